This is an optimization exercise on Yosys and OpenROAD, whose aim is small area, a short achievable clock period and few clock cycles per item, not a production implementation. At most, simulation tests tie the RTL to the original design; equivalence was not proved. The runs stand in the order in which they began. Some may have run side by side, so a run need not build on the results above it, and the first need not be the original design. Not every run is shown, and edits may drop behaviour that the tests do not exercise. No functional check of the RTL was part of runs 2 to 6 and 14. Power figures rest on the tool's default switching activity, not on a simulated workload.

==> flow/design.v <==
`default_nettype none
package dipsc_pkg;
    localparam int SAMPLE_WIDTH       = 16;
    localparam int GAIN_FRACTION_BITS = 14;
    localparam int GAIN_WIDTH         = 16;
    localparam int ERR_WIDTH   = SAMPLE_WIDTH + 1;
    localparam int LIMIT_WIDTH = SAMPLE_WIDTH - 1;
    localparam int PROD_WIDTH  = ERR_WIDTH + GAIN_WIDTH;
    localparam int FB_WIDTH    = SAMPLE_WIDTH + GAIN_FRACTION_BITS;
    localparam int ACC_WIDTH   = ((PROD_WIDTH > FB_WIDTH) ? PROD_WIDTH : FB_WIDTH) + 2;
    localparam int SHIFT_WIDTH = ACC_WIDTH - GAIN_FRACTION_BITS;
    localparam int CFG_INDEX_WIDTH = 3;
    localparam int CFG_DATA_WIDTH  = (GAIN_WIDTH > SAMPLE_WIDTH) ? GAIN_WIDTH : SAMPLE_WIDTH;
    localparam int IN_FIELDS_WIDTH  = 1 + 2 * SAMPLE_WIDTH;
    localparam int IN_DATA_WIDTH    = ((IN_FIELDS_WIDTH + 7) / 8) * 8;
    localparam int OUT_FIELDS_WIDTH = 2 * SAMPLE_WIDTH + 2 * ERR_WIDTH;
    localparam int OUT_DATA_WIDTH   = ((OUT_FIELDS_WIDTH + 7) / 8) * 8;
    localparam logic [CFG_INDEX_WIDTH-1:0] REG_REFERENCE_SPEED = 3'd0;
    localparam logic [CFG_INDEX_WIDTH-1:0] REG_VOLTAGE_LIMIT   = 3'd1;
    localparam logic [CFG_INDEX_WIDTH-1:0] REG_GAIN_NOW_A      = 3'd2;
    localparam logic [CFG_INDEX_WIDTH-1:0] REG_GAIN_PREV_A     = 3'd3;
    localparam logic [CFG_INDEX_WIDTH-1:0] REG_GAIN_NOW_B      = 3'd4;
    localparam logic [CFG_INDEX_WIDTH-1:0] REG_GAIN_PREV_B     = 3'd5;
    localparam logic signed [SAMPLE_WIDTH-1:0] RESET_REFERENCE_SPEED = 16'sd2560;
    localparam logic        [LIMIT_WIDTH-1:0]  RESET_VOLTAGE_LIMIT   = 15'd3072;
    localparam logic signed [GAIN_WIDTH-1:0]   RESET_GAIN_NOW_A      = 16'sd10476;
    localparam logic signed [GAIN_WIDTH-1:0]   RESET_GAIN_PREV_A     = -16'sd9667;
    localparam logic signed [GAIN_WIDTH-1:0]   RESET_GAIN_NOW_B      = 16'sd10210;
    localparam logic signed [GAIN_WIDTH-1:0]   RESET_GAIN_PREV_B     = -16'sd9421;
endpackage
`default_nettype wire
`default_nettype none
import dipsc_pkg::*;
module dual_incremental_pi_speed_control (
    input  wire                        aclk,
    input  wire                        aresetn,
    input  wire                        cfg_wr_en,
    input  wire [CFG_INDEX_WIDTH-1:0]  cfg_index,
    input  wire [CFG_DATA_WIDTH-1:0]   cfg_wr_data,
    input  wire                        s_tvalid,
    output logic                       s_tready,
    input  wire [IN_DATA_WIDTH-1:0]    s_tdata,
    output logic                       m_tvalid,
    input  wire                        m_tready,
    output logic [OUT_DATA_WIDTH-1:0]  m_tdata
);
    logic signed [SAMPLE_WIDTH-1:0] reference_speed_reg;
    logic        [LIMIT_WIDTH-1:0]  voltage_limit_reg;
    logic signed [GAIN_WIDTH-1:0]   gain_now_a_reg, gain_prev_a_reg;
    logic signed [GAIN_WIDTH-1:0]   gain_now_b_reg, gain_prev_b_reg;
    logic signed [ERR_WIDTH-1:0]    last_error_a_reg, last_error_b_reg;
    logic signed [SAMPLE_WIDTH-1:0] last_drive_a_reg, last_drive_b_reg;
    logic                           in_valid_reg;
    logic                           enable_reg;
    logic signed [SAMPLE_WIDTH-1:0] speed_a_reg, speed_b_reg;
    logic                           out_open;
    logic                           advance;
    logic signed [ERR_WIDTH-1:0]    error_a, error_b;
    logic signed [SAMPLE_WIDTH-1:0] drive_a, drive_b;
    logic signed [SAMPLE_WIDTH-1:0] drive_a_next, drive_b_next;
    logic [OUT_FIELDS_WIDTH-1:0]    out_fields;
    function automatic logic signed [SAMPLE_WIDTH-1:0] pi_update(
        input logic signed [ERR_WIDTH-1:0]    e,
        input logic signed [GAIN_WIDTH-1:0]   g_now,
        input logic signed [GAIN_WIDTH-1:0]   g_prev,
        input logic signed [ERR_WIDTH-1:0]    e_prev,
        input logic signed [SAMPLE_WIDTH-1:0] u_prev,
        input logic        [LIMIT_WIDTH-1:0]  limit
    );
        logic signed [PROD_WIDTH-1:0]  p_now;
        logic signed [PROD_WIDTH-1:0]  p_prev;
        logic signed [ACC_WIDTH-1:0]   acc;
        logic signed [SHIFT_WIDTH-1:0] u;
        logic signed [SHIFT_WIDTH-1:0] hi;
        logic signed [SHIFT_WIDTH-1:0] lo;
        p_now  = PROD_WIDTH'(e) * PROD_WIDTH'(g_now);
        p_prev = PROD_WIDTH'(e_prev) * PROD_WIDTH'(g_prev);
        acc    = ACC_WIDTH'(p_now) + ACC_WIDTH'(p_prev)
               + (ACC_WIDTH'(u_prev) <<< GAIN_FRACTION_BITS);
        u      = acc[ACC_WIDTH-1:GAIN_FRACTION_BITS];
        hi     = $signed({{(SHIFT_WIDTH-LIMIT_WIDTH){1'b0}}, limit});
        lo     = -hi;
        if (u > hi) begin
            u = hi;
        end else if (u < lo) begin
            u = lo;
        end
        pi_update = u[SAMPLE_WIDTH-1:0];
    endfunction
    assign out_open = !m_tvalid || m_tready;
    assign advance  = in_valid_reg && out_open;
    assign s_tready = !in_valid_reg || out_open;
    assign error_a = ERR_WIDTH'(reference_speed_reg) - ERR_WIDTH'(speed_a_reg);
    assign error_b = ERR_WIDTH'(reference_speed_reg) - ERR_WIDTH'(speed_b_reg);
    assign drive_a_next = pi_update(error_a, gain_now_a_reg, gain_prev_a_reg,
                                    last_error_a_reg, last_drive_a_reg, voltage_limit_reg);
    assign drive_b_next = pi_update(error_b, gain_now_b_reg, gain_prev_b_reg,
                                    last_error_b_reg, last_drive_b_reg, voltage_limit_reg);
    assign drive_a = enable_reg ? drive_a_next : '0;
    assign drive_b = enable_reg ? drive_b_next : '0;
    assign out_fields = {error_b, error_a, drive_b, drive_a};
    always_ff @(posedge aclk) begin
        if (!aresetn) begin
            reference_speed_reg <= RESET_REFERENCE_SPEED;
            voltage_limit_reg   <= RESET_VOLTAGE_LIMIT;
            gain_now_a_reg      <= RESET_GAIN_NOW_A;
            gain_prev_a_reg     <= RESET_GAIN_PREV_A;
            gain_now_b_reg      <= RESET_GAIN_NOW_B;
            gain_prev_b_reg     <= RESET_GAIN_PREV_B;
        end else if (cfg_wr_en) begin
            case (cfg_index)
                REG_REFERENCE_SPEED: reference_speed_reg <= cfg_wr_data[SAMPLE_WIDTH-1:0];
                REG_VOLTAGE_LIMIT:   voltage_limit_reg   <= cfg_wr_data[LIMIT_WIDTH-1:0];
                REG_GAIN_NOW_A:      gain_now_a_reg      <= cfg_wr_data[GAIN_WIDTH-1:0];
                REG_GAIN_PREV_A:     gain_prev_a_reg     <= cfg_wr_data[GAIN_WIDTH-1:0];
                REG_GAIN_NOW_B:      gain_now_b_reg      <= cfg_wr_data[GAIN_WIDTH-1:0];
                REG_GAIN_PREV_B:     gain_prev_b_reg     <= cfg_wr_data[GAIN_WIDTH-1:0];
                default: ;
            endcase
        end
    end
    always_ff @(posedge aclk) begin
        if (!aresetn) begin
            in_valid_reg <= 1'b0;
        end else if (s_tready) begin
            in_valid_reg <= s_tvalid;
        end
    end
    always_ff @(posedge aclk) begin
        if (s_tvalid && s_tready) begin
            enable_reg  <= s_tdata[0];
            speed_a_reg <= s_tdata[SAMPLE_WIDTH:1];
            speed_b_reg <= s_tdata[2*SAMPLE_WIDTH:SAMPLE_WIDTH+1];
        end
    end
    always_ff @(posedge aclk) begin
        if (!aresetn) begin
            last_error_a_reg <= '0;
            last_error_b_reg <= '0;
            last_drive_a_reg <= '0;
            last_drive_b_reg <= '0;
        end else if (advance) begin
            last_error_a_reg <= enable_reg ? error_a : '0;
            last_error_b_reg <= enable_reg ? error_b : '0;
            last_drive_a_reg <= drive_a;
            last_drive_b_reg <= drive_b;
        end
    end
    always_ff @(posedge aclk) begin
        if (!aresetn) begin
            m_tvalid <= 1'b0;
        end else if (out_open) begin
            m_tvalid <= in_valid_reg;
        end
    end
    always_ff @(posedge aclk) begin
        if (advance) begin
            m_tdata <= OUT_DATA_WIDTH'(out_fields);
        end
    end
endmodule
`default_nettype wire
==> flow/run.sh <==
#!/bin/bash
# synth_recipe.tcl (not shown) runs the flow's synth.tcl, then flattens the netlist and writes it again
# the make line also repeats each setting of config.mk as NAME=value (left out here)
make -C /OpenROAD-flow-scripts/flow DESIGN_CONFIG=/design/flow/config.mk WORK_HOME=/design/flow/orfs CLKGATE_MAP_FILE= SYNTH_SCRIPT=/design/flow/synth_recipe.tcl finish
==> flow/config.mk <==
export PLATFORM = sky130hd
export DESIGN_NAME = dual_incremental_pi_speed_control
export DESIGN_NICKNAME = dual_incremental_pi_speed_control
export VERILOG_FILES = /design/flow/design.v
export SDC_FILE = /design/flow/constraint.sdc
export NUM_CORES = 4
export LEC_CHECK = 0
export CAP_MARGIN = 20
export CORE_MARGIN = 2
export CORE_UTILIZATION = 40
export SLEW_MARGIN = 20
==> flow/constraint.sdc <==
create_clock -name core_clock -period 13.0 [get_ports {aclk}]
set_input_delay 2.6000 -clock core_clock [delete_from_list [all_inputs] [get_ports {aclk}]]
set_output_delay 2.6000 -clock core_clock [all_outputs]
set_load 0.01 [all_outputs]
==> qor.yml, run 1 <==
required_ps: 13340
synth.area.top_cells: "fa_1 (45%), inv_1 (10%), ha_1 (8.9%), and2_1 (6.4%), dfxtp_1 (5.7%)"
drt_iter0_markers: 2947
core-area_um2: 142000
slew_headroom_pct: 23.3
layout-area-overhead-vs-synth_pct: 8.77
wl_per_cell_um: 19.8
netlist.area_leader.share_pct: 45.2
end_kind: "flop"
gp_congestion: 0.923
antenna_found_initial: 10
grt_overflow_total: 0
grt_use_met1_pct: 33.3
critPathKind: "reg2reg"
first_global_vias: 43600
ant_nets: 0
nets: 7893
die_area_um2: 146000
critPathLaunchType: "flop"
grt_max_degree: 90
num_vias: 40600
seq_area_um2: 6240
max_stage_delay_ps: 620
routed_via_density: 5.04
clkSinkCount: 262
netlist_instances: 6096
design_area_um2: 62200
path_common_cell: "fa_1"
wl_um: 159000
synth_area_um2: 57200
outcome: "finished clean"
slew_violations: 0
final_layout_size_suffix_gt1_share_pct: 3.80
worstPathMaxFanout: 9
cpMaxStageDelayCell: "fa_1"
grt_use_total_pct: 22.8
syn_avg_cell_area_um2: 9.38
max_freq_mhz: 79.3
synth-simple-area-share_pct: 15.5
start_util_pct: 40.3
clockRootBuffer: "clkbuf_16"
clk_pin_slew_worst_paths_ps: 60
seq_area_frac_synth_pct: 10.9
hold_viol_final: 0
synth_fa_ha_area_share_pct: 54.1
synth_compound_area_share_pct: 5.49
chipWidth_um: 382
die_y_um: 382
yosys_warnings: 1
rows: 138
clock_skew_ps: 49.9
synth_top_cell_by_area: "fa_1"
arrival_ps: 12940
top_usage_layer: "met2"
placed_area_um2: 60800
dr.pass1.iters: 6
synth_mux_area_share_pct: 0.551
synth-async-reset-ratio_pct: 0
cap_violations: 0
drcViolationCount: 0
clock_latency_ps: 610
largest_register_ffs: 66
dp.final_hpwl_um: 131000
finalSetupViolations: 0
final_cell_mix: "inv_1 (1,537), fa_1 (1,290), nand2_1 (694), and2_1 (585), ha_1 (409)"
yosys.cell_types.count: 79
port_buffers: 124
synth_flop_cell: "dfxtp_1"
cts.htree.levels: 2
final_common_cell: "inv_1"
synth_edf_count: 99
synth_comb_area_leader: "adder cells"
nFillCells: 13700
grt_pass1_wl_um: 256000
multi_input_area_um2: 44700
hp-class: "reg2reg"
cts_tree: "done"
synth_xor_area_share_pct: 1.73
ys_ff_latch: 262
fin_crit_ps: 12600
worst_pin_slew_ps: 1150
critPathTopFamily: "adder cells"
cts_buffers: 35
crit_buf_inv: 7
ios: 138
met2_usage_pct: 35.5
cts_buffer_depth: 3
fin_crit_sh_pct: 96.9
grt_use_met3_pct: 2.85
-- cell type report --
| cell class | count | share of cell area [%] |
|---|---|---|
| Clock buffer | 45 | 1.52 |
| Tap cell | 1890 | 3.80 |
| Multi-Input combinational cell | 4067 | 71.8 |
| Inverter | 1544 | 9.32 |
| Sequential cell | 262 | 10.0 |
| Timing Repair Buffer | 220 | 3.19 |
| Antenna cell | 1 | 0.00402 |
| Clock inverter | 18 | 0.318 |
-- worst reg2reg max path: cells and delay by family (launching register included) --
family	cells	cell delay [ps]
buffers and inverters	7	520
adder cells (fa/ha/maj)	12	5340
flip-flops	1	310
XOR/XNOR	1	320
AND/OR/NAND/NOR	7	1660
AO/OA/AOI/OAI	17	4210
-- repair_timing --
action                     4_1_cts  5_1_grt
resized for setup                1       40
hold endpoints to repair         0        0
pin swaps                        0        4
setup endpoints to repair        2       64
hold buffers                     0        0
setup buffers                    0        5
-- per-stage QoR --
stage	util, %	hold WS, ps	std cells	setup slack (ps)	setup TNS [ps]
after floorplan	-	425	6101	1500	0
after global placement	42.9	440	7978	91.2	0
after detailed placement	42.9	445	7978	98.3	0
after CTS	43.7	453	8041	164	0
after global routing	43.9	478	8046	-59.5	-215
final	43.9	451	8047	397	0
-- routing by layer --
layer / up-vias / part of all wire (%)
met3: 214 / 6.8
met4: 8 / 3.6
li1: 18100 / -
met2: 1274 / 45
met5: - / 0.029
met1: 21000 / 45
-- cell families (layout without fill, tap and decap cells) --
group           count (synthesis)  count (layout)
flops                         262             262
other cells                     1               7
fa+ha+maj                    1699            1699
simple gates                 1760            1760
mux                            30              30
compound gates                461             461
xor+xnor                      111             111
buf+inv                      1772            1827
-- cells in the mapped netlist, types with 9 or more instances --
cell / number
nand2b_1: 66
a211oi_1: 12
and3_1: 24
a31oi_1: 10
ha_1: 409
nor2_1: 117
a22o_1: 11
fa_1: 1290
xor2_1: 16
a21boi_0: 67
nand4_1: 21
a22oi_1: 26
nand2_1: 694
a21o_1: 45
mux2i_1: 18
inv_1: 1538
or3_1: 9
nand3_1: 76
xnor2_1: 93
nor3_1: 45
mux2_2: 12
edfxtp_1: 99
and2_1: 586
o211ai_1: 17
a21oi_1: 116
dfxtp_1: 163
nor2b_1: 91
clkbuf_1: 216
o21ai_0: 64
o21a_1: 17
-- worst paths after layout --
kind | start | to | slack (ps) | cells after the start
worst min register to register | last_drive_b_reg[1] | last_drive_b_reg[1] | 450 | 2
worst max-delay path | reference_speed_reg[0] | m_tdata[18] | 400 | 44
worst max register to register | reference_speed_reg[0] | m_tdata[18] | 400 | 44
worst min-delay path | last_drive_b_reg[1] | last_drive_b_reg[1] | 450 | 2
Testbench counts, summed over its fixed seeds: cycles 48,384, items 48,000.
Power of run 1 is left out: the tool's default activity adds up to more than one toggle a clock period on the data nets, which glitch-free logic cannot reach.
==> run 2, diff against run 1 <==
==> flow/design.v (replaced) <==
`default_nettype none
package dipsc_pkg;
    localparam int SAMPLE_WIDTH       = 16;
    localparam int GAIN_FRACTION_BITS = 14;
    localparam int GAIN_WIDTH         = 16;
    localparam int ERR_WIDTH   = SAMPLE_WIDTH + 1;
    localparam int LIMIT_WIDTH = SAMPLE_WIDTH - 1;
    localparam int PROD_WIDTH  = ERR_WIDTH + GAIN_WIDTH;
    localparam int FB_WIDTH    = SAMPLE_WIDTH + GAIN_FRACTION_BITS;
    localparam int ACC_WIDTH   = ((PROD_WIDTH > FB_WIDTH) ? PROD_WIDTH : FB_WIDTH) + 2;
    localparam int SHIFT_WIDTH = ACC_WIDTH - GAIN_FRACTION_BITS;
    localparam int DA_ROWS = 2;
    localparam int DA_LOW  = 8;
    localparam int CFG_INDEX_WIDTH = 3;
    localparam int CFG_DATA_WIDTH  = (GAIN_WIDTH > SAMPLE_WIDTH) ? GAIN_WIDTH : SAMPLE_WIDTH;
    localparam int IN_FIELDS_WIDTH  = 1 + 2 * SAMPLE_WIDTH;
    localparam int IN_DATA_WIDTH    = ((IN_FIELDS_WIDTH + 7) / 8) * 8;
    localparam int OUT_FIELDS_WIDTH = 2 * SAMPLE_WIDTH + 2 * ERR_WIDTH;
    localparam int OUT_DATA_WIDTH   = ((OUT_FIELDS_WIDTH + 7) / 8) * 8;
    localparam logic [CFG_INDEX_WIDTH-1:0] REG_REFERENCE_SPEED = 3'd0;
    localparam logic [CFG_INDEX_WIDTH-1:0] REG_VOLTAGE_LIMIT   = 3'd1;
    localparam logic [CFG_INDEX_WIDTH-1:0] REG_GAIN_NOW_A      = 3'd2;
    localparam logic [CFG_INDEX_WIDTH-1:0] REG_GAIN_PREV_A     = 3'd3;
    localparam logic [CFG_INDEX_WIDTH-1:0] REG_GAIN_NOW_B      = 3'd4;
    localparam logic [CFG_INDEX_WIDTH-1:0] REG_GAIN_PREV_B     = 3'd5;
    localparam logic signed [SAMPLE_WIDTH-1:0] RESET_REFERENCE_SPEED = 16'sd2560;
    localparam logic        [LIMIT_WIDTH-1:0]  RESET_VOLTAGE_LIMIT   = 15'd3072;
    localparam logic signed [GAIN_WIDTH-1:0]   RESET_GAIN_NOW_A      = 16'sd10476;
    localparam logic signed [GAIN_WIDTH-1:0]   RESET_GAIN_PREV_A     = -16'sd9667;
    localparam logic signed [GAIN_WIDTH-1:0]   RESET_GAIN_NOW_B      = 16'sd10210;
    localparam logic signed [GAIN_WIDTH-1:0]   RESET_GAIN_PREV_B     = -16'sd9421;
endpackage
`default_nettype wire
`default_nettype none
module dipsc_sa (
    input  wire [16:0] e,
    input  wire [16:0] ep,
    input  wire [15:0] gn,
    input  wire [15:0] gp,
    input  wire [16:0] gs,
    output wire [51:0] rows,
    output wire        cl
);
    wire [16:0] d10, d01, d11;
    wire a0_1;
    wire a1_2;
    wire a2_3;
    wire a3_4;
    wire a4_5;
    wire a5_6;
    wire a6_7;
    wire a7_8;
    wire a8_9;
    wire a9_10;
    wire a10_11;
    wire a11_12;
    wire a12_13;
    wire a13_14;
    wire a14_15;
    wire a15_16;
    wire a16_17;
    wire a1_18;
    wire a2_19;
    wire a3_20;
    wire a4_21;
    wire a5_22;
    wire a6_23;
    wire a7_24;
    wire a8_25;
    wire a9_26;
    wire a10_27;
    wire a11_28;
    wire a12_29;
    wire a13_30;
    wire a14_31;
    wire a15_32;
    wire a16_33;
    wire a17_34;
    wire a18_35;
    wire a2_36;
    wire a3_37;
    wire a4_38;
    wire a5_39;
    wire a6_40;
    wire a7_41;
    wire a8_42;
    wire a9_43;
    wire a10_44;
    wire a11_45;
    wire a12_46;
    wire a13_47;
    wire a14_48;
    wire a15_49;
    wire a16_50;
    wire a17_51;
    wire a18_52;
    wire a3_53;
    wire a4_54;
    wire a5_55;
    wire a6_56;
    wire a7_57;
    wire a8_58;
    wire a9_59;
    wire a10_60;
    wire a11_61;
    wire a12_62;
    wire a13_63;
    wire a14_64;
    wire a15_65;
    wire a16_66;
    wire a17_67;
    wire a18_68;
    wire a19_69;
    wire a4_70;
    wire a5_71;
    wire a6_72;
    wire a7_73;
    wire a8_74;
    wire a9_75;
    wire a10_76;
    wire a11_77;
    wire a12_78;
    wire a13_79;
    wire a14_80;
    wire a15_81;
    wire a16_82;
    wire a17_83;
    wire a18_84;
    wire a19_85;
    wire a20_86;
    wire a5_87;
    wire a6_88;
    wire a7_89;
    wire a8_90;
    wire a9_91;
    wire a10_92;
    wire a11_93;
    wire a12_94;
    wire a13_95;
    wire a14_96;
    wire a15_97;
    wire a16_98;
    wire a17_99;
    wire a18_100;
    wire a19_101;
    wire a20_102;
    wire a21_103;
    wire a6_104;
    wire a7_105;
    wire a8_106;
    wire a9_107;
    wire a10_108;
    wire a11_109;
    wire a12_110;
    wire a13_111;
    wire a14_112;
    wire a15_113;
    wire a16_114;
    wire a17_115;
    wire a18_116;
    wire a19_117;
    wire a20_118;
    wire a21_119;
    wire a22_120;
    wire a7_121;
    wire a8_122;
    wire a9_123;
    wire a10_124;
    wire a11_125;
    wire a12_126;
    wire a13_127;
    wire a14_128;
    wire a15_129;
    wire a16_130;
    wire a17_131;
    wire a18_132;
    wire a19_133;
    wire a20_134;
    wire a21_135;
    wire a22_136;
    wire a23_137;
    wire a8_138;
    wire a9_139;
    wire a10_140;
    wire a11_141;
    wire a12_142;
    wire a13_143;
    wire a14_144;
    wire a15_145;
    wire a16_146;
    wire a17_147;
    wire a18_148;
    wire a19_149;
    wire a20_150;
    wire a21_151;
    wire a22_152;
    wire a23_153;
    wire a24_154;
    wire a9_155;
    wire a10_156;
    wire a11_157;
    wire a12_158;
    wire a13_159;
    wire a14_160;
    wire a15_161;
    wire a16_162;
    wire a17_163;
    wire a18_164;
    wire a19_165;
    wire a20_166;
    wire a21_167;
    wire a22_168;
    wire a23_169;
    wire a24_170;
    wire a25_171;
    wire a10_172;
    wire a11_173;
    wire a12_174;
    wire a13_175;
    wire a14_176;
    wire a15_177;
    wire a16_178;
    wire a17_179;
    wire a18_180;
    wire a19_181;
    wire a20_182;
    wire a21_183;
    wire a22_184;
    wire a23_185;
    wire a24_186;
    wire a25_187;
    wire a26_188;
    wire a11_189;
    wire a12_190;
    wire a13_191;
    wire a14_192;
    wire a15_193;
    wire a16_194;
    wire a17_195;
    wire a18_196;
    wire a19_197;
    wire a20_198;
    wire a21_199;
    wire a22_200;
    wire a23_201;
    wire a24_202;
    wire a25_203;
    wire a26_204;
    wire a27_205;
    wire a12_206;
    wire a13_207;
    wire a14_208;
    wire a15_209;
    wire a16_210;
    wire a17_211;
    wire a18_212;
    wire a19_213;
    wire a20_214;
    wire a21_215;
    wire a22_216;
    wire a23_217;
    wire a24_218;
    wire a25_219;
    wire a26_220;
    wire a27_221;
    wire a28_222;
    wire a13_223;
    wire a14_224;
    wire a15_225;
    wire a16_226;
    wire a17_227;
    wire a18_228;
    wire a19_229;
    wire a20_230;
    wire a21_231;
    wire a22_232;
    wire a23_233;
    wire a24_234;
    wire a25_235;
    wire a26_236;
    wire a27_237;
    wire a28_238;
    wire a29_239;
    wire a14_240;
    wire a15_241;
    wire a16_242;
    wire a17_243;
    wire a18_244;
    wire a19_245;
    wire a20_246;
    wire a21_247;
    wire a22_248;
    wire a23_249;
    wire a24_250;
    wire a25_251;
    wire a26_252;
    wire a27_253;
    wire a28_254;
    wire a29_255;
    wire a30_256;
    wire a15_257;
    wire a16_258;
    wire a17_259;
    wire a18_260;
    wire a19_261;
    wire a20_262;
    wire a21_263;
    wire a22_264;
    wire a23_265;
    wire a24_266;
    wire a25_267;
    wire a26_268;
    wire a27_269;
    wire a28_270;
    wire a29_271;
    wire a30_272;
    wire a31_273;
    wire a16_274;
    wire a17_275;
    wire a18_276;
    wire a19_277;
    wire a20_278;
    wire a21_279;
    wire a22_280;
    wire a23_281;
    wire a24_282;
    wire a25_283;
    wire a26_284;
    wire a27_285;
    wire a28_286;
    wire a29_287;
    wire a30_288;
    wire a31_289;
    wire a32_290;
    wire a2_291;
    wire a2_292;
    wire a3_293;
    wire a3_294;
    wire a3_295;
    wire a3_296;
    wire a4_297;
    wire a4_298;
    wire a4_299;
    wire a4_300;
    wire a4_301;
    wire a4_302;
    wire a5_303;
    wire a5_304;
    wire a5_305;
    wire a5_306;
    wire a5_307;
    wire a5_308;
    wire a5_309;
    wire a5_310;
    wire a6_311;
    wire a6_312;
    wire a6_313;
    wire a6_314;
    wire a6_315;
    wire a6_316;
    wire a6_317;
    wire a6_318;
    wire a6_319;
    wire a6_320;
    wire a7_321;
    wire a7_322;
    wire a7_323;
    wire a7_324;
    wire a7_325;
    wire a7_326;
    wire a7_327;
    wire a7_328;
    wire a7_329;
    wire a7_330;
    wire a7_331;
    wire a7_332;
    wire a8_333;
    wire a8_334;
    wire a8_335;
    wire a8_336;
    wire a8_337;
    wire a8_338;
    wire a8_339;
    wire a8_340;
    wire a8_341;
    wire a8_342;
    wire a8_343;
    wire a8_344;
    wire a8_345;
    wire a8_346;
    wire a9_347;
    wire a9_348;
    wire a9_349;
    wire a9_350;
    wire a9_351;
    wire a9_352;
    wire a9_353;
    wire a9_354;
    wire a9_355;
    wire a9_356;
    wire a9_357;
    wire a9_358;
    wire a9_359;
    wire a9_360;
    wire a9_361;
    wire a9_362;
    wire a10_363;
    wire a10_364;
    wire a10_365;
    wire a10_366;
    wire a10_367;
    wire a10_368;
    wire a10_369;
    wire a10_370;
    wire a10_371;
    wire a10_372;
    wire a10_373;
    wire a10_374;
    wire a10_375;
    wire a10_376;
    wire a10_377;
    wire a10_378;
    wire a10_379;
    wire a10_380;
    wire a11_381;
    wire a11_382;
    wire a11_383;
    wire a11_384;
    wire a11_385;
    wire a11_386;
    wire a11_387;
    wire a11_388;
    wire a11_389;
    wire a11_390;
    wire a11_391;
    wire a11_392;
    wire a11_393;
    wire a11_394;
    wire a11_395;
    wire a11_396;
    wire a11_397;
    wire a11_398;
    wire a11_399;
    wire a11_400;
    wire a12_401;
    wire a12_402;
    wire a12_403;
    wire a12_404;
    wire a12_405;
    wire a12_406;
    wire a12_407;
    wire a12_408;
    wire a12_409;
    wire a12_410;
    wire a12_411;
    wire a12_412;
    wire a12_413;
    wire a12_414;
    wire a12_415;
    wire a12_416;
    wire a12_417;
    wire a12_418;
    wire a12_419;
    wire a12_420;
    wire a12_421;
    wire a12_422;
    wire a13_423;
    wire a13_424;
    wire a13_425;
    wire a13_426;
    wire a13_427;
    wire a13_428;
    wire a13_429;
    wire a13_430;
    wire a13_431;
    wire a13_432;
    wire a13_433;
    wire a13_434;
    wire a13_435;
    wire a13_436;
    wire a13_437;
    wire a13_438;
    wire a13_439;
    wire a13_440;
    wire a13_441;
    wire a13_442;
    wire a13_443;
    wire a13_444;
    wire a13_445;
    wire a13_446;
    wire a14_447;
    wire a14_448;
    wire a14_449;
    wire a14_450;
    wire a14_451;
    wire a14_452;
    wire a14_453;
    wire a14_454;
    wire a14_455;
    wire a14_456;
    wire a14_457;
    wire a14_458;
    wire a14_459;
    wire a14_460;
    wire a14_461;
    wire a14_462;
    wire a14_463;
    wire a14_464;
    wire a14_465;
    wire a14_466;
    wire a14_467;
    wire a14_468;
    wire a14_469;
    wire a14_470;
    wire a14_471;
    wire a14_472;
    wire a15_473;
    wire a15_474;
    wire a15_475;
    wire a15_476;
    wire a15_477;
    wire a15_478;
    wire a15_479;
    wire a15_480;
    wire a15_481;
    wire a15_482;
    wire a15_483;
    wire a15_484;
    wire a15_485;
    wire a15_486;
    wire a15_487;
    wire a15_488;
    wire a15_489;
    wire a15_490;
    wire a15_491;
    wire a15_492;
    wire a15_493;
    wire a15_494;
    wire a15_495;
    wire a15_496;
    wire a15_497;
    wire a15_498;
    wire a15_499;
    wire a15_500;
    wire a16_501;
    wire a16_502;
    wire a16_503;
    wire a16_504;
    wire a16_505;
    wire a16_506;
    wire a16_507;
    wire a16_508;
    wire a16_509;
    wire a16_510;
    wire a16_511;
    wire a16_512;
    wire a16_513;
    wire a16_514;
    wire a16_515;
    wire a16_516;
    wire a16_517;
    wire a16_518;
    wire a16_519;
    wire a16_520;
    wire a16_521;
    wire a16_522;
    wire a16_523;
    wire a16_524;
    wire a16_525;
    wire a16_526;
    wire a16_527;
    wire a16_528;
    wire a16_529;
    wire a16_530;
    wire a17_531;
    wire a17_532;
    wire a17_533;
    wire a17_534;
    wire a17_535;
    wire a17_536;
    wire a17_537;
    wire a17_538;
    wire a17_539;
    wire a17_540;
    wire a17_541;
    wire a17_542;
    wire a17_543;
    wire a17_544;
    wire a17_545;
    wire a17_546;
    wire a17_547;
    wire a17_548;
    wire a17_549;
    wire a17_550;
    wire a17_551;
    wire a17_552;
    wire a17_553;
    wire a17_554;
    wire a17_555;
    wire a17_556;
    wire a17_557;
    wire a17_558;
    wire a17_559;
    wire a17_560;
    wire a18_561;
    wire a18_562;
    wire a18_563;
    wire a18_564;
    wire a18_565;
    wire a18_566;
    wire a18_567;
    wire a18_568;
    wire a18_569;
    wire a18_570;
    wire a18_571;
    wire a18_572;
    wire a18_573;
    wire a18_574;
    wire a18_575;
    wire a18_576;
    wire a18_577;
    wire a18_578;
    wire a18_579;
    wire a18_580;
    wire a18_581;
    wire a18_582;
    wire a18_583;
    wire a18_584;
    wire a18_585;
    wire a18_586;
    wire a18_587;
    wire a18_588;
    wire a18_589;
    wire a18_590;
    wire a19_591;
    wire a19_592;
    wire a19_593;
    wire a19_594;
    wire a19_595;
    wire a19_596;
    wire a19_597;
    wire a19_598;
    wire a19_599;
    wire a19_600;
    wire a19_601;
    wire a19_602;
    wire a19_603;
    wire a19_604;
    wire a19_605;
    wire a19_606;
    wire a19_607;
    wire a19_608;
    wire a19_609;
    wire a19_610;
    wire a19_611;
    wire a19_612;
    wire a19_613;
    wire a19_614;
    wire a19_615;
    wire a19_616;
    wire a19_617;
    wire a19_618;
    wire a20_619;
    wire a20_620;
    wire a20_621;
    wire a20_622;
    wire a20_623;
    wire a20_624;
    wire a20_625;
    wire a20_626;
    wire a20_627;
    wire a20_628;
    wire a20_629;
    wire a20_630;
    wire a20_631;
    wire a20_632;
    wire a20_633;
    wire a20_634;
    wire a20_635;
    wire a20_636;
    wire a20_637;
    wire a20_638;
    wire a20_639;
    wire a20_640;
    wire a20_641;
    wire a20_642;
    wire a20_643;
    wire a20_644;
    wire a21_645;
    wire a21_646;
    wire a21_647;
    wire a21_648;
    wire a21_649;
    wire a21_650;
    wire a21_651;
    wire a21_652;
    wire a21_653;
    wire a21_654;
    wire a21_655;
    wire a21_656;
    wire a21_657;
    wire a21_658;
    wire a21_659;
    wire a21_660;
    wire a21_661;
    wire a21_662;
    wire a21_663;
    wire a21_664;
    wire a21_665;
    wire a21_666;
    wire a21_667;
    wire a21_668;
    wire a22_669;
    wire a22_670;
    wire a22_671;
    wire a22_672;
    wire a22_673;
    wire a22_674;
    wire a22_675;
    wire a22_676;
    wire a22_677;
    wire a22_678;
    wire a22_679;
    wire a22_680;
    wire a22_681;
    wire a22_682;
    wire a22_683;
    wire a22_684;
    wire a22_685;
    wire a22_686;
    wire a22_687;
    wire a22_688;
    wire a22_689;
    wire a22_690;
    wire a23_691;
    wire a23_692;
    wire a23_693;
    wire a23_694;
    wire a23_695;
    wire a23_696;
    wire a23_697;
    wire a23_698;
    wire a23_699;
    wire a23_700;
    wire a23_701;
    wire a23_702;
    wire a23_703;
    wire a23_704;
    wire a23_705;
    wire a23_706;
    wire a23_707;
    wire a23_708;
    wire a23_709;
    wire a23_710;
    wire a24_711;
    wire a24_712;
    wire a24_713;
    wire a24_714;
    wire a24_715;
    wire a24_716;
    wire a24_717;
    wire a24_718;
    wire a24_719;
    wire a24_720;
    wire a24_721;
    wire a24_722;
    wire a24_723;
    wire a24_724;
    wire a24_725;
    wire a24_726;
    wire a24_727;
    wire a24_728;
    wire a25_729;
    wire a25_730;
    wire a25_731;
    wire a25_732;
    wire a25_733;
    wire a25_734;
    wire a25_735;
    wire a25_736;
    wire a25_737;
    wire a25_738;
    wire a25_739;
    wire a25_740;
    wire a25_741;
    wire a25_742;
    wire a25_743;
    wire a25_744;
    wire a26_745;
    wire a26_746;
    wire a26_747;
    wire a26_748;
    wire a26_749;
    wire a26_750;
    wire a26_751;
    wire a26_752;
    wire a26_753;
    wire a26_754;
    wire a26_755;
    wire a26_756;
    wire a26_757;
    wire a26_758;
    wire a27_759;
    wire a27_760;
    wire a27_761;
    wire a27_762;
    wire a27_763;
    wire a27_764;
    wire a27_765;
    wire a27_766;
    wire a27_767;
    wire a27_768;
    wire a27_769;
    wire a27_770;
    wire a28_771;
    wire a28_772;
    wire a28_773;
    wire a28_774;
    wire a28_775;
    wire a28_776;
    wire a28_777;
    wire a28_778;
    wire a28_779;
    wire a28_780;
    wire a29_781;
    wire a29_782;
    wire a29_783;
    wire a29_784;
    wire a29_785;
    wire a29_786;
    wire a29_787;
    wire a29_788;
    wire a30_789;
    wire a30_790;
    wire a30_791;
    wire a30_792;
    wire a30_793;
    wire a30_794;
    wire a31_795;
    wire a31_796;
    wire a31_797;
    wire a31_798;
    wire a32_799;
    wire a32_800;
    assign d10[0] = e[0] & ~ep[0];
    assign d01[0] = ~e[0] & ep[0];
    assign d11[0] = e[0] & ep[0];
    assign d10[1] = e[1] & ~ep[1];
    assign d01[1] = ~e[1] & ep[1];
    assign d11[1] = e[1] & ep[1];
    assign d10[2] = e[2] & ~ep[2];
    assign d01[2] = ~e[2] & ep[2];
    assign d11[2] = e[2] & ep[2];
    assign d10[3] = e[3] & ~ep[3];
    assign d01[3] = ~e[3] & ep[3];
    assign d11[3] = e[3] & ep[3];
    assign d10[4] = e[4] & ~ep[4];
    assign d01[4] = ~e[4] & ep[4];
    assign d11[4] = e[4] & ep[4];
    assign d10[5] = e[5] & ~ep[5];
    assign d01[5] = ~e[5] & ep[5];
    assign d11[5] = e[5] & ep[5];
    assign d10[6] = e[6] & ~ep[6];
    assign d01[6] = ~e[6] & ep[6];
    assign d11[6] = e[6] & ep[6];
    assign d10[7] = e[7] & ~ep[7];
    assign d01[7] = ~e[7] & ep[7];
    assign d11[7] = e[7] & ep[7];
    assign d10[8] = e[8] & ~ep[8];
    assign d01[8] = ~e[8] & ep[8];
    assign d11[8] = e[8] & ep[8];
    assign d10[9] = e[9] & ~ep[9];
    assign d01[9] = ~e[9] & ep[9];
    assign d11[9] = e[9] & ep[9];
    assign d10[10] = e[10] & ~ep[10];
    assign d01[10] = ~e[10] & ep[10];
    assign d11[10] = e[10] & ep[10];
    assign d10[11] = e[11] & ~ep[11];
    assign d01[11] = ~e[11] & ep[11];
    assign d11[11] = e[11] & ep[11];
    assign d10[12] = e[12] & ~ep[12];
    assign d01[12] = ~e[12] & ep[12];
    assign d11[12] = e[12] & ep[12];
    assign d10[13] = e[13] & ~ep[13];
    assign d01[13] = ~e[13] & ep[13];
    assign d11[13] = e[13] & ep[13];
    assign d10[14] = e[14] & ~ep[14];
    assign d01[14] = ~e[14] & ep[14];
    assign d11[14] = e[14] & ep[14];
    assign d10[15] = e[15] & ~ep[15];
    assign d01[15] = ~e[15] & ep[15];
    assign d11[15] = e[15] & ep[15];
    assign d10[16] = e[16] & ~ep[16];
    assign d01[16] = ~e[16] & ep[16];
    assign d11[16] = e[16] & ep[16];
    assign a0_1 = (d10[0] & gn[0] | d01[0] & gp[0] | d11[0] & gs[0]);
    assign a1_2 = (d10[0] & gn[1] | d01[0] & gp[1] | d11[0] & gs[1]);
    assign a2_3 = (d10[0] & gn[2] | d01[0] & gp[2] | d11[0] & gs[2]);
    assign a3_4 = (d10[0] & gn[3] | d01[0] & gp[3] | d11[0] & gs[3]);
    assign a4_5 = (d10[0] & gn[4] | d01[0] & gp[4] | d11[0] & gs[4]);
    assign a5_6 = (d10[0] & gn[5] | d01[0] & gp[5] | d11[0] & gs[5]);
    assign a6_7 = (d10[0] & gn[6] | d01[0] & gp[6] | d11[0] & gs[6]);
    assign a7_8 = (d10[0] & gn[7] | d01[0] & gp[7] | d11[0] & gs[7]);
    assign a8_9 = (d10[0] & gn[8] | d01[0] & gp[8] | d11[0] & gs[8]);
    assign a9_10 = (d10[0] & gn[9] | d01[0] & gp[9] | d11[0] & gs[9]);
    assign a10_11 = (d10[0] & gn[10] | d01[0] & gp[10] | d11[0] & gs[10]);
    assign a11_12 = (d10[0] & gn[11] | d01[0] & gp[11] | d11[0] & gs[11]);
    assign a12_13 = (d10[0] & gn[12] | d01[0] & gp[12] | d11[0] & gs[12]);
    assign a13_14 = (d10[0] & gn[13] | d01[0] & gp[13] | d11[0] & gs[13]);
    assign a14_15 = (d10[0] & gn[14] | d01[0] & gp[14] | d11[0] & gs[14]);
    assign a15_16 = (d10[0] & gn[15] | d01[0] & gp[15] | d11[0] & gs[15]);
    assign a16_17 = ~(d10[0] & gn[15] | d01[0] & gp[15] | d11[0] & gs[16]);
    assign a1_18 = (d10[1] & gn[0] | d01[1] & gp[0] | d11[1] & gs[0]);
    assign a2_19 = (d10[1] & gn[1] | d01[1] & gp[1] | d11[1] & gs[1]);
    assign a3_20 = (d10[1] & gn[2] | d01[1] & gp[2] | d11[1] & gs[2]);
    assign a4_21 = (d10[1] & gn[3] | d01[1] & gp[3] | d11[1] & gs[3]);
    assign a5_22 = (d10[1] & gn[4] | d01[1] & gp[4] | d11[1] & gs[4]);
    assign a6_23 = (d10[1] & gn[5] | d01[1] & gp[5] | d11[1] & gs[5]);
    assign a7_24 = (d10[1] & gn[6] | d01[1] & gp[6] | d11[1] & gs[6]);
    assign a8_25 = (d10[1] & gn[7] | d01[1] & gp[7] | d11[1] & gs[7]);
    assign a9_26 = (d10[1] & gn[8] | d01[1] & gp[8] | d11[1] & gs[8]);
    assign a10_27 = (d10[1] & gn[9] | d01[1] & gp[9] | d11[1] & gs[9]);
    assign a11_28 = (d10[1] & gn[10] | d01[1] & gp[10] | d11[1] & gs[10]);
    assign a12_29 = (d10[1] & gn[11] | d01[1] & gp[11] | d11[1] & gs[11]);
    assign a13_30 = (d10[1] & gn[12] | d01[1] & gp[12] | d11[1] & gs[12]);
    assign a14_31 = (d10[1] & gn[13] | d01[1] & gp[13] | d11[1] & gs[13]);
    assign a15_32 = (d10[1] & gn[14] | d01[1] & gp[14] | d11[1] & gs[14]);
    assign a16_33 = (d10[1] & gn[15] | d01[1] & gp[15] | d11[1] & gs[15]);
    assign a17_34 = (d10[1] & gn[15] | d01[1] & gp[15] | d11[1] & gs[16]);
    assign a18_35 = ~(d10[1] & gn[15] | d01[1] & gp[15] | d11[1] & gs[16]);
    assign a2_36 = (d10[2] & gn[0] | d01[2] & gp[0] | d11[2] & gs[0]);
    assign a3_37 = (d10[2] & gn[1] | d01[2] & gp[1] | d11[2] & gs[1]);
    assign a4_38 = (d10[2] & gn[2] | d01[2] & gp[2] | d11[2] & gs[2]);
    assign a5_39 = (d10[2] & gn[3] | d01[2] & gp[3] | d11[2] & gs[3]);
    assign a6_40 = (d10[2] & gn[4] | d01[2] & gp[4] | d11[2] & gs[4]);
    assign a7_41 = (d10[2] & gn[5] | d01[2] & gp[5] | d11[2] & gs[5]);
    assign a8_42 = (d10[2] & gn[6] | d01[2] & gp[6] | d11[2] & gs[6]);
    assign a9_43 = (d10[2] & gn[7] | d01[2] & gp[7] | d11[2] & gs[7]);
    assign a10_44 = (d10[2] & gn[8] | d01[2] & gp[8] | d11[2] & gs[8]);
    assign a11_45 = (d10[2] & gn[9] | d01[2] & gp[9] | d11[2] & gs[9]);
    assign a12_46 = (d10[2] & gn[10] | d01[2] & gp[10] | d11[2] & gs[10]);
    assign a13_47 = (d10[2] & gn[11] | d01[2] & gp[11] | d11[2] & gs[11]);
    assign a14_48 = (d10[2] & gn[12] | d01[2] & gp[12] | d11[2] & gs[12]);
    assign a15_49 = (d10[2] & gn[13] | d01[2] & gp[13] | d11[2] & gs[13]);
    assign a16_50 = (d10[2] & gn[14] | d01[2] & gp[14] | d11[2] & gs[14]);
    assign a17_51 = (d10[2] & gn[15] | d01[2] & gp[15] | d11[2] & gs[15]);
    assign a18_52 = ~(d10[2] & gn[15] | d01[2] & gp[15] | d11[2] & gs[16]);
    assign a3_53 = (d10[3] & gn[0] | d01[3] & gp[0] | d11[3] & gs[0]);
    assign a4_54 = (d10[3] & gn[1] | d01[3] & gp[1] | d11[3] & gs[1]);
    assign a5_55 = (d10[3] & gn[2] | d01[3] & gp[2] | d11[3] & gs[2]);
    assign a6_56 = (d10[3] & gn[3] | d01[3] & gp[3] | d11[3] & gs[3]);
    assign a7_57 = (d10[3] & gn[4] | d01[3] & gp[4] | d11[3] & gs[4]);
    assign a8_58 = (d10[3] & gn[5] | d01[3] & gp[5] | d11[3] & gs[5]);
    assign a9_59 = (d10[3] & gn[6] | d01[3] & gp[6] | d11[3] & gs[6]);
    assign a10_60 = (d10[3] & gn[7] | d01[3] & gp[7] | d11[3] & gs[7]);
    assign a11_61 = (d10[3] & gn[8] | d01[3] & gp[8] | d11[3] & gs[8]);
    assign a12_62 = (d10[3] & gn[9] | d01[3] & gp[9] | d11[3] & gs[9]);
    assign a13_63 = (d10[3] & gn[10] | d01[3] & gp[10] | d11[3] & gs[10]);
    assign a14_64 = (d10[3] & gn[11] | d01[3] & gp[11] | d11[3] & gs[11]);
    assign a15_65 = (d10[3] & gn[12] | d01[3] & gp[12] | d11[3] & gs[12]);
    assign a16_66 = (d10[3] & gn[13] | d01[3] & gp[13] | d11[3] & gs[13]);
    assign a17_67 = (d10[3] & gn[14] | d01[3] & gp[14] | d11[3] & gs[14]);
    assign a18_68 = (d10[3] & gn[15] | d01[3] & gp[15] | d11[3] & gs[15]);
    assign a19_69 = ~(d10[3] & gn[15] | d01[3] & gp[15] | d11[3] & gs[16]);
    assign a4_70 = (d10[4] & gn[0] | d01[4] & gp[0] | d11[4] & gs[0]);
    assign a5_71 = (d10[4] & gn[1] | d01[4] & gp[1] | d11[4] & gs[1]);
    assign a6_72 = (d10[4] & gn[2] | d01[4] & gp[2] | d11[4] & gs[2]);
    assign a7_73 = (d10[4] & gn[3] | d01[4] & gp[3] | d11[4] & gs[3]);
    assign a8_74 = (d10[4] & gn[4] | d01[4] & gp[4] | d11[4] & gs[4]);
    assign a9_75 = (d10[4] & gn[5] | d01[4] & gp[5] | d11[4] & gs[5]);
    assign a10_76 = (d10[4] & gn[6] | d01[4] & gp[6] | d11[4] & gs[6]);
    assign a11_77 = (d10[4] & gn[7] | d01[4] & gp[7] | d11[4] & gs[7]);
    assign a12_78 = (d10[4] & gn[8] | d01[4] & gp[8] | d11[4] & gs[8]);
    assign a13_79 = (d10[4] & gn[9] | d01[4] & gp[9] | d11[4] & gs[9]);
    assign a14_80 = (d10[4] & gn[10] | d01[4] & gp[10] | d11[4] & gs[10]);
    assign a15_81 = (d10[4] & gn[11] | d01[4] & gp[11] | d11[4] & gs[11]);
    assign a16_82 = (d10[4] & gn[12] | d01[4] & gp[12] | d11[4] & gs[12]);
    assign a17_83 = (d10[4] & gn[13] | d01[4] & gp[13] | d11[4] & gs[13]);
    assign a18_84 = (d10[4] & gn[14] | d01[4] & gp[14] | d11[4] & gs[14]);
    assign a19_85 = (d10[4] & gn[15] | d01[4] & gp[15] | d11[4] & gs[15]);
    assign a20_86 = ~(d10[4] & gn[15] | d01[4] & gp[15] | d11[4] & gs[16]);
    assign a5_87 = (d10[5] & gn[0] | d01[5] & gp[0] | d11[5] & gs[0]);
    assign a6_88 = (d10[5] & gn[1] | d01[5] & gp[1] | d11[5] & gs[1]);
    assign a7_89 = (d10[5] & gn[2] | d01[5] & gp[2] | d11[5] & gs[2]);
    assign a8_90 = (d10[5] & gn[3] | d01[5] & gp[3] | d11[5] & gs[3]);
    assign a9_91 = (d10[5] & gn[4] | d01[5] & gp[4] | d11[5] & gs[4]);
    assign a10_92 = (d10[5] & gn[5] | d01[5] & gp[5] | d11[5] & gs[5]);
    assign a11_93 = (d10[5] & gn[6] | d01[5] & gp[6] | d11[5] & gs[6]);
    assign a12_94 = (d10[5] & gn[7] | d01[5] & gp[7] | d11[5] & gs[7]);
    assign a13_95 = (d10[5] & gn[8] | d01[5] & gp[8] | d11[5] & gs[8]);
    assign a14_96 = (d10[5] & gn[9] | d01[5] & gp[9] | d11[5] & gs[9]);
    assign a15_97 = (d10[5] & gn[10] | d01[5] & gp[10] | d11[5] & gs[10]);
    assign a16_98 = (d10[5] & gn[11] | d01[5] & gp[11] | d11[5] & gs[11]);
    assign a17_99 = (d10[5] & gn[12] | d01[5] & gp[12] | d11[5] & gs[12]);
    assign a18_100 = (d10[5] & gn[13] | d01[5] & gp[13] | d11[5] & gs[13]);
    assign a19_101 = (d10[5] & gn[14] | d01[5] & gp[14] | d11[5] & gs[14]);
    assign a20_102 = (d10[5] & gn[15] | d01[5] & gp[15] | d11[5] & gs[15]);
    assign a21_103 = ~(d10[5] & gn[15] | d01[5] & gp[15] | d11[5] & gs[16]);
    assign a6_104 = (d10[6] & gn[0] | d01[6] & gp[0] | d11[6] & gs[0]);
    assign a7_105 = (d10[6] & gn[1] | d01[6] & gp[1] | d11[6] & gs[1]);
    assign a8_106 = (d10[6] & gn[2] | d01[6] & gp[2] | d11[6] & gs[2]);
    assign a9_107 = (d10[6] & gn[3] | d01[6] & gp[3] | d11[6] & gs[3]);
    assign a10_108 = (d10[6] & gn[4] | d01[6] & gp[4] | d11[6] & gs[4]);
    assign a11_109 = (d10[6] & gn[5] | d01[6] & gp[5] | d11[6] & gs[5]);
    assign a12_110 = (d10[6] & gn[6] | d01[6] & gp[6] | d11[6] & gs[6]);
    assign a13_111 = (d10[6] & gn[7] | d01[6] & gp[7] | d11[6] & gs[7]);
    assign a14_112 = (d10[6] & gn[8] | d01[6] & gp[8] | d11[6] & gs[8]);
    assign a15_113 = (d10[6] & gn[9] | d01[6] & gp[9] | d11[6] & gs[9]);
    assign a16_114 = (d10[6] & gn[10] | d01[6] & gp[10] | d11[6] & gs[10]);
    assign a17_115 = (d10[6] & gn[11] | d01[6] & gp[11] | d11[6] & gs[11]);
    assign a18_116 = (d10[6] & gn[12] | d01[6] & gp[12] | d11[6] & gs[12]);
    assign a19_117 = (d10[6] & gn[13] | d01[6] & gp[13] | d11[6] & gs[13]);
    assign a20_118 = (d10[6] & gn[14] | d01[6] & gp[14] | d11[6] & gs[14]);
    assign a21_119 = (d10[6] & gn[15] | d01[6] & gp[15] | d11[6] & gs[15]);
    assign a22_120 = ~(d10[6] & gn[15] | d01[6] & gp[15] | d11[6] & gs[16]);
    assign a7_121 = (d10[7] & gn[0] | d01[7] & gp[0] | d11[7] & gs[0]);
    assign a8_122 = (d10[7] & gn[1] | d01[7] & gp[1] | d11[7] & gs[1]);
    assign a9_123 = (d10[7] & gn[2] | d01[7] & gp[2] | d11[7] & gs[2]);
    assign a10_124 = (d10[7] & gn[3] | d01[7] & gp[3] | d11[7] & gs[3]);
    assign a11_125 = (d10[7] & gn[4] | d01[7] & gp[4] | d11[7] & gs[4]);
    assign a12_126 = (d10[7] & gn[5] | d01[7] & gp[5] | d11[7] & gs[5]);
    assign a13_127 = (d10[7] & gn[6] | d01[7] & gp[6] | d11[7] & gs[6]);
    assign a14_128 = (d10[7] & gn[7] | d01[7] & gp[7] | d11[7] & gs[7]);
    assign a15_129 = (d10[7] & gn[8] | d01[7] & gp[8] | d11[7] & gs[8]);
    assign a16_130 = (d10[7] & gn[9] | d01[7] & gp[9] | d11[7] & gs[9]);
    assign a17_131 = (d10[7] & gn[10] | d01[7] & gp[10] | d11[7] & gs[10]);
    assign a18_132 = (d10[7] & gn[11] | d01[7] & gp[11] | d11[7] & gs[11]);
    assign a19_133 = (d10[7] & gn[12] | d01[7] & gp[12] | d11[7] & gs[12]);
    assign a20_134 = (d10[7] & gn[13] | d01[7] & gp[13] | d11[7] & gs[13]);
    assign a21_135 = (d10[7] & gn[14] | d01[7] & gp[14] | d11[7] & gs[14]);
    assign a22_136 = (d10[7] & gn[15] | d01[7] & gp[15] | d11[7] & gs[15]);
    assign a23_137 = ~(d10[7] & gn[15] | d01[7] & gp[15] | d11[7] & gs[16]);
    assign a8_138 = (d10[8] & gn[0] | d01[8] & gp[0] | d11[8] & gs[0]);
    assign a9_139 = (d10[8] & gn[1] | d01[8] & gp[1] | d11[8] & gs[1]);
    assign a10_140 = (d10[8] & gn[2] | d01[8] & gp[2] | d11[8] & gs[2]);
    assign a11_141 = (d10[8] & gn[3] | d01[8] & gp[3] | d11[8] & gs[3]);
    assign a12_142 = (d10[8] & gn[4] | d01[8] & gp[4] | d11[8] & gs[4]);
    assign a13_143 = (d10[8] & gn[5] | d01[8] & gp[5] | d11[8] & gs[5]);
    assign a14_144 = (d10[8] & gn[6] | d01[8] & gp[6] | d11[8] & gs[6]);
    assign a15_145 = (d10[8] & gn[7] | d01[8] & gp[7] | d11[8] & gs[7]);
    assign a16_146 = (d10[8] & gn[8] | d01[8] & gp[8] | d11[8] & gs[8]);
    assign a17_147 = (d10[8] & gn[9] | d01[8] & gp[9] | d11[8] & gs[9]);
    assign a18_148 = (d10[8] & gn[10] | d01[8] & gp[10] | d11[8] & gs[10]);
    assign a19_149 = (d10[8] & gn[11] | d01[8] & gp[11] | d11[8] & gs[11]);
    assign a20_150 = (d10[8] & gn[12] | d01[8] & gp[12] | d11[8] & gs[12]);
    assign a21_151 = (d10[8] & gn[13] | d01[8] & gp[13] | d11[8] & gs[13]);
    assign a22_152 = (d10[8] & gn[14] | d01[8] & gp[14] | d11[8] & gs[14]);
    assign a23_153 = (d10[8] & gn[15] | d01[8] & gp[15] | d11[8] & gs[15]);
    assign a24_154 = ~(d10[8] & gn[15] | d01[8] & gp[15] | d11[8] & gs[16]);
    assign a9_155 = (d10[9] & gn[0] | d01[9] & gp[0] | d11[9] & gs[0]);
    assign a10_156 = (d10[9] & gn[1] | d01[9] & gp[1] | d11[9] & gs[1]);
    assign a11_157 = (d10[9] & gn[2] | d01[9] & gp[2] | d11[9] & gs[2]);
    assign a12_158 = (d10[9] & gn[3] | d01[9] & gp[3] | d11[9] & gs[3]);
    assign a13_159 = (d10[9] & gn[4] | d01[9] & gp[4] | d11[9] & gs[4]);
    assign a14_160 = (d10[9] & gn[5] | d01[9] & gp[5] | d11[9] & gs[5]);
    assign a15_161 = (d10[9] & gn[6] | d01[9] & gp[6] | d11[9] & gs[6]);
    assign a16_162 = (d10[9] & gn[7] | d01[9] & gp[7] | d11[9] & gs[7]);
    assign a17_163 = (d10[9] & gn[8] | d01[9] & gp[8] | d11[9] & gs[8]);
    assign a18_164 = (d10[9] & gn[9] | d01[9] & gp[9] | d11[9] & gs[9]);
    assign a19_165 = (d10[9] & gn[10] | d01[9] & gp[10] | d11[9] & gs[10]);
    assign a20_166 = (d10[9] & gn[11] | d01[9] & gp[11] | d11[9] & gs[11]);
    assign a21_167 = (d10[9] & gn[12] | d01[9] & gp[12] | d11[9] & gs[12]);
    assign a22_168 = (d10[9] & gn[13] | d01[9] & gp[13] | d11[9] & gs[13]);
    assign a23_169 = (d10[9] & gn[14] | d01[9] & gp[14] | d11[9] & gs[14]);
    assign a24_170 = (d10[9] & gn[15] | d01[9] & gp[15] | d11[9] & gs[15]);
    assign a25_171 = ~(d10[9] & gn[15] | d01[9] & gp[15] | d11[9] & gs[16]);
    assign a10_172 = (d10[10] & gn[0] | d01[10] & gp[0] | d11[10] & gs[0]);
    assign a11_173 = (d10[10] & gn[1] | d01[10] & gp[1] | d11[10] & gs[1]);
    assign a12_174 = (d10[10] & gn[2] | d01[10] & gp[2] | d11[10] & gs[2]);
    assign a13_175 = (d10[10] & gn[3] | d01[10] & gp[3] | d11[10] & gs[3]);
    assign a14_176 = (d10[10] & gn[4] | d01[10] & gp[4] | d11[10] & gs[4]);
    assign a15_177 = (d10[10] & gn[5] | d01[10] & gp[5] | d11[10] & gs[5]);
    assign a16_178 = (d10[10] & gn[6] | d01[10] & gp[6] | d11[10] & gs[6]);
    assign a17_179 = (d10[10] & gn[7] | d01[10] & gp[7] | d11[10] & gs[7]);
    assign a18_180 = (d10[10] & gn[8] | d01[10] & gp[8] | d11[10] & gs[8]);
    assign a19_181 = (d10[10] & gn[9] | d01[10] & gp[9] | d11[10] & gs[9]);
    assign a20_182 = (d10[10] & gn[10] | d01[10] & gp[10] | d11[10] & gs[10]);
    assign a21_183 = (d10[10] & gn[11] | d01[10] & gp[11] | d11[10] & gs[11]);
    assign a22_184 = (d10[10] & gn[12] | d01[10] & gp[12] | d11[10] & gs[12]);
    assign a23_185 = (d10[10] & gn[13] | d01[10] & gp[13] | d11[10] & gs[13]);
    assign a24_186 = (d10[10] & gn[14] | d01[10] & gp[14] | d11[10] & gs[14]);
    assign a25_187 = (d10[10] & gn[15] | d01[10] & gp[15] | d11[10] & gs[15]);
    assign a26_188 = ~(d10[10] & gn[15] | d01[10] & gp[15] | d11[10] & gs[16]);
    assign a11_189 = (d10[11] & gn[0] | d01[11] & gp[0] | d11[11] & gs[0]);
    assign a12_190 = (d10[11] & gn[1] | d01[11] & gp[1] | d11[11] & gs[1]);
    assign a13_191 = (d10[11] & gn[2] | d01[11] & gp[2] | d11[11] & gs[2]);
    assign a14_192 = (d10[11] & gn[3] | d01[11] & gp[3] | d11[11] & gs[3]);
    assign a15_193 = (d10[11] & gn[4] | d01[11] & gp[4] | d11[11] & gs[4]);
    assign a16_194 = (d10[11] & gn[5] | d01[11] & gp[5] | d11[11] & gs[5]);
    assign a17_195 = (d10[11] & gn[6] | d01[11] & gp[6] | d11[11] & gs[6]);
    assign a18_196 = (d10[11] & gn[7] | d01[11] & gp[7] | d11[11] & gs[7]);
    assign a19_197 = (d10[11] & gn[8] | d01[11] & gp[8] | d11[11] & gs[8]);
    assign a20_198 = (d10[11] & gn[9] | d01[11] & gp[9] | d11[11] & gs[9]);
    assign a21_199 = (d10[11] & gn[10] | d01[11] & gp[10] | d11[11] & gs[10]);
    assign a22_200 = (d10[11] & gn[11] | d01[11] & gp[11] | d11[11] & gs[11]);
    assign a23_201 = (d10[11] & gn[12] | d01[11] & gp[12] | d11[11] & gs[12]);
    assign a24_202 = (d10[11] & gn[13] | d01[11] & gp[13] | d11[11] & gs[13]);
    assign a25_203 = (d10[11] & gn[14] | d01[11] & gp[14] | d11[11] & gs[14]);
    assign a26_204 = (d10[11] & gn[15] | d01[11] & gp[15] | d11[11] & gs[15]);
    assign a27_205 = ~(d10[11] & gn[15] | d01[11] & gp[15] | d11[11] & gs[16]);
    assign a12_206 = (d10[12] & gn[0] | d01[12] & gp[0] | d11[12] & gs[0]);
    assign a13_207 = (d10[12] & gn[1] | d01[12] & gp[1] | d11[12] & gs[1]);
    assign a14_208 = (d10[12] & gn[2] | d01[12] & gp[2] | d11[12] & gs[2]);
    assign a15_209 = (d10[12] & gn[3] | d01[12] & gp[3] | d11[12] & gs[3]);
    assign a16_210 = (d10[12] & gn[4] | d01[12] & gp[4] | d11[12] & gs[4]);
    assign a17_211 = (d10[12] & gn[5] | d01[12] & gp[5] | d11[12] & gs[5]);
    assign a18_212 = (d10[12] & gn[6] | d01[12] & gp[6] | d11[12] & gs[6]);
    assign a19_213 = (d10[12] & gn[7] | d01[12] & gp[7] | d11[12] & gs[7]);
    assign a20_214 = (d10[12] & gn[8] | d01[12] & gp[8] | d11[12] & gs[8]);
    assign a21_215 = (d10[12] & gn[9] | d01[12] & gp[9] | d11[12] & gs[9]);
    assign a22_216 = (d10[12] & gn[10] | d01[12] & gp[10] | d11[12] & gs[10]);
    assign a23_217 = (d10[12] & gn[11] | d01[12] & gp[11] | d11[12] & gs[11]);
    assign a24_218 = (d10[12] & gn[12] | d01[12] & gp[12] | d11[12] & gs[12]);
    assign a25_219 = (d10[12] & gn[13] | d01[12] & gp[13] | d11[12] & gs[13]);
    assign a26_220 = (d10[12] & gn[14] | d01[12] & gp[14] | d11[12] & gs[14]);
    assign a27_221 = (d10[12] & gn[15] | d01[12] & gp[15] | d11[12] & gs[15]);
    assign a28_222 = ~(d10[12] & gn[15] | d01[12] & gp[15] | d11[12] & gs[16]);
    assign a13_223 = (d10[13] & gn[0] | d01[13] & gp[0] | d11[13] & gs[0]);
    assign a14_224 = (d10[13] & gn[1] | d01[13] & gp[1] | d11[13] & gs[1]);
    assign a15_225 = (d10[13] & gn[2] | d01[13] & gp[2] | d11[13] & gs[2]);
    assign a16_226 = (d10[13] & gn[3] | d01[13] & gp[3] | d11[13] & gs[3]);
    assign a17_227 = (d10[13] & gn[4] | d01[13] & gp[4] | d11[13] & gs[4]);
    assign a18_228 = (d10[13] & gn[5] | d01[13] & gp[5] | d11[13] & gs[5]);
    assign a19_229 = (d10[13] & gn[6] | d01[13] & gp[6] | d11[13] & gs[6]);
    assign a20_230 = (d10[13] & gn[7] | d01[13] & gp[7] | d11[13] & gs[7]);
    assign a21_231 = (d10[13] & gn[8] | d01[13] & gp[8] | d11[13] & gs[8]);
    assign a22_232 = (d10[13] & gn[9] | d01[13] & gp[9] | d11[13] & gs[9]);
    assign a23_233 = (d10[13] & gn[10] | d01[13] & gp[10] | d11[13] & gs[10]);
    assign a24_234 = (d10[13] & gn[11] | d01[13] & gp[11] | d11[13] & gs[11]);
    assign a25_235 = (d10[13] & gn[12] | d01[13] & gp[12] | d11[13] & gs[12]);
    assign a26_236 = (d10[13] & gn[13] | d01[13] & gp[13] | d11[13] & gs[13]);
    assign a27_237 = (d10[13] & gn[14] | d01[13] & gp[14] | d11[13] & gs[14]);
    assign a28_238 = (d10[13] & gn[15] | d01[13] & gp[15] | d11[13] & gs[15]);
    assign a29_239 = ~(d10[13] & gn[15] | d01[13] & gp[15] | d11[13] & gs[16]);
    assign a14_240 = (d10[14] & gn[0] | d01[14] & gp[0] | d11[14] & gs[0]);
    assign a15_241 = (d10[14] & gn[1] | d01[14] & gp[1] | d11[14] & gs[1]);
    assign a16_242 = (d10[14] & gn[2] | d01[14] & gp[2] | d11[14] & gs[2]);
    assign a17_243 = (d10[14] & gn[3] | d01[14] & gp[3] | d11[14] & gs[3]);
    assign a18_244 = (d10[14] & gn[4] | d01[14] & gp[4] | d11[14] & gs[4]);
    assign a19_245 = (d10[14] & gn[5] | d01[14] & gp[5] | d11[14] & gs[5]);
    assign a20_246 = (d10[14] & gn[6] | d01[14] & gp[6] | d11[14] & gs[6]);
    assign a21_247 = (d10[14] & gn[7] | d01[14] & gp[7] | d11[14] & gs[7]);
    assign a22_248 = (d10[14] & gn[8] | d01[14] & gp[8] | d11[14] & gs[8]);
    assign a23_249 = (d10[14] & gn[9] | d01[14] & gp[9] | d11[14] & gs[9]);
    assign a24_250 = (d10[14] & gn[10] | d01[14] & gp[10] | d11[14] & gs[10]);
    assign a25_251 = (d10[14] & gn[11] | d01[14] & gp[11] | d11[14] & gs[11]);
    assign a26_252 = (d10[14] & gn[12] | d01[14] & gp[12] | d11[14] & gs[12]);
    assign a27_253 = (d10[14] & gn[13] | d01[14] & gp[13] | d11[14] & gs[13]);
    assign a28_254 = (d10[14] & gn[14] | d01[14] & gp[14] | d11[14] & gs[14]);
    assign a29_255 = (d10[14] & gn[15] | d01[14] & gp[15] | d11[14] & gs[15]);
    assign a30_256 = ~(d10[14] & gn[15] | d01[14] & gp[15] | d11[14] & gs[16]);
    assign a15_257 = (d10[15] & gn[0] | d01[15] & gp[0] | d11[15] & gs[0]);
    assign a16_258 = (d10[15] & gn[1] | d01[15] & gp[1] | d11[15] & gs[1]);
    assign a17_259 = (d10[15] & gn[2] | d01[15] & gp[2] | d11[15] & gs[2]);
    assign a18_260 = (d10[15] & gn[3] | d01[15] & gp[3] | d11[15] & gs[3]);
    assign a19_261 = (d10[15] & gn[4] | d01[15] & gp[4] | d11[15] & gs[4]);
    assign a20_262 = (d10[15] & gn[5] | d01[15] & gp[5] | d11[15] & gs[5]);
    assign a21_263 = (d10[15] & gn[6] | d01[15] & gp[6] | d11[15] & gs[6]);
    assign a22_264 = (d10[15] & gn[7] | d01[15] & gp[7] | d11[15] & gs[7]);
    assign a23_265 = (d10[15] & gn[8] | d01[15] & gp[8] | d11[15] & gs[8]);
    assign a24_266 = (d10[15] & gn[9] | d01[15] & gp[9] | d11[15] & gs[9]);
    assign a25_267 = (d10[15] & gn[10] | d01[15] & gp[10] | d11[15] & gs[10]);
    assign a26_268 = (d10[15] & gn[11] | d01[15] & gp[11] | d11[15] & gs[11]);
    assign a27_269 = (d10[15] & gn[12] | d01[15] & gp[12] | d11[15] & gs[12]);
    assign a28_270 = (d10[15] & gn[13] | d01[15] & gp[13] | d11[15] & gs[13]);
    assign a29_271 = (d10[15] & gn[14] | d01[15] & gp[14] | d11[15] & gs[14]);
    assign a30_272 = (d10[15] & gn[15] | d01[15] & gp[15] | d11[15] & gs[15]);
    assign a31_273 = ~(d10[15] & gn[15] | d01[15] & gp[15] | d11[15] & gs[16]);
    assign a16_274 = ~(d10[16] & gn[0] | d01[16] & gp[0] | d11[16] & gs[0]);
    assign a17_275 = ~(d10[16] & gn[1] | d01[16] & gp[1] | d11[16] & gs[1]);
    assign a18_276 = ~(d10[16] & gn[2] | d01[16] & gp[2] | d11[16] & gs[2]);
    assign a19_277 = ~(d10[16] & gn[3] | d01[16] & gp[3] | d11[16] & gs[3]);
    assign a20_278 = ~(d10[16] & gn[4] | d01[16] & gp[4] | d11[16] & gs[4]);
    assign a21_279 = ~(d10[16] & gn[5] | d01[16] & gp[5] | d11[16] & gs[5]);
    assign a22_280 = ~(d10[16] & gn[6] | d01[16] & gp[6] | d11[16] & gs[6]);
    assign a23_281 = ~(d10[16] & gn[7] | d01[16] & gp[7] | d11[16] & gs[7]);
    assign a24_282 = ~(d10[16] & gn[8] | d01[16] & gp[8] | d11[16] & gs[8]);
    assign a25_283 = ~(d10[16] & gn[9] | d01[16] & gp[9] | d11[16] & gs[9]);
    assign a26_284 = ~(d10[16] & gn[10] | d01[16] & gp[10] | d11[16] & gs[10]);
    assign a27_285 = ~(d10[16] & gn[11] | d01[16] & gp[11] | d11[16] & gs[11]);
    assign a28_286 = ~(d10[16] & gn[12] | d01[16] & gp[12] | d11[16] & gs[12]);
    assign a29_287 = ~(d10[16] & gn[13] | d01[16] & gp[13] | d11[16] & gs[13]);
    assign a30_288 = ~(d10[16] & gn[14] | d01[16] & gp[14] | d11[16] & gs[14]);
    assign a31_289 = ~(d10[16] & gn[15] | d01[16] & gp[15] | d11[16] & gs[15]);
    assign a32_290 = (d10[16] & gn[15] | d01[16] & gp[15] | d11[16] & gs[16]);
    assign a2_291 = a2_19 ^ a2_3;
    assign a2_292 = a2_19 & a2_3;
    assign {a3_294, a3_293} = {1'b0, a3_20} + {1'b0, a3_37} + {1'b0, a3_4};
    assign a3_295 = a3_53 ^ a2_292;
    assign a3_296 = a3_53 & a2_292;
    assign {a4_298, a4_297} = {1'b0, a4_21} + {1'b0, a4_38} + {1'b0, a4_5};
    assign {a4_300, a4_299} = {1'b0, a4_54} + {1'b0, a4_70} + {1'b0, a3_294};
    assign a4_301 = a4_297 ^ a3_296;
    assign a4_302 = a4_297 & a3_296;
    assign {a5_304, a5_303} = {1'b0, a5_22} + {1'b0, a5_39} + {1'b0, a5_55};
    assign {a5_306, a5_305} = {1'b0, a5_6} + {1'b0, a5_71} + {1'b0, a5_87};
    assign {a5_308, a5_307} = {1'b0, a4_298} + {1'b0, a5_303} + {1'b0, a5_305};
    assign a5_309 = a4_300 ^ a4_302;
    assign a5_310 = a4_300 & a4_302;
    assign {a6_312, a6_311} = {1'b0, a6_104} + {1'b0, a6_23} + {1'b0, a6_40};
    assign {a6_314, a6_313} = {1'b0, a6_56} + {1'b0, a6_7} + {1'b0, a6_72};
    assign {a6_316, a6_315} = {1'b0, a6_88} + {1'b0, a5_304} + {1'b0, a5_306};
    assign {a6_318, a6_317} = {1'b0, a6_311} + {1'b0, a6_313} + {1'b0, a5_308};
    assign a6_319 = a6_315 ^ a5_310;
    assign a6_320 = a6_315 & a5_310;
    assign {a7_322, a7_321} = {1'b0, a7_105} + {1'b0, a7_121} + {1'b0, a7_24};
    assign {a7_324, a7_323} = {1'b0, a7_41} + {1'b0, a7_57} + {1'b0, a7_73};
    assign {a7_326, a7_325} = {1'b0, a7_8} + {1'b0, a7_89} + {1'b0, a6_312};
    assign {a7_328, a7_327} = {1'b0, a6_314} + {1'b0, a7_321} + {1'b0, a7_323};
    assign {a7_330, a7_329} = {1'b0, a6_316} + {1'b0, a7_325} + {1'b0, a7_327};
    assign a7_331 = a6_318 ^ a6_320;
    assign a7_332 = a6_318 & a6_320;
    assign {a8_334, a8_333} = {1'b0, a8_106} + {1'b0, a8_122} + {1'b0, a8_138};
    assign {a8_336, a8_335} = {1'b0, a8_25} + {1'b0, a8_42} + {1'b0, a8_58};
    assign {a8_338, a8_337} = {1'b0, a8_74} + {1'b0, a8_9} + {1'b0, a8_90};
    assign {a8_340, a8_339} = {1'b0, a7_322} + {1'b0, a7_324} + {1'b0, a8_333};
    assign {a8_342, a8_341} = {1'b0, a8_335} + {1'b0, a8_337} + {1'b0, a7_326};
    assign {a8_344, a8_343} = {1'b0, a7_328} + {1'b0, a8_339} + {1'b0, a8_341};
    assign a8_345 = a7_330 ^ a7_332;
    assign a8_346 = a7_330 & a7_332;
    assign {a9_348, a9_347} = {1'b0, a9_10} + {1'b0, a9_107} + {1'b0, a9_123};
    assign {a9_350, a9_349} = {1'b0, a9_139} + {1'b0, a9_155} + {1'b0, a9_26};
    assign {a9_352, a9_351} = {1'b0, a9_43} + {1'b0, a9_59} + {1'b0, a9_75};
    assign {a9_354, a9_353} = {1'b0, a9_91} + {1'b0, a8_334} + {1'b0, a8_336};
    assign {a9_356, a9_355} = {1'b0, a8_338} + {1'b0, a9_347} + {1'b0, a9_349};
    assign {a9_358, a9_357} = {1'b0, a9_351} + {1'b0, a8_340} + {1'b0, a9_353};
    assign {a9_360, a9_359} = {1'b0, a9_355} + {1'b0, a8_342} + {1'b0, a9_357};
    assign a9_361 = a8_344 ^ a9_359;
    assign a9_362 = a8_344 & a9_359;
    assign {a10_364, a10_363} = {1'b0, a10_108} + {1'b0, a10_11} + {1'b0, a10_124};
    assign {a10_366, a10_365} = {1'b0, a10_140} + {1'b0, a10_156} + {1'b0, a10_172};
    assign {a10_368, a10_367} = {1'b0, a10_27} + {1'b0, a10_44} + {1'b0, a10_60};
    assign {a10_370, a10_369} = {1'b0, a10_76} + {1'b0, a10_92} + {1'b0, a9_348};
    assign {a10_372, a10_371} = {1'b0, a9_350} + {1'b0, a9_352} + {1'b0, a10_363};
    assign {a10_374, a10_373} = {1'b0, a10_365} + {1'b0, a10_367} + {1'b0, a9_354};
    assign {a10_376, a10_375} = {1'b0, a10_369} + {1'b0, a9_356} + {1'b0, a10_371};
    assign {a10_378, a10_377} = {1'b0, a10_373} + {1'b0, a9_358} + {1'b0, a10_375};
    assign a10_379 = a9_360 ^ a10_377;
    assign a10_380 = a9_360 & a10_377;
    assign {a11_382, a11_381} = {1'b0, a11_109} + {1'b0, a11_12} + {1'b0, a11_125};
    assign {a11_384, a11_383} = {1'b0, a11_141} + {1'b0, a11_157} + {1'b0, a11_173};
    assign {a11_386, a11_385} = {1'b0, a11_189} + {1'b0, a11_28} + {1'b0, a11_45};
    assign {a11_388, a11_387} = {1'b0, a11_61} + {1'b0, a11_77} + {1'b0, a11_93};
    assign {a11_390, a11_389} = {1'b0, a10_364} + {1'b0, a10_366} + {1'b0, a10_368};
    assign {a11_392, a11_391} = {1'b0, a11_381} + {1'b0, a11_383} + {1'b0, a11_385};
    assign {a11_394, a11_393} = {1'b0, a11_387} + {1'b0, a10_370} + {1'b0, a10_372};
    assign {a11_396, a11_395} = {1'b0, a11_389} + {1'b0, a11_391} + {1'b0, a10_374};
    assign {a11_398, a11_397} = {1'b0, a10_376} + {1'b0, a11_393} + {1'b0, a11_395};
    assign a11_399 = a10_378 ^ a10_380;
    assign a11_400 = a10_378 & a10_380;
    assign {a12_402, a12_401} = {1'b0, a12_110} + {1'b0, a12_126} + {1'b0, a12_13};
    assign {a12_404, a12_403} = {1'b0, a12_142} + {1'b0, a12_158} + {1'b0, a12_174};
    assign {a12_406, a12_405} = {1'b0, a12_190} + {1'b0, a12_206} + {1'b0, a12_29};
    assign {a12_408, a12_407} = {1'b0, a12_46} + {1'b0, a12_62} + {1'b0, a12_78};
    assign {a12_410, a12_409} = {1'b0, a12_94} + {1'b0, a11_382} + {1'b0, a11_384};
    assign {a12_412, a12_411} = {1'b0, a11_386} + {1'b0, a11_388} + {1'b0, a12_401};
    assign {a12_414, a12_413} = {1'b0, a12_403} + {1'b0, a12_405} + {1'b0, a12_407};
    assign {a12_416, a12_415} = {1'b0, a11_390} + {1'b0, a11_392} + {1'b0, a12_409};
    assign {a12_418, a12_417} = {1'b0, a12_411} + {1'b0, a12_413} + {1'b0, a11_394};
    assign {a12_420, a12_419} = {1'b0, a12_415} + {1'b0, a11_396} + {1'b0, a12_417};
    assign a12_421 = a11_398 ^ a12_419;
    assign a12_422 = a11_398 & a12_419;
    assign {a13_424, a13_423} = {1'b0, a13_111} + {1'b0, a13_127} + {1'b0, a13_14};
    assign {a13_426, a13_425} = {1'b0, a13_143} + {1'b0, a13_159} + {1'b0, a13_175};
    assign {a13_428, a13_427} = {1'b0, a13_191} + {1'b0, a13_207} + {1'b0, a13_223};
    assign {a13_430, a13_429} = {1'b0, a13_30} + {1'b0, a13_47} + {1'b0, a13_63};
    assign {a13_432, a13_431} = {1'b0, a13_79} + {1'b0, a13_95} + {1'b0, a12_402};
    assign {a13_434, a13_433} = {1'b0, a12_404} + {1'b0, a12_406} + {1'b0, a12_408};
    assign {a13_436, a13_435} = {1'b0, a13_423} + {1'b0, a13_425} + {1'b0, a13_427};
    assign {a13_438, a13_437} = {1'b0, a13_429} + {1'b0, a12_410} + {1'b0, a12_412};
    assign {a13_440, a13_439} = {1'b0, a12_414} + {1'b0, a13_431} + {1'b0, a13_433};
    assign {a13_442, a13_441} = {1'b0, a13_435} + {1'b0, a12_416} + {1'b0, a13_437};
    assign {a13_444, a13_443} = {1'b0, a13_439} + {1'b0, a12_418} + {1'b0, a13_441};
    assign a13_445 = a12_420 ^ a13_443;
    assign a13_446 = a12_420 & a13_443;
    assign {a14_448, a14_447} = {1'b0, a14_112} + {1'b0, a14_128} + {1'b0, a14_144};
    assign {a14_450, a14_449} = {1'b0, a14_15} + {1'b0, a14_160} + {1'b0, a14_176};
    assign {a14_452, a14_451} = {1'b0, a14_192} + {1'b0, a14_208} + {1'b0, a14_224};
    assign {a14_454, a14_453} = {1'b0, a14_240} + {1'b0, a14_31} + {1'b0, a14_48};
    assign {a14_456, a14_455} = {1'b0, a14_64} + {1'b0, a14_80} + {1'b0, a14_96};
    assign {a14_458, a14_457} = {1'b0, a13_424} + {1'b0, a13_426} + {1'b0, a13_428};
    assign {a14_460, a14_459} = {1'b0, a13_430} + {1'b0, a14_447} + {1'b0, a14_449};
    assign {a14_462, a14_461} = {1'b0, a14_451} + {1'b0, a14_453} + {1'b0, a14_455};
    assign {a14_464, a14_463} = {1'b0, a13_432} + {1'b0, a13_434} + {1'b0, a13_436};
    assign {a14_466, a14_465} = {1'b0, a14_457} + {1'b0, a14_459} + {1'b0, a14_461};
    assign {a14_468, a14_467} = {1'b0, a13_438} + {1'b0, a13_440} + {1'b0, a14_463};
    assign {a14_470, a14_469} = {1'b0, a14_465} + {1'b0, a13_442} + {1'b0, a14_467};
    assign a14_471 = a13_444 ^ a14_469;
    assign a14_472 = a13_444 & a14_469;
    assign {a15_474, a15_473} = {1'b0, a15_113} + {1'b0, a15_129} + {1'b0, a15_145};
    assign {a15_476, a15_475} = {1'b0, a15_16} + {1'b0, a15_161} + {1'b0, a15_177};
    assign {a15_478, a15_477} = {1'b0, a15_193} + {1'b0, a15_209} + {1'b0, a15_225};
    assign {a15_480, a15_479} = {1'b0, a15_241} + {1'b0, a15_257} + {1'b0, a15_32};
    assign {a15_482, a15_481} = {1'b0, a15_49} + {1'b0, a15_65} + {1'b0, a15_81};
    assign {a15_484, a15_483} = {1'b0, a15_97} + {1'b0, a14_448} + {1'b0, a14_450};
    assign {a15_486, a15_485} = {1'b0, a14_452} + {1'b0, a14_454} + {1'b0, a14_456};
    assign {a15_488, a15_487} = {1'b0, a15_473} + {1'b0, a15_475} + {1'b0, a15_477};
    assign {a15_490, a15_489} = {1'b0, a15_479} + {1'b0, a15_481} + {1'b0, a14_458};
    assign {a15_492, a15_491} = {1'b0, a14_460} + {1'b0, a14_462} + {1'b0, a15_483};
    assign {a15_494, a15_493} = {1'b0, a15_485} + {1'b0, a15_487} + {1'b0, a14_464};
    assign {a15_496, a15_495} = {1'b0, a15_489} + {1'b0, a14_466} + {1'b0, a15_491};
    assign {a15_498, a15_497} = {1'b0, a14_468} + {1'b0, a15_493} + {1'b0, a15_495};
    assign a15_499 = a14_470 ^ a15_497;
    assign a15_500 = a14_470 & a15_497;
    assign {a16_502, a16_501} = {1'b0, a16_114} + {1'b0, a16_130} + {1'b0, a16_146};
    assign {a16_504, a16_503} = {1'b0, a16_162} + {1'b0, a16_17} + {1'b0, a16_178};
    assign {a16_506, a16_505} = {1'b0, a16_194} + {1'b0, a16_210} + {1'b0, a16_226};
    assign {a16_508, a16_507} = {1'b0, a16_242} + {1'b0, a16_258} + {1'b0, a16_274};
    assign {a16_510, a16_509} = {1'b0, a16_33} + {1'b0, a16_50} + {1'b0, a16_66};
    assign {a16_512, a16_511} = {1'b0, a16_82} + {1'b0, a16_98} + {1'b0, a15_474};
    assign {a16_514, a16_513} = {1'b0, a15_476} + {1'b0, a15_478} + {1'b0, a15_480};
    assign {a16_516, a16_515} = {1'b0, a15_482} + {1'b0, a16_501} + {1'b0, a16_503};
    assign {a16_518, a16_517} = {1'b0, a16_505} + {1'b0, a16_507} + {1'b0, a16_509};
    assign {a16_520, a16_519} = {1'b0, a15_484} + {1'b0, a15_486} + {1'b0, a15_488};
    assign {a16_522, a16_521} = {1'b0, a16_511} + {1'b0, a16_513} + {1'b0, a16_515};
    assign {a16_524, a16_523} = {1'b0, a16_517} + {1'b0, a15_490} + {1'b0, a15_492};
    assign {a16_526, a16_525} = {1'b0, a16_519} + {1'b0, a16_521} + {1'b0, a15_494};
    assign {a16_528, a16_527} = {1'b0, a15_496} + {1'b0, a16_523} + {1'b0, a16_525};
    assign a16_529 = a15_498 ^ a15_500;
    assign a16_530 = a15_498 & a15_500;
    assign {a17_532, a17_531} = {1'b0, a17_115} + {1'b0, a17_131} + {1'b0, a17_147};
    assign {a17_534, a17_533} = {1'b0, a17_163} + {1'b0, a17_179} + {1'b0, a17_195};
    assign {a17_536, a17_535} = {1'b0, a17_211} + {1'b0, a17_227} + {1'b0, a17_243};
    assign {a17_538, a17_537} = {1'b0, a17_259} + {1'b0, a17_275} + {1'b0, a17_34};
    assign {a17_540, a17_539} = {1'b0, a17_51} + {1'b0, a17_67} + {1'b0, a17_83};
    assign {a17_542, a17_541} = {1'b0, a17_99} + {1'b0, a16_502} + {1'b0, a16_504};
    assign {a17_544, a17_543} = {1'b0, a16_506} + {1'b0, a16_508} + {1'b0, a16_510};
    assign {a17_546, a17_545} = {1'b0, a17_531} + {1'b0, a17_533} + {1'b0, a17_535};
    assign {a17_548, a17_547} = {1'b0, a17_537} + {1'b0, a17_539} + {1'b0, a16_512};
    assign {a17_550, a17_549} = {1'b0, a16_514} + {1'b0, a16_516} + {1'b0, a16_518};
    assign {a17_552, a17_551} = {1'b0, a17_541} + {1'b0, a17_543} + {1'b0, a17_545};
    assign {a17_554, a17_553} = {1'b0, a16_520} + {1'b0, a17_547} + {1'b0, a16_522};
    assign {a17_556, a17_555} = {1'b0, a17_549} + {1'b0, a17_551} + {1'b0, a16_524};
    assign {a17_558, a17_557} = {1'b0, a17_553} + {1'b0, a16_526} + {1'b0, a17_555};
    assign a17_559 = a16_528 ^ a17_557;
    assign a17_560 = a16_528 & a17_557;
    assign {a18_562, a18_561} = {1'b0, a18_100} + {1'b0, a18_116} + {1'b0, a18_132};
    assign {a18_564, a18_563} = {1'b0, a18_148} + {1'b0, a18_164} + {1'b0, a18_180};
    assign {a18_566, a18_565} = {1'b0, a18_196} + {1'b0, a18_212} + {1'b0, a18_228};
    assign {a18_568, a18_567} = {1'b0, a18_244} + {1'b0, a18_260} + {1'b0, a18_276};
    assign {a18_570, a18_569} = {1'b0, a18_35} + {1'b0, a18_52} + {1'b0, a18_68};
    assign {a18_572, a18_571} = {1'b0, a18_84} + {1'b0, a17_532} + {1'b0, a17_534};
    assign {a18_574, a18_573} = {1'b0, a17_536} + {1'b0, a17_538} + {1'b0, a17_540};
    assign {a18_576, a18_575} = {1'b0, a18_561} + {1'b0, a18_563} + {1'b0, a18_565};
    assign {a18_578, a18_577} = {1'b0, a18_567} + {1'b0, a18_569} + {1'b0, a17_542};
    assign {a18_580, a18_579} = {1'b0, a17_544} + {1'b0, a17_546} + {1'b0, a18_571};
    assign {a18_582, a18_581} = {1'b0, a18_573} + {1'b0, a18_575} + {1'b0, a17_548};
    assign {a18_584, a18_583} = {1'b0, a17_550} + {1'b0, a18_577} + {1'b0, a17_552};
    assign {a18_586, a18_585} = {1'b0, a18_579} + {1'b0, a18_581} + {1'b0, a17_554};
    assign {a18_588, a18_587} = {1'b0, a18_583} + {1'b0, a17_556} + {1'b0, a18_585};
    assign a18_589 = a17_558 ^ a18_587;
    assign a18_590 = a17_558 & a18_587;
    assign {a19_592, a19_591} = {1'b0, a19_101} + {1'b0, a19_117} + {1'b0, a19_133};
    assign {a19_594, a19_593} = {1'b0, a19_149} + {1'b0, a19_165} + {1'b0, a19_181};
    assign {a19_596, a19_595} = {1'b0, a19_197} + {1'b0, a19_213} + {1'b0, a19_229};
    assign {a19_598, a19_597} = {1'b0, a19_245} + {1'b0, a19_261} + {1'b0, a19_277};
    assign {a19_600, a19_599} = {1'b0, a19_69} + {1'b0, a19_85} + {1'b0, a18_562};
    assign {a19_602, a19_601} = {1'b0, a18_564} + {1'b0, a18_566} + {1'b0, a18_568};
    assign {a19_604, a19_603} = {1'b0, a18_570} + {1'b0, a19_591} + {1'b0, a19_593};
    assign {a19_606, a19_605} = {1'b0, a19_595} + {1'b0, a19_597} + {1'b0, a18_572};
    assign {a19_608, a19_607} = {1'b0, a18_574} + {1'b0, a18_576} + {1'b0, a19_599};
    assign {a19_610, a19_609} = {1'b0, a19_601} + {1'b0, a19_603} + {1'b0, a18_578};
    assign {a19_612, a19_611} = {1'b0, a18_580} + {1'b0, a19_605} + {1'b0, a19_607};
    assign {a19_614, a19_613} = {1'b0, a18_582} + {1'b0, a19_609} + {1'b0, a18_584};
    assign {a19_616, a19_615} = {1'b0, a19_611} + {1'b0, a18_586} + {1'b0, a19_613};
    assign a19_617 = a18_588 ^ a19_615;
    assign a19_618 = a18_588 & a19_615;
    assign {a20_620, a20_619} = {1'b0, a20_102} + {1'b0, a20_118} + {1'b0, a20_134};
    assign {a20_622, a20_621} = {1'b0, a20_150} + {1'b0, a20_166} + {1'b0, a20_182};
    assign {a20_624, a20_623} = {1'b0, a20_198} + {1'b0, a20_214} + {1'b0, a20_230};
    assign {a20_626, a20_625} = {1'b0, a20_246} + {1'b0, a20_262} + {1'b0, a20_278};
    assign {a20_628, a20_627} = {1'b0, a20_86} + {1'b0, a19_592} + {1'b0, a19_594};
    assign {a20_630, a20_629} = {1'b0, a19_596} + {1'b0, a19_598} + {1'b0, a20_619};
    assign {a20_632, a20_631} = {1'b0, a20_621} + {1'b0, a20_623} + {1'b0, a20_625};
    assign {a20_634, a20_633} = {1'b0, a19_600} + {1'b0, a19_602} + {1'b0, a19_604};
    assign {a20_636, a20_635} = {1'b0, a20_627} + {1'b0, a20_629} + {1'b0, a20_631};
    assign {a20_638, a20_637} = {1'b0, a19_606} + {1'b0, a19_608} + {1'b0, a20_633};
    assign {a20_640, a20_639} = {1'b0, a20_635} + {1'b0, a19_610} + {1'b0, a19_612};
    assign {a20_642, a20_641} = {1'b0, a20_637} + {1'b0, a19_614} + {1'b0, a20_639};
    assign a20_643 = a19_616 ^ a20_641;
    assign a20_644 = a19_616 & a20_641;
    assign {a21_646, a21_645} = {1'b0, a21_103} + {1'b0, a21_119} + {1'b0, a21_135};
    assign {a21_648, a21_647} = {1'b0, a21_151} + {1'b0, a21_167} + {1'b0, a21_183};
    assign {a21_650, a21_649} = {1'b0, a21_199} + {1'b0, a21_215} + {1'b0, a21_231};
    assign {a21_652, a21_651} = {1'b0, a21_247} + {1'b0, a21_263} + {1'b0, a21_279};
    assign {a21_654, a21_653} = {1'b0, a20_620} + {1'b0, a20_622} + {1'b0, a20_624};
    assign {a21_656, a21_655} = {1'b0, a20_626} + {1'b0, a21_645} + {1'b0, a21_647};
    assign {a21_658, a21_657} = {1'b0, a21_649} + {1'b0, a21_651} + {1'b0, a20_628};
    assign {a21_660, a21_659} = {1'b0, a20_630} + {1'b0, a20_632} + {1'b0, a21_653};
    assign {a21_662, a21_661} = {1'b0, a21_655} + {1'b0, a20_634} + {1'b0, a21_657};
    assign {a21_664, a21_663} = {1'b0, a20_636} + {1'b0, a21_659} + {1'b0, a20_638};
    assign {a21_666, a21_665} = {1'b0, a21_661} + {1'b0, a20_640} + {1'b0, a21_663};
    assign a21_667 = a20_642 ^ a21_665;
    assign a21_668 = a20_642 & a21_665;
    assign {a22_670, a22_669} = {1'b0, a22_120} + {1'b0, a22_136} + {1'b0, a22_152};
    assign {a22_672, a22_671} = {1'b0, a22_168} + {1'b0, a22_184} + {1'b0, a22_200};
    assign {a22_674, a22_673} = {1'b0, a22_216} + {1'b0, a22_232} + {1'b0, a22_248};
    assign {a22_676, a22_675} = {1'b0, a22_264} + {1'b0, a22_280} + {1'b0, a21_646};
    assign {a22_678, a22_677} = {1'b0, a21_648} + {1'b0, a21_650} + {1'b0, a21_652};
    assign {a22_680, a22_679} = {1'b0, a22_669} + {1'b0, a22_671} + {1'b0, a22_673};
    assign {a22_682, a22_681} = {1'b0, a21_654} + {1'b0, a21_656} + {1'b0, a22_675};
    assign {a22_684, a22_683} = {1'b0, a22_677} + {1'b0, a22_679} + {1'b0, a21_658};
    assign {a22_686, a22_685} = {1'b0, a21_660} + {1'b0, a22_681} + {1'b0, a22_683};
    assign {a22_688, a22_687} = {1'b0, a21_662} + {1'b0, a22_685} + {1'b0, a21_664};
    assign a22_689 = a21_666 ^ a22_687;
    assign a22_690 = a21_666 & a22_687;
    assign {a23_692, a23_691} = {1'b0, a23_137} + {1'b0, a23_153} + {1'b0, a23_169};
    assign {a23_694, a23_693} = {1'b0, a23_185} + {1'b0, a23_201} + {1'b0, a23_217};
    assign {a23_696, a23_695} = {1'b0, a23_233} + {1'b0, a23_249} + {1'b0, a23_265};
    assign {a23_698, a23_697} = {1'b0, a23_281} + {1'b0, a22_670} + {1'b0, a22_672};
    assign {a23_700, a23_699} = {1'b0, a22_674} + {1'b0, a23_691} + {1'b0, a23_693};
    assign {a23_702, a23_701} = {1'b0, a23_695} + {1'b0, a22_676} + {1'b0, a22_678};
    assign {a23_704, a23_703} = {1'b0, a22_680} + {1'b0, a23_697} + {1'b0, a23_699};
    assign {a23_706, a23_705} = {1'b0, a22_682} + {1'b0, a23_701} + {1'b0, a23_703};
    assign {a23_708, a23_707} = {1'b0, a22_684} + {1'b0, a23_705} + {1'b0, a22_686};
    assign a23_709 = a23_707 ^ a22_688;
    assign a23_710 = a23_707 & a22_688;
    assign {a24_712, a24_711} = {1'b0, a24_154} + {1'b0, a24_170} + {1'b0, a24_186};
    assign {a24_714, a24_713} = {1'b0, a24_202} + {1'b0, a24_218} + {1'b0, a24_234};
    assign {a24_716, a24_715} = {1'b0, a24_250} + {1'b0, a24_266} + {1'b0, a24_282};
    assign {a24_718, a24_717} = {1'b0, a23_692} + {1'b0, a23_694} + {1'b0, a23_696};
    assign {a24_720, a24_719} = {1'b0, a24_711} + {1'b0, a24_713} + {1'b0, a24_715};
    assign {a24_722, a24_721} = {1'b0, a23_698} + {1'b0, a23_700} + {1'b0, a24_717};
    assign {a24_724, a24_723} = {1'b0, a24_719} + {1'b0, a23_702} + {1'b0, a23_704};
    assign {a24_726, a24_725} = {1'b0, a24_721} + {1'b0, a23_706} + {1'b0, a24_723};
    assign a24_727 = a24_725 ^ a23_708;
    assign a24_728 = a24_725 & a23_708;
    assign {a25_730, a25_729} = {1'b0, a25_171} + {1'b0, a25_187} + {1'b0, a25_203};
    assign {a25_732, a25_731} = {1'b0, a25_219} + {1'b0, a25_235} + {1'b0, a25_251};
    assign {a25_734, a25_733} = {1'b0, a25_267} + {1'b0, a25_283} + {1'b0, a24_712};
    assign {a25_736, a25_735} = {1'b0, a24_714} + {1'b0, a24_716} + {1'b0, a25_729};
    assign {a25_738, a25_737} = {1'b0, a25_731} + {1'b0, a24_718} + {1'b0, a24_720};
    assign {a25_740, a25_739} = {1'b0, a25_733} + {1'b0, a25_735} + {1'b0, a24_722};
    assign {a25_742, a25_741} = {1'b0, a25_737} + {1'b0, a24_724} + {1'b0, a25_739};
    assign a25_743 = a25_741 ^ a24_726;
    assign a25_744 = a25_741 & a24_726;
    assign {a26_746, a26_745} = {1'b0, a26_188} + {1'b0, a26_204} + {1'b0, a26_220};
    assign {a26_748, a26_747} = {1'b0, a26_236} + {1'b0, a26_252} + {1'b0, a26_268};
    assign {a26_750, a26_749} = {1'b0, a26_284} + {1'b0, a25_730} + {1'b0, a25_732};
    assign {a26_752, a26_751} = {1'b0, a26_745} + {1'b0, a26_747} + {1'b0, a25_734};
    assign {a26_754, a26_753} = {1'b0, a25_736} + {1'b0, a26_749} + {1'b0, a25_738};
    assign {a26_756, a26_755} = {1'b0, a26_751} + {1'b0, a25_740} + {1'b0, a26_753};
    assign a26_757 = a25_742 ^ a26_755;
    assign a26_758 = a25_742 & a26_755;
    assign {a27_760, a27_759} = {1'b0, a27_205} + {1'b0, a27_221} + {1'b0, a27_237};
    assign {a27_762, a27_761} = {1'b0, a27_253} + {1'b0, a27_269} + {1'b0, a27_285};
    assign {a27_764, a27_763} = {1'b0, a26_746} + {1'b0, a26_748} + {1'b0, a27_759};
    assign {a27_766, a27_765} = {1'b0, a27_761} + {1'b0, a26_750} + {1'b0, a27_763};
    assign {a27_768, a27_767} = {1'b0, a26_752} + {1'b0, a27_765} + {1'b0, a26_754};
    assign a27_769 = a26_756 ^ a27_767;
    assign a27_770 = a26_756 & a27_767;
    assign {a28_772, a28_771} = {1'b0, a28_222} + {1'b0, a28_238} + {1'b0, a28_254};
    assign {a28_774, a28_773} = {1'b0, a28_270} + {1'b0, a28_286} + {1'b0, a27_760};
    assign {a28_776, a28_775} = {1'b0, a27_762} + {1'b0, a28_771} + {1'b0, a27_764};
    assign {a28_778, a28_777} = {1'b0, a28_773} + {1'b0, a27_766} + {1'b0, a28_775};
    assign a28_779 = a28_777 ^ a27_768;
    assign a28_780 = a28_777 & a27_768;
    assign {a29_782, a29_781} = {1'b0, a29_239} + {1'b0, a29_255} + {1'b0, a29_271};
    assign {a29_784, a29_783} = {1'b0, a29_287} + {1'b0, a28_772} + {1'b0, a29_781};
    assign {a29_786, a29_785} = {1'b0, a28_774} + {1'b0, a29_783} + {1'b0, a28_776};
    assign a29_787 = a28_778 ^ a29_785;
    assign a29_788 = a28_778 & a29_785;
    assign {a30_790, a30_789} = {1'b0, a30_256} + {1'b0, a30_272} + {1'b0, a30_288};
    assign {a30_792, a30_791} = {1'b0, a29_782} + {1'b0, a30_789} + {1'b0, a29_784};
    assign a30_793 = a30_791 ^ a29_786;
    assign a30_794 = a30_791 & a29_786;
    assign {a31_796, a31_795} = {1'b0, a31_273} + {1'b0, a31_289} + {1'b0, a30_790};
    assign a31_797 = a31_795 ^ a30_792;
    assign a31_798 = a31_795 & a30_792;
    assign a32_799 = a32_290 ^ a31_796;
    assign a32_800 = a32_290 & a31_796;
    wire [7:0] la = {a7_329, a6_317, a5_307, a4_299, a3_293, a2_36, a1_18, a0_1};
    wire [7:0] lb = {a7_331, a6_319, a5_309, a4_301, a3_295, a2_291, a1_2, 1'b0};
    wire [8:0] lsum = {1'b0, la} + {1'b0, lb};
    assign cl = lsum[8];
    assign rows = {a32_800, a32_799, a31_797, a30_793, a29_787, a28_779, a27_769, a26_757, a25_743, a24_727, a23_709, a22_689, a21_667, a20_643, a19_617, a18_589, a17_559, a16_529, a15_499, a14_471, a13_445, a12_421, a11_399, a10_379, a9_361, a8_345, 1'b1, a31_798, a30_794, a29_788, a28_780, a27_770, a26_758, a25_744, a24_728, a23_710, a22_690, a21_668, a20_644, a19_618, a18_590, a17_560, a16_530, a16_527, a14_472, a13_446, a12_422, a11_400, a11_397, a9_362, a8_346, a8_343};
endmodule
module dipsc_sb (
    input  wire [51:0] rows,
    input  wire        cl,
    input  wire [15:0] u,
    output wire [19:0] s
);
    wire b8_1;
    wire b8_2;
    wire b9_3;
    wire b9_4;
    wire b10_5;
    wire b10_6;
    wire b11_7;
    wire b11_8;
    wire b12_9;
    wire b12_10;
    wire b13_11;
    wire b13_12;
    wire b14_13;
    wire b14_14;
    wire b15_15;
    wire b15_16;
    wire b16_17;
    wire b16_18;
    wire b17_19;
    wire b17_20;
    wire b18_21;
    wire b18_22;
    wire b19_23;
    wire b19_24;
    wire b20_25;
    wire b20_26;
    wire b21_27;
    wire b21_28;
    wire b22_29;
    wire b22_30;
    wire b23_31;
    wire b23_32;
    wire b24_33;
    wire b24_34;
    wire b25_35;
    wire b25_36;
    wire b26_37;
    wire b26_38;
    wire b27_39;
    wire b27_40;
    wire b28_41;
    wire b28_42;
    wire b29_43;
    wire b29_44;
    wire b30_45;
    wire b30_46;
    wire b31_47;
    wire b31_48;
    wire b32_49;
    wire b32_50;
    wire b33_51;
    wire b33_52;
    assign b8_1 = cl ^ rows[0];
    assign b8_2 = cl & rows[0];
    assign b9_3 = rows[1] ^ rows[27];
    assign b9_4 = rows[1] & rows[27];
    assign b10_5 = rows[28] ^ rows[2];
    assign b10_6 = rows[28] & rows[2];
    assign b11_7 = rows[29] ^ rows[3];
    assign b11_8 = rows[29] & rows[3];
    assign b12_9 = rows[30] ^ rows[4];
    assign b12_10 = rows[30] & rows[4];
    assign b13_11 = rows[31] ^ rows[5];
    assign b13_12 = rows[31] & rows[5];
    assign {b14_14, b14_13} = {1'b0, rows[32]} + {1'b0, rows[6]} + {1'b0, u[0]};
    assign {b15_16, b15_15} = {1'b0, rows[33]} + {1'b0, rows[7]} + {1'b0, u[1]};
    assign {b16_18, b16_17} = {1'b0, rows[34]} + {1'b0, rows[8]} + {1'b0, u[2]};
    assign {b17_20, b17_19} = {1'b0, rows[35]} + {1'b0, rows[9]} + {1'b0, u[3]};
    assign {b18_22, b18_21} = {1'b0, rows[10]} + {1'b0, rows[36]} + {1'b0, u[4]};
    assign {b19_24, b19_23} = {1'b0, rows[11]} + {1'b0, rows[37]} + {1'b0, u[5]};
    assign {b20_26, b20_25} = {1'b0, rows[12]} + {1'b0, rows[38]} + {1'b0, u[6]};
    assign {b21_28, b21_27} = {1'b0, rows[13]} + {1'b0, rows[39]} + {1'b0, u[7]};
    assign {b22_30, b22_29} = {1'b0, rows[14]} + {1'b0, rows[40]} + {1'b0, u[8]};
    assign {b23_32, b23_31} = {1'b0, rows[15]} + {1'b0, rows[41]} + {1'b0, u[9]};
    assign {b24_34, b24_33} = {1'b0, rows[16]} + {1'b0, rows[42]} + {1'b0, u[10]};
    assign {b25_36, b25_35} = {1'b0, rows[17]} + {1'b0, rows[43]} + {1'b0, u[11]};
    assign {b26_38, b26_37} = {1'b0, rows[18]} + {1'b0, rows[44]} + {1'b0, u[12]};
    assign {b27_40, b27_39} = {1'b0, rows[19]} + {1'b0, rows[45]} + {1'b0, u[13]};
    assign {b28_42, b28_41} = {1'b0, rows[20]} + {1'b0, rows[46]} + {1'b0, u[14]};
    assign {b29_44, b29_43} = {1'b0, rows[21]} + {1'b0, rows[47]} + {1'b0, u[15]};
    assign {b30_46, b30_45} = {1'b0, rows[22]} + {1'b0, rows[48]} + {1'b0, u[15]};
    assign {b31_48, b31_47} = {1'b0, rows[23]} + {1'b0, rows[49]} + {1'b0, u[15]};
    assign {b32_50, b32_49} = {1'b0, rows[24]} + {1'b0, rows[50]} + {1'b0, u[15]};
    assign {b33_52, b33_51} = {1'b0, rows[25]} + {1'b0, rows[51]} + {1'b0, u[15]};
    wire [25:0] ra = {b32_50, b31_48, b30_46, b29_44, b28_42, b27_40, b26_38, b25_36, b24_34, b23_32, b22_30, b21_28, b20_26, b19_24, b18_22, b17_20, b16_18, b15_16, b14_14, b13_12, b12_10, b11_8, b10_6, b9_4, b8_2, rows[26]};
    wire [25:0] rb = {b33_51, b32_49, b31_47, b30_45, b29_43, b28_41, b27_39, b26_37, b25_35, b24_33, b23_31, b22_29, b21_27, b20_25, b19_23, b18_21, b17_19, b16_17, b15_15, b14_13, b13_11, b12_9, b11_7, b10_5, b9_3, b8_1};
    wire [25:0] sum = ra + rb;
    assign s = sum[25:6];
endmodule
`default_nettype wire
`default_nettype none
import dipsc_pkg::*;
module dual_incremental_pi_speed_control (
    input  wire                        aclk,
    input  wire                        aresetn,
    input  wire                        cfg_wr_en,
    input  wire [CFG_INDEX_WIDTH-1:0]  cfg_index,
    input  wire [CFG_DATA_WIDTH-1:0]   cfg_wr_data,
    input  wire                        s_tvalid,
    output logic                       s_tready,
    input  wire [IN_DATA_WIDTH-1:0]    s_tdata,
    output logic                       m_tvalid,
    input  wire                        m_tready,
    output logic [OUT_DATA_WIDTH-1:0]  m_tdata
);
    localparam int RW = DA_ROWS * (34 - DA_LOW);
    logic signed [15:0] ref_r;
    logic        [14:0] lim_r;
    logic signed [15:0] gna_r, gpa_r, gnb_r, gpb_r;
    logic signed [16:0] gsa_r, gsb_r;    
    always_ff @(posedge aclk) begin
        if (!aresetn) begin
            ref_r <= RESET_REFERENCE_SPEED;
            lim_r <= RESET_VOLTAGE_LIMIT;
            gna_r <= RESET_GAIN_NOW_A;
            gpa_r <= RESET_GAIN_PREV_A;
            gnb_r <= RESET_GAIN_NOW_B;
            gpb_r <= RESET_GAIN_PREV_B;
        end else if (cfg_wr_en) begin
            case (cfg_index)
                REG_REFERENCE_SPEED: ref_r <= cfg_wr_data;
                REG_VOLTAGE_LIMIT:   lim_r <= cfg_wr_data[14:0];
                REG_GAIN_NOW_A:      gna_r <= cfg_wr_data;
                REG_GAIN_PREV_A:     gpa_r <= cfg_wr_data;
                REG_GAIN_NOW_B:      gnb_r <= cfg_wr_data;
                REG_GAIN_PREV_B:     gpb_r <= cfg_wr_data;
                default: ;
            endcase
        end
    end
    always_ff @(posedge aclk) begin
        gsa_r <= 17'(gna_r) + 17'(gpa_r);
        gsb_r <= 17'(gnb_r) + 17'(gpb_r);
    end
    logic               go, r0_load, accept;
    logic               v0, vs, v1;
    logic               en_in;
    logic signed [16:0] ea_in, eb_in;
    logic               en_sk, en0;
    logic signed [16:0] ea_sk, eb_sk, ea0, eb0;
    logic               en_l;
    logic signed [16:0] ea_l, eb_l;
    logic [RW-1:0]      ra1, rb1;
    logic               cla1, clb1;
    logic signed [15:0] da_o, db_o;
    logic signed [16:0] ea_o, eb_o;
    assign en_in = s_tdata[0];
    assign ea_in = 17'(ref_r) - 17'($signed(s_tdata[16:1]));
    assign eb_in = 17'(ref_r) - 17'($signed(s_tdata[32:17]));
    assign go       = !m_tvalid || m_tready;
    assign r0_load  = go || !v0;
    assign s_tready = !vs;
    assign accept   = s_tvalid && !vs;
    always_ff @(posedge aclk) begin
        if (!aresetn) begin
            v0 <= 1'b0;
            vs <= 1'b0;
        end else if (r0_load) begin
            v0 <= vs || accept;
            vs <= 1'b0;
        end else if (accept) begin
            vs <= 1'b1;
        end
    end
    always_ff @(posedge aclk) begin
        if (r0_load) begin
            if (vs) begin
                en0 <= en_sk; ea0 <= ea_sk; eb0 <= eb_sk;
            end else begin
                en0 <= en_in; ea0 <= ea_in; eb0 <= eb_in;
            end
        end
        if (!r0_load && accept) begin
            en_sk <= en_in; ea_sk <= ea_in; eb_sk <= eb_in;
        end
    end
    logic [16:0] epa, epb;
    assign epa = en_l ? ea_l : 17'h0;
    assign epb = en_l ? eb_l : 17'h0;
    always_ff @(posedge aclk) begin
        if (!aresetn) begin
            v1   <= 1'b0;
            en_l <= 1'b0;
        end else if (go) begin
            v1 <= v0;
            if (v0) en_l <= en0;
        end
    end
    logic [RW-1:0] ra, rb;
    logic          cla, clb;
    dipsc_sa u_sa_a (.e(ea0), .ep(epa), .gn(gna_r), .gp(gpa_r), .gs(gsa_r), .rows(ra), .cl(cla));
    dipsc_sa u_sa_b (.e(eb0), .ep(epb), .gn(gnb_r), .gp(gpb_r), .gs(gsb_r), .rows(rb), .cl(clb));
    always_ff @(posedge aclk) begin
        if (go && v0) begin
            ea_l <= ea0;
            eb_l <= eb0;
            ra1  <= ra;
            cla1 <= cla;
            rb1  <= rb;
            clb1 <= clb;
        end
    end
    function automatic logic [15:0] clamp(
        input logic signed [19:0] s, input logic [14:0] lim
    );
        logic signed [19:0] hi;
        hi = 20'($signed({1'b0, lim}));
        if (s > hi)            clamp = 16'(hi);
        else if (s + hi < 0)   clamp = 16'(-hi);
        else                   clamp = s[15:0];
    endfunction
    logic [19:0] sa, sb;
    dipsc_sb u_sb_a (.rows(ra1), .cl(cla1), .u(da_o), .s(sa));
    dipsc_sb u_sb_b (.rows(rb1), .cl(clb1), .u(db_o), .s(sb));
    always_ff @(posedge aclk) begin
        if (!aresetn) begin
            m_tvalid <= 1'b0;
        end else if (go) begin
            m_tvalid <= v1;
        end
    end
    always_ff @(posedge aclk) begin
        if (!aresetn) begin
            da_o <= 16'h0;
            db_o <= 16'h0;
        end else if (go && v1) begin
            da_o <= en_l ? clamp(sa, lim_r) : 16'h0;
            db_o <= en_l ? clamp(sb, lim_r) : 16'h0;
        end
    end
    always_ff @(posedge aclk) begin
        if (go && v1) begin
            ea_o <= ea_l;
            eb_o <= eb_l;
        end
    end
    assign m_tdata = {6'b0, eb_o, ea_o, db_o, da_o};
endmodule
`default_nettype wire
==> run 2 against run 1 <==
- cell area fell by 22%
- critical path depth fell by 32
- via count fell by 12%
- clock skew fell by 0.63 ps
- first-iteration DRC count rose by 40%
- maximum frequency rose by 73%
- area after synthesis fell by 23%
- die area fell by 22%
- global-route usage rose by 5.0 points
- sequential share of layout area rose by 12 points
==> qor.yml, run 2 <==
fin_crit_ps: 7280
grt_max_degree: 91
holdPathEnd: "gnb_r[11]"
antenna_cells: 0
synthTopCellsByCount: "mux2_2 (536), fa_1 (490), a22oi_1 (489)"
placed_area_um2: 47100
required_ps: 13440
r2r_end: "rb1[39]"
nFillCells: 10700
yosys.cell_types.count: 93
synth.area.top_cells: "fa_1 (22%), edfxtp_1 (16%), mux2_2 (14%), a22oi_1 (8.3%), ha_1 (7.7%)"
synth_flop_cell: "edfxtp_1"
grt_use_total_pct: 27.8
final_common_cell: "mux2_2"
critPathLaunchType: "flop"
max_freq_mhz: 137
chipWidth_um: 337
grt_overflow_total: 0
slew_headroom_pct: 17.4
die_area_um2: 113000
synth_area_um2: 44300
clkSinkCount: 408
p_int_mw: 5.40
die_y_um: 337
nets: 5120
postCtsHoldBufs: 0
rsz0062_at_grt: "no"
antenna_found_initial: 1
netlist_instances: 4333
gp_congestion: 0.941
synth_top_cell_by_area: "fa_1"
rows: 122
outcome: "finished clean"
clockRootBuffer: "clkbuf_16"
yosys_warnings: 1
power_frac_comb_pct: 64.4
start_util_pct: 40.2
final_layout_size_suffix_gt1_share_pct: 18.4
whs_path_depth: 2
worst_pin_slew_ps: 1240
cts_tree: "done"
port_buffers: 124
drt_iter0_markers: 4130
p_sw_share_pct: 45.8
timing.setup.tns_ps: 0
critPathKind: "reg2reg"
arrival_ps: 7720
hp-class: "reg2reg"
fin_crit_sh_pct: 56.0
power.clock.fraction_pct: 13.9
dr.pass1.iters: 8
num_vias: 35800
hold_viol_final: 0
wl_per_cell_um: 27.2
clock_skew_ps: 49.3
ant_nets: 0
final_cell_mix: "mux2_2 (536), fa_1 (490), a22oi_1 (489), nand2_1 (424), inv_1 (330)"
powerDensity_nw_per_um2: 205
design_area_um2: 48700
slew_violations: 0
vdd_drop_max_uv: 134
ios: 138
switching_power_mw: 4.56
synth_edf_count: 242
cts.htree.levels: 2
cts_setup_buffers: 0
cap_violations: 0
ys_ff_latch: 408
p_leak_nw: 19.5
first_global_vias: 36100
wl_um: 158000
clock_latency_ps: 660
cts_buffers: 50
grt_pass1_wl_um: 237000
min_from: "gnb_r[11]"
reg2reg_depth: 12
synth-async-reset-ratio_pct: 0
clk_pin_slew_worst_paths_ps: 60
reg2reg_from: "en_l"
worstPathMaxFanout: 52
p_seq_share_pct: 21.7
syn_avg_cell_area_um2: 10.2
layout-area-overhead-vs-synth_pct: 9.96
seq_area_frac_synth_pct: 23.9
core-area_um2: 110000
netlist.area_leader.share_pct: 22.1
synth.most_common_cell: "mux2_2"
cts.repair.resized: 0
dp.final_hpwl_um: 111000
cts_buffer_depth: 3
routed_via_density: 6.14
end_kind: "flop"
r2r_setup_slack_ps: 5720
finalSetupViolations: 0
drcViolationCount: 0
[run 2: worst max-delay path: stages, from the launching register on]
cell	delay, ps
dfxtp_4	670
buf_4	550
nand2_1	830
nor2_2	1240
a22oi_1	270
fa_1	540
fa_1	500
fa_1	560
fa_1	480
fa_1	520
fa_1	540
inv_1	40
ha_1	260
[run 2: cells by family after synthesis]
| logic type | after synthesis | share of synthesized area (%) |
|---|---|---|
| compound gates | 1003 | 16.3 |
| simple gates | 848 | 8.48 |
| fa+ha+maj | 761 | 29.8 |
| buf+inv | 682 | 5.87 |
| mux | 551 | 14.0 |
| flops | 408 | 23.9 |
| xor+xnor | 79 | 1.60 |
| other cells | 1 | 0.00847 |
[run 2: cell type report]
type                            count  area (um2)  share of cell area, %
Inverter                          333        1250                   2.58
Sequential cell                   408       10600                   21.7
Tap cell                         1488        1860                   3.82
Timing Repair Buffer              254        2210                   4.54
Multi-Input combinational cell   3248       31200                   64.0
Clock inverter                     26         246                  0.506
Clock buffer                       68        1360                   2.80
[run 2: metal layers]
| metal | GRT usage, % | routed length [um] | vias to the layer above |
|---|---|---|---|
| li1 | - | - | 15500 |
| met1 | 37.0 | 64400 | 17600 |
| met2 | 42.5 | 68200 | 2255 |
| met3 | 7.50 | 17400 | 466 |
| met4 | 12.2 | 8200 | 2 |
| met5 | 0 | 13 | - |
[run 2: power groups by stage]
stage	logic, mW	registers [mW]	clock network [mW]
global route	7.40	2.18	1.47
CTS	6.46	2.15	1.42
finish	6.42	2.16	1.39
global placement	6.25	2.18	0
detailed placement	6.41	2.18	0
floorplan	4.70	2.05	0
[run 2: how the worst max path moves through the flow]
stage / from / to / slack, ps
4_1_cts: en_l / rb1[39] / 5960
2_1_floorplan: m_tready / ea_sk[0] / 6230
3_3_place_gp: en_l / rb1[39] / 6010
5_1_grt: en_l / rb1[37] / 5580
3_5_place_dp: en_l / rb1[39] / 5940
6_report: en_l / rb1[39] / 5720
[run 2: through the flow]
stage                     utilization [%]  total power [mW]  instances  setup WS, ps  hold WS, ps
final                                44.2              9.97       5825          5720          456
after global routing                 44.2              11.1       5825          5580          476
after CTS                            44.2              10.0       5825          5960          457
after detailed placement             42.7              8.58       5731          5940          450
after global placement               42.7              8.43       5731          6010          442
after floorplan                         -              6.75       4338          6230          424
## Run 3: large edit since run 2, in outline
flow/design.v: 1722 -> 1700 lines; modules unchanged: 1
  dipsc_sa: edited, 1443 -> 1366 lines, shown in part
  dipsc_sb: edited, 95 -> 150 lines
  code outside the modules changed too, not shown
==> module dipsc_sa, changes in run 3, first 92 of 1206 lines <==
@@ -4,7 +4,7 @@
     input  wire [15:0] gn,
     input  wire [15:0] gp,
     input  wire [16:0] gs,
-    output wire [51:0] rows,
+    output wire [77:0] rows,
     output wire        cl
 );
     wire [16:0] d10, d01, d11;
@@ -352,8 +352,8 @@
     wire a8_342;
     wire a8_343;
     wire a8_344;
-    wire a8_345;
-    wire a8_346;
+    wire a9_345;
+    wire a9_346;
     wire a9_347;
     wire a9_348;
     wire a9_349;
@@ -366,10 +366,10 @@
     wire a9_356;
     wire a9_357;
     wire a9_358;
-    wire a9_359;
-    wire a9_360;
-    wire a9_361;
-    wire a9_362;
+    wire a10_359;
+    wire a10_360;
+    wire a10_361;
+    wire a10_362;
     wire a10_363;
     wire a10_364;
     wire a10_365;
@@ -382,12 +382,12 @@
     wire a10_372;
     wire a10_373;
     wire a10_374;
-    wire a10_375;
-    wire a10_376;
-    wire a10_377;
-    wire a10_378;
-    wire a10_379;
-    wire a10_380;
+    wire a11_375;
+    wire a11_376;
+    wire a11_377;
+    wire a11_378;
+    wire a11_379;
+    wire a11_380;
     wire a11_381;
     wire a11_382;
     wire a11_383;
@@ -400,14 +400,14 @@
     wire a11_390;
     wire a11_391;
     wire a11_392;
-    wire a11_393;
-    wire a11_394;
-    wire a11_395;
-    wire a11_396;
-    wire a11_397;
-    wire a11_398;
-    wire a11_399;
-    wire a11_400;
+    wire a12_393;
+    wire a12_394;
+    wire a12_395;
+    wire a12_396;
+    wire a12_397;
+    wire a12_398;
+    wire a12_399;
+    wire a12_400;
     wire a12_401;
     wire a12_402;
     wire a12_403;
@@ -420,16 +420,16 @@
     wire a12_410;
     wire a12_411;
     wire a12_412;
-    wire a12_413;
-    wire a12_414;
-    wire a12_415;
-    wire a12_416;
-    wire a12_417;
-    wire a12_418;
-    wire a12_419;
-    wire a12_420;
-    wire a12_421;
-    wire a12_422;
+    wire a13_413;
==> module dipsc_sb as of run 3 <==
module dipsc_sb (
    input  wire [77:0] rows,
    input  wire        cl,
    input  wire [15:0] u,
    output wire [19:0] s
);
    wire b8_1;
    wire b8_2;
    wire b9_3;
    wire b9_4;
    wire b10_5;
    wire b10_6;
    wire b11_7;
    wire b11_8;
    wire b12_9;
    wire b12_10;
    wire b13_11;
    wire b13_12;
    wire b14_13;
    wire b14_14;
    wire b14_15;
    wire b14_16;
    wire b15_17;
    wire b15_18;
    wire b15_19;
    wire b15_20;
    wire b16_21;
    wire b16_22;
    wire b16_23;
    wire b16_24;
    wire b17_25;
    wire b17_26;
    wire b17_27;
    wire b17_28;
    wire b18_29;
    wire b18_30;
    wire b18_31;
    wire b18_32;
    wire b19_33;
    wire b19_34;
    wire b19_35;
    wire b19_36;
    wire b20_37;
    wire b20_38;
    wire b20_39;
    wire b20_40;
    wire b21_41;
    wire b21_42;
    wire b21_43;
    wire b21_44;
    wire b22_45;
    wire b22_46;
    wire b22_47;
    wire b22_48;
    wire b23_49;
    wire b23_50;
    wire b23_51;
    wire b23_52;
    wire b24_53;
    wire b24_54;
    wire b24_55;
    wire b24_56;
    wire b25_57;
    wire b25_58;
    wire b25_59;
    wire b25_60;
    wire b26_61;
    wire b26_62;
    wire b26_63;
    wire b26_64;
    wire b27_65;
    wire b27_66;
    wire b27_67;
    wire b27_68;
    wire b28_69;
    wire b28_70;
    wire b28_71;
    wire b28_72;
    wire b29_73;
    wire b29_74;
    wire b29_75;
    wire b29_76;
    wire b30_77;
    wire b30_78;
    wire b30_79;
    wire b30_80;
    wire b31_81;
    wire b31_82;
    wire b31_83;
    wire b31_84;
    wire b32_85;
    wire b32_86;
    wire b32_87;
    wire b32_88;
    wire b33_89;
    wire b33_90;
    wire b33_91;
    wire b33_92;
    assign {b8_2, b8_1} = {1'b0, cl} + {1'b0, rows[0]} + {1'b0, rows[26]};
    assign {b9_4, b9_3} = {1'b0, rows[1]} + {1'b0, rows[27]} + {1'b0, rows[53]};
    assign {b10_6, b10_5} = {1'b0, rows[28]} + {1'b0, rows[2]} + {1'b0, rows[54]};
    assign {b11_8, b11_7} = {1'b0, rows[29]} + {1'b0, rows[3]} + {1'b0, rows[55]};
    assign {b12_10, b12_9} = {1'b0, rows[30]} + {1'b0, rows[4]} + {1'b0, rows[56]};
    assign {b13_12, b13_11} = {1'b0, rows[31]} + {1'b0, rows[57]} + {1'b0, rows[5]};
    assign {b14_14, b14_13} = {1'b0, rows[32]} + {1'b0, rows[58]} + {1'b0, rows[6]};
    assign b14_15 = u[0] ^ b13_12;
    assign b14_16 = u[0] & b13_12;
    assign {b15_18, b15_17} = {1'b0, rows[33]} + {1'b0, rows[59]} + {1'b0, rows[7]};
    assign {b15_20, b15_19} = {1'b0, u[1]} + {1'b0, b14_14} + {1'b0, b15_17};
    assign {b16_22, b16_21} = {1'b0, rows[34]} + {1'b0, rows[60]} + {1'b0, rows[8]};
    assign {b16_24, b16_23} = {1'b0, u[2]} + {1'b0, b15_18} + {1'b0, b16_21};
    assign {b17_26, b17_25} = {1'b0, rows[35]} + {1'b0, rows[61]} + {1'b0, rows[9]};
    assign {b17_28, b17_27} = {1'b0, u[3]} + {1'b0, b16_22} + {1'b0, b17_25};
    assign {b18_30, b18_29} = {1'b0, rows[10]} + {1'b0, rows[36]} + {1'b0, rows[62]};
    assign {b18_32, b18_31} = {1'b0, u[4]} + {1'b0, b17_26} + {1'b0, b18_29};
    assign {b19_34, b19_33} = {1'b0, rows[11]} + {1'b0, rows[37]} + {1'b0, rows[63]};
    assign {b19_36, b19_35} = {1'b0, u[5]} + {1'b0, b18_30} + {1'b0, b19_33};
    assign {b20_38, b20_37} = {1'b0, rows[12]} + {1'b0, rows[38]} + {1'b0, rows[64]};
    assign {b20_40, b20_39} = {1'b0, u[6]} + {1'b0, b19_34} + {1'b0, b20_37};
    assign {b21_42, b21_41} = {1'b0, rows[13]} + {1'b0, rows[39]} + {1'b0, rows[65]};
    assign {b21_44, b21_43} = {1'b0, u[7]} + {1'b0, b20_38} + {1'b0, b21_41};
    assign {b22_46, b22_45} = {1'b0, rows[14]} + {1'b0, rows[40]} + {1'b0, rows[66]};
    assign {b22_48, b22_47} = {1'b0, u[8]} + {1'b0, b21_42} + {1'b0, b22_45};
    assign {b23_50, b23_49} = {1'b0, rows[15]} + {1'b0, rows[41]} + {1'b0, rows[67]};
    assign {b23_52, b23_51} = {1'b0, u[9]} + {1'b0, b22_46} + {1'b0, b23_49};
    assign {b24_54, b24_53} = {1'b0, rows[16]} + {1'b0, rows[42]} + {1'b0, rows[68]};
    assign {b24_56, b24_55} = {1'b0, u[10]} + {1'b0, b23_50} + {1'b0, b24_53};
    assign {b25_58, b25_57} = {1'b0, rows[17]} + {1'b0, rows[43]} + {1'b0, rows[69]};
    assign {b25_60, b25_59} = {1'b0, u[11]} + {1'b0, b24_54} + {1'b0, b25_57};
    assign {b26_62, b26_61} = {1'b0, rows[18]} + {1'b0, rows[44]} + {1'b0, rows[70]};
    assign {b26_64, b26_63} = {1'b0, u[12]} + {1'b0, b25_58} + {1'b0, b26_61};
    assign {b27_66, b27_65} = {1'b0, rows[19]} + {1'b0, rows[45]} + {1'b0, rows[71]};
    assign {b27_68, b27_67} = {1'b0, u[13]} + {1'b0, b26_62} + {1'b0, b27_65};
    assign {b28_70, b28_69} = {1'b0, rows[20]} + {1'b0, rows[46]} + {1'b0, rows[72]};
    assign {b28_72, b28_71} = {1'b0, u[14]} + {1'b0, b27_66} + {1'b0, b28_69};
    assign {b29_74, b29_73} = {1'b0, rows[21]} + {1'b0, rows[47]} + {1'b0, rows[73]};
    assign {b29_76, b29_75} = {1'b0, u[15]} + {1'b0, b28_70} + {1'b0, b29_73};
    assign {b30_78, b30_77} = {1'b0, rows[22]} + {1'b0, rows[48]} + {1'b0, rows[74]};
    assign {b30_80, b30_79} = {1'b0, u[15]} + {1'b0, b29_74} + {1'b0, b30_77};
    assign {b31_82, b31_81} = {1'b0, rows[23]} + {1'b0, rows[49]} + {1'b0, rows[75]};
    assign {b31_84, b31_83} = {1'b0, u[15]} + {1'b0, b30_78} + {1'b0, b31_81};
    assign {b32_86, b32_85} = {1'b0, rows[24]} + {1'b0, rows[50]} + {1'b0, rows[76]};
    assign {b32_88, b32_87} = {1'b0, u[15]} + {1'b0, b31_82} + {1'b0, b32_85};
    assign {b33_90, b33_89} = {1'b0, rows[25]} + {1'b0, rows[51]} + {1'b0, rows[77]};
    assign {b33_92, b33_91} = {1'b0, u[15]} + {1'b0, b32_86} + {1'b0, b33_89};
    wire [25:0] ra = {b32_88, b31_84, b30_80, b29_76, b28_72, b27_68, b26_64, b25_60, b24_56, b23_52, b22_48, b21_44, b20_40, b19_36, b18_32, b17_28, b16_24, b15_20, b14_16, b14_13, b12_10, b11_8, b10_6, b9_4, b8_2, rows[52]};
    wire [25:0] rb = {b33_91, b32_87, b31_83, b30_79, b29_75, b28_71, b27_67, b26_63, b25_59, b24_55, b23_51, b22_47, b21_43, b20_39, b19_35, b18_31, b17_27, b16_23, b15_19, b14_15, b13_11, b12_9, b11_7, b10_5, b9_3, b8_1};
    wire [25:0] sum = ra + rb;
    assign s = sum[25:6];
endmodule
==> run 3 against run 2 <==
- worst hold slack got worse by 5.8 ps
- clock skew decreased by 10 ps
- power increased by 13%
- still clean on timing, DRC and antenna
- synthesized cell count increased by 2.9%
- clock-buffer cell count decreased by 12
- clock power increased by 7%
- non-clock buffer count decreased by 16
- die area increased by 3.8%
- sequential cell count increased by 46
- worst setup slack improved by 560 ps
- cell area increased by 3.6%
- global-route usage increased by 0.10 points
==> qor.yml, run 3 <==
outcome: "finished clean"
powerDensity_nw_per_um2: 223
cts.repair.resized: 0
cts_setup_buffers: 0
synthTopCellsByCount: "mux2_2 (543), a22oi_1 (494), fa_1 (490)"
slew_violations: 0
netlist_instances: 4459
max_freq_mhz: 149
p_seq_share_pct: 19.8
place_inst: 5867
critPathLaunchType: "flop"
drcViolationCount: 0
end_kind: "flop"
synth.most_common_cell: "mux2_2"
switching_power_mw: 5.44
clk_pin_slew_worst_paths_ps: 70
grt_overflow_total: 0
p_sw_share_pct: 48.5
num_vias: 37000
cts_buffer_depth: 3
postCtsHoldBufs: 0
final_cell_mix: "mux2_2 (543), a22oi_1 (494), fa_1 (490), nand2_1 (408), inv_1 (401)"
vdd_drop_max_uv: 181
clkSinkCount: 454
holdPathEnd: "eb_o[1]"
critPathTopFamily: "compound AO/OA/AOI/OAI gates"
holdWs_ps: 450
cts.htree.levels: 2
worst_pin_slew_ps: 1260
final_common_cell: "mux2_2"
clock_latency_ps: 650
die_area_um2: 118000
crit_buf_inv: 2
drt_iter0_markers: 4635
cpMaxStageDelayCell: "a2111oi_0"
core-area_um2: 114000
cts_buffers: 50
synth_edf_count: 288
arrival_ps: 7240
fin_crit_ps: 6720
p_int_mw: 5.78
r2r_end: "db_o[12]"
hp-class: "reg2reg"
worstPathMaxFanout: 17
max_stage_delay_ps: 660
final_cells: 5962
dp.final_hpwl_um: 117000
final_layout_size_suffix_gt1_share_pct: 18.2
port_buffers: 124
layout-area-overhead-vs-synth_pct: 9.70
gp_congestion: 0.967
rows: 124
ios: 138
worstPathCellList: "fa_1 -> ha_1 -> ha_1 -> nand2_1 -> a211oi_2 -> o2111ai_2 -> nand2_1 -> a21oi_1 -> o21bai_1 -> a41o_1 -> xnor2_1 -> inv_1 -> ha_1 -> inv_1 -> a2111oi_0 -> o2111ai_1 -> o221ai_1 -> nor3_1 -> nand4_1 -> nand2_2 -> mux2_2 -> a221o_1"
grt_pass1_wl_um: 246000
start_util_pct: 40.3
reg2reg_depth: 22
seq_area_frac_synth_pct: 26.0
slew_headroom_pct: 16.0
dr.pass1.iters: 7
design_area_um2: 50500
clockRootBuffer: "clkbuf_16"
chipWidth_um: 343
r2r_setup_slack_ps: 6280
fin_crit_sh_pct: 51.7
synth-async-reset-ratio_pct: 0
synth.area.top_cells: "fa_1 (21%), edfxtp_1 (19%), mux2_2 (13%), a22oi_1 (8.1%), dfxtp_1 (7.2%)"
yosys.cell_types.count: 81
yosys_warnings: 1
finalSetupViolations: 0
ant_nets: 0
p_leak_nw: 20.3
power.clock.fraction_pct: 13.3
placed_area_um2: 48700
wl_per_cell_um: 28.0
synth_top_cell_by_area: "fa_1"
syn_avg_cell_area_um2: 10.3
cts_tree: "done"
rsz0062_at_grt: "no"
first_global_vias: 36600
grt_use_total_pct: 27.9
ys_ff_latch: 454
netlist.area_leader.share_pct: 21.3
power_frac_comb_pct: 66.9
critPathKind: "reg2reg"
required_ps: 13520
hold_viol_final: 0
path_common_cell: "ha_1"
cap_violations: 0
synth_flop_cell: "edfxtp_1"
grt_max_degree: 121
timing.setup.tns_ps: 0
clock_skew_ps: 39.2
die_y_um: 343
wl_um: 167000
nets: 5220
reg2reg_from: "rb1[5]"
routed_via_density: 6.21
min_from: "eb_l[1]"
antenna_found_initial: 8
synth_area_um2: 46000
whs_path_depth: 0
==> run 3: changes by cell type after synthesis, moves of 9 or more <==
cell / change
inv_1: +71
edfxtp_1: +46
nand2_1: -15
nor2b_1: +14
ha_1: -12
a21o_1: -11
a21oi_1: +11
mux2i_1: +10
a21boi_0: -9
and3_1: -9
nor3_1: -9
==> run 3: through the flow <==
stage / utilization (%) / total power, mW / worst slack [ps]
floorplan: - / 7.29 / 6100
global placement: 42.7 / 9.53 / 6250
detailed placement: 42.7 / 9.64 / 6170
global route: 44.2 / 12.2 / 5840
finish: 44.2 / 11.2 / 6280
CTS: 44.2 / 11.2 / 6130
==> run 3: worst max-delay path by stage <==
| stage | cells after the start | to | slack [ps] | startpoint |
|---|---|---|---|---|
| after floorplan | 3 | cla1 | 6100 | m_tready |
| after global placement | 22 | db_o[12] | 6250 | rb1[5] |
| after detailed placement | 22 | db_o[10] | 6170 | rb1[5] |
| after CTS | 22 | db_o[10] | 6130 | rb1[5] |
| after global routing | 22 | db_o[10] | 5840 | rb1[7] |
| final | 22 | db_o[12] | 6280 | rb1[5] |
==> run 3: layout make-up <==
cell class | count | area (um2)
antenna | 1 | 2.50
clock buffer | 56 | 1330
timing repair buffer | 238 | 2090
tap | 1512 | 1890
multi-input combinational | 3258 | 31300
clock inverter | 38 | 370
inverter | 405 | 1530
fill | 10900 | 63700
sequential | 454 | 12000
==> run 3: logic make-up (layout without fill, tap and decap cells) <==
logic type / Yosys count / count (layout) / share of synthesized area [%]
AO/OA/AOI/OAI: 1016 / 1016 / 15.8
AND/OR/NAND/NOR: 842 / 842 / 8.22
buffers and inverters: 752 / 737 / 6.25
adder cells (fa/ha/maj): 749 / 749 / 28.4
multiplexers: 567 / 567 / 13.8
flip-flops: 454 / 454 / 26.0
XOR/XNOR: 78 / 78 / 1.50
other: 1 / 7 / 0.00815
==> run 3: routing by layer <==
metal  track usage, %  vias up  wire length, um  share of wire, %
met5                0        -               66             0.040
li1                 -    15800                -                 -
met2             41.1     2488            70200                42
met3             9.51      491            21000                13
met1             38.0    18200            68600                41
met4             10.3       10             7030               4.2
==> run 3: power groups by stage <==
stage	sequential [mW]	clock, mW	combinational [mW]
final	2.22	1.49	7.51
after global routing	2.24	1.57	8.39
after CTS	2.21	1.52	7.45
after detailed placement	2.24	0	7.40
after global placement	2.23	0	7.30
after floorplan	2.09	0	5.20
==> run 4: too many edits to list; what changed since run 3 <==
flow/design.v: 1700 -> 1740 lines; modules unchanged: 0
  dipsc_sa: edited, 1366 -> 1384 lines, shown in part
  dipsc_sb: edited, 150 -> 132 lines
  dual_incremental_pi_speed_control: edited, 146 -> 186 lines
  code outside the modules changed too, not shown
==> module dipsc_sa, changes in run 4, first 92 of 1043 lines <==
@@ -4,7 +4,7 @@
     input  wire [15:0] gn,
     input  wire [15:0] gp,
     input  wire [16:0] gs,
-    output wire [77:0] rows,
+    output wire [59:0] rows,
     output wire        cl
 );
     wire [16:0] d10, d01, d11;
@@ -352,8 +352,8 @@
     wire a8_342;
     wire a8_343;
     wire a8_344;
-    wire a9_345;
-    wire a9_346;
+    wire a8_345;
+    wire a8_346;
     wire a9_347;
     wire a9_348;
     wire a9_349;
@@ -366,10 +366,10 @@
     wire a9_356;
     wire a9_357;
     wire a9_358;
-    wire a10_359;
-    wire a10_360;
-    wire a10_361;
-    wire a10_362;
+    wire a9_359;
+    wire a9_360;
+    wire a9_361;
+    wire a9_362;
     wire a10_363;
     wire a10_364;
     wire a10_365;
@@ -382,12 +382,12 @@
     wire a10_372;
     wire a10_373;
     wire a10_374;
-    wire a11_375;
-    wire a11_376;
-    wire a11_377;
-    wire a11_378;
-    wire a11_379;
-    wire a11_380;
+    wire a10_375;
+    wire a10_376;
+    wire a10_377;
+    wire a10_378;
+    wire a10_379;
+    wire a10_380;
     wire a11_381;
     wire a11_382;
     wire a11_383;
@@ -400,14 +400,14 @@
     wire a11_390;
     wire a11_391;
     wire a11_392;
-    wire a12_393;
-    wire a12_394;
-    wire a12_395;
-    wire a12_396;
-    wire a12_397;
-    wire a12_398;
-    wire a12_399;
-    wire a12_400;
+    wire a11_393;
+    wire a11_394;
+    wire a11_395;
+    wire a11_396;
+    wire a11_397;
+    wire a11_398;
+    wire a11_399;
+    wire a11_400;
     wire a12_401;
     wire a12_402;
     wire a12_403;
@@ -420,16 +420,16 @@
     wire a12_410;
     wire a12_411;
     wire a12_412;
-    wire a13_413;
-    wire a13_414;
-    wire a13_415;
-    wire a13_416;
-    wire a13_417;
-    wire a13_418;
-    wire a13_419;
-    wire a13_420;
-    wire a13_421;
-    wire a13_422;
+    wire a12_413;
==> module dipsc_sb as of run 4 <==
module dipsc_sb (
    input  wire [59:0] rows,
    input  wire        cl,
    input  wire [15:0] u,
    output wire [19:0] s
);
    wire b14_1;
    wire b14_2;
    wire b14_3;
    wire b14_4;
    wire b15_5;
    wire b15_6;
    wire b15_7;
    wire b15_8;
    wire b16_9;
    wire b16_10;
    wire b16_11;
    wire b16_12;
    wire b17_13;
    wire b17_14;
    wire b17_15;
    wire b17_16;
    wire b18_17;
    wire b18_18;
    wire b18_19;
    wire b18_20;
    wire b19_21;
    wire b19_22;
    wire b19_23;
    wire b19_24;
    wire b20_25;
    wire b20_26;
    wire b20_27;
    wire b20_28;
    wire b21_29;
    wire b21_30;
    wire b21_31;
    wire b21_32;
    wire b22_33;
    wire b22_34;
    wire b22_35;
    wire b22_36;
    wire b23_37;
    wire b23_38;
    wire b23_39;
    wire b23_40;
    wire b24_41;
    wire b24_42;
    wire b24_43;
    wire b24_44;
    wire b25_45;
    wire b25_46;
    wire b25_47;
    wire b25_48;
    wire b26_49;
    wire b26_50;
    wire b26_51;
    wire b26_52;
    wire b27_53;
    wire b27_54;
    wire b27_55;
    wire b27_56;
    wire b28_57;
    wire b28_58;
    wire b28_59;
    wire b28_60;
    wire b29_61;
    wire b29_62;
    wire b29_63;
    wire b29_64;
    wire b30_65;
    wire b30_66;
    wire b30_67;
    wire b30_68;
    wire b31_69;
    wire b31_70;
    wire b31_71;
    wire b31_72;
    wire b32_73;
    wire b32_74;
    wire b32_75;
    wire b32_76;
    wire b33_77;
    wire b33_78;
    wire b33_79;
    wire b33_80;
    assign {b14_2, b14_1} = {1'b0, cl} + {1'b0, rows[0]} + {1'b0, rows[20]};
    assign b14_3 = rows[40] ^ u[0];
    assign b14_4 = rows[40] & u[0];
    assign {b15_6, b15_5} = {1'b0, rows[1]} + {1'b0, rows[21]} + {1'b0, rows[41]};
    assign {b15_8, b15_7} = {1'b0, u[1]} + {1'b0, b14_4} + {1'b0, b14_2};
    assign {b16_10, b16_9} = {1'b0, rows[22]} + {1'b0, rows[2]} + {1'b0, rows[42]};
    assign {b16_12, b16_11} = {1'b0, u[2]} + {1'b0, b15_6} + {1'b0, b16_9};
    assign {b17_14, b17_13} = {1'b0, rows[23]} + {1'b0, rows[3]} + {1'b0, rows[43]};
    assign {b17_16, b17_15} = {1'b0, u[3]} + {1'b0, b16_10} + {1'b0, b17_13};
    assign {b18_18, b18_17} = {1'b0, rows[24]} + {1'b0, rows[44]} + {1'b0, rows[4]};
    assign {b18_20, b18_19} = {1'b0, u[4]} + {1'b0, b17_14} + {1'b0, b18_17};
    assign {b19_22, b19_21} = {1'b0, rows[25]} + {1'b0, rows[45]} + {1'b0, rows[5]};
    assign {b19_24, b19_23} = {1'b0, u[5]} + {1'b0, b18_18} + {1'b0, b19_21};
    assign {b20_26, b20_25} = {1'b0, rows[26]} + {1'b0, rows[46]} + {1'b0, rows[6]};
    assign {b20_28, b20_27} = {1'b0, u[6]} + {1'b0, b19_22} + {1'b0, b20_25};
    assign {b21_30, b21_29} = {1'b0, rows[27]} + {1'b0, rows[47]} + {1'b0, rows[7]};
    assign {b21_32, b21_31} = {1'b0, u[7]} + {1'b0, b20_26} + {1'b0, b21_29};
    assign {b22_34, b22_33} = {1'b0, rows[28]} + {1'b0, rows[48]} + {1'b0, rows[8]};
    assign {b22_36, b22_35} = {1'b0, u[8]} + {1'b0, b21_30} + {1'b0, b22_33};
    assign {b23_38, b23_37} = {1'b0, rows[29]} + {1'b0, rows[49]} + {1'b0, rows[9]};
    assign {b23_40, b23_39} = {1'b0, u[9]} + {1'b0, b22_34} + {1'b0, b23_37};
    assign {b24_42, b24_41} = {1'b0, rows[10]} + {1'b0, rows[30]} + {1'b0, rows[50]};
    assign {b24_44, b24_43} = {1'b0, u[10]} + {1'b0, b23_38} + {1'b0, b24_41};
    assign {b25_46, b25_45} = {1'b0, rows[11]} + {1'b0, rows[31]} + {1'b0, rows[51]};
    assign {b25_48, b25_47} = {1'b0, u[11]} + {1'b0, b24_42} + {1'b0, b25_45};
    assign {b26_50, b26_49} = {1'b0, rows[12]} + {1'b0, rows[32]} + {1'b0, rows[52]};
    assign {b26_52, b26_51} = {1'b0, u[12]} + {1'b0, b25_46} + {1'b0, b26_49};
    assign {b27_54, b27_53} = {1'b0, rows[13]} + {1'b0, rows[33]} + {1'b0, rows[53]};
    assign {b27_56, b27_55} = {1'b0, u[13]} + {1'b0, b26_50} + {1'b0, b27_53};
    assign {b28_58, b28_57} = {1'b0, rows[14]} + {1'b0, rows[34]} + {1'b0, rows[54]};
    assign {b28_60, b28_59} = {1'b0, u[14]} + {1'b0, b27_54} + {1'b0, b28_57};
    assign {b29_62, b29_61} = {1'b0, rows[15]} + {1'b0, rows[35]} + {1'b0, rows[55]};
    assign {b29_64, b29_63} = {1'b0, u[15]} + {1'b0, b28_58} + {1'b0, b29_61};
    assign {b30_66, b30_65} = {1'b0, rows[16]} + {1'b0, rows[36]} + {1'b0, rows[56]};
    assign {b30_68, b30_67} = {1'b0, u[15]} + {1'b0, b29_62} + {1'b0, b30_65};
    assign {b31_70, b31_69} = {1'b0, rows[17]} + {1'b0, rows[37]} + {1'b0, rows[57]};
    assign {b31_72, b31_71} = {1'b0, u[15]} + {1'b0, b30_66} + {1'b0, b31_69};
    assign {b32_74, b32_73} = {1'b0, rows[18]} + {1'b0, rows[38]} + {1'b0, rows[58]};
    assign {b32_76, b32_75} = {1'b0, u[15]} + {1'b0, b31_70} + {1'b0, b32_73};
    assign {b33_78, b33_77} = {1'b0, rows[19]} + {1'b0, rows[39]} + {1'b0, rows[59]};
    assign {b33_80, b33_79} = {1'b0, u[15]} + {1'b0, b32_74} + {1'b0, b33_77};
    wire [19:0] ra = {b32_76, b31_72, b30_68, b29_64, b28_60, b27_56, b26_52, b25_48, b24_44, b23_40, b22_36, b21_32, b20_28, b19_24, b18_20, b17_16, b16_12, b15_8, b15_5, b14_1};
    wire [19:0] rb = {b33_79, b32_75, b31_71, b30_67, b29_63, b28_59, b27_55, b26_51, b25_47, b24_43, b23_39, b22_35, b21_31, b20_27, b19_23, b18_19, b17_15, b16_11, b15_7, b14_3};
    wire [19:0] sum = ra + rb;
    assign s = sum[19:0];
endmodule
==> module dual_incremental_pi_speed_control, changes in run 4 <==
@@ -36,9 +36,43 @@
             endcase
         end
     end
+    function automatic logic [6:0] add6(input logic [5:0] a, input logic [5:0] b,
+                                        input logic ci);
+        logic c;
+        c = ci;
+        for (int i = 0; i < 6; i++) begin
+            {c, add6[i]} = {1'b0, a[i]} + {1'b0, b[i]} + {1'b0, c};
+        end
+        add6[6] = c;
+    endfunction
+    logic [16:0] gna_x, gpa_x, gnb_x, gpb_x;
+    logic [6:0]  gsa_0, gsa_1, gsa_2, gsb_0, gsb_1, gsb_2;
+    logic        gca_6, gca_12, gcb_6, gcb_12;
+    logic [1:0]  cfg_hold;
+    assign gna_x = {gna_r[15], gna_r};
+    assign gpa_x = {gpa_r[15], gpa_r};
+    assign gnb_x = {gnb_r[15], gnb_r};
+    assign gpb_x = {gpb_r[15], gpb_r};
+    assign gsa_0 = add6(gna_x[5:0], gpa_x[5:0], 1'b0);
+    assign gsa_1 = add6(gna_x[11:6], gpa_x[11:6], gca_6);
+    assign gsa_2 = add6({1'b0, gna_x[16:12]}, {1'b0, gpa_x[16:12]}, gca_12);
+    assign gsb_0 = add6(gnb_x[5:0], gpb_x[5:0], 1'b0);
+    assign gsb_1 = add6(gnb_x[11:6], gpb_x[11:6], gcb_6);
+    assign gsb_2 = add6({1'b0, gnb_x[16:12]}, {1'b0, gpb_x[16:12]}, gcb_12);
     always_ff @(posedge aclk) begin
-        gsa_r <= 17'(gna_r) + 17'(gpa_r);
-        gsb_r <= 17'(gnb_r) + 17'(gpb_r);
+        gsa_r  <= {gsa_2[4:0], gsa_1[5:0], gsa_0[5:0]};
+        gca_6  <= gsa_0[6];
+        gca_12 <= gsa_1[6];
+        gsb_r  <= {gsb_2[4:0], gsb_1[5:0], gsb_0[5:0]};
+        gcb_6  <= gsb_0[6];
+        gcb_12 <= gsb_1[6];
+    end
+    always_ff @(posedge aclk) begin
+        if (!aresetn || cfg_wr_en) begin
+            cfg_hold <= 2'd2;
+        end else if (cfg_hold != 2'd0) begin
+            cfg_hold <= cfg_hold - 2'd1;
+        end
     end
     logic               go, r0_load, accept;
     logic               v0, vs, v1;
@@ -57,8 +91,8 @@
     assign eb_in = 17'(ref_r) - 17'($signed(s_tdata[32:17]));
     assign go       = !m_tvalid || m_tready;
     assign r0_load  = go || !v0;
-    assign s_tready = !vs;
-    assign accept   = s_tvalid && !vs;
+    assign s_tready = !vs && (cfg_hold == 2'd0);
+    assign accept   = s_tvalid && s_tready;
     always_ff @(posedge aclk) begin
         if (!aresetn) begin
             v0 <= 1'b0;
@@ -109,14 +143,20 @@
         end
     end
     function automatic logic [15:0] clamp(
-        input logic signed [19:0] s, input logic [14:0] lim
+        input logic [19:0] s, input logic [14:0] lim, input logic [15:0] nlim
     );
-        logic signed [19:0] hi;
-        hi = 20'($signed({1'b0, lim}));
-        if (s > hi)            clamp = 16'(hi);
-        else if (s + hi < 0)   clamp = 16'(-hi);
-        else                   clamp = s[15:0];
+        logic [15:0] tp, tn;
+        logic        gt, lt;
+        tp = {1'b0, s[14:0]} + {1'b0, ~lim};
+        tn = {1'b0, s[14:0]} + {1'b0, lim};
+        gt = !s[19] && (s[18:15] != 4'h0 || tp[15]);
+        lt =  s[19] && (s[18:15] != 4'hf || !tn[15]);
+        if (gt)      clamp = {1'b0, lim};
+        else if (lt) clamp = nlim;
+        else         clamp = s[15:0];
     endfunction
+    logic [15:0] nlim;
+    assign nlim = -{1'b0, lim_r};
     logic [19:0] sa, sb;
     dipsc_sb u_sb_a (.rows(ra1), .cl(cla1), .u(da_o), .s(sa));
     dipsc_sb u_sb_b (.rows(rb1), .cl(clb1), .u(db_o), .s(sb));
@@ -132,8 +172,8 @@
             da_o <= 16'h0;
             db_o <= 16'h0;
         end else if (go && v1) begin
-            da_o <= en_l ? clamp(sa, lim_r) : 16'h0;
-            db_o <= en_l ? clamp(sb, lim_r) : 16'h0;
+            da_o <= en_l ? clamp(sa, lim_r, nlim) : 16'h0;
+            db_o <= en_l ? clamp(sb, lim_r, nlim) : 16'h0;
         end
     end
     always_ff @(posedge aclk) begin
removed: flow/run.sh
==> flow/flow/run.sh (new file) <==
#!/bin/bash
set -euo pipefail
MARGIN=$(cat flow/margin.txt)
bash standard.sh SETUP_SLACK_MARGIN=$MARGIN finish > standard.log 2>&1
==> flow/flow/margin.txt (new file) <==
8.5
==> flow/standard.sh (new file) <==
#!/bin/bash
# synth_recipe.tcl (not shown) runs the flow's synth.tcl, then flattens the netlist and writes it again
# the make line also repeats each setting of config.mk as NAME=value (left out here)
make -C /OpenROAD-flow-scripts/flow DESIGN_CONFIG=/design/flow/config.mk WORK_HOME=/design/flow/orfs CLKGATE_MAP_FILE= SYNTH_SCRIPT=/design/flow/synth_recipe.tcl "${@:-finish}"
==> run 4 against run 3 <==
- still clean
- via count is 0.85% lower
- routed wire length is 3.6% lower
- first-iteration DRC count is 1.6% lower
- cell area is 6.8% higher
- non-clock buffer count is 287 higher
- clock power is 3% higher
- largest cell class unchanged
==> qor.yml, run 4 <==
synth_xor_area_share_pct: 1.11
clock_skew_ps: 27.7
multi_input_area_um2: 33000
port_buffers: 124
dr.pass1.iters: 8
outcome: "finished clean"
yosys_warnings: 1
clockRootBuffer: "clkbuf_16"
routed_via_density: 6.10
synth-simple-area-share_pct: 7.67
grt_overflow_total: 0
layout-area-overhead-vs-synth_pct: 22.2
critPathLaunchType: "flop"
cap_violations: 0
seq_area_frac_synth_pct: 25.0
hp-class: "reg2reg"
syn_avg_cell_area_um2: 10.4
nets: 5299
fin_crit_ps: 5530
die_y_um: 336
critPathTopFamily: "compound AO/OA/AOI/OAI gates"
yosys.cell_types.count: 78
core-area_um2: 109000
final_layout_size_suffix_gt1_share_pct: 32.1
cts_buffer_depth: 3
hold_viol_final: 0
synth_top_cell_by_area: "fa_1"
gp_congestion: 0.957
synth-async-reset-ratio_pct: 0
final_cells: 6017
seq_area_um2: 11000
antenna_found_initial: 3
start_util_pct: 40.4
grt_max_degree: 135
ant_nets: 0
synth.area.top_cells: "fa_1 (24%), edfxtp_1 (17%), mux2_2 (14%), a22oi_1 (8.4%), dfxtp_1 (7.8%)"
clk_pin_slew_worst_paths_ps: 60
ys_ff_latch: 424
nFillCells: 9844
cpMaxStageDelayCell: "fa_2"
cts_tree: "done"
synth_comb_area_leader: "adder cells"
chipWidth_um: 336
netlist_instances: 4255
power_mw: 7.04
rsz0062_at_grt: "yes"
postCtsHoldBufs: 0
met3_length_um: 18700
rows: 121
critPathKind: "reg2reg"
worstPathMaxFanout: 7
synth_mux_area_share_pct: 14.1
grt_pass1_wl_um: 239000
clkSinkCount: 424
netlist.area_leader.share_pct: 23.7
wl_um: 161000
place_inst: 5639
worstPathCellList: "fa_2 -> fa_1 -> ha_4 -> a211o_1 -> o211ai_1 -> a21oi_2 -> nor2_2 -> o21ai_1 -> xor2_2 -> ha_4 -> nor4b_4 -> o211ai_1 -> a31oi_2 -> a311oi_2 -> a2111oi_2 -> o2111ai_2 -> buf_4 -> buf_4 -> nor3_2 -> a21oi_2 -> o221ai_1 -> o21ai_1"
max_freq_mhz: 181
p_leak_nw: 21.3
synth_edf_count: 252
drt_iter0_markers: 4560
timing.setup.tns_ps: 0
vdd_drop_max_uv: 132
wl_per_cell_um: 26.7
synth_compound_area_share_pct: 16.0
num_vias: 36700
met1_length_um: 68500
synth_area_um2: 44100
finalSetupViolations: 0
crit_buf_inv: 2
max_stage_delay_ps: 630
cts.htree.levels: 2
powerDensity_nw_per_um2: 131
clock_latency_ps: 620
grt_use_total_pct: 28.1
top_layer: "met5"
synth_flop_cell: "edfxtp_1"
end_kind: "flop"
final_cell_mix: "mux2_2 (526), fa_1 (451), a22oi_1 (446), nand2_1 (374), inv_1 (359)"
ios: 138
slew_violations: 0
synth.most_common_cell: "mux2_2"
synth_fa_ha_area_share_pct: 29.9
arrival_ps: 6040
wl_met2_um: 66600
drcViolationCount: 0
cts_buffers: 52
dp.final_hpwl_um: 109000
fin_crit_sh_pct: 42.5
first_global_vias: 36500
die_area_um2: 113000
required_ps: 13510
final_common_cell: "mux2_2"
slew_headroom_pct: 21.7
synthTopCellsByCount: "mux2_2 (542), fa_1 (522), a22oi_1 (496)"
worst_pin_slew_ps: 1170
[run 4: cell count changes in the layout (fill, tap and decap cells not counted), moves of 35 or more]
cell | before | now
buf_4 | 114 | 339
ha_1 | 259 | 178
fa_2 | 0 | 71
o21ai_0 | 78 | 26
a22oi_2 | 0 | 50
a22oi_1 | 494 | 446
nor2_1 | 109 | 63
inv_1 | 401 | 359
fa_1 | 490 | 451
edfxtp_1 | 288 | 252
a21oi_1 | 160 | 125
[run 4: path summary, 6_finish.rpt]
check | endpoint | start | depth (start not counted) | slack [ps]
max reg2reg | db_o[6] | rb1[2] | 22 | 7470
min | gpb_r[4] | gpb_r[4] | 2 | 470
min reg2reg | gpb_r[4] | gpb_r[4] | 2 | 470
max | db_o[6] | rb1[2] | 22 | 7470
[run 4: cell families (layout without fill, tap and decap cells)]
kind of cell    count (synthesis)  count (layout)
flops                         424             424
other cells                     1               8
simple gates                  767             768
compound gates                988             990
mux                           555             555
buf+inv                       724            1000
fa+ha+maj                     740             740
xor+xnor                       56              56
[run 4: final cells by class]
| class | instances | area share [%] |
|---|---|---|
| Clock inverter | 25 | 0.529 |
| Sequential cell | 424 | 20.4 |
| Inverter | 377 | 2.66 |
| Antenna cell | 2 | 0.00928 |
| Clock buffer | 73 | 2.85 |
| Multi-Input combinational cell | 3115 | 61.2 |
| Tap cell | 1476 | 3.43 |
| Timing Repair Buffer | 525 | 8.92 |
[run 4: layer usage]
layer / up-vias / global-route usage (%)
met5: - / 0
met4: 4 / 11.1
met3: 496 / 7.85
met2: 2395 / 40.0
met1: 18100 / 40.1
li1: 15700 / -
[run 4: worst register-to-register path, delay by kind of cell, from the launching register on]
kind            cells  cell delay [ps]
buf+inv             2              340
xor+xnor            1              310
flops               1              410
compound gates     12             2190
simple gates        3              500
fa+ha+maj           4             1660
[run 4: timing repair]
action | in CTS | in global routing
setup endpoints to repair | 190 | 70
gates resized for setup | 237 | 169
pin swaps | 140 | 119
setup buffers | 188 | 79
cloned | 8 | 2
[run 4: power by group]
group | total (mW) | switching, mW | internal (mW)
combinational | 3.77 | 2.10 | 1.67
clock | 1.53 | 0.621 | 0.911
sequential | 1.73 | 0.0957 | 1.64
[run 4: stage by stage]
stage	cell area [um2]	hold slack [ps]	setup WS [ps]	utilization (%)
after global placement	48000	448	5890	44.0
after detailed placement	48000	456	5900	44.0
after global routing	53900	495	7190	49.4
after floorplan	45700	424	7600	-
final	53900	471	7470	49.4
after CTS	52500	472	7380	48.1
==> run 5, diff against run 4 <==
--- a/flow/design.v
+++ b/flow/design.v
@@ -10,7 +10,7 @@
     localparam int ACC_WIDTH   = ((PROD_WIDTH > FB_WIDTH) ? PROD_WIDTH : FB_WIDTH) + 2;
     localparam int SHIFT_WIDTH = ACC_WIDTH - GAIN_FRACTION_BITS;
     localparam int DA_ROWS = 3;
-    localparam int DA_LOW  = 14;
+    localparam int DA_LOW  = 10;
     localparam int CFG_INDEX_WIDTH = 3;
     localparam int CFG_DATA_WIDTH  = (GAIN_WIDTH > SAMPLE_WIDTH) ? GAIN_WIDTH : SAMPLE_WIDTH;
     localparam int IN_FIELDS_WIDTH  = 1 + 2 * SAMPLE_WIDTH;
@@ -38,7 +38,7 @@
     input  wire [15:0] gn,
     input  wire [15:0] gp,
     input  wire [16:0] gs,
-    output wire [59:0] rows,
+    output wire [71:0] rows,
     output wire        cl
 );
     wire [16:0] d10, d01, d11;
@@ -420,8 +420,8 @@
     wire a10_376;
     wire a10_377;
     wire a10_378;
-    wire a10_379;
-    wire a10_380;
+    wire a11_379;
+    wire a11_380;
     wire a11_381;
     wire a11_382;
     wire a11_383;
@@ -438,10 +438,10 @@
     wire a11_394;
     wire a11_395;
     wire a11_396;
-    wire a11_397;
-    wire a11_398;
-    wire a11_399;
-    wire a11_400;
+    wire a12_397;
+    wire a12_398;
+    wire a12_399;
+    wire a12_400;
     wire a12_401;
     wire a12_402;
     wire a12_403;
@@ -458,12 +458,12 @@
     wire a12_414;
     wire a12_415;
     wire a12_416;
-    wire a12_417;
-    wire a12_418;
-    wire a12_419;
-    wire a12_420;
-    wire a12_421;
-    wire a12_422;
+    wire a13_417;
+    wire a13_418;
+    wire a13_419;
+    wire a13_420;
+    wire a13_421;
+    wire a13_422;
     wire a13_423;
     wire a13_424;
     wire a13_425;
@@ -480,14 +480,14 @@
     wire a13_436;
     wire a13_437;
     wire a13_438;
-    wire a13_439;
-    wire a13_440;
-    wire a13_441;
-    wire a13_442;
-    wire a13_443;
-    wire a13_444;
-    wire a13_445;
-    wire a13_446;
+    wire a14_439;
+    wire a14_440;
+    wire a14_441;
+    wire a14_442;
+    wire a14_443;
+    wire a14_444;
+    wire a14_445;
+    wire a14_446;
     wire a14_447;
     wire a14_448;
     wire a14_449;
@@ -504,14 +504,14 @@
     wire a14_460;
     wire a14_461;
     wire a14_462;
-    wire a14_463;
-    wire a14_464;
-    wire a14_465;
-    wire a14_466;
-    wire a14_467;
-    wire a14_468;
-    wire a14_469;
-    wire a14_470;
+    wire a15_463;
+    wire a15_464;
+    wire a15_465;
+    wire a15_466;
+    wire a15_467;
+    wire a15_468;
+    wire a15_469;
+    wire a15_470;
     wire a15_471;
     wire a15_472;
     wire a15_473;
@@ -530,14 +530,14 @@
     wire a15_486;
     wire a15_487;
     wire a15_488;
-    wire a15_489;
-    wire a15_490;
-    wire a15_491;
-    wire a15_492;
-    wire a15_493;
-    wire a15_494;
-    wire a15_495;
-    wire a15_496;
+    wire a16_489;
+    wire a16_490;
+    wire a16_491;
+    wire a16_492;
+    wire a16_493;
+    wire a16_494;
+    wire a16_495;
+    wire a16_496;
     wire a16_497;
     wire a16_498;
     wire a16_499;
@@ -558,14 +558,14 @@
     wire a16_514;
     wire a16_515;
     wire a16_516;
-    wire a16_517;
-    wire a16_518;
-    wire a16_519;
-    wire a16_520;
-    wire a16_521;
-    wire a16_522;
-    wire a16_523;
-    wire a16_524;
+    wire a17_517;
+    wire a17_518;
+    wire a17_519;
+    wire a17_520;
+    wire a17_521;
+    wire a17_522;
+    wire a17_523;
+    wire a17_524;
     wire a17_525;
     wire a17_526;
     wire a17_527;
@@ -586,14 +586,14 @@
     wire a17_542;
     wire a17_543;
     wire a17_544;
-    wire a17_545;
-    wire a17_546;
-    wire a17_547;
-    wire a17_548;
-    wire a17_549;
-    wire a17_550;
-    wire a17_551;
-    wire a17_552;
+    wire a18_545;
+    wire a18_546;
+    wire a18_547;
+    wire a18_548;
+    wire a18_549;
+    wire a18_550;
+    wire a18_551;
+    wire a18_552;
     wire a18_553;
     wire a18_554;
     wire a18_555;
@@ -614,14 +614,14 @@
     wire a18_570;
     wire a18_571;
     wire a18_572;
-    wire a18_573;
-    wire a18_574;
-    wire a18_575;
-    wire a18_576;
-    wire a18_577;
-    wire a18_578;
-    wire a18_579;
-    wire a18_580;
+    wire a19_573;
+    wire a19_574;
+    wire a19_575;
+    wire a19_576;
+    wire a19_577;
+    wire a19_578;
+    wire a19_579;
+    wire a19_580;
     wire a19_581;
     wire a19_582;
     wire a19_583;
@@ -640,14 +640,14 @@
     wire a19_596;
     wire a19_597;
     wire a19_598;
-    wire a19_599;
-    wire a19_600;
-    wire a19_601;
-    wire a19_602;
-    wire a19_603;
-    wire a19_604;
-    wire a19_605;
-    wire a19_606;
+    wire a20_599;
+    wire a20_600;
+    wire a20_601;
+    wire a20_602;
+    wire a20_603;
+    wire a20_604;
+    wire a20_605;
+    wire a20_606;
     wire a20_607;
     wire a20_608;
     wire a20_609;
@@ -664,14 +664,14 @@
     wire a20_620;
     wire a20_621;
     wire a20_622;
-    wire a20_623;
-    wire a20_624;
-    wire a20_625;
-    wire a20_626;
-    wire a20_627;
-    wire a20_628;
-    wire a20_629;
-    wire a20_630;
+    wire a21_623;
+    wire a21_624;
+    wire a21_625;
+    wire a21_626;
+    wire a21_627;
+    wire a21_628;
+    wire a21_629;
+    wire a21_630;
     wire a21_631;
     wire a21_632;
     wire a21_633;
@@ -686,14 +686,14 @@
     wire a21_642;
     wire a21_643;
     wire a21_644;
-    wire a21_645;
-    wire a21_646;
-    wire a21_647;
-    wire a21_648;
-    wire a21_649;
-    wire a21_650;
-    wire a21_651;
-    wire a21_652;
+    wire a22_645;
+    wire a22_646;
+    wire a22_647;
+    wire a22_648;
+    wire a22_649;
+    wire a22_650;
+    wire a22_651;
+    wire a22_652;
     wire a22_653;
     wire a22_654;
     wire a22_655;
@@ -706,14 +706,14 @@
     wire a22_662;
     wire a22_663;
     wire a22_664;
-    wire a22_665;
-    wire a22_666;
-    wire a22_667;
-    wire a22_668;
-    wire a22_669;
-    wire a22_670;
-    wire a22_671;
-    wire a22_672;
+    wire a23_665;
+    wire a23_666;
+    wire a23_667;
+    wire a23_668;
+    wire a23_669;
+    wire a23_670;
+    wire a23_671;
+    wire a23_672;
     wire a23_673;
     wire a23_674;
     wire a23_675;
@@ -724,14 +724,14 @@
     wire a23_680;
     wire a23_681;
     wire a23_682;
-    wire a23_683;
-    wire a23_684;
-    wire a23_685;
-    wire a23_686;
-    wire a23_687;
-    wire a23_688;
-    wire a23_689;
-    wire a23_690;
+    wire a24_683;
+    wire a24_684;
+    wire a24_685;
+    wire a24_686;
+    wire a24_687;
+    wire a24_688;
+    wire a24_689;
+    wire a24_690;
     wire a24_691;
     wire a24_692;
     wire a24_693;
@@ -740,70 +740,62 @@
     wire a24_696;
     wire a24_697;
     wire a24_698;
-    wire a24_699;
-    wire a24_700;
-    wire a24_701;
-    wire a24_702;
-    wire a24_703;
-    wire a24_704;
-    wire a24_705;
-    wire a24_706;
+    wire a25_699;
+    wire a25_700;
+    wire a25_701;
+    wire a25_702;
+    wire a25_703;
+    wire a25_704;
+    wire a25_705;
+    wire a25_706;
     wire a25_707;
     wire a25_708;
     wire a25_709;
     wire a25_710;
     wire a25_711;
     wire a25_712;
-    wire a25_713;
-    wire a25_714;
-    wire a25_715;
-    wire a25_716;
-    wire a25_717;
-    wire a25_718;
-    wire a25_719;
-    wire a25_720;
+    wire a26_713;
+    wire a26_714;
+    wire a26_715;
+    wire a26_716;
+    wire a26_717;
+    wire a26_718;
+    wire a26_719;
+    wire a26_720;
     wire a26_721;
     wire a26_722;
     wire a26_723;
     wire a26_724;
-    wire a26_725;
-    wire a26_726;
-    wire a26_727;
-    wire a26_728;
-    wire a26_729;
-    wire a26_730;
-    wire a26_731;
-    wire a26_732;
+    wire a27_725;
+    wire a27_726;
+    wire a27_727;
+    wire a27_728;
+    wire a27_729;
+    wire a27_730;
+    wire a27_731;
+    wire a27_732;
     wire a27_733;
     wire a27_734;
-    wire a27_735;
-    wire a27_736;
-    wire a27_737;
-    wire a27_738;
-    wire a27_739;
-    wire a27_740;
-    wire a27_741;
-    wire a27_742;
-    wire a28_743;
-    wire a28_744;
-    wire a28_745;
-    wire a28_746;
-    wire a28_747;
-    wire a28_748;
-    wire a28_749;
-    wire a28_750;
-    wire a29_751;
-    wire a29_752;
-    wire a29_753;
-    wire a29_754;
-    wire a29_755;
-    wire a29_756;
-    wire a30_757;
-    wire a30_758;
-    wire a30_759;
-    wire a30_760;
-    wire a31_761;
-    wire a31_762;
+    wire a28_735;
+    wire a28_736;
+    wire a28_737;
+    wire a28_738;
+    wire a28_739;
+    wire a28_740;
+    wire a28_741;
+    wire a28_742;
+    wire a29_743;
+    wire a29_744;
+    wire a29_745;
+    wire a29_746;
+    wire a29_747;
+    wire a29_748;
+    wire a30_749;
+    wire a30_750;
+    wire a30_751;
+    wire a30_752;
+    wire a31_753;
+    wire a31_754;
     assign d10[0] = e[0] & ~ep[0];
     assign d01[0] = ~e[0] & ep[0];
     assign d11[0] = e[0] & ep[0];
@@ -1197,356 +1189,377 @@
     assign {a10_374, a10_373} = {1'b0, a10_365} + {1'b0, a10_367} + {1'b0, a9_354};
     assign {a10_376, a10_375} = {1'b0, a10_369} + {1'b0, a9_356} + {1'b0, a10_371};
     assign {a10_378, a10_377} = {1'b0, a10_373} + {1'b0, a9_358} + {1'b0, a10_375};
-    assign a10_379 = a9_360 ^ a10_377;
-    assign a10_380 = a9_360 & a10_377;
-    assign {a11_382, a11_381} = {1'b0, a11_109} + {1'b0, a11_12} + {1'b0, a11_125};
-    assign {a11_384, a11_383} = {1'b0, a11_141} + {1'b0, a11_157} + {1'b0, a11_173};
-    assign {a11_386, a11_385} = {1'b0, a11_189} + {1'b0, a11_28} + {1'b0, a11_45};
-    assign {a11_388, a11_387} = {1'b0, a11_61} + {1'b0, a11_77} + {1'b0, a11_93};
-    assign {a11_390, a11_389} = {1'b0, a10_364} + {1'b0, a10_366} + {1'b0, a10_368};
-    assign {a11_392, a11_391} = {1'b0, a11_381} + {1'b0, a11_383} + {1'b0, a11_385};
-    assign {a11_394, a11_393} = {1'b0, a11_387} + {1'b0, a10_370} + {1'b0, a10_372};
-    assign {a11_396, a11_395} = {1'b0, a11_389} + {1'b0, a11_391} + {1'b0, a10_374};
-    assign {a11_398, a11_397} = {1'b0, a10_376} + {1'b0, a11_393} + {1'b0, a11_395};
-    assign a11_399 = a10_378 ^ a10_380;
-    assign a11_400 = a10_378 & a10_380;
-    assign {a12_402, a12_401} = {1'b0, a12_110} + {1'b0, a12_126} + {1'b0, a12_13};
-    assign {a12_404, a12_403} = {1'b0, a12_142} + {1'b0, a12_158} + {1'b0, a12_174};
-    assign {a12_406, a12_405} = {1'b0, a12_190} + {1'b0, a12_206} + {1'b0, a12_29};
-    assign {a12_408, a12_407} = {1'b0, a12_46} + {1'b0, a12_62} + {1'b0, a12_78};
-    assign {a12_410, a12_409} = {1'b0, a12_94} + {1'b0, a11_382} + {1'b0, a11_384};
-    assign {a12_412, a12_411} = {1'b0, a11_386} + {1'b0, a11_388} + {1'b0, a12_401};
-    assign {a12_414, a12_413} = {1'b0, a12_403} + {1'b0, a12_405} + {1'b0, a12_407};
-    assign {a12_416, a12_415} = {1'b0, a11_390} + {1'b0, a11_392} + {1'b0, a12_409};
-    assign {a12_418, a12_417} = {1'b0, a12_411} + {1'b0, a12_413} + {1'b0, a11_394};
-    assign {a12_420, a12_419} = {1'b0, a12_415} + {1'b0, a11_396} + {1'b0, a12_417};
-    assign a12_421 = a11_398 ^ a12_419;
-    assign a12_422 = a11_398 & a12_419;
-    assign {a13_424, a13_423} = {1'b0, a13_111} + {1'b0, a13_127} + {1'b0, a13_14};
-    assign {a13_426, a13_425} = {1'b0, a13_143} + {1'b0, a13_159} + {1'b0, a13_175};
-    assign {a13_428, a13_427} = {1'b0, a13_191} + {1'b0, a13_207} + {1'b0, a13_223};
-    assign {a13_430, a13_429} = {1'b0, a13_30} + {1'b0, a13_47} + {1'b0, a13_63};
-    assign {a13_432, a13_431} = {1'b0, a13_79} + {1'b0, a13_95} + {1'b0, a12_402};
-    assign {a13_434, a13_433} = {1'b0, a12_404} + {1'b0, a12_406} + {1'b0, a12_408};
-    assign {a13_436, a13_435} = {1'b0, a13_423} + {1'b0, a13_425} + {1'b0, a13_427};
-    assign {a13_438, a13_437} = {1'b0, a13_429} + {1'b0, a12_410} + {1'b0, a12_412};
-    assign {a13_440, a13_439} = {1'b0, a12_414} + {1'b0, a13_431} + {1'b0, a13_433};
-    assign {a13_442, a13_441} = {1'b0, a13_435} + {1'b0, a12_416} + {1'b0, a13_437};
-    assign {a13_444, a13_443} = {1'b0, a13_439} + {1'b0, a12_418} + {1'b0, a13_441};
-    assign a13_445 = a12_420 ^ a13_443;
-    assign a13_446 = a12_420 & a13_443;
-    assign {a14_448, a14_447} = {1'b0, a14_112} + {1'b0, a14_128} + {1'b0, a14_144};
-    assign {a14_450, a14_449} = {1'b0, a14_15} + {1'b0, a14_160} + {1'b0, a14_176};
-    assign {a14_452, a14_451} = {1'b0, a14_192} + {1'b0, a14_208} + {1'b0, a14_224};
-    assign {a14_454, a14_453} = {1'b0, a14_240} + {1'b0, a14_31} + {1'b0, a14_48};
-    assign {a14_456, a14_455} = {1'b0, a14_64} + {1'b0, a14_80} + {1'b0, a14_96};
-    assign {a14_458, a14_457} = {1'b0, a13_424} + {1'b0, a13_426} + {1'b0, a13_428};
-    assign {a14_460, a14_459} = {1'b0, a13_430} + {1'b0, a14_447} + {1'b0, a14_449};
-    assign {a14_462, a14_461} = {1'b0, a14_451} + {1'b0, a14_453} + {1'b0, a14_455};
-    assign {a14_464, a14_463} = {1'b0, a13_432} + {1'b0, a13_434} + {1'b0, a13_436};
-    assign {a14_466, a14_465} = {1'b0, a14_457} + {1'b0, a14_459} + {1'b0, a14_461};
-    assign {a14_468, a14_467} = {1'b0, a13_438} + {1'b0, a13_440} + {1'b0, a14_463};
-    assign {a14_470, a14_469} = {1'b0, a14_465} + {1'b0, a13_442} + {1'b0, a14_467};
-    assign {a15_472, a15_471} = {1'b0, a15_113} + {1'b0, a15_129} + {1'b0, a15_145};
-    assign {a15_474, a15_473} = {1'b0, a15_16} + {1'b0, a15_161} + {1'b0, a15_177};
-    assign {a15_476, a15_475} = {1'b0, a15_193} + {1'b0, a15_209} + {1'b0, a15_225};
-    assign {a15_478, a15_477} = {1'b0, a15_241} + {1'b0, a15_257} + {1'b0, a15_32};
-    assign {a15_480, a15_479} = {1'b0, a15_49} + {1'b0, a15_65} + {1'b0, a15_81};
-    assign {a15_482, a15_481} = {1'b0, a15_97} + {1'b0, a14_448} + {1'b0, a14_450};
-    assign {a15_484, a15_483} = {1'b0, a14_452} + {1'b0, a14_454} + {1'b0, a14_456};
-    assign {a15_486, a15_485} = {1'b0, a15_471} + {1'b0, a15_473} + {1'b0, a15_475};
-    assign {a15_488, a15_487} = {1'b0, a15_477} + {1'b0, a15_479} + {1'b0, a14_458};
-    assign {a15_490, a15_489} = {1'b0, a14_460} + {1'b0, a14_462} + {1'b0, a15_481};
-    assign {a15_492, a15_491} = {1'b0, a15_483} + {1'b0, a15_485} + {1'b0, a14_464};
-    assign {a15_494, a15_493} = {1'b0, a15_487} + {1'b0, a14_466} + {1'b0, a15_489};
-    assign a15_495 = a14_468 ^ a15_491;
-    assign a15_496 = a14_468 & a15_491;
-    assign {a16_498, a16_497} = {1'b0, a16_114} + {1'b0, a16_130} + {1'b0, a16_146};
-    assign {a16_500, a16_499} = {1'b0, a16_162} + {1'b0, a16_17} + {1'b0, a16_178};
-    assign {a16_502, a16_501} = {1'b0, a16_194} + {1'b0, a16_210} + {1'b0, a16_226};
-    assign {a16_504, a16_503} = {1'b0, a16_242} + {1'b0, a16_258} + {1'b0, a16_274};
-    assign {a16_506, a16_505} = {1'b0, a16_33} + {1'b0, a16_50} + {1'b0, a16_66};
-    assign {a16_508, a16_507} = {1'b0, a16_82} + {1'b0, a16_98} + {1'b0, a15_472};
-    assign {a16_510, a16_509} = {1'b0, a15_474} + {1'b0, a15_476} + {1'b0, a15_478};
-    assign {a16_512, a16_511} = {1'b0, a15_480} + {1'b0, a16_497} + {1'b0, a16_499};
-    assign {a16_514, a16_513} = {1'b0, a16_501} + {1'b0, a16_503} + {1'b0, a16_505};
-    assign {a16_516, a16_515} = {1'b0, a15_482} + {1'b0, a15_484} + {1'b0, a15_486};
-    assign {a16_518, a16_517} = {1'b0, a16_507} + {1'b0, a16_509} + {1'b0, a16_511};
-    assign {a16_520, a16_519} = {1'b0, a16_513} + {1'b0, a15_488} + {1'b0, a15_490};
-    assign {a16_522, a16_521} = {1'b0, a16_515} + {1'b0, a16_517} + {1'b0, a15_492};
-    assign a16_523 = a15_494 ^ a16_519;
-    assign a16_524 = a15_494 & a16_519;
-    assign {a17_526, a17_525} = {1'b0, a17_115} + {1'b0, a17_131} + {1'b0, a17_147};
-    assign {a17_528, a17_527} = {1'b0, a17_163} + {1'b0, a17_179} + {1'b0, a17_195};
-    assign {a17_530, a17_529} = {1'b0, a17_211} + {1'b0, a17_227} + {1'b0, a17_243};
-    assign {a17_532, a17_531} = {1'b0, a17_259} + {1'b0, a17_275} + {1'b0, a17_34};
-    assign {a17_534, a17_533} = {1'b0, a17_51} + {1'b0, a17_67} + {1'b0, a17_83};
-    assign {a17_536, a17_535} = {1'b0, a17_99} + {1'b0, a16_498} + {1'b0, a16_500};
-    assign {a17_538, a17_537} = {1'b0, a16_502} + {1'b0, a16_504} + {1'b0, a16_506};
-    assign {a17_540, a17_539} = {1'b0, a17_525} + {1'b0, a17_527} + {1'b0, a17_529};
-    assign {a17_542, a17_541} = {1'b0, a17_531} + {1'b0, a17_533} + {1'b0, a16_508};
-    assign {a17_544, a17_543} = {1'b0, a16_510} + {1'b0, a16_512} + {1'b0, a16_514};
-    assign {a17_546, a17_545} = {1'b0, a17_535} + {1'b0, a17_537} + {1'b0, a17_539};
-    assign {a17_548, a17_547} = {1'b0, a16_516} + {1'b0, a17_541} + {1'b0, a16_518};
-    assign {a17_550, a17_549} = {1'b0, a17_543} + {1'b0, a17_545} + {1'b0, a16_520};
-    assign a17_551 = a17_547 ^ a16_524;
-    assign a17_552 = a17_547 & a16_524;
-    assign {a18_554, a18_553} = {1'b0, a18_100} + {1'b0, a18_116} + {1'b0, a18_132};
-    assign {a18_556, a18_555} = {1'b0, a18_148} + {1'b0, a18_164} + {1'b0, a18_180};
-    assign {a18_558, a18_557} = {1'b0, a18_196} + {1'b0, a18_212} + {1'b0, a18_228};
-    assign {a18_560, a18_559} = {1'b0, a18_244} + {1'b0, a18_260} + {1'b0, a18_276};
-    assign {a18_562, a18_561} = {1'b0, a18_35} + {1'b0, a18_52} + {1'b0, a18_68};
-    assign {a18_564, a18_563} = {1'b0, a18_84} + {1'b0, a17_526} + {1'b0, a17_528};
-    assign {a18_566, a18_565} = {1'b0, a17_530} + {1'b0, a17_532} + {1'b0, a17_534};
-    assign {a18_568, a18_567} = {1'b0, a18_553} + {1'b0, a18_555} + {1'b0, a18_557};
-    assign {a18_570, a18_569} = {1'b0, a18_559} + {1'b0, a18_561} + {1'b0, a17_536};
-    assign {a18_572, a18_571} = {1'b0, a17_538} + {1'b0, a17_540} + {1'b0, a18_563};
-    assign {a18_574, a18_573} = {1'b0, a18_565} + {1'b0, a18_567} + {1'b0, a17_542};
-    assign {a18_576, a18_575} = {1'b0, a17_544} + {1'b0, a18_569} + {1'b0, a17_546};
-    assign {a18_578, a18_577} = {1'b0, a18_571} + {1'b0, a18_573} + {1'b0, a17_548};
-    assign a18_579 = a18_575 ^ a17_550;
-    assign a18_580 = a18_575 & a17_550;
-    assign {a19_582, a19_581} = {1'b0, a19_101} + {1'b0, a19_117} + {1'b0, a19_133};
-    assign {a19_584, a19_583} = {1'b0, a19_149} + {1'b0, a19_165} + {1'b0, a19_181};
-    assign {a19_586, a19_585} = {1'b0, a19_197} + {1'b0, a19_213} + {1'b0, a19_229};
-    assign {a19_588, a19_587} = {1'b0, a19_245} + {1'b0, a19_261} + {1'b0, a19_277};
-    assign {a19_590, a19_589} = {1'b0, a19_69} + {1'b0, a19_85} + {1'b0, a18_554};
-    assign {a19_592, a19_591} = {1'b0, a18_556} + {1'b0, a18_558} + {1'b0, a18_560};
-    assign {a19_594, a19_593} = {1'b0, a18_562} + {1'b0, a19_581} + {1'b0, a19_583};
-    assign {a19_596, a19_595} = {1'b0, a19_585} + {1'b0, a19_587} + {1'b0, a18_564};
-    assign {a19_598, a19_597} = {1'b0, a18_566} + {1'b0, a18_568} + {1'b0, a19_589};
-    assign {a19_600, a19_599} = {1'b0, a19_591} + {1'b0, a19_593} + {1'b0, a18_570};
-    assign {a19_602, a19_601} = {1'b0, a18_572} + {1'b0, a19_595} + {1'b0, a19_597};
-    assign {a19_604, a19_603} = {1'b0, a18_574} + {1'b0, a19_599} + {1'b0, a18_576};
-    assign a19_605 = a19_601 ^ a18_578;
-    assign a19_606 = a19_601 & a18_578;
-    assign {a20_608, a20_607} = {1'b0, a20_102} + {1'b0, a20_118} + {1'b0, a20_134};
-    assign {a20_610, a20_609} = {1'b0, a20_150} + {1'b0, a20_166} + {1'b0, a20_182};
-    assign {a20_612, a20_611} = {1'b0, a20_198} + {1'b0, a20_214} + {1'b0, a20_230};
-    assign {a20_614, a20_613} = {1'b0, a20_246} + {1'b0, a20_262} + {1'b0, a20_278};
-    assign {a20_616, a20_615} = {1'b0, a20_86} + {1'b0, a19_582} + {1'b0, a19_584};
-    assign {a20_618, a20_617} = {1'b0, a19_586} + {1'b0, a19_588} + {1'b0, a20_607};
-    assign {a20_620, a20_619} = {1'b0, a20_609} + {1'b0, a20_611} + {1'b0, a20_613};
-    assign {a20_622, a20_621} = {1'b0, a19_590} + {1'b0, a19_592} + {1'b0, a19_594};
-    assign {a20_624, a20_623} = {1'b0, a20_615} + {1'b0, a20_617} + {1'b0, a20_619};
-    assign {a20_626, a20_625} = {1'b0, a19_596} + {1'b0, a19_598} + {1'b0, a20_621};
-    assign {a20_628, a20_627} = {1'b0, a20_623} + {1'b0, a19_600} + {1'b0, a19_602};
-    assign a20_629 = a20_625 ^ a19_604;
-    assign a20_630 = a20_625 & a19_604;
-    assign {a21_632, a21_631} = {1'b0, a21_103} + {1'b0, a21_119} + {1'b0, a21_135};
-    assign {a21_634, a21_633} = {1'b0, a21_151} + {1'b0, a21_167} + {1'b0, a21_183};
-    assign {a21_636, a21_635} = {1'b0, a21_199} + {1'b0, a21_215} + {1'b0, a21_231};
-    assign {a21_638, a21_637} = {1'b0, a21_247} + {1'b0, a21_263} + {1'b0, a21_279};
-    assign {a21_640, a21_639} = {1'b0, a20_608} + {1'b0, a20_610} + {1'b0, a20_612};
-    assign {a21_642, a21_641} = {1'b0, a20_614} + {1'b0, a21_631} + {1'b0, a21_633};
-    assign {a21_644, a21_643} = {1'b0, a21_635} + {1'b0, a21_637} + {1'b0, a20_616};
-    assign {a21_646, a21_645} = {1'b0, a20_618} + {1'b0, a20_620} + {1'b0, a21_639};
-    assign {a21_648, a21_647} = {1'b0, a21_641} + {1'b0, a20_622} + {1'b0, a21_643};
-    assign {a21_650, a21_649} = {1'b0, a20_624} + {1'b0, a21_645} + {1'b0, a20_626};
-    assign a21_651 = a21_647 ^ a20_628;
-    assign a21_652 = a21_647 & a20_628;
-    assign {a22_654, a22_653} = {1'b0, a22_120} + {1'b0, a22_136} + {1'b0, a22_152};
-    assign {a22_656, a22_655} = {1'b0, a22_168} + {1'b0, a22_184} + {1'b0, a22_200};
-    assign {a22_658, a22_657} = {1'b0, a22_216} + {1'b0, a22_232} + {1'b0, a22_248};
-    assign {a22_660, a22_659} = {1'b0, a22_264} + {1'b0, a22_280} + {1'b0, a21_632};
-    assign {a22_662, a22_661} = {1'b0, a21_634} + {1'b0, a21_636} + {1'b0, a21_638};
-    assign {a22_664, a22_663} = {1'b0, a22_653} + {1'b0, a22_655} + {1'b0, a22_657};
-    assign {a22_666, a22_665} = {1'b0, a21_640} + {1'b0, a21_642} + {1'b0, a22_659};
-    assign {a22_668, a22_667} = {1'b0, a22_661} + {1'b0, a22_663} + {1'b0, a21_644};
-    assign {a22_670, a22_669} = {1'b0, a21_646} + {1'b0, a22_665} + {1'b0, a22_667};
-    assign a22_671 = a21_648 ^ a22_669;
-    assign a22_672 = a21_648 & a22_669;
-    assign {a23_674, a23_673} = {1'b0, a23_137} + {1'b0, a23_153} + {1'b0, a23_169};
-    assign {a23_676, a23_675} = {1'b0, a23_185} + {1'b0, a23_201} + {1'b0, a23_217};
-    assign {a23_678, a23_677} = {1'b0, a23_233} + {1'b0, a23_249} + {1'b0, a23_265};
-    assign {a23_680, a23_679} = {1'b0, a23_281} + {1'b0, a22_654} + {1'b0, a22_656};
-    assign {a23_682, a23_681} = {1'b0, a22_658} + {1'b0, a23_673} + {1'b0, a23_675};
-    assign {a23_684, a23_683} = {1'b0, a23_677} + {1'b0, a22_660} + {1'b0, a22_662};
-    assign {a23_686, a23_685} = {1'b0, a22_664} + {1'b0, a23_679} + {1'b0, a23_681};
-    assign {a23_688, a23_687} = {1'b0, a22_666} + {1'b0, a23_683} + {1'b0, a23_685};
-    assign a23_689 = a22_668 ^ a23_687;
-    assign a23_690 = a22_668 & a23_687;
-    assign {a24_692, a24_691} = {1'b0, a24_154} + {1'b0, a24_170} + {1'b0, a24_186};
-    assign {a24_694, a24_693} = {1'b0, a24_202} + {1'b0, a24_218} + {1'b0, a24_234};
-    assign {a24_696, a24_695} = {1'b0, a24_250} + {1'b0, a24_266} + {1'b0, a24_282};
-    assign {a24_698, a24_697} = {1'b0, a23_674} + {1'b0, a23_676} + {1'b0, a23_678};
-    assign {a24_700, a24_699} = {1'b0, a24_691} + {1'b0, a24_693} + {1'b0, a24_695};
-    assign {a24_702, a24_701} = {1'b0, a23_680} + {1'b0, a23_682} + {1'b0, a24_697};
-    assign {a24_704, a24_703} = {1'b0, a24_699} + {1'b0, a23_684} + {1'b0, a23_686};
-    assign a24_705 = a24_701 ^ a23_688;
-    assign a24_706 = a24_701 & a23_688;
-    assign {a25_708, a25_707} = {1'b0, a25_171} + {1'b0, a25_187} + {1'b0, a25_203};
-    assign {a25_710, a25_709} = {1'b0, a25_219} + {1'b0, a25_235} + {1'b0, a25_251};
-    assign {a25_712, a25_711} = {1'b0, a25_267} + {1'b0, a25_283} + {1'b0, a24_692};
-    assign {a25_714, a25_713} = {1'b0, a24_694} + {1'b0, a24_696} + {1'b0, a25_707};
-    assign {a25_716, a25_715} = {1'b0, a25_709} + {1'b0, a24_698} + {1'b0, a24_700};
-    assign {a25_718, a25_717} = {1'b0, a25_711} + {1'b0, a25_713} + {1'b0, a24_702};
-    assign a25_719 = a25_715 ^ a24_704;
-    assign a25_720 = a25_715 & a24_704;
-    assign {a26_722, a26_721} = {1'b0, a26_188} + {1'b0, a26_204} + {1'b0, a26_220};
-    assign {a26_724, a26_723} = {1'b0, a26_236} + {1'b0, a26_252} + {1'b0, a26_268};
-    assign {a26_726, a26_725} = {1'b0, a26_284} + {1'b0, a25_708} + {1'b0, a25_710};
-    assign {a26_728, a26_727} = {1'b0, a26_721} + {1'b0, a26_723} + {1'b0, a25_712};
-    assign {a26_730, a26_729} = {1'b0, a25_714} + {1'b0, a26_725} + {1'b0, a25_716};
-    assign a26_731 = a26_727 ^ a25_718;
-    assign a26_732 = a26_727 & a25_718;
-    assign {a27_734, a27_733} = {1'b0, a27_205} + {1'b0, a27_221} + {1'b0, a27_237};
-    assign {a27_736, a27_735} = {1'b0, a27_253} + {1'b0, a27_269} + {1'b0, a27_285};
-    assign {a27_738, a27_737} = {1'b0, a26_722} + {1'b0, a26_724} + {1'b0, a27_733};
-    assign {a27_740, a27_739} = {1'b0, a27_735} + {1'b0, a26_726} + {1'b0, a27_737};
-    assign a27_741 = a26_728 ^ a27_739;
-    assign a27_742 = a26_728 & a27_739;
-    assign {a28_744, a28_743} = {1'b0, a28_222} + {1'b0, a28_238} + {1'b0, a28_254};
-    assign {a28_746, a28_745} = {1'b0, a28_270} + {1'b0, a28_286} + {1'b0, a27_734};
-    assign {a28_748, a28_747} = {1'b0, a27_736} + {1'b0, a28_743} + {1'b0, a27_738};
-    assign a28_749 = a28_745 ^ a27_740;
-    assign a28_750 = a28_745 & a27_740;
-    assign {a29_752, a29_751} = {1'b0, a29_239} + {1'b0, a29_255} + {1'b0, a29_271};
-    assign {a29_754, a29_753} = {1'b0, a29_287} + {1'b0, a28_744} + {1'b0, a29_751};
-    assign a29_755 = a28_746 ^ a29_753;
-    assign a29_756 = a28_746 & a29_753;
-    assign {a30_758, a30_757} = {1'b0, a30_256} + {1'b0, a30_272} + {1'b0, a30_288};
-    assign a30_759 = a29_752 ^ a30_757;
-    assign a30_760 = a29_752 & a30_757;
-    assign a31_761 = a31_273 ^ a31_289;
-    assign a31_762 = a31_273 & a31_289;
-    wire [13:0] la = {a12_422, a11_400, a11_397, a9_362, a8_346, a8_343, a7_329, a6_317, a5_307, a4_299, a3_293, a2_36, a1_18, a0_1};
-    wire [13:0] lb = {a13_445, a12_421, a11_399, a10_379, a9_361, a8_345, a7_331, a6_319, a5_309, a4_301, a3_295, a2_291, a1_2, 1'b0};
-    wire [14:0] lsum = {1'b0, la} + {1'b0, lb};
-    assign cl = lsum[14];
-    assign rows = {1'b0, 1'b0, a31_761, a30_759, a29_755, a28_749, a27_741, a26_731, a25_719, a24_705, a23_689, a22_671, a21_651, a20_629, a19_605, a18_579, a17_551, a16_523, a15_495, a14_469, 1'b0, a31_762, a30_760, a29_756, a28_750, a27_742, a26_732, a25_720, a24_706, a23_690, a22_672, a21_652, a20_630, a19_606, a18_580, a17_552, a17_549, a16_521, a14_470, a13_446, 1'b1, a32_290, a30_758, a29_754, a28_748, a28_747, a26_730, a26_729, a25_717, a24_703, a22_670, a21_650, a21_649, a20_627, a19_603, a18_577, a16_522, a15_496, a15_493, a13_444};
+    assign {a11_380, a11_379} = {1'b0, a11_109} + {1'b0, a11_12} + {1'b0, a11_125};
+    assign {a11_382, a11_381} = {1'b0, a11_141} + {1'b0, a11_157} + {1'b0, a11_173};
+    assign {a11_384, a11_383} = {1'b0, a11_189} + {1'b0, a11_28} + {1'b0, a11_45};
+    assign {a11_386, a11_385} = {1'b0, a11_61} + {1'b0, a11_77} + {1'b0, a11_93};
+    assign {a11_388, a11_387} = {1'b0, a10_364} + {1'b0, a10_366} + {1'b0, a10_368};
+    assign {a11_390, a11_389} = {1'b0, a11_379} + {1'b0, a11_381} + {1'b0, a11_383};
+    assign {a11_392, a11_391} = {1'b0, a11_385} + {1'b0, a10_370} + {1'b0, a10_372};
+    assign {a11_394, a11_393} = {1'b0, a11_387} + {1'b0, a11_389} + {1'b0, a10_374};
+    assign a11_395 = a10_376 ^ a11_391;
+    assign a11_396 = a10_376 & a11_391;
+    assign {a12_398, a12_397} = {1'b0, a12_110} + {1'b0, a12_126} + {1'b0, a12_13};
+    assign {a12_400, a12_399} = {1'b0, a12_142} + {1'b0, a12_158} + {1'b0, a12_174};
+    assign {a12_402, a12_401} = {1'b0, a12_190} + {1'b0, a12_206} + {1'b0, a12_29};
+    assign {a12_404, a12_403} = {1'b0, a12_46} + {1'b0, a12_62} + {1'b0, a12_78};
+    assign {a12_406, a12_405} = {1'b0, a12_94} + {1'b0, a11_380} + {1'b0, a11_382};
+    assign {a12_408, a12_407} = {1'b0, a11_384} + {1'b0, a11_386} + {1'b0, a12_397};
+    assign {a12_410, a12_409} = {1'b0, a12_399} + {1'b0, a12_401} + {1'b0, a12_403};
+    assign {a12_412, a12_411} = {1'b0, a11_388} + {1'b0, a11_390} + {1'b0, a12_405};
+    assign {a12_414, a12_413} = {1'b0, a12_407} + {1'b0, a12_409} + {1'b0, a11_392};
+    assign a12_415 = a12_411 ^ a11_396;
+    assign a12_416 = a12_411 & a11_396;
+    assign {a13_418, a13_417} = {1'b0, a13_111} + {1'b0, a13_127} + {1'b0, a13_14};
+    assign {a13_420, a13_419} = {1'b0, a13_143} + {1'b0, a13_159} + {1'b0, a13_175};
+    assign {a13_422, a13_421} = {1'b0, a13_191} + {1'b0, a13_207} + {1'b0, a13_223};
+    assign {a13_424, a13_423} = {1'b0, a13_30} + {1'b0, a13_47} + {1'b0, a13_63};
+    assign {a13_426, a13_425} = {1'b0, a13_79} + {1'b0, a13_95} + {1'b0, a12_398};
+    assign {a13_428, a13_427} = {1'b0, a12_400} + {1'b0, a12_402} + {1'b0, a12_404};
+    assign {a13_430, a13_429} = {1'b0, a13_417} + {1'b0, a13_419} + {1'b0, a13_421};
+    assign {a13_432, a13_431} = {1'b0, a13_423} + {1'b0, a12_406} + {1'b0, a12_408};
+    assign {a13_434, a13_433} = {1'b0, a12_410} + {1'b0, a13_425} + {1'b0, a13_427};
+    assign {a13_436, a13_435} = {1'b0, a13_429} + {1'b0, a12_412} + {1'b0, a13_431};
+    assign a13_437 = a13_433 ^ a12_414;
+    assign a13_438 = a13_433 & a12_414;
+    assign {a14_440, a14_439} = {1'b0, a14_112} + {1'b0, a14_128} + {1'b0, a14_144};
+    assign {a14_442, a14_441} = {1'b0, a14_15} + {1'b0, a14_160} + {1'b0, a14_176};
+    assign {a14_444, a14_443} = {1'b0, a14_192} + {1'b0, a14_208} + {1'b0, a14_224};
+    assign {a14_446, a14_445} = {1'b0, a14_240} + {1'b0, a14_31} + {1'b0, a14_48};
+    assign {a14_448, a14_447} = {1'b0, a14_64} + {1'b0, a14_80} + {1'b0, a14_96};
+    assign {a14_450, a14_449} = {1'b0, a13_418} + {1'b0, a13_420} + {1'b0, a13_422};
+    assign {a14_452, a14_451} = {1'b0, a13_424} + {1'b0, a14_439} + {1'b0, a14_441};
+    assign {a14_454, a14_453} = {1'b0, a14_443} + {1'b0, a14_445} + {1'b0, a14_447};
+    assign {a14_456, a14_455} = {1'b0, a13_426} + {1'b0, a13_428} + {1'b0, a13_430};
+    assign {a14_458, a14_457} = {1'b0, a14_449} + {1'b0, a14_451} + {1'b0, a14_453};
+    assign {a14_460, a14_459} = {1'b0, a13_432} + {1'b0, a13_434} + {1'b0, a14_455};
+    assign a14_461 = a14_457 ^ a13_436;
+    assign a14_462 = a14_457 & a13_436;
+    assign {a15_464, a15_463} = {1'b0, a15_113} + {1'b0, a15_129} + {1'b0, a15_145};
+    assign {a15_466, a15_465} = {1'b0, a15_16} + {1'b0, a15_161} + {1'b0, a15_177};
+    assign {a15_468, a15_467} = {1'b0, a15_193} + {1'b0, a15_209} + {1'b0, a15_225};
+    assign {a15_470, a15_469} = {1'b0, a15_241} + {1'b0, a15_257} + {1'b0, a15_32};
+    assign {a15_472, a15_471} = {1'b0, a15_49} + {1'b0, a15_65} + {1'b0, a15_81};
+    assign {a15_474, a15_473} = {1'b0, a15_97} + {1'b0, a14_440} + {1'b0, a14_442};
+    assign {a15_476, a15_475} = {1'b0, a14_444} + {1'b0, a14_446} + {1'b0, a14_448};
+    assign {a15_478, a15_477} = {1'b0, a15_463} + {1'b0, a15_465} + {1'b0, a15_467};
+    assign {a15_480, a15_479} = {1'b0, a15_469} + {1'b0, a15_471} + {1'b0, a14_450};
+    assign {a15_482, a15_481} = {1'b0, a14_452} + {1'b0, a14_454} + {1'b0, a15_473};
+    assign {a15_484, a15_483} = {1'b0, a15_475} + {1'b0, a15_477} + {1'b0, a14_456};
+    assign {a15_486, a15_485} = {1'b0, a15_479} + {1'b0, a14_458} + {1'b0, a15_481};
+    assign a15_487 = a14_460 ^ a15_483;
+    assign a15_488 = a14_460 & a15_483;
+    assign {a16_490, a16_489} = {1'b0, a16_114} + {1'b0, a16_130} + {1'b0, a16_146};
+    assign {a16_492, a16_491} = {1'b0, a16_162} + {1'b0, a16_17} + {1'b0, a16_178};
+    assign {a16_494, a16_493} = {1'b0, a16_194} + {1'b0, a16_210} + {1'b0, a16_226};
+    assign {a16_496, a16_495} = {1'b0, a16_242} + {1'b0, a16_258} + {1'b0, a16_274};
+    assign {a16_498, a16_497} = {1'b0, a16_33} + {1'b0, a16_50} + {1'b0, a16_66};
+    assign {a16_500, a16_499} = {1'b0, a16_82} + {1'b0, a16_98} + {1'b0, a15_464};
+    assign {a16_502, a16_501} = {1'b0, a15_466} + {1'b0, a15_468} + {1'b0, a15_470};
+    assign {a16_504, a16_503} = {1'b0, a15_472} + {1'b0, a16_489} + {1'b0, a16_491};
+    assign {a16_506, a16_505} = {1'b0, a16_493} + {1'b0, a16_495} + {1'b0, a16_497};
+    assign {a16_508, a16_507} = {1'b0, a15_474} + {1'b0, a15_476} + {1'b0, a15_478};
+    assign {a16_510, a16_509} = {1'b0, a16_499} + {1'b0, a16_501} + {1'b0, a16_503};
+    assign {a16_512, a16_511} = {1'b0, a16_505} + {1'b0, a15_480} + {1'b0, a15_482};
+    assign {a16_514, a16_513} = {1'b0, a16_507} + {1'b0, a16_509} + {1'b0, a15_484};
+    assign a16_515 = a15_486 ^ a16_511;
+    assign a16_516 = a15_486 & a16_511;
+    assign {a17_518, a17_517} = {1'b0, a17_115} + {1'b0, a17_131} + {1'b0, a17_147};
+    assign {a17_520, a17_519} = {1'b0, a17_163} + {1'b0, a17_179} + {1'b0, a17_195};
+    assign {a17_522, a17_521} = {1'b0, a17_211} + {1'b0, a17_227} + {1'b0, a17_243};
+    assign {a17_524, a17_523} = {1'b0, a17_259} + {1'b0, a17_275} + {1'b0, a17_34};
+    assign {a17_526, a17_525} = {1'b0, a17_51} + {1'b0, a17_67} + {1'b0, a17_83};
+    assign {a17_528, a17_527} = {1'b0, a17_99} + {1'b0, a16_490} + {1'b0, a16_492};
+    assign {a17_530, a17_529} = {1'b0, a16_494} + {1'b0, a16_496} + {1'b0, a16_498};
+    assign {a17_532, a17_531} = {1'b0, a17_517} + {1'b0, a17_519} + {1'b0, a17_521};
+    assign {a17_534, a17_533} = {1'b0, a17_523} + {1'b0, a17_525} + {1'b0, a16_500};
+    assign {a17_536, a17_535} = {1'b0, a16_502} + {1'b0, a16_504} + {1'b0, a16_506};
+    assign {a17_538, a17_537} = {1'b0, a17_527} + {1'b0, a17_529} + {1'b0, a17_531};
+    assign {a17_540, a17_539} = {1'b0, a16_508} + {1'b0, a17_533} + {1'b0, a16_510};
+    assign {a17_542, a17_541} = {1'b0, a17_535} + {1'b0, a17_537} + {1'b0, a16_512};
+    assign a17_543 = a17_539 ^ a16_516;
+    assign a17_544 = a17_539 & a16_516;
+    assign {a18_546, a18_545} = {1'b0, a18_100} + {1'b0, a18_116} + {1'b0, a18_132};
+    assign {a18_548, a18_547} = {1'b0, a18_148} + {1'b0, a18_164} + {1'b0, a18_180};
+    assign {a18_550, a18_549} = {1'b0, a18_196} + {1'b0, a18_212} + {1'b0, a18_228};
+    assign {a18_552, a18_551} = {1'b0, a18_244} + {1'b0, a18_260} + {1'b0, a18_276};
+    assign {a18_554, a18_553} = {1'b0, a18_35} + {1'b0, a18_52} + {1'b0, a18_68};
+    assign {a18_556, a18_555} = {1'b0, a18_84} + {1'b0, a17_518} + {1'b0, a17_520};
+    assign {a18_558, a18_557} = {1'b0, a17_522} + {1'b0, a17_524} + {1'b0, a17_526};
+    assign {a18_560, a18_559} = {1'b0, a18_545} + {1'b0, a18_547} + {1'b0, a18_549};
+    assign {a18_562, a18_561} = {1'b0, a18_551} + {1'b0, a18_553} + {1'b0, a17_528};
+    assign {a18_564, a18_563} = {1'b0, a17_530} + {1'b0, a17_532} + {1'b0, a18_555};
+    assign {a18_566, a18_565} = {1'b0, a18_557} + {1'b0, a18_559} + {1'b0, a17_534};
+    assign {a18_568, a18_567} = {1'b0, a17_536} + {1'b0, a18_561} + {1'b0, a17_538};
+    assign {a18_570, a18_569} = {1'b0, a18_563} + {1'b0, a18_565} + {1'b0, a17_540};
+    assign a18_571 = a18_567 ^ a17_542;
+    assign a18_572 = a18_567 & a17_542;
+    assign {a19_574, a19_573} = {1'b0, a19_101} + {1'b0, a19_117} + {1'b0, a19_133};
+    assign {a19_576, a19_575} = {1'b0, a19_149} + {1'b0, a19_165} + {1'b0, a19_181};
+    assign {a19_578, a19_577} = {1'b0, a19_197} + {1'b0, a19_213} + {1'b0, a19_229};
+    assign {a19_580, a19_579} = {1'b0, a19_245} + {1'b0, a19_261} + {1'b0, a19_277};
+    assign {a19_582, a19_581} = {1'b0, a19_69} + {1'b0, a19_85} + {1'b0, a18_546};
+    assign {a19_584, a19_583} = {1'b0, a18_548} + {1'b0, a18_550} + {1'b0, a18_552};
+    assign {a19_586, a19_585} = {1'b0, a18_554} + {1'b0, a19_573} + {1'b0, a19_575};
+    assign {a19_588, a19_587} = {1'b0, a19_577} + {1'b0, a19_579} + {1'b0, a18_556};
+    assign {a19_590, a19_589} = {1'b0, a18_558} + {1'b0, a18_560} + {1'b0, a19_581};
+    assign {a19_592, a19_591} = {1'b0, a19_583} + {1'b0, a19_585} + {1'b0, a18_562};
+    assign {a19_594, a19_593} = {1'b0, a18_564} + {1'b0, a19_587} + {1'b0, a19_589};
+    assign {a19_596, a19_595} = {1'b0, a18_566} + {1'b0, a19_591} + {1'b0, a18_568};
+    assign a19_597 = a19_593 ^ a18_570;
+    assign a19_598 = a19_593 & a18_570;
+    assign {a20_600, a20_599} = {1'b0, a20_102} + {1'b0, a20_118} + {1'b0, a20_134};
+    assign {a20_602, a20_601} = {1'b0, a20_150} + {1'b0, a20_166} + {1'b0, a20_182};
+    assign {a20_604, a20_603} = {1'b0, a20_198} + {1'b0, a20_214} + {1'b0, a20_230};
+    assign {a20_606, a20_605} = {1'b0, a20_246} + {1'b0, a20_262} + {1'b0, a20_278};
+    assign {a20_608, a20_607} = {1'b0, a20_86} + {1'b0, a19_574} + {1'b0, a19_576};
+    assign {a20_610, a20_609} = {1'b0, a19_578} + {1'b0, a19_580} + {1'b0, a20_599};
+    assign {a20_612, a20_611} = {1'b0, a20_601} + {1'b0, a20_603} + {1'b0, a20_605};
+    assign {a20_614, a20_613} = {1'b0, a19_582} + {1'b0, a19_584} + {1'b0, a19_586};
+    assign {a20_616, a20_615} = {1'b0, a20_607} + {1'b0, a20_609} + {1'b0, a20_611};
+    assign {a20_618, a20_617} = {1'b0, a19_588} + {1'b0, a19_590} + {1'b0, a20_613};
+    assign {a20_620, a20_619} = {1'b0, a20_615} + {1'b0, a19_592} + {1'b0, a19_594};
+    assign a20_621 = a20_617 ^ a19_596;
+    assign a20_622 = a20_617 & a19_596;
+    assign {a21_624, a21_623} = {1'b0, a21_103} + {1'b0, a21_119} + {1'b0, a21_135};
+    assign {a21_626, a21_625} = {1'b0, a21_151} + {1'b0, a21_167} + {1'b0, a21_183};
+    assign {a21_628, a21_627} = {1'b0, a21_199} + {1'b0, a21_215} + {1'b0, a21_231};
+    assign {a21_630, a21_629} = {1'b0, a21_247} + {1'b0, a21_263} + {1'b0, a21_279};
+    assign {a21_632, a21_631} = {1'b0, a20_600} + {1'b0, a20_602} + {1'b0, a20_604};
+    assign {a21_634, a21_633} = {1'b0, a20_606} + {1'b0, a21_623} + {1'b0, a21_625};
+    assign {a21_636, a21_635} = {1'b0, a21_627} + {1'b0, a21_629} + {1'b0, a20_608};
+    assign {a21_638, a21_637} = {1'b0, a20_610} + {1'b0, a20_612} + {1'b0, a21_631};
+    assign {a21_640, a21_639} = {1'b0, a21_633} + {1'b0, a20_614} + {1'b0, a21_635};
+    assign {a21_642, a21_641} = {1'b0, a20_616} + {1'b0, a21_637} + {1'b0, a20_618};
+    assign a21_643 = a21_639 ^ a20_620;
+    assign a21_644 = a21_639 & a20_620;
+    assign {a22_646, a22_645} = {1'b0, a22_120} + {1'b0, a22_136} + {1'b0, a22_152};
+    assign {a22_648, a22_647} = {1'b0, a22_168} + {1'b0, a22_184} + {1'b0, a22_200};
+    assign {a22_650, a22_649} = {1'b0, a22_216} + {1'b0, a22_232} + {1'b0, a22_248};
+    assign {a22_652, a22_651} = {1'b0, a22_264} + {1'b0, a22_280} + {1'b0, a21_624};
+    assign {a22_654, a22_653} = {1'b0, a21_626} + {1'b0, a21_628} + {1'b0, a21_630};
+    assign {a22_656, a22_655} = {1'b0, a22_645} + {1'b0, a22_647} + {1'b0, a22_649};
+    assign {a22_658, a22_657} = {1'b0, a21_632} + {1'b0, a21_634} + {1'b0, a22_651};
+    assign {a22_660, a22_659} = {1'b0, a22_653} + {1'b0, a22_655} + {1'b0, a21_636};
+    assign {a22_662, a22_661} = {1'b0, a21_638} + {1'b0, a22_657} + {1'b0, a22_659};
+    assign a22_663 = a21_640 ^ a22_661;
+    assign a22_664 = a21_640 & a22_661;
+    assign {a23_666, a23_665} = {1'b0, a23_137} + {1'b0, a23_153} + {1'b0, a23_169};
+    assign {a23_668, a23_667} = {1'b0, a23_185} + {1'b0, a23_201} + {1'b0, a23_217};
+    assign {a23_670, a23_669} = {1'b0, a23_233} + {1'b0, a23_249} + {1'b0, a23_265};
+    assign {a23_672, a23_671} = {1'b0, a23_281} + {1'b0, a22_646} + {1'b0, a22_648};
+    assign {a23_674, a23_673} = {1'b0, a22_650} + {1'b0, a23_665} + {1'b0, a23_667};
+    assign {a23_676, a23_675} = {1'b0, a23_669} + {1'b0, a22_652} + {1'b0, a22_654};
+    assign {a23_678, a23_677} = {1'b0, a22_656} + {1'b0, a23_671} + {1'b0, a23_673};
+    assign {a23_680, a23_679} = {1'b0, a22_658} + {1'b0, a23_675} + {1'b0, a23_677};
+    assign a23_681 = a22_660 ^ a23_679;
+    assign a23_682 = a22_660 & a23_679;
+    assign {a24_684, a24_683} = {1'b0, a24_154} + {1'b0, a24_170} + {1'b0, a24_186};
+    assign {a24_686, a24_685} = {1'b0, a24_202} + {1'b0, a24_218} + {1'b0, a24_234};
+    assign {a24_688, a24_687} = {1'b0, a24_250} + {1'b0, a24_266} + {1'b0, a24_282};
+    assign {a24_690, a24_689} = {1'b0, a23_666} + {1'b0, a23_668} + {1'b0, a23_670};
+    assign {a24_692, a24_691} = {1'b0, a24_683} + {1'b0, a24_685} + {1'b0, a24_687};
+    assign {a24_694, a24_693} = {1'b0, a23_672} + {1'b0, a23_674} + {1'b0, a24_689};
+    assign {a24_696, a24_695} = {1'b0, a24_691} + {1'b0, a23_676} + {1'b0, a23_678};
+    assign a24_697 = a24_693 ^ a23_680;
+    assign a24_698 = a24_693 & a23_680;
+    assign {a25_700, a25_699} = {1'b0, a25_171} + {1'b0, a25_187} + {1'b0, a25_203};
+    assign {a25_702, a25_701} = {1'b0, a25_219} + {1'b0, a25_235} + {1'b0, a25_251};
+    assign {a25_704, a25_703} = {1'b0, a25_267} + {1'b0, a25_283} + {1'b0, a24_684};
+    assign {a25_706, a25_705} = {1'b0, a24_686} + {1'b0, a24_688} + {1'b0, a25_699};
+    assign {a25_708, a25_707} = {1'b0, a25_701} + {1'b0, a24_690} + {1'b0, a24_692};
+    assign {a25_710, a25_709} = {1'b0, a25_703} + {1'b0, a25_705} + {1'b0, a24_694};
+    assign a25_711 = a25_707 ^ a24_696;
+    assign a25_712 = a25_707 & a24_696;
+    assign {a26_714, a26_713} = {1'b0, a26_188} + {1'b0, a26_204} + {1'b0, a26_220};
+    assign {a26_716, a26_715} = {1'b0, a26_236} + {1'b0, a26_252} + {1'b0, a26_268};
+    assign {a26_718, a26_717} = {1'b0, a26_284} + {1'b0, a25_700} + {1'b0, a25_702};
+    assign {a26_720, a26_719} = {1'b0, a26_713} + {1'b0, a26_715} + {1'b0, a25_704};
+    assign {a26_722, a26_721} = {1'b0, a25_706} + {1'b0, a26_717} + {1'b0, a25_708};
+    assign a26_723 = a26_719 ^ a25_710;
+    assign a26_724 = a26_719 & a25_710;
+    assign {a27_726, a27_725} = {1'b0, a27_205} + {1'b0, a27_221} + {1'b0, a27_237};
+    assign {a27_728, a27_727} = {1'b0, a27_253} + {1'b0, a27_269} + {1'b0, a27_285};
+    assign {a27_730, a27_729} = {1'b0, a26_714} + {1'b0, a26_716} + {1'b0, a27_725};
+    assign {a27_732, a27_731} = {1'b0, a27_727} + {1'b0, a26_718} + {1'b0, a27_729};
+    assign a27_733 = a26_720 ^ a27_731;
+    assign a27_734 = a26_720 & a27_731;
+    assign {a28_736, a28_735} = {1'b0, a28_222} + {1'b0, a28_238} + {1'b0, a28_254};
+    assign {a28_738, a28_737} = {1'b0, a28_270} + {1'b0, a28_286} + {1'b0, a27_726};
+    assign {a28_740, a28_739} = {1'b0, a27_728} + {1'b0, a28_735} + {1'b0, a27_730};
+    assign a28_741 = a28_737 ^ a27_732;
+    assign a28_742 = a28_737 & a27_732;
+    assign {a29_744, a29_743} = {1'b0, a29_239} + {1'b0, a29_255} + {1'b0, a29_271};
+    assign {a29_746, a29_745} = {1'b0, a29_287} + {1'b0, a28_736} + {1'b0, a29_743};
+    assign a29_747 = a28_738 ^ a29_745;
+    assign a29_748 = a28_738 & a29_745;
+    assign {a30_750, a30_749} = {1'b0, a30_256} + {1'b0, a30_272} + {1'b0, a30_288};
+    assign a30_751 = a29_744 ^ a30_749;
+    assign a30_752 = a29_744 & a30_749;
+    assign a31_753 = a31_273 ^ a31_289;
+    assign a31_754 = a31_273 & a31_289;
+    wire [9:0] la = {a8_346, a8_343, a7_329, a6_317, a5_307, a4_299, a3_293, a2_36, a1_18, a0_1};
+    wire [9:0] lb = {a9_361, a8_345, a7_331, a6_319, a5_309, a4_301, a3_295, a2_291, a1_2, 1'b0};
+    wire [10:0] lsum = {1'b0, la} + {1'b0, lb};
+    assign cl = lsum[10];
+    assign rows = {1'b0, 1'b0, a31_753, a30_751, a29_747, a28_741, a27_733, a26_723, a25_711, a24_697, a23_681, a22_663, a21_643, a20_621, a19_597, a18_571, a17_543, a16_515, a15_487, a14_461, a13_437, a12_415, a11_395, a10_377, 1'b0, a31_754, a30_752, a29_748, a28_742, a27_734, a26_724, a25_712, a24_698, a23_682, a22_664, a21_644, a20_622, a19_598, a18_572, a17_544, a17_541, a16_513, a14_462, a13_438, a12_416, a12_413, a10_378, a9_362, 1'b1, a32_290, a30_750, a29_746, a28_740, a28_739, a26_722, a26_721, a25_709, a24_695, a22_662, a21_642, a21_641, a20_619, a19_595, a18_569, a16_514, a15_488, a15_485, a14_459, a13_435, a11_394, a11_393, a9_360};
 endmodule
 module dipsc_sb (
-    input  wire [59:0] rows,
+    input  wire [71:0] rows,
     input  wire        cl,
     input  wire [15:0] u,
-    output wire [19:0] s
+    input  wire [14:0] lim,
+    output wire [15:0] s,
+    output wire        gt,
+    output wire        lt
 );
-    wire b14_1;
-    wire b14_2;
-    wire b14_3;
-    wire b14_4;
-    wire b15_5;
-    wire b15_6;
-    wire b15_7;
-    wire b15_8;
-    wire b16_9;
-    wire b16_10;
-    wire b16_11;
-    wire b16_12;
-    wire b17_13;
-    wire b17_14;
-    wire b17_15;
-    wire b17_16;
-    wire b18_17;
-    wire b18_18;
-    wire b18_19;
-    wire b18_20;
-    wire b19_21;
-    wire b19_22;
-    wire b19_23;
-    wire b19_24;
-    wire b20_25;
-    wire b20_26;
-    wire b20_27;
-    wire b20_28;
-    wire b21_29;
-    wire b21_30;
-    wire b21_31;
-    wire b21_32;
-    wire b22_33;
-    wire b22_34;
-    wire b22_35;
-    wire b22_36;
-    wire b23_37;
-    wire b23_38;
-    wire b23_39;
-    wire b23_40;
-    wire b24_41;
-    wire b24_42;
-    wire b24_43;
-    wire b24_44;
-    wire b25_45;
-    wire b25_46;
-    wire b25_47;
-    wire b25_48;
-    wire b26_49;
-    wire b26_50;
-    wire b26_51;
-    wire b26_52;
-    wire b27_53;
-    wire b27_54;
-    wire b27_55;
-    wire b27_56;
-    wire b28_57;
-    wire b28_58;
-    wire b28_59;
-    wire b28_60;
-    wire b29_61;
-    wire b29_62;
-    wire b29_63;
-    wire b29_64;
-    wire b30_65;
-    wire b30_66;
-    wire b30_67;
-    wire b30_68;
-    wire b31_69;
-    wire b31_70;
-    wire b31_71;
-    wire b31_72;
-    wire b32_73;
-    wire b32_74;
-    wire b32_75;
-    wire b32_76;
-    wire b33_77;
-    wire b33_78;
-    wire b33_79;
-    wire b33_80;
-    assign {b14_2, b14_1} = {1'b0, cl} + {1'b0, rows[0]} + {1'b0, rows[20]};
-    assign b14_3 = rows[40] ^ u[0];
-    assign b14_4 = rows[40] & u[0];
-    assign {b15_6, b15_5} = {1'b0, rows[1]} + {1'b0, rows[21]} + {1'b0, rows[41]};
-    assign {b15_8, b15_7} = {1'b0, u[1]} + {1'b0, b14_4} + {1'b0, b14_2};
-    assign {b16_10, b16_9} = {1'b0, rows[22]} + {1'b0, rows[2]} + {1'b0, rows[42]};
-    assign {b16_12, b16_11} = {1'b0, u[2]} + {1'b0, b15_6} + {1'b0, b16_9};
-    assign {b17_14, b17_13} = {1'b0, rows[23]} + {1'b0, rows[3]} + {1'b0, rows[43]};
-    assign {b17_16, b17_15} = {1'b0, u[3]} + {1'b0, b16_10} + {1'b0, b17_13};
-    assign {b18_18, b18_17} = {1'b0, rows[24]} + {1'b0, rows[44]} + {1'b0, rows[4]};
-    assign {b18_20, b18_19} = {1'b0, u[4]} + {1'b0, b17_14} + {1'b0, b18_17};
-    assign {b19_22, b19_21} = {1'b0, rows[25]} + {1'b0, rows[45]} + {1'b0, rows[5]};
-    assign {b19_24, b19_23} = {1'b0, u[5]} + {1'b0, b18_18} + {1'b0, b19_21};
-    assign {b20_26, b20_25} = {1'b0, rows[26]} + {1'b0, rows[46]} + {1'b0, rows[6]};
-    assign {b20_28, b20_27} = {1'b0, u[6]} + {1'b0, b19_22} + {1'b0, b20_25};
-    assign {b21_30, b21_29} = {1'b0, rows[27]} + {1'b0, rows[47]} + {1'b0, rows[7]};
-    assign {b21_32, b21_31} = {1'b0, u[7]} + {1'b0, b20_26} + {1'b0, b21_29};
-    assign {b22_34, b22_33} = {1'b0, rows[28]} + {1'b0, rows[48]} + {1'b0, rows[8]};
-    assign {b22_36, b22_35} = {1'b0, u[8]} + {1'b0, b21_30} + {1'b0, b22_33};
-    assign {b23_38, b23_37} = {1'b0, rows[29]} + {1'b0, rows[49]} + {1'b0, rows[9]};
-    assign {b23_40, b23_39} = {1'b0, u[9]} + {1'b0, b22_34} + {1'b0, b23_37};
-    assign {b24_42, b24_41} = {1'b0, rows[10]} + {1'b0, rows[30]} + {1'b0, rows[50]};
-    assign {b24_44, b24_43} = {1'b0, u[10]} + {1'b0, b23_38} + {1'b0, b24_41};
-    assign {b25_46, b25_45} = {1'b0, rows[11]} + {1'b0, rows[31]} + {1'b0, rows[51]};
-    assign {b25_48, b25_47} = {1'b0, u[11]} + {1'b0, b24_42} + {1'b0, b25_45};
-    assign {b26_50, b26_49} = {1'b0, rows[12]} + {1'b0, rows[32]} + {1'b0, rows[52]};
-    assign {b26_52, b26_51} = {1'b0, u[12]} + {1'b0, b25_46} + {1'b0, b26_49};
-    assign {b27_54, b27_53} = {1'b0, rows[13]} + {1'b0, rows[33]} + {1'b0, rows[53]};
-    assign {b27_56, b27_55} = {1'b0, u[13]} + {1'b0, b26_50} + {1'b0, b27_53};
-    assign {b28_58, b28_57} = {1'b0, rows[14]} + {1'b0, rows[34]} + {1'b0, rows[54]};
-    assign {b28_60, b28_59} = {1'b0, u[14]} + {1'b0, b27_54} + {1'b0, b28_57};
-    assign {b29_62, b29_61} = {1'b0, rows[15]} + {1'b0, rows[35]} + {1'b0, rows[55]};
-    assign {b29_64, b29_63} = {1'b0, u[15]} + {1'b0, b28_58} + {1'b0, b29_61};
-    assign {b30_66, b30_65} = {1'b0, rows[16]} + {1'b0, rows[36]} + {1'b0, rows[56]};
-    assign {b30_68, b30_67} = {1'b0, u[15]} + {1'b0, b29_62} + {1'b0, b30_65};
-    assign {b31_70, b31_69} = {1'b0, rows[17]} + {1'b0, rows[37]} + {1'b0, rows[57]};
-    assign {b31_72, b31_71} = {1'b0, u[15]} + {1'b0, b30_66} + {1'b0, b31_69};
-    assign {b32_74, b32_73} = {1'b0, rows[18]} + {1'b0, rows[38]} + {1'b0, rows[58]};
-    assign {b32_76, b32_75} = {1'b0, u[15]} + {1'b0, b31_70} + {1'b0, b32_73};
-    assign {b33_78, b33_77} = {1'b0, rows[19]} + {1'b0, rows[39]} + {1'b0, rows[59]};
-    assign {b33_80, b33_79} = {1'b0, u[15]} + {1'b0, b32_74} + {1'b0, b33_77};
-    wire [19:0] ra = {b32_76, b31_72, b30_68, b29_64, b28_60, b27_56, b26_52, b25_48, b24_44, b23_40, b22_36, b21_32, b20_28, b19_24, b18_20, b17_16, b16_12, b15_8, b15_5, b14_1};
-    wire [19:0] rb = {b33_79, b32_75, b31_71, b30_67, b29_63, b28_59, b27_55, b26_51, b25_47, b24_43, b23_39, b22_35, b21_31, b20_27, b19_23, b18_19, b17_15, b16_11, b15_7, b14_3};
-    wire [19:0] sum = ra + rb;
-    assign s = sum[19:0];
+    wire b10_1;
+    wire b10_2;
+    wire b11_3;
+    wire b11_4;
+    wire b12_5;
+    wire b12_6;
+    wire b13_7;
+    wire b13_8;
+    wire b14_9;
+    wire b14_10;
+    wire b14_11;
+    wire b14_12;
+    wire b15_13;
+    wire b15_14;
+    wire b15_15;
+    wire b15_16;
+    wire b16_17;
+    wire b16_18;
+    wire b16_19;
+    wire b16_20;
+    wire b17_21;
+    wire b17_22;
+    wire b17_23;
+    wire b17_24;
+    wire b18_25;
+    wire b18_26;
+    wire b18_27;
+    wire b18_28;
+    wire b19_29;
+    wire b19_30;
+    wire b19_31;
+    wire b19_32;
+    wire b20_33;
+    wire b20_34;
+    wire b20_35;
+    wire b20_36;
+    wire b21_37;
+    wire b21_38;
+    wire b21_39;
+    wire b21_40;
+    wire b22_41;
+    wire b22_42;
+    wire b22_43;
+    wire b22_44;
+    wire b23_45;
+    wire b23_46;
+    wire b23_47;
+    wire b23_48;
+    wire b24_49;
+    wire b24_50;
+    wire b24_51;
+    wire b24_52;
+    wire b25_53;
+    wire b25_54;
+    wire b25_55;
+    wire b25_56;
+    wire b26_57;
+    wire b26_58;
+    wire b26_59;
+    wire b26_60;
+    wire b27_61;
+    wire b27_62;
+    wire b27_63;
+    wire b27_64;
+    wire b28_65;
+    wire b28_66;
+    wire b28_67;
+    wire b28_68;
+    wire b29_69;
+    wire b29_70;
+    wire b29_71;
+    wire b29_72;
+    wire b30_73;
+    wire b30_74;
+    wire b30_75;
+    wire b30_76;
+    wire b31_77;
+    wire b31_78;
+    wire b31_79;
+    wire b31_80;
+    wire b32_81;
+    wire b32_82;
+    wire b32_83;
+    wire b32_84;
+    wire b33_85;
+    wire b33_86;
+    wire b33_87;
+    wire b33_88;
+    assign {b10_2, b10_1} = {1'b0, cl} + {1'b0, rows[0]} + {1'b0, rows[24]};
+    assign {b11_4, b11_3} = {1'b0, rows[1]} + {1'b0, rows[25]} + {1'b0, rows[49]};
+    assign {b12_6, b12_5} = {1'b0, rows[26]} + {1'b0, rows[2]} + {1'b0, rows[50]};
+    assign {b13_8, b13_7} = {1'b0, rows[27]} + {1'b0, rows[3]} + {1'b0, rows[51]};
+    assign {b14_10, b14_9} = {1'b0, rows[28]} + {1'b0, rows[4]} + {1'b0, rows[52]};
+    assign b14_11 = u[0] ^ b13_8;
+    assign b14_12 = u[0] & b13_8;
+    assign {b15_14, b15_13} = {1'b0, rows[29]} + {1'b0, rows[53]} + {1'b0, rows[5]};
+    assign {b15_16, b15_15} = {1'b0, u[1]} + {1'b0, b14_10} + {1'b0, b15_13};
+    assign {b16_18, b16_17} = {1'b0, rows[30]} + {1'b0, rows[54]} + {1'b0, rows[6]};
+    assign {b16_20, b16_19} = {1'b0, u[2]} + {1'b0, b15_14} + {1'b0, b16_17};
+    assign {b17_22, b17_21} = {1'b0, rows[31]} + {1'b0, rows[55]} + {1'b0, rows[7]};
+    assign {b17_24, b17_23} = {1'b0, u[3]} + {1'b0, b16_18} + {1'b0, b17_21};
+    assign {b18_26, b18_25} = {1'b0, rows[32]} + {1'b0, rows[56]} + {1'b0, rows[8]};
+    assign {b18_28, b18_27} = {1'b0, u[4]} + {1'b0, b17_22} + {1'b0, b18_25};
+    assign {b19_30, b19_29} = {1'b0, rows[33]} + {1'b0, rows[57]} + {1'b0, rows[9]};
+    assign {b19_32, b19_31} = {1'b0, u[5]} + {1'b0, b18_26} + {1'b0, b19_29};
+    assign {b20_34, b20_33} = {1'b0, rows[10]} + {1'b0, rows[34]} + {1'b0, rows[58]};
+    assign {b20_36, b20_35} = {1'b0, u[6]} + {1'b0, b19_30} + {1'b0, b20_33};
+    assign {b21_38, b21_37} = {1'b0, rows[11]} + {1'b0, rows[35]} + {1'b0, rows[59]};
+    assign {b21_40, b21_39} = {1'b0, u[7]} + {1'b0, b20_34} + {1'b0, b21_37};
+    assign {b22_42, b22_41} = {1'b0, rows[12]} + {1'b0, rows[36]} + {1'b0, rows[60]};
+    assign {b22_44, b22_43} = {1'b0, u[8]} + {1'b0, b21_38} + {1'b0, b22_41};
+    assign {b23_46, b23_45} = {1'b0, rows[13]} + {1'b0, rows[37]} + {1'b0, rows[61]};
+    assign {b23_48, b23_47} = {1'b0, u[9]} + {1'b0, b22_42} + {1'b0, b23_45};
+    assign {b24_50, b24_49} = {1'b0, rows[14]} + {1'b0, rows[38]} + {1'b0, rows[62]};
+    assign {b24_52, b24_51} = {1'b0, u[10]} + {1'b0, b23_46} + {1'b0, b24_49};
+    assign {b25_54, b25_53} = {1'b0, rows[15]} + {1'b0, rows[39]} + {1'b0, rows[63]};
+    assign {b25_56, b25_55} = {1'b0, u[11]} + {1'b0, b24_50} + {1'b0, b25_53};
+    assign {b26_58, b26_57} = {1'b0, rows[16]} + {1'b0, rows[40]} + {1'b0, rows[64]};
+    assign {b26_60, b26_59} = {1'b0, u[12]} + {1'b0, b25_54} + {1'b0, b26_57};
+    assign {b27_62, b27_61} = {1'b0, rows[17]} + {1'b0, rows[41]} + {1'b0, rows[65]};
+    assign {b27_64, b27_63} = {1'b0, u[13]} + {1'b0, b26_58} + {1'b0, b27_61};
+    assign {b28_66, b28_65} = {1'b0, rows[18]} + {1'b0, rows[42]} + {1'b0, rows[66]};
+    assign {b28_68, b28_67} = {1'b0, u[14]} + {1'b0, b27_62} + {1'b0, b28_65};
+    assign {b29_70, b29_69} = {1'b0, rows[19]} + {1'b0, rows[43]} + {1'b0, rows[67]};
+    assign {b29_72, b29_71} = {1'b0, u[15]} + {1'b0, b28_66} + {1'b0, b29_69};
+    assign {b30_74, b30_73} = {1'b0, rows[20]} + {1'b0, rows[44]} + {1'b0, rows[68]};
+    assign {b30_76, b30_75} = {1'b0, u[15]} + {1'b0, b29_70} + {1'b0, b30_73};
+    assign {b31_78, b31_77} = {1'b0, rows[21]} + {1'b0, rows[45]} + {1'b0, rows[69]};
+    assign {b31_80, b31_79} = {1'b0, u[15]} + {1'b0, b30_74} + {1'b0, b31_77};
+    assign {b32_82, b32_81} = {1'b0, rows[22]} + {1'b0, rows[46]} + {1'b0, rows[70]};
+    assign {b32_84, b32_83} = {1'b0, u[15]} + {1'b0, b31_78} + {1'b0, b32_81};
+    assign {b33_86, b33_85} = {1'b0, rows[23]} + {1'b0, rows[47]} + {1'b0, rows[71]};
+    assign {b33_88, b33_87} = {1'b0, u[15]} + {1'b0, b32_82} + {1'b0, b33_85};
+    wire [23:0] ra = {b32_84, b31_80, b30_76, b29_72, b28_68, b27_64, b26_60, b25_56, b24_52, b23_48, b22_44, b21_40, b20_36, b19_32, b18_28, b17_24, b16_20, b15_16, b14_12, b14_9, b12_6, b11_4, b10_2, rows[48]};
+    wire [23:0] rb = {b33_87, b32_83, b31_79, b30_75, b29_71, b28_67, b27_63, b26_59, b25_55, b24_51, b23_47, b22_43, b21_39, b20_35, b19_31, b18_27, b17_23, b16_19, b15_15, b14_11, b13_7, b12_5, b11_3, b10_1};
+    wire [19:0] sum = ra[19:0] + rb[19:0];
+    assign s = sum[19:4];
+    wire [23:0] k1 = {5'b11111, ~lim, 4'b0};
+    wire [23:0] k2 = {5'b00000, lim, 4'b0};
+    wire [23:0] x1 = ra ^ rb ^ k1;
+    wire [23:0] y1 = {(ra[22:0] & rb[22:0]) | (ra[22:0] & k1[22:0]) | (rb[22:0] & k1[22:0]), 1'b0};
+    wire [23:0] t1 = x1 + y1;
+    wire [23:0] x2 = ra ^ rb ^ k2;
+    wire [23:0] y2 = {(ra[22:0] & rb[22:0]) | (ra[22:0] & k2[22:0]) | (rb[22:0] & k2[22:0]), 1'b0};
+    wire [23:0] t2 = x2 + y2;
+    assign gt = !t1[23];
+    assign lt = t2[23];
 endmodule
 `default_nettype wire
 `default_nettype none
@@ -1695,24 +1708,12 @@
             clb1 <= clb;
         end
     end
-    function automatic logic [15:0] clamp(
-        input logic [19:0] s, input logic [14:0] lim, input logic [15:0] nlim
-    );
-        logic [15:0] tp, tn;
-        logic        gt, lt;
-        tp = {1'b0, s[14:0]} + {1'b0, ~lim};
-        tn = {1'b0, s[14:0]} + {1'b0, lim};
-        gt = !s[19] && (s[18:15] != 4'h0 || tp[15]);
-        lt =  s[19] && (s[18:15] != 4'hf || !tn[15]);
-        if (gt)      clamp = {1'b0, lim};
-        else if (lt) clamp = nlim;
-        else         clamp = s[15:0];
-    endfunction
     logic [15:0] nlim;
+    logic [15:0] sa, sb;
+    logic        gta, lta, gtb, ltb;
     assign nlim = -{1'b0, lim_r};
-    logic [19:0] sa, sb;
-    dipsc_sb u_sb_a (.rows(ra1), .cl(cla1), .u(da_o), .s(sa));
-    dipsc_sb u_sb_b (.rows(rb1), .cl(clb1), .u(db_o), .s(sb));
+    dipsc_sb u_sb_a (.rows(ra1), .cl(cla1), .u(da_o), .lim(lim_r), .s(sa), .gt(gta), .lt(lta));
+    dipsc_sb u_sb_b (.rows(rb1), .cl(clb1), .u(db_o), .lim(lim_r), .s(sb), .gt(gtb), .lt(ltb));
     always_ff @(posedge aclk) begin
         if (!aresetn) begin
             m_tvalid <= 1'b0;
@@ -1725,8 +1726,8 @@
             da_o <= 16'h0;
             db_o <= 16'h0;
         end else if (go && v1) begin
-            da_o <= en_l ? clamp(sa, lim_r, nlim) : 16'h0;
-            db_o <= en_l ? clamp(sb, lim_r, nlim) : 16'h0;
+            da_o <= !en_l ? 16'h0 : gta ? {1'b0, lim_r} : lta ? nlim : sa;
+            db_o <= !en_l ? 16'h0 : gtb ? {1'b0, lim_r} : ltb ? nlim : sb;
         end
     end
     always_ff @(posedge aclk) begin
==> flow/flow/margin.txt (replaced) <==
9
--- a/flow/config.mk
+++ b/flow/config.mk
@@ -5,6 +5,7 @@
 export SDC_FILE = /design/flow/constraint.sdc
 export NUM_CORES = 4
 export LEC_CHECK = 0
+export ABC_AREA = 1
 export CAP_MARGIN = 20
 export CORE_MARGIN = 2
 export CORE_UTILIZATION = 40
==> run 5 against run 4 <==
- cell area grew 5.7%
- area after synthesis fell by 0.52%
- worst setup slack gained 1100 ps
- synthesized cell count rose by 16%
- critical path depth fell by 3
- sequential power rose by 12%
- routed wire length rose by 16%
- clock-buffer cell count shrank 7
- largest cell class unchanged
==> qor.yml, run 5 <==
slew_headroom_pct: 25.0
cts_buffers: 54
clkSinkCount: 448
cts_tree: "done"
timing.setup.tns_ps: 0
synth.most_common_cell: "inv_1"
layout-area-overhead-vs-synth_pct: 29.8
clock_latency_ps: 660
slew_violations: 0
critPathLaunchType: "flop"
clockRootBuffer: "clkbuf_16"
grt_pass1_wl_um: 265000
synth_comb_area_leader: "adder cells"
yosys_warnings: 1
final_cell_mix: "inv_1 (646), a21oi_1 (572), nand2_1 (568), o22ai_1 (404), fa_1 (381)"
syn_avg_cell_area_um2: 8.91
hp-class: "reg2reg"
rows: 121
cts_buffer_depth: 3
synth_edf_count: 276
grt_max_degree: 159
dr.pass1.iters: 9
synth_fa_ha_area_share_pct: 33.8
holdWs_ps: 470
ios: 138
dp_slack_ps: 7500
holdPathEnd: "eb_o[1]"
end_kind: "flop"
worstPathMaxFanout: 7
hold_viol_final: 0
grt_overflow_total: 0
start_util_pct: 40.3
drt_iter0_markers: 5844
wl_um: 186000
antenna_cells: 0
arrival_ps: 4750
cap_violations: 0
seq_area_frac_synth_pct: 26.7
synth_area_um2: 43900
outcome: "finished clean"
final_layout_size_suffix_gt1_share_pct: 29.0
synthTopCellsByCount: "inv_1 (792), a21oi_1 (691), nand2_1 (659)"
dp.final_hpwl_um: 127000
grt_use_total_pct: 31.8
critPathTopFamily: "adder cells"
port_buffers: 124
reg2reg_depth: 19
worstPathCellList: "buf_12 -> nand2_2 -> nor2_4 -> clkinvlp_4 -> buf_4 -> buf_4 -> o22ai_1 -> a21oi_1 -> fa_1 -> fa_1 -> fa_1 -> inv_1 -> ha_1 -> ha_1 -> ha_1 -> nand2_4 -> inv_2 -> nand4_1 -> o211ai_1"
r2r_end: "clb1"
design_area_um2: 57000
synth_flop_cell: "edfxtp_1"
die_area_um2: 112000
netlist_instances: 4929
max_freq_mhz: 227
crit_buf_inv: 6
setup_ws_ps: 8600
core-area_um2: 109000
critPathKind: "reg2reg"
routed_via_density: 6.11
yosys.cell_types.count: 50
cts.htree.levels: 2
whs_path_depth: 0
max_stage_delay_ps: 490
p_leak_nw: 23.1
reg2reg_from: "en_l"
die_y_um: 335
vdd_drop_max_uv: 128
rsz0062_at_grt: "yes"
ant_nets: 0
drcViolationCount: 0
gp_congestion: 1.00
clock_skew_ps: 53.8
num_vias: 41700
synth-async-reset-ratio_pct: 0
ys_ff_latch: 448
nets: 6272
chipWidth_um: 335
cpMaxStageDelayCell: "fa_1"
placed_area_um2: 46700
min_from: "eb_l[1]"
nFillCells: 9655
wl_per_cell_um: 27.2
worst_pin_slew_ps: 1120
first_global_vias: 39900
final_common_cell: "inv_1"
synth_top_cell_by_area: "fa_1"
r2r_setup_slack_ps: 8600
fin_crit_sh_pct: 33.9
synth_compound_area_share_pct: 19.0
antenna_found_initial: 9
synth_mux_area_share_pct: 0
synth-simple-area-share_pct: 10.1
powerDensity_nw_per_um2: 142
postCtsHoldBufs: 0
netlist.area_leader.share_pct: 26.8
synth_xor_area_share_pct: 1.04
clk_pin_slew_worst_paths_ps: 60
fin_crit_ps: 4400
synth.area.top_cells: "fa_1 (27%), edfxtp_1 (19%), a21oi_1 (7.9%), dfxtp_1 (7.8%), ha_1 (7.0%)"
finalSetupViolations: 0
required_ps: 13340
[run 5: changes by cell type after synthesis, moves of 249 or more]
cell and delta:
mux2_2 -542, inv_1 +415, a21oi_1 +538, nand2_1 +249, a22oi_1 -474, o22ai_1 +467
[run 5: worst max-delay path by stage]
stage | startpoint | slack [ps] | to | cells after the start
after floorplan | m_tready | 7210 | cla1 | 4
after global placement | cfg_wr_en | 7560 | ref_r[1] | 8
after detailed placement | cfg_wr_en | 7500 | ref_r[1] | 8
after CTS | gpb_r[6] | 8590 | clb1 | 14
after global routing | en_l | 8490 | clb1 | 18
final | en_l | 8600 | clb1 | 19
[run 5: final cells by class]
class	count	area, um2	area share [%]
multi-input combinational	3428	32200	56.5
sequential	448	11800	20.8
timing repair buffer	625	6000	10.5
inverter	813	3390	5.94
tap	1414	1770	3.10
clock buffer	66	1480	2.60
clock inverter	35	319	0.560
timing repair inverter	4	27.5	0.0483
[run 5: repair_timing]
action,4_1_cts,5_1_grt
cloned,11,13
resized for setup,674,607
setup buffers,258,192
setup endpoints to repair,472,199
pin swaps,146,299
[run 5: cells by family after synthesis]
family	after synthesis
other	1
AO/OA/AOI/OAI	1460
XOR/XNOR	52
flip-flops	448
buffers and inverters	1070
adder cells (fa/ha/maj)	834
AND/OR/NAND/NOR	1064
[run 5: power breakdown]
| part | internal [mW] | total [mW] | switching [mW] | leakage, nW |
|---|---|---|---|---|
| registers | 1.82 | 1.93 | 0.116 | 3.97 |
| logic | 1.93 | 4.62 | 2.69 | 18.3 |
| clock network | 0.863 | 1.54 | 0.674 | 0.888 |
| total | 4.61 | 8.09 | 3.48 | 23.1 |
[run 5: per-stage QoR]
| stage | utilization [%] | power, mW | cells |
|---|---|---|---|
| after global routing | 52.3 | 8.76 | 6833 |
| after CTS | 48.6 | 7.59 | 6628 |
| after floorplan | - | 4.54 | 4934 |
| after detailed placement | 42.9 | 5.73 | 6258 |
| after global placement | 42.9 | 5.66 | 6258 |
| final | 52.3 | 8.09 | 6833 |
[run 5: per-layer routing]
metal	global-route usage [%]	routed length, um	up-vias
met5	0	39	-
met4	14.0	11300	6
met3	10.6	25600	807
met2	46.4	76900	3200
met1	42.7	72000	20100
li1	-	-	17600
==> run 6, diff against run 5 <==
--- a/flow/config.mk
+++ b/flow/config.mk
@@ -5,7 +5,6 @@
 export SDC_FILE = /design/flow/constraint.sdc
 export NUM_CORES = 4
 export LEC_CHECK = 0
-export ABC_AREA = 1
 export CAP_MARGIN = 20
 export CORE_MARGIN = 2
 export CORE_UTILIZATION = 40
==> run 6 against run 5 <==
- still clean
- final cell count decreased by 7.2%
- clock-buffer cell count increased by 2
- combinational power decreased by 21%
- critical path type unchanged
==> qor.yml, run 6 <==
finalSetupViolations: 0
timing.setup.tns_ps: 0
rsz0062_at_grt: "yes"
gp_congestion: 0.944
clock_skew_ps: 24.5
power_mw: 7.09
critPathLaunchType: "flop"
fin_crit_sh_pct: 34.2
vdd_drop_max_uv: 105
synth_top_cell_by_area: "fa_1"
wl_per_cell_um: 27.6
num_vias: 39100
p_leak_nw: 23.5
end_kind: "flop"
cts.htree.levels: 2
cts_buffer_depth: 3
worstPathCellList: "fa_1 -> fa_2 -> fa_1 -> inv_2 -> ha_4 -> nand4_1 -> nor3_2 -> a211oi_2 -> o221ai_2 -> mux2i_4 -> nor2_4 -> buf_6 -> nor2_4 -> a21oi_2 -> a32o_2"
ys_ff_latch: 448
critPathTopFamily: "adder cells"
worst_pin_slew_ps: 1170
drt_iter0_markers: 4780
syn_avg_cell_area_um2: 10.6
synth_edf_count: 276
ios: 138
crit_buf_inv: 2
die_area_um2: 120000
placed_area_um2: 50300
dp.final_hpwl_um: 114000
start_util_pct: 40.4
hold_viol_final: 0
synth-async-reset-ratio_pct: 0
synth_area_um2: 46900
ant_nets: 0
drcViolationCount: 0
cpMaxStageDelayCell: "fa_1"
postCtsHoldBufs: 0
cts_tree: "done"
powerDensity_nw_per_um2: 120
arrival_ps: 4960
clock_latency_ps: 650
die_y_um: 347
yosys.cell_types.count: 78
clkSinkCount: 448
grt_pass1_wl_um: 256000
nets: 5672
hp-class: "reg2reg"
synthTopCellsByCount: "fa_1 (588), mux2_2 (547), a22oi_1 (497)"
synth_flop_cell: "edfxtp_1"
yosys_warnings: 1
final_cell_mix: "mux2_2 (514), fa_1 (417), inv_1 (402), a22oi_1 (389), nand2_1 (353)"
clk_pin_slew_worst_paths_ps: 60
worstPathMaxFanout: 6
routed_via_density: 6.16
dr.pass1.iters: 8
required_ps: 13520
wl_um: 175000
final_common_cell: "mux2_2"
critPathKind: "reg2reg"
slew_violations: 0
chipWidth_um: 347
layout-area-overhead-vs-synth_pct: 25.7
grt_overflow_total: 0
rows: 125
port_buffers: 124
max_stage_delay_ps: 600
antenna_found_initial: 4
grt_use_total_pct: 28.1
seq_area_frac_synth_pct: 25.0
synth.area.top_cells: "fa_1 (25%), edfxtp_1 (18%), mux2_2 (13%), a22oi_1 (8.0%), dfxtp_1 (7.3%)"
final_layout_size_suffix_gt1_share_pct: 38.8
first_global_vias: 38800
cap_violations: 0
synth.most_common_cell: "fa_1"
core-area_um2: 116000
multi_input_area_um2: 35700
cts_buffers: 52
grt_max_degree: 70
fin_crit_ps: 4440
antenna_cells: 0
clockRootBuffer: "clkbuf_16"
nFillCells: 10100
max_freq_mhz: 225
netlist.area_leader.share_pct: 25.1
outcome: "finished clean"
fin_util_pct: 50.8
slew_headroom_pct: 21.7
seq_area_um2: 11800
design_area_um2: 59000
netlist_instances: 4437
-- run 6: cell count changes after synthesis, moves of 267 or more --
| cell | change |
|---|---|
| a21oi_1 | -599 |
| mux2_2 | +547 |
| a22oi_1 | +475 |
| o22ai_1 | -467 |
| inv_1 | -311 |
| nand2_1 | -267 |
-- run 6: per-layer routing --
layer  GRT usage, %  share of wire, %
met1           38.4                40
met2           41.4                42
met4           13.4               5.9
met3           7.57                12
met5              0             0.015
-- run 6: layout make-up --
type | instances | share of cell area [%]
Clock inverter | 30 | 0.626
Timing Repair Buffer | 614 | 10.1
Timing Repair inverter | 2 | 0.0212
Tap cell | 1524 | 3.23
Sequential cell | 448 | 20.1
Clock buffer | 68 | 2.40
Inverter | 481 | 3.10
Multi-Input combinational cell | 3175 | 60.5
-- run 6: repair_timing --
item,4_1_cts,5_1_grt
cloned,18,2
endpoints found under the setup margin,442,196
pin swaps,237,281
setup buffers,286,111
gates resized for setup,615,380
-- run 6: stage by stage --
step	instances	hold slack (ps)	setup slack (ps)
after global routing	6342	491	8350
after detailed placement	5827	472	6880
after floorplan	4442	424	7250
final	6342	481	8560
after CTS	6229	480	8520
after global placement	5827	452	6880
-- run 6: report_power, final --
part | total (mW) | switching, mW | internal, mW
Sequential | 1.87 | 0.138 | 1.73
Combinational | 3.66 | 2.01 | 1.65
Clock | 1.55 | 0.657 | 0.897
Total | 7.09 | 2.81 | 4.28
-- run 6: final timing paths --
path                            cells after the start  endpoint     start  slack, ps
worst min register to register                      2  gpa_r[9]  gpa_r[9]        480
worst min-delay path                                2  gpa_r[9]  gpa_r[9]        480
worst max-delay path                               15  da_o[11]   ra1[56]       8560
worst max register to register                     15  da_o[11]   ra1[56]       8560
-- run 6: kinds of logic (layout without fill, tap and decap cells) --
| logic type | after synthesis | in the layout | synth area share (%) |
|---|---|---|---|
| xor+xnor | 69 | 69 | 1.32 |
| mux | 559 | 559 | 13.4 |
| other cells | 1 | 6 | 0.00799 |
| buf+inv | 829 | 1195 | 6.75 |
| fa+ha+maj | 834 | 834 | 31.6 |
| flops | 448 | 448 | 25.0 |
| compound gates | 972 | 972 | 15.0 |
| simple gates | 725 | 735 | 6.88 |
-- run 6: tightest hold or removal path: stages (launching register included) --
cell	delay, ps
dfxtp_1	320
nand2_1	60
nand3_1	60
==> run 7, diff against run 6 <==
--- a/flow/design.v
+++ b/flow/design.v
@@ -1683,15 +1683,19 @@
         end
     end
     logic [16:0] epa, epb;
-    assign epa = en_l ? ea_l : 17'h0;
-    assign epb = en_l ? eb_l : 17'h0;
     always_ff @(posedge aclk) begin
         if (!aresetn) begin
             v1   <= 1'b0;
             en_l <= 1'b0;
+            epa  <= 17'h0;
+            epb  <= 17'h0;
         end else if (go) begin
             v1 <= v0;
-            if (v0) en_l <= en0;
+            if (v0) begin
+                en_l <= en0;
+                epa  <= en0 ? ea0 : 17'h0;
+                epb  <= en0 ? eb0 : 17'h0;
+            end
         end
     end
     logic [RW-1:0] ra, rb;
==> flow/flow/margin.txt (replaced) <==
8.7
--- a/flow/config.mk
+++ b/flow/config.mk
@@ -5,6 +5,7 @@
 export SDC_FILE = /design/flow/constraint.sdc
 export NUM_CORES = 4
 export LEC_CHECK = 0
+export ABC_AREA = 1
 export CAP_MARGIN = 20
 export CORE_MARGIN = 2
 export CORE_UTILIZATION = 40
==> run 7 against run 6 <==
- area after synthesis down 3.3%
- final cell count up 7.5%
- clock-buffer cell count unchanged
- core utilization down 3.9 points
- synthesized cell count up 15%
- die area down 3.3%
- worst hold slack worse by 61 ps
- non-clock buffer count down 241
- still clean on timing, DRC and antenna
- critical path type unchanged
- maximum frequency up 1.1%
- worst setup slack better by 47 ps
==> qor.yml, run 7 <==
yosys_warnings: 1
cap_violations: 0
ant_nets: 0
clockRootBuffer: "clkbuf_16"
dp_slack_ps: 6800
seq_area_frac_synth_pct: 27.3
clock_latency_ps: 690
critPathLaunchType: "flop"
worst_pin_slew_ps: 1040
place_inst: 6525
layout-area-overhead-vs-synth_pct: 16.0
end_kind: "flop"
final_cell_mix: "inv_1 (764), a21oi_1 (671), nand2_1 (665), fa_1 (560), o22ai_1 (472)"
core-area_um2: 112000
chipWidth_um: 341
grt_pass1_wl_um: 255000
setup_ws_ps: 8600
hold_viol_final: 0
antenna_found_initial: 3
routed_via_density: 5.96
clock_skew_ps: 46.9
cts_tree: "done"
final_layout_size_suffix_gt1_share_pct: 12.7
netlist.area_leader.share_pct: 26.2
worstPathCellList: "nor2_4 -> clkinvlp_4 -> buf_4 -> o22ai_2 -> a21oi_2 -> fa_2 -> fa_1 -> fa_1 -> inv_2 -> fa_1 -> ha_4 -> ha_4 -> nand4_1 -> inv_1 -> a21oi_2 -> o41ai_4"
wl_per_cell_um: 25.4
final_cells: 6818
fin_crit_sh_pct: 33.8
path_common_cell: "fa_1"
rows: 123
ios: 138
worstPathMaxFanout: 4
grt_max_degree: 87
grt_overflow_total: 0
p_leak_nw: 21.7
synth_edf_count: 276
ys_ff_latch: 482
fin_crit_ps: 4400
drt_iter0_markers: 4915
gp_congestion: 0.987
max_freq_mhz: 227
clk_pin_slew_worst_paths_ps: 60
synth_flop_cell: "edfxtp_1"
drcViolationCount: 0
rsz0062_at_grt: "yes"
vdd_drop_max_uv: 112
cts_buffer_depth: 3
synth_area_um2: 45400
slew_headroom_pct: 30.8
arrival_ps: 4800
wl_um: 173000
postCtsHoldBufs: 0
cpMaxStageDelayCell: "fa_1"
synthTopCellsByCount: "inv_1 (812), nand2_1 (699), a21oi_1 (686)"
start_util_pct: 40.3
dr.pass1.iters: 8
syn_avg_cell_area_um2: 8.89
yosys.cell_types.count: 51
timing.setup.tns_ps: 0
synth.most_common_cell: "inv_1"
grt_use_total_pct: 29.1
final_common_cell: "inv_1"
first_global_vias: 39200
outcome: "finished clean"
dp.final_hpwl_um: 125000
clkSinkCount: 482
slew_violations: 0
port_buffers: 124
synth.area.top_cells: "fa_1 (26%), edfxtp_1 (18%), dfxtp_1 (9.1%), a21oi_1 (7.6%), ha_1 (6.8%)"
cts_buffers: 58
die_area_um2: 116000
netlist_instances: 5106
power_mw: 7.78
critPathKind: "reg2reg"
num_vias: 40600
die_y_um: 341
nets: 6170
hp-class: "reg2reg"
required_ps: 13400
synth-async-reset-ratio_pct: 0
finalSetupViolations: 0
max_stage_delay_ps: 550
cts.htree.levels: 2
powerDensity_nw_per_um2: 148
synth_top_cell_by_area: "fa_1"
## run 7: cell types whose count changed after synthesis, moves of 34 or more
cell / before / now
a21boi_0: 60 / 1
a21oi_1: 92 / 686
a22o_1: 84 / 0
a22oi_1: 497 / 0
clkbuf_1: 302 / 228
dfxtp_1: 172 / 206
inv_1: 481 / 812
mux2_2: 547 / 0
nand2_1: 392 / 699
nand3_1: 108 / 176
nor2_1: 87 / 167
o221ai_1: 4 / 53
o22ai_1: 5 / 482
## run 7: final timing paths
check        cells past startpoint  slack, ps      end  startpoint
min                              0        420  ea_o[3]     ea_l[3]
max reg2reg                     16       8600     cla1      ea0[3]
max                             16       8600     cla1      ea0[3]
min reg2reg                      0        420  ea_o[3]     ea_l[3]
## run 7: what timing repair did
item                                    in CTS  in global routing
endpoints found under the setup margin     272                194
setup buffers                              108                 67
pin swaps                                   39                 38
cloned                                       2                  4
resized for setup                          237                160
## run 7: through the flow
stage               util (%)  hold WS, ps  cell area [um2]
floorplan                  -          400            45500
global placement        42.7          403            48000
detailed placement      42.7          405            48000
CTS                     45.8          421            51500
global route            46.8          423            52700
finish                  46.8          420            52700
## run 7: cell type report
class | count | area [um2]
fillers | 10700 | 59800
inverters | 850 | 3380
clock buffers | 68 | 1490
clock inverters | 41 | 507
repair buffers | 373 | 3360
multi-input cells | 3498 | 29500
repair inverters | 3 | 20.0
diodes | 3 | 7.51
well taps | 1500 | 1880
flip-flops and latches | 482 | 12500
## run 7: per-layer routing
metal	vias to the layer above	GRT usage [%]	part of all wire (%)
met2	2857	43.0	42
met4	0	11.7	4.5
met3	497	8.51	13
li1	17600	-	-
met5	-	0.286	0
met1	19700	39.9	40
## run 7: power breakdown
part / internal, mW / switching [mW] / total (mW) / leakage (nW)
Clock: 0.992 / 0.730 / 1.72 / 0.926
Sequential: 1.92 / 0.111 / 2.03 / 4.25
Combinational: 1.61 / 2.42 / 4.03 / 16.6
## run 7: logic make-up (layout without fill, tap and decap cells)
| kind of cell | Yosys count | count (layout) | synth area share [%] |
|---|---|---|---|
| xor+xnor | 51 | 51 | 0.984 |
| fa+ha+maj | 840 | 840 | 33.0 |
| buf+inv | 1132 | 1335 | 9.53 |
| other cells | 1 | 9 | 0.00826 |
| simple gates | 1137 | 1138 | 10.6 |
| flops | 482 | 482 | 27.3 |
| compound gates | 1463 | 1463 | 18.5 |
## run 7: critical path: cells and delay by family (launching register included)
family                   cells  cell delay, ps
flip-flops                   1             510
AND/OR/NAND/NOR              2             340
buffers and inverters        4             430
AO/OA/AOI/OAI                4             490
adder cells (fa/ha/maj)      6            2370
Testbench counts for the RTL of run 7, summed over its fixed seeds: cycles 48,528, items 48,000.
==> run 8, diff against run 7 <==
--- a/flow/design.v
+++ b/flow/design.v
@@ -10,7 +10,7 @@
     localparam int ACC_WIDTH   = ((PROD_WIDTH > FB_WIDTH) ? PROD_WIDTH : FB_WIDTH) + 2;
     localparam int SHIFT_WIDTH = ACC_WIDTH - GAIN_FRACTION_BITS;
     localparam int DA_ROWS = 3;
-    localparam int DA_LOW  = 10;
+    localparam int DA_LOW  = 8;
     localparam int CFG_INDEX_WIDTH = 3;
     localparam int CFG_DATA_WIDTH  = (GAIN_WIDTH > SAMPLE_WIDTH) ? GAIN_WIDTH : SAMPLE_WIDTH;
     localparam int IN_FIELDS_WIDTH  = 1 + 2 * SAMPLE_WIDTH;
@@ -38,7 +38,7 @@
     input  wire [15:0] gn,
     input  wire [15:0] gp,
     input  wire [16:0] gs,
-    output wire [71:0] rows,
+    output wire [77:0] rows,
     output wire        cl
 );
     wire [16:0] d10, d01, d11;
@@ -386,8 +386,8 @@
     wire a8_342;
     wire a8_343;
     wire a8_344;
-    wire a8_345;
-    wire a8_346;
+    wire a9_345;
+    wire a9_346;
     wire a9_347;
     wire a9_348;
     wire a9_349;
@@ -400,10 +400,10 @@
     wire a9_356;
     wire a9_357;
     wire a9_358;
-    wire a9_359;
-    wire a9_360;
-    wire a9_361;
-    wire a9_362;
+    wire a10_359;
+    wire a10_360;
+    wire a10_361;
+    wire a10_362;
     wire a10_363;
     wire a10_364;
     wire a10_365;
@@ -416,10 +416,10 @@
     wire a10_372;
     wire a10_373;
     wire a10_374;
-    wire a10_375;
-    wire a10_376;
-    wire a10_377;
-    wire a10_378;
+    wire a11_375;
+    wire a11_376;
+    wire a11_377;
+    wire a11_378;
     wire a11_379;
     wire a11_380;
     wire a11_381;
@@ -434,10 +434,10 @@
     wire a11_390;
     wire a11_391;
     wire a11_392;
-    wire a11_393;
-    wire a11_394;
-    wire a11_395;
-    wire a11_396;
+    wire a12_393;
+    wire a12_394;
+    wire a12_395;
+    wire a12_396;
     wire a12_397;
     wire a12_398;
     wire a12_399;
@@ -454,10 +454,10 @@
     wire a12_410;
     wire a12_411;
     wire a12_412;
-    wire a12_413;
-    wire a12_414;
-    wire a12_415;
-    wire a12_416;
+    wire a13_413;
+    wire a13_414;
+    wire a13_415;
+    wire a13_416;
     wire a13_417;
     wire a13_418;
     wire a13_419;
@@ -476,10 +476,10 @@
     wire a13_432;
     wire a13_433;
     wire a13_434;
-    wire a13_435;
-    wire a13_436;
-    wire a13_437;
-    wire a13_438;
+    wire a14_435;
+    wire a14_436;
+    wire a14_437;
+    wire a14_438;
     wire a14_439;
     wire a14_440;
     wire a14_441;
@@ -500,10 +500,10 @@
     wire a14_456;
     wire a14_457;
     wire a14_458;
-    wire a14_459;
-    wire a14_460;
-    wire a14_461;
-    wire a14_462;
+    wire a15_459;
+    wire a15_460;
+    wire a15_461;
+    wire a15_462;
     wire a15_463;
     wire a15_464;
     wire a15_465;
@@ -526,10 +526,10 @@
     wire a15_482;
     wire a15_483;
     wire a15_484;
-    wire a15_485;
-    wire a15_486;
-    wire a15_487;
-    wire a15_488;
+    wire a16_485;
+    wire a16_486;
+    wire a16_487;
+    wire a16_488;
     wire a16_489;
     wire a16_490;
     wire a16_491;
@@ -554,10 +554,10 @@
     wire a16_510;
     wire a16_511;
     wire a16_512;
-    wire a16_513;
-    wire a16_514;
-    wire a16_515;
-    wire a16_516;
+    wire a17_513;
+    wire a17_514;
+    wire a17_515;
+    wire a17_516;
     wire a17_517;
     wire a17_518;
     wire a17_519;
@@ -582,10 +582,10 @@
     wire a17_538;
     wire a17_539;
     wire a17_540;
-    wire a17_541;
-    wire a17_542;
-    wire a17_543;
-    wire a17_544;
+    wire a18_541;
+    wire a18_542;
+    wire a18_543;
+    wire a18_544;
     wire a18_545;
     wire a18_546;
     wire a18_547;
@@ -610,10 +610,10 @@
     wire a18_566;
     wire a18_567;
     wire a18_568;
-    wire a18_569;
-    wire a18_570;
-    wire a18_571;
-    wire a18_572;
+    wire a19_569;
+    wire a19_570;
+    wire a19_571;
+    wire a19_572;
     wire a19_573;
     wire a19_574;
     wire a19_575;
@@ -636,10 +636,10 @@
     wire a19_592;
     wire a19_593;
     wire a19_594;
-    wire a19_595;
-    wire a19_596;
-    wire a19_597;
-    wire a19_598;
+    wire a20_595;
+    wire a20_596;
+    wire a20_597;
+    wire a20_598;
     wire a20_599;
     wire a20_600;
     wire a20_601;
@@ -660,10 +660,10 @@
     wire a20_616;
     wire a20_617;
     wire a20_618;
-    wire a20_619;
-    wire a20_620;
-    wire a20_621;
-    wire a20_622;
+    wire a21_619;
+    wire a21_620;
+    wire a21_621;
+    wire a21_622;
     wire a21_623;
     wire a21_624;
     wire a21_625;
@@ -682,10 +682,10 @@
     wire a21_638;
     wire a21_639;
     wire a21_640;
-    wire a21_641;
-    wire a21_642;
-    wire a21_643;
-    wire a21_644;
+    wire a22_641;
+    wire a22_642;
+    wire a22_643;
+    wire a22_644;
     wire a22_645;
     wire a22_646;
     wire a22_647;
@@ -702,10 +702,10 @@
     wire a22_658;
     wire a22_659;
     wire a22_660;
-    wire a22_661;
-    wire a22_662;
-    wire a22_663;
-    wire a22_664;
+    wire a23_661;
+    wire a23_662;
+    wire a23_663;
+    wire a23_664;
     wire a23_665;
     wire a23_666;
     wire a23_667;
@@ -720,10 +720,10 @@
     wire a23_676;
     wire a23_677;
     wire a23_678;
-    wire a23_679;
-    wire a23_680;
-    wire a23_681;
-    wire a23_682;
+    wire a24_679;
+    wire a24_680;
+    wire a24_681;
+    wire a24_682;
     wire a24_683;
     wire a24_684;
     wire a24_685;
@@ -736,10 +736,10 @@
     wire a24_692;
     wire a24_693;
     wire a24_694;
-    wire a24_695;
-    wire a24_696;
-    wire a24_697;
-    wire a24_698;
+    wire a25_695;
+    wire a25_696;
+    wire a25_697;
+    wire a25_698;
     wire a25_699;
     wire a25_700;
     wire a25_701;
@@ -750,10 +750,10 @@
     wire a25_706;
     wire a25_707;
     wire a25_708;
-    wire a25_709;
-    wire a25_710;
-    wire a25_711;
-    wire a25_712;
+    wire a26_709;
+    wire a26_710;
+    wire a26_711;
+    wire a26_712;
     wire a26_713;
     wire a26_714;
     wire a26_715;
@@ -762,40 +762,36 @@
     wire a26_718;
     wire a26_719;
     wire a26_720;
-    wire a26_721;
-    wire a26_722;
-    wire a26_723;
-    wire a26_724;
+    wire a27_721;
+    wire a27_722;
+    wire a27_723;
+    wire a27_724;
     wire a27_725;
     wire a27_726;
     wire a27_727;
     wire a27_728;
     wire a27_729;
     wire a27_730;
-    wire a27_731;
-    wire a27_732;
-    wire a27_733;
-    wire a27_734;
+    wire a28_731;
+    wire a28_732;
+    wire a28_733;
+    wire a28_734;
     wire a28_735;
     wire a28_736;
     wire a28_737;
     wire a28_738;
-    wire a28_739;
-    wire a28_740;
-    wire a28_741;
-    wire a28_742;
+    wire a29_739;
+    wire a29_740;
+    wire a29_741;
+    wire a29_742;
     wire a29_743;
     wire a29_744;
-    wire a29_745;
-    wire a29_746;
-    wire a29_747;
-    wire a29_748;
-    wire a30_749;
-    wire a30_750;
-    wire a30_751;
-    wire a30_752;
-    wire a31_753;
-    wire a31_754;
+    wire a30_745;
+    wire a30_746;
+    wire a30_747;
+    wire a30_748;
+    wire a31_749;
+    wire a31_750;
     assign d10[0] = e[0] & ~ep[0];
     assign d01[0] = ~e[0] & ep[0];
     assign d11[0] = e[0] & ep[0];
@@ -1170,242 +1166,240 @@
     assign {a8_340, a8_339} = {1'b0, a7_322} + {1'b0, a7_324} + {1'b0, a8_333};
     assign {a8_342, a8_341} = {1'b0, a8_335} + {1'b0, a8_337} + {1'b0, a7_326};
     assign {a8_344, a8_343} = {1'b0, a7_328} + {1'b0, a8_339} + {1'b0, a8_341};
-    assign a8_345 = a7_330 ^ a7_332;
-    assign a8_346 = a7_330 & a7_332;
-    assign {a9_348, a9_347} = {1'b0, a9_10} + {1'b0, a9_107} + {1'b0, a9_123};
-    assign {a9_350, a9_349} = {1'b0, a9_139} + {1'b0, a9_155} + {1'b0, a9_26};
-    assign {a9_352, a9_351} = {1'b0, a9_43} + {1'b0, a9_59} + {1'b0, a9_75};
-    assign {a9_354, a9_353} = {1'b0, a9_91} + {1'b0, a8_334} + {1'b0, a8_336};
-    assign {a9_356, a9_355} = {1'b0, a8_338} + {1'b0, a9_347} + {1'b0, a9_349};
-    assign {a9_358, a9_357} = {1'b0, a9_351} + {1'b0, a8_340} + {1'b0, a9_353};
-    assign {a9_360, a9_359} = {1'b0, a9_355} + {1'b0, a8_342} + {1'b0, a9_357};
-    assign a9_361 = a8_344 ^ a9_359;
-    assign a9_362 = a8_344 & a9_359;
-    assign {a10_364, a10_363} = {1'b0, a10_108} + {1'b0, a10_11} + {1'b0, a10_124};
-    assign {a10_366, a10_365} = {1'b0, a10_140} + {1'b0, a10_156} + {1'b0, a10_172};
-    assign {a10_368, a10_367} = {1'b0, a10_27} + {1'b0, a10_44} + {1'b0, a10_60};
-    assign {a10_370, a10_369} = {1'b0, a10_76} + {1'b0, a10_92} + {1'b0, a9_348};
-    assign {a10_372, a10_371} = {1'b0, a9_350} + {1'b0, a9_352} + {1'b0, a10_363};
-    assign {a10_374, a10_373} = {1'b0, a10_365} + {1'b0, a10_367} + {1'b0, a9_354};
-    assign {a10_376, a10_375} = {1'b0, a10_369} + {1'b0, a9_356} + {1'b0, a10_371};
-    assign {a10_378, a10_377} = {1'b0, a10_373} + {1'b0, a9_358} + {1'b0, a10_375};
-    assign {a11_380, a11_379} = {1'b0, a11_109} + {1'b0, a11_12} + {1'b0, a11_125};
-    assign {a11_382, a11_381} = {1'b0, a11_141} + {1'b0, a11_157} + {1'b0, a11_173};
-    assign {a11_384, a11_383} = {1'b0, a11_189} + {1'b0, a11_28} + {1'b0, a11_45};
-    assign {a11_386, a11_385} = {1'b0, a11_61} + {1'b0, a11_77} + {1'b0, a11_93};
-    assign {a11_388, a11_387} = {1'b0, a10_364} + {1'b0, a10_366} + {1'b0, a10_368};
-    assign {a11_390, a11_389} = {1'b0, a11_379} + {1'b0, a11_381} + {1'b0, a11_383};
-    assign {a11_392, a11_391} = {1'b0, a11_385} + {1'b0, a10_370} + {1'b0, a10_372};
-    assign {a11_394, a11_393} = {1'b0, a11_387} + {1'b0, a11_389} + {1'b0, a10_374};
-    assign a11_395 = a10_376 ^ a11_391;
-    assign a11_396 = a10_376 & a11_391;
-    assign {a12_398, a12_397} = {1'b0, a12_110} + {1'b0, a12_126} + {1'b0, a12_13};
-    assign {a12_400, a12_399} = {1'b0, a12_142} + {1'b0, a12_158} + {1'b0, a12_174};
-    assign {a12_402, a12_401} = {1'b0, a12_190} + {1'b0, a12_206} + {1'b0, a12_29};
-    assign {a12_404, a12_403} = {1'b0, a12_46} + {1'b0, a12_62} + {1'b0, a12_78};
-    assign {a12_406, a12_405} = {1'b0, a12_94} + {1'b0, a11_380} + {1'b0, a11_382};
-    assign {a12_408, a12_407} = {1'b0, a11_384} + {1'b0, a11_386} + {1'b0, a12_397};
-    assign {a12_410, a12_409} = {1'b0, a12_399} + {1'b0, a12_401} + {1'b0, a12_403};
-    assign {a12_412, a12_411} = {1'b0, a11_388} + {1'b0, a11_390} + {1'b0, a12_405};
-    assign {a12_414, a12_413} = {1'b0, a12_407} + {1'b0, a12_409} + {1'b0, a11_392};
-    assign a12_415 = a12_411 ^ a11_396;
-    assign a12_416 = a12_411 & a11_396;
-    assign {a13_418, a13_417} = {1'b0, a13_111} + {1'b0, a13_127} + {1'b0, a13_14};
-    assign {a13_420, a13_419} = {1'b0, a13_143} + {1'b0, a13_159} + {1'b0, a13_175};
-    assign {a13_422, a13_421} = {1'b0, a13_191} + {1'b0, a13_207} + {1'b0, a13_223};
-    assign {a13_424, a13_423} = {1'b0, a13_30} + {1'b0, a13_47} + {1'b0, a13_63};
-    assign {a13_426, a13_425} = {1'b0, a13_79} + {1'b0, a13_95} + {1'b0, a12_398};
-    assign {a13_428, a13_427} = {1'b0, a12_400} + {1'b0, a12_402} + {1'b0, a12_404};
-    assign {a13_430, a13_429} = {1'b0, a13_417} + {1'b0, a13_419} + {1'b0, a13_421};
-    assign {a13_432, a13_431} = {1'b0, a13_423} + {1'b0, a12_406} + {1'b0, a12_408};
-    assign {a13_434, a13_433} = {1'b0, a12_410} + {1'b0, a13_425} + {1'b0, a13_427};
-    assign {a13_436, a13_435} = {1'b0, a13_429} + {1'b0, a12_412} + {1'b0, a13_431};
-    assign a13_437 = a13_433 ^ a12_414;
-    assign a13_438 = a13_433 & a12_414;
-    assign {a14_440, a14_439} = {1'b0, a14_112} + {1'b0, a14_128} + {1'b0, a14_144};
-    assign {a14_442, a14_441} = {1'b0, a14_15} + {1'b0, a14_160} + {1'b0, a14_176};
-    assign {a14_444, a14_443} = {1'b0, a14_192} + {1'b0, a14_208} + {1'b0, a14_224};
-    assign {a14_446, a14_445} = {1'b0, a14_240} + {1'b0, a14_31} + {1'b0, a14_48};
-    assign {a14_448, a14_447} = {1'b0, a14_64} + {1'b0, a14_80} + {1'b0, a14_96};
-    assign {a14_450, a14_449} = {1'b0, a13_418} + {1'b0, a13_420} + {1'b0, a13_422};
-    assign {a14_452, a14_451} = {1'b0, a13_424} + {1'b0, a14_439} + {1'b0, a14_441};
-    assign {a14_454, a14_453} = {1'b0, a14_443} + {1'b0, a14_445} + {1'b0, a14_447};
-    assign {a14_456, a14_455} = {1'b0, a13_426} + {1'b0, a13_428} + {1'b0, a13_430};
-    assign {a14_458, a14_457} = {1'b0, a14_449} + {1'b0, a14_451} + {1'b0, a14_453};
-    assign {a14_460, a14_459} = {1'b0, a13_432} + {1'b0, a13_434} + {1'b0, a14_455};
-    assign a14_461 = a14_457 ^ a13_436;
-    assign a14_462 = a14_457 & a13_436;
-    assign {a15_464, a15_463} = {1'b0, a15_113} + {1'b0, a15_129} + {1'b0, a15_145};
-    assign {a15_466, a15_465} = {1'b0, a15_16} + {1'b0, a15_161} + {1'b0, a15_177};
-    assign {a15_468, a15_467} = {1'b0, a15_193} + {1'b0, a15_209} + {1'b0, a15_225};
-    assign {a15_470, a15_469} = {1'b0, a15_241} + {1'b0, a15_257} + {1'b0, a15_32};
-    assign {a15_472, a15_471} = {1'b0, a15_49} + {1'b0, a15_65} + {1'b0, a15_81};
-    assign {a15_474, a15_473} = {1'b0, a15_97} + {1'b0, a14_440} + {1'b0, a14_442};
-    assign {a15_476, a15_475} = {1'b0, a14_444} + {1'b0, a14_446} + {1'b0, a14_448};
-    assign {a15_478, a15_477} = {1'b0, a15_463} + {1'b0, a15_465} + {1'b0, a15_467};
-    assign {a15_480, a15_479} = {1'b0, a15_469} + {1'b0, a15_471} + {1'b0, a14_450};
-    assign {a15_482, a15_481} = {1'b0, a14_452} + {1'b0, a14_454} + {1'b0, a15_473};
-    assign {a15_484, a15_483} = {1'b0, a15_475} + {1'b0, a15_477} + {1'b0, a14_456};
-    assign {a15_486, a15_485} = {1'b0, a15_479} + {1'b0, a14_458} + {1'b0, a15_481};
-    assign a15_487 = a14_460 ^ a15_483;
-    assign a15_488 = a14_460 & a15_483;
-    assign {a16_490, a16_489} = {1'b0, a16_114} + {1'b0, a16_130} + {1'b0, a16_146};
-    assign {a16_492, a16_491} = {1'b0, a16_162} + {1'b0, a16_17} + {1'b0, a16_178};
-    assign {a16_494, a16_493} = {1'b0, a16_194} + {1'b0, a16_210} + {1'b0, a16_226};
-    assign {a16_496, a16_495} = {1'b0, a16_242} + {1'b0, a16_258} + {1'b0, a16_274};
-    assign {a16_498, a16_497} = {1'b0, a16_33} + {1'b0, a16_50} + {1'b0, a16_66};
-    assign {a16_500, a16_499} = {1'b0, a16_82} + {1'b0, a16_98} + {1'b0, a15_464};
-    assign {a16_502, a16_501} = {1'b0, a15_466} + {1'b0, a15_468} + {1'b0, a15_470};
-    assign {a16_504, a16_503} = {1'b0, a15_472} + {1'b0, a16_489} + {1'b0, a16_491};
-    assign {a16_506, a16_505} = {1'b0, a16_493} + {1'b0, a16_495} + {1'b0, a16_497};
-    assign {a16_508, a16_507} = {1'b0, a15_474} + {1'b0, a15_476} + {1'b0, a15_478};
-    assign {a16_510, a16_509} = {1'b0, a16_499} + {1'b0, a16_501} + {1'b0, a16_503};
-    assign {a16_512, a16_511} = {1'b0, a16_505} + {1'b0, a15_480} + {1'b0, a15_482};
-    assign {a16_514, a16_513} = {1'b0, a16_507} + {1'b0, a16_509} + {1'b0, a15_484};
-    assign a16_515 = a15_486 ^ a16_511;
-    assign a16_516 = a15_486 & a16_511;
-    assign {a17_518, a17_517} = {1'b0, a17_115} + {1'b0, a17_131} + {1'b0, a17_147};
-    assign {a17_520, a17_519} = {1'b0, a17_163} + {1'b0, a17_179} + {1'b0, a17_195};
-    assign {a17_522, a17_521} = {1'b0, a17_211} + {1'b0, a17_227} + {1'b0, a17_243};
-    assign {a17_524, a17_523} = {1'b0, a17_259} + {1'b0, a17_275} + {1'b0, a17_34};
-    assign {a17_526, a17_525} = {1'b0, a17_51} + {1'b0, a17_67} + {1'b0, a17_83};
-    assign {a17_528, a17_527} = {1'b0, a17_99} + {1'b0, a16_490} + {1'b0, a16_492};
-    assign {a17_530, a17_529} = {1'b0, a16_494} + {1'b0, a16_496} + {1'b0, a16_498};
-    assign {a17_532, a17_531} = {1'b0, a17_517} + {1'b0, a17_519} + {1'b0, a17_521};
-    assign {a17_534, a17_533} = {1'b0, a17_523} + {1'b0, a17_525} + {1'b0, a16_500};
-    assign {a17_536, a17_535} = {1'b0, a16_502} + {1'b0, a16_504} + {1'b0, a16_506};
-    assign {a17_538, a17_537} = {1'b0, a17_527} + {1'b0, a17_529} + {1'b0, a17_531};
-    assign {a17_540, a17_539} = {1'b0, a16_508} + {1'b0, a17_533} + {1'b0, a16_510};
-    assign {a17_542, a17_541} = {1'b0, a17_535} + {1'b0, a17_537} + {1'b0, a16_512};
-    assign a17_543 = a17_539 ^ a16_516;
-    assign a17_544 = a17_539 & a16_516;
-    assign {a18_546, a18_545} = {1'b0, a18_100} + {1'b0, a18_116} + {1'b0, a18_132};
-    assign {a18_548, a18_547} = {1'b0, a18_148} + {1'b0, a18_164} + {1'b0, a18_180};
-    assign {a18_550, a18_549} = {1'b0, a18_196} + {1'b0, a18_212} + {1'b0, a18_228};
-    assign {a18_552, a18_551} = {1'b0, a18_244} + {1'b0, a18_260} + {1'b0, a18_276};
-    assign {a18_554, a18_553} = {1'b0, a18_35} + {1'b0, a18_52} + {1'b0, a18_68};
-    assign {a18_556, a18_555} = {1'b0, a18_84} + {1'b0, a17_518} + {1'b0, a17_520};
-    assign {a18_558, a18_557} = {1'b0, a17_522} + {1'b0, a17_524} + {1'b0, a17_526};
-    assign {a18_560, a18_559} = {1'b0, a18_545} + {1'b0, a18_547} + {1'b0, a18_549};
-    assign {a18_562, a18_561} = {1'b0, a18_551} + {1'b0, a18_553} + {1'b0, a17_528};
-    assign {a18_564, a18_563} = {1'b0, a17_530} + {1'b0, a17_532} + {1'b0, a18_555};
-    assign {a18_566, a18_565} = {1'b0, a18_557} + {1'b0, a18_559} + {1'b0, a17_534};
-    assign {a18_568, a18_567} = {1'b0, a17_536} + {1'b0, a18_561} + {1'b0, a17_538};
-    assign {a18_570, a18_569} = {1'b0, a18_563} + {1'b0, a18_565} + {1'b0, a17_540};
-    assign a18_571 = a18_567 ^ a17_542;
-    assign a18_572 = a18_567 & a17_542;
-    assign {a19_574, a19_573} = {1'b0, a19_101} + {1'b0, a19_117} + {1'b0, a19_133};
-    assign {a19_576, a19_575} = {1'b0, a19_149} + {1'b0, a19_165} + {1'b0, a19_181};
-    assign {a19_578, a19_577} = {1'b0, a19_197} + {1'b0, a19_213} + {1'b0, a19_229};
-    assign {a19_580, a19_579} = {1'b0, a19_245} + {1'b0, a19_261} + {1'b0, a19_277};
-    assign {a19_582, a19_581} = {1'b0, a19_69} + {1'b0, a19_85} + {1'b0, a18_546};
-    assign {a19_584, a19_583} = {1'b0, a18_548} + {1'b0, a18_550} + {1'b0, a18_552};
-    assign {a19_586, a19_585} = {1'b0, a18_554} + {1'b0, a19_573} + {1'b0, a19_575};
-    assign {a19_588, a19_587} = {1'b0, a19_577} + {1'b0, a19_579} + {1'b0, a18_556};
-    assign {a19_590, a19_589} = {1'b0, a18_558} + {1'b0, a18_560} + {1'b0, a19_581};
-    assign {a19_592, a19_591} = {1'b0, a19_583} + {1'b0, a19_585} + {1'b0, a18_562};
-    assign {a19_594, a19_593} = {1'b0, a18_564} + {1'b0, a19_587} + {1'b0, a19_589};
-    assign {a19_596, a19_595} = {1'b0, a18_566} + {1'b0, a19_591} + {1'b0, a18_568};
-    assign a19_597 = a19_593 ^ a18_570;
-    assign a19_598 = a19_593 & a18_570;
-    assign {a20_600, a20_599} = {1'b0, a20_102} + {1'b0, a20_118} + {1'b0, a20_134};
-    assign {a20_602, a20_601} = {1'b0, a20_150} + {1'b0, a20_166} + {1'b0, a20_182};
-    assign {a20_604, a20_603} = {1'b0, a20_198} + {1'b0, a20_214} + {1'b0, a20_230};
-    assign {a20_606, a20_605} = {1'b0, a20_246} + {1'b0, a20_262} + {1'b0, a20_278};
-    assign {a20_608, a20_607} = {1'b0, a20_86} + {1'b0, a19_574} + {1'b0, a19_576};
-    assign {a20_610, a20_609} = {1'b0, a19_578} + {1'b0, a19_580} + {1'b0, a20_599};
-    assign {a20_612, a20_611} = {1'b0, a20_601} + {1'b0, a20_603} + {1'b0, a20_605};
-    assign {a20_614, a20_613} = {1'b0, a19_582} + {1'b0, a19_584} + {1'b0, a19_586};
-    assign {a20_616, a20_615} = {1'b0, a20_607} + {1'b0, a20_609} + {1'b0, a20_611};
-    assign {a20_618, a20_617} = {1'b0, a19_588} + {1'b0, a19_590} + {1'b0, a20_613};
-    assign {a20_620, a20_619} = {1'b0, a20_615} + {1'b0, a19_592} + {1'b0, a19_594};
-    assign a20_621 = a20_617 ^ a19_596;
-    assign a20_622 = a20_617 & a19_596;
-    assign {a21_624, a21_623} = {1'b0, a21_103} + {1'b0, a21_119} + {1'b0, a21_135};
-    assign {a21_626, a21_625} = {1'b0, a21_151} + {1'b0, a21_167} + {1'b0, a21_183};
-    assign {a21_628, a21_627} = {1'b0, a21_199} + {1'b0, a21_215} + {1'b0, a21_231};
-    assign {a21_630, a21_629} = {1'b0, a21_247} + {1'b0, a21_263} + {1'b0, a21_279};
-    assign {a21_632, a21_631} = {1'b0, a20_600} + {1'b0, a20_602} + {1'b0, a20_604};
-    assign {a21_634, a21_633} = {1'b0, a20_606} + {1'b0, a21_623} + {1'b0, a21_625};
-    assign {a21_636, a21_635} = {1'b0, a21_627} + {1'b0, a21_629} + {1'b0, a20_608};
-    assign {a21_638, a21_637} = {1'b0, a20_610} + {1'b0, a20_612} + {1'b0, a21_631};
-    assign {a21_640, a21_639} = {1'b0, a21_633} + {1'b0, a20_614} + {1'b0, a21_635};
-    assign {a21_642, a21_641} = {1'b0, a20_616} + {1'b0, a21_637} + {1'b0, a20_618};
-    assign a21_643 = a21_639 ^ a20_620;
-    assign a21_644 = a21_639 & a20_620;
-    assign {a22_646, a22_645} = {1'b0, a22_120} + {1'b0, a22_136} + {1'b0, a22_152};
-    assign {a22_648, a22_647} = {1'b0, a22_168} + {1'b0, a22_184} + {1'b0, a22_200};
-    assign {a22_650, a22_649} = {1'b0, a22_216} + {1'b0, a22_232} + {1'b0, a22_248};
-    assign {a22_652, a22_651} = {1'b0, a22_264} + {1'b0, a22_280} + {1'b0, a21_624};
-    assign {a22_654, a22_653} = {1'b0, a21_626} + {1'b0, a21_628} + {1'b0, a21_630};
-    assign {a22_656, a22_655} = {1'b0, a22_645} + {1'b0, a22_647} + {1'b0, a22_649};
-    assign {a22_658, a22_657} = {1'b0, a21_632} + {1'b0, a21_634} + {1'b0, a22_651};
-    assign {a22_660, a22_659} = {1'b0, a22_653} + {1'b0, a22_655} + {1'b0, a21_636};
-    assign {a22_662, a22_661} = {1'b0, a21_638} + {1'b0, a22_657} + {1'b0, a22_659};
-    assign a22_663 = a21_640 ^ a22_661;
-    assign a22_664 = a21_640 & a22_661;
-    assign {a23_666, a23_665} = {1'b0, a23_137} + {1'b0, a23_153} + {1'b0, a23_169};
-    assign {a23_668, a23_667} = {1'b0, a23_185} + {1'b0, a23_201} + {1'b0, a23_217};
-    assign {a23_670, a23_669} = {1'b0, a23_233} + {1'b0, a23_249} + {1'b0, a23_265};
-    assign {a23_672, a23_671} = {1'b0, a23_281} + {1'b0, a22_646} + {1'b0, a22_648};
-    assign {a23_674, a23_673} = {1'b0, a22_650} + {1'b0, a23_665} + {1'b0, a23_667};
-    assign {a23_676, a23_675} = {1'b0, a23_669} + {1'b0, a22_652} + {1'b0, a22_654};
-    assign {a23_678, a23_677} = {1'b0, a22_656} + {1'b0, a23_671} + {1'b0, a23_673};
-    assign {a23_680, a23_679} = {1'b0, a22_658} + {1'b0, a23_675} + {1'b0, a23_677};
-    assign a23_681 = a22_660 ^ a23_679;
-    assign a23_682 = a22_660 & a23_679;
-    assign {a24_684, a24_683} = {1'b0, a24_154} + {1'b0, a24_170} + {1'b0, a24_186};
-    assign {a24_686, a24_685} = {1'b0, a24_202} + {1'b0, a24_218} + {1'b0, a24_234};
-    assign {a24_688, a24_687} = {1'b0, a24_250} + {1'b0, a24_266} + {1'b0, a24_282};
-    assign {a24_690, a24_689} = {1'b0, a23_666} + {1'b0, a23_668} + {1'b0, a23_670};
-    assign {a24_692, a24_691} = {1'b0, a24_683} + {1'b0, a24_685} + {1'b0, a24_687};
-    assign {a24_694, a24_693} = {1'b0, a23_672} + {1'b0, a23_674} + {1'b0, a24_689};
-    assign {a24_696, a24_695} = {1'b0, a24_691} + {1'b0, a23_676} + {1'b0, a23_678};
-    assign a24_697 = a24_693 ^ a23_680;
-    assign a24_698 = a24_693 & a23_680;
-    assign {a25_700, a25_699} = {1'b0, a25_171} + {1'b0, a25_187} + {1'b0, a25_203};
-    assign {a25_702, a25_701} = {1'b0, a25_219} + {1'b0, a25_235} + {1'b0, a25_251};
-    assign {a25_704, a25_703} = {1'b0, a25_267} + {1'b0, a25_283} + {1'b0, a24_684};
-    assign {a25_706, a25_705} = {1'b0, a24_686} + {1'b0, a24_688} + {1'b0, a25_699};
-    assign {a25_708, a25_707} = {1'b0, a25_701} + {1'b0, a24_690} + {1'b0, a24_692};
-    assign {a25_710, a25_709} = {1'b0, a25_703} + {1'b0, a25_705} + {1'b0, a24_694};
-    assign a25_711 = a25_707 ^ a24_696;
-    assign a25_712 = a25_707 & a24_696;
-    assign {a26_714, a26_713} = {1'b0, a26_188} + {1'b0, a26_204} + {1'b0, a26_220};
-    assign {a26_716, a26_715} = {1'b0, a26_236} + {1'b0, a26_252} + {1'b0, a26_268};
-    assign {a26_718, a26_717} = {1'b0, a26_284} + {1'b0, a25_700} + {1'b0, a25_702};
-    assign {a26_720, a26_719} = {1'b0, a26_713} + {1'b0, a26_715} + {1'b0, a25_704};
-    assign {a26_722, a26_721} = {1'b0, a25_706} + {1'b0, a26_717} + {1'b0, a25_708};
-    assign a26_723 = a26_719 ^ a25_710;
-    assign a26_724 = a26_719 & a25_710;
-    assign {a27_726, a27_725} = {1'b0, a27_205} + {1'b0, a27_221} + {1'b0, a27_237};
-    assign {a27_728, a27_727} = {1'b0, a27_253} + {1'b0, a27_269} + {1'b0, a27_285};
-    assign {a27_730, a27_729} = {1'b0, a26_714} + {1'b0, a26_716} + {1'b0, a27_725};
-    assign {a27_732, a27_731} = {1'b0, a27_727} + {1'b0, a26_718} + {1'b0, a27_729};
-    assign a27_733 = a26_720 ^ a27_731;
-    assign a27_734 = a26_720 & a27_731;
-    assign {a28_736, a28_735} = {1'b0, a28_222} + {1'b0, a28_238} + {1'b0, a28_254};
-    assign {a28_738, a28_737} = {1'b0, a28_270} + {1'b0, a28_286} + {1'b0, a27_726};
-    assign {a28_740, a28_739} = {1'b0, a27_728} + {1'b0, a28_735} + {1'b0, a27_730};
-    assign a28_741 = a28_737 ^ a27_732;
-    assign a28_742 = a28_737 & a27_732;
-    assign {a29_744, a29_743} = {1'b0, a29_239} + {1'b0, a29_255} + {1'b0, a29_271};
-    assign {a29_746, a29_745} = {1'b0, a29_287} + {1'b0, a28_736} + {1'b0, a29_743};
-    assign a29_747 = a28_738 ^ a29_745;
-    assign a29_748 = a28_738 & a29_745;
-    assign {a30_750, a30_749} = {1'b0, a30_256} + {1'b0, a30_272} + {1'b0, a30_288};
-    assign a30_751 = a29_744 ^ a30_749;
-    assign a30_752 = a29_744 & a30_749;
-    assign a31_753 = a31_273 ^ a31_289;
-    assign a31_754 = a31_273 & a31_289;
-    wire [9:0] la = {a8_346, a8_343, a7_329, a6_317, a5_307, a4_299, a3_293, a2_36, a1_18, a0_1};
-    wire [9:0] lb = {a9_361, a8_345, a7_331, a6_319, a5_309, a4_301, a3_295, a2_291, a1_2, 1'b0};
-    wire [10:0] lsum = {1'b0, la} + {1'b0, lb};
-    assign cl = lsum[10];
-    assign rows = {1'b0, 1'b0, a31_753, a30_751, a29_747, a28_741, a27_733, a26_723, a25_711, a24_697, a23_681, a22_663, a21_643, a20_621, a19_597, a18_571, a17_543, a16_515, a15_487, a14_461, a13_437, a12_415, a11_395, a10_377, 1'b0, a31_754, a30_752, a29_748, a28_742, a27_734, a26_724, a25_712, a24_698, a23_682, a22_664, a21_644, a20_622, a19_598, a18_572, a17_544, a17_541, a16_513, a14_462, a13_438, a12_416, a12_413, a10_378, a9_362, 1'b1, a32_290, a30_750, a29_746, a28_740, a28_739, a26_722, a26_721, a25_709, a24_695, a22_662, a21_642, a21_641, a20_619, a19_595, a18_569, a16_514, a15_488, a15_485, a14_459, a13_435, a11_394, a11_393, a9_360};
+    assign {a9_346, a9_345} = {1'b0, a9_10} + {1'b0, a9_107} + {1'b0, a9_123};
+    assign {a9_348, a9_347} = {1'b0, a9_139} + {1'b0, a9_155} + {1'b0, a9_26};
+    assign {a9_350, a9_349} = {1'b0, a9_43} + {1'b0, a9_59} + {1'b0, a9_75};
+    assign {a9_352, a9_351} = {1'b0, a9_91} + {1'b0, a8_334} + {1'b0, a8_336};
+    assign {a9_354, a9_353} = {1'b0, a8_338} + {1'b0, a9_345} + {1'b0, a9_347};
+    assign {a9_356, a9_355} = {1'b0, a9_349} + {1'b0, a8_340} + {1'b0, a9_351};
+    assign a9_357 = a9_353 ^ a8_342;
+    assign a9_358 = a9_353 & a8_342;
+    assign {a10_360, a10_359} = {1'b0, a10_108} + {1'b0, a10_11} + {1'b0, a10_124};
+    assign {a10_362, a10_361} = {1'b0, a10_140} + {1'b0, a10_156} + {1'b0, a10_172};
+    assign {a10_364, a10_363} = {1'b0, a10_27} + {1'b0, a10_44} + {1'b0, a10_60};
+    assign {a10_366, a10_365} = {1'b0, a10_76} + {1'b0, a10_92} + {1'b0, a9_346};
+    assign {a10_368, a10_367} = {1'b0, a9_348} + {1'b0, a9_350} + {1'b0, a10_359};
+    assign {a10_370, a10_369} = {1'b0, a10_361} + {1'b0, a10_363} + {1'b0, a9_352};
+    assign {a10_372, a10_371} = {1'b0, a10_365} + {1'b0, a9_354} + {1'b0, a10_367};
+    assign a10_373 = a10_369 ^ a9_356;
+    assign a10_374 = a10_369 & a9_356;
+    assign {a11_376, a11_375} = {1'b0, a11_109} + {1'b0, a11_12} + {1'b0, a11_125};
+    assign {a11_378, a11_377} = {1'b0, a11_141} + {1'b0, a11_157} + {1'b0, a11_173};
+    assign {a11_380, a11_379} = {1'b0, a11_189} + {1'b0, a11_28} + {1'b0, a11_45};
+    assign {a11_382, a11_381} = {1'b0, a11_61} + {1'b0, a11_77} + {1'b0, a11_93};
+    assign {a11_384, a11_383} = {1'b0, a10_360} + {1'b0, a10_362} + {1'b0, a10_364};
+    assign {a11_386, a11_385} = {1'b0, a11_375} + {1'b0, a11_377} + {1'b0, a11_379};
+    assign {a11_388, a11_387} = {1'b0, a11_381} + {1'b0, a10_366} + {1'b0, a10_368};
+    assign {a11_390, a11_389} = {1'b0, a11_383} + {1'b0, a11_385} + {1'b0, a10_370};
+    assign a11_391 = a10_372 ^ a11_387;
+    assign a11_392 = a10_372 & a11_387;
+    assign {a12_394, a12_393} = {1'b0, a12_110} + {1'b0, a12_126} + {1'b0, a12_13};
+    assign {a12_396, a12_395} = {1'b0, a12_142} + {1'b0, a12_158} + {1'b0, a12_174};
+    assign {a12_398, a12_397} = {1'b0, a12_190} + {1'b0, a12_206} + {1'b0, a12_29};
+    assign {a12_400, a12_399} = {1'b0, a12_46} + {1'b0, a12_62} + {1'b0, a12_78};
+    assign {a12_402, a12_401} = {1'b0, a12_94} + {1'b0, a11_376} + {1'b0, a11_378};
+    assign {a12_404, a12_403} = {1'b0, a11_380} + {1'b0, a11_382} + {1'b0, a12_393};
+    assign {a12_406, a12_405} = {1'b0, a12_395} + {1'b0, a12_397} + {1'b0, a12_399};
+    assign {a12_408, a12_407} = {1'b0, a11_384} + {1'b0, a11_386} + {1'b0, a12_401};
+    assign {a12_410, a12_409} = {1'b0, a12_403} + {1'b0, a12_405} + {1'b0, a11_388};
+    assign a12_411 = a12_407 ^ a11_392;
+    assign a12_412 = a12_407 & a11_392;
+    assign {a13_414, a13_413} = {1'b0, a13_111} + {1'b0, a13_127} + {1'b0, a13_14};
+    assign {a13_416, a13_415} = {1'b0, a13_143} + {1'b0, a13_159} + {1'b0, a13_175};
+    assign {a13_418, a13_417} = {1'b0, a13_191} + {1'b0, a13_207} + {1'b0, a13_223};
+    assign {a13_420, a13_419} = {1'b0, a13_30} + {1'b0, a13_47} + {1'b0, a13_63};
+    assign {a13_422, a13_421} = {1'b0, a13_79} + {1'b0, a13_95} + {1'b0, a12_394};
+    assign {a13_424, a13_423} = {1'b0, a12_396} + {1'b0, a12_398} + {1'b0, a12_400};
+    assign {a13_426, a13_425} = {1'b0, a13_413} + {1'b0, a13_415} + {1'b0, a13_417};
+    assign {a13_428, a13_427} = {1'b0, a13_419} + {1'b0, a12_402} + {1'b0, a12_404};
+    assign {a13_430, a13_429} = {1'b0, a12_406} + {1'b0, a13_421} + {1'b0, a13_423};
+    assign {a13_432, a13_431} = {1'b0, a13_425} + {1'b0, a12_408} + {1'b0, a13_427};
+    assign a13_433 = a13_429 ^ a12_410;
+    assign a13_434 = a13_429 & a12_410;
+    assign {a14_436, a14_435} = {1'b0, a14_112} + {1'b0, a14_128} + {1'b0, a14_144};
+    assign {a14_438, a14_437} = {1'b0, a14_15} + {1'b0, a14_160} + {1'b0, a14_176};
+    assign {a14_440, a14_439} = {1'b0, a14_192} + {1'b0, a14_208} + {1'b0, a14_224};
+    assign {a14_442, a14_441} = {1'b0, a14_240} + {1'b0, a14_31} + {1'b0, a14_48};
+    assign {a14_444, a14_443} = {1'b0, a14_64} + {1'b0, a14_80} + {1'b0, a14_96};
+    assign {a14_446, a14_445} = {1'b0, a13_414} + {1'b0, a13_416} + {1'b0, a13_418};
+    assign {a14_448, a14_447} = {1'b0, a13_420} + {1'b0, a14_435} + {1'b0, a14_437};
+    assign {a14_450, a14_449} = {1'b0, a14_439} + {1'b0, a14_441} + {1'b0, a14_443};
+    assign {a14_452, a14_451} = {1'b0, a13_422} + {1'b0, a13_424} + {1'b0, a13_426};
+    assign {a14_454, a14_453} = {1'b0, a14_445} + {1'b0, a14_447} + {1'b0, a14_449};
+    assign {a14_456, a14_455} = {1'b0, a13_428} + {1'b0, a13_430} + {1'b0, a14_451};
+    assign a14_457 = a14_453 ^ a13_432;
+    assign a14_458 = a14_453 & a13_432;
+    assign {a15_460, a15_459} = {1'b0, a15_113} + {1'b0, a15_129} + {1'b0, a15_145};
+    assign {a15_462, a15_461} = {1'b0, a15_16} + {1'b0, a15_161} + {1'b0, a15_177};
+    assign {a15_464, a15_463} = {1'b0, a15_193} + {1'b0, a15_209} + {1'b0, a15_225};
+    assign {a15_466, a15_465} = {1'b0, a15_241} + {1'b0, a15_257} + {1'b0, a15_32};
+    assign {a15_468, a15_467} = {1'b0, a15_49} + {1'b0, a15_65} + {1'b0, a15_81};
+    assign {a15_470, a15_469} = {1'b0, a15_97} + {1'b0, a14_436} + {1'b0, a14_438};
+    assign {a15_472, a15_471} = {1'b0, a14_440} + {1'b0, a14_442} + {1'b0, a14_444};
+    assign {a15_474, a15_473} = {1'b0, a15_459} + {1'b0, a15_461} + {1'b0, a15_463};
+    assign {a15_476, a15_475} = {1'b0, a15_465} + {1'b0, a15_467} + {1'b0, a14_446};
+    assign {a15_478, a15_477} = {1'b0, a14_448} + {1'b0, a14_450} + {1'b0, a15_469};
+    assign {a15_480, a15_479} = {1'b0, a15_471} + {1'b0, a15_473} + {1'b0, a14_452};
+    assign {a15_482, a15_481} = {1'b0, a15_475} + {1'b0, a14_454} + {1'b0, a15_477};
+    assign a15_483 = a14_456 ^ a15_479;
+    assign a15_484 = a14_456 & a15_479;
+    assign {a16_486, a16_485} = {1'b0, a16_114} + {1'b0, a16_130} + {1'b0, a16_146};
+    assign {a16_488, a16_487} = {1'b0, a16_162} + {1'b0, a16_17} + {1'b0, a16_178};
+    assign {a16_490, a16_489} = {1'b0, a16_194} + {1'b0, a16_210} + {1'b0, a16_226};
+    assign {a16_492, a16_491} = {1'b0, a16_242} + {1'b0, a16_258} + {1'b0, a16_274};
+    assign {a16_494, a16_493} = {1'b0, a16_33} + {1'b0, a16_50} + {1'b0, a16_66};
+    assign {a16_496, a16_495} = {1'b0, a16_82} + {1'b0, a16_98} + {1'b0, a15_460};
+    assign {a16_498, a16_497} = {1'b0, a15_462} + {1'b0, a15_464} + {1'b0, a15_466};
+    assign {a16_500, a16_499} = {1'b0, a15_468} + {1'b0, a16_485} + {1'b0, a16_487};
+    assign {a16_502, a16_501} = {1'b0, a16_489} + {1'b0, a16_491} + {1'b0, a16_493};
+    assign {a16_504, a16_503} = {1'b0, a15_470} + {1'b0, a15_472} + {1'b0, a15_474};
+    assign {a16_506, a16_505} = {1'b0, a16_495} + {1'b0, a16_497} + {1'b0, a16_499};
+    assign {a16_508, a16_507} = {1'b0, a16_501} + {1'b0, a15_476} + {1'b0, a15_478};
+    assign {a16_510, a16_509} = {1'b0, a16_503} + {1'b0, a16_505} + {1'b0, a15_480};
+    assign a16_511 = a15_482 ^ a16_507;
+    assign a16_512 = a15_482 & a16_507;
+    assign {a17_514, a17_513} = {1'b0, a17_115} + {1'b0, a17_131} + {1'b0, a17_147};
+    assign {a17_516, a17_515} = {1'b0, a17_163} + {1'b0, a17_179} + {1'b0, a17_195};
+    assign {a17_518, a17_517} = {1'b0, a17_211} + {1'b0, a17_227} + {1'b0, a17_243};
+    assign {a17_520, a17_519} = {1'b0, a17_259} + {1'b0, a17_275} + {1'b0, a17_34};
+    assign {a17_522, a17_521} = {1'b0, a17_51} + {1'b0, a17_67} + {1'b0, a17_83};
+    assign {a17_524, a17_523} = {1'b0, a17_99} + {1'b0, a16_486} + {1'b0, a16_488};
+    assign {a17_526, a17_525} = {1'b0, a16_490} + {1'b0, a16_492} + {1'b0, a16_494};
+    assign {a17_528, a17_527} = {1'b0, a17_513} + {1'b0, a17_515} + {1'b0, a17_517};
+    assign {a17_530, a17_529} = {1'b0, a17_519} + {1'b0, a17_521} + {1'b0, a16_496};
+    assign {a17_532, a17_531} = {1'b0, a16_498} + {1'b0, a16_500} + {1'b0, a16_502};
+    assign {a17_534, a17_533} = {1'b0, a17_523} + {1'b0, a17_525} + {1'b0, a17_527};
+    assign {a17_536, a17_535} = {1'b0, a16_504} + {1'b0, a17_529} + {1'b0, a16_506};
+    assign {a17_538, a17_537} = {1'b0, a17_531} + {1'b0, a17_533} + {1'b0, a16_508};
+    assign a17_539 = a17_535 ^ a16_512;
+    assign a17_540 = a17_535 & a16_512;
+    assign {a18_542, a18_541} = {1'b0, a18_100} + {1'b0, a18_116} + {1'b0, a18_132};
+    assign {a18_544, a18_543} = {1'b0, a18_148} + {1'b0, a18_164} + {1'b0, a18_180};
+    assign {a18_546, a18_545} = {1'b0, a18_196} + {1'b0, a18_212} + {1'b0, a18_228};
+    assign {a18_548, a18_547} = {1'b0, a18_244} + {1'b0, a18_260} + {1'b0, a18_276};
+    assign {a18_550, a18_549} = {1'b0, a18_35} + {1'b0, a18_52} + {1'b0, a18_68};
+    assign {a18_552, a18_551} = {1'b0, a18_84} + {1'b0, a17_514} + {1'b0, a17_516};
+    assign {a18_554, a18_553} = {1'b0, a17_518} + {1'b0, a17_520} + {1'b0, a17_522};
+    assign {a18_556, a18_555} = {1'b0, a18_541} + {1'b0, a18_543} + {1'b0, a18_545};
+    assign {a18_558, a18_557} = {1'b0, a18_547} + {1'b0, a18_549} + {1'b0, a17_524};
+    assign {a18_560, a18_559} = {1'b0, a17_526} + {1'b0, a17_528} + {1'b0, a18_551};
+    assign {a18_562, a18_561} = {1'b0, a18_553} + {1'b0, a18_555} + {1'b0, a17_530};
+    assign {a18_564, a18_563} = {1'b0, a17_532} + {1'b0, a18_557} + {1'b0, a17_534};
+    assign {a18_566, a18_565} = {1'b0, a18_559} + {1'b0, a18_561} + {1'b0, a17_536};
+    assign a18_567 = a18_563 ^ a17_538;
+    assign a18_568 = a18_563 & a17_538;
+    assign {a19_570, a19_569} = {1'b0, a19_101} + {1'b0, a19_117} + {1'b0, a19_133};
+    assign {a19_572, a19_571} = {1'b0, a19_149} + {1'b0, a19_165} + {1'b0, a19_181};
+    assign {a19_574, a19_573} = {1'b0, a19_197} + {1'b0, a19_213} + {1'b0, a19_229};
+    assign {a19_576, a19_575} = {1'b0, a19_245} + {1'b0, a19_261} + {1'b0, a19_277};
+    assign {a19_578, a19_577} = {1'b0, a19_69} + {1'b0, a19_85} + {1'b0, a18_542};
+    assign {a19_580, a19_579} = {1'b0, a18_544} + {1'b0, a18_546} + {1'b0, a18_548};
+    assign {a19_582, a19_581} = {1'b0, a18_550} + {1'b0, a19_569} + {1'b0, a19_571};
+    assign {a19_584, a19_583} = {1'b0, a19_573} + {1'b0, a19_575} + {1'b0, a18_552};
+    assign {a19_586, a19_585} = {1'b0, a18_554} + {1'b0, a18_556} + {1'b0, a19_577};
+    assign {a19_588, a19_587} = {1'b0, a19_579} + {1'b0, a19_581} + {1'b0, a18_558};
+    assign {a19_590, a19_589} = {1'b0, a18_560} + {1'b0, a19_583} + {1'b0, a19_585};
+    assign {a19_592, a19_591} = {1'b0, a18_562} + {1'b0, a19_587} + {1'b0, a18_564};
+    assign a19_593 = a19_589 ^ a18_566;
+    assign a19_594 = a19_589 & a18_566;
+    assign {a20_596, a20_595} = {1'b0, a20_102} + {1'b0, a20_118} + {1'b0, a20_134};
+    assign {a20_598, a20_597} = {1'b0, a20_150} + {1'b0, a20_166} + {1'b0, a20_182};
+    assign {a20_600, a20_599} = {1'b0, a20_198} + {1'b0, a20_214} + {1'b0, a20_230};
+    assign {a20_602, a20_601} = {1'b0, a20_246} + {1'b0, a20_262} + {1'b0, a20_278};
+    assign {a20_604, a20_603} = {1'b0, a20_86} + {1'b0, a19_570} + {1'b0, a19_572};
+    assign {a20_606, a20_605} = {1'b0, a19_574} + {1'b0, a19_576} + {1'b0, a20_595};
+    assign {a20_608, a20_607} = {1'b0, a20_597} + {1'b0, a20_599} + {1'b0, a20_601};
+    assign {a20_610, a20_609} = {1'b0, a19_578} + {1'b0, a19_580} + {1'b0, a19_582};
+    assign {a20_612, a20_611} = {1'b0, a20_603} + {1'b0, a20_605} + {1'b0, a20_607};
+    assign {a20_614, a20_613} = {1'b0, a19_584} + {1'b0, a19_586} + {1'b0, a20_609};
+    assign {a20_616, a20_615} = {1'b0, a20_611} + {1'b0, a19_588} + {1'b0, a19_590};
+    assign a20_617 = a20_613 ^ a19_592;
+    assign a20_618 = a20_613 & a19_592;
+    assign {a21_620, a21_619} = {1'b0, a21_103} + {1'b0, a21_119} + {1'b0, a21_135};
+    assign {a21_622, a21_621} = {1'b0, a21_151} + {1'b0, a21_167} + {1'b0, a21_183};
+    assign {a21_624, a21_623} = {1'b0, a21_199} + {1'b0, a21_215} + {1'b0, a21_231};
+    assign {a21_626, a21_625} = {1'b0, a21_247} + {1'b0, a21_263} + {1'b0, a21_279};
+    assign {a21_628, a21_627} = {1'b0, a20_596} + {1'b0, a20_598} + {1'b0, a20_600};
+    assign {a21_630, a21_629} = {1'b0, a20_602} + {1'b0, a21_619} + {1'b0, a21_621};
+    assign {a21_632, a21_631} = {1'b0, a21_623} + {1'b0, a21_625} + {1'b0, a20_604};
+    assign {a21_634, a21_633} = {1'b0, a20_606} + {1'b0, a20_608} + {1'b0, a21_627};
+    assign {a21_636, a21_635} = {1'b0, a21_629} + {1'b0, a20_610} + {1'b0, a21_631};
+    assign {a21_638, a21_637} = {1'b0, a20_612} + {1'b0, a21_633} + {1'b0, a20_614};
+    assign a21_639 = a21_635 ^ a20_616;
+    assign a21_640 = a21_635 & a20_616;
+    assign {a22_642, a22_641} = {1'b0, a22_120} + {1'b0, a22_136} + {1'b0, a22_152};
+    assign {a22_644, a22_643} = {1'b0, a22_168} + {1'b0, a22_184} + {1'b0, a22_200};
+    assign {a22_646, a22_645} = {1'b0, a22_216} + {1'b0, a22_232} + {1'b0, a22_248};
+    assign {a22_648, a22_647} = {1'b0, a22_264} + {1'b0, a22_280} + {1'b0, a21_620};
+    assign {a22_650, a22_649} = {1'b0, a21_622} + {1'b0, a21_624} + {1'b0, a21_626};
+    assign {a22_652, a22_651} = {1'b0, a22_641} + {1'b0, a22_643} + {1'b0, a22_645};
+    assign {a22_654, a22_653} = {1'b0, a21_628} + {1'b0, a21_630} + {1'b0, a22_647};
+    assign {a22_656, a22_655} = {1'b0, a22_649} + {1'b0, a22_651} + {1'b0, a21_632};
+    assign {a22_658, a22_657} = {1'b0, a21_634} + {1'b0, a22_653} + {1'b0, a22_655};
+    assign a22_659 = a21_636 ^ a22_657;
+    assign a22_660 = a21_636 & a22_657;
+    assign {a23_662, a23_661} = {1'b0, a23_137} + {1'b0, a23_153} + {1'b0, a23_169};
+    assign {a23_664, a23_663} = {1'b0, a23_185} + {1'b0, a23_201} + {1'b0, a23_217};
+    assign {a23_666, a23_665} = {1'b0, a23_233} + {1'b0, a23_249} + {1'b0, a23_265};
+    assign {a23_668, a23_667} = {1'b0, a23_281} + {1'b0, a22_642} + {1'b0, a22_644};
+    assign {a23_670, a23_669} = {1'b0, a22_646} + {1'b0, a23_661} + {1'b0, a23_663};
+    assign {a23_672, a23_671} = {1'b0, a23_665} + {1'b0, a22_648} + {1'b0, a22_650};
+    assign {a23_674, a23_673} = {1'b0, a22_652} + {1'b0, a23_667} + {1'b0, a23_669};
+    assign {a23_676, a23_675} = {1'b0, a22_654} + {1'b0, a23_671} + {1'b0, a23_673};
+    assign a23_677 = a22_656 ^ a23_675;
+    assign a23_678 = a22_656 & a23_675;
+    assign {a24_680, a24_679} = {1'b0, a24_154} + {1'b0, a24_170} + {1'b0, a24_186};
+    assign {a24_682, a24_681} = {1'b0, a24_202} + {1'b0, a24_218} + {1'b0, a24_234};
+    assign {a24_684, a24_683} = {1'b0, a24_250} + {1'b0, a24_266} + {1'b0, a24_282};
+    assign {a24_686, a24_685} = {1'b0, a23_662} + {1'b0, a23_664} + {1'b0, a23_666};
+    assign {a24_688, a24_687} = {1'b0, a24_679} + {1'b0, a24_681} + {1'b0, a24_683};
+    assign {a24_690, a24_689} = {1'b0, a23_668} + {1'b0, a23_670} + {1'b0, a24_685};
+    assign {a24_692, a24_691} = {1'b0, a24_687} + {1'b0, a23_672} + {1'b0, a23_674};
+    assign a24_693 = a24_689 ^ a23_676;
+    assign a24_694 = a24_689 & a23_676;
+    assign {a25_696, a25_695} = {1'b0, a25_171} + {1'b0, a25_187} + {1'b0, a25_203};
+    assign {a25_698, a25_697} = {1'b0, a25_219} + {1'b0, a25_235} + {1'b0, a25_251};
+    assign {a25_700, a25_699} = {1'b0, a25_267} + {1'b0, a25_283} + {1'b0, a24_680};
+    assign {a25_702, a25_701} = {1'b0, a24_682} + {1'b0, a24_684} + {1'b0, a25_695};
+    assign {a25_704, a25_703} = {1'b0, a25_697} + {1'b0, a24_686} + {1'b0, a24_688};
+    assign {a25_706, a25_705} = {1'b0, a25_699} + {1'b0, a25_701} + {1'b0, a24_690};
+    assign a25_707 = a25_703 ^ a24_692;
+    assign a25_708 = a25_703 & a24_692;
+    assign {a26_710, a26_709} = {1'b0, a26_188} + {1'b0, a26_204} + {1'b0, a26_220};
+    assign {a26_712, a26_711} = {1'b0, a26_236} + {1'b0, a26_252} + {1'b0, a26_268};
+    assign {a26_714, a26_713} = {1'b0, a26_284} + {1'b0, a25_696} + {1'b0, a25_698};
+    assign {a26_716, a26_715} = {1'b0, a26_709} + {1'b0, a26_711} + {1'b0, a25_700};
+    assign {a26_718, a26_717} = {1'b0, a25_702} + {1'b0, a26_713} + {1'b0, a25_704};
+    assign a26_719 = a26_715 ^ a25_706;
+    assign a26_720 = a26_715 & a25_706;
+    assign {a27_722, a27_721} = {1'b0, a27_205} + {1'b0, a27_221} + {1'b0, a27_237};
+    assign {a27_724, a27_723} = {1'b0, a27_253} + {1'b0, a27_269} + {1'b0, a27_285};
+    assign {a27_726, a27_725} = {1'b0, a26_710} + {1'b0, a26_712} + {1'b0, a27_721};
+    assign {a27_728, a27_727} = {1'b0, a27_723} + {1'b0, a26_714} + {1'b0, a27_725};
+    assign a27_729 = a26_716 ^ a27_727;
+    assign a27_730 = a26_716 & a27_727;
+    assign {a28_732, a28_731} = {1'b0, a28_222} + {1'b0, a28_238} + {1'b0, a28_254};
+    assign {a28_734, a28_733} = {1'b0, a28_270} + {1'b0, a28_286} + {1'b0, a27_722};
+    assign {a28_736, a28_735} = {1'b0, a27_724} + {1'b0, a28_731} + {1'b0, a27_726};
+    assign a28_737 = a28_733 ^ a27_728;
+    assign a28_738 = a28_733 & a27_728;
+    assign {a29_740, a29_739} = {1'b0, a29_239} + {1'b0, a29_255} + {1'b0, a29_271};
+    assign {a29_742, a29_741} = {1'b0, a29_287} + {1'b0, a28_732} + {1'b0, a29_739};
+    assign a29_743 = a28_734 ^ a29_741;
+    assign a29_744 = a28_734 & a29_741;
+    assign {a30_746, a30_745} = {1'b0, a30_256} + {1'b0, a30_272} + {1'b0, a30_288};
+    assign a30_747 = a29_740 ^ a30_745;
+    assign a30_748 = a29_740 & a30_745;
+    assign a31_749 = a31_273 ^ a31_289;
+    assign a31_750 = a31_273 & a31_289;
+    wire [7:0] la = {a7_329, a6_317, a5_307, a4_299, a3_293, a2_36, a1_18, a0_1};
+    wire [7:0] lb = {a7_331, a6_319, a5_309, a4_301, a3_295, a2_291, a1_2, 1'b0};
+    wire [8:0] lsum = {1'b0, la} + {1'b0, lb};
+    assign cl = lsum[8];
+    assign rows = {1'b0, 1'b0, a31_749, a30_747, a29_743, a28_737, a27_729, a26_719, a25_707, a24_693, a23_677, a22_659, a21_639, a20_617, a19_593, a18_567, a17_539, a16_511, a15_483, a14_457, a13_433, a12_411, a11_391, a10_373, a9_357, a8_343, 1'b0, a31_750, a30_748, a29_744, a28_738, a27_730, a26_720, a25_708, a24_694, a23_678, a22_660, a21_640, a20_618, a19_594, a18_568, a17_540, a17_537, a16_509, a14_458, a13_434, a12_412, a12_409, a11_389, a9_358, a8_344, a7_332, 1'b1, a32_290, a30_746, a29_742, a28_736, a28_735, a26_718, a26_717, a25_705, a24_691, a22_658, a21_638, a21_637, a20_615, a19_591, a18_565, a16_510, a15_484, a15_481, a14_455, a13_431, a11_390, a10_374, a10_371, a9_355, a7_330};
 endmodule
 module dipsc_sb (
-    input  wire [71:0] rows,
+    input  wire [77:0] rows,
     input  wire        cl,
     input  wire [15:0] u,
     input  wire [14:0] lim,
@@ -1413,153 +1407,159 @@
     output wire        gt,
     output wire        lt
 );
-    wire b10_1;
-    wire b10_2;
-    wire b11_3;
-    wire b11_4;
-    wire b12_5;
-    wire b12_6;
-    wire b13_7;
-    wire b13_8;
-    wire b14_9;
-    wire b14_10;
-    wire b14_11;
-    wire b14_12;
-    wire b15_13;
-    wire b15_14;
-    wire b15_15;
-    wire b15_16;
-    wire b16_17;
-    wire b16_18;
-    wire b16_19;
-    wire b16_20;
-    wire b17_21;
-    wire b17_22;
-    wire b17_23;
-    wire b17_24;
-    wire b18_25;
-    wire b18_26;
-    wire b18_27;
-    wire b18_28;
-    wire b19_29;
-    wire b19_30;
-    wire b19_31;
-    wire b19_32;
-    wire b20_33;
-    wire b20_34;
-    wire b20_35;
-    wire b20_36;
-    wire b21_37;
-    wire b21_38;
-    wire b21_39;
-    wire b21_40;
-    wire b22_41;
-    wire b22_42;
-    wire b22_43;
-    wire b22_44;
-    wire b23_45;
-    wire b23_46;
-    wire b23_47;
-    wire b23_48;
-    wire b24_49;
-    wire b24_50;
-    wire b24_51;
-    wire b24_52;
-    wire b25_53;
-    wire b25_54;
-    wire b25_55;
-    wire b25_56;
-    wire b26_57;
-    wire b26_58;
-    wire b26_59;
-    wire b26_60;
-    wire b27_61;
-    wire b27_62;
-    wire b27_63;
-    wire b27_64;
-    wire b28_65;
-    wire b28_66;
-    wire b28_67;
-    wire b28_68;
-    wire b29_69;
-    wire b29_70;
-    wire b29_71;
-    wire b29_72;
-    wire b30_73;
-    wire b30_74;
-    wire b30_75;
-    wire b30_76;
-    wire b31_77;
-    wire b31_78;
-    wire b31_79;
-    wire b31_80;
-    wire b32_81;
-    wire b32_82;
-    wire b32_83;
-    wire b32_84;
-    wire b33_85;
-    wire b33_86;
-    wire b33_87;
-    wire b33_88;
-    assign {b10_2, b10_1} = {1'b0, cl} + {1'b0, rows[0]} + {1'b0, rows[24]};
-    assign {b11_4, b11_3} = {1'b0, rows[1]} + {1'b0, rows[25]} + {1'b0, rows[49]};
-    assign {b12_6, b12_5} = {1'b0, rows[26]} + {1'b0, rows[2]} + {1'b0, rows[50]};
-    assign {b13_8, b13_7} = {1'b0, rows[27]} + {1'b0, rows[3]} + {1'b0, rows[51]};
-    assign {b14_10, b14_9} = {1'b0, rows[28]} + {1'b0, rows[4]} + {1'b0, rows[52]};
-    assign b14_11 = u[0] ^ b13_8;
-    assign b14_12 = u[0] & b13_8;
-    assign {b15_14, b15_13} = {1'b0, rows[29]} + {1'b0, rows[53]} + {1'b0, rows[5]};
-    assign {b15_16, b15_15} = {1'b0, u[1]} + {1'b0, b14_10} + {1'b0, b15_13};
-    assign {b16_18, b16_17} = {1'b0, rows[30]} + {1'b0, rows[54]} + {1'b0, rows[6]};
-    assign {b16_20, b16_19} = {1'b0, u[2]} + {1'b0, b15_14} + {1'b0, b16_17};
-    assign {b17_22, b17_21} = {1'b0, rows[31]} + {1'b0, rows[55]} + {1'b0, rows[7]};
-    assign {b17_24, b17_23} = {1'b0, u[3]} + {1'b0, b16_18} + {1'b0, b17_21};
-    assign {b18_26, b18_25} = {1'b0, rows[32]} + {1'b0, rows[56]} + {1'b0, rows[8]};
-    assign {b18_28, b18_27} = {1'b0, u[4]} + {1'b0, b17_22} + {1'b0, b18_25};
-    assign {b19_30, b19_29} = {1'b0, rows[33]} + {1'b0, rows[57]} + {1'b0, rows[9]};
-    assign {b19_32, b19_31} = {1'b0, u[5]} + {1'b0, b18_26} + {1'b0, b19_29};
-    assign {b20_34, b20_33} = {1'b0, rows[10]} + {1'b0, rows[34]} + {1'b0, rows[58]};
-    assign {b20_36, b20_35} = {1'b0, u[6]} + {1'b0, b19_30} + {1'b0, b20_33};
-    assign {b21_38, b21_37} = {1'b0, rows[11]} + {1'b0, rows[35]} + {1'b0, rows[59]};
-    assign {b21_40, b21_39} = {1'b0, u[7]} + {1'b0, b20_34} + {1'b0, b21_37};
-    assign {b22_42, b22_41} = {1'b0, rows[12]} + {1'b0, rows[36]} + {1'b0, rows[60]};
-    assign {b22_44, b22_43} = {1'b0, u[8]} + {1'b0, b21_38} + {1'b0, b22_41};
-    assign {b23_46, b23_45} = {1'b0, rows[13]} + {1'b0, rows[37]} + {1'b0, rows[61]};
-    assign {b23_48, b23_47} = {1'b0, u[9]} + {1'b0, b22_42} + {1'b0, b23_45};
-    assign {b24_50, b24_49} = {1'b0, rows[14]} + {1'b0, rows[38]} + {1'b0, rows[62]};
-    assign {b24_52, b24_51} = {1'b0, u[10]} + {1'b0, b23_46} + {1'b0, b24_49};
-    assign {b25_54, b25_53} = {1'b0, rows[15]} + {1'b0, rows[39]} + {1'b0, rows[63]};
-    assign {b25_56, b25_55} = {1'b0, u[11]} + {1'b0, b24_50} + {1'b0, b25_53};
-    assign {b26_58, b26_57} = {1'b0, rows[16]} + {1'b0, rows[40]} + {1'b0, rows[64]};
-    assign {b26_60, b26_59} = {1'b0, u[12]} + {1'b0, b25_54} + {1'b0, b26_57};
-    assign {b27_62, b27_61} = {1'b0, rows[17]} + {1'b0, rows[41]} + {1'b0, rows[65]};
-    assign {b27_64, b27_63} = {1'b0, u[13]} + {1'b0, b26_58} + {1'b0, b27_61};
-    assign {b28_66, b28_65} = {1'b0, rows[18]} + {1'b0, rows[42]} + {1'b0, rows[66]};
-    assign {b28_68, b28_67} = {1'b0, u[14]} + {1'b0, b27_62} + {1'b0, b28_65};
-    assign {b29_70, b29_69} = {1'b0, rows[19]} + {1'b0, rows[43]} + {1'b0, rows[67]};
-    assign {b29_72, b29_71} = {1'b0, u[15]} + {1'b0, b28_66} + {1'b0, b29_69};
-    assign {b30_74, b30_73} = {1'b0, rows[20]} + {1'b0, rows[44]} + {1'b0, rows[68]};
-    assign {b30_76, b30_75} = {1'b0, u[15]} + {1'b0, b29_70} + {1'b0, b30_73};
-    assign {b31_78, b31_77} = {1'b0, rows[21]} + {1'b0, rows[45]} + {1'b0, rows[69]};
-    assign {b31_80, b31_79} = {1'b0, u[15]} + {1'b0, b30_74} + {1'b0, b31_77};
-    assign {b32_82, b32_81} = {1'b0, rows[22]} + {1'b0, rows[46]} + {1'b0, rows[70]};
-    assign {b32_84, b32_83} = {1'b0, u[15]} + {1'b0, b31_78} + {1'b0, b32_81};
-    assign {b33_86, b33_85} = {1'b0, rows[23]} + {1'b0, rows[47]} + {1'b0, rows[71]};
-    assign {b33_88, b33_87} = {1'b0, u[15]} + {1'b0, b32_82} + {1'b0, b33_85};
-    wire [23:0] ra = {b32_84, b31_80, b30_76, b29_72, b28_68, b27_64, b26_60, b25_56, b24_52, b23_48, b22_44, b21_40, b20_36, b19_32, b18_28, b17_24, b16_20, b15_16, b14_12, b14_9, b12_6, b11_4, b10_2, rows[48]};
-    wire [23:0] rb = {b33_87, b32_83, b31_79, b30_75, b29_71, b28_67, b27_63, b26_59, b25_55, b24_51, b23_47, b22_43, b21_39, b20_35, b19_31, b18_27, b17_23, b16_19, b15_15, b14_11, b13_7, b12_5, b11_3, b10_1};
-    wire [19:0] sum = ra[19:0] + rb[19:0];
-    assign s = sum[19:4];
-    wire [23:0] k1 = {5'b11111, ~lim, 4'b0};
-    wire [23:0] k2 = {5'b00000, lim, 4'b0};
-    wire [23:0] x1 = ra ^ rb ^ k1;
-    wire [23:0] y1 = {(ra[22:0] & rb[22:0]) | (ra[22:0] & k1[22:0]) | (rb[22:0] & k1[22:0]), 1'b0};
-    wire [23:0] t1 = x1 + y1;
-    wire [23:0] x2 = ra ^ rb ^ k2;
-    wire [23:0] y2 = {(ra[22:0] & rb[22:0]) | (ra[22:0] & k2[22:0]) | (rb[22:0] & k2[22:0]), 1'b0};
-    wire [23:0] t2 = x2 + y2;
-    assign gt = !t1[23];
-    assign lt = t2[23];
+    wire b8_1;
+    wire b8_2;
+    wire b9_3;
+    wire b9_4;
+    wire b10_5;
+    wire b10_6;
+    wire b11_7;
+    wire b11_8;
+    wire b12_9;
+    wire b12_10;
+    wire b13_11;
+    wire b13_12;
+    wire b14_13;
+    wire b14_14;
+    wire b14_15;
+    wire b14_16;
+    wire b15_17;
+    wire b15_18;
+    wire b15_19;
+    wire b15_20;
+    wire b16_21;
+    wire b16_22;
+    wire b16_23;
+    wire b16_24;
+    wire b17_25;
+    wire b17_26;
+    wire b17_27;
+    wire b17_28;
+    wire b18_29;
+    wire b18_30;
+    wire b18_31;
+    wire b18_32;
+    wire b19_33;
+    wire b19_34;
+    wire b19_35;
+    wire b19_36;
+    wire b20_37;
+    wire b20_38;
+    wire b20_39;
+    wire b20_40;
+    wire b21_41;
+    wire b21_42;
+    wire b21_43;
+    wire b21_44;
+    wire b22_45;
+    wire b22_46;
+    wire b22_47;
+    wire b22_48;
+    wire b23_49;
+    wire b23_50;
+    wire b23_51;
+    wire b23_52;
+    wire b24_53;
+    wire b24_54;
+    wire b24_55;
+    wire b24_56;
+    wire b25_57;
+    wire b25_58;
+    wire b25_59;
+    wire b25_60;
+    wire b26_61;
+    wire b26_62;
+    wire b26_63;
+    wire b26_64;
+    wire b27_65;
+    wire b27_66;
+    wire b27_67;
+    wire b27_68;
+    wire b28_69;
+    wire b28_70;
+    wire b28_71;
+    wire b28_72;
+    wire b29_73;
+    wire b29_74;
+    wire b29_75;
+    wire b29_76;
+    wire b30_77;
+    wire b30_78;
+    wire b30_79;
+    wire b30_80;
+    wire b31_81;
+    wire b31_82;
+    wire b31_83;
+    wire b31_84;
+    wire b32_85;
+    wire b32_86;
+    wire b32_87;
+    wire b32_88;
+    wire b33_89;
+    wire b33_90;
+    wire b33_91;
+    wire b33_92;
+    assign {b8_2, b8_1} = {1'b0, cl} + {1'b0, rows[0]} + {1'b0, rows[26]};
+    assign {b9_4, b9_3} = {1'b0, rows[1]} + {1'b0, rows[27]} + {1'b0, rows[53]};
+    assign {b10_6, b10_5} = {1'b0, rows[28]} + {1'b0, rows[2]} + {1'b0, rows[54]};
+    assign {b11_8, b11_7} = {1'b0, rows[29]} + {1'b0, rows[3]} + {1'b0, rows[55]};
+    assign {b12_10, b12_9} = {1'b0, rows[30]} + {1'b0, rows[4]} + {1'b0, rows[56]};
+    assign {b13_12, b13_11} = {1'b0, rows[31]} + {1'b0, rows[57]} + {1'b0, rows[5]};
+    assign {b14_14, b14_13} = {1'b0, rows[32]} + {1'b0, rows[58]} + {1'b0, rows[6]};
+    assign b14_15 = u[0] ^ b13_12;
+    assign b14_16 = u[0] & b13_12;
+    assign {b15_18, b15_17} = {1'b0, rows[33]} + {1'b0, rows[59]} + {1'b0, rows[7]};
+    assign {b15_20, b15_19} = {1'b0, u[1]} + {1'b0, b14_14} + {1'b0, b15_17};
+    assign {b16_22, b16_21} = {1'b0, rows[34]} + {1'b0, rows[60]} + {1'b0, rows[8]};
+    assign {b16_24, b16_23} = {1'b0, u[2]} + {1'b0, b15_18} + {1'b0, b16_21};
+    assign {b17_26, b17_25} = {1'b0, rows[35]} + {1'b0, rows[61]} + {1'b0, rows[9]};
+    assign {b17_28, b17_27} = {1'b0, u[3]} + {1'b0, b16_22} + {1'b0, b17_25};
+    assign {b18_30, b18_29} = {1'b0, rows[10]} + {1'b0, rows[36]} + {1'b0, rows[62]};
+    assign {b18_32, b18_31} = {1'b0, u[4]} + {1'b0, b17_26} + {1'b0, b18_29};
+    assign {b19_34, b19_33} = {1'b0, rows[11]} + {1'b0, rows[37]} + {1'b0, rows[63]};
+    assign {b19_36, b19_35} = {1'b0, u[5]} + {1'b0, b18_30} + {1'b0, b19_33};
+    assign {b20_38, b20_37} = {1'b0, rows[12]} + {1'b0, rows[38]} + {1'b0, rows[64]};
+    assign {b20_40, b20_39} = {1'b0, u[6]} + {1'b0, b19_34} + {1'b0, b20_37};
+    assign {b21_42, b21_41} = {1'b0, rows[13]} + {1'b0, rows[39]} + {1'b0, rows[65]};
+    assign {b21_44, b21_43} = {1'b0, u[7]} + {1'b0, b20_38} + {1'b0, b21_41};
+    assign {b22_46, b22_45} = {1'b0, rows[14]} + {1'b0, rows[40]} + {1'b0, rows[66]};
+    assign {b22_48, b22_47} = {1'b0, u[8]} + {1'b0, b21_42} + {1'b0, b22_45};
+    assign {b23_50, b23_49} = {1'b0, rows[15]} + {1'b0, rows[41]} + {1'b0, rows[67]};
+    assign {b23_52, b23_51} = {1'b0, u[9]} + {1'b0, b22_46} + {1'b0, b23_49};
+    assign {b24_54, b24_53} = {1'b0, rows[16]} + {1'b0, rows[42]} + {1'b0, rows[68]};
+    assign {b24_56, b24_55} = {1'b0, u[10]} + {1'b0, b23_50} + {1'b0, b24_53};
+    assign {b25_58, b25_57} = {1'b0, rows[17]} + {1'b0, rows[43]} + {1'b0, rows[69]};
+    assign {b25_60, b25_59} = {1'b0, u[11]} + {1'b0, b24_54} + {1'b0, b25_57};
+    assign {b26_62, b26_61} = {1'b0, rows[18]} + {1'b0, rows[44]} + {1'b0, rows[70]};
+    assign {b26_64, b26_63} = {1'b0, u[12]} + {1'b0, b25_58} + {1'b0, b26_61};
+    assign {b27_66, b27_65} = {1'b0, rows[19]} + {1'b0, rows[45]} + {1'b0, rows[71]};
+    assign {b27_68, b27_67} = {1'b0, u[13]} + {1'b0, b26_62} + {1'b0, b27_65};
+    assign {b28_70, b28_69} = {1'b0, rows[20]} + {1'b0, rows[46]} + {1'b0, rows[72]};
+    assign {b28_72, b28_71} = {1'b0, u[14]} + {1'b0, b27_66} + {1'b0, b28_69};
+    assign {b29_74, b29_73} = {1'b0, rows[21]} + {1'b0, rows[47]} + {1'b0, rows[73]};
+    assign {b29_76, b29_75} = {1'b0, u[15]} + {1'b0, b28_70} + {1'b0, b29_73};
+    assign {b30_78, b30_77} = {1'b0, rows[22]} + {1'b0, rows[48]} + {1'b0, rows[74]};
+    assign {b30_80, b30_79} = {1'b0, u[15]} + {1'b0, b29_74} + {1'b0, b30_77};
+    assign {b31_82, b31_81} = {1'b0, rows[23]} + {1'b0, rows[49]} + {1'b0, rows[75]};
+    assign {b31_84, b31_83} = {1'b0, u[15]} + {1'b0, b30_78} + {1'b0, b31_81};
+    assign {b32_86, b32_85} = {1'b0, rows[24]} + {1'b0, rows[50]} + {1'b0, rows[76]};
+    assign {b32_88, b32_87} = {1'b0, u[15]} + {1'b0, b31_82} + {1'b0, b32_85};
+    assign {b33_90, b33_89} = {1'b0, rows[25]} + {1'b0, rows[51]} + {1'b0, rows[77]};
+    assign {b33_92, b33_91} = {1'b0, u[15]} + {1'b0, b32_86} + {1'b0, b33_89};
+    wire [25:0] ra = {b32_88, b31_84, b30_80, b29_76, b28_72, b27_68, b26_64, b25_60, b24_56, b23_52, b22_48, b21_44, b20_40, b19_36, b18_32, b17_28, b16_24, b15_20, b14_16, b14_13, b12_10, b11_8, b10_6, b9_4, b8_2, rows[52]};
+    wire [25:0] rb = {b33_91, b32_87, b31_83, b30_79, b29_75, b28_71, b27_67, b26_63, b25_59, b24_55, b23_51, b22_47, b21_43, b20_39, b19_35, b18_31, b17_27, b16_23, b15_19, b14_15, b13_11, b12_9, b11_7, b10_5, b9_3, b8_1};
+    wire [21:0] sum = ra[21:0] + rb[21:0];
+    assign s = sum[21:6];
+    wire [25:0] k1 = {5'b11111, ~lim, 6'b0};
+    wire [25:0] k2 = {5'b00000, lim, 6'b0};
+    wire [25:0] x1 = ra ^ rb ^ k1;
+    wire [25:0] y1 = {(ra[24:0] & rb[24:0]) | (ra[24:0] & k1[24:0]) | (rb[24:0] & k1[24:0]), 1'b0};
+    wire [25:0] t1 = x1 + y1;
+    wire [25:0] x2 = ra ^ rb ^ k2;
+    wire [25:0] y2 = {(ra[24:0] & rb[24:0]) | (ra[24:0] & k2[24:0]) | (rb[24:0] & k2[24:0]), 1'b0};
+    wire [25:0] t2 = x2 + y2;
+    assign gt = !t1[25];
+    assign lt = t2[25];
 endmodule
 `default_nettype wire
 `default_nettype none
==> run 8 against run 7 <==
- routed wire length up 9.7%
- non-clock buffer count down 43
- sequential cell count up 12
- area after synthesis up 1.1%
- final cell count down 0.32%
- still clean on timing, DRC and antenna
- critical endpoint is now ra1[34]
- critical path depth down 6
- die area up 1.1%
- cell area down 0.38%
- core utilization down 0.80 points
- critical path type unchanged
==> qor.yml, run 8 <==
clk_pin_slew_worst_paths_ps: 60
slew_headroom_pct: 28.2
worst_pin_slew_ps: 1070
timing.setup.tns_ps: 0
max_freq_mhz: 232
grt_use_total_pct: 31.8
rows: 124
routed_via_density: 6.00
clkSinkCount: 494
cts_buffer_depth: 3
dp.final_hpwl_um: 138000
start_util_pct: 40.2
critPathLaunchType: "flop"
wl_um: 190000
antenna_found_initial: 9
ys_ff_latch: 494
hp-class: "reg2reg"
die_area_um2: 117000
fin_crit_sh_pct: 33.1
core-area_um2: 114000
synth.area.top_cells: "fa_1 (26%), edfxtp_1 (19%), dfxtp_1 (9.0%), a21oi_1 (7.9%), ha_1 (6.8%)"
seq_area_frac_synth_pct: 27.8
postCtsHoldBufs: 0
final_cell_mix: "inv_1 (775), a21oi_1 (708), nand2_1 (622), fa_1 (589), o22ai_1 (477)"
outcome: "finished clean"
slew_violations: 0
layout-area-overhead-vs-synth_pct: 14.4
drt_iter0_markers: 5085
synth.most_common_cell: "inv_1"
yosys_warnings: 1
fin_util_pct: 46.0
netlist_instances: 5104
worstPathMaxFanout: 6
netlist.area_leader.share_pct: 26.1
rsz0062_at_grt: "yes"
synth_flop_cell: "edfxtp_1"
ant_nets: 0
clock_latency_ps: 680
hold_viol_final: 0
dr.pass1.iters: 7
powerDensity_nw_per_um2: 148
syn_avg_cell_area_um2: 8.99
nets: 6144
cts_tree: "done"
fin_crit_ps: 4310
finalSetupViolations: 0
die_y_um: 343
wl_per_cell_um: 28.0
gp_congestion: 1.02
vdd_drop_max_uv: 108
synth-async-reset-ratio_pct: 0
synth_edf_count: 288
p_leak_nw: 21.6
num_vias: 40800
end_kind: "flop"
chipWidth_um: 343
first_global_vias: 40000
clock_skew_ps: 29.0
synth_top_cell_by_area: "fa_1"
clockRootBuffer: "clkbuf_16"
cts_buffers: 58
required_ps: 13410
final_common_cell: "inv_1"
yosys.cell_types.count: 48
synth_area_um2: 45900
synthTopCellsByCount: "inv_1 (814), a21oi_1 (723), nand2_1 (668)"
ios: 138
grt_pass1_wl_um: 273000
cap_violations: 0
grt_max_degree: 144
cts.htree.levels: 2
final_layout_size_suffix_gt1_share_pct: 11.0
port_buffers: 124
drcViolationCount: 0
nFillCells: 11000
arrival_ps: 4720
grt_overflow_total: 0
critPathKind: "reg2reg"
==> run 8: changes by cell type after synthesis, sizes merged, moves of 4 or more <==
cell | previous run | this run
buf | 54 | 41
o21ai | 122 | 136
o21a | 3 | 10
a21oi | 689 | 737
edfxtp | 276 | 288
xor2 | 34 | 43
or2 | 7 | 1
nor2 | 170 | 175
o221ai | 53 | 58
ha | 246 | 250
nand2 | 714 | 688
nand3 | 180 | 118
fa | 594 | 598
==> run 8: where the power goes <==
part / leakage (nW) / internal [mW] / switching, mW
sequential: 4.36 / 1.96 / 0.106
clock: 0.936 / 0.958 / 0.735
combinational: 16.3 / 1.51 / 2.50
total: 21.6 / 4.43 / 3.34
==> run 8: path summary, 6_finish.rpt <==
path	cells after the start	endpoint	startpoint	slack, ps
setup / recovery	10	ra1[34]	ea0[0]	8690
hold reg to reg	0	ea_o[11]	ea_l[11]	410
setup reg to reg	10	ra1[34]	ea0[0]	8690
hold / removal	0	ea_o[11]	ea_l[11]	410
==> run 8: through the flow <==
step	std cells	hold WS [ps]	worst slack [ps]	total power [mW]	area, um2
2_1_floorplan	5109	400	8680	4.61	45900
6_report	6796	413	8690	7.77	52500
3_5_place_dp	6557	405	7400	5.96	48600
5_1_grt	6793	421	8640	8.39	52500
3_3_place_gp	6557	402	7410	5.89	48600
4_1_cts	6703	417	8640	7.70	51200
==> run 8: area by class of cell <==
cell class / count / area (um2) / area share, %
multi-input combinational: 3493 / 29400 / 56.1
sequential: 494 / 12900 / 24.5
inverter: 854 / 3420 / 6.52
timing repair buffer: 330 / 2950 / 5.61
tap: 1512 / 1890 / 3.61
clock buffer: 75 / 1570 / 2.99
clock inverter: 33 / 357 / 0.680
antenna: 4 / 10.0 / 0.0191
timing repair inverter: 1 / 8.76 / 0.0167
==> run 8: routing by layer <==
metal	vias to the layer above	routed length, um	share of wire [%]	track usage [%]
met5	-	368	0.19	1.36
met4	18	9740	5.1	14.7
met3	590	24600	13	11.4
met2	2755	78600	41	45.5
met1	19900	77000	40	42.6
li1	17500	-	-	-
==> run 8: what timing repair did <==
action                     in CTS  in global routing
gates resized for setup       155                144
setup endpoints to repair     245                199
pin swaps                       4                  5
setup buffers                  37                 88
cloned                          1                  1
==> run 8: logic make-up (layout without fill, tap and decap cells) <==
logic type | after synthesis | after routing | synth area share (%)
flops | 494 | 494 | 27.8
xor+xnor | 62 | 62 | 1.18
simple gates | 1050 | 1051 | 9.57
fa+ha+maj | 848 | 848 | 32.9
other cells | 1 | 10 | 0.00817
compound gates | 1526 | 1526 | 19.1
buf+inv | 1123 | 1293 | 9.38
==> run 8: critical path, cell delays in order, from the launching register on <==
cell,delay (ps)
edfxtp_1,550
buf_4,200
nor2_4,40
buf_4,170
a21oi_1,470
fa_1,640
fa_1,470
fa_1,510
fa_1,460
fa_1,520
inv_1,40
Testbench counts for the RTL of run 8, summed over its fixed seeds: cycles 48,528, items 48,000.
==> run 9, diff against run 8 <==
==> flow/flow/run.sh (replaced) <==
#!/bin/bash
# The standard layout (standard.sh: the standard flow's synthesis and ORFS flow, unchanged
# scripts) with two settings changed:
#  - timing repair is asked to leave more setup slack than the clock period
#    needs (flow/margin.txt), so that paths end up shorter;
set -euo pipefail
MARGIN=$(cat flow/margin.txt)
bash standard.sh SETUP_SLACK_MARGIN=$MARGIN \
  "BUFFER_PORTS_ARGS=-buffer_cell sky130_fd_sc_hd__buf_2" finish > standard.log 2>&1
==> run 9 against run 8 <==
- still clean on timing, DRC and antenna
- via count fell by 0.36%
- clock-buffer cell count fell by 5
- register-to-register slack got worse by 50 ps
- sequential share of layout area is 0.23 points higher
- maximum frequency shrank 1.2%
- final cell count down 0.29%
- sequential power hardly changed
- worst hold slack better by 2.6 ps
- non-clock buffer count is 11 lower
- clock power about the same
- synthesized cell count stayed put
==> qor.yml, run 9 <==
outcome: "finished clean"
ios: 138
cts_tree: "done"
hp-class: "reg2reg"
chipWidth_um: 343
synth.most_common_cell: "inv_1"
antenna_found_initial: 12
final_layout_size_suffix_gt1_share_pct: 12.8
max_stage_delay_ps: 730
top_layer: "met5"
grt_pass1_wl_um: 273000
num_vias: 40600
wl_per_cell_um: 28.1
cts_buffers: 57
worst_pin_slew_ps: 1040
slew_headroom_pct: 30.4
clk_pin_slew_worst_paths_ps: 70
synth_area_um2: 45900
powerDensity_nw_per_um2: 152
r2r_setup_slack_ps: 8640
power_frac_comb_pct: 51.8
fin_util_pct: 45.4
worstPathMaxFanout: 10
start_util_pct: 40.2
synthTopCellsByCount: "inv_1 (814), a21oi_1 (723), nand2_1 (668)"
vdd_drop_max_uv: 106
critPathLaunchType: "flop"
rsz0062_at_grt: "yes"
nFillCells: 11100
arrival_ps: 4740
synth_flop_cell: "edfxtp_1"
synth_top_cell_by_area: "fa_1"
wl_um: 190000
rows: 124
yosys_warnings: 1
syn_avg_cell_area_um2: 8.99
drcViolationCount: 0
netlist_instances: 5104
path_common_cell: "fa_1"
final_cells: 6776
nets: 6130
p_int_mw: 4.49
netlist.area_leader.share_pct: 26.1
hold_viol_final: 0
fin_crit_ps: 4360
fin_crit_sh_pct: 33.5
final_common_cell: "inv_1"
dr.pass1.iters: 9
die_y_um: 343
switching_power_mw: 3.37
slew_violations: 0
max_freq_mhz: 230
end_kind: "flop"
routed_via_density: 6.00
final_cell_mix: "inv_1 (773), a21oi_1 (705), nand2_1 (623), fa_1 (586), o22ai_1 (478)"
design_area_um2: 51800
synth.area.top_cells: "fa_1 (26%), edfxtp_1 (19%), dfxtp_1 (9.0%), a21oi_1 (7.9%), ha_1 (6.8%)"
clkSinkCount: 494
die_area_um2: 117000
p_leak_nw: 21.6
p_sw_share_pct: 42.9
yosys.cell_types.count: 48
cpMaxStageDelayCell: "dfxtp_1"
cap_violations: 0
synth_edf_count: 288
cts_buffer_depth: 3
multi_input_area_um2: 29400
holdWs_ps: 415
first_global_vias: 39700
crit_buf_inv: 2
core-area_um2: 114000
grt_overflow_total: 0
gp_congestion: 1.02
wl_met2_um: 78500
drt_iter0_markers: 4863
met1_length_um: 78000
synth-async-reset-ratio_pct: 0
required_ps: 13380
port_buffers: 124
clock_latency_ps: 670
power.clock.fraction_pct: 21.7
grt_max_degree: 88
clockRootBuffer: "clkbuf_16"
worstPathCellList: "inv_2 -> o22ai_1 -> a21oi_2 -> fa_2 -> fa_1 -> fa_1 -> fa_1 -> inv_1 -> fa_1 -> ha_1"
grt_use_total_pct: 31.9
layout-area-overhead-vs-synth_pct: 12.8
cts.htree.levels: 2
finalSetupViolations: 0
timing.setup.tns_ps: 0
clock_skew_ps: 39.2
critPathTopFamily: "adder cells"
placed_area_um2: 47900
critPathKind: "reg2reg"
met3_length_um: 24200
p_seq_share_pct: 26.5
dp.final_hpwl_um: 140000
place_inst: 6547
seq_area_um2: 12800
ant_nets: 0
ys_ff_latch: 494
seq_area_frac_synth_pct: 27.8
run 9: cell count changes in the layout (fill, tap and decap cells not counted), sizes merged:
cell / delta
clkbuf: -5
clkinvlp: -4
clkdlybuf4s50: -111
diode: -3
dlygate4sd2: -7
inv: -2
bufinv: +1
clkinv: +5
dlymetal6s2s: -4
nor2: -1
buf: +111
run 9: power groups by stage:
stage               clock network, mW  registers, mW  logic [mW]
global route                     1.79           2.08        4.60
detailed placement                  0           2.10        3.90
finish                           1.71           2.08        4.07
floorplan                           0           2.05        2.57
CTS                              1.74           2.07        3.96
global placement                    0           2.10        3.83
run 9: metal layers:
metal  GRT usage, %  vias up
met3           11.8      596
met1           43.0    19800
met4           12.9       20
met2           46.2     2723
met5          0.200        -
li1               -    17500
run 9: timing repair:
| item | in CTS | in global routing |
|---|---|---|
| pin swaps | 6 | 8 |
| gates resized for setup | 120 | 129 |
| setup buffers | 59 | 65 |
| endpoints found under the setup margin | 82 | 279 |
| hold buffers | 0 | 0 |
| endpoints found under the hold margin | 0 | 0 |
run 9: logic make-up after synthesis:
logic type / synth area share [%]
buffers and inverters: 9.38
xor gates and xnor gates: 1.18
AOI/OAI and AO/OA: 19.1
DFF: 27.8
adders and majority gates: 32.9
and+or+nand+nor: 9.57
other: 0.00817
run 9: area by class of cell:
type	instances	area share [%]
Timing Repair Buffer	319	4.39
Clock inverter	34	0.805
Antenna cell	1	0.00483
Tap cell	1512	3.65
Sequential cell	494	24.7
Multi-Input combinational cell	3492	56.8
Inverter	854	6.57
Clock buffer	70	3.01
run 9: worst paths after layout:
path              from       to  cells past startpoint
max          gnb_r[12]  rb1[66]                     10
min            ea_l[7]  ea_o[7]                      0
max reg2reg  gnb_r[12]  rb1[66]                     10
min reg2reg    ea_l[7]  ea_o[7]                      0
run 9: through the flow:
step / total power, mW / worst slack, ps
after floorplan: 4.61 / 8680
after global placement: 5.93 / 8000
after detailed placement: 6.00 / 7940
after CTS: 7.77 / 8650
after global routing: 8.47 / 8550
final: 7.86 / 8640
==> run 10, diff against run 9 <==
==> flow/flow/margin.txt (replaced) <==
8.9
==> run 10 against run 9 <==
- first-iteration DRC count is 13% higher
- critical path depth is 2 higher
- still clean on timing, DRC and antenna
- clock skew is 47 ps higher
- area after synthesis stayed put
- worst hold slack hardly changed
- core utilization is 2.3 points higher
- largest cell class unchanged
- power is 1.1% higher
- final cell count is 2.9% higher
- sequential power hardly changed
- maximum frequency is 5.4% higher
- critical path type unchanged
- die area stayed put
- worst setup slack better by 220 ps
==> qor.yml, run 10 <==
outcome: "finished clean"
max_freq_mhz: 242
design_area_um2: 54400
critPathLaunchType: "flop"
synth_top_cell_by_area: "fa_1"
grt_max_degree: 146
synthTopCellsByCount: "inv_1 (814), a21oi_1 (723), nand2_1 (668)"
slew_headroom_pct: 31.3
synth_flop_cell: "edfxtp_1"
finalSetupViolations: 0
worstPathCellList: "nor2_4 -> clkinvlp_4 -> buf_4 -> buf_4 -> o22ai_2 -> a21oi_1 -> fa_1 -> fa_1 -> fa_1 -> inv_1 -> fa_1 -> ha_1"
slew_violations: 0
nets: 6321
cpMaxStageDelayCell: "fa_1"
required_ps: 13390
clkSinkCount: 494
synth-simple-area-share_pct: 9.57
worst_pin_slew_ps: 1030
critPathKind: "reg2reg"
dp.final_hpwl_um: 137000
wl_um: 191000
end_kind: "flop"
final_cell_mix: "inv_1 (730), a21oi_1 (683), nand2_1 (615), fa_1 (516), o22ai_1 (459)"
cts_buffers: 56
gp_congestion: 1.02
synth-async-reset-ratio_pct: 0
netlist.area_leader.share_pct: 26.1
synth_fa_ha_area_share_pct: 32.9
chipWidth_um: 343
yosys.cell_types.count: 48
drt_iter0_markers: 5473
yosys_warnings: 1
synth_comb_area_leader: "adder cells"
synth.area.top_cells: "fa_1 (26%), edfxtp_1 (19%), dfxtp_1 (9.0%), a21oi_1 (7.9%), ha_1 (6.8%)"
wl_per_cell_um: 27.4
synth_area_um2: 45900
grt_pass1_wl_um: 273000
core-area_um2: 114000
clk_pin_slew_worst_paths_ps: 70
synth.most_common_cell: "inv_1"
start_util_pct: 40.2
cts_buffer_depth: 3
clock_latency_ps: 720
synth_compound_area_share_pct: 19.1
synth_edf_count: 288
cts_tree: "done"
r2r_setup_slack_ps: 8870
clockRootBuffer: "clkbuf_16"
p_leak_nw: 22.6
netlist_instances: 5104
rsz0062_at_grt: "yes"
vdd_drop_max_uv: 121
synth_mux_area_share_pct: 0
postCtsHoldBufs: 0
final_layout_size_suffix_gt1_share_pct: 20.0
grt_use_total_pct: 31.8
rows: 124
drcViolationCount: 0
max_stage_delay_ps: 590
layout-area-overhead-vs-synth_pct: 18.5
port_buffers: 124
seq_area_frac_synth_pct: 27.8
cap_violations: 0
placed_area_um2: 48000
hp-class: "reg2reg"
ios: 138
powerDensity_nw_per_um2: 146
critPathTopFamily: "adder cells"
syn_avg_cell_area_um2: 8.99
fin_crit_sh_pct: 31.8
die_area_um2: 117000
routed_via_density: 5.96
clock_skew_ps: 86.7
crit_buf_inv: 4
num_vias: 41600
die_y_um: 343
ys_ff_latch: 494
path_common_cell: "fa_1"
antenna_found_initial: 11
hold_viol_final: 0
ant_nets: 0
arrival_ps: 4520
cts.htree.levels: 2
grt_overflow_total: 0
synth_xor_area_share_pct: 1.18
timing.setup.tns_ps: 0
first_global_vias: 40400
final_common_cell: "inv_1"
dr.pass1.iters: 8
holdWs_ps: 416
worstPathMaxFanout: 8
fin_crit_ps: 4130
run 10: cell types whose count changed in the layout (fill, tap and decap cells not counted), sizes merged:
| cell | before | now |
|---|---|---|
| buf | 319 | 506 |
| bufinv | 7 | 2 |
| clkinvlp | 44 | 80 |
| clkbuf | 70 | 78 |
| clkinv | 47 | 44 |
| inv | 790 | 758 |
| nand2 | 688 | 691 |
| diode | 1 | 5 |
run 10: final cells by class:
type                    instances  area, um2
diodes                          5       12.5
repair inverters                1       11.3
flip-flops and latches        494      12800
fillers                     10700      59700
inverters                     854       3570
clock buffers                  77       1570
repair buffers                507       3890
well taps                    1512       1890
multi-input cells            3495      30300
clock inverters                29        269
run 10: kinds of logic after synthesis:
family,after synthesis
compound gates,1526
buf+inv,1123
simple gates,1050
fa+ha+maj,848
flops,494
xor+xnor,62
other cells,1
run 10: final timing paths:
path	startpoint	endpoint	cells past startpoint
setup reg to reg	eb0[11]	rb1[66]	12
hold reg to reg	eb_l[13]	eb_o[13]	0
hold / removal	eb_l[13]	eb_o[13]	0
setup / recovery	eb0[11]	rb1[66]	12
run 10: repair_timing:
action,4_1_cts,5_1_grt
endpoints found under the hold margin,0,0
endpoints found under the setup margin,233,176
gates resized for setup,260,292
gates cloned,0,5
setup buffers,159,150
pin swaps,14,96
run 10: routing by layer:
layer	vias to the layer above	wire, um	GRT usage (%)
li1	17900	-	-
met2	2894	79200	45.5
met4	16	10500	14.8
met3	652	25500	11.4
met5	-	111	0.240
met1	20100	76000	42.7
run 10: where the power goes:
group          switching, mW  internal, mW
logic                   2.59          1.66
clock network          0.718         0.895
registers              0.113          1.97
run 10: worst reg2reg max path, delay by kind of cell (launching register included):
kind | cells | cell delay (ps)
AOI/OAI and AO/OA | 2 | 190
adders and majority gates | 5 | 2340
buffers and inverters | 4 | 540
DFF | 1 | 550
and+or+nand+nor | 1 | 190
run 10: through the flow:
step	instances	worst slack, ps	power (mW)	utilization, %
final	6974	8870	7.95	47.7
after detailed placement	6549	7710	5.96	42.1
after CTS	6814	8750	7.70	45.5
after global routing	6969	8830	8.58	47.7
after global placement	6549	7720	5.90	42.1
after floorplan	5109	8810	4.62	-
==> run 11, diff against run 10 <==
==> flow/flow/margin.txt (replaced) <==
8.7
--- a/flow/config.mk
+++ b/flow/config.mk
@@ -9,4 +9,5 @@
 export CAP_MARGIN = 20
 export CORE_MARGIN = 2
 export CORE_UTILIZATION = 40
+export CTS_BUF_LIST = sky130_fd_sc_hd__clkbuf_8
 export SLEW_MARGIN = 20
==> run 11 against run 10 <==
- power is 3.2% lower
- worst setup slack worse by 150 ps
- first-iteration DRC count shrank 7.1%
- maximum frequency shrank 3.4%
- die area unchanged
- cell area down 5.0%
- sequential power about the same
- clock power is 4% lower
- non-clock buffer count down 193
- combinational power fell by 4%
- core utilization is 2.4 points lower
- critical endpoint is now ra1[61]
- largest cell class unchanged
- largest power group unchanged
- highest routed layer unchanged
==> qor.yml, run 11 <==
outcome: "finished clean"
synthTopCellsByCount: "inv_1 (814), a21oi_1 (723), nand2_1 (668)"
seq_area_frac_synth_pct: 27.8
whs_path_depth: 0
setup_ws_ps: 8720
synth_edf_count: 288
clkSinkCount: 494
clock_latency_ps: 750
max_freq_mhz: 234
clockRootBuffer: "clkbuf_8"
p_leak_nw: 21.6
antenna_found_initial: 14
grt_overflow_total: 0
rows: 124
hold_viol_final: 0
yosys_warnings: 1
chipWidth_um: 343
worst_pin_slew_ps: 1040
cts_tree: "done"
critPathLaunchType: "flop"
grt_max_degree: 88
die_y_um: 343
clock_skew_ps: 67.0
synth_area_um2: 45900
dp_slack_ps: 7940
wl_um: 192000
wl_per_cell_um: 28.1
synth_xor_area_share_pct: 1.18
nets: 6159
synth-async-reset-ratio_pct: 0
netlist_instances: 5104
num_vias: 41000
synth_top_cell_by_area: "fa_1"
dp.final_hpwl_um: 140000
ant_nets: 0
fin_crit_sh_pct: 32.9
timing.setup.tns_ps: 0
die_area_um2: 117000
synth_compound_area_share_pct: 19.1
arrival_ps: 4720
synth-simple-area-share_pct: 9.57
syn_avg_cell_area_um2: 8.99
slew_headroom_pct: 30.5
grt_use_total_pct: 32.1
required_ps: 13440
fin_crit_ps: 4280
final_layout_size_suffix_gt1_share_pct: 13.5
gp_congestion: 1.02
power_mw: 7.69
ys_ff_latch: 494
drt_iter0_markers: 5083
min_from: "ea_l[8]"
clk_pin_slew_worst_paths_ps: 70
cp-startpoint: "epa[0]"
core-area_um2: 114000
dr.pass1.iters: 10
ios: 138
cts.htree.levels: 3
drcViolationCount: 0
start_util_pct: 40.2
synth_flop_cell: "edfxtp_1"
synth_comb_area_leader: "adder cells"
rsz0062_at_grt: "yes"
synth_mux_area_share_pct: 0
vdd_drop_max_uv: 75.2
reg2reg_depth: 12
worstPathMaxFanout: 12
layout-area-overhead-vs-synth_pct: 12.6
hp-class: "reg2reg"
synth.area.top_cells: "fa_1 (26%), edfxtp_1 (19%), dfxtp_1 (9.0%), a21oi_1 (7.9%), ha_1 (6.8%)"
yosys.cell_types.count: 48
routed_via_density: 6.00
cap_violations: 0
final_cell_mix: "inv_1 (805), a21oi_1 (705), nand2_1 (622), fa_1 (578), o22ai_1 (478)"
netlist.area_leader.share_pct: 26.1
final_common_cell: "inv_1"
port_buffers: 124
powerDensity_nw_per_um2: 149
first_global_vias: 40000
slew_violations: 0
grt_pass1_wl_um: 274000
postCtsHoldBufs: 0
critPathKind: "reg2reg"
finalSetupViolations: 0
end_kind: "flop"
cts_buffers: 90
synth_fa_ha_area_share_pct: 32.9
synth.most_common_cell: "inv_1"
reg2reg_from: "epa[0]"
cts_buffer_depth: 3
run 11: per-stage QoR:
stage          util, %  hold WS [ps]  cells  instance area, um2
2_1_floorplan        -           400   5109               45900
3_3_place_gp      42.0           404   6547               47900
3_5_place_dp      42.0           405   6547               47900
4_1_cts           44.4           410   6769               50600
5_1_grt           45.3           422   6832               51600
6_report          45.3           405   6834               51600
run 11: cell families (layout without fill, tap and decap cells):
kind of cell | Yosys count | after routing
xor+xnor | 62 | 62
buf+inv | 1123 | 1332
simple gates | 1050 | 1051
other cells | 1 | 9
fa+ha+maj | 848 | 848
flops | 494 | 494
compound gates | 1526 | 1526
run 11: area by class of cell:
class                      instances  area, um2
inverter                         854       3410
tap                             1512       1890
clock buffer                      96       1320
antenna                            3       7.51
clock inverter                    68        503
timing repair buffer             314       2230
fill                           11200      62400
sequential                       494      12800
multi-input combinational       3493      29500
run 11: routing by layer:
metal	track usage (%)	vias to the layer above	part of all wire, %
li1	-	17600	-
met1	43.0	20000	41
met2	46.4	2788	41
met3	12.0	588	13
met4	13.4	16	4.9
met5	0.200	-	0.062
run 11: worst paths after layout:
kind                                 to  slack, ps
worst min-delay path            ea_o[8]        400
worst max register to register  ra1[61]       8720
worst min register to register  ea_o[8]        400
worst max-delay path            ra1[61]       8720
run 11: what timing repair did:
item / CTS / global route
hold endpoints to repair: 0 / 0
setup buffers: 58 / 61
gates cloned: 0 / 1
gates resized for setup: 128 / 141
pin swaps: 8 / 9
setup endpoints to repair: 74 / 285
run 11: where the power goes:
group / switching [mW] / internal (mW) / total, mW
Combinational: 2.55 / 1.53 / 4.07
Sequential: 0.113 / 1.97 / 2.08
Clock: 0.713 / 0.825 / 1.54
run 11: worst max-delay path: stages, from the launching register on:
cell and delay [ps]:
dfxtp_2 360, inv_1 150, nor2_4 70, buf_8 150, nand2_1 160, o21ai_0 170, a31oi_1 630, fa_2 590
fa_1 410, fa_1 460, inv_1 100, fa_1 420, ha_1 310
==> run 12, diff against run 11 <==
--- a/flow/config.mk
+++ b/flow/config.mk
@@ -10,4 +10,5 @@
 export CORE_MARGIN = 2
 export CORE_UTILIZATION = 40
 export CTS_BUF_LIST = sky130_fd_sc_hd__clkbuf_8
+export PLACE_DENSITY = 0.7
 export SLEW_MARGIN = 20
==> run 12 against run 11 <==
- maximum frequency down 0.49%
- cell area down 1.0%
- die area unchanged
- sequential cell count unchanged
- worst hold slack worse by 0.93 ps
- combinational power down 2%
- clock power down 3%
- final cell count down 0.31%
- largest power group unchanged
==> qor.yml, run 12 <==
port_buffers: 124
die_area_um2: 117000
timing.setup.tns_ps: 0
cts_buffers: 88
holdWs_ps: 404
ant_nets: 0
routed_via_density: 6.06
slew_headroom_pct: 32.2
synth-async-reset-ratio_pct: 0
cpMaxStageDelayCell: "edfxtp_1"
finalSetupViolations: 0
netlist.area_leader.share_pct: 26.1
clock_skew_ps: 60.9
antenna_found_initial: 6
hold_viol_final: 0
yosys_warnings: 1
cts.htree.levels: 3
slew_violations: 0
fin_crit_ps: 4300
required_ps: 13450
max_freq_mhz: 233
dr.pass1.iters: 9
p_leak_nw: 21.4
worst_pin_slew_ps: 1020
layout-area-overhead-vs-synth_pct: 11.4
critPathLaunchType: "flop"
clk_pin_slew_worst_paths_ps: 60
final_cells: 6813
final_common_cell: "inv_1"
grt_overflow_total: 0
place_inst: 6543
seq_area_frac_synth_pct: 27.8
wl_per_cell_um: 27.3
synth.most_common_cell: "inv_1"
end_kind: "flop"
gp_congestion: 1.05
worstPathMaxFanout: 14
critPathKind: "reg2reg"
hp-class: "reg2reg"
first_global_vias: 40300
path_common_cell: "fa_1"
wl_um: 186000
rows: 124
cts_buffer_depth: 3
netlist_instances: 5104
grt_pass1_wl_um: 267000
clkSinkCount: 494
die_y_um: 343
ios: 138
clock_latency_ps: 740
final_layout_size_suffix_gt1_share_pct: 12.2
clockRootBuffer: "clkbuf_8"
ys_ff_latch: 494
grt_use_total_pct: 30.9
core-area_um2: 114000
yosys.cell_types.count: 48
chipWidth_um: 343
drt_iter0_markers: 5536
synth_flop_cell: "edfxtp_1"
worstPathCellList: "inv_1 -> nor2_1 -> buf_4 -> inv_1 -> o22ai_1 -> a21oi_1 -> fa_1 -> fa_1 -> fa_1 -> fa_1 -> fa_1 -> inv_1"
rsz0062_at_grt: "yes"
fin_crit_sh_pct: 33.1
cts_tree: "done"
synthTopCellsByCount: "inv_1 (814), a21oi_1 (723), nand2_1 (668)"
start_util_pct: 40.2
dp.final_hpwl_um: 136000
arrival_ps: 4750
num_vias: 41300
cap_violations: 0
powerDensity_nw_per_um2: 148
outcome: "finished clean"
synth_area_um2: 45900
synth_edf_count: 288
grt_max_degree: 144
synth_top_cell_by_area: "fa_1"
syn_avg_cell_area_um2: 8.99
final_cell_mix: "inv_1 (811), a21oi_1 (714), nand2_1 (624), fa_1 (587), o22ai_1 (480)"
drcViolationCount: 0
vdd_drop_max_uv: 81.8
nets: 6134
synth.area.top_cells: "fa_1 (26%), edfxtp_1 (19%), dfxtp_1 (9.0%), a21oi_1 (7.9%), ha_1 (6.8%)"
max_stage_delay_ps: 530
==> run 12: layout make-up <==
class,instances,area (um2)
multi-input combinational,3493,29300
clock buffer,91,1250
inverter,854,3390
tap,1512,1890
antenna,6,15.0
clock inverter,72,485
sequential,494,12800
fill,11000,62900
timing repair buffer,291,1970
==> run 12: cells by family (layout without fill, tap and decap cells) <==
logic type,count (synthesis),after routing,synth area share (%)
AND/OR/NAND/NOR,1050,1051,9.57
adder cells (fa/ha/maj),848,848,32.9
buffers and inverters,1123,1308,9.38
XOR/XNOR,62,62,1.18
AO/OA/AOI/OAI,1526,1526,19.1
other,1,12,0.00817
flip-flops,494,494,27.8
==> run 12: critical path, delay by kind of cell (launching register included) <==
kind                     cells  cell delay (ps)
adder cells (fa/ha/maj)      5             2480
buffers and inverters        4              590
flip-flops                   1              530
AO/OA/AOI/OAI                2              370
AND/OR/NAND/NOR              1               50
==> run 12: power breakdown <==
group,switching [mW],internal [mW]
sequential,0.113,1.97
combinational,2.49,1.51
clock,0.727,0.759
total,3.33,4.23
==> run 12: path summary, 6_finish.rpt <==
| path | startpoint | end | cells past startpoint | slack [ps] |
|---|---|---|---|---|
| max | ea0[7] | ra1[34] | 12 | 8700 |
| min | ea_l[14] | ea_o[14] | 0 | 400 |
| max reg2reg | ea0[7] | ra1[34] | 12 | 8700 |
| min reg2reg | ea_l[14] | ea_o[14] | 0 | 400 |
==> run 12: metal layers <==
metal	GRT usage, %	vias up	part of all wire [%]	routed length (um)
met3	10.5	735	14	25100
met4	15.8	12	6.2	11600
met1	40.8	20000	39	72000
li1	-	17500	-	-
met2	44.8	3024	41	77000
met5	0.240	-	0.061	114
==> run 12: what timing repair did <==
action | CTS | global route
hold buffers | 0 | 0
setup endpoints to repair | 151 | 194
pin swaps | 0 | 10
cloned | 0 | 1
setup buffers | 40 | 60
resized for setup | 104 | 114
==> run 12: metrics by stage <==
| stage | setup slack, ps | area, um2 | util (%) | power [mW] |
|---|---|---|---|---|
| final | 8700 | 51100 | 44.8 | 7.57 |
| after global routing | 8660 | 51100 | 44.8 | 8.14 |
| after CTS | 8610 | 50200 | 44.0 | 7.46 |
| after detailed placement | 7630 | 47900 | 42.0 | 5.94 |
| after global placement | 7710 | 47900 | 42.0 | 5.83 |
| after floorplan | 8680 | 45900 | - | 4.61 |
==> run 13, diff against run 12 <==
==> flow/flow/margin.txt (replaced) <==
8.8
--- a/flow/config.mk
+++ b/flow/config.mk
@@ -10,5 +10,4 @@
 export CORE_MARGIN = 2
 export CORE_UTILIZATION = 40
 export CTS_BUF_LIST = sky130_fd_sc_hd__clkbuf_8
-export PLACE_DENSITY = 0.7
 export SLEW_MARGIN = 20
==> run 13 against run 12 <==
- still clean
- critical path depth is 1 lower
- worst hold slack better by 11 ps
- via count is 0.16% lower
- maximum frequency is 0.32% lower
- clock-buffer cell count is 7 higher
- register-to-register slack hardly changed
- final cell count is 1.6% higher
- routed wire length is 2.9% higher
==> qor.yml, run 13 <==
netlist_instances: 5104
fin_crit_sh_pct: 33.2
chipWidth_um: 343
drt_iter0_markers: 4952
syn_avg_cell_area_um2: 8.99
grt_pass1_wl_um: 275000
clkSinkCount: 494
hold_viol_final: 0
clock_latency_ps: 750
cts_buffer_depth: 3
grt_overflow_total: 0
min_from: "eb_l[15]"
dp.final_hpwl_um: 139000
final_layout_size_suffix_gt1_share_pct: 16.4
rsz0062_at_grt: "yes"
grt_max_degree: 146
die_y_um: 343
antenna_found_initial: 10
final_common_cell: "inv_1"
dr.pass1.iters: 8
cts_tree: "done"
setup_ws_ps: 8690
clk_pin_slew_worst_paths_ps: 60
grt_use_total_pct: 31.9
die_area_um2: 117000
r2r_end: "ra1[61]"
netlist.area_leader.share_pct: 26.1
slew_violations: 0
holdPathEnd: "eb_o[15]"
end_kind: "flop"
synth_edf_count: 288
synthTopCellsByCount: "inv_1 (814), a21oi_1 (723), nand2_1 (668)"
power_mw: 7.79
whs_path_depth: 0
hp-class: "reg2reg"
nets: 6243
num_vias: 41200
synth.most_common_cell: "inv_1"
cts.htree.levels: 3
worst_pin_slew_ps: 1020
synth_mux_area_share_pct: 0
ys_ff_latch: 494
cpMaxStageDelayCell: "fa_1"
r2r_setup_slack_ps: 8690
yosys.cell_types.count: 48
routed_via_density: 5.95
gp_congestion: 1.02
max_freq_mhz: 232
yosys_warnings: 1
cts_buffers: 91
cap_violations: 0
place_inst: 6566
postCtsHoldBufs: 0
required_ps: 13450
synth_top_cell_by_area: "fa_1"
path_common_cell: "fa_1"
rows: 124
drcViolationCount: 0
wl_um: 191000
worstPathMaxFanout: 15
p_leak_nw: 22.0
slew_headroom_pct: 31.7
reg2reg_depth: 11
worstPathCellList: "buf_4 -> nand2_2 -> o22ai_1 -> a21oi_2 -> fa_1 -> fa_1 -> fa_1 -> inv_1 -> fa_1 -> ha_1 -> ha_1"
fin_util_pct: 46.3
finalSetupViolations: 0
ios: 138
synth_comb_area_leader: "adder cells"
layout-area-overhead-vs-synth_pct: 15.0
critPathKind: "reg2reg"
outcome: "finished clean"
synth_fa_ha_area_share_pct: 32.9
reg2reg_from: "ea0[0]"
synth_xor_area_share_pct: 1.18
vdd_drop_max_uv: 71.8
dp_slack_ps: 7690
clock_skew_ps: 64.8
synth-async-reset-ratio_pct: 0
final_cells: 6922
synth_flop_cell: "edfxtp_1"
arrival_ps: 4770
port_buffers: 124
final_cell_mix: "inv_1 (777), a21oi_1 (695), nand2_1 (622), fa_1 (550), o22ai_1 (474)"
ant_nets: 0
fin_crit_ps: 4310
clockRootBuffer: "clkbuf_8"
crit_buf_inv: 2
timing.setup.tns_ps: 0
first_global_vias: 40200
synth_compound_area_share_pct: 19.1
core-area_um2: 114000
start_util_pct: 40.2
powerDensity_nw_per_um2: 148
critPathTopFamily: "adder cells"
seq_area_frac_synth_pct: 27.8
synth-simple-area-share_pct: 9.57
wl_per_cell_um: 27.6
max_stage_delay_ps: 560
synth_area_um2: 45900
synth.area.top_cells: "fa_1 (26%), edfxtp_1 (19%), dfxtp_1 (9.0%), a21oi_1 (7.9%), ha_1 (6.8%)"
critPathLaunchType: "flop"
-- run 13: cell counts after synthesis --
No cell type changed its count.
-- run 13: worst max path at each step --
stage | slack (ps) | start | cells past startpoint | to
finish | 8690 | ea0[0] | 11 | ra1[61]
global route | 8680 | ea0[0] | 11 | ra1[61]
CTS | 8720 | eb0[1] | 12 | rb1[13]
detailed placement | 7690 | m_tready | 7 | ra1[22]
global placement | 7710 | m_tready | 7 | ra1[74]
floorplan | 8800 | m_tready | 7 | epa[14]
-- run 13: power breakdown --
part	leakage [nW]	internal, mW	switching [mW]
clock network	1.02	0.811	0.739
registers	4.35	1.97	0.113
logic	16.6	1.59	2.57
total	22.0	4.36	3.43
-- run 13: what timing repair did --
action                     in CTS  in global routing
gates resized for setup       164                216
setup buffers                  69                112
setup endpoints to repair     191                165
hold endpoints to repair        0                  0
pin swaps                       3                 46
gates cloned                    0                  3
-- run 13: logic make-up (layout without fill, tap and decap cells) --
kind of cell / Yosys count / after routing
buffers and inverters: 1123 / 1419
DFF: 494 / 494
and+or+nand+nor: 1050 / 1053
AOI/OAI and AO/OA: 1526 / 1526
other: 1 / 8
xor gates and xnor gates: 62 / 62
adders and majority gates: 848 / 848
-- run 13: worst register-to-register path, delay by kind of cell, from the launching register on --
family          cells  cell delay [ps]
compound gates      2              470
simple gates        1              320
fa+ha+maj           6             2530
flops               1              490
buf+inv             2              240
-- run 13: final cells by class --
| class | instances | area (um2) |
|---|---|---|
| clock inverters | 72 | 510 |
| fillers | 11100 | 61300 |
| well taps | 1512 | 1890 |
| multi-input cells | 3495 | 29800 |
| clock buffers | 98 | 1350 |
| repair buffers | 395 | 2920 |
| diodes | 2 | 5.00 |
| flip-flops and latches | 494 | 12800 |
| inverters | 854 | 3460 |
-- run 13: per-stage QoR --
step / hold slack, ps / instance area [um2]
2_1_floorplan: 400 / 46000
3_3_place_gp: 404 / 48100
3_5_place_dp: 406 / 48100
4_1_cts: 417 / 51000
5_1_grt: 421 / 52800
6_report: 415 / 52800
-- run 13: per-layer routing --
| metal | up-vias | global-route usage [%] | share of wire [%] |
|---|---|---|---|
| met3 | 599 | 11.5 | 13 |
| li1 | 17800 | - | - |
| met4 | 20 | 13.9 | 5.0 |
| met5 | - | 0 | 0.071 |
| met1 | 20100 | 43.0 | 41 |
| met2 | 2751 | 46.1 | 42 |
==> run 14, diff against run 13 <==
--- a/flow/design.v
+++ b/flow/design.v
@@ -1671,13 +1671,17 @@
         end
     end
     always_ff @(posedge aclk) begin
-        if (r0_load) begin
+        if (!aresetn) begin
+            en0 <= 1'b0; ea0 <= 17'h0; eb0 <= 17'h0;
+        end else if (r0_load) begin
             if (vs) begin
                 en0 <= en_sk; ea0 <= ea_sk; eb0 <= eb_sk;
             end else begin
                 en0 <= en_in; ea0 <= ea_in; eb0 <= eb_in;
             end
         end
+    end
+    always_ff @(posedge aclk) begin
         if (!r0_load && accept) begin
             en_sk <= en_in; ea_sk <= ea_in; eb_sk <= eb_in;
         end
==> flow/flow/margin.txt (replaced) <==
8.7
==> run 14 against run 13 <==
- still clean
- core utilization is 1.6 points lower
- sequential cell count unchanged
- final cell count is 0.88% lower
- die area rose by 0.20%
- critical path depth decreased by 2
- critical path type unchanged
- largest power group unchanged
==> qor.yml, run 14 <==
outcome: "finished clean"
port_buffers: 124
worst_pin_slew_ps: 1010
synthTopCellsByCount: "inv_1 (859), a21oi_1 (702), nand2_1 (635)"
cap_violations: 0
cts_tree: "done"
end_kind: "flop"
drt_iter0_markers: 5086
cp-startpoint: "eb0[5]"
synth_top_cell_by_area: "fa_1"
grt_use_total_pct: 29.1
fin_crit_ps: 4350
ant_nets: 0
netlist.area_leader.share_pct: 26.0
num_vias: 40900
critPathLaunchType: "flop"
reg2reg_depth: 9
grt_pass1_wl_um: 257000
cts_buffer_depth: 3
clock_skew_ps: 55.2
gp_congestion: 1.00
dr.pass1.iters: 6
start_util_pct: 40.3
r2r_end: "rb1[13]"
first_global_vias: 39800
arrival_ps: 4830
dp.final_hpwl_um: 129000
final_cell_mix: "inv_1 (854), a21oi_1 (696), nand2_1 (598), fa_1 (590), o22ai_1 (512)"
power_mw: 5.81
grt_max_degree: 89
grt_use_met3_pct: 9.25
hp-class: "reg2reg"
synth-async-reset-ratio_pct: 0
cts_buffers: 86
synth_edf_count: 253
netlist_instances: 5218
nets: 6182
synth.area.top_cells: "fa_1 (26%), edfxtp_1 (17%), dfxtp_1 (10%), a21oi_1 (7.6%), inv_1 (7.0%)"
slew_headroom_pct: 32.6
max_freq_mhz: 230
rsz0062_at_grt: "yes"
ys_ff_latch: 494
wl_per_cell_um: 25.4
cpMaxStageDelayCell: "a21oi_1"
reg2reg_from: "eb0[5]"
cp.depth: 9
synth_flop_cell: "edfxtp_1"
cts.htree.levels: 3
seq_area_frac_synth_pct: 27.0
worstPathCellList: "nand2_1 -> clkinv_1 -> a21oi_1 -> fa_1 -> fa_1 -> fa_1 -> inv_1 -> fa_1 -> fa_1"
grt_use_met1_pct: 39.1
worstPathMaxFanout: 17
synth_area_um2: 46000
postCtsHoldBufs: 0
final_common_cell: "inv_1"
drcViolationCount: 0
synth.most_common_cell: "inv_1"
p_leak_nw: 21.1
finalSetupViolations: 0
layout-area-overhead-vs-synth_pct: 10.9
slew_violations: 0
crit_path_end: "rb1[13]"
syn_avg_cell_area_um2: 8.81
yosys.cell_types.count: 52
clk_pin_slew_worst_paths_ps: 60
clock_latency_ps: 760
yosys_warnings: 1
grt_overflow_total: 0
vdd_drop_max_uv: 67.5
powerDensity_nw_per_um2: 114
ios: 138
final_layout_size_suffix_gt1_share_pct: 10.6
required_ps: 13480
rows: 124
top_usage_layer: "met2"
chipWidth_um: 343
die_y_um: 343
clockRootBuffer: "clkbuf_8"
critPathKind: "reg2reg"
fin_crit_sh_pct: 33.4
path_common_cell: "fa_1"
die_area_um2: 118000
antenna_found_initial: 9
clkSinkCount: 494
critPathTopFamily: "adder cells"
crit_buf_inv: 2
wl_um: 174000
met2_usage_pct: 43.2
timing.setup.tns_ps: 0
routed_via_density: 5.97
core-area_um2: 114000
r2r_setup_slack_ps: 8650
hold_viol_final: 0
max_stage_delay_ps: 610
## run 14: changes by cell type after synthesis, sizes merged, moves of 11 or more
cell,delta
o21ai,+34
edfxtp,-35
nand2,-45
nor2,+29
o22ai,+27
clkbuf,+14
dfxtp,+35
a21oi,-30
inv,+42
nand4,-11
a31oi,+14
nand3,+28
## run 14: routing by layer
layer | up-vias | share of wire (%)
li1 | 17700 | -
met1 | 19800 | 40
met2 | 2816 | 42
met3 | 615 | 13
met4 | 6 | 4.6
met5 | - | 0.032
## run 14: layout make-up
class | instances | area, um2
timing repair buffer | 247 | 1690
timing repair inverter | 2 | 12.5
multi-input combinational | 3543 | 29500
inverter | 896 | 3500
clock inverter | 59 | 549
sequential | 494 | 12500
antenna | 6 | 15.0
clock buffer | 102 | 1400
tap | 1512 | 1890
fill | 11200 | 63200
## run 14: worst register-to-register path, delay by kind of cell, from the launching register on
kind                     cells  cell delay (ps)
AND/OR/NAND/NOR              1               90
adder cells (fa/ha/maj)      5             2400
AO/OA/AOI/OAI                1              620
buffers and inverters        2              620
flip-flops                   1              370
## run 14: how the worst min path moves through the flow
| stage | from | end | slack, ps | depth (start not counted) |
|---|---|---|---|---|
| CTS | ea_l[15] | ea_o[15] | 400 | 0 |
| detailed placement | eb_l[5] | eb_o[5] | 400 | 0 |
| global route | ea_l[15] | ea_o[15] | 410 | 0 |
| finish | ea_l[15] | ea_o[15] | 410 | 0 |
| global placement | ea_l[13] | ea_o[13] | 400 | 0 |
| floorplan | ea_l[0] | ea_o[0] | 400 | 0 |
## run 14: cells by family after synthesis
kind of cell / count (synthesis) / share of synthesized area (%)
compound gates: 1563 / 19.4
xor+xnor: 60 / 1.18
simple gates: 1064 / 9.62
fa+ha+maj: 848 / 32.8
flops: 494 / 27.0
mux: 1 / 0.0218
other cells: 1 / 0.00816
buf+inv: 1187 / 9.85
## run 14: per-stage QoR
stage,setup slack [ps],hold WS (ps),cell area (um2),std cells,util [%]
finish,8650,409,51000,6861,44.6
global route,8570,410,51000,6857,44.6
floorplan,8710,400,46000,5223,-
CTS,8600,402,50100,6810,43.9
detailed placement,7530,405,47800,6630,41.9
global placement,7570,402,47800,6629,41.9
## run 14: repair_timing
action                                  CTS  global route
setup buffers                            18            43
gates cloned                              1             2
pin swaps                                 3             7
gates resized for setup                  72           113
endpoints found under the setup margin  246           147
## run 14: power breakdown
| part | internal, mW | switching (mW) | leakage [nW] |
|---|---|---|---|
| clock network | 0.919 | 0.702 | 1.07 |
| logic | 0.840 | 1.45 | 15.8 |
| registers | 1.81 | 0.0899 | 4.27 |
| total | 3.57 | 2.25 | 21.1 |

## separate check: timing with driven ports
In the flow no input, the clock included, has a driving cell. The finished layouts below were timed again as built, in two steps. Step 1 assumes that a clkbuf_16 drives the clock port and a buf_2 every other input. Step 2 moves the port delays by t, midway between the first and last clock arrival at a register: inputs arrive t later, outputs are due t later. That takes back most of the time a late clock gives input paths. Three values: ideal ports, drivers, drivers and shift; two values: the first two.
run | t (ns) | setup WS [ns] | worst setup path at the end | slew at the worst register clock pin (ns) | worst data-port slew with drivers (ns)
run 1 | 0.662 | 0.397 / 0.397 / 0.397 | register to register | 0.07 / 0.07 | 0.13
run 2 | 0.714 | 5.717 / 5.717 / 5.717 | register to register | 0.06 / 0.06 | 0.10
run 3 | 0.697 | 6.279 / 6.279 / 6.279 | register to register | 0.07 / 0.07 | 0.16
run 4 | 0.678 | 7.470 / 7.470 / 7.470 | register to register | 0.07 / 0.07 | 0.08
run 5 | 0.714 | 8.596 / 8.596 / 8.349 | input to register | 0.07 / 0.07 | 0.06
run 6 | 0.708 | 8.556 / 8.556 / 7.894 | input to register | 0.08 / 0.08 | 0.08
run 7 | 0.733 | 8.603 / 8.603 / 8.079 | input to register | 0.09 / 0.09 | 0.06
run 8 | 0.740 | 8.694 / 8.670 / 8.072 | input to register | 0.08 / 0.08 | 0.07
run 9 | 0.720 | 8.643 / 8.643 / 8.142 | input to register | 0.07 / 0.07 | 0.06
run 10 | 0.750 | 8.867 / 8.864 / 8.230 | input to register | 0.07 / 0.07 | 0.06
run 11 | 0.784 | 8.721 / 8.721 / 8.138 | input to register | 0.07 / 0.07 | 0.06
run 12 | 0.777 | 8.700 / 8.680 / 8.186 | input to register | 0.10 / 0.10 | 0.06
run 13 | 0.793 | 8.687 / 8.687 / 8.132 | input to register | 0.08 / 0.08 | 0.07
run 14 | 0.807 | 8.653 / 8.653 / 8.052 | input to register | 0.08 / 0.08 | 0.07
After both steps every run listed still meets setup and hold. For run 6, which loses most, drivers alone change the setup slack by 0.000 ns; drivers and shift together by -0.662 ns.
